What follows belongs to an exercise in optimizing a design on an open flow for small area; a production flow would make more cautious choices. Only simulation tests tie the RTL to the original design; equivalence was not proved. The runs stand in the order in which they began. Some may have run side by side, so a run need not build on the results above it, and the first need not be the original design. Not every run is shown, and edits may drop behaviour that the tests do not exercise.

===== design/flow/design.v =====
`default_nettype none
package ddc_pkg;
    localparam int SAMPLE_W      = 16;
    localparam int PHASE_W       = 32;
    localparam int LUT_ADDR_W    = 8;
    localparam int LUT_DEPTH     = 2 ** LUT_ADDR_W;
    localparam int LUT_QUARTER   = LUT_DEPTH / 4;     
    localparam int COEF_W        = 16;
    localparam int COEF_MAX      = 32767;
    localparam int FRAC_BITS     = 15;
    localparam int HB_SHIFT      = 5;
    localparam int HB_SUM_W      = SAMPLE_W + 6;      
    localparam int MIXER_LATENCY = 3;
    localparam int HB_LATENCY    = 2;
    typedef logic signed [SAMPLE_W-1:0]        sample_t;
    typedef logic        [PHASE_W-1:0]         phase_t;
    typedef logic signed [COEF_W-1:0]          coef_t;
    typedef logic signed [SAMPLE_W+COEF_W-1:0] product_t;
    typedef logic signed [HB_SUM_W-1:0]        hb_sum_t;
    typedef logic        [LUT_ADDR_W-1:0]      lut_addr_t;
    typedef logic signed [63:0]                wide_t;
    localparam sample_t SAMPLE_MAX = sample_t'(2 ** (SAMPLE_W - 1) - 1);
    localparam sample_t SAMPLE_MIN = sample_t'(-(2 ** (SAMPLE_W - 1)));
    typedef struct packed {
        sample_t early;     
        sample_t late;
    } sample_pair_t;
    typedef struct packed {
        coef_t cos;
        coef_t sin;
    } trig_t;
    typedef struct packed {
        trig_t early;
        trig_t late;
    } nco_pair_t;
    typedef struct packed {
        sample_t i;
        sample_t q;
    } iq_t;
    function automatic coef_t cos_value(input lut_addr_t k);
        coef_t c;
        case (k)
            8'd0: c = 16'sd32767;
            8'd1: c = 16'sd32757;
            8'd2: c = 16'sd32728;
            8'd3: c = 16'sd32678;
            8'd4: c = 16'sd32609;
            8'd5: c = 16'sd32521;
            8'd6: c = 16'sd32412;
            8'd7: c = 16'sd32285;
            8'd8: c = 16'sd32137;
            8'd9: c = 16'sd31971;
            8'd10: c = 16'sd31785;
            8'd11: c = 16'sd31580;
            8'd12: c = 16'sd31356;
            8'd13: c = 16'sd31113;
            8'd14: c = 16'sd30852;
            8'd15: c = 16'sd30571;
            8'd16: c = 16'sd30273;
            8'd17: c = 16'sd29956;
            8'd18: c = 16'sd29621;
            8'd19: c = 16'sd29268;
            8'd20: c = 16'sd28898;
            8'd21: c = 16'sd28510;
            8'd22: c = 16'sd28105;
            8'd23: c = 16'sd27683;
            8'd24: c = 16'sd27245;
            8'd25: c = 16'sd26790;
            8'd26: c = 16'sd26319;
            8'd27: c = 16'sd25832;
            8'd28: c = 16'sd25329;
            8'd29: c = 16'sd24811;
            8'd30: c = 16'sd24279;
            8'd31: c = 16'sd23731;
            8'd32: c = 16'sd23170;
            8'd33: c = 16'sd22594;
            8'd34: c = 16'sd22005;
            8'd35: c = 16'sd21403;
            8'd36: c = 16'sd20787;
            8'd37: c = 16'sd20159;
            8'd38: c = 16'sd19519;
            8'd39: c = 16'sd18868;
            8'd40: c = 16'sd18204;
            8'd41: c = 16'sd17530;
            8'd42: c = 16'sd16846;
            8'd43: c = 16'sd16151;
            8'd44: c = 16'sd15446;
            8'd45: c = 16'sd14732;
            8'd46: c = 16'sd14010;
            8'd47: c = 16'sd13279;
            8'd48: c = 16'sd12539;
            8'd49: c = 16'sd11793;
            8'd50: c = 16'sd11039;
            8'd51: c = 16'sd10278;
            8'd52: c = 16'sd9512;
            8'd53: c = 16'sd8739;
            8'd54: c = 16'sd7962;
            8'd55: c = 16'sd7179;
            8'd56: c = 16'sd6393;
            8'd57: c = 16'sd5602;
            8'd58: c = 16'sd4808;
            8'd59: c = 16'sd4011;
            8'd60: c = 16'sd3212;
            8'd61: c = 16'sd2410;
            8'd62: c = 16'sd1608;
            8'd63: c = 16'sd804;
            8'd64: c = 16'sd0;
            8'd65: c = -16'sd804;
            8'd66: c = -16'sd1608;
            8'd67: c = -16'sd2410;
            8'd68: c = -16'sd3212;
            8'd69: c = -16'sd4011;
            8'd70: c = -16'sd4808;
            8'd71: c = -16'sd5602;
            8'd72: c = -16'sd6393;
            8'd73: c = -16'sd7179;
            8'd74: c = -16'sd7962;
            8'd75: c = -16'sd8739;
            8'd76: c = -16'sd9512;
            8'd77: c = -16'sd10278;
            8'd78: c = -16'sd11039;
            8'd79: c = -16'sd11793;
            8'd80: c = -16'sd12539;
            8'd81: c = -16'sd13279;
            8'd82: c = -16'sd14010;
            8'd83: c = -16'sd14732;
            8'd84: c = -16'sd15446;
            8'd85: c = -16'sd16151;
            8'd86: c = -16'sd16846;
            8'd87: c = -16'sd17530;
            8'd88: c = -16'sd18204;
            8'd89: c = -16'sd18868;
            8'd90: c = -16'sd19519;
            8'd91: c = -16'sd20159;
            8'd92: c = -16'sd20787;
            8'd93: c = -16'sd21403;
            8'd94: c = -16'sd22005;
            8'd95: c = -16'sd22594;
            8'd96: c = -16'sd23170;
            8'd97: c = -16'sd23731;
            8'd98: c = -16'sd24279;
            8'd99: c = -16'sd24811;
            8'd100: c = -16'sd25329;
            8'd101: c = -16'sd25832;
            8'd102: c = -16'sd26319;
            8'd103: c = -16'sd26790;
            8'd104: c = -16'sd27245;
            8'd105: c = -16'sd27683;
            8'd106: c = -16'sd28105;
            8'd107: c = -16'sd28510;
            8'd108: c = -16'sd28898;
            8'd109: c = -16'sd29268;
            8'd110: c = -16'sd29621;
            8'd111: c = -16'sd29956;
            8'd112: c = -16'sd30273;
            8'd113: c = -16'sd30571;
            8'd114: c = -16'sd30852;
            8'd115: c = -16'sd31113;
            8'd116: c = -16'sd31356;
            8'd117: c = -16'sd31580;
            8'd118: c = -16'sd31785;
            8'd119: c = -16'sd31971;
            8'd120: c = -16'sd32137;
            8'd121: c = -16'sd32285;
            8'd122: c = -16'sd32412;
            8'd123: c = -16'sd32521;
            8'd124: c = -16'sd32609;
            8'd125: c = -16'sd32678;
            8'd126: c = -16'sd32728;
            8'd127: c = -16'sd32757;
            8'd128: c = -16'sd32767;
            8'd129: c = -16'sd32757;
            8'd130: c = -16'sd32728;
            8'd131: c = -16'sd32678;
            8'd132: c = -16'sd32609;
            8'd133: c = -16'sd32521;
            8'd134: c = -16'sd32412;
            8'd135: c = -16'sd32285;
            8'd136: c = -16'sd32137;
            8'd137: c = -16'sd31971;
            8'd138: c = -16'sd31785;
            8'd139: c = -16'sd31580;
            8'd140: c = -16'sd31356;
            8'd141: c = -16'sd31113;
            8'd142: c = -16'sd30852;
            8'd143: c = -16'sd30571;
            8'd144: c = -16'sd30273;
            8'd145: c = -16'sd29956;
            8'd146: c = -16'sd29621;
            8'd147: c = -16'sd29268;
            8'd148: c = -16'sd28898;
            8'd149: c = -16'sd28510;
            8'd150: c = -16'sd28105;
            8'd151: c = -16'sd27683;
            8'd152: c = -16'sd27245;
            8'd153: c = -16'sd26790;
            8'd154: c = -16'sd26319;
            8'd155: c = -16'sd25832;
            8'd156: c = -16'sd25329;
            8'd157: c = -16'sd24811;
            8'd158: c = -16'sd24279;
            8'd159: c = -16'sd23731;
            8'd160: c = -16'sd23170;
            8'd161: c = -16'sd22594;
            8'd162: c = -16'sd22005;
            8'd163: c = -16'sd21403;
            8'd164: c = -16'sd20787;
            8'd165: c = -16'sd20159;
            8'd166: c = -16'sd19519;
            8'd167: c = -16'sd18868;
            8'd168: c = -16'sd18204;
            8'd169: c = -16'sd17530;
            8'd170: c = -16'sd16846;
            8'd171: c = -16'sd16151;
            8'd172: c = -16'sd15446;
            8'd173: c = -16'sd14732;
            8'd174: c = -16'sd14010;
            8'd175: c = -16'sd13279;
            8'd176: c = -16'sd12539;
            8'd177: c = -16'sd11793;
            8'd178: c = -16'sd11039;
            8'd179: c = -16'sd10278;
            8'd180: c = -16'sd9512;
            8'd181: c = -16'sd8739;
            8'd182: c = -16'sd7962;
            8'd183: c = -16'sd7179;
            8'd184: c = -16'sd6393;
            8'd185: c = -16'sd5602;
            8'd186: c = -16'sd4808;
            8'd187: c = -16'sd4011;
            8'd188: c = -16'sd3212;
            8'd189: c = -16'sd2410;
            8'd190: c = -16'sd1608;
            8'd191: c = -16'sd804;
            8'd192: c = 16'sd0;
            8'd193: c = 16'sd804;
            8'd194: c = 16'sd1608;
            8'd195: c = 16'sd2410;
            8'd196: c = 16'sd3212;
            8'd197: c = 16'sd4011;
            8'd198: c = 16'sd4808;
            8'd199: c = 16'sd5602;
            8'd200: c = 16'sd6393;
            8'd201: c = 16'sd7179;
            8'd202: c = 16'sd7962;
            8'd203: c = 16'sd8739;
            8'd204: c = 16'sd9512;
            8'd205: c = 16'sd10278;
            8'd206: c = 16'sd11039;
            8'd207: c = 16'sd11793;
            8'd208: c = 16'sd12539;
            8'd209: c = 16'sd13279;
            8'd210: c = 16'sd14010;
            8'd211: c = 16'sd14732;
            8'd212: c = 16'sd15446;
            8'd213: c = 16'sd16151;
            8'd214: c = 16'sd16846;
            8'd215: c = 16'sd17530;
            8'd216: c = 16'sd18204;
            8'd217: c = 16'sd18868;
            8'd218: c = 16'sd19519;
            8'd219: c = 16'sd20159;
            8'd220: c = 16'sd20787;
            8'd221: c = 16'sd21403;
            8'd222: c = 16'sd22005;
            8'd223: c = 16'sd22594;
            8'd224: c = 16'sd23170;
            8'd225: c = 16'sd23731;
            8'd226: c = 16'sd24279;
            8'd227: c = 16'sd24811;
            8'd228: c = 16'sd25329;
            8'd229: c = 16'sd25832;
            8'd230: c = 16'sd26319;
            8'd231: c = 16'sd26790;
            8'd232: c = 16'sd27245;
            8'd233: c = 16'sd27683;
            8'd234: c = 16'sd28105;
            8'd235: c = 16'sd28510;
            8'd236: c = 16'sd28898;
            8'd237: c = 16'sd29268;
            8'd238: c = 16'sd29621;
            8'd239: c = 16'sd29956;
            8'd240: c = 16'sd30273;
            8'd241: c = 16'sd30571;
            8'd242: c = 16'sd30852;
            8'd243: c = 16'sd31113;
            8'd244: c = 16'sd31356;
            8'd245: c = 16'sd31580;
            8'd246: c = 16'sd31785;
            8'd247: c = 16'sd31971;
            8'd248: c = 16'sd32137;
            8'd249: c = 16'sd32285;
            8'd250: c = 16'sd32412;
            8'd251: c = 16'sd32521;
            8'd252: c = 16'sd32609;
            8'd253: c = 16'sd32678;
            8'd254: c = 16'sd32728;
            8'd255: c = 16'sd32757;
            default: c = '0;
        endcase
        cos_value = c;
    endfunction
    function automatic sample_t saturate(input wide_t value);
        if (value > wide_t'(SAMPLE_MAX)) begin
            saturate = SAMPLE_MAX;
        end else if (value < wide_t'(SAMPLE_MIN)) begin
            saturate = SAMPLE_MIN;
        end else begin
            saturate = sample_t'(value);
        end
    endfunction
endpackage
`default_nettype wire
`timescale 1ns/1ps
`default_nettype none
module ddc_nco (
    input  wire logic               i_clock,
    input  wire logic               i_rst_n,
    input  wire logic               i_valid,
    input  wire ddc_pkg::phase_t    i_phase_inc,
    input  wire logic               i_phase_inc_valid,
    output      ddc_pkg::nco_pair_t o_trig,
    output      logic               o_valid
);
    ddc_pkg::phase_t phase_inc;
    ddc_pkg::phase_t phase_acc;
    ddc_pkg::phase_t phase_late;
    function automatic ddc_pkg::trig_t lookup(input ddc_pkg::phase_t phase);
        ddc_pkg::lut_addr_t idx;
        ddc_pkg::trig_t     trig;
        idx      = phase[ddc_pkg::PHASE_W-1 -: ddc_pkg::LUT_ADDR_W];
        trig.cos = ddc_pkg::cos_value(idx);
        trig.sin = ddc_pkg::cos_value(ddc_pkg::lut_addr_t'(idx - ddc_pkg::LUT_QUARTER));
        lookup = trig;
    endfunction
    assign phase_late = phase_acc + phase_inc;     
    always_ff @(posedge i_clock or negedge i_rst_n) begin
        if (!i_rst_n) begin
            phase_inc <= '0;
            phase_acc <= '0;
        end else if (i_phase_inc_valid) begin
            phase_inc <= i_phase_inc;
            phase_acc <= '0;                                    
        end else if (i_valid) begin
            phase_acc <= phase_acc + (phase_inc << 1);          
        end
    end
    always_ff @(posedge i_clock) begin
        o_trig.early <= lookup(phase_acc);
        o_trig.late  <= lookup(phase_late);
    end
    always_ff @(posedge i_clock or negedge i_rst_n) begin
        if (!i_rst_n) begin
            o_valid <= 1'b0;
        end else begin
            o_valid <= i_valid;
        end
    end
endmodule
`default_nettype wire
`timescale 1ns/1ps
`default_nettype none
module ddc_mixer_lane (
    input  wire logic             i_clock,
    input  wire logic             i_rst_n,
    input  wire ddc_pkg::sample_t i_sample,
    input  wire logic             i_valid,
    input  wire ddc_pkg::trig_t   i_trig,
    output      ddc_pkg::iq_t     o_iq,
    output      logic             o_valid
);
    localparam ddc_pkg::product_t MIX_RND = ddc_pkg::product_t'(1) <<< (ddc_pkg::FRAC_BITS - 1);
    ddc_pkg::sample_t  sample_q;
    ddc_pkg::product_t prod_i;
    ddc_pkg::product_t prod_q;
    logic     valid_q;
    logic     valid_p;
    always_ff @(posedge i_clock) begin
        sample_q <= i_sample;                                   
        prod_i   <= sample_q * i_trig.cos;
        prod_q   <= sample_q * i_trig.sin;
        o_iq.i   <= ddc_pkg::saturate(ddc_pkg::wide_t'((prod_i + MIX_RND) >>> ddc_pkg::FRAC_BITS));
        o_iq.q   <= ddc_pkg::saturate(ddc_pkg::wide_t'((prod_q + MIX_RND) >>> ddc_pkg::FRAC_BITS));
    end
    always_ff @(posedge i_clock or negedge i_rst_n) begin
        if (!i_rst_n) begin
            valid_q <= 1'b0;
            valid_p <= 1'b0;
            o_valid <= 1'b0;
        end else begin
            valid_q <= i_valid;
            valid_p <= valid_q;
            o_valid <= valid_p;
        end
    end
endmodule
`default_nettype wire
`timescale 1ns/1ps
`default_nettype none
module ddc_halfband_decim (
    input  wire logic         i_clock,
    input  wire logic         i_rst_n,
    input  wire ddc_pkg::iq_t i_early,
    input  wire ddc_pkg::iq_t i_late,
    input  wire logic         i_valid,
    output      ddc_pkg::iq_t o_iq,
    output      logic         o_valid
);
    localparam ddc_pkg::hb_sum_t HB_RND = ddc_pkg::hb_sum_t'(1) <<< (ddc_pkg::HB_SHIFT - 1);
    ddc_pkg::iq_t     early_hist_0;     
    ddc_pkg::iq_t     early_hist_1;
    ddc_pkg::iq_t     early_hist_2;
    ddc_pkg::iq_t     late_hist_0;      
    ddc_pkg::iq_t     late_hist_1;
    ddc_pkg::hb_sum_t sum_i;
    ddc_pkg::hb_sum_t sum_q;
    logic    valid_s1;
    function automatic ddc_pkg::hb_sum_t hb_sum(
        input ddc_pkg::sample_t a0,
        input ddc_pkg::sample_t a1,
        input ddc_pkg::sample_t a2,
        input ddc_pkg::sample_t a3,
        input ddc_pkg::sample_t b2
    );
        ddc_pkg::hb_sum_t mid;
        mid = ddc_pkg::hb_sum_t'(a1) + ddc_pkg::hb_sum_t'(a2);
        hb_sum = (mid <<< 3) + mid - ddc_pkg::hb_sum_t'(a0) - ddc_pkg::hb_sum_t'(a3) + (ddc_pkg::hb_sum_t'(b2) <<< 4);
    endfunction
    always_ff @(posedge i_clock or negedge i_rst_n) begin
        if (!i_rst_n) begin
            early_hist_0 <= '0;
            early_hist_1 <= '0;
            early_hist_2 <= '0;
            late_hist_0  <= '0;
            late_hist_1  <= '0;
        end else if (i_valid) begin
            early_hist_0 <= i_early;
            early_hist_1 <= early_hist_0;
            early_hist_2 <= early_hist_1;
            late_hist_0  <= i_late;
            late_hist_1  <= late_hist_0;
        end
    end
    always_ff @(posedge i_clock) begin
        if (i_valid) begin
            sum_i <= hb_sum(i_early.i, early_hist_0.i, early_hist_1.i,
                            early_hist_2.i, late_hist_1.i);
            sum_q <= hb_sum(i_early.q, early_hist_0.q, early_hist_1.q,
                            early_hist_2.q, late_hist_1.q);
        end
    end
    always_ff @(posedge i_clock) begin
        o_iq.i <= ddc_pkg::saturate(ddc_pkg::wide_t'((sum_i + HB_RND) >>> ddc_pkg::HB_SHIFT));
        o_iq.q <= ddc_pkg::saturate(ddc_pkg::wide_t'((sum_q + HB_RND) >>> ddc_pkg::HB_SHIFT));
    end
    always_ff @(posedge i_clock or negedge i_rst_n) begin
        if (!i_rst_n) begin
            valid_s1 <= 1'b0;
            o_valid  <= 1'b0;
        end else begin
            valid_s1 <= i_valid;
            o_valid  <= valid_s1;
        end
    end
endmodule
`default_nettype wire
`timescale 1ns/1ps
`default_nettype none
module ddc_top (
    input  wire logic                  i_clock,
    input  wire logic                  i_rst_n,
    input  wire ddc_pkg::sample_pair_t i_sample,
    input  wire logic                  i_valid,
    input  wire ddc_pkg::phase_t       i_phase_inc,
    input  wire logic                  i_phase_inc_valid,
    output      ddc_pkg::iq_t          o_iq,
    output      logic                  o_valid
);
    ddc_pkg::nco_pair_t nco_trig;
    ddc_pkg::iq_t       early_iq;
    ddc_pkg::iq_t       late_iq;
    logic      early_valid;
    ddc_nco nco_i (
        .i_clock          (i_clock),
        .i_rst_n          (i_rst_n),
        .i_valid          (i_valid),
        .i_phase_inc      (i_phase_inc),
        .i_phase_inc_valid(i_phase_inc_valid),
        .o_trig           (nco_trig),
        .o_valid          ()                  
    );
    ddc_mixer_lane mixer_early_i (
        .i_clock (i_clock),
        .i_rst_n (i_rst_n),
        .i_sample(i_sample.early),
        .i_valid (i_valid),
        .i_trig  (nco_trig.early),
        .o_iq    (early_iq),
        .o_valid (early_valid)
    );
    ddc_mixer_lane mixer_late_i (
        .i_clock (i_clock),
        .i_rst_n (i_rst_n),
        .i_sample(i_sample.late),
        .i_valid (i_valid),
        .i_trig  (nco_trig.late),
        .o_iq    (late_iq),
        .o_valid ()                           
    );
    ddc_halfband_decim halfband_i (
        .i_clock(i_clock),
        .i_rst_n(i_rst_n),
        .i_early(early_iq),
        .i_late (late_iq),
        .i_valid(early_valid),
        .o_iq   (o_iq),
        .o_valid(o_valid)
    );
endmodule
`default_nettype wire

===== design/flow/run.sh =====
#!/bin/bash
# synth_recipe.tcl (not shown) runs the flow's synth.tcl, then flattens the netlist and writes it again
# the make line also repeats each setting of config.mk as NAME=value (left out here)
make -C /OpenROAD-flow-scripts/flow DESIGN_CONFIG=/design/flow/config.mk WORK_HOME=/design/flow/orfs CLKGATE_MAP_FILE= SYNTH_SCRIPT=/design/flow/synth_recipe.tcl finish

===== design/flow/config.mk =====
export PLATFORM = sky130hd
export DESIGN_NAME = ddc_top
export DESIGN_NICKNAME = ddc_top
export VERILOG_FILES = /design/flow/design.v
export SDC_FILE = /design/flow/constraint.sdc
export NUM_CORES = 4
export LEC_CHECK = 0
export CAP_MARGIN = 20
export CORE_MARGIN = 2
export CORE_UTILIZATION = 40
export SLEW_MARGIN = 20

===== design/flow/constraint.sdc =====
create_clock -name core_clock -period 10.0 [get_ports {i_clock}]
set_input_delay 2.0000 -clock core_clock [delete_from_list [all_inputs] [get_ports {i_clock}]]
set_output_delay 2.0000 -clock core_clock [all_outputs]
set_load 0.01 [all_outputs]

==> metrics.md, run 1 <==
| Metric | Value |
|---|---|
| Status | complete, no violations |
| Die width | 429 um |
| Hold_buf cts | 0 |
| Synth top area share | 0.320 |
| Routed len/inst | 20.5 um |
| Initial core utilization | 0.403 |
| RD Place Congestion | 0.964 |
| RSZ-0062 raised after global routing | no |
| Clk buf depth | 3 |
| Total gr overflow | 0 |
| Area of the multi-input gates | 53400 um2 |
| Post-Syn Instances | 7910 |
| Tcrit/Tclk final | 0.787 |
| Count of different cell masters after synthesis | 94 |
| Max-slew violations | 0 |
| Core ar. | 179000 um2 |
| Max cap viols | 0 |
| Die area | 184000 um2 |
| Via count | 55500 |
| FF+latch area | 12100 um2 |
| Dominant cell by count in the synthesized netlist | inv_1 |
| DRT iter0 DRCs | 4611 |
| Most used cell, CP | fa_1 |
| I/O pin count | 101 |
| Worst slew pin tran | 1200 ps |
| Setup_tns | 0 ps |
| CTS tree | done |
| Warnings, synthesis | 3 |
| Dpl cells | 10000 |
| Worst path max stage delay | 980 ps |
| Worst Hold Class | reg -> reg |
| Worst Skew | 54.9 ps |
| Main synth FF type | dfxtp_1 |
| Worst-skew pair later-pin latency | 720 ps |
| Row Count | 155 |
| GRT Total Usage | 0.230 |
| DR vias/cell | 5.45 |
| Area Overhead vs Synth | 7.86% |
| Initial DRT Pass Iterations | 6 |
| CP Launch Type | register |
| Crit path setup slack, layout | 2130 ps |
| Post-Syn Area | 72100 um2 |
| Final setup vio count | 0 |
| Clock Root Buffer | clkbuf_16 |
| Routed Antenna Nets | 0 |
| Nets@finish | 9481 |
| H-tree levels | 3 |
| Worst path required time | 10620 ps |
| Vias in the first global route | 59000 |
| Post-synthesis sequential area ratio | 0.167 |
| IO Port Bufs | 100 |
| Flops & latches, synth | 528 |
| Async set-reset flop share out of synthesis | 0.432 |
| Synth area leader | fa_1 |
| Setup WS pre-CTS | 2230 ps |
| Final Hold Fails | 0 |
| Critical-path cell list | buf_4 > and2_1 > fa_1 > fa_1 > ha_1 > inv_1 > fa_1 > inv_1 > fa_1 > inv_1 > fa_1 > inv_1 > ha_1 > and4_1 > and2_0 > a311oi_1 > a2bb2oi_1 > a21oi_1 > o21ai_0 > o41ai_1 > o21ai_0 > or2_2 > a21oi_1 > xnor2_1 |
| CTS Sinks | 528 |
| Crit path DAT | 8500 ps |
| # DRC | 0 |
| Crit-path max FO | 20 |
| Filler instances | 17500 |
| Largest net degree at the start of global routing | 95 |
| CP Class | reg -> reg |
| CTS resizes | 0 |
| Total CTS buffers | 70 |
| Max-slew headroom | 0.191 |
| First-pass GRT wire length | 336000 um |
| Final min period | 7870 ps |
| CP Capture Type | register |
| Slowest-stage cell, CP | dfxtp_1 |
| Post-DP HPWL | 158000 um |
| Initial antenna violation count | 5 |
| F_max | 127 MHz |
| Post-synth top cells | inv_1 (1358), fa_1 (1151), nand2_1 (787) |
| Worst-path clk slew | 60 ps |
| WL final | 209000 um |
| Share of cells above drive strength 1 | 0.0614 |
| Dominant cells by area after synthesis | fa_1 (32%), ha_1 (8.6%), dfrtp_1 (7.9%), dfxtp_1 (7.3%), inv_1 (7.1%) |
| Post-synth EDFFs | 36 |
| Fin cells | 10200 |
| Setup Fix Bufs, Post-CTS | 0 |
| Syn Area/Cell | 9.11 um2 |
| Die height | 429 um |
==> final cells by class <==
type / count / share of cell area
diodes: 1 / 0.0000322
clock buffers: 91 / 0.0248
clock inverters: 39 / 0.00711
inverters: 1364 / 0.0658
multi-input cells: 5607 / 0.687
flip-flops and latches: 528 / 0.155
well taps: 2355 / 0.0379
repair buffers: 194 / 0.0220
==> state kept, by name (all words and copies together), names as in the netlist, 16 cells and up <==
| name | count |
|---|---|
| nco_i.phase_inc | 32 |
| mixer_early_i.o_iq | 32 |
| mixer_late_i.o_iq | 32 |
| halfband_i.sum_i | 18 |
| halfband_i.sum_q | 18 |
| halfband_i.o_iq | 32 |
| halfband_i.early_hist_2 | 32 |
| halfband_i.early_hist_0 | 32 |
| nco_i.phase_acc | 31 |
| halfband_i.late_hist_0 | 32 |
| mixer_early_i.prod_i | 18 |
| mixer_late_i.prod_q | 18 |
| mixer_late_i.prod_i | 18 |
| halfband_i.late_hist_1 | 32 |
| mixer_early_i.prod_q | 18 |
| mixer_late_i.sample_q | 16 |
| halfband_i.early_hist_1 | 32 |
| nco_i.o_trig | 64 |
| mixer_early_i.sample_q | 16 |
==> per-layer routing <==
metal  vias to the layer above  routed length [um]  GRT usage
met5                         -                  27          0
met4                         4                8100     0.0823
met3                       469               12800     0.0347
met2                      1919               96200      0.374
met1                     27900               91500      0.311
li1                      25200                   -          -
==> through the flow <==
stage          hold WS [ps]  cell area [um2]  utilization
2_1_floorplan           331            72100            -
4_1_cts                 350            77700        0.435
3_3_place_gp            335            75200        0.421
5_1_grt                 366            77800        0.435
6_report                348            77800        0.435
3_5_place_dp            337            75300        0.421
==> final timing paths <==
check,startpoint,to,slack (ps),cells past startpoint
setup reg to reg,mixer_late_i.sample_q[7]$_DFF_P_,mixer_late_i.prod_i[30]$_DFF_P_,2130,24
max in group asynchronous,i_rst_n,nco_i.phase_acc[26]$_DFFE_PN0N_,7150,2
hold reg to reg,mixer_early_i.valid_q$_DFF_PN0_,mixer_early_i.valid_p$_DFF_PN0_,350,0
hold / removal,mixer_early_i.valid_q$_DFF_PN0_,mixer_early_i.valid_p$_DFF_PN0_,350,0
setup / recovery,mixer_late_i.sample_q[7]$_DFF_P_,mixer_late_i.prod_i[30]$_DFF_P_,2130,24
min in group asynchronous,i_rst_n,halfband_i.early_hist_1[1]$_DFFE_PN0P_,1330,1
==> cell usage in the layout, fill, tap and decap left out, drive strengths merged, types with 30 or more instances in the layout <==
cell type and count:
a211oi 58, a21o 51, a21oi 313, a31oi 64
and2 500, and3 55, buf 97, clkbuf 91
clkdlybuf4s50 97, dfrtp 228, dfxtp 264, edfxtp 36
fa 1151, ha 497, inv 1373, mux2 168
mux2i 32, mux4 30, nand2 788, nand2b 46
nand3 138, nor2 350, nor3 100, o211ai 42
o21a 47, o21ai 405, o22ai 45, xnor2 187
xor2 89
==> cell families after synthesis <==
group / count (synthesis) / share of synthesized area
mux: 230 / 0.0401
flops: 528 / 0.167
compound gates: 1355 / 0.120
buf+inv: 1775 / 0.0932
xor+xnor: 277 / 0.0338
simple gates: 2097 / 0.140
fa+ha+maj: 1648 / 0.406
==> critical path: cells and delay by family (launching register included) <==
| kind | cells | cell delay [ps] |
|---|---|---|
| adders and majority gates | 7 | 2940 |
| AOI/OAI and AO/OA | 7 | 2370 |
| DFF | 1 | 980 |
| and+or+nand+nor | 4 | 900 |
| buffers and inverters | 5 | 510 |
| xor gates and xnor gates | 1 | 130 |
Power of run 1 is not shown: default switching activity piles up to over one toggle a cycle in this logic, so the estimate is an artifact.
==> run 2, diff against run 1 <==
==> design/flow/design.v (replaced) <==
`default_nettype none
package ddc_pkg;
    function automatic logic [14:0] qcos(input logic [6:0] k);
        logic [14:0] c;
        case (k)
            7'd0: c = 15'd32767;
            7'd1: c = 15'd32757;
            7'd2: c = 15'd32728;
            7'd3: c = 15'd32678;
            7'd4: c = 15'd32609;
            7'd5: c = 15'd32521;
            7'd6: c = 15'd32412;
            7'd7: c = 15'd32285;
            7'd8: c = 15'd32137;
            7'd9: c = 15'd31971;
            7'd10: c = 15'd31785;
            7'd11: c = 15'd31580;
            7'd12: c = 15'd31356;
            7'd13: c = 15'd31113;
            7'd14: c = 15'd30852;
            7'd15: c = 15'd30571;
            7'd16: c = 15'd30273;
            7'd17: c = 15'd29956;
            7'd18: c = 15'd29621;
            7'd19: c = 15'd29268;
            7'd20: c = 15'd28898;
            7'd21: c = 15'd28510;
            7'd22: c = 15'd28105;
            7'd23: c = 15'd27683;
            7'd24: c = 15'd27245;
            7'd25: c = 15'd26790;
            7'd26: c = 15'd26319;
            7'd27: c = 15'd25832;
            7'd28: c = 15'd25329;
            7'd29: c = 15'd24811;
            7'd30: c = 15'd24279;
            7'd31: c = 15'd23731;
            7'd32: c = 15'd23170;
            7'd33: c = 15'd22594;
            7'd34: c = 15'd22005;
            7'd35: c = 15'd21403;
            7'd36: c = 15'd20787;
            7'd37: c = 15'd20159;
            7'd38: c = 15'd19519;
            7'd39: c = 15'd18868;
            7'd40: c = 15'd18204;
            7'd41: c = 15'd17530;
            7'd42: c = 15'd16846;
            7'd43: c = 15'd16151;
            7'd44: c = 15'd15446;
            7'd45: c = 15'd14732;
            7'd46: c = 15'd14010;
            7'd47: c = 15'd13279;
            7'd48: c = 15'd12539;
            7'd49: c = 15'd11793;
            7'd50: c = 15'd11039;
            7'd51: c = 15'd10278;
            7'd52: c = 15'd9512;
            7'd53: c = 15'd8739;
            7'd54: c = 15'd7962;
            7'd55: c = 15'd7179;
            7'd56: c = 15'd6393;
            7'd57: c = 15'd5602;
            7'd58: c = 15'd4808;
            7'd59: c = 15'd4011;
            7'd60: c = 15'd3212;
            7'd61: c = 15'd2410;
            7'd62: c = 15'd1608;
            7'd63: c = 15'd804;
            7'd64: c = 15'd0;
            default: c = 15'd0;
        endcase
        qcos = c;
    endfunction
endpackage
`timescale 1ns/1ps
`default_nettype none
module ddc_fa (
    input  wire logic i_a,
    input  wire logic i_b,
    input  wire logic i_c,
    output      logic o_s,
    output      logic o_c
);
    assign o_s = i_a ^ i_b ^ i_c;
    assign o_c = (i_a & i_b) | (i_a & i_c) | (i_b & i_c);
endmodule
module ddc_ha (
    input  wire logic i_a,
    input  wire logic i_b,
    output      logic o_s,
    output      logic o_c
);
    assign o_s = i_a ^ i_b;
    assign o_c = i_a & i_b;
endmodule
module ddc_add17_0 (
    input  wire logic [16:0] i_a,
    input  wire logic [16:0] i_b,
    output      logic [16:0] o_s,
    output      logic        o_co
);
    logic [16:0] p, g;
    logic gg0;
    logic pp0;
    logic gg1;
    logic pp1;
    logic gg2;
    logic pp2;
    logic gg3;
    logic pp3;
    logic gg4;
    logic pp4;
    logic gg5;
    logic pp5;
    logic gg6;
    logic pp6;
    logic gg7;
    logic pp7;
    logic gg8;
    logic pp8;
    logic gg9;
    logic pp9;
    logic gg10;
    logic pp10;
    logic gg11;
    logic pp11;
    logic gg12;
    logic pp12;
    logic gg13;
    logic pp13;
    logic gg14;
    logic pp14;
    logic gg15;
    logic gg16;
    logic gg17;
    logic gg18;
    logic gg19;
    logic gg20;
    logic gg21;
    logic gg22;
    logic gg23;
    logic gg24;
    logic gg25;
    logic gg26;
    assign p = i_a ^ i_b;
    assign g = i_a & i_b;
    assign gg0 = g[1] | (p[1] & g[0]);
    assign pp0 = p[1] & p[0];
    assign gg1 = g[3] | (p[3] & g[2]);
    assign pp1 = p[3] & p[2];
    assign gg2 = g[5] | (p[5] & g[4]);
    assign pp2 = p[5] & p[4];
    assign gg3 = g[7] | (p[7] & g[6]);
    assign pp3 = p[7] & p[6];
    assign gg4 = g[9] | (p[9] & g[8]);
    assign pp4 = p[9] & p[8];
    assign gg5 = g[11] | (p[11] & g[10]);
    assign pp5 = p[11] & p[10];
    assign gg6 = g[13] | (p[13] & g[12]);
    assign pp6 = p[13] & p[12];
    assign gg7 = g[15] | (p[15] & g[14]);
    assign pp7 = p[15] & p[14];
    assign gg8 = gg1 | (pp1 & gg0);
    assign pp8 = pp1 & pp0;
    assign gg9 = gg3 | (pp3 & gg2);
    assign pp9 = pp3 & pp2;
    assign gg10 = gg5 | (pp5 & gg4);
    assign pp10 = pp5 & pp4;
    assign gg11 = gg7 | (pp7 & gg6);
    assign pp11 = pp7 & pp6;
    assign gg12 = gg9 | (pp9 & gg8);
    assign pp12 = pp9 & pp8;
    assign gg13 = gg11 | (pp11 & gg10);
    assign pp13 = pp11 & pp10;
    assign gg14 = gg13 | (pp13 & gg12);
    assign pp14 = pp13 & pp12;
    assign gg15 = gg10 | (pp10 & gg12);
    assign gg16 = gg2 | (pp2 & gg8);
    assign gg17 = gg4 | (pp4 & gg12);
    assign gg18 = gg6 | (pp6 & gg15);
    assign gg19 = g[2] | (p[2] & gg0);
    assign gg20 = g[4] | (p[4] & gg8);
    assign gg21 = g[6] | (p[6] & gg16);
    assign gg22 = g[8] | (p[8] & gg12);
    assign gg23 = g[10] | (p[10] & gg17);
    assign gg24 = g[12] | (p[12] & gg15);
    assign gg25 = g[14] | (p[14] & gg18);
    assign gg26 = g[16] | (p[16] & gg14);
    assign o_s[0] = p[0] ^ 1'b0;
    assign o_s[1] = p[1] ^ g[0];
    assign o_s[2] = p[2] ^ gg0;
    assign o_s[3] = p[3] ^ gg19;
    assign o_s[4] = p[4] ^ gg8;
    assign o_s[5] = p[5] ^ gg20;
    assign o_s[6] = p[6] ^ gg16;
    assign o_s[7] = p[7] ^ gg21;
    assign o_s[8] = p[8] ^ gg12;
    assign o_s[9] = p[9] ^ gg22;
    assign o_s[10] = p[10] ^ gg17;
    assign o_s[11] = p[11] ^ gg23;
    assign o_s[12] = p[12] ^ gg15;
    assign o_s[13] = p[13] ^ gg24;
    assign o_s[14] = p[14] ^ gg18;
    assign o_s[15] = p[15] ^ gg25;
    assign o_s[16] = p[16] ^ gg14;
    assign o_co = gg26;
endmodule
module ddc_add21_0c (
    input  wire logic [20:0] i_a,
    input  wire logic [20:0] i_b,
    input  wire logic        i_c,
    output      logic [20:0] o_s,
    output      logic        o_co
);
    logic [20:0] p, g;
    logic g0c;
    logic gg0;
    logic pp0;
    logic gg1;
    logic pp1;
    logic gg2;
    logic pp2;
    logic gg3;
    logic pp3;
    logic gg4;
    logic pp4;
    logic gg5;
    logic pp5;
    logic gg6;
    logic pp6;
    logic gg7;
    logic pp7;
    logic gg8;
    logic pp8;
    logic gg9;
    logic pp9;
    logic gg10;
    logic pp10;
    logic gg11;
    logic pp11;
    logic gg12;
    logic pp12;
    logic gg13;
    logic pp13;
    logic gg14;
    logic pp14;
    logic gg15;
    logic pp15;
    logic gg16;
    logic pp16;
    logic gg17;
    logic pp17;
    logic gg18;
    logic gg19;
    logic gg20;
    logic gg21;
    logic gg22;
    logic gg23;
    logic gg24;
    logic gg25;
    logic gg26;
    logic gg27;
    logic gg28;
    logic gg29;
    logic gg30;
    logic gg31;
    logic gg32;
    logic gg33;
    assign p = i_a ^ i_b;
    assign g = i_a & i_b;
    assign g0c = g[0] | (p[0] & i_c);
    assign gg0 = g[1] | (p[1] & g0c);
    assign pp0 = p[1] & p[0];
    assign gg1 = g[3] | (p[3] & g[2]);
    assign pp1 = p[3] & p[2];
    assign gg2 = g[5] | (p[5] & g[4]);
    assign pp2 = p[5] & p[4];
    assign gg3 = g[7] | (p[7] & g[6]);
    assign pp3 = p[7] & p[6];
    assign gg4 = g[9] | (p[9] & g[8]);
    assign pp4 = p[9] & p[8];
    assign gg5 = g[11] | (p[11] & g[10]);
    assign pp5 = p[11] & p[10];
    assign gg6 = g[13] | (p[13] & g[12]);
    assign pp6 = p[13] & p[12];
    assign gg7 = g[15] | (p[15] & g[14]);
    assign pp7 = p[15] & p[14];
    assign gg8 = g[17] | (p[17] & g[16]);
    assign pp8 = p[17] & p[16];
    assign gg9 = g[19] | (p[19] & g[18]);
    assign pp9 = p[19] & p[18];
    assign gg10 = gg1 | (pp1 & gg0);
    assign pp10 = pp1 & pp0;
    assign gg11 = gg3 | (pp3 & gg2);
    assign pp11 = pp3 & pp2;
    assign gg12 = gg5 | (pp5 & gg4);
    assign pp12 = pp5 & pp4;
    assign gg13 = gg7 | (pp7 & gg6);
    assign pp13 = pp7 & pp6;
    assign gg14 = gg9 | (pp9 & gg8);
    assign pp14 = pp9 & pp8;
    assign gg15 = gg11 | (pp11 & gg10);
    assign pp15 = pp11 & pp10;
    assign gg16 = gg13 | (pp13 & gg12);
    assign pp16 = pp13 & pp12;
    assign gg17 = gg16 | (pp16 & gg15);
    assign pp17 = pp16 & pp15;
    assign gg18 = gg12 | (pp12 & gg15);
    assign gg19 = gg14 | (pp14 & gg17);
    assign gg20 = gg2 | (pp2 & gg10);
    assign gg21 = gg4 | (pp4 & gg15);
    assign gg22 = gg6 | (pp6 & gg18);
    assign gg23 = gg8 | (pp8 & gg17);
    assign gg24 = g[2] | (p[2] & gg0);
    assign gg25 = g[4] | (p[4] & gg10);
    assign gg26 = g[6] | (p[6] & gg20);
    assign gg27 = g[8] | (p[8] & gg15);
    assign gg28 = g[10] | (p[10] & gg21);
    assign gg29 = g[12] | (p[12] & gg18);
    assign gg30 = g[14] | (p[14] & gg22);
    assign gg31 = g[16] | (p[16] & gg17);
    assign gg32 = g[18] | (p[18] & gg23);
    assign gg33 = g[20] | (p[20] & gg19);
    assign o_s[0] = p[0] ^ i_c;
    assign o_s[1] = p[1] ^ g0c;
    assign o_s[2] = p[2] ^ gg0;
    assign o_s[3] = p[3] ^ gg24;
    assign o_s[4] = p[4] ^ gg10;
    assign o_s[5] = p[5] ^ gg25;
    assign o_s[6] = p[6] ^ gg20;
    assign o_s[7] = p[7] ^ gg26;
    assign o_s[8] = p[8] ^ gg15;
    assign o_s[9] = p[9] ^ gg27;
    assign o_s[10] = p[10] ^ gg21;
    assign o_s[11] = p[11] ^ gg28;
    assign o_s[12] = p[12] ^ gg18;
    assign o_s[13] = p[13] ^ gg29;
    assign o_s[14] = p[14] ^ gg22;
    assign o_s[15] = p[15] ^ gg30;
    assign o_s[16] = p[16] ^ gg17;
    assign o_s[17] = p[17] ^ gg31;
    assign o_s[18] = p[18] ^ gg23;
    assign o_s[19] = p[19] ^ gg32;
    assign o_s[20] = p[20] ^ gg19;
    assign o_co = gg33;
endmodule
module ddc_add22_0c (
    input  wire logic [21:0] i_a,
    input  wire logic [21:0] i_b,
    input  wire logic        i_c,
    output      logic [21:0] o_s,
    output      logic        o_co
);
    logic [21:0] p, g;
    logic g0c;
    logic gg0;
    logic pp0;
    logic gg1;
    logic pp1;
    logic gg2;
    logic pp2;
    logic gg3;
    logic pp3;
    logic gg4;
    logic pp4;
    logic gg5;
    logic pp5;
    logic gg6;
    logic pp6;
    logic gg7;
    logic pp7;
    logic gg8;
    logic pp8;
    logic gg9;
    logic pp9;
    logic gg10;
    logic pp10;
    logic gg11;
    logic pp11;
    logic gg12;
    logic pp12;
    logic gg13;
    logic pp13;
    logic gg14;
    logic pp14;
    logic gg15;
    logic pp15;
    logic gg16;
    logic pp16;
    logic gg17;
    logic pp17;
    logic gg18;
    logic pp18;
    logic gg19;
    logic gg20;
    logic gg21;
    logic gg22;
    logic gg23;
    logic gg24;
    logic gg25;
    logic gg26;
    logic gg27;
    logic gg28;
    logic gg29;
    logic gg30;
    logic gg31;
    logic gg32;
    logic gg33;
    logic gg34;
    logic gg35;
    assign p = i_a ^ i_b;
    assign g = i_a & i_b;
    assign g0c = g[0] | (p[0] & i_c);
    assign gg0 = g[1] | (p[1] & g0c);
    assign pp0 = p[1] & p[0];
    assign gg1 = g[3] | (p[3] & g[2]);
    assign pp1 = p[3] & p[2];
    assign gg2 = g[5] | (p[5] & g[4]);
    assign pp2 = p[5] & p[4];
    assign gg3 = g[7] | (p[7] & g[6]);
    assign pp3 = p[7] & p[6];
    assign gg4 = g[9] | (p[9] & g[8]);
    assign pp4 = p[9] & p[8];
    assign gg5 = g[11] | (p[11] & g[10]);
    assign pp5 = p[11] & p[10];
    assign gg6 = g[13] | (p[13] & g[12]);
    assign pp6 = p[13] & p[12];
    assign gg7 = g[15] | (p[15] & g[14]);
    assign pp7 = p[15] & p[14];
    assign gg8 = g[17] | (p[17] & g[16]);
    assign pp8 = p[17] & p[16];
    assign gg9 = g[19] | (p[19] & g[18]);
    assign pp9 = p[19] & p[18];
    assign gg10 = g[21] | (p[21] & g[20]);
    assign pp10 = p[21] & p[20];
    assign gg11 = gg1 | (pp1 & gg0);
    assign pp11 = pp1 & pp0;
    assign gg12 = gg3 | (pp3 & gg2);
    assign pp12 = pp3 & pp2;
    assign gg13 = gg5 | (pp5 & gg4);
    assign pp13 = pp5 & pp4;
    assign gg14 = gg7 | (pp7 & gg6);
    assign pp14 = pp7 & pp6;
    assign gg15 = gg9 | (pp9 & gg8);
    assign pp15 = pp9 & pp8;
    assign gg16 = gg12 | (pp12 & gg11);
    assign pp16 = pp12 & pp11;
    assign gg17 = gg14 | (pp14 & gg13);
    assign pp17 = pp14 & pp13;
    assign gg18 = gg17 | (pp17 & gg16);
    assign pp18 = pp17 & pp16;
    assign gg19 = gg13 | (pp13 & gg16);
    assign gg20 = gg15 | (pp15 & gg18);
    assign gg21 = gg2 | (pp2 & gg11);
    assign gg22 = gg4 | (pp4 & gg16);
    assign gg23 = gg6 | (pp6 & gg19);
    assign gg24 = gg8 | (pp8 & gg18);
    assign gg25 = gg10 | (pp10 & gg20);
    assign gg26 = g[2] | (p[2] & gg0);
    assign gg27 = g[4] | (p[4] & gg11);
    assign gg28 = g[6] | (p[6] & gg21);
    assign gg29 = g[8] | (p[8] & gg16);
    assign gg30 = g[10] | (p[10] & gg22);
    assign gg31 = g[12] | (p[12] & gg19);
    assign gg32 = g[14] | (p[14] & gg23);
    assign gg33 = g[16] | (p[16] & gg18);
    assign gg34 = g[18] | (p[18] & gg24);
    assign gg35 = g[20] | (p[20] & gg20);
    assign o_s[0] = p[0] ^ i_c;
    assign o_s[1] = p[1] ^ g0c;
    assign o_s[2] = p[2] ^ gg0;
    assign o_s[3] = p[3] ^ gg26;
    assign o_s[4] = p[4] ^ gg11;
    assign o_s[5] = p[5] ^ gg27;
    assign o_s[6] = p[6] ^ gg21;
    assign o_s[7] = p[7] ^ gg28;
    assign o_s[8] = p[8] ^ gg16;
    assign o_s[9] = p[9] ^ gg29;
    assign o_s[10] = p[10] ^ gg22;
    assign o_s[11] = p[11] ^ gg30;
    assign o_s[12] = p[12] ^ gg19;
    assign o_s[13] = p[13] ^ gg31;
    assign o_s[14] = p[14] ^ gg23;
    assign o_s[15] = p[15] ^ gg32;
    assign o_s[16] = p[16] ^ gg18;
    assign o_s[17] = p[17] ^ gg33;
    assign o_s[18] = p[18] ^ gg24;
    assign o_s[19] = p[19] ^ gg34;
    assign o_s[20] = p[20] ^ gg20;
    assign o_s[21] = p[21] ^ gg35;
    assign o_co = gg25;
endmodule
module ddc_add22_5c (
    input  wire logic [21:0] i_a,
    input  wire logic [21:0] i_b,
    input  wire logic        i_c,
    output      logic [21:5] o_s,
    output      logic        o_co
);
    logic [21:0] p, g;
    logic g0c;
    logic gg0;
    logic pp0;
    logic gg1;
    logic pp1;
    logic gg2;
    logic pp2;
    logic gg3;
    logic pp3;
    logic gg4;
    logic pp4;
    logic gg5;
    logic pp5;
    logic gg6;
    logic pp6;
    logic gg7;
    logic pp7;
    logic gg8;
    logic pp8;
    logic gg9;
    logic pp9;
    logic gg10;
    logic pp10;
    logic gg11;
    logic pp11;
    logic gg12;
    logic pp12;
    logic gg13;
    logic pp13;
    logic gg14;
    logic pp14;
    logic gg15;
    logic pp15;
    logic gg16;
    logic pp16;
    logic gg17;
    logic pp17;
    logic gg18;
    logic pp18;
    logic gg19;
    logic gg20;
    logic gg21;
    logic gg22;
    logic gg23;
    logic gg24;
    logic gg25;
    logic gg26;
    logic gg27;
    logic gg28;
    logic gg29;
    logic gg30;
    logic gg31;
    logic gg32;
    logic gg33;
    logic gg34;
    logic gg35;
    assign p = i_a ^ i_b;
    assign g = i_a & i_b;
    assign g0c = g[0] | (p[0] & i_c);
    assign gg0 = g[1] | (p[1] & g0c);
    assign pp0 = p[1] & p[0];
    assign gg1 = g[3] | (p[3] & g[2]);
    assign pp1 = p[3] & p[2];
    assign gg2 = g[5] | (p[5] & g[4]);
    assign pp2 = p[5] & p[4];
    assign gg3 = g[7] | (p[7] & g[6]);
    assign pp3 = p[7] & p[6];
    assign gg4 = g[9] | (p[9] & g[8]);
    assign pp4 = p[9] & p[8];
    assign gg5 = g[11] | (p[11] & g[10]);
    assign pp5 = p[11] & p[10];
    assign gg6 = g[13] | (p[13] & g[12]);
    assign pp6 = p[13] & p[12];
    assign gg7 = g[15] | (p[15] & g[14]);
    assign pp7 = p[15] & p[14];
    assign gg8 = g[17] | (p[17] & g[16]);
    assign pp8 = p[17] & p[16];
    assign gg9 = g[19] | (p[19] & g[18]);
    assign pp9 = p[19] & p[18];
    assign gg10 = g[21] | (p[21] & g[20]);
    assign pp10 = p[21] & p[20];
    assign gg11 = gg1 | (pp1 & gg0);
    assign pp11 = pp1 & pp0;
    assign gg12 = gg3 | (pp3 & gg2);
    assign pp12 = pp3 & pp2;
    assign gg13 = gg5 | (pp5 & gg4);
    assign pp13 = pp5 & pp4;
    assign gg14 = gg7 | (pp7 & gg6);
    assign pp14 = pp7 & pp6;
    assign gg15 = gg9 | (pp9 & gg8);
    assign pp15 = pp9 & pp8;
    assign gg16 = gg12 | (pp12 & gg11);
    assign pp16 = pp12 & pp11;
    assign gg17 = gg14 | (pp14 & gg13);
    assign pp17 = pp14 & pp13;
    assign gg18 = gg17 | (pp17 & gg16);
    assign pp18 = pp17 & pp16;
    assign gg19 = gg13 | (pp13 & gg16);
    assign gg20 = gg15 | (pp15 & gg18);
    assign gg21 = gg2 | (pp2 & gg11);
    assign gg22 = gg4 | (pp4 & gg16);
    assign gg23 = gg6 | (pp6 & gg19);
    assign gg24 = gg8 | (pp8 & gg18);
    assign gg25 = gg10 | (pp10 & gg20);
    assign gg26 = g[2] | (p[2] & gg0);
    assign gg27 = g[4] | (p[4] & gg11);
    assign gg28 = g[6] | (p[6] & gg21);
    assign gg29 = g[8] | (p[8] & gg16);
    assign gg30 = g[10] | (p[10] & gg22);
    assign gg31 = g[12] | (p[12] & gg19);
    assign gg32 = g[14] | (p[14] & gg23);
    assign gg33 = g[16] | (p[16] & gg18);
    assign gg34 = g[18] | (p[18] & gg24);
    assign gg35 = g[20] | (p[20] & gg20);
    assign o_s[5] = p[5] ^ gg27;
    assign o_s[6] = p[6] ^ gg21;
    assign o_s[7] = p[7] ^ gg28;
    assign o_s[8] = p[8] ^ gg16;
    assign o_s[9] = p[9] ^ gg29;
    assign o_s[10] = p[10] ^ gg22;
    assign o_s[11] = p[11] ^ gg30;
    assign o_s[12] = p[12] ^ gg19;
    assign o_s[13] = p[13] ^ gg31;
    assign o_s[14] = p[14] ^ gg23;
    assign o_s[15] = p[15] ^ gg32;
    assign o_s[16] = p[16] ^ gg18;
    assign o_s[17] = p[17] ^ gg33;
    assign o_s[18] = p[18] ^ gg24;
    assign o_s[19] = p[19] ^ gg34;
    assign o_s[20] = p[20] ^ gg20;
    assign o_s[21] = p[21] ^ gg35;
    assign o_co = gg25;
endmodule
module ddc_add23_23 (
    input  wire logic [22:0] i_a,
    input  wire logic [22:0] i_b,
    output      logic [22:23] o_s,
    output      logic        o_co
);
    logic [22:0] p, g;
    logic gg0;
    logic pp0;
    logic gg1;
    logic pp1;
    logic gg2;
    logic pp2;
    logic gg3;
    logic pp3;
    logic gg4;
    logic pp4;
    logic gg5;
    logic pp5;
    logic gg6;
    logic pp6;
    logic gg7;
    logic pp7;
    logic gg8;
    logic pp8;
    logic gg9;
    logic pp9;
    logic gg10;
    logic pp10;
    logic gg11;
    logic pp11;
    logic gg12;
    logic pp12;
    logic gg13;
    logic pp13;
    logic gg14;
    logic pp14;
    logic gg15;
    logic pp15;
    logic gg16;
    logic pp16;
    logic gg17;
    logic pp17;
    logic gg18;
    logic pp18;
    logic gg19;
    logic gg20;
    logic gg21;
    logic gg22;
    logic gg23;
    logic gg24;
    logic gg25;
    logic gg26;
    logic gg27;
    logic gg28;
    logic gg29;
    logic gg30;
    logic gg31;
    logic gg32;
    logic gg33;
    logic gg34;
    logic gg35;
    logic gg36;
    assign p = i_a ^ i_b;
    assign g = i_a & i_b;
    assign gg0 = g[1] | (p[1] & g[0]);
    assign pp0 = p[1] & p[0];
    assign gg1 = g[3] | (p[3] & g[2]);
    assign pp1 = p[3] & p[2];
    assign gg2 = g[5] | (p[5] & g[4]);
    assign pp2 = p[5] & p[4];
    assign gg3 = g[7] | (p[7] & g[6]);
    assign pp3 = p[7] & p[6];
    assign gg4 = g[9] | (p[9] & g[8]);
    assign pp4 = p[9] & p[8];
    assign gg5 = g[11] | (p[11] & g[10]);
    assign pp5 = p[11] & p[10];
    assign gg6 = g[13] | (p[13] & g[12]);
    assign pp6 = p[13] & p[12];
    assign gg7 = g[15] | (p[15] & g[14]);
    assign pp7 = p[15] & p[14];
    assign gg8 = g[17] | (p[17] & g[16]);
    assign pp8 = p[17] & p[16];
    assign gg9 = g[19] | (p[19] & g[18]);
    assign pp9 = p[19] & p[18];
    assign gg10 = g[21] | (p[21] & g[20]);
    assign pp10 = p[21] & p[20];
    assign gg11 = gg1 | (pp1 & gg0);
    assign pp11 = pp1 & pp0;
    assign gg12 = gg3 | (pp3 & gg2);
    assign pp12 = pp3 & pp2;
    assign gg13 = gg5 | (pp5 & gg4);
    assign pp13 = pp5 & pp4;
    assign gg14 = gg7 | (pp7 & gg6);
    assign pp14 = pp7 & pp6;
    assign gg15 = gg9 | (pp9 & gg8);
    assign pp15 = pp9 & pp8;
    assign gg16 = gg12 | (pp12 & gg11);
    assign pp16 = pp12 & pp11;
    assign gg17 = gg14 | (pp14 & gg13);
    assign pp17 = pp14 & pp13;
    assign gg18 = gg17 | (pp17 & gg16);
    assign pp18 = pp17 & pp16;
    assign gg19 = gg13 | (pp13 & gg16);
    assign gg20 = gg15 | (pp15 & gg18);
    assign gg21 = gg2 | (pp2 & gg11);
    assign gg22 = gg4 | (pp4 & gg16);
    assign gg23 = gg6 | (pp6 & gg19);
    assign gg24 = gg8 | (pp8 & gg18);
    assign gg25 = gg10 | (pp10 & gg20);
    assign gg26 = g[2] | (p[2] & gg0);
    assign gg27 = g[4] | (p[4] & gg11);
    assign gg28 = g[6] | (p[6] & gg21);
    assign gg29 = g[8] | (p[8] & gg16);
    assign gg30 = g[10] | (p[10] & gg22);
    assign gg31 = g[12] | (p[12] & gg19);
    assign gg32 = g[14] | (p[14] & gg23);
    assign gg33 = g[16] | (p[16] & gg18);
    assign gg34 = g[18] | (p[18] & gg24);
    assign gg35 = g[20] | (p[20] & gg20);
    assign gg36 = g[22] | (p[22] & gg25);
    assign o_co = gg36;
endmodule
module ddc_add31_0 (
    input  wire logic [30:0] i_a,
    input  wire logic [30:0] i_b,
    output      logic [30:0] o_s,
    output      logic        o_co
);
    logic [30:0] p, g;
    logic gg0;
    logic pp0;
    logic gg1;
    logic pp1;
    logic gg2;
    logic pp2;
    logic gg3;
    logic pp3;
    logic gg4;
    logic pp4;
    logic gg5;
    logic pp5;
    logic gg6;
    logic pp6;
    logic gg7;
    logic pp7;
    logic gg8;
    logic pp8;
    logic gg9;
    logic pp9;
    logic gg10;
    logic pp10;
    logic gg11;
    logic pp11;
    logic gg12;
    logic pp12;
    logic gg13;
    logic pp13;
    logic gg14;
    logic pp14;
    logic gg15;
    logic pp15;
    logic gg16;
    logic pp16;
    logic gg17;
    logic pp17;
    logic gg18;
    logic pp18;
    logic gg19;
    logic pp19;
    logic gg20;
    logic pp20;
    logic gg21;
    logic pp21;
    logic gg22;
    logic pp22;
    logic gg23;
    logic pp23;
    logic gg24;
    logic pp24;
    logic gg25;
    logic pp25;
    logic gg26;
    logic gg27;
    logic gg28;
    logic gg29;
    logic gg30;
    logic gg31;
    logic gg32;
    logic gg33;
    logic gg34;
    logic gg35;
    logic gg36;
    logic gg37;
    logic gg38;
    logic gg39;
    logic gg40;
    logic gg41;
    logic gg42;
    logic gg43;
    logic gg44;
    logic gg45;
    logic gg46;
    logic gg47;
    logic gg48;
    logic gg49;
    logic gg50;
    logic gg51;
    assign p = i_a ^ i_b;
    assign g = i_a & i_b;
    assign gg0 = g[1] | (p[1] & g[0]);
    assign pp0 = p[1] & p[0];
    assign gg1 = g[3] | (p[3] & g[2]);
    assign pp1 = p[3] & p[2];
    assign gg2 = g[5] | (p[5] & g[4]);
    assign pp2 = p[5] & p[4];
    assign gg3 = g[7] | (p[7] & g[6]);
    assign pp3 = p[7] & p[6];
    assign gg4 = g[9] | (p[9] & g[8]);
    assign pp4 = p[9] & p[8];
    assign gg5 = g[11] | (p[11] & g[10]);
    assign pp5 = p[11] & p[10];
    assign gg6 = g[13] | (p[13] & g[12]);
    assign pp6 = p[13] & p[12];
    assign gg7 = g[15] | (p[15] & g[14]);
    assign pp7 = p[15] & p[14];
    assign gg8 = g[17] | (p[17] & g[16]);
    assign pp8 = p[17] & p[16];
    assign gg9 = g[19] | (p[19] & g[18]);
    assign pp9 = p[19] & p[18];
    assign gg10 = g[21] | (p[21] & g[20]);
    assign pp10 = p[21] & p[20];
    assign gg11 = g[23] | (p[23] & g[22]);
    assign pp11 = p[23] & p[22];
    assign gg12 = g[25] | (p[25] & g[24]);
    assign pp12 = p[25] & p[24];
    assign gg13 = g[27] | (p[27] & g[26]);
    assign pp13 = p[27] & p[26];
    assign gg14 = g[29] | (p[29] & g[28]);
    assign pp14 = p[29] & p[28];
    assign gg15 = gg1 | (pp1 & gg0);
    assign pp15 = pp1 & pp0;
    assign gg16 = gg3 | (pp3 & gg2);
    assign pp16 = pp3 & pp2;
    assign gg17 = gg5 | (pp5 & gg4);
    assign pp17 = pp5 & pp4;
    assign gg18 = gg7 | (pp7 & gg6);
    assign pp18 = pp7 & pp6;
    assign gg19 = gg9 | (pp9 & gg8);
    assign pp19 = pp9 & pp8;
    assign gg20 = gg11 | (pp11 & gg10);
    assign pp20 = pp11 & pp10;
    assign gg21 = gg13 | (pp13 & gg12);
    assign pp21 = pp13 & pp12;
    assign gg22 = gg16 | (pp16 & gg15);
    assign pp22 = pp16 & pp15;
    assign gg23 = gg18 | (pp18 & gg17);
    assign pp23 = pp18 & pp17;
    assign gg24 = gg20 | (pp20 & gg19);
    assign pp24 = pp20 & pp19;
    assign gg25 = gg23 | (pp23 & gg22);
    assign pp25 = pp23 & pp22;
    assign gg26 = gg24 | (pp24 & gg25);
    assign gg27 = gg17 | (pp17 & gg22);
    assign gg28 = gg19 | (pp19 & gg25);
    assign gg29 = gg21 | (pp21 & gg26);
    assign gg30 = gg2 | (pp2 & gg15);
    assign gg31 = gg4 | (pp4 & gg22);
    assign gg32 = gg6 | (pp6 & gg27);
    assign gg33 = gg8 | (pp8 & gg25);
    assign gg34 = gg10 | (pp10 & gg28);
    assign gg35 = gg12 | (pp12 & gg26);
    assign gg36 = gg14 | (pp14 & gg29);
    assign gg37 = g[2] | (p[2] & gg0);
    assign gg38 = g[4] | (p[4] & gg15);
    assign gg39 = g[6] | (p[6] & gg30);
    assign gg40 = g[8] | (p[8] & gg22);
    assign gg41 = g[10] | (p[10] & gg31);
    assign gg42 = g[12] | (p[12] & gg27);
    assign gg43 = g[14] | (p[14] & gg32);
    assign gg44 = g[16] | (p[16] & gg25);
    assign gg45 = g[18] | (p[18] & gg33);
    assign gg46 = g[20] | (p[20] & gg28);
    assign gg47 = g[22] | (p[22] & gg34);
    assign gg48 = g[24] | (p[24] & gg26);
    assign gg49 = g[26] | (p[26] & gg35);
    assign gg50 = g[28] | (p[28] & gg29);
    assign gg51 = g[30] | (p[30] & gg36);
    assign o_s[0] = p[0] ^ 1'b0;
    assign o_s[1] = p[1] ^ g[0];
    assign o_s[2] = p[2] ^ gg0;
    assign o_s[3] = p[3] ^ gg37;
    assign o_s[4] = p[4] ^ gg15;
    assign o_s[5] = p[5] ^ gg38;
    assign o_s[6] = p[6] ^ gg30;
    assign o_s[7] = p[7] ^ gg39;
    assign o_s[8] = p[8] ^ gg22;
    assign o_s[9] = p[9] ^ gg40;
    assign o_s[10] = p[10] ^ gg31;
    assign o_s[11] = p[11] ^ gg41;
    assign o_s[12] = p[12] ^ gg27;
    assign o_s[13] = p[13] ^ gg42;
    assign o_s[14] = p[14] ^ gg32;
    assign o_s[15] = p[15] ^ gg43;
    assign o_s[16] = p[16] ^ gg25;
    assign o_s[17] = p[17] ^ gg44;
    assign o_s[18] = p[18] ^ gg33;
    assign o_s[19] = p[19] ^ gg45;
    assign o_s[20] = p[20] ^ gg28;
    assign o_s[21] = p[21] ^ gg46;
    assign o_s[22] = p[22] ^ gg34;
    assign o_s[23] = p[23] ^ gg47;
    assign o_s[24] = p[24] ^ gg26;
    assign o_s[25] = p[25] ^ gg48;
    assign o_s[26] = p[26] ^ gg35;
    assign o_s[27] = p[27] ^ gg49;
    assign o_s[28] = p[28] ^ gg29;
    assign o_s[29] = p[29] ^ gg50;
    assign o_s[30] = p[30] ^ gg36;
    assign o_co = gg51;
endmodule
module ddc_add31_15 (
    input  wire logic [30:0] i_a,
    input  wire logic [30:0] i_b,
    output      logic [30:15] o_s,
    output      logic        o_co
);
    logic [30:0] p, g;
    logic gg0;
    logic pp0;
    logic gg1;
    logic pp1;
    logic gg2;
    logic pp2;
    logic gg3;
    logic pp3;
    logic gg4;
    logic pp4;
    logic gg5;
    logic pp5;
    logic gg6;
    logic pp6;
    logic gg7;
    logic pp7;
    logic gg8;
    logic pp8;
    logic gg9;
    logic pp9;
    logic gg10;
    logic pp10;
    logic gg11;
    logic pp11;
    logic gg12;
    logic pp12;
    logic gg13;
    logic pp13;
    logic gg14;
    logic pp14;
    logic gg15;
    logic pp15;
    logic gg16;
    logic pp16;
    logic gg17;
    logic pp17;
    logic gg18;
    logic pp18;
    logic gg19;
    logic pp19;
    logic gg20;
    logic pp20;
    logic gg21;
    logic pp21;
    logic gg22;
    logic pp22;
    logic gg23;
    logic pp23;
    logic gg24;
    logic pp24;
    logic gg25;
    logic pp25;
    logic gg26;
    logic gg27;
    logic gg28;
    logic gg29;
    logic gg30;
    logic gg31;
    logic gg32;
    logic gg33;
    logic gg34;
    logic gg35;
    logic gg36;
    logic gg37;
    logic gg38;
    logic gg39;
    logic gg40;
    logic gg41;
    logic gg42;
    logic gg43;
    logic gg44;
    logic gg45;
    logic gg46;
    logic gg47;
    logic gg48;
    logic gg49;
    logic gg50;
    logic gg51;
    assign p = i_a ^ i_b;
    assign g = i_a & i_b;
    assign gg0 = g[1] | (p[1] & g[0]);
    assign pp0 = p[1] & p[0];
    assign gg1 = g[3] | (p[3] & g[2]);
    assign pp1 = p[3] & p[2];
    assign gg2 = g[5] | (p[5] & g[4]);
    assign pp2 = p[5] & p[4];
    assign gg3 = g[7] | (p[7] & g[6]);
    assign pp3 = p[7] & p[6];
    assign gg4 = g[9] | (p[9] & g[8]);
    assign pp4 = p[9] & p[8];
    assign gg5 = g[11] | (p[11] & g[10]);
    assign pp5 = p[11] & p[10];
    assign gg6 = g[13] | (p[13] & g[12]);
    assign pp6 = p[13] & p[12];
    assign gg7 = g[15] | (p[15] & g[14]);
    assign pp7 = p[15] & p[14];
    assign gg8 = g[17] | (p[17] & g[16]);
    assign pp8 = p[17] & p[16];
    assign gg9 = g[19] | (p[19] & g[18]);
    assign pp9 = p[19] & p[18];
    assign gg10 = g[21] | (p[21] & g[20]);
    assign pp10 = p[21] & p[20];
    assign gg11 = g[23] | (p[23] & g[22]);
    assign pp11 = p[23] & p[22];
    assign gg12 = g[25] | (p[25] & g[24]);
    assign pp12 = p[25] & p[24];
    assign gg13 = g[27] | (p[27] & g[26]);
    assign pp13 = p[27] & p[26];
    assign gg14 = g[29] | (p[29] & g[28]);
    assign pp14 = p[29] & p[28];
    assign gg15 = gg1 | (pp1 & gg0);
    assign pp15 = pp1 & pp0;
    assign gg16 = gg3 | (pp3 & gg2);
    assign pp16 = pp3 & pp2;
    assign gg17 = gg5 | (pp5 & gg4);
    assign pp17 = pp5 & pp4;
    assign gg18 = gg7 | (pp7 & gg6);
    assign pp18 = pp7 & pp6;
    assign gg19 = gg9 | (pp9 & gg8);
    assign pp19 = pp9 & pp8;
    assign gg20 = gg11 | (pp11 & gg10);
    assign pp20 = pp11 & pp10;
    assign gg21 = gg13 | (pp13 & gg12);
    assign pp21 = pp13 & pp12;
    assign gg22 = gg16 | (pp16 & gg15);
    assign pp22 = pp16 & pp15;
    assign gg23 = gg18 | (pp18 & gg17);
    assign pp23 = pp18 & pp17;
    assign gg24 = gg20 | (pp20 & gg19);
    assign pp24 = pp20 & pp19;
    assign gg25 = gg23 | (pp23 & gg22);
    assign pp25 = pp23 & pp22;
    assign gg26 = gg24 | (pp24 & gg25);
    assign gg27 = gg17 | (pp17 & gg22);
    assign gg28 = gg19 | (pp19 & gg25);
    assign gg29 = gg21 | (pp21 & gg26);
    assign gg30 = gg2 | (pp2 & gg15);
    assign gg31 = gg4 | (pp4 & gg22);
    assign gg32 = gg6 | (pp6 & gg27);
    assign gg33 = gg8 | (pp8 & gg25);
    assign gg34 = gg10 | (pp10 & gg28);
    assign gg35 = gg12 | (pp12 & gg26);
    assign gg36 = gg14 | (pp14 & gg29);
    assign gg37 = g[2] | (p[2] & gg0);
    assign gg38 = g[4] | (p[4] & gg15);
    assign gg39 = g[6] | (p[6] & gg30);
    assign gg40 = g[8] | (p[8] & gg22);
    assign gg41 = g[10] | (p[10] & gg31);
    assign gg42 = g[12] | (p[12] & gg27);
    assign gg43 = g[14] | (p[14] & gg32);
    assign gg44 = g[16] | (p[16] & gg25);
    assign gg45 = g[18] | (p[18] & gg33);
    assign gg46 = g[20] | (p[20] & gg28);
    assign gg47 = g[22] | (p[22] & gg34);
    assign gg48 = g[24] | (p[24] & gg26);
    assign gg49 = g[26] | (p[26] & gg35);
    assign gg50 = g[28] | (p[28] & gg29);
    assign gg51 = g[30] | (p[30] & gg36);
    assign o_s[15] = p[15] ^ gg43;
    assign o_s[16] = p[16] ^ gg25;
    assign o_s[17] = p[17] ^ gg44;
    assign o_s[18] = p[18] ^ gg33;
    assign o_s[19] = p[19] ^ gg45;
    assign o_s[20] = p[20] ^ gg28;
    assign o_s[21] = p[21] ^ gg46;
    assign o_s[22] = p[22] ^ gg34;
    assign o_s[23] = p[23] ^ gg47;
    assign o_s[24] = p[24] ^ gg26;
    assign o_s[25] = p[25] ^ gg48;
    assign o_s[26] = p[26] ^ gg35;
    assign o_s[27] = p[27] ^ gg49;
    assign o_s[28] = p[28] ^ gg29;
    assign o_s[29] = p[29] ^ gg50;
    assign o_s[30] = p[30] ^ gg36;
    assign o_co = gg51;
endmodule
module ddc_add8_0c (
    input  wire logic [7:0] i_a,
    input  wire logic [7:0] i_b,
    input  wire logic        i_c,
    output      logic [7:0] o_s,
    output      logic        o_co
);
    logic [7:0] p, g;
    logic g0c;
    logic gg0;
    logic pp0;
    logic gg1;
    logic pp1;
    logic gg2;
    logic pp2;
    logic gg3;
    logic pp3;
    logic gg4;
    logic pp4;
    logic gg5;
    logic pp5;
    logic gg6;
    logic pp6;
    logic gg7;
    logic gg8;
    logic gg9;
    logic gg10;
    assign p = i_a ^ i_b;
    assign g = i_a & i_b;
    assign g0c = g[0] | (p[0] & i_c);
    assign gg0 = g[1] | (p[1] & g0c);
    assign pp0 = p[1] & p[0];
    assign gg1 = g[3] | (p[3] & g[2]);
    assign pp1 = p[3] & p[2];
    assign gg2 = g[5] | (p[5] & g[4]);
    assign pp2 = p[5] & p[4];
    assign gg3 = g[7] | (p[7] & g[6]);
    assign pp3 = p[7] & p[6];
    assign gg4 = gg1 | (pp1 & gg0);
    assign pp4 = pp1 & pp0;
    assign gg5 = gg3 | (pp3 & gg2);
    assign pp5 = pp3 & pp2;
    assign gg6 = gg5 | (pp5 & gg4);
    assign pp6 = pp5 & pp4;
    assign gg7 = gg2 | (pp2 & gg4);
    assign gg8 = g[2] | (p[2] & gg0);
    assign gg9 = g[4] | (p[4] & gg4);
    assign gg10 = g[6] | (p[6] & gg7);
    assign o_s[0] = p[0] ^ i_c;
    assign o_s[1] = p[1] ^ g0c;
    assign o_s[2] = p[2] ^ gg0;
    assign o_s[3] = p[3] ^ gg8;
    assign o_s[4] = p[4] ^ gg4;
    assign o_s[5] = p[5] ^ gg9;
    assign o_s[6] = p[6] ^ gg7;
    assign o_s[7] = p[7] ^ gg10;
    assign o_co = gg6;
endmodule
`default_nettype wire
`timescale 1ns/1ps
`default_nettype none
module ddc_nco (
    input  wire logic        i_clock,
    input  wire logic        i_rst_n,
    input  wire logic        i_valid,
    input  wire logic [31:0] i_phase_inc,
    input  wire logic        i_phase_inc_valid,
    output      logic [7:0]  o_k_early,
    output      logic [7:0]  o_k_late
);
    logic [31:1] acc;
    logic [31:0] inc;
    logic        c24;
    logic [31:1] acc_next;
    logic        c24_next;
    logic        co_acc;
    logic        co_k;
    logic [22:22] unused_s;
    ddc_add31_0 acc_add (.i_a(acc), .i_b(inc[30:0]), .o_s(acc_next), .o_co(co_acc));
    ddc_add23_23 c24_add (.i_a(acc_next[23:1]), .i_b(inc[23:1]), .o_s(unused_s), .o_co(c24_next));
    always_ff @(posedge i_clock or negedge i_rst_n) begin
        if (!i_rst_n) begin
            inc <= '0;
            acc <= '0;
            c24 <= 1'b0;
        end else if (i_phase_inc_valid) begin
            inc <= i_phase_inc;
            acc <= '0;
            c24 <= 1'b0;
        end else if (i_valid) begin
            acc <= acc_next;
            c24 <= c24_next;
        end
    end
    assign o_k_early = acc[31:24];
    ddc_add8_0c k_add (.i_a(acc[31:24]), .i_b(inc[31:24]), .i_c(c24), .o_s(o_k_late), .o_co(co_k));
endmodule
`default_nettype wire
`timescale 1ns/1ps
`default_nettype none
module ddc_mul (
    input  wire logic [7:0]  i_one,
    input  wire logic [7:0]  i_two,
    input  wire logic [7:0]  i_sg,
    input  wire logic        i_neg,
    input  wire logic [14:0] i_m,
    output      logic [15:0] o_a
);
    logic [7:0]  sn;
    logic [30:0] row_a;
    logic [30:0] row_b;
    logic        co;
    logic [15:0] pp0;
    logic [15:0] pp1;
    logic [15:0] pp2;
    logic [15:0] pp3;
    logic [15:0] pp4;
    logic [15:0] pp5;
    logic [15:0] pp6;
    logic [15:0] pp7;
    logic t0s, t0c;
    logic t1s, t1c;
    logic t2s, t2c;
    logic t3s, t3c;
    logic t4s, t4c;
    logic t5s, t5c;
    logic t6s, t6c;
    logic t7s, t7c;
    logic t8s, t8c;
    logic t9s, t9c;
    logic t10s, t10c;
    logic t11s, t11c;
    logic t12s, t12c;
    logic t13s, t13c;
    logic t14s, t14c;
    logic t15s, t15c;
    logic t16s, t16c;
    logic t17s, t17c;
    logic t18s, t18c;
    logic t19s, t19c;
    logic t20s, t20c;
    logic t21s, t21c;
    logic t22s, t22c;
    logic t23s, t23c;
    logic t24s, t24c;
    logic t25s, t25c;
    logic t26s, t26c;
    logic t27s, t27c;
    logic t28s, t28c;
    logic t29s, t29c;
    logic t30s, t30c;
    logic t31s, t31c;
    logic t32s, t32c;
    logic t33s, t33c;
    logic t34s, t34c;
    logic t35s, t35c;
    logic t36s, t36c;
    logic t37s, t37c;
    logic t38s, t38c;
    logic t39s, t39c;
    logic t40s, t40c;
    logic t41s, t41c;
    logic t42s, t42c;
    logic t43s, t43c;
    logic t44s, t44c;
    logic t45s, t45c;
    logic t46s, t46c;
    logic t47s, t47c;
    logic t48s, t48c;
    logic t49s, t49c;
    logic t50s, t50c;
    logic t51s, t51c;
    logic t52s, t52c;
    logic t53s, t53c;
    logic t54s, t54c;
    logic t55s, t55c;
    logic t56s, t56c;
    logic t57s, t57c;
    logic t58s, t58c;
    logic t59s, t59c;
    logic t60s, t60c;
    logic t61s, t61c;
    logic t62s, t62c;
    logic t63s, t63c;
    logic t64s, t64c;
    logic t65s, t65c;
    logic t66s, t66c;
    logic t67s, t67c;
    logic t68s, t68c;
    logic t69s, t69c;
    logic t70s, t70c;
    logic t71s, t71c;
    logic t72s, t72c;
    logic t73s, t73c;
    logic t74s, t74c;
    logic t75s, t75c;
    logic t76s, t76c;
    logic t77s, t77c;
    logic t78s, t78c;
    logic t79s, t79c;
    logic t80s, t80c;
    logic t81s, t81c;
    logic t82s, t82c;
    logic t83s, t83c;
    logic t84s, t84c;
    logic t85s, t85c;
    logic t86s, t86c;
    logic t87s, t87c;
    logic t88s, t88c;
    logic t89s, t89c;
    logic t90s, t90c;
    logic t91s, t91c;
    logic t92s, t92c;
    logic t93s, t93c;
    logic t94s, t94c;
    logic t95s, t95c;
    logic t96s, t96c;
    logic t97s, t97c;
    logic t98s, t98c;
    logic t99s, t99c;
    logic t100s, t100c;
    logic t101s, t101c;
    logic t102s, t102c;
    logic t103s, t103c;
    logic t104s, t104c;
    logic t105s, t105c;
    logic t106s, t106c;
    logic t107s, t107c;
    logic t108s, t108c;
    logic t109s, t109c;
    logic t110s, t110c;
    logic t111s, t111c;
    logic t112s, t112c;
    assign sn[0] = i_sg[0] ^ i_neg;
    assign pp0[0] = ((i_one[0] & i_m[0])) ^ sn[0];
    assign pp0[1] = ((i_one[0] & i_m[1]) | (i_two[0] & i_m[0])) ^ sn[0];
    assign pp0[2] = ((i_one[0] & i_m[2]) | (i_two[0] & i_m[1])) ^ sn[0];
    assign pp0[3] = ((i_one[0] & i_m[3]) | (i_two[0] & i_m[2])) ^ sn[0];
    assign pp0[4] = ((i_one[0] & i_m[4]) | (i_two[0] & i_m[3])) ^ sn[0];
    assign pp0[5] = ((i_one[0] & i_m[5]) | (i_two[0] & i_m[4])) ^ sn[0];
    assign pp0[6] = ((i_one[0] & i_m[6]) | (i_two[0] & i_m[5])) ^ sn[0];
    assign pp0[7] = ((i_one[0] & i_m[7]) | (i_two[0] & i_m[6])) ^ sn[0];
    assign pp0[8] = ((i_one[0] & i_m[8]) | (i_two[0] & i_m[7])) ^ sn[0];
    assign pp0[9] = ((i_one[0] & i_m[9]) | (i_two[0] & i_m[8])) ^ sn[0];
    assign pp0[10] = ((i_one[0] & i_m[10]) | (i_two[0] & i_m[9])) ^ sn[0];
    assign pp0[11] = ((i_one[0] & i_m[11]) | (i_two[0] & i_m[10])) ^ sn[0];
    assign pp0[12] = ((i_one[0] & i_m[12]) | (i_two[0] & i_m[11])) ^ sn[0];
    assign pp0[13] = ((i_one[0] & i_m[13]) | (i_two[0] & i_m[12])) ^ sn[0];
    assign pp0[14] = ((i_one[0] & i_m[14]) | (i_two[0] & i_m[13])) ^ sn[0];
    assign pp0[15] = ((i_two[0] & i_m[14])) ^ sn[0];
    assign sn[1] = i_sg[1] ^ i_neg;
    assign pp1[0] = ((i_one[1] & i_m[0])) ^ sn[1];
    assign pp1[1] = ((i_one[1] & i_m[1]) | (i_two[1] & i_m[0])) ^ sn[1];
    assign pp1[2] = ((i_one[1] & i_m[2]) | (i_two[1] & i_m[1])) ^ sn[1];
    assign pp1[3] = ((i_one[1] & i_m[3]) | (i_two[1] & i_m[2])) ^ sn[1];
    assign pp1[4] = ((i_one[1] & i_m[4]) | (i_two[1] & i_m[3])) ^ sn[1];
    assign pp1[5] = ((i_one[1] & i_m[5]) | (i_two[1] & i_m[4])) ^ sn[1];
    assign pp1[6] = ((i_one[1] & i_m[6]) | (i_two[1] & i_m[5])) ^ sn[1];
    assign pp1[7] = ((i_one[1] & i_m[7]) | (i_two[1] & i_m[6])) ^ sn[1];
    assign pp1[8] = ((i_one[1] & i_m[8]) | (i_two[1] & i_m[7])) ^ sn[1];
    assign pp1[9] = ((i_one[1] & i_m[9]) | (i_two[1] & i_m[8])) ^ sn[1];
    assign pp1[10] = ((i_one[1] & i_m[10]) | (i_two[1] & i_m[9])) ^ sn[1];
    assign pp1[11] = ((i_one[1] & i_m[11]) | (i_two[1] & i_m[10])) ^ sn[1];
    assign pp1[12] = ((i_one[1] & i_m[12]) | (i_two[1] & i_m[11])) ^ sn[1];
    assign pp1[13] = ((i_one[1] & i_m[13]) | (i_two[1] & i_m[12])) ^ sn[1];
    assign pp1[14] = ((i_one[1] & i_m[14]) | (i_two[1] & i_m[13])) ^ sn[1];
    assign pp1[15] = ((i_two[1] & i_m[14])) ^ sn[1];
    assign sn[2] = i_sg[2] ^ i_neg;
    assign pp2[0] = ((i_one[2] & i_m[0])) ^ sn[2];
    assign pp2[1] = ((i_one[2] & i_m[1]) | (i_two[2] & i_m[0])) ^ sn[2];
    assign pp2[2] = ((i_one[2] & i_m[2]) | (i_two[2] & i_m[1])) ^ sn[2];
    assign pp2[3] = ((i_one[2] & i_m[3]) | (i_two[2] & i_m[2])) ^ sn[2];
    assign pp2[4] = ((i_one[2] & i_m[4]) | (i_two[2] & i_m[3])) ^ sn[2];
    assign pp2[5] = ((i_one[2] & i_m[5]) | (i_two[2] & i_m[4])) ^ sn[2];
    assign pp2[6] = ((i_one[2] & i_m[6]) | (i_two[2] & i_m[5])) ^ sn[2];
    assign pp2[7] = ((i_one[2] & i_m[7]) | (i_two[2] & i_m[6])) ^ sn[2];
    assign pp2[8] = ((i_one[2] & i_m[8]) | (i_two[2] & i_m[7])) ^ sn[2];
    assign pp2[9] = ((i_one[2] & i_m[9]) | (i_two[2] & i_m[8])) ^ sn[2];
    assign pp2[10] = ((i_one[2] & i_m[10]) | (i_two[2] & i_m[9])) ^ sn[2];
    assign pp2[11] = ((i_one[2] & i_m[11]) | (i_two[2] & i_m[10])) ^ sn[2];
    assign pp2[12] = ((i_one[2] & i_m[12]) | (i_two[2] & i_m[11])) ^ sn[2];
    assign pp2[13] = ((i_one[2] & i_m[13]) | (i_two[2] & i_m[12])) ^ sn[2];
    assign pp2[14] = ((i_one[2] & i_m[14]) | (i_two[2] & i_m[13])) ^ sn[2];
    assign pp2[15] = ((i_two[2] & i_m[14])) ^ sn[2];
    assign sn[3] = i_sg[3] ^ i_neg;
    assign pp3[0] = ((i_one[3] & i_m[0])) ^ sn[3];
    assign pp3[1] = ((i_one[3] & i_m[1]) | (i_two[3] & i_m[0])) ^ sn[3];
    assign pp3[2] = ((i_one[3] & i_m[2]) | (i_two[3] & i_m[1])) ^ sn[3];
    assign pp3[3] = ((i_one[3] & i_m[3]) | (i_two[3] & i_m[2])) ^ sn[3];
    assign pp3[4] = ((i_one[3] & i_m[4]) | (i_two[3] & i_m[3])) ^ sn[3];
    assign pp3[5] = ((i_one[3] & i_m[5]) | (i_two[3] & i_m[4])) ^ sn[3];
    assign pp3[6] = ((i_one[3] & i_m[6]) | (i_two[3] & i_m[5])) ^ sn[3];
    assign pp3[7] = ((i_one[3] & i_m[7]) | (i_two[3] & i_m[6])) ^ sn[3];
    assign pp3[8] = ((i_one[3] & i_m[8]) | (i_two[3] & i_m[7])) ^ sn[3];
    assign pp3[9] = ((i_one[3] & i_m[9]) | (i_two[3] & i_m[8])) ^ sn[3];
    assign pp3[10] = ((i_one[3] & i_m[10]) | (i_two[3] & i_m[9])) ^ sn[3];
    assign pp3[11] = ((i_one[3] & i_m[11]) | (i_two[3] & i_m[10])) ^ sn[3];
    assign pp3[12] = ((i_one[3] & i_m[12]) | (i_two[3] & i_m[11])) ^ sn[3];
    assign pp3[13] = ((i_one[3] & i_m[13]) | (i_two[3] & i_m[12])) ^ sn[3];
    assign pp3[14] = ((i_one[3] & i_m[14]) | (i_two[3] & i_m[13])) ^ sn[3];
    assign pp3[15] = ((i_two[3] & i_m[14])) ^ sn[3];
    assign sn[4] = i_sg[4] ^ i_neg;
    assign pp4[0] = ((i_one[4] & i_m[0])) ^ sn[4];
    assign pp4[1] = ((i_one[4] & i_m[1]) | (i_two[4] & i_m[0])) ^ sn[4];
    assign pp4[2] = ((i_one[4] & i_m[2]) | (i_two[4] & i_m[1])) ^ sn[4];
    assign pp4[3] = ((i_one[4] & i_m[3]) | (i_two[4] & i_m[2])) ^ sn[4];
    assign pp4[4] = ((i_one[4] & i_m[4]) | (i_two[4] & i_m[3])) ^ sn[4];
    assign pp4[5] = ((i_one[4] & i_m[5]) | (i_two[4] & i_m[4])) ^ sn[4];
    assign pp4[6] = ((i_one[4] & i_m[6]) | (i_two[4] & i_m[5])) ^ sn[4];
    assign pp4[7] = ((i_one[4] & i_m[7]) | (i_two[4] & i_m[6])) ^ sn[4];
    assign pp4[8] = ((i_one[4] & i_m[8]) | (i_two[4] & i_m[7])) ^ sn[4];
    assign pp4[9] = ((i_one[4] & i_m[9]) | (i_two[4] & i_m[8])) ^ sn[4];
    assign pp4[10] = ((i_one[4] & i_m[10]) | (i_two[4] & i_m[9])) ^ sn[4];
    assign pp4[11] = ((i_one[4] & i_m[11]) | (i_two[4] & i_m[10])) ^ sn[4];
    assign pp4[12] = ((i_one[4] & i_m[12]) | (i_two[4] & i_m[11])) ^ sn[4];
    assign pp4[13] = ((i_one[4] & i_m[13]) | (i_two[4] & i_m[12])) ^ sn[4];
    assign pp4[14] = ((i_one[4] & i_m[14]) | (i_two[4] & i_m[13])) ^ sn[4];
    assign pp4[15] = ((i_two[4] & i_m[14])) ^ sn[4];
    assign sn[5] = i_sg[5] ^ i_neg;
    assign pp5[0] = ((i_one[5] & i_m[0])) ^ sn[5];
    assign pp5[1] = ((i_one[5] & i_m[1]) | (i_two[5] & i_m[0])) ^ sn[5];
    assign pp5[2] = ((i_one[5] & i_m[2]) | (i_two[5] & i_m[1])) ^ sn[5];
    assign pp5[3] = ((i_one[5] & i_m[3]) | (i_two[5] & i_m[2])) ^ sn[5];
    assign pp5[4] = ((i_one[5] & i_m[4]) | (i_two[5] & i_m[3])) ^ sn[5];
    assign pp5[5] = ((i_one[5] & i_m[5]) | (i_two[5] & i_m[4])) ^ sn[5];
    assign pp5[6] = ((i_one[5] & i_m[6]) | (i_two[5] & i_m[5])) ^ sn[5];
    assign pp5[7] = ((i_one[5] & i_m[7]) | (i_two[5] & i_m[6])) ^ sn[5];
    assign pp5[8] = ((i_one[5] & i_m[8]) | (i_two[5] & i_m[7])) ^ sn[5];
    assign pp5[9] = ((i_one[5] & i_m[9]) | (i_two[5] & i_m[8])) ^ sn[5];
    assign pp5[10] = ((i_one[5] & i_m[10]) | (i_two[5] & i_m[9])) ^ sn[5];
    assign pp5[11] = ((i_one[5] & i_m[11]) | (i_two[5] & i_m[10])) ^ sn[5];
    assign pp5[12] = ((i_one[5] & i_m[12]) | (i_two[5] & i_m[11])) ^ sn[5];
    assign pp5[13] = ((i_one[5] & i_m[13]) | (i_two[5] & i_m[12])) ^ sn[5];
    assign pp5[14] = ((i_one[5] & i_m[14]) | (i_two[5] & i_m[13])) ^ sn[5];
    assign pp5[15] = ((i_two[5] & i_m[14])) ^ sn[5];
    assign sn[6] = i_sg[6] ^ i_neg;
    assign pp6[0] = ((i_one[6] & i_m[0])) ^ sn[6];
    assign pp6[1] = ((i_one[6] & i_m[1]) | (i_two[6] & i_m[0])) ^ sn[6];
    assign pp6[2] = ((i_one[6] & i_m[2]) | (i_two[6] & i_m[1])) ^ sn[6];
    assign pp6[3] = ((i_one[6] & i_m[3]) | (i_two[6] & i_m[2])) ^ sn[6];
    assign pp6[4] = ((i_one[6] & i_m[4]) | (i_two[6] & i_m[3])) ^ sn[6];
    assign pp6[5] = ((i_one[6] & i_m[5]) | (i_two[6] & i_m[4])) ^ sn[6];
    assign pp6[6] = ((i_one[6] & i_m[6]) | (i_two[6] & i_m[5])) ^ sn[6];
    assign pp6[7] = ((i_one[6] & i_m[7]) | (i_two[6] & i_m[6])) ^ sn[6];
    assign pp6[8] = ((i_one[6] & i_m[8]) | (i_two[6] & i_m[7])) ^ sn[6];
    assign pp6[9] = ((i_one[6] & i_m[9]) | (i_two[6] & i_m[8])) ^ sn[6];
    assign pp6[10] = ((i_one[6] & i_m[10]) | (i_two[6] & i_m[9])) ^ sn[6];
    assign pp6[11] = ((i_one[6] & i_m[11]) | (i_two[6] & i_m[10])) ^ sn[6];
    assign pp6[12] = ((i_one[6] & i_m[12]) | (i_two[6] & i_m[11])) ^ sn[6];
    assign pp6[13] = ((i_one[6] & i_m[13]) | (i_two[6] & i_m[12])) ^ sn[6];
    assign pp6[14] = ((i_one[6] & i_m[14]) | (i_two[6] & i_m[13])) ^ sn[6];
    assign pp6[15] = ((i_two[6] & i_m[14])) ^ sn[6];
    assign sn[7] = i_sg[7] ^ i_neg;
    assign pp7[0] = ((i_one[7] & i_m[0])) ^ sn[7];
    assign pp7[1] = ((i_one[7] & i_m[1]) | (i_two[7] & i_m[0])) ^ sn[7];
    assign pp7[2] = ((i_one[7] & i_m[2]) | (i_two[7] & i_m[1])) ^ sn[7];
    assign pp7[3] = ((i_one[7] & i_m[3]) | (i_two[7] & i_m[2])) ^ sn[7];
    assign pp7[4] = ((i_one[7] & i_m[4]) | (i_two[7] & i_m[3])) ^ sn[7];
    assign pp7[5] = ((i_one[7] & i_m[5]) | (i_two[7] & i_m[4])) ^ sn[7];
    assign pp7[6] = ((i_one[7] & i_m[6]) | (i_two[7] & i_m[5])) ^ sn[7];
    assign pp7[7] = ((i_one[7] & i_m[7]) | (i_two[7] & i_m[6])) ^ sn[7];
    assign pp7[8] = ((i_one[7] & i_m[8]) | (i_two[7] & i_m[7])) ^ sn[7];
    assign pp7[9] = ((i_one[7] & i_m[9]) | (i_two[7] & i_m[8])) ^ sn[7];
    assign pp7[10] = ((i_one[7] & i_m[10]) | (i_two[7] & i_m[9])) ^ sn[7];
    assign pp7[11] = ((i_one[7] & i_m[11]) | (i_two[7] & i_m[10])) ^ sn[7];
    assign pp7[12] = ((i_one[7] & i_m[12]) | (i_two[7] & i_m[11])) ^ sn[7];
    assign pp7[13] = ((i_one[7] & i_m[13]) | (i_two[7] & i_m[12])) ^ sn[7];
    assign pp7[14] = ((i_one[7] & i_m[14]) | (i_two[7] & i_m[13])) ^ sn[7];
    assign pp7[15] = ((i_two[7] & i_m[14])) ^ sn[7];
    ddc_ha ut0 (.i_a(pp0[14]), .i_b(pp1[12]), .o_s(t0s), .o_c(t0c));
    ddc_ha ut1 (.i_a(pp0[10]), .i_b(pp1[8]), .o_s(t1s), .o_c(t1c));
    ddc_ha ut2 (.i_a(pp0[11]), .i_b(pp1[9]), .o_s(t2s), .o_c(t2c));
    ddc_fa ut3 (.i_a(pp0[12]), .i_b(pp1[10]), .i_c(pp2[8]), .o_s(t3s), .o_c(t3c));
    ddc_ha ut4 (.i_a(pp3[6]), .i_b(pp4[4]), .o_s(t4s), .o_c(t4c));
    ddc_fa ut5 (.i_a(pp0[13]), .i_b(pp1[11]), .i_c(pp2[9]), .o_s(t5s), .o_c(t5c));
    ddc_ha ut6 (.i_a(pp3[7]), .i_b(pp4[5]), .o_s(t6s), .o_c(t6c));
    ddc_fa ut7 (.i_a(t0s), .i_b(pp2[10]), .i_c(pp3[8]), .o_s(t7s), .o_c(t7c));
    ddc_fa ut8 (.i_a(pp4[6]), .i_b(pp5[4]), .i_c(pp6[2]), .o_s(t8s), .o_c(t8c));
    ddc_ha ut9 (.i_a(pp7[0]), .i_b(sn[7]), .o_s(t9s), .o_c(t9c));
    ddc_fa ut10 (.i_a(t0c), .i_b(pp0[15]), .i_c(pp1[13]), .o_s(t10s), .o_c(t10c));
    ddc_fa ut11 (.i_a(pp2[11]), .i_b(pp3[9]), .i_c(pp4[7]), .o_s(t11s), .o_c(t11c));
    ddc_fa ut12 (.i_a(pp5[5]), .i_b(pp6[3]), .i_c(pp7[1]), .o_s(t12s), .o_c(t12c));
    ddc_fa ut13 (.i_a(~sn[0]), .i_b(pp1[14]), .i_c(pp2[12]), .o_s(t13s), .o_c(t13c));
    ddc_fa ut14 (.i_a(pp3[10]), .i_b(pp4[8]), .i_c(pp5[6]), .o_s(t14s), .o_c(t14c));
    assign t15s = ~(pp6[4] ^ pp7[2]);
    assign t15c = pp6[4] | pp7[2];
    ddc_fa ut16 (.i_a(pp1[15]), .i_b(pp2[13]), .i_c(pp3[11]), .o_s(t16s), .o_c(t16c));
    ddc_fa ut17 (.i_a(pp4[9]), .i_b(pp5[7]), .i_c(pp6[5]), .o_s(t17s), .o_c(t17c));
    assign t18s = ~pp7[3];
    assign t18c = pp7[3];
    ddc_fa ut19 (.i_a(~sn[1]), .i_b(pp2[14]), .i_c(pp3[12]), .o_s(t19s), .o_c(t19c));
    ddc_fa ut20 (.i_a(pp4[10]), .i_b(pp5[8]), .i_c(pp6[6]), .o_s(t20s), .o_c(t20c));
    ddc_fa ut21 (.i_a(pp2[15]), .i_b(pp3[13]), .i_c(pp4[11]), .o_s(t21s), .o_c(t21c));
    ddc_ha ut22 (.i_a(pp5[9]), .i_b(pp6[7]), .o_s(t22s), .o_c(t22c));
    ddc_fa ut23 (.i_a(~sn[2]), .i_b(pp3[14]), .i_c(pp4[12]), .o_s(t23s), .o_c(t23c));
    ddc_ha ut24 (.i_a(pp3[15]), .i_b(pp4[13]), .o_s(t24s), .o_c(t24c));
    ddc_ha ut25 (.i_a(pp0[6]), .i_b(pp1[4]), .o_s(t25s), .o_c(t25c));
    ddc_ha ut26 (.i_a(pp0[7]), .i_b(pp1[5]), .o_s(t26s), .o_c(t26c));
    ddc_fa ut27 (.i_a(pp0[8]), .i_b(pp1[6]), .i_c(pp2[4]), .o_s(t27s), .o_c(t27c));
    ddc_ha ut28 (.i_a(pp3[2]), .i_b(pp4[0]), .o_s(t28s), .o_c(t28c));
    ddc_fa ut29 (.i_a(pp0[9]), .i_b(pp1[7]), .i_c(pp2[5]), .o_s(t29s), .o_c(t29c));
    ddc_ha ut30 (.i_a(pp3[3]), .i_b(pp4[1]), .o_s(t30s), .o_c(t30c));
    ddc_fa ut31 (.i_a(t1s), .i_b(pp2[6]), .i_c(pp3[4]), .o_s(t31s), .o_c(t31c));
    ddc_fa ut32 (.i_a(pp4[2]), .i_b(pp5[0]), .i_c(sn[5]), .o_s(t32s), .o_c(t32c));
    ddc_fa ut33 (.i_a(t1c), .i_b(t2s), .i_c(pp2[7]), .o_s(t33s), .o_c(t33c));
    ddc_fa ut34 (.i_a(pp3[5]), .i_b(pp4[3]), .i_c(pp5[1]), .o_s(t34s), .o_c(t34c));
    ddc_fa ut35 (.i_a(t2c), .i_b(t3s), .i_c(t4s), .o_s(t35s), .o_c(t35c));
    ddc_fa ut36 (.i_a(pp5[2]), .i_b(pp6[0]), .i_c(sn[6]), .o_s(t36s), .o_c(t36c));
    ddc_fa ut37 (.i_a(t3c), .i_b(t4c), .i_c(t5s), .o_s(t37s), .o_c(t37c));
    ddc_fa ut38 (.i_a(t6s), .i_b(pp5[3]), .i_c(pp6[1]), .o_s(t38s), .o_c(t38c));
    ddc_fa ut39 (.i_a(t5c), .i_b(t6c), .i_c(t7s), .o_s(t39s), .o_c(t39c));
    assign t40s = ~(t8s ^ t9s);
    assign t40c = t8s | t9s;
    ddc_fa ut41 (.i_a(t7c), .i_b(t8c), .i_c(t9c), .o_s(t41s), .o_c(t41c));
    ddc_fa ut42 (.i_a(t10s), .i_b(t11s), .i_c(t12s), .o_s(t42s), .o_c(t42c));
    ddc_fa ut43 (.i_a(t10c), .i_b(t11c), .i_c(t12c), .o_s(t43s), .o_c(t43c));
    ddc_fa ut44 (.i_a(t13s), .i_b(t14s), .i_c(t15s), .o_s(t44s), .o_c(t44c));
    ddc_fa ut45 (.i_a(t13c), .i_b(t14c), .i_c(t15c), .o_s(t45s), .o_c(t45c));
    ddc_fa ut46 (.i_a(t16s), .i_b(t17s), .i_c(t18s), .o_s(t46s), .o_c(t46c));
    ddc_fa ut47 (.i_a(t16c), .i_b(t17c), .i_c(t18c), .o_s(t47s), .o_c(t47c));
    ddc_fa ut48 (.i_a(t19s), .i_b(t20s), .i_c(pp7[4]), .o_s(t48s), .o_c(t48c));
    ddc_fa ut49 (.i_a(t19c), .i_b(t20c), .i_c(t21s), .o_s(t49s), .o_c(t49c));
    assign t50s = ~(t22s ^ pp7[5]);
    assign t50c = t22s | pp7[5];
    ddc_fa ut51 (.i_a(t21c), .i_b(t22c), .i_c(t23s), .o_s(t51s), .o_c(t51c));
    ddc_fa ut52 (.i_a(pp5[10]), .i_b(pp6[8]), .i_c(pp7[6]), .o_s(t52s), .o_c(t52c));
    ddc_fa ut53 (.i_a(t23c), .i_b(t24s), .i_c(pp5[11]), .o_s(t53s), .o_c(t53c));
    assign t54s = ~(pp6[9] ^ pp7[7]);
    assign t54c = pp6[9] | pp7[7];
    ddc_fa ut55 (.i_a(t24c), .i_b(~sn[3]), .i_c(pp4[14]), .o_s(t55s), .o_c(t55c));
    ddc_fa ut56 (.i_a(pp5[12]), .i_b(pp6[10]), .i_c(pp7[8]), .o_s(t56s), .o_c(t56c));
    ddc_fa ut57 (.i_a(pp4[15]), .i_b(pp5[13]), .i_c(pp6[11]), .o_s(t57s), .o_c(t57c));
    assign t58s = ~pp7[9];
    assign t58c = pp7[9];
    ddc_fa ut59 (.i_a(~sn[4]), .i_b(pp5[14]), .i_c(pp6[12]), .o_s(t59s), .o_c(t59c));
    ddc_ha ut60 (.i_a(pp5[15]), .i_b(pp6[13]), .o_s(t60s), .o_c(t60c));
    ddc_ha ut61 (.i_a(pp0[4]), .i_b(pp1[2]), .o_s(t61s), .o_c(t61c));
    ddc_ha ut62 (.i_a(pp0[5]), .i_b(pp1[3]), .o_s(t62s), .o_c(t62c));
    ddc_fa ut63 (.i_a(t25s), .i_b(pp2[2]), .i_c(pp3[0]), .o_s(t63s), .o_c(t63c));
    ddc_fa ut64 (.i_a(t25c), .i_b(t26s), .i_c(pp2[3]), .o_s(t64s), .o_c(t64c));
    ddc_fa ut65 (.i_a(t26c), .i_b(t27s), .i_c(t28s), .o_s(t65s), .o_c(t65c));
    ddc_fa ut66 (.i_a(t27c), .i_b(t28c), .i_c(t29s), .o_s(t66s), .o_c(t66c));
    ddc_fa ut67 (.i_a(t29c), .i_b(t30c), .i_c(t31s), .o_s(t67s), .o_c(t67c));
    ddc_fa ut68 (.i_a(t31c), .i_b(t32c), .i_c(t33s), .o_s(t68s), .o_c(t68c));
    ddc_fa ut69 (.i_a(t33c), .i_b(t34c), .i_c(t35s), .o_s(t69s), .o_c(t69c));
    ddc_fa ut70 (.i_a(t35c), .i_b(t36c), .i_c(t37s), .o_s(t70s), .o_c(t70c));
    ddc_fa ut71 (.i_a(t37c), .i_b(t38c), .i_c(t39s), .o_s(t71s), .o_c(t71c));
    ddc_fa ut72 (.i_a(t39c), .i_b(t40c), .i_c(t41s), .o_s(t72s), .o_c(t72c));
    ddc_fa ut73 (.i_a(t41c), .i_b(t42c), .i_c(t43s), .o_s(t73s), .o_c(t73c));
    ddc_fa ut74 (.i_a(t43c), .i_b(t44c), .i_c(t45s), .o_s(t74s), .o_c(t74c));
    ddc_fa ut75 (.i_a(t45c), .i_b(t46c), .i_c(t47s), .o_s(t75s), .o_c(t75c));
    ddc_fa ut76 (.i_a(t47c), .i_b(t48c), .i_c(t49s), .o_s(t76s), .o_c(t76c));
    ddc_fa ut77 (.i_a(t49c), .i_b(t50c), .i_c(t51s), .o_s(t77s), .o_c(t77c));
    ddc_fa ut78 (.i_a(t51c), .i_b(t52c), .i_c(t53s), .o_s(t78s), .o_c(t78c));
    ddc_fa ut79 (.i_a(t53c), .i_b(t54c), .i_c(t55s), .o_s(t79s), .o_c(t79c));
    ddc_fa ut80 (.i_a(t55c), .i_b(t56c), .i_c(t57s), .o_s(t80s), .o_c(t80c));
    ddc_fa ut81 (.i_a(t57c), .i_b(t58c), .i_c(t59s), .o_s(t81s), .o_c(t81c));
    ddc_fa ut82 (.i_a(t59c), .i_b(t60s), .i_c(pp7[11]), .o_s(t82s), .o_c(t82c));
    ddc_fa ut83 (.i_a(t60c), .i_b(~sn[5]), .i_c(pp6[14]), .o_s(t83s), .o_c(t83c));
    ddc_ha ut84 (.i_a(pp6[15]), .i_b(pp7[13]), .o_s(t84s), .o_c(t84c));
    ddc_ha ut85 (.i_a(pp0[2]), .i_b(pp1[0]), .o_s(t85s), .o_c(t85c));
    ddc_ha ut86 (.i_a(pp0[3]), .i_b(pp1[1]), .o_s(t86s), .o_c(t86c));
    ddc_fa ut87 (.i_a(t61s), .i_b(pp2[0]), .i_c(sn[2]), .o_s(t87s), .o_c(t87c));
    ddc_fa ut88 (.i_a(t61c), .i_b(t62s), .i_c(pp2[1]), .o_s(t88s), .o_c(t88c));
    ddc_fa ut89 (.i_a(t62c), .i_b(t63s), .i_c(sn[3]), .o_s(t89s), .o_c(t89c));
    ddc_fa ut90 (.i_a(t63c), .i_b(t64s), .i_c(pp3[1]), .o_s(t90s), .o_c(t90c));
    ddc_fa ut91 (.i_a(t64c), .i_b(t65s), .i_c(sn[4]), .o_s(t91s), .o_c(t91c));
    ddc_fa ut92 (.i_a(t65c), .i_b(t66s), .i_c(t30s), .o_s(t92s), .o_c(t92c));
    ddc_fa ut93 (.i_a(t66c), .i_b(t67s), .i_c(t32s), .o_s(t93s), .o_c(t93c));
    ddc_fa ut94 (.i_a(t67c), .i_b(t68s), .i_c(t34s), .o_s(t94s), .o_c(t94c));
    ddc_fa ut95 (.i_a(t68c), .i_b(t69s), .i_c(t36s), .o_s(t95s), .o_c(t95c));
    ddc_fa ut96 (.i_a(t69c), .i_b(t70s), .i_c(t38s), .o_s(t96s), .o_c(t96c));
    ddc_fa ut97 (.i_a(t70c), .i_b(t71s), .i_c(t40s), .o_s(t97s), .o_c(t97c));
    ddc_fa ut98 (.i_a(t71c), .i_b(t72s), .i_c(t42s), .o_s(t98s), .o_c(t98c));
    ddc_fa ut99 (.i_a(t72c), .i_b(t73s), .i_c(t44s), .o_s(t99s), .o_c(t99c));
    ddc_fa ut100 (.i_a(t73c), .i_b(t74s), .i_c(t46s), .o_s(t100s), .o_c(t100c));
    ddc_fa ut101 (.i_a(t74c), .i_b(t75s), .i_c(t48s), .o_s(t101s), .o_c(t101c));
    ddc_fa ut102 (.i_a(t75c), .i_b(t76s), .i_c(t50s), .o_s(t102s), .o_c(t102c));
    ddc_fa ut103 (.i_a(t76c), .i_b(t77s), .i_c(t52s), .o_s(t103s), .o_c(t103c));
    ddc_fa ut104 (.i_a(t77c), .i_b(t78s), .i_c(t54s), .o_s(t104s), .o_c(t104c));
    ddc_fa ut105 (.i_a(t78c), .i_b(t79s), .i_c(t56s), .o_s(t105s), .o_c(t105c));
    ddc_fa ut106 (.i_a(t79c), .i_b(t80s), .i_c(t58s), .o_s(t106s), .o_c(t106c));
    ddc_fa ut107 (.i_a(t80c), .i_b(t81s), .i_c(pp7[10]), .o_s(t107s), .o_c(t107c));
    assign t108s = ~(t81c ^ t82s);
    assign t108c = t81c | t82s;
    ddc_fa ut109 (.i_a(t82c), .i_b(t83s), .i_c(pp7[12]), .o_s(t109s), .o_c(t109c));
    assign t110s = ~(t83c ^ t84s);
    assign t110c = t83c | t84s;
    ddc_fa ut111 (.i_a(t84c), .i_b(~sn[6]), .i_c(pp7[14]), .o_s(t111s), .o_c(t111c));
    assign t112s = ~pp7[15];
    assign t112c = pp7[15];
    assign row_a = {t112c, t111c, t110c, t109c, t108c, t107c, t106c, t105c, t104c, t103c, t102c, t101c, t100c, t99c, t98c, t97c, t96c, t95c, t94c, t93c, t92c, t91c, t90c, t89c, t88c, t87c, t86c, t85c, t85s, pp0[1], pp0[0]};
    assign row_b = {~sn[7], t112s, t111s, t110s, t109s, t108s, t107s, t106s, t105s, t104s, t103s, t102s, t101s, t100s, t99s, t98s, t97s, t96s, t95s, t94s, t93s, t92s, t91s, t90s, t89s, t88s, t87s, t86s, sn[1], 1'b0, sn[0]};
    ddc_add31_15 fin (.i_a(row_a), .i_b(row_b), .o_s(o_a), .o_co(co));
endmodule
module ddc_mixer_lane (
    input  wire logic [15:0] i_sample,
    input  wire logic [7:0]  i_k,
    output      logic [15:0] o_i,
    output      logic [15:0] o_q
);
    logic [1:0]  quad;
    logic [5:0]  r;
    logic [6:0]  r_neg;
    logic [6:0]  idx_c;
    logic [6:0]  idx_s;
    logic [14:0] mag_c;
    logic [14:0] mag_s;
    logic [16:0] sx;
    logic [7:0]  one;
    logic [7:0]  two;
    logic [7:0]  sg;
    assign quad  = i_k[7:6];
    assign r     = i_k[5:0];
    assign r_neg = 7'd64 - {1'b0, r};
    assign idx_c = quad[0] ? r_neg : {1'b0, r};
    assign idx_s = quad[0] ? {1'b0, r} : r_neg;
    assign mag_c = ddc_pkg::qcos(idx_c);
    assign mag_s = ddc_pkg::qcos(idx_s);
    assign sx = {i_sample, 1'b0};
    always_comb begin
        for (int j = 0; j < 8; j++) begin
            one[j] = sx[2*j+1] ^ sx[2*j];
            two[j] = (sx[2*j+2] & ~sx[2*j+1] & ~sx[2*j]) | (~sx[2*j+2] & sx[2*j+1] & sx[2*j]);
            sg[j]  = sx[2*j+2];
        end
    end
    ddc_mul mul_c (.i_one(one), .i_two(two), .i_sg(sg), .i_neg(quad[1] ^ quad[0]), .i_m(mag_c), .o_a(o_i));
    ddc_mul mul_s (.i_one(one), .i_two(two), .i_sg(sg), .i_neg(quad[1]),           .i_m(mag_s), .o_a(o_q));
endmodule
`default_nettype wire
`timescale 1ns/1ps
`default_nettype none
module ddc_halfband_decim (
    input  wire logic        i_clock,
    input  wire logic        i_rst_n,
    input  wire logic [15:0] i_a,
    input  wire logic [15:0] i_b,
    input  wire logic        i_valid,
    output      logic [15:0] o_y
);
    logic [21:0] r1;
    logic [20:0] r2;
    logic [15:0] r3;
    logic [19:0] a9;
    logic [16:0] a9_hi;
    logic        a9_co;
    logic [21:0] r1_next;
    logic        r1_co;
    logic [20:0] r2_next;
    logic        r2_co;
    logic [20:0] x, y, z, cs_s, cs_c;
    logic [21:5] sum;
    logic        sum_co;
    ddc_add17_0 a9_add (.i_a({ {4{i_a[15]}}, i_a[15:3] }), .i_b({ i_a[15], i_a }), .o_s(a9_hi), .o_co(a9_co));
    assign a9 = { a9_hi, i_a[2:0] };
    ddc_add22_0c r1_add (.i_a({ {2{a9[19]}}, a9 }), .i_b({ r2[20], r2 }), .i_c(1'b1), .o_s(r1_next), .o_co(r1_co));
    assign x = { a9[19], a9 };
    assign y = ~{ {5{r3[15]}}, r3 };
    assign z = { i_b[15], i_b, 4'b1111 };
    for (genvar i = 0; i < 21; i++) begin : g_cs
        ddc_fa u_cs (.i_a(x[i]), .i_b(y[i]), .i_c(z[i]), .o_s(cs_s[i]), .o_c(cs_c[i]));
    end
    ddc_add21_0c r2_add (.i_a(cs_s), .i_b({ cs_c[19:0], 1'b0 }), .i_c(1'b1), .o_s(r2_next), .o_co(r2_co));
    always_ff @(posedge i_clock or negedge i_rst_n) begin
        if (!i_rst_n) begin
            r1 <= 22'd16;
            r2 <= 21'd15;
            r3 <= '0;
        end else if (i_valid) begin
            r1 <= r1_next;
            r2 <= r2_next;
            r3 <= i_a;
        end
    end
    ddc_add22_5c y_add (.i_a(r1), .i_b(~{ {6{i_a[15]}}, i_a }), .i_c(1'b1), .o_s(sum), .o_co(sum_co));
    assign o_y = (sum[21] != sum[20]) ? { sum[21], {15{~sum[21]}} } : sum[20:5];
endmodule
`default_nettype wire
`timescale 1ns/1ps
`default_nettype none
module ddc_top (
    input  wire logic        i_clock,
    input  wire logic        i_rst_n,
    input  wire logic [31:0] i_sample,
    input  wire logic        i_valid,
    input  wire logic [31:0] i_phase_inc,
    input  wire logic        i_phase_inc_valid,
    output      logic [31:0] o_iq,
    output      logic        o_valid
);
    logic [7:0]  k_early;
    logic [7:0]  k_late;
    logic [15:0] a_i, a_q, b_i, b_q;
    logic [15:0] a_i_q, a_q_q, b_i_q, b_q_q;
    logic        valid_q;
    ddc_nco nco_i (
        .i_clock          (i_clock),
        .i_rst_n          (i_rst_n),
        .i_valid          (i_valid),
        .i_phase_inc      (i_phase_inc),
        .i_phase_inc_valid(i_phase_inc_valid),
        .o_k_early        (k_early),
        .o_k_late         (k_late)
    );
    ddc_mixer_lane mixer_early_i (.i_sample(i_sample[31:16]), .i_k(k_early), .o_i(a_i), .o_q(a_q));
    ddc_mixer_lane mixer_late_i  (.i_sample(i_sample[15:0]),  .i_k(k_late),  .o_i(b_i), .o_q(b_q));
    always_ff @(posedge i_clock) begin
        a_i_q <= a_i;
        a_q_q <= a_q;
        b_i_q <= b_i;
        b_q_q <= b_q;
    end
    always_ff @(posedge i_clock or negedge i_rst_n) begin
        if (!i_rst_n) valid_q <= 1'b0;
        else          valid_q <= i_valid;
    end
    ddc_halfband_decim hb_i_i (
        .i_clock(i_clock), .i_rst_n(i_rst_n),
        .i_a(a_i_q), .i_b(b_i_q), .i_valid(valid_q), .o_y(o_iq[31:16])
    );
    ddc_halfband_decim hb_q_i (
        .i_clock(i_clock), .i_rst_n(i_rst_n),
        .i_a(a_q_q), .i_b(b_q_q), .i_valid(valid_q), .o_y(o_iq[15:0])
    );
    assign o_valid = valid_q;
endmodule
`default_nettype wire
--- a/design/flow/config.mk
+++ b/design/flow/config.mk
@@ -11 +11,2 @@
 export SLEW_MARGIN = 20
+export SYNTH_HIERARCHICAL = 1
==> metrics.md, run 2 <==
| Metric | Value |
|---|---|
| Initial core utilization | 0.403 (about the same) |
| Area Overhead vs Synth | 7.16% |
| Setup Fix Bufs, Post-CTS | 0 (unchanged) |
| Nets@finish | 6121 (-35%) |
| Post-DP HPWL | 105000 um (-34%) |
| CTS resizes | 0 (unchanged) |
| Via count | 38700 (-30%) |
| Final min period | 9300 ps (+1430 ps) |
| Reg2Reg Launch Point | nco_i.inc[24]$_DFFE_PN0P_ |
| Worst-skew pair later-pin latency | 580 ps (-140 ps) |
| CP Launch Type | register |
| Crit-path max FO | 30 (+50%) |
| Syn Area/Cell | 9.53 um2 (+4.6%) |
| ANT cells | 0 (-1) |
| Final setup vio count | 0 (unchanged) |
| # DRC | 0 (unchanged) |
| Worst Skew | 15.5 ps (-39.4 ps) |
| Crit path DAT | 9760 ps (+1260 ps) |
| Worst Reg-to-Reg Cells | 31 (+29%) |
| Worst slew pin tran | 1170 ps (-35.9 ps) |
| I/O pin count | 101 (unchanged) |
| Clock Root Buffer | clkbuf_16 |
| Filler instances | 11800 (-32%) |
| Post-Syn Area | 49200 um2 (-32%) |
| Clk buf depth | 3 (unchanged) |
| Reg with most FFs | nco_i.inc |
| Core ar. | 122000 um2 (-32%) |
| Initial antenna violation count | 0 (-5) |
| Total CTS buffers | 30 (-57%) |
| CP top delay family | adder cells |
| DR vias/cell | 5.76 (+5.7%) |
| RR Endpoint | b_q_q[12]$_DFF_P_ |
| Most used cell, CP | fa_1 |
| H-tree levels | 1 (-2) |
| First-pass GRT wire length | 226000 um (-33%) |
| Worst Hold Class | reg -> reg |
| Die width | 355 um (-17%) |
| Critical path launch point | nco_i.inc[24]$_DFFE_PN0P_ |
| Vias in the first global route | 39700 (-33%) |
| Commonest non-fill, non-tap cell in the layout | xnor2_1 |
| Warnings, synthesis | 15 (+12) |
| Largest net degree at the start of global routing | 86 (-9.5%) |
| Max-slew headroom | 0.221 (+0.0295) |
| Die height | 355 um (-17%) |
| DRT iter0 DRCs | 3389 (-27%) |
| Hold_buf cts | 0 (unchanged) |
| CTS Sinks | 247 (-53%) |
| Status | complete, no violations |
| CP endpoint | b_q_q[12]$_DFF_P_ |
| WL final | 140000 um (-33%) |
| Max-slew violations | 0 (unchanged) |
| Die area | 126000 um2 (-31%) |
| Final Hold Fails | 0 (unchanged) |
| Worst-path clk slew | 60 ps (about the same) |
| Routed len/inst | 20.8 um (+1.7%) |
| CTS tree | done |
| Hold path cells | 1 (+1) |
| Crit. path cell count | 31 (+29%) |
| R2r setup slk | 700 ps (-1430 ps) |
| Buf/Inv on CP | 7 (+2) |
| Setup_tns | 0 ps (unchanged) |
| Row Count | 128 (-17%) |
| Initial DRT Pass Iterations | 7 (+1) |
| F_max | 108 MHz (-15%) |
| IO Port Bufs | 100 (unchanged) |
| Top flop regs | nco_i.inc (32), nco_i.acc (31) |
| RD Place Congestion | 0.924 (-4.2%) |
| RSZ-0062 raised after global routing | no |
| Post-Syn Instances | 5164 (-35%) |
| Max cap viols | 0 (unchanged) |
| Worst path required time | 10460 ps (-160 ps) |
| Worst path max stage delay | 950 ps (-30 ps) |
| Slowest-stage cell, CP | a311oi_2 |
| Share of cells above drive strength 1 | 0.116 (+0.0546) |
| Max reg flops | 32 (-50%) |
| Total gr overflow | 0 (unchanged) |
| Tcrit/Tclk final | 0.930 (+0.143) |
| Routed Antenna Nets | 0 (unchanged) |
| Most frequent cells in the layout | xnor2_1 (571), fa_1 (521), ha_1 (460) |
| CP Capture Type | register |
| GRT Total Usage | 0.220 (-0.00974) |
| CP Class | reg -> reg |
## run 2: worst min-delay path by stage
stage	to	slack (ps)	startpoint
2_1_floorplan	hb_i_i.r3[3]$_DFFE_PN0P_	470	a_i_q[3]$_DFF_P_
3_3_place_gp	nco_i.inc[31]$_DFFE_PN0P_	500	nco_i.inc[31]$_DFFE_PN0P_
3_5_place_dp	hb_i_i.r2[19]$_DFFE_PN0P_	500	hb_i_i.r2[19]$_DFFE_PN0P_
4_1_cts	hb_i_i.r1[21]$_DFFE_PN0P_	520	hb_i_i.r1[21]$_DFFE_PN0P_
5_1_grt	hb_q_i.r1[9]$_DFFE_PN0P_	540	hb_q_i.r1[9]$_DFFE_PN0P_
6_report	nco_i.inc[31]$_DFFE_PN0P_	510	nco_i.inc[31]$_DFFE_PN0P_
## run 2: area by class of cell
cell class                 instances  area [um2]  share of cell area
timing repair buffer             275        2360              0.0448
clock inverter                    13         145             0.00275
multi-input combinational       4073       39800               0.754
clock buffer                      43         891              0.0169
tap                             1625        2030              0.0385
sequential                       247        5880               0.111
inverter                         445        1670              0.0317
## run 2: through the flow
step	cells	utilization	area, um2	worst slack [ps]	hold WS [ps]
final	6721	0.432	52800	699	514
after global routing	6721	0.432	52800	241	540
after CTS	6718	0.432	52700	613	518
after detailed placement	6662	0.423	51700	655	503
after global placement	6662	0.423	51700	634	497
after floorplan	5176	-	49300	962	471
## run 2: per-layer routing
metal | vias to the layer above | routed length (um) | GRT usage
met4 | 0 | 3800 | 0.0626
met5 | - | 0 | 0
met2 | 1373 | 64800 | 0.359
met3 | 210 | 8320 | 0.0225
met1 | 19300 | 63200 | 0.309
li1 | 17900 | - | -
Power of run 2 is left out for the same reason.
==> run 3, diff against run 2 <==
==> design/flow/design.v (replaced) <==
`default_nettype none
package ddc_pkg;
    function automatic logic [14:0] qcos(input logic [6:0] k);
        logic [14:0] c;
        case (k)
            7'd0: c = 15'd32767;
            7'd1: c = 15'd32757;
            7'd2: c = 15'd32728;
            7'd3: c = 15'd32678;
            7'd4: c = 15'd32609;
            7'd5: c = 15'd32521;
            7'd6: c = 15'd32412;
            7'd7: c = 15'd32285;
            7'd8: c = 15'd32137;
            7'd9: c = 15'd31971;
            7'd10: c = 15'd31785;
            7'd11: c = 15'd31580;
            7'd12: c = 15'd31356;
            7'd13: c = 15'd31113;
            7'd14: c = 15'd30852;
            7'd15: c = 15'd30571;
            7'd16: c = 15'd30273;
            7'd17: c = 15'd29956;
            7'd18: c = 15'd29621;
            7'd19: c = 15'd29268;
            7'd20: c = 15'd28898;
            7'd21: c = 15'd28510;
            7'd22: c = 15'd28105;
            7'd23: c = 15'd27683;
            7'd24: c = 15'd27245;
            7'd25: c = 15'd26790;
            7'd26: c = 15'd26319;
            7'd27: c = 15'd25832;
            7'd28: c = 15'd25329;
            7'd29: c = 15'd24811;
            7'd30: c = 15'd24279;
            7'd31: c = 15'd23731;
            7'd32: c = 15'd23170;
            7'd33: c = 15'd22594;
            7'd34: c = 15'd22005;
            7'd35: c = 15'd21403;
            7'd36: c = 15'd20787;
            7'd37: c = 15'd20159;
            7'd38: c = 15'd19519;
            7'd39: c = 15'd18868;
            7'd40: c = 15'd18204;
            7'd41: c = 15'd17530;
            7'd42: c = 15'd16846;
            7'd43: c = 15'd16151;
            7'd44: c = 15'd15446;
            7'd45: c = 15'd14732;
            7'd46: c = 15'd14010;
            7'd47: c = 15'd13279;
            7'd48: c = 15'd12539;
            7'd49: c = 15'd11793;
            7'd50: c = 15'd11039;
            7'd51: c = 15'd10278;
            7'd52: c = 15'd9512;
            7'd53: c = 15'd8739;
            7'd54: c = 15'd7962;
            7'd55: c = 15'd7179;
            7'd56: c = 15'd6393;
            7'd57: c = 15'd5602;
            7'd58: c = 15'd4808;
            7'd59: c = 15'd4011;
            7'd60: c = 15'd3212;
            7'd61: c = 15'd2410;
            7'd62: c = 15'd1608;
            7'd63: c = 15'd804;
            7'd64: c = 15'd0;
            default: c = 15'd0;
        endcase
        qcos = c;
    endfunction
endpackage
`default_nettype wire
`timescale 1ns/1ps
`default_nettype none
module ddc_nco (
    input  wire logic        i_clock,
    input  wire logic        i_rst_n,
    input  wire logic        i_valid,
    input  wire logic [31:0] i_phase_inc,
    input  wire logic        i_phase_inc_valid,
    output      logic [7:0]  o_k_early,
    output      logic [7:0]  o_k_late
);
    logic [31:1] acc;
    logic [31:0] inc;
    logic [31:0] phase_late;
    always_ff @(posedge i_clock or negedge i_rst_n) begin
        if (!i_rst_n) begin
            inc <= '0;
            acc <= '0;
        end else if (i_phase_inc_valid) begin
            inc <= i_phase_inc;
            acc <= '0;
        end else if (i_valid) begin
            acc <= acc + inc[30:0];
        end
    end
    assign phase_late = {acc, 1'b0} + inc;
    assign o_k_early  = acc[31:24];
    assign o_k_late   = phase_late[31:24];
endmodule
`default_nettype wire
`timescale 1ns/1ps
`default_nettype none
module ddc_fa (
    input  wire logic i_a,
    input  wire logic i_b,
    input  wire logic i_c,
    output      logic o_s,
    output      logic o_c
);
    assign o_s = i_a ^ i_b ^ i_c;
    assign o_c = (i_a & i_b) | (i_a & i_c) | (i_b & i_c);
endmodule
module ddc_ha (
    input  wire logic i_a,
    input  wire logic i_b,
    output      logic o_s,
    output      logic o_c
);
    assign o_s = i_a ^ i_b;
    assign o_c = i_a & i_b;
endmodule
module ddc_mul (
    input  wire logic [7:0]  i_one,
    input  wire logic [7:0]  i_two,
    input  wire logic [7:0]  i_sg,
    input  wire logic        i_neg,
    input  wire logic [14:0] i_m,
    output      logic [15:0] o_a
);
    logic [7:0]  sn;
    logic [7:0]  sgn, p1, n1, p2, n2;
    logic [30:0] row_a;
    logic [30:0] row_b;
    logic [30:0] sum;
    logic [15:0] pp0;
    logic [15:0] pp1;
    logic [15:0] pp2;
    logic [15:0] pp3;
    logic [15:0] pp4;
    logic [15:0] pp5;
    logic [15:0] pp6;
    logic [15:0] pp7;
    logic t0s, t0c;
    logic t1s, t1c;
    logic t2s, t2c;
    logic t3s, t3c;
    logic t4s, t4c;
    logic t5s, t5c;
    logic t6s, t6c;
    logic t7s, t7c;
    logic t8s, t8c;
    logic t9s, t9c;
    logic t10s, t10c;
    logic t11s, t11c;
    logic t12s, t12c;
    logic t13s, t13c;
    logic t14s, t14c;
    logic t15s, t15c;
    logic t16s, t16c;
    logic t17s, t17c;
    logic t18s, t18c;
    logic t19s, t19c;
    logic t20s, t20c;
    logic t21s, t21c;
    logic t22s, t22c;
    logic t23s, t23c;
    logic t24s, t24c;
    logic t25s, t25c;
    logic t26s, t26c;
    logic t27s, t27c;
    logic t28s, t28c;
    logic t29s, t29c;
    logic t30s, t30c;
    logic t31s, t31c;
    logic t32s, t32c;
    logic t33s, t33c;
    logic t34s, t34c;
    logic t35s, t35c;
    logic t36s, t36c;
    logic t37s, t37c;
    logic t38s, t38c;
    logic t39s, t39c;
    logic t40s, t40c;
    logic t41s, t41c;
    logic t42s, t42c;
    logic t43s, t43c;
    logic t44s, t44c;
    logic t45s, t45c;
    logic t46s, t46c;
    logic t47s, t47c;
    logic t48s, t48c;
    logic t49s, t49c;
    logic t50s, t50c;
    logic t51s, t51c;
    logic t52s, t52c;
    logic t53s, t53c;
    logic t54s, t54c;
    logic t55s, t55c;
    logic t56s, t56c;
    logic t57s, t57c;
    logic t58s, t58c;
    logic t59s, t59c;
    logic t60s, t60c;
    logic t61s, t61c;
    logic t62s, t62c;
    logic t63s, t63c;
    logic t64s, t64c;
    logic t65s, t65c;
    logic t66s, t66c;
    logic t67s, t67c;
    logic t68s, t68c;
    logic t69s, t69c;
    logic t70s, t70c;
    logic t71s, t71c;
    logic t72s, t72c;
    logic t73s, t73c;
    logic t74s, t74c;
    logic t75s, t75c;
    logic t76s, t76c;
    logic t77s, t77c;
    logic t78s, t78c;
    logic t79s, t79c;
    logic t80s, t80c;
    logic t81s, t81c;
    logic t82s, t82c;
    logic t83s, t83c;
    logic t84s, t84c;
    logic t85s, t85c;
    logic t86s, t86c;
    logic t87s, t87c;
    logic t88s, t88c;
    logic t89s, t89c;
    logic t90s, t90c;
    logic t91s, t91c;
    logic t92s, t92c;
    logic t93s, t93c;
    logic t94s, t94c;
    logic t95s, t95c;
    logic t96s, t96c;
    logic t97s, t97c;
    logic t98s, t98c;
    logic t99s, t99c;
    logic t100s, t100c;
    logic t101s, t101c;
    logic t102s, t102c;
    logic t103s, t103c;
    logic t104s, t104c;
    logic t105s, t105c;
    logic t106s, t106c;
    logic t107s, t107c;
    logic t108s, t108c;
    logic t109s, t109c;
    logic t110s, t110c;
    logic t111s, t111c;
    logic t112s, t112c;
    assign sn[0] = i_sg[0] ^ i_neg;
    assign pp0[0] = ((i_one[0] & i_m[0])) ^ sn[0];
    assign pp0[1] = ((i_one[0] & i_m[1]) | (i_two[0] & i_m[0])) ^ sn[0];
    assign pp0[2] = ((i_one[0] & i_m[2]) | (i_two[0] & i_m[1])) ^ sn[0];
    assign pp0[3] = ((i_one[0] & i_m[3]) | (i_two[0] & i_m[2])) ^ sn[0];
    assign pp0[4] = ((i_one[0] & i_m[4]) | (i_two[0] & i_m[3])) ^ sn[0];
    assign pp0[5] = ((i_one[0] & i_m[5]) | (i_two[0] & i_m[4])) ^ sn[0];
    assign pp0[6] = ((i_one[0] & i_m[6]) | (i_two[0] & i_m[5])) ^ sn[0];
    assign pp0[7] = ((i_one[0] & i_m[7]) | (i_two[0] & i_m[6])) ^ sn[0];
    assign pp0[8] = ((i_one[0] & i_m[8]) | (i_two[0] & i_m[7])) ^ sn[0];
    assign pp0[9] = ((i_one[0] & i_m[9]) | (i_two[0] & i_m[8])) ^ sn[0];
    assign pp0[10] = ((i_one[0] & i_m[10]) | (i_two[0] & i_m[9])) ^ sn[0];
    assign pp0[11] = ((i_one[0] & i_m[11]) | (i_two[0] & i_m[10])) ^ sn[0];
    assign pp0[12] = ((i_one[0] & i_m[12]) | (i_two[0] & i_m[11])) ^ sn[0];
    assign pp0[13] = ((i_one[0] & i_m[13]) | (i_two[0] & i_m[12])) ^ sn[0];
    assign pp0[14] = ((i_one[0] & i_m[14]) | (i_two[0] & i_m[13])) ^ sn[0];
    assign pp0[15] = ((i_two[0] & i_m[14])) ^ sn[0];
    assign sn[1] = i_sg[1] ^ i_neg;
    assign pp1[0] = ((i_one[1] & i_m[0])) ^ sn[1];
    assign pp1[1] = ((i_one[1] & i_m[1]) | (i_two[1] & i_m[0])) ^ sn[1];
    assign pp1[2] = ((i_one[1] & i_m[2]) | (i_two[1] & i_m[1])) ^ sn[1];
    assign pp1[3] = ((i_one[1] & i_m[3]) | (i_two[1] & i_m[2])) ^ sn[1];
    assign pp1[4] = ((i_one[1] & i_m[4]) | (i_two[1] & i_m[3])) ^ sn[1];
    assign pp1[5] = ((i_one[1] & i_m[5]) | (i_two[1] & i_m[4])) ^ sn[1];
    assign pp1[6] = ((i_one[1] & i_m[6]) | (i_two[1] & i_m[5])) ^ sn[1];
    assign pp1[7] = ((i_one[1] & i_m[7]) | (i_two[1] & i_m[6])) ^ sn[1];
    assign pp1[8] = ((i_one[1] & i_m[8]) | (i_two[1] & i_m[7])) ^ sn[1];
    assign pp1[9] = ((i_one[1] & i_m[9]) | (i_two[1] & i_m[8])) ^ sn[1];
    assign pp1[10] = ((i_one[1] & i_m[10]) | (i_two[1] & i_m[9])) ^ sn[1];
    assign pp1[11] = ((i_one[1] & i_m[11]) | (i_two[1] & i_m[10])) ^ sn[1];
    assign pp1[12] = ((i_one[1] & i_m[12]) | (i_two[1] & i_m[11])) ^ sn[1];
    assign pp1[13] = ((i_one[1] & i_m[13]) | (i_two[1] & i_m[12])) ^ sn[1];
    assign pp1[14] = ((i_one[1] & i_m[14]) | (i_two[1] & i_m[13])) ^ sn[1];
    assign pp1[15] = ((i_two[1] & i_m[14])) ^ sn[1];
    assign sn[2] = i_sg[2] ^ i_neg;
    assign pp2[0] = ((i_one[2] & i_m[0])) ^ sn[2];
    assign pp2[1] = ((i_one[2] & i_m[1]) | (i_two[2] & i_m[0])) ^ sn[2];
    assign pp2[2] = ((i_one[2] & i_m[2]) | (i_two[2] & i_m[1])) ^ sn[2];
    assign pp2[3] = ((i_one[2] & i_m[3]) | (i_two[2] & i_m[2])) ^ sn[2];
    assign pp2[4] = ((i_one[2] & i_m[4]) | (i_two[2] & i_m[3])) ^ sn[2];
    assign pp2[5] = ((i_one[2] & i_m[5]) | (i_two[2] & i_m[4])) ^ sn[2];
    assign pp2[6] = ((i_one[2] & i_m[6]) | (i_two[2] & i_m[5])) ^ sn[2];
    assign pp2[7] = ((i_one[2] & i_m[7]) | (i_two[2] & i_m[6])) ^ sn[2];
    assign pp2[8] = ((i_one[2] & i_m[8]) | (i_two[2] & i_m[7])) ^ sn[2];
    assign pp2[9] = ((i_one[2] & i_m[9]) | (i_two[2] & i_m[8])) ^ sn[2];
    assign pp2[10] = ((i_one[2] & i_m[10]) | (i_two[2] & i_m[9])) ^ sn[2];
    assign pp2[11] = ((i_one[2] & i_m[11]) | (i_two[2] & i_m[10])) ^ sn[2];
    assign pp2[12] = ((i_one[2] & i_m[12]) | (i_two[2] & i_m[11])) ^ sn[2];
    assign pp2[13] = ((i_one[2] & i_m[13]) | (i_two[2] & i_m[12])) ^ sn[2];
    assign pp2[14] = ((i_one[2] & i_m[14]) | (i_two[2] & i_m[13])) ^ sn[2];
    assign pp2[15] = ((i_two[2] & i_m[14])) ^ sn[2];
    assign sn[3] = i_sg[3] ^ i_neg;
    assign pp3[0] = ((i_one[3] & i_m[0])) ^ sn[3];
    assign pp3[1] = ((i_one[3] & i_m[1]) | (i_two[3] & i_m[0])) ^ sn[3];
    assign pp3[2] = ((i_one[3] & i_m[2]) | (i_two[3] & i_m[1])) ^ sn[3];
    assign pp3[3] = ((i_one[3] & i_m[3]) | (i_two[3] & i_m[2])) ^ sn[3];
    assign pp3[4] = ((i_one[3] & i_m[4]) | (i_two[3] & i_m[3])) ^ sn[3];
    assign pp3[5] = ((i_one[3] & i_m[5]) | (i_two[3] & i_m[4])) ^ sn[3];
    assign pp3[6] = ((i_one[3] & i_m[6]) | (i_two[3] & i_m[5])) ^ sn[3];
    assign pp3[7] = ((i_one[3] & i_m[7]) | (i_two[3] & i_m[6])) ^ sn[3];
    assign pp3[8] = ((i_one[3] & i_m[8]) | (i_two[3] & i_m[7])) ^ sn[3];
    assign pp3[9] = ((i_one[3] & i_m[9]) | (i_two[3] & i_m[8])) ^ sn[3];
    assign pp3[10] = ((i_one[3] & i_m[10]) | (i_two[3] & i_m[9])) ^ sn[3];
    assign pp3[11] = ((i_one[3] & i_m[11]) | (i_two[3] & i_m[10])) ^ sn[3];
    assign pp3[12] = ((i_one[3] & i_m[12]) | (i_two[3] & i_m[11])) ^ sn[3];
    assign pp3[13] = ((i_one[3] & i_m[13]) | (i_two[3] & i_m[12])) ^ sn[3];
    assign pp3[14] = ((i_one[3] & i_m[14]) | (i_two[3] & i_m[13])) ^ sn[3];
    assign pp3[15] = ((i_two[3] & i_m[14])) ^ sn[3];
    assign sn[4] = i_sg[4] ^ i_neg;
    assign pp4[0] = ((i_one[4] & i_m[0])) ^ sn[4];
    assign pp4[1] = ((i_one[4] & i_m[1]) | (i_two[4] & i_m[0])) ^ sn[4];
    assign pp4[2] = ((i_one[4] & i_m[2]) | (i_two[4] & i_m[1])) ^ sn[4];
    assign pp4[3] = ((i_one[4] & i_m[3]) | (i_two[4] & i_m[2])) ^ sn[4];
    assign pp4[4] = ((i_one[4] & i_m[4]) | (i_two[4] & i_m[3])) ^ sn[4];
    assign pp4[5] = ((i_one[4] & i_m[5]) | (i_two[4] & i_m[4])) ^ sn[4];
    assign pp4[6] = ((i_one[4] & i_m[6]) | (i_two[4] & i_m[5])) ^ sn[4];
    assign pp4[7] = ((i_one[4] & i_m[7]) | (i_two[4] & i_m[6])) ^ sn[4];
    assign pp4[8] = ((i_one[4] & i_m[8]) | (i_two[4] & i_m[7])) ^ sn[4];
    assign pp4[9] = ((i_one[4] & i_m[9]) | (i_two[4] & i_m[8])) ^ sn[4];
    assign pp4[10] = ((i_one[4] & i_m[10]) | (i_two[4] & i_m[9])) ^ sn[4];
    assign pp4[11] = ((i_one[4] & i_m[11]) | (i_two[4] & i_m[10])) ^ sn[4];
    assign pp4[12] = ((i_one[4] & i_m[12]) | (i_two[4] & i_m[11])) ^ sn[4];
    assign pp4[13] = ((i_one[4] & i_m[13]) | (i_two[4] & i_m[12])) ^ sn[4];
    assign pp4[14] = ((i_one[4] & i_m[14]) | (i_two[4] & i_m[13])) ^ sn[4];
    assign pp4[15] = ((i_two[4] & i_m[14])) ^ sn[4];
    assign sn[5] = i_sg[5] ^ i_neg;
    assign pp5[0] = ((i_one[5] & i_m[0])) ^ sn[5];
    assign pp5[1] = ((i_one[5] & i_m[1]) | (i_two[5] & i_m[0])) ^ sn[5];
    assign pp5[2] = ((i_one[5] & i_m[2]) | (i_two[5] & i_m[1])) ^ sn[5];
    assign pp5[3] = ((i_one[5] & i_m[3]) | (i_two[5] & i_m[2])) ^ sn[5];
    assign pp5[4] = ((i_one[5] & i_m[4]) | (i_two[5] & i_m[3])) ^ sn[5];
    assign pp5[5] = ((i_one[5] & i_m[5]) | (i_two[5] & i_m[4])) ^ sn[5];
    assign pp5[6] = ((i_one[5] & i_m[6]) | (i_two[5] & i_m[5])) ^ sn[5];
    assign pp5[7] = ((i_one[5] & i_m[7]) | (i_two[5] & i_m[6])) ^ sn[5];
    assign pp5[8] = ((i_one[5] & i_m[8]) | (i_two[5] & i_m[7])) ^ sn[5];
    assign pp5[9] = ((i_one[5] & i_m[9]) | (i_two[5] & i_m[8])) ^ sn[5];
    assign pp5[10] = ((i_one[5] & i_m[10]) | (i_two[5] & i_m[9])) ^ sn[5];
    assign pp5[11] = ((i_one[5] & i_m[11]) | (i_two[5] & i_m[10])) ^ sn[5];
    assign pp5[12] = ((i_one[5] & i_m[12]) | (i_two[5] & i_m[11])) ^ sn[5];
    assign pp5[13] = ((i_one[5] & i_m[13]) | (i_two[5] & i_m[12])) ^ sn[5];
    assign pp5[14] = ((i_one[5] & i_m[14]) | (i_two[5] & i_m[13])) ^ sn[5];
    assign pp5[15] = ((i_two[5] & i_m[14])) ^ sn[5];
    assign sn[6] = i_sg[6] ^ i_neg;
    assign pp6[0] = ((i_one[6] & i_m[0])) ^ sn[6];
    assign pp6[1] = ((i_one[6] & i_m[1]) | (i_two[6] & i_m[0])) ^ sn[6];
    assign pp6[2] = ((i_one[6] & i_m[2]) | (i_two[6] & i_m[1])) ^ sn[6];
    assign pp6[3] = ((i_one[6] & i_m[3]) | (i_two[6] & i_m[2])) ^ sn[6];
    assign pp6[4] = ((i_one[6] & i_m[4]) | (i_two[6] & i_m[3])) ^ sn[6];
    assign pp6[5] = ((i_one[6] & i_m[5]) | (i_two[6] & i_m[4])) ^ sn[6];
    assign pp6[6] = ((i_one[6] & i_m[6]) | (i_two[6] & i_m[5])) ^ sn[6];
    assign pp6[7] = ((i_one[6] & i_m[7]) | (i_two[6] & i_m[6])) ^ sn[6];
    assign pp6[8] = ((i_one[6] & i_m[8]) | (i_two[6] & i_m[7])) ^ sn[6];
    assign pp6[9] = ((i_one[6] & i_m[9]) | (i_two[6] & i_m[8])) ^ sn[6];
    assign pp6[10] = ((i_one[6] & i_m[10]) | (i_two[6] & i_m[9])) ^ sn[6];
    assign pp6[11] = ((i_one[6] & i_m[11]) | (i_two[6] & i_m[10])) ^ sn[6];
    assign pp6[12] = ((i_one[6] & i_m[12]) | (i_two[6] & i_m[11])) ^ sn[6];
    assign pp6[13] = ((i_one[6] & i_m[13]) | (i_two[6] & i_m[12])) ^ sn[6];
    assign pp6[14] = ((i_one[6] & i_m[14]) | (i_two[6] & i_m[13])) ^ sn[6];
    assign pp6[15] = ((i_two[6] & i_m[14])) ^ sn[6];
    assign sn[7] = i_sg[7] ^ i_neg;
    assign pp7[0] = ((i_one[7] & i_m[0])) ^ sn[7];
    assign pp7[1] = ((i_one[7] & i_m[1]) | (i_two[7] & i_m[0])) ^ sn[7];
    assign pp7[2] = ((i_one[7] & i_m[2]) | (i_two[7] & i_m[1])) ^ sn[7];
    assign pp7[3] = ((i_one[7] & i_m[3]) | (i_two[7] & i_m[2])) ^ sn[7];
    assign pp7[4] = ((i_one[7] & i_m[4]) | (i_two[7] & i_m[3])) ^ sn[7];
    assign pp7[5] = ((i_one[7] & i_m[5]) | (i_two[7] & i_m[4])) ^ sn[7];
    assign pp7[6] = ((i_one[7] & i_m[6]) | (i_two[7] & i_m[5])) ^ sn[7];
    assign pp7[7] = ((i_one[7] & i_m[7]) | (i_two[7] & i_m[6])) ^ sn[7];
    assign pp7[8] = ((i_one[7] & i_m[8]) | (i_two[7] & i_m[7])) ^ sn[7];
    assign pp7[9] = ((i_one[7] & i_m[9]) | (i_two[7] & i_m[8])) ^ sn[7];
    assign pp7[10] = ((i_one[7] & i_m[10]) | (i_two[7] & i_m[9])) ^ sn[7];
    assign pp7[11] = ((i_one[7] & i_m[11]) | (i_two[7] & i_m[10])) ^ sn[7];
    assign pp7[12] = ((i_one[7] & i_m[12]) | (i_two[7] & i_m[11])) ^ sn[7];
    assign pp7[13] = ((i_one[7] & i_m[13]) | (i_two[7] & i_m[12])) ^ sn[7];
    assign pp7[14] = ((i_one[7] & i_m[14]) | (i_two[7] & i_m[13])) ^ sn[7];
    assign pp7[15] = ((i_two[7] & i_m[14])) ^ sn[7];
    ddc_ha u1 (.i_a(pp0[14]), .i_b(pp1[12]), .o_s(t0s), .o_c(t0c));
    ddc_ha u2 (.i_a(pp0[10]), .i_b(pp1[8]), .o_s(t1s), .o_c(t1c));
    ddc_ha u3 (.i_a(pp0[11]), .i_b(pp1[9]), .o_s(t2s), .o_c(t2c));
    ddc_fa u4 (.i_a(pp0[12]), .i_b(pp1[10]), .i_c(pp2[8]), .o_s(t3s), .o_c(t3c));
    ddc_ha u5 (.i_a(pp3[6]), .i_b(pp4[4]), .o_s(t4s), .o_c(t4c));
    ddc_fa u6 (.i_a(pp0[13]), .i_b(pp1[11]), .i_c(pp2[9]), .o_s(t5s), .o_c(t5c));
    ddc_ha u7 (.i_a(pp3[7]), .i_b(pp4[5]), .o_s(t6s), .o_c(t6c));
    ddc_fa u8 (.i_a(t0s), .i_b(pp2[10]), .i_c(pp3[8]), .o_s(t7s), .o_c(t7c));
    ddc_fa u9 (.i_a(pp4[6]), .i_b(pp5[4]), .i_c(pp6[2]), .o_s(t8s), .o_c(t8c));
    ddc_ha u10 (.i_a(pp7[0]), .i_b(sn[7]), .o_s(t9s), .o_c(t9c));
    ddc_fa u11 (.i_a(t0c), .i_b(pp0[15]), .i_c(pp1[13]), .o_s(t10s), .o_c(t10c));
    ddc_fa u12 (.i_a(pp2[11]), .i_b(pp3[9]), .i_c(pp4[7]), .o_s(t11s), .o_c(t11c));
    ddc_fa u13 (.i_a(pp5[5]), .i_b(pp6[3]), .i_c(pp7[1]), .o_s(t12s), .o_c(t12c));
    ddc_fa u14 (.i_a(~sn[0]), .i_b(pp1[14]), .i_c(pp2[12]), .o_s(t13s), .o_c(t13c));
    ddc_fa u15 (.i_a(pp3[10]), .i_b(pp4[8]), .i_c(pp5[6]), .o_s(t14s), .o_c(t14c));
    ddc_fa u16 (.i_a(pp6[4]), .i_b(pp7[2]), .i_c(1'b1), .o_s(t15s), .o_c(t15c));
    ddc_fa u17 (.i_a(pp1[15]), .i_b(pp2[13]), .i_c(pp3[11]), .o_s(t16s), .o_c(t16c));
    ddc_fa u18 (.i_a(pp4[9]), .i_b(pp5[7]), .i_c(pp6[5]), .o_s(t17s), .o_c(t17c));
    ddc_ha u19 (.i_a(pp7[3]), .i_b(1'b1), .o_s(t18s), .o_c(t18c));
    ddc_fa u20 (.i_a(~sn[1]), .i_b(pp2[14]), .i_c(pp3[12]), .o_s(t19s), .o_c(t19c));
    ddc_fa u21 (.i_a(pp4[10]), .i_b(pp5[8]), .i_c(pp6[6]), .o_s(t20s), .o_c(t20c));
    ddc_fa u22 (.i_a(pp2[15]), .i_b(pp3[13]), .i_c(pp4[11]), .o_s(t21s), .o_c(t21c));
    ddc_ha u23 (.i_a(pp5[9]), .i_b(pp6[7]), .o_s(t22s), .o_c(t22c));
    ddc_fa u24 (.i_a(~sn[2]), .i_b(pp3[14]), .i_c(pp4[12]), .o_s(t23s), .o_c(t23c));
    ddc_ha u25 (.i_a(pp3[15]), .i_b(pp4[13]), .o_s(t24s), .o_c(t24c));
    ddc_ha u26 (.i_a(pp0[6]), .i_b(pp1[4]), .o_s(t25s), .o_c(t25c));
    ddc_ha u27 (.i_a(pp0[7]), .i_b(pp1[5]), .o_s(t26s), .o_c(t26c));
    ddc_fa u28 (.i_a(pp0[8]), .i_b(pp1[6]), .i_c(pp2[4]), .o_s(t27s), .o_c(t27c));
    ddc_ha u29 (.i_a(pp3[2]), .i_b(pp4[0]), .o_s(t28s), .o_c(t28c));
    ddc_fa u30 (.i_a(pp0[9]), .i_b(pp1[7]), .i_c(pp2[5]), .o_s(t29s), .o_c(t29c));
    ddc_ha u31 (.i_a(pp3[3]), .i_b(pp4[1]), .o_s(t30s), .o_c(t30c));
    ddc_fa u32 (.i_a(t1s), .i_b(pp2[6]), .i_c(pp3[4]), .o_s(t31s), .o_c(t31c));
    ddc_fa u33 (.i_a(pp4[2]), .i_b(pp5[0]), .i_c(sn[5]), .o_s(t32s), .o_c(t32c));
    ddc_fa u34 (.i_a(t1c), .i_b(t2s), .i_c(pp2[7]), .o_s(t33s), .o_c(t33c));
    ddc_fa u35 (.i_a(pp3[5]), .i_b(pp4[3]), .i_c(pp5[1]), .o_s(t34s), .o_c(t34c));
    ddc_fa u36 (.i_a(t2c), .i_b(t3s), .i_c(t4s), .o_s(t35s), .o_c(t35c));
    ddc_fa u37 (.i_a(pp5[2]), .i_b(pp6[0]), .i_c(sn[6]), .o_s(t36s), .o_c(t36c));
    ddc_fa u38 (.i_a(t3c), .i_b(t4c), .i_c(t5s), .o_s(t37s), .o_c(t37c));
    ddc_fa u39 (.i_a(t6s), .i_b(pp5[3]), .i_c(pp6[1]), .o_s(t38s), .o_c(t38c));
    ddc_fa u40 (.i_a(t5c), .i_b(t6c), .i_c(t7s), .o_s(t39s), .o_c(t39c));
    ddc_fa u41 (.i_a(t8s), .i_b(t9s), .i_c(1'b1), .o_s(t40s), .o_c(t40c));
    ddc_fa u42 (.i_a(t7c), .i_b(t8c), .i_c(t9c), .o_s(t41s), .o_c(t41c));
    ddc_fa u43 (.i_a(t10s), .i_b(t11s), .i_c(t12s), .o_s(t42s), .o_c(t42c));
    ddc_fa u44 (.i_a(t10c), .i_b(t11c), .i_c(t12c), .o_s(t43s), .o_c(t43c));
    ddc_fa u45 (.i_a(t13s), .i_b(t14s), .i_c(t15s), .o_s(t44s), .o_c(t44c));
    ddc_fa u46 (.i_a(t13c), .i_b(t14c), .i_c(t15c), .o_s(t45s), .o_c(t45c));
    ddc_fa u47 (.i_a(t16s), .i_b(t17s), .i_c(t18s), .o_s(t46s), .o_c(t46c));
    ddc_fa u48 (.i_a(t16c), .i_b(t17c), .i_c(t18c), .o_s(t47s), .o_c(t47c));
    ddc_fa u49 (.i_a(t19s), .i_b(t20s), .i_c(pp7[4]), .o_s(t48s), .o_c(t48c));
    ddc_fa u50 (.i_a(t19c), .i_b(t20c), .i_c(t21s), .o_s(t49s), .o_c(t49c));
    ddc_fa u51 (.i_a(t22s), .i_b(pp7[5]), .i_c(1'b1), .o_s(t50s), .o_c(t50c));
    ddc_fa u52 (.i_a(t21c), .i_b(t22c), .i_c(t23s), .o_s(t51s), .o_c(t51c));
    ddc_fa u53 (.i_a(pp5[10]), .i_b(pp6[8]), .i_c(pp7[6]), .o_s(t52s), .o_c(t52c));
    ddc_fa u54 (.i_a(t23c), .i_b(t24s), .i_c(pp5[11]), .o_s(t53s), .o_c(t53c));
    ddc_fa u55 (.i_a(pp6[9]), .i_b(pp7[7]), .i_c(1'b1), .o_s(t54s), .o_c(t54c));
    ddc_fa u56 (.i_a(t24c), .i_b(~sn[3]), .i_c(pp4[14]), .o_s(t55s), .o_c(t55c));
    ddc_fa u57 (.i_a(pp5[12]), .i_b(pp6[10]), .i_c(pp7[8]), .o_s(t56s), .o_c(t56c));
    ddc_fa u58 (.i_a(pp4[15]), .i_b(pp5[13]), .i_c(pp6[11]), .o_s(t57s), .o_c(t57c));
    ddc_ha u59 (.i_a(pp7[9]), .i_b(1'b1), .o_s(t58s), .o_c(t58c));
    ddc_fa u60 (.i_a(~sn[4]), .i_b(pp5[14]), .i_c(pp6[12]), .o_s(t59s), .o_c(t59c));
    ddc_ha u61 (.i_a(pp5[15]), .i_b(pp6[13]), .o_s(t60s), .o_c(t60c));
    ddc_ha u62 (.i_a(pp0[4]), .i_b(pp1[2]), .o_s(t61s), .o_c(t61c));
    ddc_ha u63 (.i_a(pp0[5]), .i_b(pp1[3]), .o_s(t62s), .o_c(t62c));
    ddc_fa u64 (.i_a(t25s), .i_b(pp2[2]), .i_c(pp3[0]), .o_s(t63s), .o_c(t63c));
    ddc_fa u65 (.i_a(t25c), .i_b(t26s), .i_c(pp2[3]), .o_s(t64s), .o_c(t64c));
    ddc_fa u66 (.i_a(t26c), .i_b(t27s), .i_c(t28s), .o_s(t65s), .o_c(t65c));
    ddc_fa u67 (.i_a(t27c), .i_b(t28c), .i_c(t29s), .o_s(t66s), .o_c(t66c));
    ddc_fa u68 (.i_a(t29c), .i_b(t30c), .i_c(t31s), .o_s(t67s), .o_c(t67c));
    ddc_fa u69 (.i_a(t31c), .i_b(t32c), .i_c(t33s), .o_s(t68s), .o_c(t68c));
    ddc_fa u70 (.i_a(t33c), .i_b(t34c), .i_c(t35s), .o_s(t69s), .o_c(t69c));
    ddc_fa u71 (.i_a(t35c), .i_b(t36c), .i_c(t37s), .o_s(t70s), .o_c(t70c));
    ddc_fa u72 (.i_a(t37c), .i_b(t38c), .i_c(t39s), .o_s(t71s), .o_c(t71c));
    ddc_fa u73 (.i_a(t39c), .i_b(t40c), .i_c(t41s), .o_s(t72s), .o_c(t72c));
    ddc_fa u74 (.i_a(t41c), .i_b(t42c), .i_c(t43s), .o_s(t73s), .o_c(t73c));
    ddc_fa u75 (.i_a(t43c), .i_b(t44c), .i_c(t45s), .o_s(t74s), .o_c(t74c));
    ddc_fa u76 (.i_a(t45c), .i_b(t46c), .i_c(t47s), .o_s(t75s), .o_c(t75c));
    ddc_fa u77 (.i_a(t47c), .i_b(t48c), .i_c(t49s), .o_s(t76s), .o_c(t76c));
    ddc_fa u78 (.i_a(t49c), .i_b(t50c), .i_c(t51s), .o_s(t77s), .o_c(t77c));
    ddc_fa u79 (.i_a(t51c), .i_b(t52c), .i_c(t53s), .o_s(t78s), .o_c(t78c));
    ddc_fa u80 (.i_a(t53c), .i_b(t54c), .i_c(t55s), .o_s(t79s), .o_c(t79c));
    ddc_fa u81 (.i_a(t55c), .i_b(t56c), .i_c(t57s), .o_s(t80s), .o_c(t80c));
    ddc_fa u82 (.i_a(t57c), .i_b(t58c), .i_c(t59s), .o_s(t81s), .o_c(t81c));
    ddc_fa u83 (.i_a(t59c), .i_b(t60s), .i_c(pp7[11]), .o_s(t82s), .o_c(t82c));
    ddc_fa u84 (.i_a(t60c), .i_b(~sn[5]), .i_c(pp6[14]), .o_s(t83s), .o_c(t83c));
    ddc_ha u85 (.i_a(pp6[15]), .i_b(pp7[13]), .o_s(t84s), .o_c(t84c));
    ddc_ha u86 (.i_a(pp0[2]), .i_b(pp1[0]), .o_s(t85s), .o_c(t85c));
    ddc_ha u87 (.i_a(pp0[3]), .i_b(pp1[1]), .o_s(t86s), .o_c(t86c));
    ddc_fa u88 (.i_a(t61s), .i_b(pp2[0]), .i_c(sn[2]), .o_s(t87s), .o_c(t87c));
    ddc_fa u89 (.i_a(t61c), .i_b(t62s), .i_c(pp2[1]), .o_s(t88s), .o_c(t88c));
    ddc_fa u90 (.i_a(t62c), .i_b(t63s), .i_c(sn[3]), .o_s(t89s), .o_c(t89c));
    ddc_fa u91 (.i_a(t63c), .i_b(t64s), .i_c(pp3[1]), .o_s(t90s), .o_c(t90c));
    ddc_fa u92 (.i_a(t64c), .i_b(t65s), .i_c(sn[4]), .o_s(t91s), .o_c(t91c));
    ddc_fa u93 (.i_a(t65c), .i_b(t66s), .i_c(t30s), .o_s(t92s), .o_c(t92c));
    ddc_fa u94 (.i_a(t66c), .i_b(t67s), .i_c(t32s), .o_s(t93s), .o_c(t93c));
    ddc_fa u95 (.i_a(t67c), .i_b(t68s), .i_c(t34s), .o_s(t94s), .o_c(t94c));
    ddc_fa u96 (.i_a(t68c), .i_b(t69s), .i_c(t36s), .o_s(t95s), .o_c(t95c));
    ddc_fa u97 (.i_a(t69c), .i_b(t70s), .i_c(t38s), .o_s(t96s), .o_c(t96c));
    ddc_fa u98 (.i_a(t70c), .i_b(t71s), .i_c(t40s), .o_s(t97s), .o_c(t97c));
    ddc_fa u99 (.i_a(t71c), .i_b(t72s), .i_c(t42s), .o_s(t98s), .o_c(t98c));
    ddc_fa u100 (.i_a(t72c), .i_b(t73s), .i_c(t44s), .o_s(t99s), .o_c(t99c));
    ddc_fa u101 (.i_a(t73c), .i_b(t74s), .i_c(t46s), .o_s(t100s), .o_c(t100c));
    ddc_fa u102 (.i_a(t74c), .i_b(t75s), .i_c(t48s), .o_s(t101s), .o_c(t101c));
    ddc_fa u103 (.i_a(t75c), .i_b(t76s), .i_c(t50s), .o_s(t102s), .o_c(t102c));
    ddc_fa u104 (.i_a(t76c), .i_b(t77s), .i_c(t52s), .o_s(t103s), .o_c(t103c));
    ddc_fa u105 (.i_a(t77c), .i_b(t78s), .i_c(t54s), .o_s(t104s), .o_c(t104c));
    ddc_fa u106 (.i_a(t78c), .i_b(t79s), .i_c(t56s), .o_s(t105s), .o_c(t105c));
    ddc_fa u107 (.i_a(t79c), .i_b(t80s), .i_c(t58s), .o_s(t106s), .o_c(t106c));
    ddc_fa u108 (.i_a(t80c), .i_b(t81s), .i_c(pp7[10]), .o_s(t107s), .o_c(t107c));
    ddc_fa u109 (.i_a(t81c), .i_b(t82s), .i_c(1'b1), .o_s(t108s), .o_c(t108c));
    ddc_fa u110 (.i_a(t82c), .i_b(t83s), .i_c(pp7[12]), .o_s(t109s), .o_c(t109c));
    ddc_fa u111 (.i_a(t83c), .i_b(t84s), .i_c(1'b1), .o_s(t110s), .o_c(t110c));
    ddc_fa u112 (.i_a(t84c), .i_b(~sn[6]), .i_c(pp7[14]), .o_s(t111s), .o_c(t111c));
    ddc_ha u113 (.i_a(pp7[15]), .i_b(1'b1), .o_s(t112s), .o_c(t112c));
    assign row_a = {t112c, t111c, t110c, t109c, t108c, t107c, t106c, t105c, t104c, t103c, t102c, t101c, t100c, t99c, t98c, t97c, t96c, t95c, t94c, t93c, t92c, t91c, t90c, t89c, t88c, t87c, t86c, t85c, t85s, pp0[1], pp0[0]};
    assign row_b = {~sn[7], t112s, t111s, t110s, t109s, t108s, t107s, t106s, t105s, t104s, t103s, t102s, t101s, t100s, t99s, t98s, t97s, t96s, t95s, t94s, t93s, t92s, t91s, t90s, t89s, t88s, t87s, t86s, sn[1], 1'b0, sn[0]};
    assign sum = row_a + row_b;
    assign o_a = sum[30:15];
endmodule
module ddc_mixer_lane (
    input  wire logic signed [15:0] i_sample,
    input  wire logic [7:0]         i_k,
    output      logic signed [15:0] o_i,
    output      logic signed [15:0] o_q
);
    logic [1:0]  quad;
    logic [5:0]  r;
    logic [6:0]  r_neg;
    logic [6:0]  idx_c;
    logic [6:0]  idx_s;
    logic [14:0] mag_c;
    logic [14:0] mag_s;
    logic [16:0] sx;
    logic [7:0]  one;
    logic [7:0]  two;
    logic [7:0]  sg;
    assign quad  = i_k[7:6];
    assign r     = i_k[5:0];
    assign r_neg = 7'd64 - {1'b0, r};
    assign idx_c = quad[0] ? r_neg : {1'b0, r};
    assign idx_s = quad[0] ? {1'b0, r} : r_neg;
    assign mag_c = ddc_pkg::qcos(idx_c);
    assign mag_s = ddc_pkg::qcos(idx_s);
    assign sx = {i_sample, 1'b0};
    always_comb begin
        for (int j = 0; j < 8; j++) begin
            one[j] = sx[2*j+1] ^ sx[2*j];
            two[j] = (sx[2*j+2] & ~sx[2*j+1] & ~sx[2*j]) | (~sx[2*j+2] & sx[2*j+1] & sx[2*j]);
            sg[j]  = sx[2*j+2];
        end
    end
    ddc_mul mul_c (.i_one(one), .i_two(two), .i_sg(sg), .i_neg(quad[1] ^ quad[0]), .i_m(mag_c), .o_a(o_i));
    ddc_mul mul_s (.i_one(one), .i_two(two), .i_sg(sg), .i_neg(quad[1]),           .i_m(mag_s), .o_a(o_q));
endmodule
`default_nettype wire
`timescale 1ns/1ps
`default_nettype none
module ddc_halfband_decim (
    input  wire logic               i_clock,
    input  wire logic               i_rst_n,
    input  wire logic signed [15:0] i_a,
    input  wire logic signed [15:0] i_b,
    input  wire logic               i_valid,
    output      logic signed [15:0] o_y
);
    logic signed [21:0] r1;
    logic signed [20:0] r2;
    logic signed [15:0] r3;
    logic signed [19:0] a9;
    logic signed [21:0] sum;
    logic signed [16:0] sum_sh;
    assign a9 = (20'(i_a) <<< 3) + 20'(i_a);
    always_ff @(posedge i_clock or negedge i_rst_n) begin
        if (!i_rst_n) begin
            r1 <= '0;
            r2 <= '0;
            r3 <= '0;
        end else if (i_valid) begin
            r1 <= 22'(a9) + 22'(r2);
            r2 <= 21'(a9) - 21'(r3) + (21'(i_b) <<< 4);
            r3 <= i_a;
        end
    end
    assign sum    = r1 - 22'(i_a) + 22'sd16;
    assign sum_sh = sum[21:5];
    assign o_y    = (sum_sh > 17'sd32767)  ? 16'sd32767 :
                    (sum_sh < -17'sd32768) ? -16'sd32768 : sum_sh[15:0];
endmodule
`default_nettype wire
`timescale 1ns/1ps
`default_nettype none
module ddc_top (
    input  wire logic        i_clock,
    input  wire logic        i_rst_n,
    input  wire logic [31:0] i_sample,
    input  wire logic        i_valid,
    input  wire logic [31:0] i_phase_inc,
    input  wire logic        i_phase_inc_valid,
    output      logic [31:0] o_iq,
    output      logic        o_valid
);
    logic [7:0]  k_early;
    logic [7:0]  k_late;
    logic [31:0] sample_q;
    logic [7:0]  k_early_q;
    logic [7:0]  k_late_q;
    logic        valid_q;
    logic signed [15:0] a_i, a_q, b_i, b_q;
    ddc_nco nco_i (
        .i_clock          (i_clock),
        .i_rst_n          (i_rst_n),
        .i_valid          (i_valid),
        .i_phase_inc      (i_phase_inc),
        .i_phase_inc_valid(i_phase_inc_valid),
        .o_k_early        (k_early),
        .o_k_late         (k_late)
    );
    always_ff @(posedge i_clock) begin
        sample_q  <= i_sample;
        k_early_q <= k_early;
        k_late_q  <= k_late;
    end
    always_ff @(posedge i_clock or negedge i_rst_n) begin
        if (!i_rst_n) valid_q <= 1'b0;
        else          valid_q <= i_valid;
    end
    ddc_mixer_lane mixer_early_i (
        .i_sample(sample_q[31:16]),
        .i_k     (k_early_q),
        .o_i     (a_i),
        .o_q     (a_q)
    );
    ddc_mixer_lane mixer_late_i (
        .i_sample(sample_q[15:0]),
        .i_k     (k_late_q),
        .o_i     (b_i),
        .o_q     (b_q)
    );
    ddc_halfband_decim hb_i_i (
        .i_clock(i_clock), .i_rst_n(i_rst_n),
        .i_a(a_i), .i_b(b_i), .i_valid(valid_q), .o_y(o_iq[31:16])
    );
    ddc_halfband_decim hb_q_i (
        .i_clock(i_clock), .i_rst_n(i_rst_n),
        .i_a(a_q), .i_b(b_q), .i_valid(valid_q), .o_y(o_iq[15:0])
    );
    assign o_valid = valid_q;
endmodule
`default_nettype wire
--- a/design/flow/config.mk
+++ b/design/flow/config.mk
@@ -11,2 +11 @@
 export SLEW_MARGIN = 20
-export SYNTH_HIERARCHICAL = 1
==> metrics.md, run 3 <==
| Metric | Value |
|---|---|
| Hold_buf cts | 0 (unchanged) |
| IO Port Bufs | 100 (unchanged) |
| RR Endpoint | hb_q_i.r2[20]$_DFFE_PN0P_ |
| Syn Area/Cell | 8.03 um2 (-16%) |
| Max-slew violations | 0 (unchanged) |
| Layout Check Fails | negative setup slack |
| WL final | 172000 um (+22%) |
| DRT iter0 DRCs | 3337 (-1.5%) |
| Count of different cell masters after synthesis | 110 |
| Crit path setup slack, layout | -2610 ps (-3300 ps) |
| Final setup vio count | 80 (+80) |
| Slowest-stage cell, CP | fa_1 |
| F_max | 79.3 MHz (-26%) |
| Die area | 123000 um2 (-2.2%) |
| Dominant cells by area after synthesis | fa_1 (15%), xnor2_1 (12%), ha_1 (12%), dfrtp_1 (9.5%), inv_1 (5.3%) |
| Worst slew pin tran | 1040 ps (-127 ps) |
| Via count | 49100 (+27%) |
| Worst-skew pair later-pin latency | 610 ps (+30 ps) |
| Async set-reset flop share out of synthesis | 0.791 |
| Initial antenna violation count | 0 (unchanged) |
| Setup WS pre-CTS | -2640 ps (-3300 ps) |
| Fin cells | 8996 (+34%) |
| Post-synth EDFFs | 0 |
| Crit path DAT | 10610 ps (+850 ps) |
| Post-Syn Area | 48200 um2 (-2.2%) |
| Worst Hold Class | reg -> reg |
| Initial core utilization | 0.402 (-0.000997) |
| Status | failed layout checks |
| First-pass GRT wire length | 268000 um (+19%) |
| Most used cell, CP | a21o_1 |
| Most frequent cells in the layout | buf_4 (1444), inv_1 (632), xnor2_1 (595) |
| GRT Total Usage | 0.270 (+0.0505) |
| Flops & latches, synth | 230 |
| ANT cells | 0 (unchanged) |
| Worst path required time | 8000 ps (-2460 ps) |
| R2r setup slk | -1440 ps (-2140 ps) |
| Worst Hold Endpoint | k_early_q[7]$_DFF_P_ |
| Initial DRT Pass Iterations | 5 (-2) |
| CTS Sinks | 230 (-6.9%) |
| Die height | 351 um (-1.1%) |
| Worst-path clk slew | 50 ps (about the same) |
| # DRC | 0 (unchanged) |
| HP Start | nco_i.acc[31]$_DFFE_PN0P_ |
| H-tree levels | 2 (+1) |
| CP Class | reg -> out |
| Final Hold Fails | 0 (unchanged) |
| RD Place Congestion | 0.971 (+5.1%) |
| Crit-path max FO | 6 (-80%) |
| RSZ-0062 raised after global routing | yes |
| Total gr overflow | 0 (unchanged) |
| CP Launch Type | register |
| Dpl cells | 8721 (+31%) |
| Post-synthesis sequential area ratio | 0.115 |
| Main synth FF type | dfrtp_1 |
| Worst path max stage delay | 570 ps (-380 ps) |
| Post-Syn Instances | 5998 (+16%) |
| Core ar. | 120000 um2 (-2.0%) |
| Max cap viols | 0 (unchanged) |
| Clock Root Buffer | clkbuf_16 |
| Filler instances | 10800 (-8.8%) |
| Worst Reg-to-Reg Cells | 61 (+97%) |
| Reg2Reg Launch Point | k_early_q[1]$_DFF_P_ |
| Placed inst area | 61300 um2 (+19%) |
| CP Capture Type | primary output |
| Top flop regs | nco_i.inc (32), sample_q (32), nco_i.acc (31) |
| Area Overhead vs Synth | 40.4% |
| Largest net degree at the start of global routing | 83 (-3.5%) |
| Dominant cell by count in the synthesized netlist | inv_1 |
| Tcrit/Tclk final | 1.26 (+0.330) |
| Vias in the first global route | 49300 (+24%) |
| Synth top area share | 0.149 |
| CTS tree | done |
| Synth area leader | fa_1 |
| DR vias/cell | 5.46 (-5.3%) |
| Worst Skew | 52.8 ps (+37.3 ps) |
| Clk buf depth | 3 (unchanged) |
| Warnings, synthesis | 4 (-11) |
| Post-route cell area | 67600 um2 (+28%) |
| Hold path cells | 0 (-1) |
| Post-synth top cells | inv_1 (679), xnor2_1 (671), ha_1 (450) |
| I/O pin count | 101 (unchanged) |
| Commonest non-fill, non-tap cell in the layout | buf_4 |
| Share of cells above drive strength 1 | 0.337 (+0.221) |
| Routed len/inst | 19.1 um (-8.5%) |
| Row Count | 127 (-0.78%) |
| Total CTS buffers | 35 (+17%) |
| Final min period | 12610 ps (+3300 ps) |
| Die width | 351 um (-1.1%) |
| Nets@finish | 8234 (+35%) |
| Max-slew headroom | 0.299 (+0.0780) |
| Post-DP HPWL | 134000 um (+28%) |
| Routed Antenna Nets | 0 (unchanged) |
-- run 3: logic make-up after synthesis --
family	count (synthesis)	synth area share
AO/OA/AOI/OAI	1676	0.227
XOR/XNOR	843	0.155
adder cells (fa/ha/maj)	824	0.269
buffers and inverters	1074	0.0849
flip-flops	230	0.115
multiplexers	171	0.0389
AND/OR/NAND/NOR	1180	0.111
-- run 3: worst max path at each step --
stage / to / from / depth (start not counted)
CTS: o_iq[4] / k_early_q[0]$_DFF_P_ / 55
global placement: o_iq[3] / k_early_q[0]$_DFF_P_ / 43
floorplan: o_iq[10] / k_early_q[0]$_DFF_P_ / 46
finish: o_iq[4] / k_early_q[1]$_DFF_P_ / 55
detailed placement: o_iq[0] / k_early_q[0]$_DFF_P_ / 39
global route: o_iq[6] / k_early_q[1]$_DFF_P_ / 56
-- run 3: critical path, delay by kind of cell, from the launching register on --
kind            cells  cell delay, ps
flops               1             330
buf+inv            13            1520
fa+ha+maj           5            2110
simple gates       11            1700
compound gates     23            3720
xor+xnor            3             620
-- run 3: timing repair --
action                                  4_1_cts  5_1_grt
endpoints found under the setup margin       83       98
pin swaps                                   125      328
cloned                                        4        1
gates resized for setup                     390      500
setup buffers                               122      125
-- run 3: stage by stage --
| stage | setup TNS (ps) | hold slack (ps) | utilization |
|---|---|---|---|
| finish | -117970 | 432 | 0.565 |
| global route | -158160 | 457 | 0.565 |
| CTS | -134760 | 436 | 0.541 |
| detailed placement | -122090 | 428 | 0.513 |
| global placement | -118520 | 428 | 0.513 |
| floorplan | -70430 | 398 | - |
-- run 3: final cells by class --
cell class | count | area [um2] | share of cell area
clock inverter | 10 | 124 | 0.00183
clock buffer | 53 | 1040 | 0.0155
timing repair buffer | 1690 | 13700 | 0.203
inverter | 706 | 2670 | 0.0395
multi-input combinational | 4695 | 42500 | 0.628
sequential | 230 | 5530 | 0.0817
tap | 1612 | 2020 | 0.0298
-- run 3: routing by layer --
layer | up-vias | part of all wire | routed length, um | track usage
met5 | - | 0 | 0 | 0
met4 | 0 | 0.042 | 7220 | 0.106
met3 | 377 | 0.052 | 8980 | 0.0278
met2 | 1611 | 0.48 | 81600 | 0.461
met1 | 23700 | 0.43 | 73700 | 0.350
li1 | 23500 | - | - | -
Power of run 3 is left out for the same reason.
--- run 4: outline of the changes from run 3 ---
design/flow/design.v: 645 -> 2142 lines; modules unchanged: 2
  ddc_andn: new, 7 lines
  ddc_aoi: new, 8 lines
  ddc_inv: new, 6 lines
  ddc_nand: new, 7 lines
  ddc_nor: new, 7 lines
  ddc_or: new, 7 lines
  ddc_orn: new, 7 lines
  ddc_pp: new, 10 lines
  ddc_pp1: new, 8 lines
  ddc_xnor: new, 7 lines
  ddc_xor: new, 7 lines
  ddc_nco: edited, 27 -> 404 lines, not shown
  ddc_mul: edited, 388 -> 820 lines, shown in part
  ddc_trig: new, 18 lines
  ddc_mixer_lane: edited, 35 -> 26 lines
  ddc_halfband_decim: edited, 31 -> 638 lines, not shown
  ddc_top: edited, 57 -> 46 lines
  code outside the modules changed too, not shown
==> module ddc_andn as of run 4 <==
module ddc_andn (
    input  wire logic i_a,
    input  wire logic i_b,
    output      logic o_y
);
    assign o_y = i_a & ~i_b;
endmodule
==> module ddc_aoi as of run 4 <==
module ddc_aoi (
    input  wire logic i_a,
    input  wire logic i_b,
    input  wire logic i_c,
    output      logic o_y
);
    assign o_y = ~((i_a & i_b) | i_c);
endmodule
==> module ddc_inv as of run 4 <==
module ddc_inv (
    input  wire logic i_a,
    output      logic o_y
);
    assign o_y = ~i_a;
endmodule
==> module ddc_nand as of run 4 <==
module ddc_nand (
    input  wire logic i_a,
    input  wire logic i_b,
    output      logic o_y
);
    assign o_y = ~(i_a & i_b);
endmodule
==> module ddc_nor as of run 4 <==
module ddc_nor (
    input  wire logic i_a,
    input  wire logic i_b,
    output      logic o_y
);
    assign o_y = ~(i_a | i_b);
endmodule
==> module ddc_or as of run 4 <==
module ddc_or (
    input  wire logic i_a,
    input  wire logic i_b,
    output      logic o_y
);
    assign o_y = i_a | i_b;
endmodule
==> module ddc_orn as of run 4 <==
module ddc_orn (
    input  wire logic i_a,
    input  wire logic i_b,
    output      logic o_y
);
    assign o_y = i_a | ~i_b;
endmodule
==> module ddc_pp as of run 4 <==
module ddc_pp (
    input  wire logic i_one,
    input  wire logic i_two,
    input  wire logic i_m0,
    input  wire logic i_m1,
    input  wire logic i_neg,
    output      logic o_y
);
    assign o_y = ((i_one & i_m0) | (i_two & i_m1)) ^ i_neg;
endmodule
==> module ddc_pp1 as of run 4 <==
module ddc_pp1 (
    input  wire logic i_a,
    input  wire logic i_b,
    input  wire logic i_neg,
    output      logic o_y
);
    assign o_y = (i_a & i_b) ^ i_neg;
endmodule
==> module ddc_xnor as of run 4 <==
module ddc_xnor (
    input  wire logic i_a,
    input  wire logic i_b,
    output      logic o_y
);
    assign o_y = ~(i_a ^ i_b);
endmodule
==> module ddc_xor as of run 4 <==
module ddc_xor (
    input  wire logic i_a,
    input  wire logic i_b,
    output      logic o_y
);
    assign o_y = i_a ^ i_b;
endmodule
==> module ddc_mul as of run 4, first 112 of 820 lines <==
module ddc_mul (
    input  wire logic [7:0]  i_one,
    input  wire logic [7:0]  i_two,
    input  wire logic [7:0]  i_sg,
    input  wire logic        i_neg,
    input  wire logic [14:0] i_m,
    output      logic [15:0] o_a
);
    logic w0;
    logic w1;
    logic w2;
    logic w3;
    logic w4;
    logic w5;
    logic w6;
    logic w7;
    logic w8;
    logic w9;
    logic w10;
    logic w11;
    logic w12;
    logic w13;
    logic w14;
    logic w15;
    logic w16;
    logic w17;
    logic w18;
    logic w19;
    logic w20;
    logic w21;
    logic w22;
    logic w23;
    logic w24;
    logic w25;
    logic w26;
    logic w27;
    logic w28;
    logic w29;
    logic w30;
    logic w31;
    logic w32;
    logic w33;
    logic w34;
    logic w35;
    logic w36;
    logic w37;
    logic w38;
    logic w39;
    logic w40;
    logic w41;
    logic w42;
    logic w43;
    logic w44;
    logic w45;
    logic w46;
    logic w47;
    logic w48;
    logic w49;
    logic w50;
    logic w51;
    logic w52;
    logic w53;
    logic w54;
    logic w55;
    logic w56;
    logic w57;
    logic w58;
    logic w59;
    logic w60;
    logic w61;
    logic w62;
    logic w63;
    logic w64;
    logic w65;
    logic w66;
    logic w67;
    logic w68;
    logic w69;
    logic w70;
    logic w71;
    logic w72;
    logic w73;
    logic w74;
    logic w75;
    logic w76;
    logic w77;
    logic w78;
    logic w79;
    logic w80;
    logic w81;
    logic w82;
    logic w83;
    logic w84;
    logic w85;
    logic w86;
    logic w87;
    logic w88;
    logic w89;
    logic w90;
    logic w91;
    logic w92;
    logic w93;
    logic w94;
    logic w95;
    logic w96;
    logic w97;
    logic w98;
    logic w99;
    logic w100;
    logic w101;
    logic w102;
    logic w103;
==> module ddc_trig as of run 4 <==
module ddc_trig (
    input  wire logic [7:0]  i_k,
    output      logic [14:0] o_mag_c,
    output      logic [14:0] o_mag_s,
    output      logic        o_neg_c,
    output      logic        o_neg_s
);
    logic [1:0] quad;
    logic [5:0] r;
    logic [6:0] r_neg;
    assign quad    = i_k[7:6];
    assign r       = i_k[5:0];
    assign r_neg   = 7'd64 - {1'b0, r};
    assign o_mag_c = ddc_pkg::qcos(quad[0] ? r_neg : {1'b0, r});
    assign o_mag_s = ddc_pkg::qcos(quad[0] ? {1'b0, r} : r_neg);
    assign o_neg_c = quad[1] ^ quad[0];
    assign o_neg_s = quad[1];
endmodule
==> module ddc_mixer_lane as of run 4 <==
module ddc_mixer_lane (
    input  wire logic [15:0] i_sample,
    input  wire logic [7:0]  i_k,
    output      logic [15:0] o_i,
    output      logic [15:0] o_q
);
    logic [14:0] mag_c;
    logic [14:0] mag_s;
    logic        neg_c;
    logic        neg_s;
    logic [16:0] sx;
    logic [7:0]  one;
    logic [7:0]  two;
    logic [7:0]  sg;
    ddc_trig trig_i (.i_k(i_k), .o_mag_c(mag_c), .o_mag_s(mag_s), .o_neg_c(neg_c), .o_neg_s(neg_s));
    assign sx = {i_sample, 1'b0};
    always_comb begin
        for (int j = 0; j < 8; j++) begin
            one[j] = sx[2*j+1] ^ sx[2*j];
            two[j] = (sx[2*j+2] & ~sx[2*j+1] & ~sx[2*j]) | (~sx[2*j+2] & sx[2*j+1] & sx[2*j]);
            sg[j]  = sx[2*j+2];
        end
    end
    ddc_mul mul_c (.i_one(one), .i_two(two), .i_sg(sg), .i_neg(neg_c), .i_m(mag_c), .o_a(o_i));
    ddc_mul mul_s (.i_one(one), .i_two(two), .i_sg(sg), .i_neg(neg_s), .i_m(mag_s), .o_a(o_q));
endmodule
==> module ddc_top as of run 4 <==
module ddc_top (
    input  wire logic        i_clock,
    input  wire logic        i_rst_n,
    input  wire logic [31:0] i_sample,
    input  wire logic        i_valid,
    input  wire logic [31:0] i_phase_inc,
    input  wire logic        i_phase_inc_valid,
    output      logic [31:0] o_iq,
    output      logic        o_valid
);
    logic [7:0]  k_early;
    logic [7:0]  k_late;
    logic [15:0] a_i, a_q, b_i, b_q;
    logic [15:0] a_i_q, a_q_q, b_i_q, b_q_q;
    logic        valid_q;
    ddc_nco nco_i (
        .i_clock          (i_clock),
        .i_rst_n          (i_rst_n),
        .i_valid          (i_valid),
        .i_phase_inc      (i_phase_inc),
        .i_phase_inc_valid(i_phase_inc_valid),
        .o_k_early        (k_early),
        .o_k_late         (k_late)
    );
    ddc_mixer_lane mixer_early_i (.i_sample(i_sample[31:16]), .i_k(k_early), .o_i(a_i), .o_q(a_q));
    ddc_mixer_lane mixer_late_i  (.i_sample(i_sample[15:0]),  .i_k(k_late),  .o_i(b_i), .o_q(b_q));
    always_ff @(posedge i_clock) begin
        a_i_q <= a_i;
        a_q_q <= a_q;
        b_i_q <= b_i;
        b_q_q <= b_q;
    end
    always_ff @(posedge i_clock or negedge i_rst_n) begin
        if (!i_rst_n) valid_q <= 1'b0;
        else          valid_q <= i_valid;
    end
    ddc_halfband_decim hb_i_i (
        .i_clock(i_clock), .i_rst_n(i_rst_n),
        .i_a(a_i_q), .i_b(b_i_q), .i_valid(valid_q), .o_y(o_iq[31:16])
    );
    ddc_halfband_decim hb_q_i (
        .i_clock(i_clock), .i_rst_n(i_rst_n),
        .i_a(a_q_q), .i_b(b_q_q), .i_valid(valid_q), .o_y(o_iq[15:0])
    );
    assign o_valid = valid_q;
endmodule
--- a/design/flow/config.mk
+++ b/design/flow/config.mk
@@ -11 +11,2 @@
 export SLEW_MARGIN = 20
+export SYNTH_HIERARCHICAL = 1
==> metrics.md, run 4 <==
| Metric | Value |
|---|---|
| Setup_tns | 0 ps (+117970 ps) |
| CTS Sinks | 254 (+10%) |
| Most used cell, CP | a21oi_2 |
| Post-Syn Instances | 4494 (-25%) |
| Worst-skew pair later-pin latency | 610 ps (about the same) |
| Initial antenna violation count | 6 (+6) |
| Most frequent cells in the layout | xnor2_1 (669), a22oi_2 (448), fa_1 (378) |
| Commonest non-fill, non-tap cell in the layout | xnor2_1 |
| Met3 wire length | 5760 um (-36%) |
| Main synth FF type | dfrtp_1 |
| CTS tree | done |
| Post-synthesis sequential area ratio | 0.133 (+0.0185) |
| Async set-reset flop share out of synthesis | 0.748 (-0.0433) |
| Worst slew pin tran | 1160 ps (+119 ps) |
| Hold_buf cts | 0 (unchanged) |
| H-tree levels | 1 (-1) |
| Die area | 117000 um2 (-4.9%) |
| Max reg flops | 32 |
| WL met1 | 54300 um (-26%) |
| Initial core utilization | 0.402 (-0.000633) |
| Syn Area/Cell | 10.2 um2 (+27%) |
| Vias in the first global route | 35400 (-28%) |
| Via count | 34800 (-29%) |
| F_max | 113 MHz (+42%) |
| WL final | 119000 um (-31%) |
| Clock Root Buffer | clkbuf_16 |
| Initial DRT Pass Iterations | 5 (unchanged) |
| RSZ-0062 raised after global routing | no |
| Top flop regs | nco_i.inc (32), nco_i.acc (31) |
| Worst Hold Class | reg -> reg |
| Post-synth EDFFs | 0 (unchanged) |
| Slowest-stage cell, CP | o31ai_4 |
| Crit-path max FO | 18 (+12) |
| Reg with most FFs | nco_i.inc |
| # DRC | 0 (unchanged) |
| Dominant cell by count in the synthesized netlist | xnor2_1 |
| Dominant cells by area after synthesis | fa_1 (17%), xnor2_1 (13%), a22oi_2 (12%), ha_1 (8.3%), dfrtp_1 (8.1%) |
| Synth top area share | 0.165 (+0.0165) |
| Largest net degree at the start of global routing | 80 (-3.6%) |
| Routed len/inst | 19.2 um (+0.81%) |
| First-pass GRT wire length | 195000 um (-27%) |
| Tcrit/Tclk final | 0.889 (-0.372) |
| Met2 wire len | 55500 um (-32%) |
| Final min period | 8890 ps (-3720 ps) |
| CP Capture Type | register |
| Post-Syn Area | 45800 um2 (-5.0%) |
| Die height | 342 um (-2.5%) |
| CTS resizes | 0 (-100%) |
| Setup Fix Bufs, Post-CTS | 0 (-100%) |
| Routed Antenna Nets | 0 (unchanged) |
| RD Place Congestion | 0.898 (-7.5%) |
| Clk buf depth | 3 (unchanged) |
| Core ar. | 114000 um2 (-4.8%) |
| Post-DP HPWL | 89300 um (-33%) |
| Share of cells above drive strength 1 | 0.291 (-0.0459) |
| DR vias/cell | 5.64 (+3.2%) |
| Row Count | 124 (-2.4%) |
| DRT iter0 DRCs | 2301 (-31%) |
| IO Port Bufs | 100 (unchanged) |
| Crit path DAT | 9380 ps (-1230 ps) |
| I/O pin count | 101 (unchanged) |
| Total gr overflow | 0 (unchanged) |
| GRT Total Usage | 0.202 (-0.0686) |
| Final Hold Fails | 0 (unchanged) |
| Max cap viols | 0 (unchanged) |
| Worst path max stage delay | 930 ps (+360 ps) |
| Final setup vio count | 0 (-100%) |
| Worst Skew | 14.1 ps (-38.7 ps) |
| Post-synth top cells | xnor2_1 (669), a22oi_2 (448), fa_1 (378) |
| Worst-path clk slew | 60 ps (about the same) |
| Filler instances | 10900 (+0.56%) |
| Total CTS buffers | 31 (-11%) |
| Warnings, synthesis | 11 (+7) |
| Max-slew headroom | 0.226 (-0.0728) |
| Status | complete, no violations |
| Synth area leader | fa_1 |
| Nets@finish | 5383 (-35%) |
| CP Launch Type | register |
| Worst path required time | 10490 ps (+2490 ps) |
| Count of different cell masters after synthesis | 88 (-20%) |
| Area Overhead vs Synth | 11.9% |
| CP Class | reg -> reg |
| Max-slew violations | 0 (unchanged) |
| Final core occ | 0.450 (-0.116) |
| Die width | 342 um (-2.5%) |
| Flops & latches, synth | 254 (+10%) |
| Top sig layer | met5 |
[run 4: area by class of cell]
cell class                      instances  area [um2]  share of cell area
Multi-Input combinational cell       3950       39300               0.768
Timing Repair Buffer                  292        2430              0.0474
Clock buffer                           43         923              0.0180
Sequential cell                       254        6090               0.119
Tap cell                             1512        1890              0.0369
Clock inverter                         15         154             0.00301
Antenna cell                            1        2.50           0.0000489
Inverter                              104         390             0.00762
[run 4: per-stage QoR]
stage	cell area [um2]	instances	setup slack, ps	hold slack, ps
after CTS	51200	6170	1130	499
after detailed placement	50100	6112	866	487
final	51200	6171	1110	494
after floorplan	45800	4494	0.584	473
after global routing	51200	6170	459	529
after global placement	50100	6112	955	483
[run 4: per-module statistics from Yosys (local to each module, per instance), excerpt]
| module | cells | copies in the design | flops+latches | cell area [um2] |
|---|---|---|---|---|
| ddc_pp1 | 2 | 64 | 0 | 12.5 |
| ddc_aoi | 1 | 318 | 0 | 8.76 |
| ddc_nor | 1 | 156 | 0 | 3.75 |
| ddc_trig | 567 | 2 | 0 | 3610 |
| ddc_xor | 1 | 325 | 0 | 8.76 |
| ddc_mixer_lane | 29 | 2 | 0 | 196 |
| ddc_top | 65 | 1 | 65 | 1310 |
[run 4: worst max-delay path: cells and delay by family, from the launching register on]
family,cells,cell delay [ps]
adder cells (fa/ha/maj),5,2280
AND/OR/NAND/NOR,1,90
buffers and inverters,2,450
AO/OA/AOI/OAI,25,4320
multiplexers,1,450
XOR/XNOR,3,540
flip-flops,1,600
[run 4: per-layer routing]
metal  global-route usage  vias to the layer above
met2                0.333                      895
met1                0.280                    17400
met3               0.0230                      159
li1                     -                    16400
met4               0.0516                        6
met5                    0                        -
[run 4: kinds of logic after synthesis]
| group | after synthesis | synth area share |
|---|---|---|
| AOI/OAI and AO/OA | 1312 | 0.268 |
| xor gates and xnor gates | 1018 | 0.196 |
| adders and majority gates | 682 | 0.248 |
| buffers and inverters | 290 | 0.0311 |
| DFF | 254 | 0.133 |
| muxes | 191 | 0.0480 |
| and+or+nand+nor | 747 | 0.0756 |
[run 4: final timing paths]
path | from | end | slack [ps] | depth (start not counted)
max reg2reg | nco_i.acc[25]$_DFFE_PN0P_ | a_q_q[15]$_DFF_P_ | 1110 | 37
max in group asynchronous | i_rst_n | valid_q$_DFF_PN0_ | 7200 | 2
min reg2reg | hb_i_i.r1[0]$_DFFE_PN0P_ | hb_i_i.r1[0]$_DFFE_PN0P_ | 490 | 1
min in group asynchronous | i_rst_n | nco_i.inc[5]$_DFFE_PN0P_ | 1330 | 1
min | hb_i_i.r1[0]$_DFFE_PN0P_ | hb_i_i.r1[0]$_DFFE_PN0P_ | 490 | 1
max | nco_i.acc[25]$_DFFE_PN0P_ | a_q_q[15]$_DFF_P_ | 1110 | 37
Power of run 4 is left out for the same reason.
==> run 5, diff against run 4 <==
--- a/design/flow/design.v
+++ b/design/flow/design.v
@@ -1407,20 +1407,2 @@
 endmodule
-module ddc_trig (
-    input  wire logic [7:0]  i_k,
-    output      logic [14:0] o_mag_c,
-    output      logic [14:0] o_mag_s,
-    output      logic        o_neg_c,
-    output      logic        o_neg_s
-);
-    logic [1:0] quad;
-    logic [5:0] r;
-    logic [6:0] r_neg;
-    assign quad    = i_k[7:6];
-    assign r       = i_k[5:0];
-    assign r_neg   = 7'd64 - {1'b0, r};
-    assign o_mag_c = ddc_pkg::qcos(quad[0] ? r_neg : {1'b0, r});
-    assign o_mag_s = ddc_pkg::qcos(quad[0] ? {1'b0, r} : r_neg);
-    assign o_neg_c = quad[1] ^ quad[0];
-    assign o_neg_s = quad[1];
-endmodule
 module ddc_mixer_lane (
@@ -1451,2 +1433,1360 @@
 endmodule
+module ddc_trig (
+    input  wire logic [7:0] i_k,
+    output logic [14:0] o_mag_c,
+    output logic [14:0] o_mag_s,
+    output logic o_neg_c,
+    output logic o_neg_s
+);
+    logic n000;
+    logic n001;
+    logic n002;
+    logic n003;
+    logic n004;
+    logic n005;
+    logic n006;
+    logic n007;
+    logic n008;
+    logic n009;
+    logic n010;
+    logic n011;
+    logic n012;
+    logic n013;
+    logic n014;
+    logic n015;
+    logic n016;
+    logic n017;
+    logic n018;
+    logic n019;
+    logic n020;
+    logic n021;
+    logic n022;
+    logic n023;
+    logic n024;
+    logic n025;
+    logic n026;
+    logic n027;
+    logic n028;
+    logic n029;
+    logic n030;
+    logic n031;
+    logic n032;
+    logic n033;
+    logic n034;
+    logic n035;
+    logic n036;
+    logic n037;
+    logic n038;
+    logic n039;
+    logic n040;
+    logic n041;
+    logic n042;
+    logic n043;
+    logic n044;
+    logic n045;
+    logic n046;
+    logic n047;
+    logic n048;
+    logic n049;
+    logic n050;
+    logic n051;
+    logic n052;
+    logic n053;
+    logic n054;
+    logic n055;
+    logic n056;
+    logic n057;
+    logic n058;
+    logic n059;
+    logic n060;
+    logic n061;
+    logic n062;
+    logic n063;
+    logic n064;
+    logic n065;
+    logic n066;
+    logic n067;
+    logic n068;
+    logic n069;
+    logic n070;
+    logic n071;
+    logic n072;
+    logic n073;
+    logic n074;
+    logic n075;
+    logic n076;
+    logic n077;
+    logic n078;
+    logic n079;
+    logic n080;
+    logic n081;
+    logic n082;
+    logic n083;
+    logic n084;
+    logic n085;
+    logic n086;
+    logic n087;
+    logic n088;
+    logic n089;
+    logic n090;
+    logic n091;
+    logic n092;
+    logic n093;
+    logic n094;
+    logic n095;
+    logic n096;
+    logic n097;
+    logic n098;
+    logic n099;
+    logic n100;
+    logic n101;
+    logic n102;
+    logic n103;
+    logic n104;
+    logic n105;
+    logic n106;
+    logic n107;
+    logic n108;
+    logic n109;
+    logic n110;
+    logic n111;
+    logic n112;
+    logic n113;
+    logic n114;
+    logic n115;
+    logic n116;
+    logic n117;
+    logic n118;
+    logic n119;
+    logic n120;
+    logic n121;
+    logic n122;
+    logic n123;
+    logic n124;
+    logic n125;
+    logic n126;
+    logic n127;
+    logic n128;
+    logic n129;
+    logic n130;
+    logic n131;
+    logic n132;
+    logic n133;
+    logic n134;
+    logic n135;
+    logic n136;
+    logic n137;
+    logic n138;
+    logic n139;
+    logic n140;
+    logic n141;
+    logic n142;
+    logic n143;
+    logic n144;
+    logic n145;
+    logic n146;
+    logic n147;
+    logic n148;
+    logic n149;
+    logic n150;
+    logic n151;
+    logic n152;
+    logic n153;
+    logic n154;
+    logic n155;
+    logic n156;
+    logic n157;
+    logic n158;
+    logic n159;
+    logic n160;
+    logic n161;
+    logic n162;
+    logic n163;
+    logic n164;
+    logic n165;
+    logic n166;
+    logic n167;
+    logic n168;
+    logic n169;
+    logic n170;
+    logic n171;
+    logic n172;
+    logic n173;
+    logic n174;
+    logic n175;
+    logic n176;
+    logic n177;
+    logic n178;
+    logic n179;
+    logic n180;
+    logic n181;
+    logic n182;
+    logic n183;
+    logic n184;
+    logic n185;
+    logic n186;
+    logic n187;
+    logic n188;
+    logic n189;
+    logic n190;
+    logic n191;
+    logic n192;
+    logic n193;
+    logic n194;
+    logic n195;
+    logic n196;
+    logic n197;
+    logic n198;
+    logic n199;
+    logic n200;
+    logic n201;
+    logic n202;
+    logic n203;
+    logic n204;
+    logic n205;
+    logic n206;
+    logic n207;
+    logic n208;
+    logic n209;
+    logic n210;
+    logic n211;
+    logic n212;
+    logic n213;
+    logic n214;
+    logic n215;
+    logic n216;
+    logic n217;
+    logic n218;
+    logic n219;
+    logic n220;
+    logic n221;
+    logic n222;
+    logic n223;
+    logic n224;
+    logic n225;
+    logic n226;
+    logic n227;
+    logic n228;
+    logic n229;
+    logic n230;
+    logic n231;
+    logic n232;
+    logic n233;
+    logic n234;
+    logic n235;
+    logic n236;
+    logic n237;
+    logic n238;
+    logic n239;
+    logic n240;
+    logic n241;
+    logic n242;
+    logic n243;
+    logic n244;
+    logic n245;
+    logic n246;
+    logic n247;
+    logic n248;
+    logic n249;
+    logic n250;
+    logic n251;
+    logic n252;
+    logic n253;
+    logic n254;
+    logic n255;
+    logic n256;
+    logic n257;
+    logic n258;
+    logic n259;
+    logic n260;
+    logic n261;
+    logic n262;
+    logic n263;
+    logic n264;
+    logic n265;
+    logic n266;
+    logic n267;
+    logic n268;
+    logic n269;
+    logic n270;
+    logic n271;
+    logic n272;
+    logic n273;
+    logic n274;
+    logic n275;
+    logic n276;
+    logic n277;
+    logic n278;
+    logic n279;
+    logic n280;
+    logic n281;
+    logic n282;
+    logic n283;
+    logic n284;
+    logic n285;
+    logic n286;
+    logic n287;
+    logic n288;
+    logic n289;
+    logic n290;
+    logic n291;
+    logic n292;
+    logic n293;
+    logic n294;
+    logic n295;
+    logic n296;
+    logic n297;
+    logic n298;
+    logic n299;
+    logic n300;
+    logic n301;
+    logic n302;
+    logic n303;
+    logic n304;
+    logic n305;
+    logic n306;
+    logic n307;
+    logic n308;
+    logic n309;
+    logic n310;
+    logic n311;
+    logic n312;
+    logic n313;
+    logic n314;
+    logic n315;
+    logic n316;
+    logic n317;
+    logic n318;
+    logic n319;
+    logic n320;
+    logic n321;
+    logic n322;
+    logic n323;
+    logic n324;
+    logic n325;
+    logic n326;
+    logic n327;
+    logic n328;
+    logic n329;
+    logic n330;
+    logic n331;
+    logic n332;
+    logic n333;
+    logic n334;
+    logic n335;
+    logic n336;
+    logic n337;
+    logic n338;
+    logic n339;
+    logic n340;
+    logic n341;
+    logic n342;
+    logic n343;
+    logic n344;
+    logic n345;
+    logic n346;
+    logic n347;
+    logic n348;
+    logic n349;
+    logic n350;
+    logic n351;
+    logic n352;
+    logic n353;
+    logic n354;
+    logic n355;
+    logic n356;
+    logic n357;
+    logic n358;
+    logic n359;
+    logic n360;
+    logic n361;
+    logic n362;
+    logic n363;
+    logic n364;
+    logic n365;
+    logic n366;
+    logic n367;
+    logic n368;
+    logic n369;
+    logic n370;
+    logic n371;
+    logic n372;
+    logic n373;
+    logic n374;
+    logic n375;
+    logic n376;
+    logic n377;
+    logic n378;
+    logic n379;
+    logic n380;
+    logic n381;
+    logic n382;
+    logic n383;
+    logic n384;
+    logic n385;
+    logic n386;
+    logic n387;
+    logic n388;
+    logic n389;
+    logic n390;
+    logic n391;
+    logic n392;
+    logic n393;
+    logic n394;
+    logic n395;
+    logic n396;
+    logic n397;
+    logic n398;
+    logic n399;
+    logic n400;
+    logic n401;
+    logic n402;
+    logic n403;
+    logic n404;
+    logic n405;
+    logic n406;
+    logic n407;
+    logic n408;
+    logic n409;
+    logic n410;
+    logic n411;
+    logic n412;
+    logic n413;
+    logic n414;
+    logic n415;
+    logic n416;
+    logic n417;
+    logic n418;
+    logic n419;
+    logic n420;
+    logic n421;
+    logic n422;
+    logic n423;
+    logic n424;
+    logic n425;
+    logic n426;
+    logic n427;
+    logic n428;
+    logic n429;
+    logic n430;
+    logic n431;
+    logic n432;
+    logic n433;
+    logic n434;
+    logic n435;
+    logic n436;
+    logic n437;
+    logic n438;
+    logic n439;
+    logic n440;
+    logic n441;
+    logic n442;
+    logic n443;
+    logic n444;
+    logic n445;
+    logic n446;
+    logic n447;
+    logic n448;
+    logic n449;
+    logic n450;
+    logic n451;
+    logic n452;
+    logic n453;
+    logic n454;
+    logic n455;
+    logic n456;
+    logic n457;
+    logic n458;
+    logic n459;
+    logic n460;
+    logic n461;
+    logic n462;
+    logic n463;
+    logic n464;
+    logic n465;
+    logic n466;
+    logic n467;
+    logic n468;
+    logic n469;
+    logic n470;
+    logic n471;
+    logic n472;
+    logic n473;
+    logic n474;
+    logic n475;
+    logic n476;
+    logic n477;
+    logic n478;
+    logic n479;
+    logic n480;
+    logic n481;
+    logic n482;
+    logic n483;
+    logic n484;
+    logic n485;
+    logic n486;
+    logic n487;
+    logic n488;
+    logic n489;
+    logic n490;
+    logic n491;
+    logic n492;
+    logic n493;
+    logic n494;
+    logic n495;
+    logic n496;
+    logic n497;
+    logic n498;
+    logic n499;
+    logic n500;
+    logic n501;
+    logic n502;
+    logic n503;
+    logic n504;
+    logic n505;
+    logic n506;
+    logic n507;
+    logic n508;
+    logic n509;
+    logic n510;
+    logic n511;
+    logic n512;
+    logic n513;
+    logic n514;
+    logic n515;
+    logic n516;
+    logic n517;
+    logic n518;
+    logic n519;
+    logic n520;
+    logic n521;
+    logic n522;
+    logic n523;
+    logic n524;
+    logic n525;
+    logic n526;
+    logic n527;
+    logic n528;
+    logic n529;
+    logic n530;
+    logic n531;
+    logic n532;
+    logic n533;
+    logic n534;
+    logic n535;
+    logic n536;
+    logic n537;
+    logic n538;
+    logic n539;
+    logic n540;
+    logic n541;
+    logic n542;
+    logic n543;
+    logic n544;
+    logic n545;
+    logic n546;
+    logic n547;
+    logic n548;
+    logic n549;
+    logic n550;
+    logic n551;
+    logic n552;
+    logic n553;
+    logic n554;
+    logic n555;
+    logic n556;
+    logic n557;
+    logic n558;
+    logic n559;
+    logic n560;
+    logic n561;
+    logic n562;
+    logic n563;
+    logic n564;
+    logic n565;
+    logic n566;
+    logic n567;
+    logic n568;
+    logic n569;
+    logic n570;
+    logic n571;
+    logic n572;
+    logic n573;
+    logic n574;
+    logic n575;
+    logic n576;
+    logic n577;
+    logic n578;
+    logic n579;
+    logic n580;
+    logic n581;
+    logic n582;
+    logic n583;
+    logic n584;
+    logic n585;
+    logic n586;
+    logic n587;
+    logic n588;
+    logic n589;
+    logic n590;
+    logic n591;
+    logic n592;
+    logic n593;
+    logic n594;
+    logic n595;
+    logic n596;
+    logic n597;
+    logic n598;
+    logic n599;
+    logic n600;
+    logic n601;
+    logic n602;
+    logic n603;
+    logic n604;
+    logic n605;
+    logic n606;
+    logic n607;
+    logic n608;
+    logic n609;
+    logic n610;
+    logic n611;
+    logic n612;
+    logic n613;
+    logic n614;
+    logic n615;
+    logic n616;
+    logic n617;
+    logic n618;
+    logic n619;
+    logic n620;
+    logic n621;
+    logic n622;
+    logic n623;
+    logic n624;
+    logic n625;
+    logic n626;
+    logic n627;
+    logic n628;
+    logic n629;
+    logic n630;
+    logic n631;
+    logic n632;
+    logic n633;
+    logic n634;
+    logic n635;
+    logic n636;
+    logic n637;
+    logic n638;
+    logic n639;
+    logic n640;
+    logic n641;
+    logic n642;
+    logic n643;
+    logic n644;
+    logic n645;
+    logic n646;
+    logic n647;
+    logic n648;
+    logic n649;
+    logic n650;
+    logic n651;
+    logic n652;
+    logic n653;
+    logic n654;
+    logic n655;
+    logic n656;
+    logic n657;
+    logic n658;
+    logic n659;
+    logic n660;
+    logic n661;
+    logic n662;
+    logic n663;
+    logic n664;
+    logic n665;
+    logic n666;
+    logic n667;
+    logic n668;
+    logic n669;
+    logic n670;
+    logic n671;
+    logic n672;
+    logic n673;
+    logic n674;
+    logic n675;
+    logic n676;
+    logic n677;
+    logic n678;
+    logic n679;
+    logic n680;
+    logic n681;
+    logic n682;
+    logic n683;
+    logic n684;
+    logic n685;
+    logic n686;
+    logic n687;
+    logic n688;
+    logic n689;
+    logic n690;
+    logic n691;
+    logic n692;
+    logic n693;
+    logic n694;
+    logic n695;
+    logic n696;
+    logic n697;
+    logic n698;
+    logic n699;
+    logic n700;
+    logic n701;
+    logic n702;
+    logic n703;
+    logic n704;
+    logic n705;
+    logic n706;
+    logic n707;
+    logic n708;
+    logic n709;
+    logic n710;
+    logic n711;
+    logic n712;
+    logic n713;
+    logic n714;
+    logic n715;
+    logic n716;
+    logic n717;
+    logic n718;
+    logic n719;
+    logic n720;
+    ddc_g_nor2_1 g0 (.A(i_k[1]), .B(i_k[0]), .Y(n275));
+    ddc_g_clkinv_1 g1 (.A(n275), .Y(n285));
+    ddc_g_nor2_1 g2 (.A(i_k[2]), .B(n285), .Y(n288));
+    ddc_g_clkinv_1 g3 (.A(n288), .Y(n289));
+    ddc_g_nor2_1 g4 (.A(i_k[3]), .B(n289), .Y(n290));
+    ddc_g_clkinv_1 g5 (.A(n290), .Y(n291));
+    ddc_g_nand3_1 g6 (.A(n291), .B(i_k[4]), .C(i_k[6]), .Y(n292));
+    ddc_g_clkinv_1 g7 (.A(i_k[6]), .Y(n293));
+    ddc_g_clkinv_1 g8 (.A(i_k[4]), .Y(n294));
+    ddc_g_o21ai_0 g9 (.A1(n293), .A2(n290), .B1(n294), .Y(n295));
+    ddc_g_nand2_1 g10 (.A(n292), .B(n295), .Y(n296));
+    ddc_g_clkinv_1 g11 (.A(n296), .Y(n297));
+    ddc_g_nor2_1 g12 (.A(n293), .B(n275), .Y(n298));
+    ddc_g_nand2_1 g13 (.A(n298), .B(i_k[2]), .Y(n299));
+    ddc_g_clkinv_1 g14 (.A(i_k[2]), .Y(n300));
+    ddc_g_o21ai_0 g15 (.A1(n293), .A2(n275), .B1(n300), .Y(n301));
+    ddc_g_nand2_1 g16 (.A(n299), .B(n301), .Y(n302));
+    ddc_g_nor2_1 g17 (.A(n275), .B(n302), .Y(n303));
+    ddc_g_nor2_1 g18 (.A(n288), .B(n303), .Y(n304));
+    ddc_g_a21oi_1 g19 (.A1(i_k[0]), .A2(i_k[6]), .B1(i_k[1]), .Y(n305));
+    ddc_g_clkinv_1 g20 (.A(i_k[1]), .Y(n306));
+    ddc_g_clkinv_1 g21 (.A(i_k[0]), .Y(n307));
+    ddc_g_nor3_1 g22 (.A(n306), .B(n307), .C(n293), .Y(n308));
+    ddc_g_nor2_1 g23 (.A(n305), .B(n308), .Y(n309));
+    ddc_g_clkinv_1 g24 (.A(n309), .Y(n310));
+    ddc_g_nor2_1 g25 (.A(i_k[6]), .B(n288), .Y(n311));
+    ddc_g_or2_2 g26 (.A(i_k[3]), .B(n311), .X(n312));
+    ddc_g_nand2_1 g27 (.A(n311), .B(i_k[3]), .Y(n313));
+    ddc_g_nand2_1 g28 (.A(n312), .B(n313), .Y(n314));
+    ddc_g_nor2_1 g29 (.A(n288), .B(n314), .Y(n315));
+    ddc_g_nor2_1 g30 (.A(n290), .B(n315), .Y(n316));
+    ddc_g_clkinv_1 g31 (.A(n316), .Y(n317));
+    ddc_g_nor2_1 g32 (.A(n310), .B(n317), .Y(n318));
+    ddc_g_clkinv_1 g33 (.A(n318), .Y(n319));
+    ddc_g_nor2_1 g34 (.A(n304), .B(n319), .Y(n320));
+    ddc_g_nor2_1 g35 (.A(i_k[4]), .B(n291), .Y(n321));
+    ddc_g_clkinv_1 g36 (.A(n321), .Y(n322));
+    ddc_g_nor3_1 g37 (.A(n293), .B(i_k[5]), .C(n322), .Y(n323));
+    ddc_g_nor3b_1 g38 (.A(i_k[6]), .B(n321), .C_N(i_k[5]), .Y(n324));
+    ddc_g_a21oi_1 g39 (.A1(n322), .A2(n293), .B1(i_k[5]), .Y(n325));
+    ddc_g_nor2_1 g40 (.A(n324), .B(n325), .Y(n326));
+    ddc_g_nor2_1 g41 (.A(n321), .B(n326), .Y(n327));
+    ddc_g_a21oi_1 g42 (.A1(i_k[5]), .A2(n321), .B1(n327), .Y(n328));
+    ddc_g_nor2_1 g43 (.A(n303), .B(n316), .Y(n329));
+    ddc_g_clkinv_1 g44 (.A(n329), .Y(n330));
+    ddc_g_nor2_1 g45 (.A(n307), .B(n314), .Y(n331));
+    ddc_g_nor2_1 g46 (.A(n302), .B(n310), .Y(n332));
+    ddc_g_clkinv_1 g47 (.A(n332), .Y(n333));
+    ddc_g_a21oi_1 g48 (.A1(n331), .A2(n333), .B1(n296), .Y(n334));
+    ddc_g_clkinv_1 g49 (.A(n302), .Y(n335));
+    ddc_g_nor2_1 g50 (.A(n307), .B(n310), .Y(n336));
+    ddc_g_nor2_1 g51 (.A(n335), .B(n336), .Y(n337));
+    ddc_g_nor2_1 g52 (.A(n337), .B(n317), .Y(n338));
+    ddc_g_nor2_1 g53 (.A(n297), .B(n338), .Y(n339));
+    ddc_g_a21oi_1 g54 (.A1(n330), .A2(n334), .B1(n339), .Y(n340));
+    ddc_g_nor2_1 g55 (.A(n328), .B(n340), .Y(n341));
+    ddc_g_a211oi_1 g56 (.A1(n297), .A2(n320), .B1(n323), .C1(n341), .Y(o_mag_c[13]));
+    ddc_g_clkinv_1 g57 (.A(n338), .Y(n342));
+    ddc_g_nor2_1 g58 (.A(n307), .B(n309), .Y(n343));
+    ddc_g_nor2_1 g59 (.A(n309), .B(n302), .Y(n344));
+    ddc_g_nor2_1 g60 (.A(n310), .B(n335), .Y(n000));
+    ddc_g_nor2_1 g61 (.A(n344), .B(n000), .Y(n001));
+    ddc_g_clkinv_1 g62 (.A(n001), .Y(n002));
+    ddc_g_clkinv_1 g63 (.A(n314), .Y(n003));
+    ddc_g_o21ai_0 g64 (.A1(n343), .A2(n002), .B1(n003), .Y(n004));
+    ddc_g_nand2_1 g65 (.A(n342), .B(n004), .Y(n005));
+    ddc_g_a22oi_1 g66 (.A1(n339), .A2(n330), .B1(n005), .B2(n297), .Y(n006));
+    ddc_g_nor2_1 g67 (.A(n328), .B(n006), .Y(n007));
+    ddc_g_clkinv_1 g68 (.A(n328), .Y(n008));
+    ddc_g_nor4_1 g69 (.A(n296), .B(n329), .C(n320), .D(n008), .Y(n009));
+    ddc_g_nor3_1 g70 (.A(n323), .B(n007), .C(n009), .Y(o_mag_c[12]));
+    ddc_g_nor2_1 g71 (.A(n001), .B(n317), .Y(n010));
+    ddc_g_o21ai_0 g72 (.A1(n329), .A2(n010), .B1(n297), .Y(n011));
+    ddc_g_nor2_1 g73 (.A(n307), .B(n002), .Y(n012));
+    ddc_g_clkinv_1 g74 (.A(n012), .Y(n013));
+    ddc_g_nor2_1 g75 (.A(n013), .B(n317), .Y(n014));
+    ddc_g_nor2_1 g76 (.A(i_k[0]), .B(n306), .Y(n015));
+    ddc_g_nor2_1 g77 (.A(n015), .B(n343), .Y(n016));
+    ddc_g_nor2_1 g78 (.A(n335), .B(n016), .Y(n017));
+    ddc_g_clkinv_1 g79 (.A(n017), .Y(n018));
+    ddc_g_nand3_1 g80 (.A(n014), .B(n296), .C(n018), .Y(n019));
+    ddc_g_nor2_1 g81 (.A(n000), .B(n316), .Y(n020));
+    ddc_g_clkinv_1 g82 (.A(n016), .Y(n021));
+    ddc_g_clkinv_1 g83 (.A(n304), .Y(n022));
+    ddc_g_nor2_1 g84 (.A(n021), .B(n022), .Y(n023));
+    ddc_g_clkinv_1 g85 (.A(n023), .Y(n024));
+    ddc_g_nand2_1 g86 (.A(n020), .B(n024), .Y(n025));
+    ddc_g_a21oi_1 g87 (.A1(n339), .A2(n025), .B1(n328), .Y(n026));
+    ddc_g_clkinv_1 g88 (.A(n014), .Y(n027));
+    ddc_g_nor2_1 g89 (.A(n343), .B(n023), .Y(n028));
+    ddc_g_nand2_1 g90 (.A(n028), .B(n314), .Y(n029));
+    ddc_g_nand2_1 g91 (.A(n003), .B(n344), .Y(n030));
+    ddc_g_nand3_1 g92 (.A(n027), .B(n029), .C(n030), .Y(n031));
+    ddc_g_clkinv_1 g93 (.A(n339), .Y(n032));
+    ddc_g_nand2_1 g94 (.A(n031), .B(n032), .Y(n033));
+    ddc_g_a32oi_1 g95 (.A1(n328), .A2(n011), .A3(n019), .B1(n026), .B2(n033), .Y(n034));
+    ddc_g_nor2_1 g96 (.A(n323), .B(n034), .Y(o_mag_c[11]));
+    ddc_g_nor2_1 g97 (.A(n302), .B(n021), .Y(n035));
+    ddc_g_nand2_1 g98 (.A(n310), .B(n289), .Y(n036));
+    ddc_g_nor2_1 g99 (.A(n303), .B(n036), .Y(n037));
+    ddc_g_clkinv_1 g100 (.A(n035), .Y(n038));
+    ddc_g_nand2_1 g101 (.A(n038), .B(n018), .Y(n039));
+    ddc_g_nor2_1 g102 (.A(n310), .B(n039), .Y(n040));
+    ddc_g_nor2_1 g103 (.A(n037), .B(n040), .Y(n041));
+    ddc_g_nor2_1 g104 (.A(n336), .B(n041), .Y(n042));
+    ddc_g_nor2_1 g105 (.A(n035), .B(n042), .Y(n043));
+    ddc_g_clkinv_1 g106 (.A(n043), .Y(n044));
+    ddc_g_nand2_1 g107 (.A(n044), .B(n003), .Y(n045));
+    ddc_g_o21ai_0 g108 (.A1(n037), .A2(n040), .B1(n316), .Y(n046));
+    ddc_g_nand3_1 g109 (.A(n045), .B(n297), .C(n046), .Y(n047));
+    ddc_g_nor2_1 g110 (.A(n015), .B(n335), .Y(n048));
+    ddc_g_nor2_1 g111 (.A(n016), .B(n048), .Y(n049));
+    ddc_g_a21oi_1 g112 (.A1(n316), .A2(n333), .B1(n049), .Y(n050));
+    ddc_g_clkinv_1 g113 (.A(n049), .Y(n051));
+    ddc_g_nand2_1 g114 (.A(n316), .B(n333), .Y(n052));
+    ddc_g_nor2_1 g115 (.A(n051), .B(n052), .Y(n053));
+    ddc_g_o21ai_0 g116 (.A1(n050), .A2(n053), .B1(n296), .Y(n054));
+    ddc_g_nand3_1 g117 (.A(n319), .B(n297), .C(n025), .Y(n055));
+    ddc_g_nor2_1 g118 (.A(n337), .B(n012), .Y(n056));
+    ddc_g_a31oi_1 g119 (.A1(n296), .A2(n316), .A3(n056), .B1(n008), .Y(n057));
+    ddc_g_a32oi_1 g120 (.A1(n047), .A2(n008), .A3(n054), .B1(n055), .B2(n057), .Y(n058));
+    ddc_g_nor2_1 g121 (.A(n323), .B(n058), .Y(o_mag_c[10]));
+    ddc_g_nand2_1 g122 (.A(n043), .B(n317), .Y(n059));
+    ddc_g_a21oi_1 g123 (.A1(n316), .A2(n307), .B1(n296), .Y(n060));
+    ddc_g_nand2_1 g124 (.A(n059), .B(n060), .Y(n061));
+    ddc_g_nor2_1 g125 (.A(n300), .B(n285), .Y(n062));
+    ddc_g_nor2_1 g126 (.A(n062), .B(n336), .Y(n063));
+    ddc_g_nand3_1 g127 (.A(n316), .B(n296), .C(n063), .Y(n064));
+    ddc_g_clkinv_1 g128 (.A(n343), .Y(n065));
+    ddc_g_nor2_1 g129 (.A(n302), .B(n065), .Y(n066));
+    ddc_g_o21ai_0 g130 (.A1(n316), .A2(n066), .B1(n052), .Y(n067));
+    ddc_g_nor2_1 g131 (.A(n335), .B(n021), .Y(n068));
+    ddc_g_clkinv_1 g132 (.A(n068), .Y(n069));
+    ddc_g_nand3_1 g133 (.A(n067), .B(n296), .C(n069), .Y(n070));
+    ddc_g_nor2_1 g134 (.A(n016), .B(n316), .Y(n071));
+    ddc_g_nor2_1 g135 (.A(n296), .B(n071), .Y(n072));
+    ddc_g_a21oi_1 g136 (.A1(n072), .A2(n319), .B1(n328), .Y(n073));
+    ddc_g_a32oi_1 g137 (.A1(n061), .A2(n328), .A3(n064), .B1(n070), .B2(n073), .Y(n074));
+    ddc_g_nor2_1 g138 (.A(n323), .B(n074), .Y(o_mag_c[9]));
+    ddc_g_nor2_1 g139 (.A(n307), .B(n302), .Y(n075));
+    ddc_g_nor2_1 g140 (.A(n314), .B(n017), .Y(n076));
+    ddc_g_nor2_1 g141 (.A(n000), .B(n076), .Y(n077));
+    ddc_g_clkinv_1 g142 (.A(n077), .Y(n078));
+    ddc_g_clkinv_1 g143 (.A(n071), .Y(n079));
+    ddc_g_nor2_1 g144 (.A(n302), .B(n079), .Y(n080));
+    ddc_g_nor2_1 g145 (.A(n297), .B(n080), .Y(n081));
+    ddc_g_o21ai_0 g146 (.A1(n075), .A2(n078), .B1(n081), .Y(n082));
+    ddc_g_o21ai_0 g147 (.A1(n048), .A2(n075), .B1(n317), .Y(n083));
+    ddc_g_a21oi_1 g148 (.A1(n060), .A2(n083), .B1(n328), .Y(n084));
+    ddc_g_nor2_1 g149 (.A(n288), .B(n003), .Y(n085));
+    ddc_g_clkinv_1 g150 (.A(n075), .Y(n086));
+    ddc_g_nand2_1 g151 (.A(n085), .B(n086), .Y(n087));
+    ddc_g_clkinv_1 g152 (.A(n336), .Y(n088));
+    ddc_g_o21ai_0 g153 (.A1(n088), .A2(n003), .B1(n296), .Y(n089));
+    ddc_g_a21oi_1 g154 (.A1(n087), .A2(n333), .B1(n089), .Y(n090));
+    ddc_g_nor2_1 g155 (.A(n090), .B(n072), .Y(n091));
+    ddc_g_nor2_1 g156 (.A(n091), .B(n008), .Y(n092));
+    ddc_g_a211oi_1 g157 (.A1(n082), .A2(n084), .B1(n323), .C1(n092), .Y(o_mag_c[8]));
+    ddc_g_nor2_1 g158 (.A(n288), .B(n296), .Y(n093));
+    ddc_g_nand2_1 g159 (.A(n086), .B(n285), .Y(n094));
+    ddc_g_nor2_1 g160 (.A(n094), .B(n314), .Y(n095));
+    ddc_g_nor4_1 g161 (.A(n336), .B(n062), .C(n000), .D(n315), .Y(n096));
+    ddc_g_o21a_1 g162 (.A1(n095), .A2(n096), .B1(n296), .X(n097));
+    ddc_g_a211oi_1 g163 (.A1(n083), .A2(n093), .B1(n097), .C1(n008), .Y(n098));
+    ddc_g_nand4_1 g164 (.A(n059), .B(n296), .C(n029), .D(n086), .Y(n099));
+    ddc_g_o21ai_0 g165 (.A1(n303), .A2(n315), .B1(n297), .Y(n100));
+    ddc_g_a21oi_1 g166 (.A1(n099), .A2(n100), .B1(n328), .Y(n101));
+    ddc_g_nor3_1 g167 (.A(n323), .B(n098), .C(n101), .Y(o_mag_c[7]));
+    ddc_g_nor2_1 g168 (.A(n314), .B(n018), .Y(n102));
+    ddc_g_clkinv_1 g169 (.A(n102), .Y(n103));
+    ddc_g_nand3_1 g170 (.A(n013), .B(n103), .C(n297), .Y(n104));
+    ddc_g_nor2_1 g171 (.A(n003), .B(n051), .Y(n105));
+    ddc_g_clkinv_1 g172 (.A(n105), .Y(n106));
+    ddc_g_nor2_1 g173 (.A(n037), .B(n314), .Y(n107));
+    ddc_g_nand2_1 g174 (.A(n107), .B(n018), .Y(n108));
+    ddc_g_nand3_1 g175 (.A(n106), .B(n296), .C(n108), .Y(n109));
+    ddc_g_nand2_1 g176 (.A(n039), .B(n316), .Y(n110));
+    ddc_g_clkinv_1 g177 (.A(n315), .Y(n111));
+    ddc_g_a21oi_1 g178 (.A1(n111), .A2(n063), .B1(n296), .Y(n112));
+    ddc_g_a31oi_1 g179 (.A1(n110), .A2(n296), .A3(n018), .B1(n112), .Y(n113));
+    ddc_g_nor2_1 g180 (.A(n113), .B(n328), .Y(n114));
+    ddc_g_a311oi_1 g181 (.A1(n328), .A2(n104), .A3(n109), .B1(n323), .C1(n114), .Y(o_mag_c[6]));
+    ddc_g_nor2_1 g182 (.A(n302), .B(n016), .Y(n115));
+    ddc_g_nor2_1 g183 (.A(n048), .B(n314), .Y(n116));
+    ddc_g_clkinv_1 g184 (.A(n116), .Y(n117));
+    ddc_g_nor2_1 g185 (.A(n115), .B(n117), .Y(n118));
+    ddc_g_nor2_1 g186 (.A(n296), .B(n118), .Y(n119));
+    ddc_g_clkinv_1 g187 (.A(n015), .Y(n120));
+    ddc_g_nand2_1 g188 (.A(n316), .B(n120), .Y(n121));
+    ddc_g_a21oi_1 g189 (.A1(n329), .A2(n120), .B1(n297), .Y(n122));
+    ddc_g_a22oi_1 g190 (.A1(n119), .A2(n121), .B1(n122), .B2(n110), .Y(n123));
+    ddc_g_nor2_1 g191 (.A(n123), .B(n008), .Y(n124));
+    ddc_g_nor2_1 g192 (.A(n016), .B(n046), .Y(n125));
+    ddc_g_clkinv_1 g193 (.A(n125), .Y(n126));
+    ddc_g_nor3_1 g194 (.A(n332), .B(n017), .C(n316), .Y(n127));
+    ddc_g_clkinv_1 g195 (.A(n127), .Y(n128));
+    ddc_g_nor2_1 g196 (.A(n075), .B(n048), .Y(n129));
+    ddc_g_nor2_1 g197 (.A(n129), .B(n003), .Y(n130));
+    ddc_g_nor3_1 g198 (.A(n288), .B(n296), .C(n130), .Y(n131));
+    ddc_g_a32oi_1 g199 (.A1(n126), .A2(n296), .A3(n117), .B1(n128), .B2(n131), .Y(n132));
+    ddc_g_nor2_1 g200 (.A(n328), .B(n132), .Y(n133));
+    ddc_g_nor3_1 g201 (.A(n323), .B(n124), .C(n133), .Y(o_mag_c[5]));
+    ddc_g_clkinv_1 g202 (.A(n054), .Y(n134));
+    ddc_g_nand2_1 g203 (.A(n134), .B(n063), .Y(n135));
+    ddc_g_o41ai_1 g204 (.A1(n336), .A2(n023), .A3(n066), .A4(n316), .B1(n093), .Y(n136));
+    ddc_g_nor2_1 g205 (.A(n000), .B(n066), .Y(n137));
+    ddc_g_o21ai_0 g206 (.A1(n137), .A2(n316), .B1(n297), .Y(n138));
+    ddc_g_nand2_1 g207 (.A(n316), .B(n335), .Y(n139));
+    ddc_g_nor2_1 g208 (.A(n343), .B(n139), .Y(n140));
+    ddc_g_nor2_1 g209 (.A(n138), .B(n140), .Y(n141));
+    ddc_g_nor3_1 g210 (.A(n023), .B(n066), .C(n316), .Y(n142));
+    ddc_g_nor2_1 g211 (.A(n024), .B(n317), .Y(n143));
+    ddc_g_clkinv_1 g212 (.A(n143), .Y(n144));
+    ddc_g_nand2_1 g213 (.A(n144), .B(n296), .Y(n145));
+    ddc_g_nor2_1 g214 (.A(n142), .B(n145), .Y(n146));
+    ddc_g_nor3_1 g215 (.A(n141), .B(n008), .C(n146), .Y(n147));
+    ddc_g_a31oi_1 g216 (.A1(n008), .A2(n135), .A3(n136), .B1(n147), .Y(n148));
+    ddc_g_nor2_1 g217 (.A(n323), .B(n148), .Y(o_mag_c[4]));
+    ddc_g_nor3_1 g218 (.A(n275), .B(n337), .C(n012), .Y(n149));
+    ddc_g_o211ai_1 g219 (.A1(n316), .A2(n149), .B1(n296), .C1(n144), .Y(n150));
+    ddc_g_a21oi_1 g220 (.A1(n027), .A2(n334), .B1(n328), .Y(n151));
+    ddc_g_nor2_1 g221 (.A(n317), .B(n044), .Y(n152));
+    ddc_g_clkinv_1 g222 (.A(n122), .Y(n153));
+    ddc_g_nor2_1 g223 (.A(n153), .B(n125), .Y(n154));
+    ddc_g_nor2_1 g224 (.A(n288), .B(n297), .Y(n155));
+    ddc_g_clkinv_1 g225 (.A(n155), .Y(n156));
+    ddc_g_o32ai_1 g226 (.A1(n296), .A2(n080), .A3(n152), .B1(n154), .B2(n156), .Y(n157));
+    ddc_g_a221oi_1 g227 (.A1(n150), .A2(n151), .B1(n157), .B2(n328), .C1(n323), .Y(o_mag_c[3]));
+    ddc_g_nor2_1 g228 (.A(n343), .B(n041), .Y(n158));
+    ddc_g_clkinv_1 g229 (.A(n158), .Y(n159));
+    ddc_g_a21oi_1 g230 (.A1(n159), .A2(n316), .B1(n297), .Y(n160));
+    ddc_g_o21ai_0 g231 (.A1(n332), .A2(n117), .B1(n160), .Y(n161));
+    ddc_g_clkinv_1 g232 (.A(n020), .Y(n162));
+    ddc_g_nand2_1 g233 (.A(n338), .B(i_k[0]), .Y(n163));
+    ddc_g_o2111ai_1 g234 (.A1(n343), .A2(n162), .B1(n297), .C1(n163), .D1(n144), .Y(n164));
+    ddc_g_nand2_1 g235 (.A(n162), .B(n297), .Y(n165));
+    ddc_g_a21oi_1 g236 (.A1(n316), .A2(n038), .B1(n165), .Y(n166));
+    ddc_g_nor3_1 g237 (.A(n328), .B(n166), .C(n154), .Y(n167));
+    ddc_g_a311oi_1 g238 (.A1(n161), .A2(n328), .A3(n164), .B1(n323), .C1(n167), .Y(o_mag_c[2]));
+    ddc_g_clkinv_1 g239 (.A(n037), .Y(n168));
+    ddc_g_nor2_1 g240 (.A(n168), .B(n316), .Y(n169));
+    ddc_g_o21ai_0 g241 (.A1(n304), .A2(n319), .B1(n060), .Y(n170));
+    ddc_g_nor2_1 g242 (.A(n309), .B(n304), .Y(n171));
+    ddc_g_nand2_1 g243 (.A(n316), .B(n171), .Y(n172));
+    ddc_g_nand2_1 g244 (.A(n172), .B(n296), .Y(n173));
+    ddc_g_nor2_1 g245 (.A(n314), .B(n040), .Y(n174));
+    ddc_g_clkinv_1 g246 (.A(n174), .Y(n175));
+    ddc_g_nor2_1 g247 (.A(n310), .B(n175), .Y(n176));
+    ddc_g_o22ai_1 g248 (.A1(n169), .A2(n170), .B1(n173), .B2(n176), .Y(n177));
+    ddc_g_nand2_1 g249 (.A(n177), .B(n008), .Y(n178));
+    ddc_g_o21ai_0 g250 (.A1(n069), .A2(n316), .B1(n296), .Y(n179));
+    ddc_g_nor3_1 g251 (.A(n288), .B(n095), .C(n143), .Y(n180));
+    ddc_g_o221ai_1 g252 (.A1(n014), .A2(n179), .B1(n296), .B2(n180), .C1(n328), .Y(n181));
+    ddc_g_a21oi_1 g253 (.A1(n178), .A2(n181), .B1(n323), .Y(o_mag_c[1]));
+    ddc_g_nor2_1 g254 (.A(n015), .B(n002), .Y(n182));
+    ddc_g_nor2_1 g255 (.A(n182), .B(n316), .Y(n183));
+    ddc_g_nor2_1 g256 (.A(n068), .B(n317), .Y(n184));
+    ddc_g_a21oi_1 g257 (.A1(n158), .A2(n317), .B1(n184), .Y(n185));
+    ddc_g_o22ai_1 g258 (.A1(n089), .A2(n183), .B1(n296), .B2(n185), .Y(n186));
+    ddc_g_clkinv_1 g259 (.A(n028), .Y(n187));
+    ddc_g_nor2_1 g260 (.A(n015), .B(n162), .Y(n188));
+    ddc_g_clkinv_1 g261 (.A(n188), .Y(n189));
+    ddc_g_a32oi_1 g262 (.A1(n297), .A2(n187), .A3(n139), .B1(n160), .B2(n189), .Y(n190));
+    ddc_g_nor2_1 g263 (.A(n008), .B(n190), .Y(n191));
+    ddc_g_a211oi_1 g264 (.A1(n008), .A2(n186), .B1(n323), .C1(n191), .Y(o_mag_c[0]));
+    ddc_g_nor2_1 g265 (.A(n321), .B(n131), .Y(n192));
+    ddc_g_nand2_1 g266 (.A(n165), .B(n192), .Y(n193));
+    ddc_g_clkinv_1 g267 (.A(n193), .Y(n194));
+    ddc_g_a21oi_1 g268 (.A1(n194), .A2(n103), .B1(n326), .Y(n195));
+    ddc_g_clkinv_1 g269 (.A(n326), .Y(n196));
+    ddc_g_nand2_1 g270 (.A(n325), .B(n293), .Y(n197));
+    ddc_g_o21ai_0 g271 (.A1(n196), .A2(n340), .B1(n197), .Y(n198));
+    ddc_g_a21oi_1 g272 (.A1(n195), .A2(n194), .B1(n198), .Y(o_mag_s[13]));
+    ddc_g_clkinv_1 g273 (.A(n197), .Y(n199));
+    ddc_g_a21oi_1 g274 (.A1(n193), .A2(n004), .B1(n196), .Y(n200));
+    ddc_g_nor2_1 g275 (.A(n275), .B(n335), .Y(n201));
+    ddc_g_nor2_1 g276 (.A(n201), .B(n003), .Y(n202));
+    ddc_g_nor3_1 g277 (.A(n200), .B(n202), .C(n195), .Y(n203));
+    ddc_g_a311oi_1 g278 (.A1(n326), .A2(n005), .A3(n194), .B1(n199), .C1(n203), .Y(o_mag_s[12]));
+    ddc_g_a21oi_1 g279 (.A1(n056), .A2(n003), .B1(n202), .Y(n204));
+    ddc_g_nor2_1 g280 (.A(n171), .B(n194), .Y(n205));
+    ddc_g_nand3_1 g281 (.A(n205), .B(n310), .C(n331), .Y(n206));
+    ddc_g_o211ai_1 g282 (.A1(n193), .A2(n204), .B1(n196), .C1(n206), .Y(n207));
+    ddc_g_nor2_1 g283 (.A(n115), .B(n003), .Y(n208));
+    ddc_g_o21ai_0 g284 (.A1(n300), .A2(n285), .B1(n208), .Y(n209));
+    ddc_g_a21oi_1 g285 (.A1(n128), .A2(n209), .B1(n194), .Y(n210));
+    ddc_g_o21ai_0 g286 (.A1(n146), .A2(n210), .B1(n326), .Y(n211));
+    ddc_g_a21oi_1 g287 (.A1(n207), .A2(n211), .B1(n199), .Y(o_mag_s[11]));
+    ddc_g_o211ai_1 g288 (.A1(n048), .A2(n115), .B1(n030), .C1(n110), .Y(n212));
+    ddc_g_nor3_1 g289 (.A(n317), .B(n053), .C(n194), .Y(n213));
+    ddc_g_a21oi_1 g290 (.A1(n213), .A2(n212), .B1(n196), .Y(n214));
+    ddc_g_o21ai_0 g291 (.A1(n212), .A2(n213), .B1(n214), .Y(n215));
+    ddc_g_nand3_1 g292 (.A(n194), .B(n079), .C(n209), .Y(n216));
+    ddc_g_o311ai_0 g293 (.A1(n314), .A2(n001), .A3(n194), .B1(n196), .C1(n216), .Y(n217));
+    ddc_g_a21oi_1 g294 (.A1(n215), .A2(n217), .B1(n199), .Y(o_mag_s[10]));
+    ddc_g_nor2_1 g295 (.A(n318), .B(n193), .Y(n218));
+    ddc_g_clkinv_1 g296 (.A(n218), .Y(n219));
+    ddc_g_o21ai_0 g297 (.A1(n076), .A2(n184), .B1(n205), .Y(n220));
+    ddc_g_o211ai_1 g298 (.A1(n071), .A2(n219), .B1(n326), .C1(n220), .Y(n221));
+    ddc_g_a21oi_1 g299 (.A1(n039), .A2(n316), .B1(n331), .Y(n222));
+    ddc_g_a31oi_1 g300 (.A1(n193), .A2(n003), .A3(n036), .B1(n326), .Y(n223));
+    ddc_g_o21ai_0 g301 (.A1(n193), .A2(n222), .B1(n223), .Y(n224));
+    ddc_g_a21oi_1 g302 (.A1(n221), .A2(n224), .B1(n199), .Y(o_mag_s[9]));
+    ddc_g_a211oi_1 g303 (.A1(n168), .A2(n208), .B1(n118), .C1(n194), .Y(n225));
+    ddc_g_a21oi_1 g304 (.A1(n307), .A2(n003), .B1(n193), .Y(n226));
+    ddc_g_clkinv_1 g305 (.A(n226), .Y(n227));
+    ddc_g_nor2_1 g306 (.A(n130), .B(n227), .Y(n228));
+    ddc_g_o21ai_0 g307 (.A1(n225), .A2(n228), .B1(n326), .Y(n229));
+    ddc_g_nand2_1 g308 (.A(n003), .B(n343), .Y(n230));
+    ddc_g_nand4_1 g309 (.A(n193), .B(n342), .C(n230), .D(n069), .Y(n231));
+    ddc_g_nand3_1 g310 (.A(n219), .B(n196), .C(n231), .Y(n232));
+    ddc_g_a21oi_1 g311 (.A1(n229), .A2(n232), .B1(n199), .Y(o_mag_s[8]));
+    ddc_g_nor2_1 g312 (.A(n048), .B(n115), .Y(n233));
+    ddc_g_nor2_1 g313 (.A(n003), .B(n233), .Y(n234));
+    ddc_g_o21ai_0 g314 (.A1(n201), .A2(n085), .B1(n194), .Y(n235));
+    ddc_g_o31ai_1 g315 (.A1(n095), .A2(n234), .A3(n194), .B1(n235), .Y(n236));
+    ddc_g_o21ai_0 g316 (.A1(n130), .A2(n156), .B1(n196), .Y(n237));
+    ddc_g_nor4_1 g317 (.A(n037), .B(n080), .C(n143), .D(n194), .Y(n238));
+    ddc_g_o21ai_0 g318 (.A1(n237), .A2(n238), .B1(n197), .Y(n239));
+    ddc_g_a21oi_1 g319 (.A1(n326), .A2(n236), .B1(n239), .Y(o_mag_s[7]));
+    ddc_g_o21ai_0 g320 (.A1(n310), .A2(n314), .B1(n289), .Y(n240));
+    ddc_g_nor2_1 g321 (.A(n314), .B(n013), .Y(n241));
+    ddc_g_nor2_1 g322 (.A(n241), .B(n193), .Y(n242));
+    ddc_g_o21ai_0 g323 (.A1(n002), .A2(n240), .B1(n242), .Y(n243));
+    ddc_g_o21ai_0 g324 (.A1(n140), .A2(n188), .B1(n193), .Y(n244));
+    ddc_g_nand2_1 g325 (.A(n194), .B(n240), .Y(n245));
+    ddc_g_o21ai_0 g326 (.A1(n332), .A2(n169), .B1(n193), .Y(n246));
+    ddc_g_nand3_1 g327 (.A(n245), .B(n326), .C(n246), .Y(n247));
+    ddc_g_nand2_1 g328 (.A(n247), .B(n197), .Y(n248));
+    ddc_g_a31oi_1 g329 (.A1(n196), .A2(n243), .A3(n244), .B1(n248), .Y(o_mag_s[6]));
+    ddc_g_a21oi_1 g330 (.A1(n314), .A2(n094), .B1(n194), .Y(n249));
+    ddc_g_nand2_1 g331 (.A(n045), .B(n249), .Y(n250));
+    ddc_g_a21oi_1 g332 (.A1(n042), .A2(n108), .B1(n193), .Y(n251));
+    ddc_g_o21ai_0 g333 (.A1(n042), .A2(n108), .B1(n251), .Y(n252));
+    ddc_g_nand3_1 g334 (.A(n250), .B(n196), .C(n252), .Y(n253));
+    ddc_g_nand2_1 g335 (.A(n193), .B(n087), .Y(n254));
+    ddc_g_a31oi_1 g336 (.A1(n117), .A2(n018), .A3(n333), .B1(n331), .Y(n255));
+    ddc_g_a21oi_1 g337 (.A1(n194), .A2(n255), .B1(n196), .Y(n256));
+    ddc_g_o21ai_0 g338 (.A1(n176), .A2(n254), .B1(n256), .Y(n257));
+    ddc_g_a21oi_1 g339 (.A1(n253), .A2(n257), .B1(n199), .Y(o_mag_s[5]));
+    ddc_g_o211ai_1 g340 (.A1(n003), .A2(n149), .B1(n108), .C1(n194), .Y(n258));
+    ddc_g_a21oi_1 g341 (.A1(n031), .A2(n193), .B1(n326), .Y(n259));
+    ddc_g_nor2_1 g342 (.A(n010), .B(n254), .Y(n260));
+    ddc_g_a22oi_1 g343 (.A1(n029), .A2(n155), .B1(n260), .B2(n175), .Y(n261));
+    ddc_g_o21ai_0 g344 (.A1(n196), .A2(n261), .B1(n197), .Y(n262));
+    ddc_g_a21oi_1 g345 (.A1(n258), .A2(n259), .B1(n262), .Y(o_mag_s[4]));
+    ddc_g_o21ai_0 g346 (.A1(n310), .A2(n175), .B1(n249), .Y(n263));
+    ddc_g_o21ai_0 g347 (.A1(n115), .A2(n117), .B1(n078), .Y(n264));
+    ddc_g_a21boi_0 g348 (.A1(n314), .A2(n137), .B1_N(n030), .Y(n265));
+    ddc_g_a221oi_1 g349 (.A1(n193), .A2(n265), .B1(n242), .B2(n163), .C1(n196), .Y(n266));
+    ddc_g_a311oi_1 g350 (.A1(n263), .A2(n327), .A3(n264), .B1(n199), .C1(n266), .Y(o_mag_s[3]));
+    ddc_g_nor2_1 g351 (.A(n107), .B(n208), .Y(n267));
+    ddc_g_a21oi_1 g352 (.A1(n194), .A2(n267), .B1(n196), .Y(n268));
+    ddc_g_a22oi_1 g353 (.A1(n088), .A2(n208), .B1(n187), .B2(n317), .Y(n269));
+    ddc_g_a21oi_1 g354 (.A1(n333), .A2(n116), .B1(n194), .Y(n270));
+    ddc_g_o21ai_0 g355 (.A1(n003), .A2(n158), .B1(n270), .Y(n271));
+    ddc_g_o21ai_0 g356 (.A1(n193), .A2(n269), .B1(n271), .Y(n272));
+    ddc_g_a221oi_1 g357 (.A1(n263), .A2(n268), .B1(n272), .B2(n196), .C1(n199), .Y(o_mag_s[2]));
+    ddc_g_o211ai_1 g358 (.A1(n314), .A2(n069), .B1(n193), .C1(n126), .Y(n273));
+    ddc_g_o21ai_0 g359 (.A1(n078), .A2(n234), .B1(n226), .Y(n274));
+    ddc_g_nand2_1 g360 (.A(n029), .B(n030), .Y(n276));
+    ddc_g_o21ai_0 g361 (.A1(n173), .A2(n276), .B1(n196), .Y(n277));
+    ddc_g_a21oi_1 g362 (.A1(n314), .A2(n171), .B1(n241), .Y(n278));
+    ddc_g_nor2_1 g363 (.A(n278), .B(n194), .Y(n279));
+    ddc_g_o21ai_0 g364 (.A1(n277), .A2(n279), .B1(n197), .Y(n280));
+    ddc_g_a31oi_1 g365 (.A1(n273), .A2(n326), .A3(n274), .B1(n280), .Y(o_mag_s[1]));
+    ddc_g_a32o_1 g366 (.A1(n086), .A2(n144), .A3(n194), .B1(n270), .B2(n106), .X(n281));
+    ddc_g_nand2_1 g367 (.A(n281), .B(n196), .Y(n282));
+    ddc_g_o21ai_0 g368 (.A1(n003), .A2(n182), .B1(n230), .Y(n283));
+    ddc_g_nand2_1 g369 (.A(n111), .B(n048), .Y(n284));
+    ddc_g_a31oi_1 g370 (.A1(n194), .A2(n067), .A3(n284), .B1(n196), .Y(n286));
+    ddc_g_o21ai_0 g371 (.A1(n194), .A2(n283), .B1(n286), .Y(n287));
+    ddc_g_a21oi_1 g372 (.A1(n282), .A2(n287), .B1(n199), .Y(o_mag_s[0]));
+    ddc_g_nor2_1 g373 (.A(n199), .B(n200), .Y(o_mag_s[14]));
+    ddc_g_a21oi_1 g374 (.A1(n008), .A2(n032), .B1(n323), .Y(o_mag_c[14]));
+    ddc_g_xor2_1 g375 (.A(i_k[6]), .B(i_k[7]), .X(o_neg_c));
+    assign o_neg_s = i_k[7];
+endmodule
+module ddc_g_a211oi_1 (
+    input  wire logic A1,
+    input  wire logic A2,
+    input  wire logic B1,
+    input  wire logic C1,
+    output      logic Y
+);
+    assign Y = (~A1&~B1&~C1) | (~A2&~B1&~C1);
+endmodule
+module ddc_g_a21boi_0 (
+    input  wire logic A1,
+    input  wire logic A2,
+    input  wire logic B1_N,
+    output      logic Y
+);
+    assign Y = (~A1&B1_N) | (~A2&B1_N);
+endmodule
+module ddc_g_a21oi_1 (
+    input  wire logic A1,
+    input  wire logic A2,
+    input  wire logic B1,
+    output      logic Y
+);
+    assign Y = (~A1&~B1) | (~A2&~B1);
+endmodule
+module ddc_g_a221oi_1 (
+    input  wire logic A1,
+    input  wire logic A2,
+    input  wire logic B1,
+    input  wire logic B2,
+    input  wire logic C1,
+    output      logic Y
+);
+    assign Y = (~A1&~B1&~C1) | (~A1&~B2&~C1) | (~A2&~B1&~C1) | (~A2&~B2&~C1);
+endmodule
+module ddc_g_a22oi_1 (
+    input  wire logic A1,
+    input  wire logic A2,
+    input  wire logic B1,
+    input  wire logic B2,
+    output      logic Y
+);
+    assign Y = (~A1&~B1) | (~A1&~B2) | (~A2&~B1) | (~A2&~B2);
+endmodule
+module ddc_g_a311oi_1 (
+    input  wire logic A1,
+    input  wire logic A2,
+    input  wire logic A3,
+    input  wire logic B1,
+    input  wire logic C1,
+    output      logic Y
+);
+    assign Y = (~A1&~B1&~C1) | (~A2&~B1&~C1) | (~A3&~B1&~C1);
+endmodule
+module ddc_g_a31oi_1 (
+    input  wire logic A1,
+    input  wire logic A2,
+    input  wire logic A3,
+    input  wire logic B1,
+    output      logic Y
+);
+    assign Y = (~A1&~B1) | (~A2&~B1) | (~A3&~B1);
+endmodule
+module ddc_g_a32o_1 (
+    input  wire logic A1,
+    input  wire logic A2,
+    input  wire logic A3,
+    input  wire logic B1,
+    input  wire logic B2,
+    output      logic X
+);
+    assign X = (A1&A2&A3) | (B1&B2);
+endmodule
+module ddc_g_a32oi_1 (
+    input  wire logic A1,
+    input  wire logic A2,
+    input  wire logic A3,
+    input  wire logic B1,
+    input  wire logic B2,
+    output      logic Y
+);
+    assign Y = (~A1&~B1) | (~A1&~B2) | (~A2&~B1) | (~A3&~B1) | (~A2&~B2) | (~A3&~B2);
+endmodule
+module ddc_g_clkinv_1 (
+    input  wire logic A,
+    output      logic Y
+);
+    assign Y = (~A);
+endmodule
+module ddc_g_nand2_1 (
+    input  wire logic A,
+    input  wire logic B,
+    output      logic Y
+);
+    assign Y = (~A) | (~B);
+endmodule
+module ddc_g_nand3_1 (
+    input  wire logic A,
+    input  wire logic B,
+    input  wire logic C,
+    output      logic Y
+);
+    assign Y = (~A) | (~B) | (~C);
+endmodule
+module ddc_g_nand4_1 (
+    input  wire logic A,
+    input  wire logic B,
+    input  wire logic C,
+    input  wire logic D,
+    output      logic Y
+);
+    assign Y = (~A) | (~B) | (~C) | (~D);
+endmodule
+module ddc_g_nor2_1 (
+    input  wire logic A,
+    input  wire logic B,
+    output      logic Y
+);
+    assign Y = (~A&~B);
+endmodule
+module ddc_g_nor3_1 (
+    input  wire logic A,
+    input  wire logic B,
+    input  wire logic C,
+    output      logic Y
+);
+    assign Y = (~A&~B&~C);
+endmodule
+module ddc_g_nor3b_1 (
+    input  wire logic A,
+    input  wire logic B,
+    input  wire logic C_N,
+    output      logic Y
+);
+    assign Y = (~A&~B&C_N);
+endmodule
+module ddc_g_nor4_1 (
+    input  wire logic A,
+    input  wire logic B,
+    input  wire logic C,
+    input  wire logic D,
+    output      logic Y
+);
+    assign Y = (~A&~B&~C&~D);
+endmodule
+module ddc_g_o2111ai_1 (
+    input  wire logic A1,
+    input  wire logic A2,
+    input  wire logic B1,
+    input  wire logic C1,
+    input  wire logic D1,
+    output      logic Y
+);
+    assign Y = (~A1&~A2) | (~B1) | (~C1) | (~D1);
+endmodule
+module ddc_g_o211ai_1 (
+    input  wire logic A1,
+    input  wire logic A2,
+    input  wire logic B1,
+    input  wire logic C1,
+    output      logic Y
+);
+    assign Y = (~A1&~A2) | (~B1) | (~C1);
+endmodule
+module ddc_g_o21a_1 (
+    input  wire logic A1,
+    input  wire logic A2,
+    input  wire logic B1,
+    output      logic X
+);
+    assign X = (A1&B1) | (A2&B1);
+endmodule
+module ddc_g_o21ai_0 (
+    input  wire logic A1,
+    input  wire logic A2,
+    input  wire logic B1,
+    output      logic Y
+);
+    assign Y = (~A1&~A2) | (~B1);
+endmodule
+module ddc_g_o221ai_1 (
+    input  wire logic A1,
+    input  wire logic A2,
+    input  wire logic B1,
+    input  wire logic B2,
+    input  wire logic C1,
+    output      logic Y
+);
+    assign Y = (~B1&~B2) | (~A1&~A2) | (~C1);
+endmodule
+module ddc_g_o22ai_1 (
+    input  wire logic A1,
+    input  wire logic A2,
+    input  wire logic B1,
+    input  wire logic B2,
+    output      logic Y
+);
+    assign Y = (~B1&~B2) | (~A1&~A2);
+endmodule
+module ddc_g_o311ai_0 (
+    input  wire logic A1,
+    input  wire logic A2,
+    input  wire logic A3,
+    input  wire logic B1,
+    input  wire logic C1,
+    output      logic Y
+);
+    assign Y = (~A1&~A2&~A3) | (~B1) | (~C1);
+endmodule
+module ddc_g_o31ai_1 (
+    input  wire logic A1,
+    input  wire logic A2,
+    input  wire logic A3,
+    input  wire logic B1,
+    output      logic Y
+);
+    assign Y = (~A1&~A2&~A3) | (~B1);
+endmodule
+module ddc_g_o32ai_1 (
+    input  wire logic A1,
+    input  wire logic A2,
+    input  wire logic A3,
+    input  wire logic B1,
+    input  wire logic B2,
+    output      logic Y
+);
+    assign Y = (~A1&~A2&~A3) | (~B1&~B2);
+endmodule
+module ddc_g_o41ai_1 (
+    input  wire logic A1,
+    input  wire logic A2,
+    input  wire logic A3,
+    input  wire logic A4,
+    input  wire logic B1,
+    output      logic Y
+);
+    assign Y = (~A1&~A2&~A3&~A4) | (~B1);
+endmodule
+module ddc_g_or2_2 (
+    input  wire logic A,
+    input  wire logic B,
+    output      logic X
+);
+    assign X = (A) | (B);
+endmodule
+module ddc_g_xor2_1 (
+    input  wire logic A,
+    input  wire logic B,
+    output      logic X
+);
+    assign X = (A&~B) | (~A&B);
+endmodule
 `default_nettype wire
==> design/flow/flow/run.sh (new file) <==
#!/bin/bash
# Layout flow: the standard synthesis, unchanged; then every combinational cell in
# the synthesized netlist is set to its smallest drive strength (registers keep their
# cells), so that the resizer in the standard layout sizes up only what timing, slew
# and capacitance need; then the standard layout from floorplan to finish.
set -euo pipefail
R="$PWD/orfs/results/$FLOW_PLATFORM/ddc_top/base"
bash standard.sh synth > synth_run.log 2>&1
cp "$R/1_2_yosys.v" 1_2_yosys.standard.v
python3 flow/downsize.py "$FLOW_HOME/platforms/$FLOW_PLATFORM/lib/sky130_fd_sc_hd__tt_025C_1v80.lib" \
    1_2_yosys.standard.v "$R/1_2_yosys.v" > downsize.log 2>&1
rm -f "$R/1_synth.odb" "$R/1_synth.sdc"
bash standard.sh > layout_run.log 2>&1
==> design/flow/flow/downsize.py (new file) <==
#!/usr/bin/env python3
"""downsize.py LIB IN.v OUT.v: give every combinational cell instance in IN.v the
smallest-area cell of the same function family (same name up to the drive suffix),
leaving flip-flops, latches and every other cell kind as they are."""
import re, sys

lib, src, dst = sys.argv[1:4]
area = {}
for m in re.finditer(r'cell\s*\(\s*"?(sky130_fd_sc_hd__\w+)"?\s*\)\s*\{.*?area\s*:\s*([\d.]+)', open(lib).read(), re.S):
    area[m.group(1)] = float(m.group(2))
family = {}
for c in area:
    m = re.match(r"(sky130_fd_sc_hd__[a-z0-9]+?)_(\d+)$", c)
    if m:
        family.setdefault(m.group(1), []).append(c)
KEEP = re.compile(r"sky130_fd_sc_hd__(df|edf|sdf|sedf|dl|sdl|conb|tap|fill|decap|diode|clk|lpflow|probe|macro)")
swap = {}
for base, cells in family.items():
    best = min(cells, key=lambda c: (area[c], c))
    for c in cells:
        if c != best and area[c] > area[best] and not KEEP.match(c):
            swap[c] = best
text = open(src).read()
count = {}
def rep(m):
    c = m.group(1)
    if c in swap:
        count[c] = count.get(c, 0) + 1
        return swap[c] + m.group(2)
    return m.group(0)
text = re.sub(r"\b(sky130_fd_sc_hd__\w+)(\s+\S+\s*\()", rep, text)
open(dst, "w").write(text)
saved = sum(n * (area[c] - area[swap[c]]) for c, n in count.items())
for c, n in sorted(count.items()):
    print(f"{n:6d} {c} -> {swap[c]}")
print(f"area saved before layout: {saved:.1f} um2")
==> design/flow/standard.sh (new file) <==
#!/bin/bash
# synth_recipe.tcl (not shown) runs the flow's synth.tcl, then flattens the netlist and writes it again
# the make line also repeats each setting of config.mk as NAME=value (left out here)
make -C /OpenROAD-flow-scripts/flow DESIGN_CONFIG=/design/flow/config.mk WORK_HOME=/design/flow/orfs CLKGATE_MAP_FILE= SYNTH_SCRIPT=/design/flow/synth_recipe.tcl "${@:-finish}"
removed: design/flow/run.sh
==> metrics.md, run 5 <==
| Metric | Value |
|---|---|
| RR Endpoint | a_q_q[15]$_DFF_P_ |
| Vias in the first global route | 31700 (-10%) |
| Syn Area/Cell | 9.33 um2 (-8.4%) |
| Post-DP HPWL | 86400 um (-3.3%) |
| Worst Hold Class | reg -> reg |
| DR vias/cell | 5.54 (-1.7%) |
| Die height | 314 um (-8.3%) |
| R2r setup slk | 670 ps (-440 ps) |
| Area Overhead vs Synth | 15.3% |
| F_max | 107 MHz (-4.7%) |
| Top flop regs | nco_i.inc (32), nco_i.acc (31) |
| Worst Skew | 26.5 ps (+12.4 ps) |
| Tcrit/Tclk final | 0.933 (+0.0440) |
| H-tree levels | 1 (unchanged) |
| Reg2Reg Launch Point | nco_i.acc[30]$_DFFE_PN0P_ |
| Total gr overflow | 0 (unchanged) |
| Most frequent cells in the layout | xnor2_1 (669), a22oi_1 (456), nor2_1 (405) |
| Dpl cells | 5658 (-7.4%) |
| Max-slew headroom | 0.271 (+0.0452) |
| GRT Total Usage | 0.221 (+0.0192) |
| CTS Sinks | 254 (unchanged) |
| Nets@finish | 5124 (-4.8%) |
| Slowest-stage cell, CP | fa_1 |
| WL final | 109000 um (-8.0%) |
| First-pass GRT wire length | 178000 um (-9.0%) |
| Met1 Use GR | 0.310 (+0.0302) |
| CP endpoint | a_q_q[15]$_DFF_P_ |
| Worst Reg-to-Reg Cells | 46 (+24%) |
| Post-Syn Instances | 4114 (-8.5%) |
| Routed Antenna Nets | 0 (unchanged) |
| Met2 usage | 0.363 (+0.0299) |
| Critical path launch point | nco_i.acc[30]$_DFFE_PN0P_ |
| # DRC | 0 (unchanged) |
| Final min period | 9330 ps (+440 ps) |
| Worst-skew pair later-pin latency | 610 ps (about the same) |
| Crit path DAT | 9800 ps (+420 ps) |
| Core ar. | 95000 um2 (-17%) |
| Warnings, synthesis | 10 (-1) |
| CP Capture Type | register |
| Worst path required time | 10470 ps (-20 ps) |
| Clk buf depth | 3 (unchanged) |
| Largest net degree at the start of global routing | 80 (unchanged) |
| Post-Syn Area | 38400 um2 (-16%) |
| Setup_tns | 0 ps (unchanged) |
| Die width | 314 um (-8.3%) |
| Reg with most FFs | nco_i.inc |
| Final Hold Fails | 0 (unchanged) |
| Worst path max stage delay | 560 ps (-370 ps) |
| Die area | 98400 um2 (-16%) |
| HP Start | hb_i_i.r1[15]$_DFFE_PN0P_ |
| Max-slew violations | 0 (unchanged) |
| Worst slew pin tran | 1090 ps (-71.9 ps) |
| Initial DRT Pass Iterations | 6 (+1) |
| Worst-path clk slew | 70 ps (about the same) |
| Most used cell, CP | a21oi_1 |
| Status | complete, no violations |
| Clock Root Buffer | clkbuf_16 |
| I/O pin count | 101 (unchanged) |
| Row Count | 113 (-8.9%) |
| CTS tree | done |
| M3 GR Usage | 0.0197 (-0.00324) |
| Crit. path cell count | 46 (+24%) |
| Fin cells | 5719 (-7.3%) |
| DRT iter0 DRCs | 2295 (-0.26%) |
| IO Port Bufs | 100 (unchanged) |
| RSZ-0062 raised after global routing | no |
| Max reg flops | 32 (unchanged) |
| Final setup vio count | 0 (unchanged) |
| Share of cells above drive strength 1 | 0.126 (-0.165) |
| Initial antenna violation count | 2 (-4) |
| Crit-path max FO | 16 (-2) |
| CP Launch Type | register |
| Routed len/inst | 19.1 um (-0.76%) |
| Via count | 31700 (-8.9%) |
| Commonest non-fill, non-tap cell in the layout | xnor2_1 |
| Buf/Inv on CP | 6 (+4) |
| Initial core utilization | 0.404 (+0.00212) |
| Total CTS buffers | 31 (unchanged) |
| CP top delay family | compound AO/OA/AOI/OAI gates |
| Max cap viols | 0 (unchanged) |
| CP Class | reg -> reg |
| Most Crowded Layer GR | met2 |
| RD Place Congestion | 1.01 (+13%) |
| Hold WS | 493 ps (-1.15 ps) |
run 5: changes by cell type in the layout (fill, tap and decap cells not counted), moves of 54 or more:
cell and delta:
a21oi_1 +290, a21oi_2 -310, a22oi_1 +454, a22oi_2 -448, ha_1 -54, inv_1 +101
nand2_1 -57, nor2_1 +117, o21ai_0 -80, o21ai_1 +80
run 5: area by class of cell:
class / instances / area [um2]
tap: 1265 / 1580
antenna: 1 / 2.50
clock inverter: 14 / 134
inverter: 204 / 766
multi-input combinational: 3612 / 32000
clock buffer: 44 / 898
fill: 9183 / 50800
sequential: 254 / 6090
timing repair buffer: 325 / 2750
run 5: routing by layer:
layer,part of all wire,vias to the layer above
met1,0.45,15500
met5,0.00028,-
met2,0.47,979
met3,0.053,189
met4,0.028,4
li1,-,15000
run 5: what timing repair did:
item	4_1_cts	5_1_grt
endpoints found under the hold margin	0	0
resized for setup	0	31
setup endpoints to repair	0	17
hold buffers	0	0
setup buffers	0	2
run 5: worst min path at each step:
stage,to,slack (ps),cells past startpoint
floorplan,hb_i_i.r1[11]$_DFFE_PN0P_,460,1
global placement,hb_q_i.r1[11]$_DFFE_PN0P_,470,1
detailed placement,hb_i_i.r1[15]$_DFFE_PN0P_,480,1
CTS,hb_q_i.r1[11]$_DFFE_PN0P_,500,1
global route,hb_i_i.r1[15]$_DFFE_PN0P_,520,1
finish,hb_i_i.r1[15]$_DFFE_PN0P_,490,1
run 5: through the flow:
stage | area (um2) | util | setup slack (ps)
2_1_floorplan | 38400 | - | 0.378
5_1_grt | 44200 | 0.466 | 17.4
3_3_place_gp | 43100 | 0.453 | 166
6_report | 44200 | 0.466 | 672
4_1_cts | 44100 | 0.464 | 116
3_5_place_dp | 43100 | 0.454 | 165
Power of run 5 is left out for the same reason.
==> run 6, diff against run 5 <==
--- a/design/flow/config.mk
+++ b/design/flow/config.mk
@@ -9,3 +9,4 @@
 export CORE_MARGIN = 2
-export CORE_UTILIZATION = 40
+export CORE_UTILIZATION = 65
+export CTS_BUF_LIST = sky130_fd_sc_hd__clkbuf_4 sky130_fd_sc_hd__clkbuf_8
 export SLEW_MARGIN = 20
==> metrics.md, run 6 <==
| Metric | Value |
|---|---|
| Status | complete, no violations |
| CTS tree | done |
| Most frequent cells in the layout | xnor2_1 (669), a22oi_1 (456), nor2_1 (399) |
| Final Hold Fails | 0 (unchanged) |
| Setup WS pre-CTS | 210 ps (+45.1 ps) |
| I/O pin count | 101 (unchanged) |
| Largest net degree at the start of global routing | 80 (unchanged) |
| Crit-path max FO | 13 (-3) |
| DR vias/cell | 6.44 (+16%) |
| Area Overhead vs Synth | 13.7% |
| Final setup vio count | 0 (unchanged) |
| Post-DP HPWL | 85800 um (-0.66%) |
| Die height | 247 um (-21%) |
| Reg2Reg Launch Point | nco_i.acc[24]$_DFFE_PN0P_ |
| Dpl cells | 5163 (-8.7%) |
| Routed len/inst | 22.0 um (+15%) |
| Buf/Inv on CP | 7 (+1) |
| Initial DRT Pass Iterations | 9 (+3) |
| H-tree levels | 2 (+1) |
| Max-slew violations | 0 (unchanged) |
| Fin cells | 5251 (-8.2%) |
| Core ar. | 58700 um2 (-38%) |
| Syn Area/Cell | 9.33 um2 (unchanged) |
| Clk buf depth | 3 (unchanged) |
| Hold_buf cts | 0 (unchanged) |
| Row Count | 89 (-21%) |
| HP Start | hb_q_i.r1[15]$_DFFE_PN0P_ |
| Worst-skew pair later-pin latency | 620 ps (about the same) |
| Die area | 61000 um2 (-38%) |
| Crit. path cell count | 43 (-6.5%) |
| Share of cells above drive strength 1 | 0.135 (+0.00921) |
| Post-Syn Area | 38400 um2 (unchanged) |
| Max-slew headroom | 0.293 (+0.0220) |
| Total gr overflow | 0 (unchanged) |
| DRT iter0 DRCs | 3430 (+49%) |
| Crit path DAT | 9940 ps (+140 ps) |
| RD Place Congestion | 1.04 (+2.5%) |
| Worst path max stage delay | 570 ps (about the same) |
| CP Class | reg -> reg |
| WL final | 115000 um (+5.7%) |
| Max reg flops | 32 (unchanged) |
| Via count | 33800 (+6.7%) |
| Crit path setup slack, layout | 540 ps (-132 ps) |
| Vias in the first global route | 34200 (+8.1%) |
| Tcrit/Tclk final | 0.946 (+0.0132) |
| IO Port Bufs | 100 (unchanged) |
| Clock Root Buffer | clkbuf_8 |
| Worst slew pin tran | 1060 ps (-28.8 ps) |
| Initial core utilization | 0.654 (+0.250) |
| Critical path launch point | nco_i.acc[24]$_DFFE_PN0P_ |
| Most used cell, CP | a21oi_1 |
| Worst Hold Class | reg -> reg |
| F_max | 106 MHz (-1.4%) |
| Final min period | 9460 ps (+132 ps) |
| Worst-path clk slew | 60 ps (about the same) |
| Worst Reg-to-Reg Cells | 43 (-6.5%) |
| Initial antenna violation count | 6 (+4) |
| Reg with most FFs | nco_i.inc |
| Slowest-stage cell, CP | fa_1 |
| Top flop regs | nco_i.inc (32), nco_i.acc (31) |
| First-pass GRT wire length | 183000 um (+3.1%) |
| Worst Skew | 32.0 ps (+5.45 ps) |
| Max cap viols | 0 (unchanged) |
| Hold path cells | 1 (unchanged) |
| CP top delay family | compound AO/OA/AOI/OAI gates |
| Nets@finish | 5136 (+0.23%) |
| Filler instances | 4121 (-55%) |
| Worst path required time | 10480 ps (about the same) |
| Post-Syn Instances | 4114 (unchanged) |
| Total CTS buffers | 44 (+42%) |
| GRT Total Usage | 0.376 (+0.155) |
| # DRC | 0 (unchanged) |
| CTS Sinks | 254 (unchanged) |
| Warnings, synthesis | 10 (unchanged) |
| Routed Antenna Nets | 0 (unchanged) |
| Die width | 247 um (-21%) |
| Commonest non-fill, non-tap cell in the layout | xnor2_1 |
| CP Launch Type | register |
| CP Capture Type | register |
-- run 6: cell type report --
class                   instances  area, um2  area share
multi-input cells            3612      32100       0.735
flip-flops and latches        254       6090       0.140
repair buffers                324       2750      0.0630
well taps                     773        967      0.0222
clock buffers                  73        917      0.0210
inverters                     204        773      0.0177
clock inverters                 8       55.1     0.00126
diodes                          3       7.51    0.000172
-- run 6: what timing repair did --
item,4_1_cts,5_1_grt
gates resized for setup,0,46
setup buffers,0,3
setup endpoints to repair,0,23
-- run 6: path summary, 6_finish.rpt --
check / endpoint / slack, ps
min in group asynchronous: hb_q_i.r1[1]$_DFFE_PN0P_ / 1340
min: hb_q_i.r1[15]$_DFFE_PN0P_ / 490
max reg2reg: a_i_q[15]$_DFF_P_ / 540
min reg2reg: hb_q_i.r1[15]$_DFFE_PN0P_ / 490
max: a_i_q[15]$_DFF_P_ / 540
max in group asynchronous: hb_i_i.r2[14]$_DFFE_PN0P_ / 7290
-- run 6: per-stage QoR --
stage / setup TNS, ps / hold WS [ps] / util / area [um2]
3_5_place_dp: 0 / 482 / 0.723 / 42400
5_1_grt: -155 / 520 / 0.743 / 43600
2_1_floorplan: 0 / 465 / - / 38400
3_3_place_gp: 0 / 474 / 0.723 / 42400
4_1_cts: 0 / 496 / 0.740 / 43400
6_report: 0 / 489 / 0.743 / 43600
-- run 6: per-layer routing --
layer	global-route usage	vias to the layer above	wire length (um)
met2	0.625	1759	54700
li1	-	15000	-
met1	0.485	16600	45700
met5	0	-	13
met3	0.0584	406	9220
met4	0.169	2	5710
Power of run 6 is left out for the same reason.
==> run 7, diff against run 6 <==
--- a/design/flow/flow/run.sh
+++ b/design/flow/flow/run.sh
@@ -2,3 +2,3 @@
 # Layout flow: the standard synthesis, unchanged; then every combinational cell in
-# the synthesized netlist is set to its smallest drive strength (registers keep their
+# the synthesized netlist is set to its smallest drive strength, except those driving more than 6 pins (registers keep their
 # cells), so that the resizer in the standard layout sizes up only what timing, slew
@@ -10,3 +10,3 @@
 python3 flow/downsize.py "$FLOW_HOME/platforms/$FLOW_PLATFORM/lib/sky130_fd_sc_hd__tt_025C_1v80.lib" \
-    1_2_yosys.standard.v "$R/1_2_yosys.v" > downsize.log 2>&1
+    1_2_yosys.standard.v "$R/1_2_yosys.v" 6 > downsize.log 2>&1
 rm -f "$R/1_synth.odb" "$R/1_synth.sdc"
==> design/flow/flow/downsize.py (replaced) <==
#!/usr/bin/env python3
"""downsize.py LIB IN.v OUT.v [MAXFO]: give every combinational cell instance in IN.v
the smallest-area cell of the same function family (same name up to the drive suffix),
unless one of its outputs drives more than MAXFO pins (default 6), where the size
synthesis chose is kept. Flip-flops, latches and every other cell kind are left alone."""
import re, sys

lib, src, dst = sys.argv[1:4]
maxfo = int(sys.argv[4]) if len(sys.argv) > 4 else 6
libtxt = open(lib).read()
area, outpins = {}, {}
for m in re.finditer(r'\n    cell \("(sky130_fd_sc_hd__\w+)"\)', libtxt):
    name = m.group(1)
    j = libtxt.find('\n    cell (', m.end())
    body = libtxt[m.end(): j if j > 0 else len(libtxt)]
    a = re.search(r'area\s*:\s*([\d.]+)', body)
    if a:
        area[name] = float(a.group(1))
    outs = set()
    for pm in re.finditer(r'(?<![_a-z])pin \("(\w+)"\)', body):
        seg = body[pm.end(): pm.end() + 400]
        d = re.search(r'direction : "(\w+)"', seg)
        if d and d.group(1) == "output":
            outs.add(pm.group(1))
    outpins[name] = outs
family = {}
for c in area:
    m = re.match(r"(sky130_fd_sc_hd__[a-z0-9]+?)_(\d+)$", c)
    if m:
        family.setdefault(m.group(1), []).append(c)
KEEP = re.compile(r"sky130_fd_sc_hd__(df|edf|sdf|sedf|dl|sdl|conb|tap|fill|decap|diode|clk|lpflow|probe|macro)")
swap = {}
for base, cells in family.items():
    best = min(cells, key=lambda c: (area[c], c))
    for c in cells:
        if c != best and area[c] > area[best] and not KEEP.match(c):
            swap[c] = best
text = open(src).read()
inst_re = re.compile(r"\b(sky130_fd_sc_hd__\w+)(\s+)(\S+)(\s*\()(.*?)\);", re.S)
# fanout: number of input pins on each net
fo = {}
insts = []
for m in inst_re.finditer(text):
    cell = m.group(1)
    pins = re.findall(r"\.(\w+)\(\s*([^()]*?)\s*\)", m.group(5))
    insts.append((m, cell, pins))
    for p, n in pins:
        if p not in outpins.get(cell, ()):
            fo[n] = fo.get(n, 0) + 1
count, kept = {}, 0
def rep(m):
    global kept
    c = m.group(1)
    if c not in swap:
        return m.group(0)
    pins = re.findall(r"\.(\w+)\(\s*([^()]*?)\s*\)", m.group(5))
    f = max([fo.get(n, 0) for p, n in pins if p in outpins.get(c, ())] or [0])
    if f > maxfo:
        kept += 1
        return m.group(0)
    count[c] = count.get(c, 0) + 1
    return swap[c] + m.group(0)[len(c):]
text = inst_re.sub(rep, text)
open(dst, "w").write(text)
saved = sum(n * (area[c] - area[swap[c]]) for c, n in count.items())
for c, n in sorted(count.items()):
    print(f"{n:6d} {c} -> {swap[c]}")
print(f"kept {kept} cells that drive more than {maxfo} pins")
print(f"area saved before layout: {saved:.1f} um2")
--- a/design/flow/config.mk
+++ b/design/flow/config.mk
@@ -9,4 +9,3 @@
 export CORE_MARGIN = 2
-export CORE_UTILIZATION = 65
-export CTS_BUF_LIST = sky130_fd_sc_hd__clkbuf_4 sky130_fd_sc_hd__clkbuf_8
+export CORE_UTILIZATION = 40
 export SLEW_MARGIN = 20
==> metrics.md, run 7 <==
| Metric | Value |
|---|---|
| Status | complete, no violations |
| Reg2Reg Launch Point | nco_i.k_late[0]$_DFFE_PN0P_ |
| Post-Syn Area | 38700 um2 (+0.82%) |
| Final min period | 9190 ps (-269 ps) |
| GRT Total Usage | 0.226 (-0.151) |
| Worst path max stage delay | 510 ps (-60 ps) |
| CP Capture Type | register |
| Largest net degree at the start of global routing | 80 (unchanged) |
| Critical path launch point | nco_i.k_late[0]$_DFFE_PN0P_ |
| Max-slew violations | 0 (unchanged) |
| R2r setup slk | 810 ps (+270 ps) |
| RD Place Congestion | 0.953 (-8.0%) |
| Routed len/inst | 19.5 um (-11%) |
| H-tree levels | 1 (-1) |
| Max-slew headroom | 0.328 (+0.0344) |
| First-pass GRT wire length | 181000 um (-1.3%) |
| Area Overhead vs Synth | 15.0% |
| Die area | 99200 um2 (+63%) |
| Initial antenna violation count | 0 (-6) |
| Die width | 315 um (+28%) |
| Worst Reg-to-Reg Cells | 43 (unchanged) |
| Hold WS | 492 ps (+3.11 ps) |
| DRT iter0 DRCs | 2532 (-26%) |
| Worst-path clk slew | 60 ps (about the same) |
| Crit-path max FO | 16 (+3) |
| Crit path DAT | 9640 ps (-300 ps) |
| RR Endpoint | b_i_q[15]$_DFF_P_ |
| Post-Syn Instances | 4114 (unchanged) |
| Worst Hold Class | reg -> reg |
| Max cap viols | 0 (unchanged) |
| Crit path setup slack, layout | 808 ps (+269 ps) |
| Total CTS buffers | 28 (-36%) |
| Warnings, synthesis | 10 (unchanged) |
| Total gr overflow | 0 (unchanged) |
| Worst path required time | 10450 ps (-30 ps) |
| IO Port Bufs | 100 (unchanged) |
| Final Hold Fails | 0 (unchanged) |
| Clock Root Buffer | clkbuf_16 |
| Nets@finish | 5152 (+0.31%) |
| Initial core utilization | 0.402 (-0.252) |
| ANT cells | 0 (-3) |
| Top flop regs | nco_i.inc (32), nco_i.acc (31) |
| HP Start | hb_q_i.r1[9]$_DFFE_PN0P_ |
| Worst Skew | 12.0 ps (-19.9 ps) |
| Commonest non-fill, non-tap cell in the layout | xnor2_1 |
| WL final | 112000 um (-2.6%) |
| CTS tree | done |
| F_max | 109 MHz (+2.9%) |
| CP Class | reg -> reg |
| DR vias/cell | 5.53 (-14%) |
| CP Launch Type | register |
| Via count | 31800 (-5.8%) |
| CTS Sinks | 254 (unchanged) |
| Max reg flops | 32 (unchanged) |
| Row Count | 114 (+28%) |
| Worst Hold Endpoint | hb_q_i.r1[9]$_DFFE_PN0P_ |
| Syn Area/Cell | 9.41 um2 (+0.82%) |
| Die height | 315 um (+28%) |
| Final setup vio count | 0 (unchanged) |
| I/O pin count | 101 (unchanged) |
| Core ar. | 96300 um2 (+64%) |
| Most used cell, CP | a21oi_1 |
| Reg with most FFs | nco_i.inc |
| Routed Antenna Nets | 0 (unchanged) |
| # DRC | 0 (unchanged) |
| Clk buf depth | 3 (unchanged) |
| Worst-skew pair later-pin latency | 570 ps (-50 ps) |
| Setup WS pre-CTS | 452 ps (+242 ps) |
| Vias in the first global route | 31900 (-6.7%) |
| Slowest-stage cell, CP | fa_1 |
| Hold_buf cts | 0 (unchanged) |
| Post-DP HPWL | 87800 um (+2.3%) |
| Hold path cells | 1 (unchanged) |
| Share of cells above drive strength 1 | 0.134 (-0.00121) |
| Initial DRT Pass Iterations | 6 (-3) |
| Worst slew pin tran | 1010 ps (-51.6 ps) |
| Final core occ | 0.462 (-0.281) |
| Most frequent cells in the layout | xnor2_1 (669), a22oi_1 (456), nor2_1 (401) |
| Tcrit/Tclk final | 0.919 (-0.0269) |
==> run 7: area by class of cell <==
class	count	area (um2)
sequential	254	6090
fill	9309	51800
clock buffer	44	822
tap	1276	1600
inverter	204	769
timing repair buffer	355	2980
clock inverter	8	93.8
timing repair inverter	1	5.00
multi-input combinational	3612	32100
==> run 7: worst max-delay path by stage <==
stage	slack [ps]	to	cells after the start
after global routing	-4	b_q_q[14]$_DFF_P_	47
after CTS	410	b_q_q[14]$_DFF_P_	47
final	810	b_i_q[15]$_DFF_P_	43
after global placement	360	b_i_q[15]$_DFF_P_	43
after floorplan	-50	a_q_q[15]$_DFF_P_	42
after detailed placement	450	b_q_q[14]$_DFF_P_	41
==> run 7: metrics by stage <==
step           setup TNS [ps]  cell area [um2]  std cells
6_report                    0            44500       5754
5_1_grt                 -4.04            44500       5754
4_1_cts                     0            44300       5745
3_5_place_dp                0            43400       5693
3_3_place_gp                0            43400       5693
2_1_floorplan           -50.7            38700       4114
==> run 7: what timing repair did <==
item | 4_1_cts | 5_1_grt
endpoints found under the hold margin | 0 | 0
setup buffers | 0 | 8
setup endpoints to repair | 0 | 11
resized for setup | 0 | 24
==> run 7: metal layers <==
metal,global-route usage,part of all wire
met3,0.0276,0.062
met1,0.331,0.47
met5,0,0
met2,0.354,0.45
met4,0.0505,0.023
==> run 7: worst max-delay path: cells and delay by family, from the launching register on <==
family / cells / cell delay (ps)
AOI/OAI and AO/OA: 22 / 3580
xor gates and xnor gates: 2 / 370
adders and majority gates: 5 / 2150
buffers and inverters: 7 / 1080
DFF: 1 / 460
and+or+nand+nor: 7 / 1420
Power of run 7 is left out for the same reason.
==> run 8, diff against run 7 <==
--- a/design/flow/config.mk
+++ b/design/flow/config.mk
@@ -10,2 +10,5 @@
 export CORE_UTILIZATION = 40
+export CTS_BUF_LIST = sky130_fd_sc_hd__clkbuf_8 sky130_fd_sc_hd__clkbuf_16
+export CTS_CLUSTER_DIAMETER = 120
+export CTS_CLUSTER_SIZE = 30
 export SLEW_MARGIN = 20
==> metrics.md, run 8 <==
| Metric | Value |
|---|---|
| Routed Antenna Nets | 0 (unchanged) |
| Max cap viols | 0 (unchanged) |
| Crit-path max FO | 10 (-6) |
| # DRC | 0 (unchanged) |
| Post-route cell area | 44000 um2 (-1.2%) |
| Initial antenna violation count | 0 (unchanged) |
| Syn Area/Cell | 9.41 um2 (unchanged) |
| Initial DRT Pass Iterations | 6 (unchanged) |
| Nets@finish | 5136 (-0.31%) |
| Reg2Reg Launch Point | nco_i.k_late[0]$_DFFE_PN0P_ |
| FF+latch area | 6090 um2 (unchanged) |
| Via count | 31800 (-0.075%) |
| Worst Hold Class | reg -> reg |
| F_max | 108 MHz (-0.43%) |
| Critical path launch point | nco_i.k_late[0]$_DFFE_PN0P_ |
| Post-Syn Instances | 4114 (unchanged) |
| Area of the multi-input gates | 32100 um2 (unchanged) |
| Final min period | 9230 ps (+39.7 ps) |
| Final Hold Fails | 0 (unchanged) |
| Share of cells above drive strength 1 | 0.129 (-0.00489) |
| Worst slew pin tran | 986 ps (-21.8 ps) |
| Top flop regs | nco_i.inc (32), nco_i.acc (31) |
| Max reg flops | 32 (unchanged) |
| Die area | 99200 um2 (unchanged) |
| Clock Root Buffer | clkbuf_16 |
| HP Start | hb_i_i.r1[13]$_DFFE_PN0P_ |
| Worst-skew pair later-pin latency | 510 ps (-60 ps) |
| Core ar. | 96300 um2 (unchanged) |
| Largest net degree at the start of global routing | 80 (unchanged) |
| Status | complete, no violations |
| H-tree levels | 1 (unchanged) |
| Slowest-stage cell, CP | a311oi_4 |
| Total gr overflow | 0 (unchanged) |
| CTS Sinks | 254 (unchanged) |
| Most used cell, CP | a21oi_1 |
| Max-slew headroom | 0.342 (+0.0145) |
| Die height | 315 um (unchanged) |
| Max-slew violations | 0 (unchanged) |
| Post-DP HPWL | 87800 um (unchanged) |
| DRT iter0 DRCs | 2648 (+4.6%) |
| Crit path DAT | 9640 ps (about the same) |
| WL final | 112000 um (-0.57%) |
| ANT cells | 0 (unchanged) |
| Tcrit/Tclk final | 0.923 (+0.00397) |
| Worst Skew | 15.4 ps (+3.34 ps) |
| Final setup vio count | 0 (unchanged) |
| Placed inst area | 43400 um2 (unchanged) |
| Reg with most FFs | nco_i.inc |
| I/O pin count | 101 (unchanged) |
| Filler instances | 9357 (+0.52%) |
| DR vias/cell | 5.56 (+0.48%) |
| Post-Syn Area | 38700 um2 (unchanged) |
| Worst path max stage delay | 750 ps (+240 ps) |
| CP Launch Type | register |
| CP Capture Type | register |
| GRT Total Usage | 0.224 (-0.00157) |
| Most frequent cells in the layout | xnor2_1 (669), a22oi_1 (456), nor2_1 (401) |
| Initial core utilization | 0.402 (unchanged) |
| RD Place Congestion | 0.953 (unchanged) |
| Commonest non-fill, non-tap cell in the layout | xnor2_1 |
| Routed len/inst | 19.5 um (about the same) |
| Worst path required time | 10410 ps (-40 ps) |
| First-pass GRT wire length | 180000 um (-0.54%) |
| Die width | 315 um (unchanged) |
| Warnings, synthesis | 10 (unchanged) |
| CP Class | reg -> reg |
| IO Port Bufs | 100 (unchanged) |
| CTS tree | done |
| Area Overhead vs Synth | 13.6% |
| Vias in the first global route | 31700 (-0.71%) |
| Row Count | 114 (unchanged) |
| Worst-path clk slew | 120 ps (+60 ps) |
| Total CTS buffers | 12 (-57%) |
| Hold WS | 505 ps (+12.1 ps) |
| Clk buf depth | 3 (unchanged) |
-- run 8: cell type report --
cell class | instances | share of cell area
tap | 1276 | 0.0363
inverter | 204 | 0.0175
timing repair inverter | 1 | 0.000114
clock inverter | 6 | 0.000769
clock buffer | 14 | 0.00771
multi-input combinational | 3612 | 0.731
timing repair buffer | 355 | 0.0679
sequential | 254 | 0.139
-- run 8: timing repair --
| item | in CTS | in global routing |
|---|---|---|
| gates resized for setup | 0 | 23 |
| hold endpoints to repair | 0 | 0 |
| endpoints found under the setup margin | 0 | 10 |
| hold buffers | 0 | 0 |
| setup buffers | 0 | 8 |
-- run 8: per-layer routing --
| metal | track usage | up-vias | share of wire |
|---|---|---|---|
| li1 | - | 15000 | - |
| met1 | 0.331 | 15700 | 0.46 |
| met2 | 0.353 | 1064 | 0.45 |
| met3 | 0.0261 | 136 | 0.067 |
| met4 | 0.0449 | 0 | 0.019 |
| met5 | 0 | - | 0 |
-- run 8: worst max-delay path: cells and delay by family, from the launching register on --
kind	cells	cell delay [ps]
fa+ha+maj	4	1780
flops	1	480
buf+inv	6	940
compound gates	22	4100
simple gates	8	1400
xor+xnor	3	450
-- run 8: final timing paths --
check                                                  to  slack [ps]  cells past startpoint
worst max-delay path                    b_q_q[15]$_DFF_P_         770                     43
max in group asynchronous        hb_q_i.r2[4]$_DFFE_PN0P_        7180                      2
worst max register to register          b_q_q[15]$_DFF_P_         770                     43
worst min register to register  hb_i_i.r1[13]$_DFFE_PN0P_         500                      1
min in group asynchronous       nco_i.inc[22]$_DFFE_PN0P_        1410                      1
worst min-delay path            hb_i_i.r1[13]$_DFFE_PN0P_         500                      1
-- run 8: through the flow --
stage | cells | setup TNS, ps | util | setup slack (ps)
global placement | 5693 | 0 | 0.451 | 362
floorplan | 4114 | -50.7 | - | -50.7
global route | 5722 | -8.51 | 0.457 | -7.73
detailed placement | 5693 | 0 | 0.451 | 452
CTS | 5713 | 0 | 0.455 | 397
finish | 5722 | 0 | 0.457 | 768
Power of run 8 is left out for the same reason.
==> run 9, diff against run 8 <==
==> design/flow/flow/run.sh (replaced) <==
#!/bin/bash
# Layout flow: the standard synthesis, unchanged; then every combinational cell in
# the synthesized netlist is set to its smallest drive strength (registers keep their
# cells), so that the resizer in the standard layout sizes up only what timing, slew
# and capacitance need; then the standard layout from floorplan to finish.
set -euo pipefail
R="$PWD/orfs/results/$FLOW_PLATFORM/ddc_top/base"
bash standard.sh synth > synth_run.log 2>&1
cp "$R/1_2_yosys.v" 1_2_yosys.standard.v
python3 flow/downsize.py "$FLOW_HOME/platforms/$FLOW_PLATFORM/lib/sky130_fd_sc_hd__tt_025C_1v80.lib" \
    1_2_yosys.standard.v "$R/1_2_yosys.v" > downsize.log 2>&1
rm -f "$R/1_synth.odb" "$R/1_synth.sdc"
bash standard.sh BUFFER_PORTS_ARGS="-buffer_cell sky130_fd_sc_hd__buf_1" finish > layout_run.log 2>&1
==> design/flow/flow/downsize.py (replaced) <==
#!/usr/bin/env python3
"""downsize.py LIB IN.v OUT.v: give every combinational cell instance in IN.v the
smallest-area cell of the same function family (same name up to the drive suffix),
leaving flip-flops, latches and every other cell kind as they are."""
import re, sys

lib, src, dst = sys.argv[1:4]
area = {}
for m in re.finditer(r'cell\s*\(\s*"?(sky130_fd_sc_hd__\w+)"?\s*\)\s*\{.*?area\s*:\s*([\d.]+)', open(lib).read(), re.S):
    area[m.group(1)] = float(m.group(2))
family = {}
for c in area:
    m = re.match(r"(sky130_fd_sc_hd__[a-z0-9]+?)_(\d+)$", c)
    if m:
        family.setdefault(m.group(1), []).append(c)
KEEP = re.compile(r"sky130_fd_sc_hd__(df|edf|sdf|sedf|dl|sdl|conb|tap|fill|decap|diode|clk|lpflow|probe|macro)")
swap = {}
for base, cells in family.items():
    best = min(cells, key=lambda c: (area[c], c))
    for c in cells:
        if c != best and area[c] > area[best] and not KEEP.match(c):
            swap[c] = best
text = open(src).read()
count = {}
def rep(m):
    c = m.group(1)
    if c in swap:
        count[c] = count.get(c, 0) + 1
        return swap[c] + m.group(2)
    return m.group(0)
text = re.sub(r"\b(sky130_fd_sc_hd__\w+)(\s+\S+\s*\()", rep, text)
open(dst, "w").write(text)
saved = sum(n * (area[c] - area[swap[c]]) for c, n in count.items())
for c, n in sorted(count.items()):
    print(f"{n:6d} {c} -> {swap[c]}")
print(f"area saved before layout: {saved:.1f} um2")
--- a/design/flow/config.mk
+++ b/design/flow/config.mk
@@ -10,5 +10,2 @@
 export CORE_UTILIZATION = 40
-export CTS_BUF_LIST = sky130_fd_sc_hd__clkbuf_8 sky130_fd_sc_hd__clkbuf_16
-export CTS_CLUSTER_DIAMETER = 120
-export CTS_CLUSTER_SIZE = 30
 export SLEW_MARGIN = 20
==> metrics.md, run 9 <==
| Metric | Value |
|---|---|
| DR vias/cell | 5.54 (-0.42%) |
| Max reg flops | 32 (unchanged) |
| HP Start | hb_i_i.r1[15]$_DFFE_PN0P_ |
| CTS tree | done |
| Worst-skew pair later-pin latency | 600 ps (+90 ps) |
| Post-Syn Area | 38400 um2 (-0.81%) |
| Dpl cells | 5657 (-0.63%) |
| Worst Skew | 12.3 ps (-3.05 ps) |
| Initial DRT Pass Iterations | 6 (unchanged) |
| Fin cells | 5720 (-0.035%) |
| Clk buf depth | 3 (unchanged) |
| ANT cells | 0 (unchanged) |
| I/O pin count | 101 (unchanged) |
| First-pass GRT wire length | 178000 um (-1.0%) |
| GRT Total Usage | 0.222 (-0.00181) |
| Initial core utilization | 0.404 (+0.00206) |
| CTS Sinks | 254 (unchanged) |
| Crit path DAT | 9860 ps (+220 ps) |
| Worst slew pin tran | 1040 ps (+51.4 ps) |
| Nets@finish | 5127 (-0.18%) |
| Final setup vio count | 0 (unchanged) |
| Clock Root Buffer | clkbuf_16 |
| Final min period | 9340 ps (+110 ps) |
| Max-slew headroom | 0.305 (-0.0375) |
| RR Endpoint | a_q_q[15]$_DFF_P_ |
| Core ar. | 95000 um2 (-1.3%) |
| Final core occ | 0.460 (+0.00309) |
| R2r setup slk | 660 ps (-110 ps) |
| Top flop regs | nco_i.inc (32), nco_i.acc (31) |
| Most frequent cells in the layout | xnor2_1 (669), a22oi_1 (456), nor2_1 (401) |
| Reg2Reg Launch Point | nco_i.acc[24]$_DFFE_PN0P_ |
| Die width | 314 um (-0.40%) |
| Warnings, synthesis | 10 (unchanged) |
| Worst path required time | 10520 ps (+110 ps) |
| Vias in the first global route | 31800 (+0.22%) |
| Die height | 314 um (-0.40%) |
| RSZ-0062 raised after global routing | no |
| CP Class | reg -> reg |
| Crit-path max FO | 8 (-2) |
| Placed inst area | 42400 um2 (-2.3%) |
| Reg with most FFs | nco_i.inc |
| Total gr overflow | 0 (unchanged) |
| Setup_tns | 0 ps (unchanged) |
| Max-slew violations | 0 (unchanged) |
| Area Overhead vs Synth | 13.8% |
| Worst Reg-to-Reg Cells | 46 (+7.0%) |
| Worst path max stage delay | 560 ps (-190 ps) |
| Row Count | 113 (-0.88%) |
| Die area | 98400 um2 (-0.80%) |
| Status | complete, no violations |
| IO Port Bufs | 100 (unchanged) |
| Slowest-stage cell, CP | fa_1 |
| Share of cells above drive strength 1 | 0.127 (-0.00183) |
| DRT iter0 DRCs | 2391 (-9.7%) |
| Via count | 31700 (-0.45%) |
| Hold path cells | 1 (unchanged) |
| Post-route cell area | 43700 um2 (-0.65%) |
| CP Capture Type | register |
| CP Launch Type | register |
| H-tree levels | 1 (unchanged) |
| Commonest non-fill, non-tap cell in the layout | xnor2_1 |
| RD Place Congestion | 0.975 (+2.3%) |
| Routed Antenna Nets | 0 (unchanged) |
| Routed len/inst | 19.3 um (-1.1%) |
| F_max | 107 MHz (-1.2%) |
| Worst Hold Endpoint | hb_i_i.r1[15]$_DFFE_PN0P_ |
| Worst Hold Class | reg -> reg |
| Tcrit/Tclk final | 0.934 (+0.0110) |
| Initial antenna violation count | 4 (+4) |
| Total CTS buffers | 30 (+18) |
| Most used cell, CP | a21oi_1 |
| Syn Area/Cell | 9.33 um2 (-0.81%) |
| # DRC | 0 (unchanged) |
| Post-Syn Instances | 4114 (unchanged) |
| WL final | 110000 um (-1.2%) |
| Max cap viols | 0 (unchanged) |
| Post-DP HPWL | 87000 um (-1.0%) |
| Final Hold Fails | 0 (unchanged) |
| Largest net degree at the start of global routing | 80 (unchanged) |
| Worst-path clk slew | 60 ps (-60 ps) |
run 9: how the worst max path moves through the flow:
stage	from	end	slack (ps)
2_1_floorplan	nco_i.acc[24]$_DFFE_PN0P_	a_q_q[15]$_DFF_P_	0.4
3_3_place_gp	nco_i.k_late[6]$_DFFE_PN0P_	b_i_q[15]$_DFF_P_	350
3_5_place_dp	nco_i.acc[24]$_DFFE_PN0P_	a_i_q[15]$_DFF_P_	220
4_1_cts	nco_i.acc[24]$_DFFE_PN0P_	a_i_q[15]$_DFF_P_	170
5_1_grt	nco_i.acc[24]$_DFFE_PN0P_	a_q_q[15]$_DFF_P_	1
6_report	nco_i.acc[24]$_DFFE_PN0P_	a_q_q[15]$_DFF_P_	660
run 9: repair_timing:
action,CTS,global route
resized for setup,0,37
hold buffers,0,0
endpoints found under the setup margin,0,15
setup buffers,0,5
run 9: layer usage:
layer	track usage	up-vias	part of all wire
li1	-	15000	-
met1	0.311	15600	0.45
met2	0.366	976	0.47
met3	0.0248	167	0.055
met4	0.0558	8	0.025
met5	0	-	0.00045
run 9: final cells by class:
type	instances	area (um2)
fill	9227	51300
tap	1265	1580
clock buffer	45	900
multi-input combinational	3612	32100
inverter	204	777
clock inverter	11	136
timing repair buffer	329	2130
sequential	254	6090
run 9: critical path: cells and delay by family (launching register included):
kind | cells | cell delay [ps]
XOR/XNOR | 3 | 460
adder cells (fa/ha/maj) | 4 | 2080
flip-flops | 1 | 500
AO/OA/AOI/OAI | 21 | 3780
buffers and inverters | 7 | 1030
AND/OR/NAND/NOR | 11 | 1420
run 9: through the flow:
stage,setup WS (ps),hold slack [ps]
CTS,171,498
global placement,348,474
global route,1.10,513
floorplan,0.378,465
detailed placement,222,482
finish,659,492
Power of run 9 is left out for the same reason.
==> run 10, diff against run 9 <==
--- a/design/flow/flow/run.sh
+++ b/design/flow/flow/run.sh
@@ -12,2 +12,2 @@
 rm -f "$R/1_synth.odb" "$R/1_synth.sdc"
-bash standard.sh BUFFER_PORTS_ARGS="-buffer_cell sky130_fd_sc_hd__buf_1" finish > layout_run.log 2>&1
+bash standard.sh > layout_run.log 2>&1
--- a/design/flow/config.mk
+++ b/design/flow/config.mk
@@ -10,2 +10,5 @@
 export CORE_UTILIZATION = 40
+export CTS_BUF_LIST = sky130_fd_sc_hd__clkbuf_8 sky130_fd_sc_hd__clkbuf_16
+export CTS_CLUSTER_DIAMETER = 100
+export CTS_CLUSTER_SIZE = 20
 export SLEW_MARGIN = 20
==> metrics.md, run 10 <==
| Metric | Value |
|---|---|
| Status | complete, no violations |
| Max reg flops | 32 (unchanged) |
| Row Count | 113 (unchanged) |
| Clock Root Buffer | clkbuf_16 |
| Most frequent cells in the layout | xnor2_1 (669), a22oi_1 (456), nor2_1 (405) |
| Warnings, synthesis | 10 (unchanged) |
| CTS tree | done |
| CP Capture Type | register |
| Top flop regs | nco_i.inc (32), nco_i.acc (31) |
| Initial core utilization | 0.404 (unchanged) |
| Crit path DAT | 9850 ps (about the same) |
| Final Hold Fails | 0 (unchanged) |
| Initial DRT Pass Iterations | 5 (-1) |
| Total gr overflow | 0 (unchanged) |
| Vias in the first global route | 31600 (-0.73%) |
| Max cap viols | 0 (unchanged) |
| GRT Total Usage | 0.221 (-0.00173) |
| Filler instances | 9235 (+0.087%) |
| H-tree levels | 1 (unchanged) |
| CTS Sinks | 254 (unchanged) |
| Share of cells above drive strength 1 | 0.121 (-0.00597) |
| Worst slew pin tran | 1080 ps (+43.8 ps) |
| Commonest non-fill, non-tap cell in the layout | xnor2_1 |
| Nets@finish | 5110 (-0.33%) |
| Buf/Inv on CP | 6 (-1) |
| DRT iter0 DRCs | 2448 (+2.4%) |
| Reg with most FFs | nco_i.inc |
| Post-Syn Instances | 4114 (unchanged) |
| Syn Area/Cell | 9.33 um2 (unchanged) |
| Worst path required time | 10480 ps (-40 ps) |
| Crit-path max FO | 16 (+8) |
| RD Place Congestion | 1.01 (+3.7%) |
| Core ar. | 95000 um2 (unchanged) |
| Die height | 314 um (unchanged) |
| Initial antenna violation count | 2 (-2) |
| CP top delay family | compound AO/OA/AOI/OAI gates |
| Most used cell, CP | a21oi_1 |
| Setup_tns | 0 ps (unchanged) |
| Die area | 98400 um2 (unchanged) |
| # DRC | 0 (unchanged) |
| RSZ-0062 raised after global routing | no |
| Tcrit/Tclk final | 0.937 (+0.00304) |
| Routed Antenna Nets | 0 (unchanged) |
| Clk buf depth | 3 (unchanged) |
| CP Class | reg -> reg |
| Worst-path clk slew | 80 ps (+20 ps) |
| I/O pin count | 101 (unchanged) |
| Worst-skew pair later-pin latency | 550 ps (-50 ps) |
| F_max | 107 MHz (-0.33%) |
| Post-DP HPWL | 86400 um (-0.64%) |
| Final min period | 9370 ps (+30.4 ps) |
| First-pass GRT wire length | 178000 um (-0.35%) |
| WL final | 109000 um (-1.4%) |
| CP Launch Type | register |
| DR vias/cell | 5.54 (about the same) |
| Worst Skew | 22.4 ps (+10.0 ps) |
| Worst Hold Class | reg -> reg |
| Slowest-stage cell, CP | fa_1 |
| Max-slew violations | 0 (unchanged) |
| Routed len/inst | 19.1 um (-0.92%) |
| Die width | 314 um (unchanged) |
| Final setup vio count | 0 (unchanged) |
| Largest net degree at the start of global routing | 80 (unchanged) |
| Post-Syn Area | 38400 um2 (unchanged) |
| Total CTS buffers | 19 (-37%) |
| IO Port Bufs | 100 (unchanged) |
| Worst path max stage delay | 550 ps (about the same) |
| Max-slew headroom | 0.276 (-0.0288) |
| Via count | 31500 (-0.43%) |
| Area Overhead vs Synth | 14.2% |
==> run 10: worst paths after layout <==
check / start / end / slack, ps / cells past startpoint
setup / recovery: nco_i.acc[30]$_DFFE_PN0P_ / a_q_q[15]$_DFF_P_ / 630 / 46
hold / removal: hb_i_i.r1[15]$_DFFE_PN0P_ / hb_i_i.r1[15]$_DFFE_PN0P_ / 500 / 1
setup reg to reg: nco_i.acc[30]$_DFFE_PN0P_ / a_q_q[15]$_DFF_P_ / 630 / 46
hold reg to reg: hb_i_i.r1[15]$_DFFE_PN0P_ / hb_i_i.r1[15]$_DFFE_PN0P_ / 500 / 1
max in group asynchronous: i_rst_n / valid_q$_DFF_PN0_ / 7180 / 2
min in group asynchronous: i_rst_n / nco_i.inc[8]$_DFFE_PN0P_ / 1390 / 1
==> run 10: area by class of cell <==
cell class	count	area [um2]	area share
antenna	1	2.50	0.0000571
sequential	254	6090	0.139
inverter	204	766	0.0175
clock buffer	21	503	0.0115
timing repair buffer	323	2730	0.0622
clock inverter	13	111	0.00254
multi-input combinational	3612	32000	0.731
tap	1265	1580	0.0361
==> run 10: timing repair <==
| item | in CTS | in global routing |
|---|---|---|
| gates resized for setup | 0 | 30 |
| endpoints found under the setup margin | 0 | 16 |
| hold buffers | 0 | 0 |
| setup buffers | 0 | 0 |
==> run 10: stage by stage <==
stage	cell area (um2)	setup slack [ps]	hold slack [ps]	utilization	std cells
floorplan	38400	0.378	465	-	4114
global placement	43100	166	475	0.453	5658
detailed placement	43100	165	484	0.454	5658
CTS	43700	102	504	0.460	5692
global route	43800	8.06	522	0.461	5692
finish	43800	628	497	0.461	5693
==> run 10: per-layer routing <==
layer,vias to the layer above,GRT usage,routed length (um)
li1,14900,-,-
met1,15500,0.311,49500
met2,931,0.364,50900
met5,-,0,32
met3,185,0.0177,5310
met4,4,0.0588,3050
==> run 10: worst register-to-register path, delay by kind of cell (launching register included) <==
| family | cells | cell delay [ps] |
|---|---|---|
| compound gates | 27 | 4320 |
| simple gates | 7 | 1540 |
| fa+ha+maj | 3 | 1360 |
| buf+inv | 6 | 1160 |
| flops | 1 | 510 |
| xor+xnor | 3 | 430 |
Power of run 10 is left out for the same reason.
==> run 11, diff against run 10 <==
--- a/design/flow/flow/run.sh
+++ b/design/flow/flow/run.sh
@@ -4,3 +4,4 @@
 # cells), so that the resizer in the standard layout sizes up only what timing, slew
-# and capacitance need; then the standard layout from floorplan to finish.
+# and capacitance need; then the standard layout from floorplan to finish, with
+# every port buffered by the smallest buffer (buf_1) instead of clkdlybuf4s50_1.
 set -euo pipefail
@@ -12,2 +13,2 @@
 rm -f "$R/1_synth.odb" "$R/1_synth.sdc"
-bash standard.sh > layout_run.log 2>&1
+bash standard.sh BUFFER_PORTS_ARGS="-buffer_cell sky130_fd_sc_hd__buf_1" finish > layout_run.log 2>&1
==> metrics.md, run 11 <==
| Metric | Value |
|---|---|
| Clock Root Buffer | clkbuf_16 |
| Most used cell, CP | a21oi_1 |
| Post-Syn Area | 38400 um2 (unchanged) |
| Total gr overflow | 0 (unchanged) |
| HP Start | hb_q_i.r1[9]$_DFFE_PN0P_ |
| Most frequent cells in the layout | xnor2_1 (669), a22oi_1 (456), nor2_1 (401) |
| Worst path max stage delay | 570 ps (+20 ps) |
| Max reg flops | 32 (unchanged) |
| I/O pin count | 101 (unchanged) |
| Post-Syn Instances | 4114 (unchanged) |
| Worst slew pin tran | 1040 ps (-36.7 ps) |
| Total CTS buffers | 18 (-1) |
| Top flop regs | nco_i.inc (32), nco_i.acc (31) |
| Vias in the first global route | 31700 (+0.47%) |
| Worst-path clk slew | 100 ps (+20 ps) |
| CTS tree | done |
| RSZ-0062 raised after global routing | no |
| Slowest-stage cell, CP | fa_1 |
| Final min period | 9330 ps (-37.1 ps) |
| CP Capture Type | register |
| Die area | 98400 um2 (unchanged) |
| Hold WS | 497 ps (-0.642 ps) |
| Post-DP HPWL | 87000 um (+0.64%) |
| Fin cells | 5696 (+0.053%) |
| F_max | 107 MHz (+0.40%) |
| Critical path launch point | nco_i.acc[24]$_DFFE_PN0P_ |
| Commonest non-fill, non-tap cell in the layout | xnor2_1 |
| Status | complete, no violations |
| CTS Sinks | 254 (unchanged) |
| Setup WS pre-CTS | 222 ps (+57.1 ps) |
| WL final | 110000 um (+0.94%) |
| Final setup vio count | 0 (unchanged) |
| Worst Hold Class | reg -> reg |
| Reg with most FFs | nco_i.inc |
| Worst-skew pair later-pin latency | 550 ps (about the same) |
| Core ar. | 95000 um2 (unchanged) |
| Warnings, synthesis | 10 (unchanged) |
| Clk buf depth | 3 (unchanged) |
| Initial core utilization | 0.404 (unchanged) |
| Nets@finish | 5114 (+0.078%) |
| Via count | 31400 (-0.45%) |
| Crit path setup slack, layout | 665 ps (+37.1 ps) |
| Die height | 314 um (unchanged) |
| Largest net degree at the start of global routing | 80 (unchanged) |
| GRT Total Usage | 0.221 (+0.000931) |
| Max cap viols | 0 (unchanged) |
| Max-slew violations | 0 (unchanged) |
| Tcrit/Tclk final | 0.933 (-0.00371) |
| Crit-path max FO | 14 (-2) |
| Initial antenna violation count | 4 (+2) |
| Buf/Inv on CP | 6 (unchanged) |
| Syn Area/Cell | 9.33 um2 (unchanged) |
| Row Count | 113 (unchanged) |
| Reg2Reg Launch Point | nco_i.acc[24]$_DFFE_PN0P_ |
| Worst Skew | 24.6 ps (+2.22 ps) |
| IO Port Bufs | 100 (unchanged) |
| DR vias/cell | 5.51 (-0.50%) |
| Area Overhead vs Synth | 12.5% |
| Routed Antenna Nets | 0 (unchanged) |
| Setup_tns | 0 ps (unchanged) |
| Max-slew headroom | 0.300 (+0.0240) |
| Hold_buf cts | 0 (unchanged) |
| Final Hold Fails | 0 (unchanged) |
| CP Launch Type | register |
| Die width | 314 um (unchanged) |
| CP Class | reg -> reg |
| RD Place Congestion | 0.975 (-3.5%) |
| Initial DRT Pass Iterations | 6 (+1) |
| CP top delay family | compound AO/OA/AOI/OAI gates |
| Dpl cells | 5657 (-0.018%) |
| # DRC | 0 (unchanged) |
| Worst path required time | 10440 ps (-40 ps) |
| First-pass GRT wire length | 178000 um (about the same) |
| Share of cells above drive strength 1 | 0.122 (+0.00105) |
| H-tree levels | 1 (unchanged) |
| Filler instances | 9266 (+0.34%) |
| DRT iter0 DRCs | 2368 (-3.3%) |
| Routed len/inst | 19.3 um (+0.89%) |
| Crit path DAT | 9770 ps (-80 ps) |
## run 11: cell types whose count changed in the layout (fill, tap and decap cells not counted), sizes merged
cell,delta
inv,-3
buf,+101
clkdlybuf4s50,-97
clkinvlp,+3
clkbuf,-1
## run 11: path summary, 6_finish.rpt
| check | cells after the start | slack (ps) | to |
|---|---|---|---|
| max reg2reg | 50 | 670 | a_i_q[15]$_DFF_P_ |
| min reg2reg | 1 | 500 | hb_q_i.r1[9]$_DFFE_PN0P_ |
| min in group asynchronous | 1 | 1590 | hb_q_i.r1[1]$_DFFE_PN0P_ |
| max | 50 | 670 | a_i_q[15]$_DFF_P_ |
| min | 1 | 500 | hb_q_i.r1[9]$_DFFE_PN0P_ |
| max in group asynchronous | 2 | 6920 | valid_q$_DFF_PN0_ |
## run 11: layout make-up
type,count,area (um2),share of cell area
diodes,1,2.50,0.0000579
clock buffers,19,464,0.0107
clock inverters,13,100,0.00232
inverters,204,777,0.0180
multi-input cells,3612,32100,0.742
flip-flops and latches,254,6090,0.141
well taps,1265,1580,0.0366
repair buffers,328,2120,0.0491
## run 11: repair_timing
item / in CTS / in global routing
setup buffers: 0 / 4
gates resized for setup: 0 / 37
endpoints found under the setup margin: 0 / 15
## run 11: worst register-to-register path, delay by kind of cell (launching register included)
kind / cells / cell delay (ps)
compound gates: 26 / 3960
xor+xnor: 3 / 460
fa+ha+maj: 3 / 1370
buf+inv: 6 / 1020
flops: 1 / 490
simple gates: 12 / 1940
## run 11: metal layers
metal	track usage	part of all wire	vias to the layer above
li1	-	-	14900
met1	0.310	0.45	15300
met2	0.365	0.47	978
met3	0.0234	0.054	168
met4	0.0567	0.026	8
met5	0	0.00049	-
## run 11: metrics by stage
| step | instance area [um2] | utilization |
|---|---|---|
| floorplan | 38400 | - |
| finish | 43200 | 0.455 |
| detailed placement | 42400 | 0.447 |
| CTS | 43000 | 0.453 |
| global route | 43200 | 0.455 |
| global placement | 42400 | 0.447 |
Power of run 11 is left out for the same reason.
==> run 12, diff against run 11 <==
--- a/design/flow/config.mk
+++ b/design/flow/config.mk
@@ -7,3 +7,3 @@
 export LEC_CHECK = 0
-export CAP_MARGIN = 20
+export CAP_MARGIN = 5
 export CORE_MARGIN = 2
@@ -13,3 +13,3 @@
 export CTS_CLUSTER_SIZE = 20
-export SLEW_MARGIN = 20
+export SLEW_MARGIN = 5
 export SYNTH_HIERARCHICAL = 1
==> metrics.md, run 12 <==
| Metric | Value |
|---|---|
| Status | complete, no violations |
| Post-DP HPWL | 87000 um (about the same) |
| Vias in the first global route | 31700 (-0.013%) |
| Slowest-stage cell, CP | fa_1 |
| Reg2Reg Launch Point | nco_i.acc[24]$_DFFE_PN0P_ |
| Routed Antenna Nets | 0 (unchanged) |
| Most frequent cells in the layout | xnor2_1 (669), a22oi_1 (456), nor2_1 (399) |
| CTS tree | done |
| DR vias/cell | 5.54 (+0.50%) |
| I/O pin count | 101 (unchanged) |
| Tcrit/Tclk final | 0.936 (+0.00238) |
| Row Count | 113 (unchanged) |
| Max-slew headroom | 0.322 (+0.0221) |
| Clk buf depth | 3 (unchanged) |
| Total CTS buffers | 18 (unchanged) |
| Final Hold Fails | 0 (unchanged) |
| WL final | 110000 um (+0.21%) |
| F_max | 107 MHz (-0.25%) |
| Commonest non-fill, non-tap cell in the layout | xnor2_1 |
| H-tree levels | 1 (unchanged) |
| Worst path max stage delay | 530 ps (-40 ps) |
| Worst Hold Class | reg -> reg |
| Worst-skew pair later-pin latency | 550 ps (about the same) |
| Worst slew pin tran | 1020 ps (-28.3 ps) |
| Area Overhead vs Synth | 12.6% (about the same) |
| Die height | 314 um (unchanged) |
| Initial core utilization | 0.404 (unchanged) |
| Hold WS | 497 ps (+0.809 ps) |
| Initial antenna violation count | 4 (unchanged) |
| # DRC | 0 (unchanged) |
| Dpl cells | 5657 (unchanged) |
| Critical path launch point | nco_i.acc[24]$_DFFE_PN0P_ |
| GRT Total Usage | 0.222 (about the same) |
| Worst Skew | 30.6 ps (+5.98 ps) |
| Crit-path max FO | 16 (+2) |
| Nets@finish | 5113 (-0.020%) |
| Initial DRT Pass Iterations | 7 (+1) |
| Syn Area/Cell | 9.33 um2 (unchanged) |
| CTS Sinks | 254 (unchanged) |
| Max cap viols | 0 (unchanged) |
| RD Place Congestion | 0.975 (unchanged) |
| DRT iter0 DRCs | 2441 (+3.1%) |
| Warnings, synthesis | 10 (unchanged) |
| Post-Syn Area | 38400 um2 (unchanged) |
| Final min period | 9360 ps (+23.8 ps) |
| Top flop regs | nco_i.inc (32), nco_i.acc (31) |
| Crit path DAT | 9820 ps (+50 ps) |
| Routed len/inst | 19.3 um (+0.22%) |
| CP Launch Type | register |
| CP Capture Type | register |
| Post-Syn Instances | 4114 (unchanged) |
| Clock Root Buffer | clkbuf_16 |
| Die area | 98400 um2 (unchanged) |
| Core ar. | 95000 um2 (unchanged) |
| Largest net degree at the start of global routing | 80 (unchanged) |
| CP Class | reg -> reg |
| Final setup vio count | 0 (unchanged) |
| Worst path required time | 10460 ps (+20 ps) |
| Reg with most FFs | nco_i.inc |
| Fin cells | 5695 (-0.018%) |
| First-pass GRT wire length | 178000 um (+0.10%) |
| HP Start | hb_i_i.r1[15]$_DFFE_PN0P_ |
| Total gr overflow | 0 (unchanged) |
| Die width | 314 um (unchanged) |
| Max-slew violations | 0 (unchanged) |
| Via count | 31600 (+0.49%) |
| Max reg flops | 32 (unchanged) |
| Worst-path clk slew | 100 ps (about the same) |
| Share of cells above drive strength 1 | 0.124 (+0.00138) |
| Most used cell, CP | a21oi_1 |
| IO Port Bufs | 100 (unchanged) |
run 12: worst max-delay path, delay by kind of cell (launching register included):
kind / cells / cell delay (ps)
AOI/OAI and AO/OA: 23 / 3940
adders and majority gates: 5 / 2050
and+or+nand+nor: 10 / 1300
buffers and inverters: 7 / 1170
DFF: 1 / 490
xor gates and xnor gates: 2 / 310
run 12: final cells by class:
type	count	area, um2
Timing Repair Buffer	327	2120
Fill cell	9248	51800
Multi-Input combinational cell	3612	32100
Clock buffer	19	464
Sequential cell	254	6090
Antenna cell	1	2.50
Clock inverter	13	100
Tap cell	1265	1580
Inverter	204	781
run 12: final timing paths:
path / to / slack [ps] / cells after the start
worst max-delay path: a_q_q[15]$_DFF_P_ / 640 / 47
worst min-delay path: hb_i_i.r1[15]$_DFFE_PN0P_ / 500 / 1
worst max register to register: a_q_q[15]$_DFF_P_ / 640 / 47
worst min register to register: hb_i_i.r1[15]$_DFFE_PN0P_ / 500 / 1
max in group asynchronous: valid_q$_DFF_PN0_ / 6950 / 2
min in group asynchronous: hb_q_i.r1[1]$_DFFE_PN0P_ / 1570 / 1
run 12: per-stage QoR:
step           area [um2]  setup WS, ps  setup TNS [ps]  utilization
6_report            43200           641               0        0.455
5_1_grt             43200         -43.2           -43.2        0.455
4_1_cts             43000           214               0        0.452
3_5_place_dp        42400           279               0        0.447
3_3_place_gp        42400           348               0        0.447
2_1_floorplan       38400         0.378               0            -
run 12: repair_timing:
item	in CTS	in global routing
setup buffers	0	4
resized for setup	0	44
hold buffers	0	0
setup endpoints to repair	0	15
hold endpoints to repair	0	0
run 12: per-layer routing:
layer,wire length (um),global-route usage,part of all wire
met1,49400,0.310,0.45
met3,5950,0.0230,0.054
met4,2660,0.0554,0.024
met5,54,0,0.00049
met2,52000,0.366,0.47
Power of run 12 is left out for the same reason.
==> run 13, diff against run 12 <==
--- a/design/flow/flow/run.sh
+++ b/design/flow/flow/run.sh
@@ -13,2 +13,2 @@
 rm -f "$R/1_synth.odb" "$R/1_synth.sdc"
-bash standard.sh BUFFER_PORTS_ARGS="-buffer_cell sky130_fd_sc_hd__buf_1" finish > layout_run.log 2>&1
+bash standard.sh BUFFER_PORTS_ARGS="-buffer_cell sky130_fd_sc_hd__buf_1" DONT_USE_CELLS="sky130_fd_sc_hd__probe_p_8 sky130_fd_sc_hd__probec_p_8 sky130_fd_sc_hd__lpflow_bleeder_1 sky130_fd_sc_hd__lpflow_clkbufkapwr_1 sky130_fd_sc_hd__lpflow_clkbufkapwr_16 sky130_fd_sc_hd__lpflow_clkbufkapwr_2 sky130_fd_sc_hd__lpflow_clkbufkapwr_4 sky130_fd_sc_hd__lpflow_clkbufkapwr_8 sky130_fd_sc_hd__lpflow_clkinvkapwr_1 sky130_fd_sc_hd__lpflow_clkinvkapwr_16 sky130_fd_sc_hd__lpflow_clkinvkapwr_2 sky130_fd_sc_hd__lpflow_clkinvkapwr_4 sky130_fd_sc_hd__lpflow_clkinvkapwr_8 sky130_fd_sc_hd__lpflow_decapkapwr_12 sky130_fd_sc_hd__lpflow_decapkapwr_3 sky130_fd_sc_hd__lpflow_decapkapwr_4 sky130_fd_sc_hd__lpflow_decapkapwr_6 sky130_fd_sc_hd__lpflow_decapkapwr_8 sky130_fd_sc_hd__lpflow_inputiso0n_1 sky130_fd_sc_hd__lpflow_inputiso0p_1 sky130_fd_sc_hd__lpflow_inputiso1n_1 sky130_fd_sc_hd__lpflow_inputiso1p_1 sky130_fd_sc_hd__lpflow_inputisolatch_1 sky130_fd_sc_hd__lpflow_isobufsrc_1 sky130_fd_sc_hd__lpflow_isobufsrc_16 sky130_fd_sc_hd__lpflow_isobufsrc_2 sky130_fd_sc_hd__lpflow_isobufsrc_4 sky130_fd_sc_hd__lpflow_isobufsrc_8 sky130_fd_sc_hd__lpflow_isobufsrckapwr_16 sky130_fd_sc_hd__lpflow_lsbuf_lh_hl_isowell_tap_1 sky130_fd_sc_hd__lpflow_lsbuf_lh_hl_isowell_tap_2 sky130_fd_sc_hd__lpflow_lsbuf_lh_hl_isowell_tap_4 sky130_fd_sc_hd__lpflow_lsbuf_lh_isowell_4 sky130_fd_sc_hd__lpflow_lsbuf_lh_isowell_tap_1 sky130_fd_sc_hd__lpflow_lsbuf_lh_isowell_tap_2 sky130_fd_sc_hd__lpflow_lsbuf_lh_isowell_tap_4 sky130_fd_sc_hd__buf_4 sky130_fd_sc_hd__buf_6 sky130_fd_sc_hd__buf_8 sky130_fd_sc_hd__buf_12 sky130_fd_sc_hd__buf_16" finish > layout_run.log 2>&1
--- a/design/flow/config.mk
+++ b/design/flow/config.mk
@@ -7,3 +7,3 @@
 export LEC_CHECK = 0
-export CAP_MARGIN = 5
+export CAP_MARGIN = 20
 export CORE_MARGIN = 2
@@ -13,3 +13,3 @@
 export CTS_CLUSTER_SIZE = 20
-export SLEW_MARGIN = 5
+export SLEW_MARGIN = 20
 export SYNTH_HIERARCHICAL = 1
==> metrics.md, run 13 <==
| Metric | Value |
|---|---|
| Filler instances | 9248 (unchanged) |
| Via count | 31800 (+0.64%) |
| Clk buf depth | 3 (unchanged) |
| IO Port Bufs | 100 (unchanged) |
| Final Hold Fails | 0 (unchanged) |
| Post-Syn Area | 38400 um2 (unchanged) |
| Syn Area/Cell | 9.33 um2 (unchanged) |
| CTS tree | done |
| Vias in the first global route | 31700 (+0.022%) |
| Crit-path max FO | 10 (-6) |
| Worst Reg-to-Reg Cells | 42 (-11%) |
| Largest net degree at the start of global routing | 124 (+55%) |
| Most used cell, CP | a21oi_1 |
| Top flop regs | nco_i.inc (32), nco_i.acc (31) |
| Area Overhead vs Synth | 14.2% |
| Final setup vio count | 0 (unchanged) |
| R2r setup slk | 610 ps (-40 ps) |
| CP Launch Type | register |
| Max cap viols | 0 (unchanged) |
| Most frequent cells in the layout | xnor2_1 (669), a22oi_1 (456), nor2_1 (399) |
| Max-slew headroom | 0.242 (-0.0805) |
| Share of cells above drive strength 1 | 0.0918 (-0.0317) |
| Total gr overflow | 0 (unchanged) |
| FF+latch area | 6090 um2 (about the same) |
| ANT cells | 0 (-1) |
| H-tree levels | 1 (unchanged) |
| Core ar. | 95000 um2 (unchanged) |
| Initial core utilization | 0.404 (unchanged) |
| Clock Root Buffer | clkbuf_16 |
| Post-DP HPWL | 86800 um (-0.26%) |
| RD Place Congestion | 1.03 (+5.2%) |
| I/O pin count | 101 (unchanged) |
| CP Class | reg -> reg |
| Final core occ | 0.461 (+0.00657) |
| Post-Syn Instances | 4114 (unchanged) |
| Die area | 98400 um2 (unchanged) |
| Worst-path clk slew | 80 ps (-20 ps) |
| Commonest non-fill, non-tap cell in the layout | xnor2_1 |
| First-pass GRT wire length | 177000 um (-0.36%) |
| Tcrit/Tclk final | 0.939 (+0.00352) |
| Worst Hold Class | reg -> reg |
| WL final | 110000 um (-0.36%) |
| Worst path required time | 10460 ps (about the same) |
| Worst Skew | 18.1 ps (-12.5 ps) |
| CTS Sinks | 254 (unchanged) |
| # DRC | 0 (unchanged) |
| CP Capture Type | register |
| DRT iter0 DRCs | 2434 (-0.29%) |
| Warnings, synthesis | 10 (unchanged) |
| Row Count | 113 (unchanged) |
| Slowest-stage cell, CP | fa_1 |
| RSZ-0062 raised after global routing | yes |
| Routed Antenna Nets | 0 (unchanged) |
| Initial DRT Pass Iterations | 6 (-1) |
| Status | complete, no violations |
| Routed len/inst | 19.2 um (-0.45%) |
| Area of the multi-input gates | 32200 um2 (+0.39%) |
| Worst path max stage delay | 550 ps (+20 ps) |
| Hold path cells | 1 (unchanged) |
| GRT Total Usage | 0.220 (-0.00110) |
| Total CTS buffers | 17 (-1) |
| Worst-skew pair later-pin latency | 540 ps (about the same) |
| Die height | 314 um (unchanged) |
| F_max | 106 MHz (-0.38%) |
| Crit path DAT | 9860 ps (+40 ps) |
| DR vias/cell | 5.57 (+0.55%) |
| Reg with most FFs | nco_i.inc |
| Max-slew violations | 0 (unchanged) |
| Final min period | 9390 ps (+35.2 ps) |
| Die width | 314 um (unchanged) |
| Max reg flops | 32 (unchanged) |
| Worst slew pin tran | 1140 ps (+121 ps) |
| Initial antenna violation count | 2 (-2) |
| Nets@finish | 5120 (+0.14%) |
## run 13: area by class of cell
| cell class | instances | share of cell area |
|---|---|---|
| Multi-Input combinational cell | 3612 | 0.734 |
| Inverter | 204 | 0.0176 |
| Tap cell | 1265 | 0.0361 |
| Clock buffer | 17 | 0.00970 |
| Sequential cell | 254 | 0.139 |
| Clock inverter | 13 | 0.00166 |
| Timing Repair Buffer | 335 | 0.0615 |
## run 13: per-stage QoR
| stage | setup slack (ps) | cell area (um2) | hold slack [ps] | setup TNS [ps] | instances |
|---|---|---|---|---|---|
| 3_5_place_dp | 263 | 43100 | 483 | 0 | 5654 |
| 6_report | 606 | 43800 | 498 | 0 | 5700 |
| 3_3_place_gp | 426 | 43100 | 474 | 0 | 5654 |
| 2_1_floorplan | 0.378 | 38400 | 465 | 0 | 4114 |
| 4_1_cts | 218 | 43600 | 505 | 0 | 5684 |
| 5_1_grt | -67.0 | 43800 | 517 | -139 | 5700 |
## run 13: worst paths after layout
kind                                              from                   endpoint
max in group asynchronous                      i_rst_n          valid_q$_DFF_PN0_
max reg2reg                nco_i.k_late[0]$_DFFE_PN0P_          b_i_q[15]$_DFF_P_
max                        nco_i.k_late[0]$_DFFE_PN0P_          b_i_q[15]$_DFF_P_
min in group asynchronous                      i_rst_n  nco_i.inc[10]$_DFFE_PN0P_
min                          hb_i_i.r1[15]$_DFFE_PN0P_  hb_i_i.r1[15]$_DFFE_PN0P_
min reg2reg                  hb_i_i.r1[15]$_DFFE_PN0P_  hb_i_i.r1[15]$_DFFE_PN0P_
## run 13: per-layer routing
layer | GRT usage | vias to the layer above | share of wire
li1 | - | 15000 | -
met1 | 0.301 | 15600 | 0.44
met2 | 0.371 | 986 | 0.48
met3 | 0.0218 | 206 | 0.053
met4 | 0.0613 | 4 | 0.031
met5 | 0 | - | 0.00026
## run 13: what timing repair did
item | in CTS | in global routing
endpoints found under the hold margin | 0 | 0
endpoints found under the setup margin | 0 | 16
hold buffers | 0 | 0
setup buffers | 0 | 16
gates resized for setup | 0 | 66
## run 13: worst max-delay path: cells and delay by family, from the launching register on
family	cells	cell delay [ps]
and+or+nand+nor	10	2400
DFF	1	440
AOI/OAI and AO/OA	21	3380
xor gates and xnor gates	3	460
buffers and inverters	4	770
adders and majority gates	4	1850
Power of run 13 is left out for the same reason.
--- run 14: outline of the changes from run 13 ---
design/flow/design.v: 3482 -> 3426 lines; modules unchanged: 46
  ddc_mul: edited, 820 -> 836 lines, shown in part
  ddc_halfband_decim: edited, 638 -> 566 lines, not shown
==> module ddc_mul, changes in run 14, first 30 of 732 lines <==
@@ -419,2 +419,3 @@
     logic w410;
+    logic w411;
     logic w412;
@@ -422,2 +423,3 @@
     logic w414;
+    logic w415;
     logic w416;
@@ -465,356 +467,370 @@
     logic w472;
+    logic w473;
+    logic w474;
+    logic w476;
+    logic w477;
+    logic w478;
+    logic w480;
     ddc_xor u1_0 (.i_a(i_sg[0]), .i_b(i_neg), .o_y(w0));
-    ddc_pp1 u2_1 (.i_a(i_one[0]), .i_b(i_m[0]), .i_neg(w0), .o_y(w1));
-    ddc_pp u3_2 (.i_one(i_one[0]), .i_two(i_two[0]), .i_m0(i_m[1]), .i_m1(i_m[0]), .i_neg(w0), .o_y(w2));
-    ddc_pp u4_3 (.i_one(i_one[0]), .i_two(i_two[0]), .i_m0(i_m[2]), .i_m1(i_m[1]), .i_neg(w0), .o_y(w3));
-    ddc_pp u5_4 (.i_one(i_one[0]), .i_two(i_two[0]), .i_m0(i_m[3]), .i_m1(i_m[2]), .i_neg(w0), .o_y(w4));
-    ddc_pp u6_5 (.i_one(i_one[0]), .i_two(i_two[0]), .i_m0(i_m[4]), .i_m1(i_m[3]), .i_neg(w0), .o_y(w5));
-    ddc_pp u7_6 (.i_one(i_one[0]), .i_two(i_two[0]), .i_m0(i_m[5]), .i_m1(i_m[4]), .i_neg(w0), .o_y(w6));
-    ddc_pp u8_7 (.i_one(i_one[0]), .i_two(i_two[0]), .i_m0(i_m[6]), .i_m1(i_m[5]), .i_neg(w0), .o_y(w7));
-    ddc_pp u9_8 (.i_one(i_one[0]), .i_two(i_two[0]), .i_m0(i_m[7]), .i_m1(i_m[6]), .i_neg(w0), .o_y(w8));
-    ddc_pp u10_9 (.i_one(i_one[0]), .i_two(i_two[0]), .i_m0(i_m[8]), .i_m1(i_m[7]), .i_neg(w0), .o_y(w9));
-    ddc_pp u11_10 (.i_one(i_one[0]), .i_two(i_two[0]), .i_m0(i_m[9]), .i_m1(i_m[8]), .i_neg(w0), .o_y(w10));
-    ddc_pp u12_11 (.i_one(i_one[0]), .i_two(i_two[0]), .i_m0(i_m[10]), .i_m1(i_m[9]), .i_neg(w0), .o_y(w11));
-    ddc_pp u13_12 (.i_one(i_one[0]), .i_two(i_two[0]), .i_m0(i_m[11]), .i_m1(i_m[10]), .i_neg(w0), .o_y(w12));
-    ddc_pp u14_13 (.i_one(i_one[0]), .i_two(i_two[0]), .i_m0(i_m[12]), .i_m1(i_m[11]), .i_neg(w0), .o_y(w13));
==> design/flow/flow/run.sh (replaced) <==
#!/bin/bash
# Layout flow: the standard synthesis, unchanged; then every combinational cell in
# the synthesized netlist is set to its smallest drive strength (registers keep their
# cells), so that the resizer in the standard layout sizes up only what timing, slew
# and capacitance need; then the standard layout from floorplan to finish, with
# every port buffered by the smallest buffer (buf_1) instead of clkdlybuf4s50_1.
set -euo pipefail
R="$PWD/orfs/results/$FLOW_PLATFORM/ddc_top/base"
bash standard.sh synth > synth_run.log 2>&1
cp "$R/1_2_yosys.v" 1_2_yosys.standard.v
python3 flow/downsize.py "$FLOW_HOME/platforms/$FLOW_PLATFORM/lib/sky130_fd_sc_hd__tt_025C_1v80.lib" \
    1_2_yosys.standard.v "$R/1_2_yosys.v" > downsize.log 2>&1
rm -f "$R/1_synth.odb" "$R/1_synth.sdc"
bash standard.sh BUFFER_PORTS_ARGS="-buffer_cell sky130_fd_sc_hd__buf_1" finish > layout_run.log 2>&1
==> metrics.md, run 14 <==
| Metric | Value |
|---|---|
| Status | complete, no violations |
| Initial DRT Pass Iterations | 7 (+1) |
| Worst slew pin tran | 1160 ps (+26.2 ps) |
| ANT cells | 0 (unchanged) |
| Fin cells | 5663 (-0.65%) |
| RD Place Congestion | 0.961 (-6.4%) |
| RR Endpoint | a_q_q[15]$_DFF_P_ |
| Largest net degree at the start of global routing | 138 (+11%) |
| Max cap viols | 0 (unchanged) |
| Post-DP HPWL | 90200 um (+4.0%) |
| Hold_buf cts | 0 (unchanged) |
| Max reg flops | 32 (unchanged) |
| Reg2Reg Launch Point | nco_i.acc[24]$_DFFE_PN0P_ |
| GRT Total Usage | 0.232 (+0.0116) |
| WL final | 115000 um (+5.0%) |
| Post-Syn Area | 38500 um2 (+0.25%) |
| Clock Root Buffer | clkbuf_16 |
| Worst path max stage delay | 540 ps (about the same) |
| Warnings, synthesis | 10 (unchanged) |
| Worst Skew | 31.0 ps (+13.0 ps) |
| Slowest-stage cell, CP | fa_1 |
| Clk buf depth | 3 (unchanged) |
| Row Count | 113 (unchanged) |
| Reg with most FFs | nco_i.inc |
| Die height | 314 um (+0.13%) |
| Worst Hold Endpoint | hb_i_i.r1[9]$_DFFE_PN0P_ |
| Area Overhead vs Synth | 12.2% |
| DR vias/cell | 5.64 (+1.2%) |
| Tcrit/Tclk final | 0.937 (-0.00225) |
| I/O pin count | 101 (unchanged) |
| Share of cells above drive strength 1 | 0.121 (+0.0287) |
| F_max | 107 MHz (+0.24%) |
| CTS tree | done |
| Max-slew headroom | 0.222 (-0.0194) |
| Max-slew violations | 0 (unchanged) |
| Final setup vio count | 0 (unchanged) |
| Die area | 98700 um2 (+0.25%) |
| Dpl cells | 5620 (-0.60%) |
| CP Class | reg -> reg |
| Routed len/inst | 20.3 um (+5.7%) |
| Total gr overflow | 0 (unchanged) |
| Total CTS buffers | 17 (unchanged) |
| Initial core utilization | 0.404 (+0.000425) |
| Via count | 31900 (+0.58%) |
| Most used cell, CP | a21oi_1 |
| IO Port Bufs | 100 (unchanged) |
| Worst-skew pair later-pin latency | 510 ps (-30 ps) |
| HP Start | hb_i_i.r1[9]$_DFFE_PN0P_ |
| Final Hold Fails | 0 (unchanged) |
| Top flop regs | nco_i.inc (32), nco_i.acc (31) |
| H-tree levels | 1 (unchanged) |
| Worst Hold Class | reg -> reg |
| CTS Sinks | 254 (unchanged) |
| Initial antenna violation count | 1 (-1) |
| CP Capture Type | register |
| Syn Area/Cell | 9.45 um2 (+1.3%) |
| DRT iter0 DRCs | 2769 (+14%) |
| Crit-path max FO | 16 (+6) |
| Most frequent cells in the layout | xnor2_1 (653), a22oi_1 (456), fa_1 (410) |
| Crit path DAT | 9770 ps (-90 ps) |
| Commonest non-fill, non-tap cell in the layout | xnor2_1 |
| Worst path required time | 10400 ps (-60 ps) |
| Filler instances | 9197 (-0.55%) |
| Post-Syn Instances | 4070 (-1.1%) |
| Nets@finish | 5100 (-0.39%) |
| FF+latch area | 6090 um2 (unchanged) |
| CP Launch Type | register |
| R2r setup slk | 630 ps (+20 ps) |
| Routed Antenna Nets | 0 (unchanged) |
| Hold path cells | 1 (unchanged) |
| Core ar. | 95200 um2 (+0.15%) |
| First-pass GRT wire length | 185000 um (+4.3%) |
| Vias in the first global route | 31900 (+0.62%) |
| Die width | 314 um (+0.13%) |
| Final min period | 9370 ps (-22.5 ps) |
| Worst-path clk slew | 90 ps (about the same) |
| Worst Reg-to-Reg Cells | 40 (-4.8%) |
| # DRC | 0 (unchanged) |
| Area of the multi-input gates | 31900 um2 (-0.76%) |
==> run 14: worst max-delay path, delay by kind of cell (launching register included) <==
family                     cells  cell delay, ps
AOI/OAI and AO/OA             23            4310
adders and majority gates      4            2020
and+or+nand+nor                6            1270
buffers and inverters          4             660
DFF                            1             490
xor gates and xnor gates       3             490
==> run 14: through the flow <==
step	util	setup WS (ps)	cell area (um2)	TNS, ps	hold slack, ps
finish	0.454	629	43200	0	498
global route	0.454	-0.599	43200	-0.599	523
CTS	0.451	52.3	42900	0	503
detailed placement	0.445	93.1	42300	0	482
global placement	0.445	311	42300	0	474
floorplan	-	32.3	38500	0	465
==> run 14: worst max-delay path by stage <==
stage                     cells past startpoint                   startpoint  slack (ps)                end
after floorplan                              42    nco_i.acc[24]$_DFFE_PN0P_          30  a_q_q[15]$_DFF_P_
after global placement                       41    nco_i.acc[24]$_DFFE_PN0P_         310  a_i_q[15]$_DFF_P_
after detailed placement                     44    nco_i.acc[24]$_DFFE_PN0P_          90  a_i_q[15]$_DFF_P_
after CTS                                    41    nco_i.acc[24]$_DFFE_PN0P_          50  a_i_q[15]$_DFF_P_
after global routing                         49  nco_i.k_late[0]$_DFFE_PN0P_        -0.6  b_i_q[15]$_DFF_P_
final                                        40    nco_i.acc[24]$_DFFE_PN0P_         630  a_q_q[15]$_DFF_P_
==> run 14: timing repair <==
item	4_1_cts	5_1_grt
setup buffers	0	13
endpoints found under the setup margin	0	17
resized for setup	0	47
==> run 14: routing by layer <==
metal | up-vias | part of all wire | routed length (um) | global-route usage
li1 | 14800 | - | - | -
met1 | 15700 | 0.45 | 52300 | 0.338
met2 | 1240 | 0.45 | 51300 | 0.360
met3 | 216 | 0.062 | 7150 | 0.0200
met4 | 0 | 0.038 | 4360 | 0.0806
met5 | - | 0 | 0 | 0
==> run 14: final cells by class <==
class | instances | share of cell area
Sequential cell | 254 | 0.141
Timing Repair Buffer | 343 | 0.0519
Multi-Input combinational cell | 3568 | 0.740
Clock inverter | 10 | 0.00125
Tap cell | 1265 | 0.0367
Clock buffer | 19 | 0.0110
Inverter | 204 | 0.0182
Power of run 14 is left out for the same reason.
--- run 15: outline of the changes from run 14 ---
design/flow/design.v: 3426 -> 3033 lines; modules unchanged: 39
  ddc_trig: edited, 1106 -> 764 lines, shown in part
  ddc_g_o211a_1: new, 9 lines
  ddc_g_o31a_2: new, 9 lines
  ddc_g_xnor2_1: new, 7 lines
  removed: ddc_g_a221oi_1, ddc_g_a32oi_1, ddc_g_nand4_1, ddc_g_nor3b_1, ddc_g_nor4_1, ddc_g_o2111ai_1, ddc_g_o221ai_1, ddc_g_o41ai_1
==> module ddc_trig as of run 15, first 108 of 764 lines <==
module ddc_trig (
    input  wire logic [7:0] i_k,
    output logic [14:0] o_mag_c,
    output logic [14:0] o_mag_s,
    output logic o_neg_c,
    output logic o_neg_s
);
    logic n000;
    logic n001;
    logic n002;
    logic n003;
    logic n004;
    logic n005;
    logic n006;
    logic n007;
    logic n008;
    logic n009;
    logic n010;
    logic n011;
    logic n012;
    logic n013;
    logic n014;
    logic n015;
    logic n016;
    logic n017;
    logic n018;
    logic n019;
    logic n020;
    logic n021;
    logic n022;
    logic n023;
    logic n024;
    logic n025;
    logic n026;
    logic n027;
    logic n028;
    logic n029;
    logic n030;
    logic n031;
    logic n032;
    logic n033;
    logic n034;
    logic n035;
    logic n036;
    logic n037;
    logic n038;
    logic n039;
    logic n040;
    logic n041;
    logic n042;
    logic n043;
    logic n044;
    logic n045;
    logic n046;
    logic n047;
    logic n048;
    logic n049;
    logic n050;
    logic n051;
    logic n052;
    logic n053;
    logic n054;
    logic n055;
    logic n056;
    logic n057;
    logic n058;
    logic n059;
    logic n060;
    logic n061;
    logic n062;
    logic n063;
    logic n064;
    logic n065;
    logic n066;
    logic n067;
    logic n068;
    logic n069;
    logic n070;
    logic n071;
    logic n072;
    logic n073;
    logic n074;
    logic n075;
    logic n076;
    logic n077;
    logic n078;
    logic n079;
    logic n080;
    logic n081;
    logic n082;
    logic n083;
    logic n084;
    logic n085;
    logic n086;
    logic n087;
    logic n088;
    logic n089;
    logic n090;
    logic n091;
    logic n092;
    logic n093;
    logic n094;
    logic n095;
    logic n096;
    logic n097;
    logic n098;
    logic n099;
    logic n100;
==> module ddc_g_o211a_1 as of run 15 <==
module ddc_g_o211a_1 (
    input  wire logic A1,
    input  wire logic A2,
    input  wire logic B1,
    input  wire logic C1,
    output      logic X
);
    assign X = (A1&B1&C1) | (A2&B1&C1);
endmodule
==> module ddc_g_o31a_2 as of run 15 <==
module ddc_g_o31a_2 (
    input  wire logic A1,
    input  wire logic A2,
    input  wire logic A3,
    input  wire logic B1,
    output      logic X
);
    assign X = (A1&B1) | (A2&B1) | (A3&B1);
endmodule
==> module ddc_g_xnor2_1 as of run 15 <==
module ddc_g_xnor2_1 (
    input  wire logic A,
    input  wire logic B,
    output      logic Y
);
    assign Y = (~A&~B) | (A&B);
endmodule
==> metrics.md, run 15 <==
| Metric | Value |
|---|---|
| Hold_buf cts | 0 (unchanged) |
| RR Endpoint | b_i_q[15]$_DFF_P_ |
| Post-Syn Instances | 3842 (-5.6%) |
| Total gr overflow | 0 (unchanged) |
| Final setup vio count | 0 (unchanged) |
| Die height | 309 um (-1.5%) |
| GRT Total Usage | 0.216 (-0.0160) |
| Die area | 95800 um2 (-3.0%) |
| CP Launch Type | register |
| Nets@finish | 4845 (-5.0%) |
| Syn Area/Cell | 9.71 um2 (+2.7%) |
| Clk buf depth | 3 (unchanged) |
| Worst path required time | 10450 ps (+50 ps) |
| Max-slew violations | 0 (unchanged) |
| Commonest non-fill, non-tap cell in the layout | xnor2_1 |
| Initial core utilization | 0.402 (-0.00273) |
| Setup Fix Bufs, Post-CTS | 0 (unchanged) |
| Reg with most FFs | nco_i.inc |
| H-tree levels | 1 (unchanged) |
| F_max | 107 MHz (+0.50%) |
| Via count | 29500 (-7.7%) |
| Worst slew pin tran | 1120 ps (-40.4 ps) |
| CP top delay family | compound AO/OA/AOI/OAI gates |
| Worst Reg-to-Reg Cells | 47 (+18%) |
| Placed inst area | 41000 um2 (-3.3%) |
| Worst path max stage delay | 550 ps (about the same) |
| Setup_tns | 0 ps (unchanged) |
| Worst Hold Endpoint | hb_i_i.r1[17]$_DFFE_PN0P_ |
| Core ar. | 92900 um2 (-2.4%) |
| CTS tree | done |
| Buf/Inv on CP | 5 (+1) |
| Clock Root Buffer | clkbuf_16 |
| Max-slew headroom | 0.249 (+0.0270) |
| First-pass GRT wire length | 167000 um (-9.7%) |
| Top flop regs | nco_i.inc (32), nco_i.acc (31) |
| Final Hold Fails | 0 (unchanged) |
| Status | complete, no violations |
| Hold path cells | 1 (unchanged) |
| ANT cells | 0 (unchanged) |
| Warnings, synthesis | 10 (unchanged) |
| Most frequent cells in the layout | xnor2_1 (653), a22oi_1 (456), fa_1 (410) |
| DR vias/cell | 5.46 (-3.2%) |
| Slowest-stage cell, CP | fa_1 |
| Routed len/inst | 19.1 um (-5.9%) |
| Most used cell, CP | a21oi_1 |
| CP Capture Type | register |
| Reg2Reg Launch Point | nco_i.k_late[0]$_DFFE_PN0P_ |
| Initial DRT Pass Iterations | 6 (-1) |
| CP Class | reg -> reg |
| Vias in the first global route | 29400 (-7.7%) |
| Worst-skew pair later-pin latency | 510 ps (about the same) |
| Max reg flops | 32 (unchanged) |
| Worst-path clk slew | 90 ps (about the same) |
| Final core occ | 0.448 (-0.00593) |
| Final min period | 9320 ps (-47.0 ps) |
| WL final | 103000 um (-10%) |
| Post-DP HPWL | 80900 um (-10%) |
| Share of cells above drive strength 1 | 0.114 (-0.00610) |
| CTS resizes | 0 (unchanged) |
| HP Start | hb_i_i.r1[17]$_DFFE_PN0P_ |
| Area Overhead vs Synth | 11.5% |
| IO Port Bufs | 100 (unchanged) |
| Worst Hold Class | reg -> reg |
| Tcrit/Tclk final | 0.932 (-0.00470) |
| # DRC | 0 (unchanged) |
| Initial antenna violation count | 0 (-1) |
| Row Count | 112 (-0.88%) |
| CTS Sinks | 254 (unchanged) |
| DRT iter0 DRCs | 2190 (-21%) |
| Total CTS buffers | 17 (unchanged) |
| Crit-path max FO | 8 (-8) |
| R2r setup slk | 680 ps (+50 ps) |
| Max cap viols | 0 (unchanged) |
| RD Place Congestion | 0.888 (-7.5%) |
| Die width | 309 um (-1.5%) |
| Worst Skew | 39.9 ps (+8.92 ps) |
| Routed Antenna Nets | 0 (unchanged) |
| Crit path DAT | 9780 ps (about the same) |
| Post-route cell area | 41600 um2 (-3.6%) |
| I/O pin count | 101 (unchanged) |
| Largest net degree at the start of global routing | 157 (+14%) |
| Post-Syn Area | 37300 um2 (-3.0%) |
run 15: cell count changes in the layout (fill, tap and decap cells not counted), sizes merged, moves of 20 or more:
cell	previous run	this run
nor3	28	8
nand3	28	8
buf	341	313
inv	209	169
nor2	401	293
nand2	156	214
a21oi	374	322
run 15: how the worst max path moves through the flow:
stage	slack (ps)	cells past startpoint	endpoint	from
4_1_cts	350	51	a_q_q[15]$_DFF_P_	nco_i.acc[29]$_DFFE_PN0P_
3_5_place_dp	420	48	a_q_q[15]$_DFF_P_	nco_i.acc[29]$_DFFE_PN0P_
6_report	680	47	b_i_q[15]$_DFF_P_	nco_i.k_late[0]$_DFFE_PN0P_
5_1_grt	-30	51	a_q_q[15]$_DFF_P_	nco_i.acc[29]$_DFFE_PN0P_
2_1_floorplan	570	46	a_i_q[15]$_DFF_P_	nco_i.acc[25]$_DFFE_PN0P_
3_3_place_gp	500	48	a_q_q[15]$_DFF_P_	nco_i.acc[29]$_DFFE_PN0P_
run 15: final cells by class:
| class | count | area [um2] |
|---|---|---|
| Fill cell | 9035 | 51300 |
| Multi-Input combinational cell | 3386 | 30800 |
| Clock inverter | 12 | 65.1 |
| Timing Repair Buffer | 316 | 2070 |
| Sequential cell | 254 | 6090 |
| Tap cell | 1254 | 1570 |
| Clock buffer | 17 | 425 |
| Inverter | 158 | 597 |
run 15: layer usage:
layer | up-vias | share of wire | GRT usage
met1 | 14600 | 0.46 | 0.312
met3 | 126 | 0.051 | 0.0177
li1 | 13900 | - | -
met5 | - | 0 | 0
met4 | 0 | 0.029 | 0.0631
met2 | 888 | 0.46 | 0.345
run 15: stage by stage:
step	hold slack, ps	instances	setup WS [ps]
finish	496	5397	676
CTS	504	5397	345
global route	523	5397	-30.3
global placement	478	5368	496
floorplan	465	3842	568
detailed placement	482	5368	425
Power of run 15 is left out for the same reason.
==> run 16, diff against run 15 <==
--- a/design/flow/config.mk
+++ b/design/flow/config.mk
@@ -11,4 +11,4 @@
 export CTS_BUF_LIST = sky130_fd_sc_hd__clkbuf_8 sky130_fd_sc_hd__clkbuf_16
-export CTS_CLUSTER_DIAMETER = 100
-export CTS_CLUSTER_SIZE = 20
+export CTS_CLUSTER_DIAMETER = 120
+export CTS_CLUSTER_SIZE = 24
 export SLEW_MARGIN = 20
==> metrics.md, run 16 <==
| Metric | Value |
|---|---|
| Largest net degree at the start of global routing | 157 (unchanged) |
| Clk buf depth | 3 (unchanged) |
| Initial core utilization | 0.402 (unchanged) |
| Worst path required time | 10440 ps (about the same) |
| Total CTS buffers | 14 (-3) |
| Worst slew pin tran | 1110 ps (-11.2 ps) |
| Clock Root Buffer | clkbuf_16 |
| Final Hold Fails | 0 (unchanged) |
| # DRC | 0 (unchanged) |
| Nets@finish | 4842 (-0.062%) |
| Routed Antenna Nets | 0 (unchanged) |
| Total gr overflow | 0 (unchanged) |
| Crit path DAT | 9760 ps (-20 ps) |
| Row Count | 112 (unchanged) |
| Worst Hold Class | reg -> reg |
| Final setup vio count | 0 (unchanged) |
| Post-DP HPWL | 80900 um (unchanged) |
| H-tree levels | 1 (unchanged) |
| I/O pin count | 101 (unchanged) |
| Die area | 95800 um2 (unchanged) |
| CP endpoint | b_i_q[15]$_DFF_P_ |
| Worst-skew pair later-pin latency | 510 ps (about the same) |
| Worst path max stage delay | 550 ps (about the same) |
| Die height | 309 um (unchanged) |
| Initial DRT Pass Iterations | 5 (-1) |
| Via count | 29500 (unchanged) |
| Routed len/inst | 19.2 um (+0.14%) |
| CP Launch Type | register |
| Post-Syn Area | 37300 um2 (unchanged) |
| Max-slew headroom | 0.257 (+0.00751) |
| Core ar. | 92900 um2 (unchanged) |
| Vias in the first global route | 29400 (+0.041%) |
| Top flop regs | nco_i.inc (32), nco_i.acc (31) |
| Area Overhead vs Synth | 11.3% |
| Max cap viols | 0 (unchanged) |
| CTS tree | done |
| Post-Syn Instances | 3842 (unchanged) |
| Most frequent cells in the layout | xnor2_1 (653), a22oi_1 (456), fa_1 (410) |
| RD Place Congestion | 0.888 (unchanged) |
| Setup Fix Bufs, Post-CTS | 0 (unchanged) |
| RSZ-0062 raised after global routing | no |
| Reg2Reg Launch Point | nco_i.k_late[0]$_DFFE_PN0P_ |
| Critical path launch point | nco_i.k_late[0]$_DFFE_PN0P_ |
| DR vias/cell | 5.47 (about the same) |
| Tcrit/Tclk final | 0.932 (about the same) |
| Setup_tns | 0 ps (unchanged) |
| CP Class | reg -> reg |
| Most used cell, CP | a21oi_1 |
| Reg with most FFs | nco_i.inc |
| GRT Total Usage | 0.216 (about the same) |
| Share of cells above drive strength 1 | 0.115 (+0.000380) |
| Worst-path clk slew | 100 ps (about the same) |
| Warnings, synthesis | 10 (unchanged) |
| WL final | 103000 um (about the same) |
| Max reg flops | 32 (unchanged) |
| Final min period | 9320 ps (-2.63 ps) |
| Hold_buf cts | 0 (unchanged) |
| Commonest non-fill, non-tap cell in the layout | xnor2_1 |
| Status | complete, no violations |
| Slowest-stage cell, CP | fa_1 |
| Filler instances | 9027 (-0.089%) |
| R2r setup slk | 680 ps (about the same) |
| Worst Skew | 23.0 ps (-17.0 ps) |
| RR Endpoint | b_i_q[15]$_DFF_P_ |
| DRT iter0 DRCs | 2339 (+6.8%) |
| Die width | 309 um (unchanged) |
| IO Port Bufs | 100 (unchanged) |
| Initial antenna violation count | 0 (unchanged) |
| Crit-path max FO | 8 (unchanged) |
| CTS Sinks | 254 (unchanged) |
| CP Capture Type | register |
| Max-slew violations | 0 (unchanged) |
| ANT cells | 0 (unchanged) |
| First-pass GRT wire length | 167000 um (about the same) |
| Worst Reg-to-Reg Cells | 45 (-4.3%) |
| F_max | 107 MHz (about the same) |
| Syn Area/Cell | 9.71 um2 (unchanged) |
[run 16: cell count changes in the layout (fill, tap and decap cells not counted), moves of 2 or more]
cell       previous run  this run
a21oi_2              10        12
a21oi_1             312       310
clkbuf_16            17        15
inv_1               166       163
[run 16: area by class of cell]
type                       count  area [um2]  area share
inverter                     158         597      0.0144
tap                         1254        1570      0.0378
clock buffer                  16         389     0.00937
sequential                   254        6090       0.147
timing repair buffer         316        2070      0.0498
clock inverter                 8        35.0    0.000843
multi-input combinational   3386       30800       0.741
[run 16: worst min-delay path by stage]
stage | from | end | slack (ps) | cells past startpoint
floorplan | hb_i_i.r1[11]$_DFFE_PN0P_ | hb_i_i.r1[11]$_DFFE_PN0P_ | 460 | 1
global placement | hb_q_i.r1[9]$_DFFE_PN0P_ | hb_q_i.r1[9]$_DFFE_PN0P_ | 480 | 1
detailed placement | hb_i_i.r1[9]$_DFFE_PN0P_ | hb_i_i.r1[9]$_DFFE_PN0P_ | 480 | 1
CTS | hb_i_i.r1[9]$_DFFE_PN0P_ | hb_i_i.r1[9]$_DFFE_PN0P_ | 510 | 1
global route | hb_i_i.r1[11]$_DFFE_PN0P_ | hb_i_i.r1[11]$_DFFE_PN0P_ | 530 | 1
finish | hb_q_i.r1[11]$_DFFE_PN0P_ | hb_q_i.r1[11]$_DFFE_PN0P_ | 500 | 1
[run 16: critical path, delay by kind of cell (launching register included)]
kind / cells / cell delay, ps
buffers and inverters: 5 / 790
AND/OR/NAND/NOR: 10 / 1370
flip-flops: 1 / 510
adder cells (fa/ha/maj): 5 / 2090
XOR/XNOR: 3 / 560
AO/OA/AOI/OAI: 22 / 3940
[run 16: routing by layer]
layer | part of all wire | wire (um) | global-route usage | vias up
met1 | 0.46 | 47900 | 0.312 | 14600
met4 | 0.028 | 2930 | 0.0627 | 0
met5 | 0 | 0 | 0 | -
met2 | 0.46 | 47200 | 0.345 | 878
met3 | 0.051 | 5280 | 0.0174 | 123
li1 | - | - | - | 13900
[run 16: metrics by stage]
step | hold WS (ps) | instance area (um2) | utilization | setup WS [ps] | instances
2_1_floorplan | 465 | 37300 | - | 568 | 3842
3_3_place_gp | 478 | 41000 | 0.441 | 496 | 5368
3_5_place_dp | 482 | 41000 | 0.441 | 425 | 5368
4_1_cts | 507 | 41400 | 0.446 | 338 | 5392
5_1_grt | 527 | 41500 | 0.447 | 1.20 | 5392
6_report | 503 | 41500 | 0.447 | 678 | 5392
[run 16: timing repair]
action | in CTS | in global routing
resized for setup | 0 | 38
endpoints found under the hold margin | 0 | 0
setup endpoints to repair | 0 | 17
Power of run 16 is left out for the same reason.
==> run 17: too many edits to list; what changed since run 16 <==
design/flow/design.v: 3033 -> 3017 lines; modules unchanged: 42
  ddc_mul: edited, 836 -> 820 lines, shown in part
==> module ddc_mul as of run 17, first 112 of 820 lines <==
module ddc_mul (
    input  wire logic [7:0]  i_one,
    input  wire logic [7:0]  i_two,
    input  wire logic [7:0]  i_sg,
    input  wire logic        i_neg,
    input  wire logic [14:0] i_m,
    output      logic [15:0] o_a
);
    logic w0;
    logic w1;
    logic w2;
    logic w3;
    logic w4;
    logic w5;
    logic w6;
    logic w7;
    logic w8;
    logic w9;
    logic w10;
    logic w11;
    logic w12;
    logic w13;
    logic w14;
    logic w15;
    logic w16;
    logic w17;
    logic w18;
    logic w19;
    logic w20;
    logic w21;
    logic w22;
    logic w23;
    logic w24;
    logic w25;
    logic w26;
    logic w27;
    logic w28;
    logic w29;
    logic w30;
    logic w31;
    logic w32;
    logic w33;
    logic w34;
    logic w35;
    logic w36;
    logic w37;
    logic w38;
    logic w39;
    logic w40;
    logic w41;
    logic w42;
    logic w43;
    logic w44;
    logic w45;
    logic w46;
    logic w47;
    logic w48;
    logic w49;
    logic w50;
    logic w51;
    logic w52;
    logic w53;
    logic w54;
    logic w55;
    logic w56;
    logic w57;
    logic w58;
    logic w59;
    logic w60;
    logic w61;
    logic w62;
    logic w63;
    logic w64;
    logic w65;
    logic w66;
    logic w67;
    logic w68;
    logic w69;
    logic w70;
    logic w71;
    logic w72;
    logic w73;
    logic w74;
    logic w75;
    logic w76;
    logic w77;
    logic w78;
    logic w79;
    logic w80;
    logic w81;
    logic w82;
    logic w83;
    logic w84;
    logic w85;
    logic w86;
    logic w87;
    logic w88;
    logic w89;
    logic w90;
    logic w91;
    logic w92;
    logic w93;
    logic w94;
    logic w95;
    logic w96;
    logic w97;
    logic w98;
    logic w99;
    logic w100;
    logic w101;
    logic w102;
    logic w103;
==> metrics.md, run 17 <==
| Metric | Value |
|---|---|
| Status | complete, no violations |
| Final min period | 9140 ps (-184 ps) |
| Reg2Reg Launch Point | nco_i.acc[24]$_DFFE_PN0P_ |
| CP Class | reg -> reg |
| Worst path required time | 10470 ps (+30 ps) |
| Most frequent cells in the layout | xnor2_1 (654), a22oi_1 (456), fa_1 (410) |
| Die area | 95000 um2 (-0.74%) |
| Initial antenna violation count | 0 (unchanged) |
| Largest net degree at the start of global routing | 149 (-5.1%) |
| Max cap viols | 0 (unchanged) |
| Area of the multi-input gates | 30700 um2 (-0.16%) |
| Initial DRT Pass Iterations | 6 (+1) |
| Final core occ | 0.450 (+0.00295) |
| Reg with most FFs | nco_i.inc |
| Warnings, synthesis | 10 (unchanged) |
| Syn Area/Cell | 9.72 um2 (about the same) |
| WL final | 100000 um (-3.2%) |
| Hold path cells | 1 (unchanged) |
| Worst Skew | 27.9 ps (+4.90 ps) |
| Worst path max stage delay | 510 ps (-40 ps) |
| Die height | 308 um (-0.37%) |
| Area Overhead vs Synth | 11.4% (about the same) |
| DR vias/cell | 5.51 (+0.77%) |
| RD Place Congestion | 0.927 (+4.3%) |
| Worst-path clk slew | 100 ps (about the same) |
| RR Endpoint | a_i_q[15]$_DFF_P_ |
| Commonest non-fill, non-tap cell in the layout | xnor2_1 |
| Worst slew pin tran | 1110 ps (-2.95 ps) |
| H-tree levels | 1 (unchanged) |
| Total CTS buffers | 15 (+1) |
| Die width | 308 um (-0.37%) |
| CTS Sinks | 254 (unchanged) |
| Tcrit/Tclk final | 0.914 (-0.0184) |
| ANT cells | 0 (unchanged) |
| Worst Hold Endpoint | hb_i_i.r1[17]$_DFFE_PN0P_ |
| Crit-path max FO | 12 (+4) |
| HP Start | hb_i_i.r1[17]$_DFFE_PN0P_ |
| Worst Reg-to-Reg Cells | 47 (+4.4%) |
| Filler instances | 8872 (-1.7%) |
| Routed Antenna Nets | 0 (unchanged) |
| Slowest-stage cell, CP | fa_1 |
| F_max | 109 MHz (+2.0%) |
| Worst Hold Class | reg -> reg |
| FF+latch area | 6090 um2 (about the same) |
| # DRC | 0 (unchanged) |
| IO Port Bufs | 100 (unchanged) |
| GRT Total Usage | 0.214 (-0.00175) |
| Final Hold Fails | 0 (unchanged) |
| DRT iter0 DRCs | 1945 (-17%) |
| Nets@finish | 4782 (-1.2%) |
| I/O pin count | 101 (unchanged) |
| CTS tree | done |
| CP Capture Type | register |
| CP Launch Type | register |
| Setup WS pre-CTS | 393 ps (-32.2 ps) |
| Clock Root Buffer | clkbuf_16 |
| Placed inst area | 40600 um2 (-0.84%) |
| Core ar. | 91700 um2 (-1.3%) |
| Initial core utilization | 0.404 (+0.00240) |
| Crit path DAT | 9610 ps (-150 ps) |
| First-pass GRT wire length | 165000 um (-0.92%) |
| Post-route cell area | 41300 um2 (-0.69%) |
| Post-DP HPWL | 77400 um (-4.3%) |
| Most used cell, CP | a21oi_1 |
| Routed len/inst | 19.0 um (-0.85%) |
| Max-slew violations | 0 (unchanged) |
| Via count | 29000 (-1.6%) |
| Crit path setup slack, layout | 862 ps (+184 ps) |
| Final setup vio count | 0 (unchanged) |
| Post-Syn Area | 37000 um2 (-0.75%) |
| Top flop regs | nco_i.inc (32), nco_i.acc (31) |
| Vias in the first global route | 29900 (+1.6%) |
| Total gr overflow | 0 (unchanged) |
| Row Count | 111 (-0.89%) |
| Worst-skew pair later-pin latency | 530 ps (+20 ps) |
| R2r setup slk | 860 ps (+180 ps) |
| Share of cells above drive strength 1 | 0.118 (+0.00313) |
| Max reg flops | 32 (unchanged) |
| Max-slew headroom | 0.261 (+0.00448) |
| Clk buf depth | 3 (unchanged) |
| Post-Syn Instances | 3810 (-0.83%) |
| Setup Fix Bufs, Post-CTS | 0 (unchanged) |
[run 17: worst max-delay path, delay by kind of cell, from the launching register on]
family          cells  cell delay (ps)
buf+inv             5              690
fa+ha+maj           5             2150
flops               1              500
xor+xnor            2              310
simple gates       14             1930
compound gates     21             3510
[run 17: worst max-delay path by stage]
stage / start / end / slack, ps
2_1_floorplan: nco_i.acc[25]$_DFFE_PN0P_ / a_i_q[15]$_DFF_P_ / 540
3_3_place_gp: nco_i.acc[24]$_DFFE_PN0P_ / a_q_q[15]$_DFF_P_ / 510
3_5_place_dp: nco_i.acc[24]$_DFFE_PN0P_ / a_q_q[15]$_DFF_P_ / 390
4_1_cts: nco_i.acc[24]$_DFFE_PN0P_ / a_q_q[15]$_DFF_P_ / 370
5_1_grt: nco_i.k_late[1]$_DFFE_PN0P_ / b_i_q[15]$_DFF_P_ / -5
6_report: nco_i.acc[24]$_DFFE_PN0P_ / a_i_q[15]$_DFF_P_ / 860
[run 17: layout make-up]
| cell class | instances | share of cell area |
|---|---|---|
| clock inverters | 11 | 0.00233 |
| multi-input cells | 3354 | 0.745 |
| clock buffers | 15 | 0.00910 |
| flip-flops and latches | 254 | 0.148 |
| repair buffers | 287 | 0.0453 |
| inverters | 158 | 0.0144 |
| well taps | 1186 | 0.0360 |
[run 17: per-layer routing]
| metal | GRT usage | vias up | wire, um |
|---|---|---|---|
| li1 | - | 13700 | - |
| met1 | 0.300 | 14300 | 45600 |
| met2 | 0.347 | 804 | 46300 |
| met3 | 0.0268 | 151 | 5320 |
| met4 | 0.0600 | 0 | 2850 |
| met5 | 0 | - | 0 |
[run 17: stage by stage]
stage	TNS [ps]	hold WS (ps)	instances
after CTS	0	511	5265
after floorplan	0	465	3810
after global routing	-5.24	530	5265
after detailed placement	0	486	5239
final	0	501	5265
after global placement	0	478	5239
[run 17: what timing repair did]
action / CTS / global route
hold buffers: 0 / 0
resized for setup: 0 / 47
setup endpoints to repair: 0 / 18
Power of run 17 is left out for the same reason.
==> run 18, diff against run 17 <==
--- a/design/flow/config.mk
+++ b/design/flow/config.mk
@@ -13,2 +13,3 @@
 export CTS_CLUSTER_SIZE = 24
+export GPL_TIMING_DRIVEN = 0
 export SLEW_MARGIN = 20
==> metrics.md, run 18 <==
| Metric | Value |
|---|---|
| Worst path required time | 10410 ps (-60 ps) |
| Die width | 308 um (unchanged) |
| H-tree levels | 1 (unchanged) |
| Initial DRT Pass Iterations | 6 (unchanged) |
| IO Port Bufs | 99 (-1.0%) |
| CP Launch Type | register |
| F_max | 107 MHz (-2.2%) |
| CP endpoint | a_i_q[15]$_DFF_P_ |
| Initial antenna violation count | 1 (+1) |
| CTS Sinks | 254 (unchanged) |
| Post-DP HPWL | 78300 um (+1.2%) |
| Post-Syn Instances | 3810 (unchanged) |
| Most used cell, CP | a21oi_2 |
| Share of cells above drive strength 1 | 0.139 (+0.0208) |
| Area of the multi-input gates | 32100 um2 (+4.3%) |
| Final Hold Fails | 0 (unchanged) |
| Worst Reg-to-Reg Cells | 53 (+13%) |
| CTS tree | done |
| Worst Hold Class | reg -> reg |
| Worst Skew | 30.4 ps (+2.50 ps) |
| Top flop regs | nco_i.inc (32), nco_i.acc (31) |
| # DRC | 0 (unchanged) |
| Crit path DAT | 9760 ps (+150 ps) |
| Core ar. | 91700 um2 (unchanged) |
| Filler instances | 8548 (-3.7%) |
| CP Class | reg -> reg |
| Setup_tns | 0 ps (unchanged) |
| Status | complete, no violations |
| Worst path max stage delay | 510 ps (about the same) |
| CP top delay family | compound AO/OA/AOI/OAI gates |
| Largest net degree at the start of global routing | 32 (-79%) |
| I/O pin count | 101 (unchanged) |
| Nets@finish | 4782 (unchanged) |
| Routed Antenna Nets | 0 (unchanged) |
| Reg with most FFs | nco_i.inc |
| Worst-path clk slew | 100 ps (about the same) |
| R2r setup slk | 660 ps (-200 ps) |
| RR Endpoint | a_i_q[15]$_DFF_P_ |
| Max-slew headroom | 0.241 (-0.0204) |
| Final setup vio count | 0 (unchanged) |
| Max cap viols | 0 (unchanged) |
| GRT Total Usage | 0.220 (+0.00606) |
| Crit-path max FO | 8 (-4) |
| WL final | 103000 um (+3.2%) |
| Die height | 308 um (unchanged) |
| Buf/Inv on CP | 4 (-1) |
| Die area | 95000 um2 (unchanged) |
| Syn Area/Cell | 9.72 um2 (unchanged) |
| Hold_buf cts | 0 (unchanged) |
| CP Capture Type | register |
| Tcrit/Tclk final | 0.934 (+0.0205) |
| Crit. path cell count | 53 (+13%) |
| RD Place Congestion | 0.885 (-4.5%) |
| Max reg flops | 32 (unchanged) |
| FF+latch area | 6090 um2 (about the same) |
| Vias in the first global route | 30600 (+2.2%) |
| Most frequent cells in the layout | xnor2_1 (652), a22oi_1 (456), fa_1 (410) |
| DR vias/cell | 5.60 (+1.7%) |
| Routed len/inst | 19.6 um (+3.2%) |
| Reg2Reg Launch Point | nco_i.acc[25]$_DFFE_PN0P_ |
| Clk buf depth | 3 (unchanged) |
| Via count | 29500 (+1.8%) |
| Final min period | 9340 ps (+205 ps) |
| Max-slew violations | 0 (unchanged) |
| DRT iter0 DRCs | 2082 (+7.0%) |
| Critical path launch point | nco_i.acc[25]$_DFFE_PN0P_ |
| Commonest non-fill, non-tap cell in the layout | xnor2_1 |
| Post-Syn Area | 37000 um2 (unchanged) |
| Row Count | 111 (unchanged) |
| Initial core utilization | 0.404 (unchanged) |
| Warnings, synthesis | 10 (unchanged) |
| Clock Root Buffer | clkbuf_16 |
| Total gr overflow | 0 (unchanged) |
| Total CTS buffers | 16 (+1) |
| Worst slew pin tran | 1140 ps (+28.8 ps) |
| First-pass GRT wire length | 170000 um (+2.9%) |
| Worst-skew pair later-pin latency | 540 ps (about the same) |
| Area Overhead vs Synth | 17.5% |
| Slowest-stage cell, CP | fa_1 |
run 18: per-layer routing:
layer | global-route usage | wire length [um]
met5 | 0 | 0
met4 | 0.0611 | 2900
met3 | 0.0257 | 6020
met2 | 0.356 | 48100
met1 | 0.310 | 46200
run 18: final cells by class:
cell class | instances | area share
plain buffers | 43 | 0.00382
well taps | 1186 | 0.0341
flip-flops and latches | 254 | 0.140
clock inverters | 11 | 0.00267
multi-input cells | 3354 | 0.737
clock buffers | 17 | 0.00978
inverters | 158 | 0.0138
repair buffers | 243 | 0.0588
diodes | 1 | 0.0000575
run 18: stage by stage:
stage | instance area [um2] | setup slack, ps | std cells | util | hold slack, ps
finish | 43500 | 657 | 5267 | 0.475 | 500
global route | 43500 | -9.55 | 5267 | 0.475 | 523
CTS | 43100 | 6.96 | 5246 | 0.470 | 506
detailed placement | 41900 | -1430 | 5181 | 0.457 | 483
global placement | 38900 | -3270 | 5095 | 0.424 | 477
floorplan | 37000 | 536 | 3810 | - | 465
run 18: how the worst min path moves through the flow:
stage                                          from                         to  slack [ps]  cells after the start
after CTS                  hb_q_i.r1[0]$_DFFE_PN0P_   hb_q_i.r1[0]$_DFFE_PN0P_         510                      1
after global placement     hb_i_i.r1[9]$_DFFE_PN0P_   hb_i_i.r1[9]$_DFFE_PN0P_         480                      1
after global routing      hb_q_i.r1[13]$_DFFE_PN0P_  hb_q_i.r1[13]$_DFFE_PN0P_         520                      1
after detailed placement  hb_q_i.r1[13]$_DFFE_PN0P_  hb_q_i.r1[13]$_DFFE_PN0P_         480                      1
after floorplan           hb_i_i.r1[11]$_DFFE_PN0P_  hb_i_i.r1[11]$_DFFE_PN0P_         460                      1
final                      hb_q_i.r1[0]$_DFFE_PN0P_   hb_q_i.r1[0]$_DFFE_PN0P_         500                      1
run 18: what timing repair did:
item,4_1_cts,5_1_grt
gates cloned,0,0
gates resized for setup,65,80
pin swaps,15,13
setup buffers,38,20
setup endpoints to repair,32,23
run 18: worst reg2reg max path: cells and delay by family (launching register included):
family	cells	cell delay, ps
AO/OA/AOI/OAI	30	4480
AND/OR/NAND/NOR	14	2430
adder cells (fa/ha/maj)	2	830
buffers and inverters	4	600
XOR/XNOR	3	510
flip-flops	1	430
Power of run 18 is left out for the same reason.
==> run 19, diff against run 18 <==
--- a/design/flow/config.mk
+++ b/design/flow/config.mk
@@ -9,3 +9,3 @@
 export CORE_MARGIN = 2
-export CORE_UTILIZATION = 40
+export CORE_UTILIZATION = 50
 export CTS_BUF_LIST = sky130_fd_sc_hd__clkbuf_8 sky130_fd_sc_hd__clkbuf_16
@@ -13,3 +13,2 @@
 export CTS_CLUSTER_SIZE = 24
-export GPL_TIMING_DRIVEN = 0
 export SLEW_MARGIN = 20
==> metrics.md, run 19 <==
| Metric | Value |
|---|---|
| I/O pin count | 101 (unchanged) |
| Crit path DAT | 9670 ps (-90 ps) |
| Buf/Inv on CP | 4 (unchanged) |
| Worst slew pin tran | 1050 ps (-88.7 ps) |
| Worst-skew pair later-pin latency | 540 ps (about the same) |
| RD Place Congestion | 0.925 (+4.5%) |
| Slowest-stage cell, CP | fa_1 |
| Initial antenna violation count | 0 (-1) |
| Post-Syn Instances | 3810 (unchanged) |
| CTS Sinks | 254 (unchanged) |
| CTS resizes | 0 (-100%) |
| Clock Root Buffer | clkbuf_16 |
| Worst-path clk slew | 100 ps (about the same) |
| Most Crowded Layer GR | met2 |
| CTS tree | done |
| # DRC | 0 (unchanged) |
| Dpl cells | 5007 (-3.4%) |
| Total gr overflow | 0 (unchanged) |
| Initial core utilization | 0.506 (+0.102) |
| Hold_buf cts | 0 (unchanged) |
| Most used cell, CP | a21oi_1 |
| H-tree levels | 1 (unchanged) |
| Area Overhead vs Synth | 10.6% |
| Total CTS buffers | 16 (unchanged) |
| Commonest non-fill, non-tap cell in the layout | xnor2_1 |
| Setup Fix Bufs, Post-CTS | 0 (-100%) |
| Nets@finish | 4778 (-0.084%) |
| Worst path max stage delay | 570 ps (+60 ps) |
| CP Launch Type | register |
| Final min period | 9250 ps (-95.4 ps) |
| IO Port Bufs | 100 (+1.0%) |
| Setup WS pre-CTS | 505 ps (+1930 ps) |
| Met1 Use GR | 0.382 (+0.0719) |
| Setup_tns | 0 ps (unchanged) |
| Final core occ | 0.560 (+0.0848) |
| CP top delay family | compound AO/OA/AOI/OAI gates |
| Status | complete, no violations |
| Post-Syn Area | 37000 um2 (unchanged) |
| Die height | 276 um (-10%) |
| Worst path required time | 10420 ps (about the same) |
| ANT cells | 0 (-1) |
| Reg with most FFs | nco_i.inc |
| WL final | 101000 um (-2.6%) |
| Clk buf depth | 3 (unchanged) |
| Max-slew violations | 0 (unchanged) |
| Die area | 76300 um2 (-20%) |
| DRT iter0 DRCs | 2111 (+1.4%) |
| Met2 usage | 0.431 (+0.0751) |
| Vias in the first global route | 30100 (-1.6%) |
| Max reg flops | 32 (unchanged) |
| Die width | 276 um (-10%) |
| Fin cells | 5035 (-4.4%) |
| Core ar. | 73200 um2 (-20%) |
| Via count | 29000 (-1.8%) |
| DR vias/cell | 5.75 (+2.7%) |
| CP Capture Type | register |
| F_max | 108 MHz (+1.0%) |
| Row Count | 99 (-11%) |
| Tcrit/Tclk final | 0.925 (-0.00954) |
| Post-DP HPWL | 78000 um (-0.48%) |
| First-pass GRT wire length | 166000 um (-2.3%) |
| Routed Antenna Nets | 0 (unchanged) |
| M3 GR Usage | 0.0336 (+0.00793) |
| CP Class | reg -> reg |
| Final Hold Fails | 0 (unchanged) |
| Routed len/inst | 20.0 um (+1.9%) |
| Top flop regs | nco_i.inc (32), nco_i.acc (31) |
| Syn Area/Cell | 9.72 um2 (unchanged) |
| Worst Hold Class | reg -> reg |
| Initial DRT Pass Iterations | 5 (-1) |
| Final setup vio count | 0 (unchanged) |
| Largest net degree at the start of global routing | 139 (+330%) |
| Max-slew headroom | 0.299 (+0.0578) |
| Warnings, synthesis | 10 (unchanged) |
| GRT Total Usage | 0.267 (+0.0464) |
| Most frequent cells in the layout | xnor2_1 (653), a22oi_1 (456), fa_1 (410) |
| Worst Skew | 28.9 ps (-1.52 ps) |
| Crit path setup slack, layout | 752 ps (+95.4 ps) |
| Crit-path max FO | 16 (+8) |
| Share of cells above drive strength 1 | 0.116 (-0.0227) |
| Max cap viols | 0 (unchanged) |
==> run 19: final timing paths <==
path                                      startpoint                         to  slack [ps]  depth (start not counted)
hold reg to reg            hb_i_i.r1[17]$_DFFE_PN0P_  hb_i_i.r1[17]$_DFFE_PN0P_         510                          1
setup / recovery           nco_i.acc[25]$_DFFE_PN0P_          a_q_q[15]$_DFF_P_         750                         49
hold / removal             hb_i_i.r1[17]$_DFFE_PN0P_  hb_i_i.r1[17]$_DFFE_PN0P_         510                          1
min in group asynchronous                    i_rst_n   nco_i.inc[6]$_DFFE_PN0P_        1540                          1
setup reg to reg           nco_i.acc[25]$_DFFE_PN0P_          a_q_q[15]$_DFF_P_         750                         49
max in group asynchronous                    i_rst_n   hb_q_i.r1[9]$_DFFE_PN0P_        7090                          2
==> run 19: cell type report <==
cell class,instances,area (um2)
clock buffers,18,439
flip-flops and latches,254,6090
fillers,6618,32200
multi-input cells,3354,30700
well taps,959,1200
inverters,158,593
repair buffers,282,1810
clock inverters,10,93.8
==> run 19: worst register-to-register path, delay by kind of cell (launching register included) <==
family	cells	cell delay (ps)
AOI/OAI and AO/OA	24	3740
and+or+nand+nor	14	2040
adders and majority gates	4	1900
buffers and inverters	4	500
DFF	1	480
xor gates and xnor gates	3	480
==> run 19: per-layer routing <==
metal	vias to the layer above	wire (um)	share of wire
met5	-	0	0
met4	0	1990	0.020
met3	126	5620	0.056
met2	810	46400	0.46
met1	14300	46500	0.46
li1	13700	-	-
==> run 19: per-stage QoR <==
| step | cell area [um2] | hold WS [ps] |
|---|---|---|
| 2_1_floorplan | 37000 | 465 |
| 6_report | 41000 | 506 |
| 5_1_grt | 41000 | 514 |
| 3_5_place_dp | 40300 | 483 |
| 3_3_place_gp | 40300 | 476 |
| 4_1_cts | 40800 | 508 |
Power of run 19 is left out for the same reason.
==> run 20, diff against run 19 <==
--- a/design/flow/design.v
+++ b/design/flow/design.v
@@ -117,2 +117,10 @@
 endmodule
+module ddc_min (
+    input  wire logic i_a,
+    input  wire logic i_b,
+    input  wire logic i_c,
+    output      logic o_y
+);
+    assign o_y = ~((i_a & i_b) | (i_a & i_c) | (i_b & i_c));
+endmodule
 module ddc_nand (
@@ -131,2 +139,10 @@
 endmodule
+module ddc_oai (
+    input  wire logic i_a,
+    input  wire logic i_b,
+    input  wire logic i_c,
+    output      logic o_y
+);
+    assign o_y = ~((i_a | i_b) & i_c);
+endmodule
 module ddc_or (
@@ -333,3 +349,2 @@
     logic n169;
-    logic n170;
     logic n171;
@@ -337,3 +352,2 @@
     logic n173;
-    logic n174;
     logic n175;
@@ -341,3 +355,2 @@
     logic n177;
-    logic n178;
     logic n179;
@@ -345,3 +358,2 @@
     logic n181;
-    logic n182;
     logic n183;
@@ -349,3 +361,2 @@
     logic n185;
-    logic n186;
     logic n187;
@@ -353,26 +364,9 @@
     logic n189;
-    logic n190;
     logic n191;
+    logic n192;
     logic n193;
-    logic n194;
     logic n195;
+    logic n196;
     logic n197;
-    logic n198;
     logic n199;
-    logic n201;
-    logic n202;
-    logic n203;
-    logic n205;
-    logic n206;
-    logic n207;
-    logic n209;
-    logic n210;
-    logic n211;
-    logic n213;
-    logic n214;
-    logic n215;
-    logic n217;
-    logic n218;
-    logic n219;
-    logic n221;
     ddc_ha u2_0 (.i_a(acc[1]), .i_b(inc[0]), .o_s(acc_next[1]), .o_c(n1));
@@ -484,85 +478,74 @@
     ddc_ha u124_137 (.i_a(acc_next[1]), .i_b(inc[1]), .o_s(n122), .o_c(n123));
-    ddc_ha u126_138 (.i_a(acc_next[2]), .i_b(inc[2]), .o_s(n124), .o_c(n125));
-    ddc_aoi u127_139 (.i_a(n124), .i_b(n123), .i_c(n125), .o_y(n126));
-    ddc_xor u128_140 (.i_a(acc_next[3]), .i_b(inc[3]), .o_y(n127));
-    ddc_nor u129_141 (.i_a(acc_next[3]), .i_b(inc[3]), .o_y(n128));
-    ddc_aoi u130_142 (.i_a(n127), .i_b(n126), .i_c(n128), .o_y(n129));
-    ddc_ha u132_143 (.i_a(acc_next[4]), .i_b(inc[4]), .o_s(n130), .o_c(n131));
-    ddc_aoi u133_144 (.i_a(n130), .i_b(n129), .i_c(n131), .o_y(n132));
-    ddc_xor u134_145 (.i_a(acc_next[5]), .i_b(inc[5]), .o_y(n133));
-    ddc_nor u135_146 (.i_a(acc_next[5]), .i_b(inc[5]), .o_y(n134));
-    ddc_aoi u136_147 (.i_a(n133), .i_b(n132), .i_c(n134), .o_y(n135));
-    ddc_ha u138_148 (.i_a(acc_next[6]), .i_b(inc[6]), .o_s(n136), .o_c(n137));
-    ddc_aoi u139_149 (.i_a(n136), .i_b(n135), .i_c(n137), .o_y(n138));
-    ddc_xor u140_150 (.i_a(acc_next[7]), .i_b(inc[7]), .o_y(n139));
-    ddc_nor u141_151 (.i_a(acc_next[7]), .i_b(inc[7]), .o_y(n140));
-    ddc_aoi u142_152 (.i_a(n139), .i_b(n138), .i_c(n140), .o_y(n141));
-    ddc_ha u144_153 (.i_a(acc_next[8]), .i_b(inc[8]), .o_s(n142), .o_c(n143));
-    ddc_aoi u145_154 (.i_a(n142), .i_b(n141), .i_c(n143), .o_y(n144));
-    ddc_xor u146_155 (.i_a(acc_next[9]), .i_b(inc[9]), .o_y(n145));
-    ddc_nor u147_156 (.i_a(acc_next[9]), .i_b(inc[9]), .o_y(n146));
-    ddc_aoi u148_157 (.i_a(n145), .i_b(n144), .i_c(n146), .o_y(n147));
-    ddc_ha u150_158 (.i_a(acc_next[10]), .i_b(inc[10]), .o_s(n148), .o_c(n149));
-    ddc_aoi u151_159 (.i_a(n148), .i_b(n147), .i_c(n149), .o_y(n150));
-    ddc_xor u152_160 (.i_a(acc_next[11]), .i_b(inc[11]), .o_y(n151));
-    ddc_nor u153_161 (.i_a(acc_next[11]), .i_b(inc[11]), .o_y(n152));
-    ddc_aoi u154_162 (.i_a(n151), .i_b(n150), .i_c(n152), .o_y(n153));
-    ddc_ha u156_163 (.i_a(acc_next[12]), .i_b(inc[12]), .o_s(n154), .o_c(n155));
-    ddc_aoi u157_164 (.i_a(n154), .i_b(n153), .i_c(n155), .o_y(n156));
-    ddc_xor u158_165 (.i_a(acc_next[13]), .i_b(inc[13]), .o_y(n157));
-    ddc_nor u159_166 (.i_a(acc_next[13]), .i_b(inc[13]), .o_y(n158));
-    ddc_aoi u160_167 (.i_a(n157), .i_b(n156), .i_c(n158), .o_y(n159));
-    ddc_ha u162_168 (.i_a(acc_next[14]), .i_b(inc[14]), .o_s(n160), .o_c(n161));
-    ddc_aoi u163_169 (.i_a(n160), .i_b(n159), .i_c(n161), .o_y(n162));
-    ddc_xor u164_170 (.i_a(acc_next[15]), .i_b(inc[15]), .o_y(n163));
-    ddc_nor u165_171 (.i_a(acc_next[15]), .i_b(inc[15]), .o_y(n164));
-    ddc_aoi u166_172 (.i_a(n163), .i_b(n162), .i_c(n164), .o_y(n165));
-    ddc_ha u168_173 (.i_a(acc_next[16]), .i_b(inc[16]), .o_s(n166), .o_c(n167));
-    ddc_aoi u169_174 (.i_a(n166), .i_b(n165), .i_c(n167), .o_y(n168));
-    ddc_xor u170_175 (.i_a(acc_next[17]), .i_b(inc[17]), .o_y(n169));
-    ddc_nor u171_176 (.i_a(acc_next[17]), .i_b(inc[17]), .o_y(n170));
-    ddc_aoi u172_177 (.i_a(n169), .i_b(n168), .i_c(n170), .o_y(n171));
-    ddc_ha u174_178 (.i_a(acc_next[18]), .i_b(inc[18]), .o_s(n172), .o_c(n173));
-    ddc_aoi u175_179 (.i_a(n172), .i_b(n171), .i_c(n173), .o_y(n174));
-    ddc_xor u176_180 (.i_a(acc_next[19]), .i_b(inc[19]), .o_y(n175));
-    ddc_nor u177_181 (.i_a(acc_next[19]), .i_b(inc[19]), .o_y(n176));
-    ddc_aoi u178_182 (.i_a(n175), .i_b(n174), .i_c(n176), .o_y(n177));
-    ddc_ha u180_183 (.i_a(acc_next[20]), .i_b(inc[20]), .o_s(n178), .o_c(n179));
-    ddc_aoi u181_184 (.i_a(n178), .i_b(n177), .i_c(n179), .o_y(n180));
-    ddc_xor u182_185 (.i_a(acc_next[21]), .i_b(inc[21]), .o_y(n181));
-    ddc_nor u183_186 (.i_a(acc_next[21]), .i_b(inc[21]), .o_y(n182));
-    ddc_aoi u184_187 (.i_a(n181), .i_b(n180), .i_c(n182), .o_y(n183));
-    ddc_ha u186_188 (.i_a(acc_next[22]), .i_b(inc[22]), .o_s(n184), .o_c(n185));
-    ddc_aoi u187_189 (.i_a(n184), .i_b(n183), .i_c(n185), .o_y(n186));
-    ddc_xor u188_190 (.i_a(acc_next[23]), .i_b(inc[23]), .o_y(n187));
-    ddc_nor u189_191 (.i_a(acc_next[23]), .i_b(inc[23]), .o_y(n188));
-    ddc_aoi u190_192 (.i_a(n187), .i_b(n186), .i_c(n188), .o_y(n189));
-    ddc_ha u192_193 (.i_a(acc_next[24]), .i_b(inc[24]), .o_s(n190), .o_c(n191));
-    ddc_xor u193_194 (.i_a(n190), .i_b(n189), .o_y(k_late_next[0]));
-    ddc_aoi u194_195 (.i_a(n190), .i_b(n189), .i_c(n191), .o_y(n193));
-    ddc_xor u195_196 (.i_a(acc_next[25]), .i_b(inc[25]), .o_y(n194));
-    ddc_nor u196_197 (.i_a(acc_next[25]), .i_b(inc[25]), .o_y(n195));
-    ddc_xnor u197_198 (.i_a(n194), .i_b(n193), .o_y(k_late_next[1]));
-    ddc_aoi u198_199 (.i_a(n194), .i_b(n193), .i_c(n195), .o_y(n197));
-    ddc_ha u200_200 (.i_a(acc_next[26]), .i_b(inc[26]), .o_s(n198), .o_c(n199));
-    ddc_xor u201_201 (.i_a(n198), .i_b(n197), .o_y(k_late_next[2]));
-    ddc_aoi u202_202 (.i_a(n198), .i_b(n197), .i_c(n199), .o_y(n201));
-    ddc_xor u203_203 (.i_a(acc_next[27]), .i_b(inc[27]), .o_y(n202));
-    ddc_nor u204_204 (.i_a(acc_next[27]), .i_b(inc[27]), .o_y(n203));
-    ddc_xnor u205_205 (.i_a(n202), .i_b(n201), .o_y(k_late_next[3]));
-    ddc_aoi u206_206 (.i_a(n202), .i_b(n201), .i_c(n203), .o_y(n205));
-    ddc_ha u208_207 (.i_a(acc_next[28]), .i_b(inc[28]), .o_s(n206), .o_c(n207));
-    ddc_xor u209_208 (.i_a(n206), .i_b(n205), .o_y(k_late_next[4]));
-    ddc_aoi u210_209 (.i_a(n206), .i_b(n205), .i_c(n207), .o_y(n209));
-    ddc_xor u211_210 (.i_a(acc_next[29]), .i_b(inc[29]), .o_y(n210));
-    ddc_nor u212_211 (.i_a(acc_next[29]), .i_b(inc[29]), .o_y(n211));
-    ddc_xnor u213_212 (.i_a(n210), .i_b(n209), .o_y(k_late_next[5]));
-    ddc_aoi u214_213 (.i_a(n210), .i_b(n209), .i_c(n211), .o_y(n213));
-    ddc_ha u216_214 (.i_a(acc_next[30]), .i_b(inc[30]), .o_s(n214), .o_c(n215));
-    ddc_xor u217_215 (.i_a(n214), .i_b(n213), .o_y(k_late_next[6]));
-    ddc_aoi u218_216 (.i_a(n214), .i_b(n213), .i_c(n215), .o_y(n217));
-    ddc_xor u219_217 (.i_a(acc_next[31]), .i_b(inc[31]), .o_y(n218));
-    ddc_nor u220_218 (.i_a(acc_next[31]), .i_b(inc[31]), .o_y(n219));
-    ddc_xnor u221_219 (.i_a(n218), .i_b(n217), .o_y(k_late_next[7]));
-    ddc_aoi u222_220 (.i_a(n218), .i_b(n217), .i_c(n219), .o_y(n221));
+    ddc_min u125_138 (.i_a(acc_next[2]), .i_b(inc[2]), .i_c(n123), .o_y(n124));
+    ddc_nor u126_139 (.i_a(acc_next[3]), .i_b(inc[3]), .o_y(n125));
+    ddc_nand u127_140 (.i_a(acc_next[3]), .i_b(inc[3]), .o_y(n126));
+    ddc_oai u128_141 (.i_a(n125), .i_b(n124), .i_c(n126), .o_y(n127));
+    ddc_min u129_142 (.i_a(acc_next[4]), .i_b(inc[4]), .i_c(n127), .o_y(n128));
+    ddc_nor u130_143 (.i_a(acc_next[5]), .i_b(inc[5]), .o_y(n129));
+    ddc_nand u131_144 (.i_a(acc_next[5]), .i_b(inc[5]), .o_y(n130));
+    ddc_oai u132_145 (.i_a(n129), .i_b(n128), .i_c(n130), .o_y(n131));
+    ddc_min u133_146 (.i_a(acc_next[6]), .i_b(inc[6]), .i_c(n131), .o_y(n132));
+    ddc_nor u134_147 (.i_a(acc_next[7]), .i_b(inc[7]), .o_y(n133));
+    ddc_nand u135_148 (.i_a(acc_next[7]), .i_b(inc[7]), .o_y(n134));
+    ddc_oai u136_149 (.i_a(n133), .i_b(n132), .i_c(n134), .o_y(n135));
+    ddc_min u137_150 (.i_a(acc_next[8]), .i_b(inc[8]), .i_c(n135), .o_y(n136));
+    ddc_nor u138_151 (.i_a(acc_next[9]), .i_b(inc[9]), .o_y(n137));
+    ddc_nand u139_152 (.i_a(acc_next[9]), .i_b(inc[9]), .o_y(n138));
+    ddc_oai u140_153 (.i_a(n137), .i_b(n136), .i_c(n138), .o_y(n139));
+    ddc_min u141_154 (.i_a(acc_next[10]), .i_b(inc[10]), .i_c(n139), .o_y(n140));
+    ddc_nor u142_155 (.i_a(acc_next[11]), .i_b(inc[11]), .o_y(n141));
+    ddc_nand u143_156 (.i_a(acc_next[11]), .i_b(inc[11]), .o_y(n142));
+    ddc_oai u144_157 (.i_a(n141), .i_b(n140), .i_c(n142), .o_y(n143));
+    ddc_min u145_158 (.i_a(acc_next[12]), .i_b(inc[12]), .i_c(n143), .o_y(n144));
+    ddc_nor u146_159 (.i_a(acc_next[13]), .i_b(inc[13]), .o_y(n145));
+    ddc_nand u147_160 (.i_a(acc_next[13]), .i_b(inc[13]), .o_y(n146));
+    ddc_oai u148_161 (.i_a(n145), .i_b(n144), .i_c(n146), .o_y(n147));
+    ddc_min u149_162 (.i_a(acc_next[14]), .i_b(inc[14]), .i_c(n147), .o_y(n148));
+    ddc_nor u150_163 (.i_a(acc_next[15]), .i_b(inc[15]), .o_y(n149));
+    ddc_nand u151_164 (.i_a(acc_next[15]), .i_b(inc[15]), .o_y(n150));
+    ddc_oai u152_165 (.i_a(n149), .i_b(n148), .i_c(n150), .o_y(n151));
+    ddc_min u153_166 (.i_a(acc_next[16]), .i_b(inc[16]), .i_c(n151), .o_y(n152));
+    ddc_nor u154_167 (.i_a(acc_next[17]), .i_b(inc[17]), .o_y(n153));
+    ddc_nand u155_168 (.i_a(acc_next[17]), .i_b(inc[17]), .o_y(n154));
+    ddc_oai u156_169 (.i_a(n153), .i_b(n152), .i_c(n154), .o_y(n155));
+    ddc_min u157_170 (.i_a(acc_next[18]), .i_b(inc[18]), .i_c(n155), .o_y(n156));
+    ddc_nor u158_171 (.i_a(acc_next[19]), .i_b(inc[19]), .o_y(n157));
+    ddc_nand u159_172 (.i_a(acc_next[19]), .i_b(inc[19]), .o_y(n158));
+    ddc_oai u160_173 (.i_a(n157), .i_b(n156), .i_c(n158), .o_y(n159));
+    ddc_min u161_174 (.i_a(acc_next[20]), .i_b(inc[20]), .i_c(n159), .o_y(n160));
+    ddc_nor u162_175 (.i_a(acc_next[21]), .i_b(inc[21]), .o_y(n161));
+    ddc_nand u163_176 (.i_a(acc_next[21]), .i_b(inc[21]), .o_y(n162));
+    ddc_oai u164_177 (.i_a(n161), .i_b(n160), .i_c(n162), .o_y(n163));
+    ddc_min u165_178 (.i_a(acc_next[22]), .i_b(inc[22]), .i_c(n163), .o_y(n164));
+    ddc_nor u166_179 (.i_a(acc_next[23]), .i_b(inc[23]), .o_y(n165));
+    ddc_nand u167_180 (.i_a(acc_next[23]), .i_b(inc[23]), .o_y(n166));
+    ddc_oai u168_181 (.i_a(n165), .i_b(n164), .i_c(n166), .o_y(n167));
+    ddc_ha u170_182 (.i_a(acc_next[24]), .i_b(inc[24]), .o_s(n168), .o_c(n169));
+    ddc_xor u171_183 (.i_a(n168), .i_b(n167), .o_y(k_late_next[0]));
+    ddc_aoi u172_184 (.i_a(n168), .i_b(n167), .i_c(n169), .o_y(n171));
+    ddc_xor u173_185 (.i_a(acc_next[25]), .i_b(inc[25]), .o_y(n172));
+    ddc_nor u174_186 (.i_a(acc_next[25]), .i_b(inc[25]), .o_y(n173));
+    ddc_xnor u175_187 (.i_a(n172), .i_b(n171), .o_y(k_late_next[1]));
+    ddc_aoi u176_188 (.i_a(n172), .i_b(n171), .i_c(n173), .o_y(n175));
+    ddc_ha u178_189 (.i_a(acc_next[26]), .i_b(inc[26]), .o_s(n176), .o_c(n177));
+    ddc_xor u179_190 (.i_a(n176), .i_b(n175), .o_y(k_late_next[2]));
+    ddc_aoi u180_191 (.i_a(n176), .i_b(n175), .i_c(n177), .o_y(n179));
+    ddc_xor u181_192 (.i_a(acc_next[27]), .i_b(inc[27]), .o_y(n180));
+    ddc_nor u182_193 (.i_a(acc_next[27]), .i_b(inc[27]), .o_y(n181));
+    ddc_xnor u183_194 (.i_a(n180), .i_b(n179), .o_y(k_late_next[3]));
+    ddc_aoi u184_195 (.i_a(n180), .i_b(n179), .i_c(n181), .o_y(n183));
+    ddc_ha u186_196 (.i_a(acc_next[28]), .i_b(inc[28]), .o_s(n184), .o_c(n185));
+    ddc_xor u187_197 (.i_a(n184), .i_b(n183), .o_y(k_late_next[4]));
+    ddc_aoi u188_198 (.i_a(n184), .i_b(n183), .i_c(n185), .o_y(n187));
+    ddc_xor u189_199 (.i_a(acc_next[29]), .i_b(inc[29]), .o_y(n188));
+    ddc_nor u190_200 (.i_a(acc_next[29]), .i_b(inc[29]), .o_y(n189));
+    ddc_xnor u191_201 (.i_a(n188), .i_b(n187), .o_y(k_late_next[5]));
+    ddc_aoi u192_202 (.i_a(n188), .i_b(n187), .i_c(n189), .o_y(n191));
+    ddc_ha u194_203 (.i_a(acc_next[30]), .i_b(inc[30]), .o_s(n192), .o_c(n193));
+    ddc_xor u195_204 (.i_a(n192), .i_b(n191), .o_y(k_late_next[6]));
+    ddc_aoi u196_205 (.i_a(n192), .i_b(n191), .i_c(n193), .o_y(n195));
+    ddc_xor u197_206 (.i_a(acc_next[31]), .i_b(inc[31]), .o_y(n196));
+    ddc_nor u198_207 (.i_a(acc_next[31]), .i_b(inc[31]), .o_y(n197));
+    ddc_xnor u199_208 (.i_a(n196), .i_b(n195), .o_y(k_late_next[7]));
+    ddc_aoi u200_209 (.i_a(n196), .i_b(n195), .i_c(n197), .o_y(n199));
     always_ff @(posedge i_clock or negedge i_rst_n) begin
@@ -1317,35 +1300,35 @@
     ddc_nand u370_264 (.i_a(w2), .i_b(w368), .o_y(w369));
-    ddc_xor u371_265 (.i_a(w312), .i_b(w18), .o_y(w370));
-    ddc_nor u372_266 (.i_a(w312), .i_b(w18), .o_y(w371));
-    ddc_aoi u373_267 (.i_a(w370), .i_b(w369), .i_c(w371), .o_y(w372));
+    ddc_nor u371_265 (.i_a(w312), .i_b(w18), .o_y(w370));
+    ddc_nand u372_266 (.i_a(w312), .i_b(w18), .o_y(w371));
+    ddc_oai u373_267 (.i_a(w370), .i_b(w369), .i_c(w371), .o_y(w372));
     ddc_ha u375_268 (.i_a(w313), .i_b(w314), .o_s(w373), .o_c(w374));
     ddc_aoi u376_269 (.i_a(w373), .i_b(w372), .i_c(w374), .o_y(w375));
-    ddc_xor u377_270 (.i_a(w315), .i_b(w316), .o_y(w376));
-    ddc_nor u378_271 (.i_a(w315), .i_b(w316), .o_y(w377));
-    ddc_aoi u379_272 (.i_a(w376), .i_b(w375), .i_c(w377), .o_y(w378));
+    ddc_nor u377_270 (.i_a(w315), .i_b(w316), .o_y(w376));
+    ddc_nand u378_271 (.i_a(w315), .i_b(w316), .o_y(w377));
+    ddc_oai u379_272 (.i_a(w376), .i_b(w375), .i_c(w377), .o_y(w378));
     ddc_ha u381_273 (.i_a(w317), .i_b(w318), .o_s(w379), .o_c(w380));
     ddc_aoi u382_274 (.i_a(w379), .i_b(w378), .i_c(w380), .o_y(w381));
-    ddc_xor u383_275 (.i_a(w319), .i_b(w320), .o_y(w382));
-    ddc_nor u384_276 (.i_a(w319), .i_b(w320), .o_y(w383));
-    ddc_aoi u385_277 (.i_a(w382), .i_b(w381), .i_c(w383), .o_y(w384));
+    ddc_nor u383_275 (.i_a(w319), .i_b(w320), .o_y(w382));
+    ddc_nand u384_276 (.i_a(w319), .i_b(w320), .o_y(w383));
+    ddc_oai u385_277 (.i_a(w382), .i_b(w381), .i_c(w383), .o_y(w384));
     ddc_ha u387_278 (.i_a(w321), .i_b(w322), .o_s(w385), .o_c(w386));
     ddc_aoi u388_279 (.i_a(w385), .i_b(w384), .i_c(w386), .o_y(w387));
-    ddc_xor u389_280 (.i_a(w323), .i_b(w324), .o_y(w388));
-    ddc_nor u390_281 (.i_a(w323), .i_b(w324), .o_y(w389));
-    ddc_aoi u391_282 (.i_a(w388), .i_b(w387), .i_c(w389), .o_y(w390));
+    ddc_nor u389_280 (.i_a(w323), .i_b(w324), .o_y(w388));
+    ddc_nand u390_281 (.i_a(w323), .i_b(w324), .o_y(w389));
+    ddc_oai u391_282 (.i_a(w388), .i_b(w387), .i_c(w389), .o_y(w390));
     ddc_ha u393_283 (.i_a(w325), .i_b(w326), .o_s(w391), .o_c(w392));
     ddc_aoi u394_284 (.i_a(w391), .i_b(w390), .i_c(w392), .o_y(w393));
-    ddc_xor u395_285 (.i_a(w327), .i_b(w328), .o_y(w394));
-    ddc_nor u396_286 (.i_a(w327), .i_b(w328), .o_y(w395));
-    ddc_aoi u397_287 (.i_a(w394), .i_b(w393), .i_c(w395), .o_y(w396));
+    ddc_nor u395_285 (.i_a(w327), .i_b(w328), .o_y(w394));
+    ddc_nand u396_286 (.i_a(w327), .i_b(w328), .o_y(w395));
+    ddc_oai u397_287 (.i_a(w394), .i_b(w393), .i_c(w395), .o_y(w396));
     ddc_ha u399_288 (.i_a(w329), .i_b(w330), .o_s(w397), .o_c(w398));
     ddc_aoi u400_289 (.i_a(w397), .i_b(w396), .i_c(w398), .o_y(w399));
-    ddc_xor u401_290 (.i_a(w331), .i_b(w332), .o_y(w400));
-    ddc_nor u402_291 (.i_a(w331), .i_b(w332), .o_y(w401));
-    ddc_aoi u403_292 (.i_a(w400), .i_b(w399), .i_c(w401), .o_y(w402));
+    ddc_nor u401_290 (.i_a(w331), .i_b(w332), .o_y(w400));
+    ddc_nand u402_291 (.i_a(w331), .i_b(w332), .o_y(w401));
+    ddc_oai u403_292 (.i_a(w400), .i_b(w399), .i_c(w401), .o_y(w402));
     ddc_ha u405_293 (.i_a(w333), .i_b(w334), .o_s(w403), .o_c(w404));
     ddc_aoi u406_294 (.i_a(w403), .i_b(w402), .i_c(w404), .o_y(w405));
-    ddc_xor u407_295 (.i_a(w335), .i_b(w336), .o_y(w406));
-    ddc_nor u408_296 (.i_a(w335), .i_b(w336), .o_y(w407));
-    ddc_aoi u409_297 (.i_a(w406), .i_b(w405), .i_c(w407), .o_y(w408));
+    ddc_nor u407_295 (.i_a(w335), .i_b(w336), .o_y(w406));
+    ddc_nand u408_296 (.i_a(w335), .i_b(w336), .o_y(w407));
+    ddc_oai u409_297 (.i_a(w406), .i_b(w405), .i_c(w407), .o_y(w408));
     ddc_ha u411_298 (.i_a(w337), .i_b(w338), .o_s(w409), .o_c(w410));
@@ -2887,10 +2870,10 @@
     ddc_aoi u263_265 (.i_a(h260), .i_b(h259), .i_c(h261), .o_y(h262));
-    ddc_xor u264_266 (.i_a(r1[2]), .i_b(a_n[2]), .o_y(h263));
-    ddc_nor u265_267 (.i_a(r1[2]), .i_b(a_n[2]), .o_y(h264));
-    ddc_aoi u266_268 (.i_a(h263), .i_b(h262), .i_c(h264), .o_y(h265));
+    ddc_nor u264_266 (.i_a(r1[2]), .i_b(a_n[2]), .o_y(h263));
+    ddc_nand u265_267 (.i_a(r1[2]), .i_b(a_n[2]), .o_y(h264));
+    ddc_oai u266_268 (.i_a(h263), .i_b(h262), .i_c(h264), .o_y(h265));
     ddc_ha u268_269 (.i_a(r1[3]), .i_b(a_n[3]), .o_s(h266), .o_c(h267));
     ddc_aoi u269_270 (.i_a(h266), .i_b(h265), .i_c(h267), .o_y(h268));
-    ddc_xor u270_271 (.i_a(r1[4]), .i_b(a_n[4]), .o_y(h269));
-    ddc_nor u271_272 (.i_a(r1[4]), .i_b(a_n[4]), .o_y(h270));
-    ddc_aoi u272_273 (.i_a(h269), .i_b(h268), .i_c(h270), .o_y(h271));
+    ddc_nor u270_271 (.i_a(r1[4]), .i_b(a_n[4]), .o_y(h269));
+    ddc_nand u271_272 (.i_a(r1[4]), .i_b(a_n[4]), .o_y(h270));
+    ddc_oai u272_273 (.i_a(h269), .i_b(h268), .i_c(h270), .o_y(h271));
     ddc_ha u274_274 (.i_a(r1[5]), .i_b(a_n[5]), .o_s(h272), .o_c(h273));
==> metrics.md, run 20 <==
| Metric | Value |
|---|---|
| Warnings, synthesis | 10 (unchanged) |
| Initial core utilization | 0.505 (-0.00113) |
| Clk buf depth | 3 (unchanged) |
| Worst path max stage delay | 580 ps (about the same) |
| H-tree levels | 1 (unchanged) |
| Max reg flops | 32 (unchanged) |
| Crit-path max FO | 11 (-5) |
| Post-Syn Area | 36800 um2 (-0.73%) |
| Worst-skew pair later-pin latency | 520 ps (-20 ps) |
| CP Class | reg -> reg |
| Commonest non-fill, non-tap cell in the layout | xnor2_1 |
| Share of cells above drive strength 1 | 0.116 (-0.000491) |
| Clock Root Buffer | clkbuf_16 |
| CP Launch Type | register |
| Hold_buf cts | 0 (unchanged) |
| Routed Antenna Nets | 0 (unchanged) |
| Nets@finish | 4768 (-0.21%) |
| Fin cells | 5036 (+0.020%) |
| Max-slew violations | 0 (unchanged) |
| Slowest-stage cell, CP | fa_1 |
| Row Count | 99 (unchanged) |
| Total gr overflow | 0 (unchanged) |
| Die height | 275 um (-0.36%) |
| Vias in the first global route | 29400 (-2.3%) |
| Area Overhead vs Synth | 10.4% |
| Final Hold Fails | 0 (unchanged) |
| Tcrit/Tclk final | 0.927 (+0.00253) |
| CP Capture Type | register |
| Worst slew pin tran | 974 ps (-74.5 ps) |
| DRT iter0 DRCs | 2431 (+15%) |
| Crit path DAT | 9720 ps (+50 ps) |
| Largest net degree at the start of global routing | 139 (unchanged) |
| WL final | 100000 um (-0.62%) |
| R2r setup slk | 730 ps (-30 ps) |
| Status | complete, no violations |
| Die area | 75700 um2 (-0.72%) |
| # DRC | 0 (unchanged) |
| Reg2Reg Launch Point | nco_i.k_late[1]$_DFFE_PN0P_ |
| Max cap viols | 0 (unchanged) |
| Most frequent cells in the layout | xnor2_1 (655), a22oi_1 (456), fa_1 (410) |
| Most used cell, CP | a21oi_1 |
| GRT Total Usage | 0.266 (about the same) |
| Worst Skew | 40.5 ps (+11.7 ps) |
| Dpl cells | 5009 (+0.040%) |
| Via count | 29000 (-0.052%) |
| Top flop regs | nco_i.inc (32), nco_i.acc (31) |
| Hold path cells | 1 (unchanged) |
| Post-DP HPWL | 77200 um (-1.0%) |
| Syn Area/Cell | 9.65 um2 (-0.73%) |
| HP Start | hb_i_i.r1[17]$_DFFE_PN0P_ |
| I/O pin count | 101 (unchanged) |
| Worst Hold Endpoint | hb_i_i.r1[17]$_DFFE_PN0P_ |
| Worst Reg-to-Reg Cells | 41 (-16%) |
| Post-Syn Instances | 3810 (unchanged) |
| Final setup vio count | 0 (unchanged) |
| DR vias/cell | 5.75 (about the same) |
| First-pass GRT wire length | 162000 um (-2.4%) |
| Reg with most FFs | nco_i.inc |
| Max-slew headroom | 0.350 (+0.0517) |
| Routed len/inst | 19.8 um (-0.64%) |
| IO Port Bufs | 100 (unchanged) |
| Initial DRT Pass Iterations | 6 (+1) |
| Core ar. | 72800 um2 (-0.51%) |
| RD Place Congestion | 0.924 (about the same) |
| Die width | 275 um (-0.36%) |
| F_max | 108 MHz (-0.27%) |
| Worst Hold Class | reg -> reg |
| Worst-path clk slew | 100 ps (about the same) |
| CTS tree | done |
| Initial antenna violation count | 1 (+1) |
| RR Endpoint | b_i_q[15]$_DFF_P_ |
| Worst path required time | 10450 ps (+30 ps) |
| Final min period | 9270 ps (+25.3 ps) |
| Total CTS buffers | 15 (-1) |
| CTS Sinks | 254 (unchanged) |
==> run 20: worst max path at each step <==
stage	to	cells past startpoint	slack, ps	from
finish	b_i_q[15]$_DFF_P_	41	730	nco_i.k_late[1]$_DFFE_PN0P_
global placement	a_q_q[15]$_DFF_P_	53	560	nco_i.acc[24]$_DFFE_PN0P_
CTS	a_q_q[15]$_DFF_P_	53	440	nco_i.acc[24]$_DFFE_PN0P_
floorplan	a_i_q[15]$_DFF_P_	45	590	nco_i.acc[25]$_DFFE_PN0P_
detailed placement	b_i_q[15]$_DFF_P_	53	460	nco_i.k_late[1]$_DFFE_PN0P_
global route	b_q_q[15]$_DFF_P_	47	-30	nco_i.k_late[1]$_DFFE_PN0P_
==> run 20: worst max-delay path, delay by kind of cell, from the launching register on <==
| family | cells | cell delay, ps |
|---|---|---|
| compound gates | 23 | 4400 |
| xor+xnor | 2 | 300 |
| fa+ha+maj | 5 | 2080 |
| buf+inv | 4 | 660 |
| flops | 1 | 440 |
| simple gates | 7 | 1320 |
==> run 20: per-stage QoR <==
step,utilization,worst slack (ps),hold WS (ps),cell area (um2),setup TNS [ps]
after floorplan,-,595,465,36800,0
after global placement,0.550,563,478,40000,0
after detailed placement,0.550,462,482,40000,0
after CTS,0.556,445,509,40500,0
after global routing,0.557,-28.2,516,40600,-28.2
final,0.557,727,502,40600,0
==> run 20: layout make-up <==
type | instances | area (um2)
diodes | 1 | 2.50
clock buffers | 15 | 375
clock inverters | 11 | 72.6
fillers | 6686 | 32200
inverters | 158 | 593
multi-input cells | 3354 | 30400
flip-flops and latches | 254 | 6090
well taps | 959 | 1200
repair buffers | 284 | 1810
==> run 20: timing repair <==
item                                    in CTS  in global routing
endpoints found under the setup margin       0                 12
setup buffers                                0                  0
gates resized for setup                      0                 36
hold endpoints to repair                     0                  0
==> run 20: routing by layer <==
metal	routed length, um	global-route usage	part of all wire
met5	0	0	0
met4	2350	0.0603	0.023
met3	6090	0.0327	0.061
met2	45300	0.421	0.45
met1	46200	0.390	0.46
Power of run 20 is left out for the same reason.

[port drivers added, routing unchanged]
Ports are ideal in the flow. The routed layouts listed here were re-timed in OpenROAD.
Step 1 (the two cells are an assumption about what drives the block):
set clk [get_ports {i_clock}]
set_driving_cell -lib_cell sky130_fd_sc_hd__clkbuf_16 $clk
set_driving_cell -lib_cell sky130_fd_sc_hd__buf_2 [delete_from_list [all_inputs] $clk]
Step 2 moves the port delays by t, midway between the first and last clock arrival at a register: inputs arrive t later, outputs are due t later. That takes back most of the time a late clock gives input paths.
Slacks: ideal ports / drivers / drivers and shift; pairs: ideal ports / drivers.
| run | t, ns | slack for setup (ns) | hold slack, ns | slew at the worst register clock pin (ns) |
|---|---|---|---|---|
| run 1 | 0.772 | 2.129 / 2.129 / 2.129 | 0.348 / 0.348 / 0.348 | 0.06 / 0.06 |
| run 2 | 0.637 | 0.699 / 0.699 / 0.699 | 0.514 / 0.514 / 0.514 | 0.06 / 0.06 |
| run 3 | 0.657 | -2.606 / -2.677 / -2.021 | 0.432 / 0.432 / 0.432 | 0.07 / 0.07 |
| run 4 | 0.667 | 1.112 / 1.112 / 0.919 | 0.494 / 0.494 / 0.494 | 0.07 / 0.07 |
| run 5 | 0.667 | 0.672 / 0.672 / 0.473 | 0.493 / 0.493 / 0.493 | 0.07 / 0.07 |
| run 6 | 0.672 | 0.540 / 0.540 / 0.262 | 0.489 / 0.489 / 0.489 | 0.06 / 0.06 |
| run 7 | 0.627 | 0.808 / 0.808 / 0.555 | 0.492 / 0.492 / 0.492 | 0.06 / 0.06 |
| run 8 | 0.571 | 0.768 / 0.768 / 0.604 | 0.505 / 0.505 / 0.505 | 0.12 / 0.12 |
| run 9 | 0.659 | 0.659 / 0.659 / 0.659 | 0.492 / 0.492 / 0.492 | 0.07 / 0.07 |
| run 10 | 0.605 | 0.628 / 0.628 / 0.513 | 0.497 / 0.497 / 0.497 | 0.09 / 0.09 |
| run 11 | 0.599 | 0.665 / 0.665 / 0.665 | 0.497 / 0.497 / 0.497 | 0.10 / 0.10 |
| run 12 | 0.607 | 0.641 / 0.641 / 0.641 | 0.497 / 0.497 / 0.497 | 0.10 / 0.10 |
| run 13 | 0.593 | 0.606 / 0.606 / 0.553 | 0.498 / 0.498 / 0.498 | 0.09 / 0.09 |
| run 14 | 0.542 | 0.629 / 0.629 / 0.359 | 0.498 / 0.498 / 0.498 | 0.09 / 0.09 |
| run 15 | 0.537 | 0.676 / 0.676 / 0.676 | 0.496 / 0.496 / 0.496 | 0.09 / 0.09 |
| run 16 | 0.540 | 0.678 / 0.678 / 0.678 | 0.503 / 0.503 / 0.503 | 0.10 / 0.10 |
| run 17 | 0.581 | 0.862 / 0.862 / 0.818 | 0.501 / 0.501 / 0.501 | 0.10 / 0.10 |
| run 18 | 0.593 | 0.657 / 0.657 / 0.657 | 0.500 / 0.500 / 0.500 | 0.11 / 0.11 |
| run 19 | 0.586 | 0.752 / 0.752 / 0.580 | 0.506 / 0.506 / 0.506 | 0.11 / 0.11 |
| run 20 | 0.559 | 0.727 / 0.727 / 0.727 | 0.502 / 0.502 / 0.502 | 0.10 / 0.10 |
The setup slack of run 6, which loses most, moves by 0.000 ns with the drivers and by -0.278 ns with both steps.
